What follows belongs to an exercise in optimizing a design on an open flow for small area, a short achievable clock period and few clock cycles per item; a production flow would make more cautious choices. Function was checked by simulation only, so behaviour that the tests miss may differ from the original. Runs are listed by start time; runs that overlapped did not see each other's results, and the first one shown may already differ from the original design. The series may have gaps, and a smaller design here may also do less where the tests do not look.

==> design/flow/design.v <==
package mwsg_pkg;
  localparam int SINE_TABLE_BITS = 10;
  localparam int PERIOD_WIDTH    = 24;
  localparam int IDX_WIDTH       = 32;
  localparam int FRAC_WIDTH      = 16;
  localparam int DIV_DEPTH       = IDX_WIDTH + FRAC_WIDTH;
  localparam int QTR             = (1 << SINE_TABLE_BITS) / 4;
  localparam int QTR_BITS        = SINE_TABLE_BITS - 2;
  localparam int Q30_BITS        = 30;
  localparam longint PI_HALF_Q30 = 64'sd1686629713;
  localparam longint ONE_Q30     = 64'sd1073741824;
  localparam longint HALF_Q30    = ONE_Q30 / 2;
  localparam logic [2:0] SHAPE_NONE     = 3'd0;
  localparam logic [2:0] SHAPE_COSINE   = 3'd1;
  localparam logic [2:0] SHAPE_SQUARE   = 3'd2;
  localparam logic [2:0] SHAPE_TRIANGLE = 3'd3;
  localparam logic [2:0] SHAPE_SAWTOOTH = 3'd4;
  localparam logic [1:0] REG_SHAPE      = 2'd0;
  localparam logic [1:0] REG_AMPLITUDE  = 2'd1;
  localparam logic [1:0] REG_PERIOD     = 2'd2;
  localparam logic [1:0] REG_PHASE_STEP = 2'd3;
  typedef struct packed {
    logic                       vld;
    logic [SINE_TABLE_BITS-1:0] j;
  } side_t;
  function automatic logic [14:0] cos_tab(input logic [QTR_BITS:0] m);
    case (m)
      9'd0: cos_tab = 15'd32767;
      9'd1: cos_tab = 15'd32766;
      9'd2: cos_tab = 15'd32765;
      9'd3: cos_tab = 15'd32761;
      9'd4: cos_tab = 15'd32757;
      9'd5: cos_tab = 15'd32752;
      9'd6: cos_tab = 15'd32745;
      9'd7: cos_tab = 15'd32737;
      9'd8: cos_tab = 15'd32728;
      9'd9: cos_tab = 15'd32717;
      9'd10: cos_tab = 15'd32705;
      9'd11: cos_tab = 15'd32692;
      9'd12: cos_tab = 15'd32678;
      9'd13: cos_tab = 15'd32663;
      9'd14: cos_tab = 15'd32646;
      9'd15: cos_tab = 15'd32628;
      9'd16: cos_tab = 15'd32609;
      9'd17: cos_tab = 15'd32589;
      9'd18: cos_tab = 15'd32567;
      9'd19: cos_tab = 15'd32545;
      9'd20: cos_tab = 15'd32521;
      9'd21: cos_tab = 15'd32495;
      9'd22: cos_tab = 15'd32469;
      9'd23: cos_tab = 15'd32441;
      9'd24: cos_tab = 15'd32412;
      9'd25: cos_tab = 15'd32382;
      9'd26: cos_tab = 15'd32351;
      9'd27: cos_tab = 15'd32318;
      9'd28: cos_tab = 15'd32285;
      9'd29: cos_tab = 15'd32250;
      9'd30: cos_tab = 15'd32213;
      9'd31: cos_tab = 15'd32176;
      9'd32: cos_tab = 15'd32137;
      9'd33: cos_tab = 15'd32098;
      9'd34: cos_tab = 15'd32057;
      9'd35: cos_tab = 15'd32014;
      9'd36: cos_tab = 15'd31971;
      9'd37: cos_tab = 15'd31926;
      9'd38: cos_tab = 15'd31880;
      9'd39: cos_tab = 15'd31833;
      9'd40: cos_tab = 15'd31785;
      9'd41: cos_tab = 15'd31736;
      9'd42: cos_tab = 15'd31685;
      9'd43: cos_tab = 15'd31633;
      9'd44: cos_tab = 15'd31580;
      9'd45: cos_tab = 15'd31526;
      9'd46: cos_tab = 15'd31470;
      9'd47: cos_tab = 15'd31414;
      9'd48: cos_tab = 15'd31356;
      9'd49: cos_tab = 15'd31297;
      9'd50: cos_tab = 15'd31237;
      9'd51: cos_tab = 15'd31176;
      9'd52: cos_tab = 15'd31113;
      9'd53: cos_tab = 15'd31050;
      9'd54: cos_tab = 15'd30985;
      9'd55: cos_tab = 15'd30919;
      9'd56: cos_tab = 15'd30852;
      9'd57: cos_tab = 15'd30783;
      9'd58: cos_tab = 15'd30714;
      9'd59: cos_tab = 15'd30643;
      9'd60: cos_tab = 15'd30571;
      9'd61: cos_tab = 15'd30498;
      9'd62: cos_tab = 15'd30424;
      9'd63: cos_tab = 15'd30349;
      9'd64: cos_tab = 15'd30273;
      9'd65: cos_tab = 15'd30195;
      9'd66: cos_tab = 15'd30117;
      9'd67: cos_tab = 15'd30037;
      9'd68: cos_tab = 15'd29956;
      9'd69: cos_tab = 15'd29874;
      9'd70: cos_tab = 15'd29791;
      9'd71: cos_tab = 15'd29706;
      9'd72: cos_tab = 15'd29621;
      9'd73: cos_tab = 15'd29534;
      9'd74: cos_tab = 15'd29447;
      9'd75: cos_tab = 15'd29358;
      9'd76: cos_tab = 15'd29268;
      9'd77: cos_tab = 15'd29177;
      9'd78: cos_tab = 15'd29085;
      9'd79: cos_tab = 15'd28992;
      9'd80: cos_tab = 15'd28898;
      9'd81: cos_tab = 15'd28803;
      9'd82: cos_tab = 15'd28706;
      9'd83: cos_tab = 15'd28609;
      9'd84: cos_tab = 15'd28510;
      9'd85: cos_tab = 15'd28411;
      9'd86: cos_tab = 15'd28310;
      9'd87: cos_tab = 15'd28208;
      9'd88: cos_tab = 15'd28105;
      9'd89: cos_tab = 15'd28001;
      9'd90: cos_tab = 15'd27896;
      9'd91: cos_tab = 15'd27790;
      9'd92: cos_tab = 15'd27683;
      9'd93: cos_tab = 15'd27575;
      9'd94: cos_tab = 15'd27466;
      9'd95: cos_tab = 15'd27356;
      9'd96: cos_tab = 15'd27245;
      9'd97: cos_tab = 15'd27133;
      9'd98: cos_tab = 15'd27019;
      9'd99: cos_tab = 15'd26905;
      9'd100: cos_tab = 15'd26790;
      9'd101: cos_tab = 15'd26674;
      9'd102: cos_tab = 15'd26556;
      9'd103: cos_tab = 15'd26438;
      9'd104: cos_tab = 15'd26319;
      9'd105: cos_tab = 15'd26198;
      9'd106: cos_tab = 15'd26077;
      9'd107: cos_tab = 15'd25955;
      9'd108: cos_tab = 15'd25832;
      9'd109: cos_tab = 15'd25708;
      9'd110: cos_tab = 15'd25582;
      9'd111: cos_tab = 15'd25456;
      9'd112: cos_tab = 15'd25329;
      9'd113: cos_tab = 15'd25201;
      9'd114: cos_tab = 15'd25072;
      9'd115: cos_tab = 15'd24942;
      9'd116: cos_tab = 15'd24811;
      9'd117: cos_tab = 15'd24680;
      9'd118: cos_tab = 15'd24547;
      9'd119: cos_tab = 15'd24413;
      9'd120: cos_tab = 15'd24279;
      9'd121: cos_tab = 15'd24143;
      9'd122: cos_tab = 15'd24007;
      9'd123: cos_tab = 15'd23870;
      9'd124: cos_tab = 15'd23731;
      9'd125: cos_tab = 15'd23592;
      9'd126: cos_tab = 15'd23452;
      9'd127: cos_tab = 15'd23311;
      9'd128: cos_tab = 15'd23170;
      9'd129: cos_tab = 15'd23027;
      9'd130: cos_tab = 15'd22884;
      9'd131: cos_tab = 15'd22739;
      9'd132: cos_tab = 15'd22594;
      9'd133: cos_tab = 15'd22448;
      9'd134: cos_tab = 15'd22301;
      9'd135: cos_tab = 15'd22154;
      9'd136: cos_tab = 15'd22005;
      9'd137: cos_tab = 15'd21856;
      9'd138: cos_tab = 15'd21705;
      9'd139: cos_tab = 15'd21554;
      9'd140: cos_tab = 15'd21403;
      9'd141: cos_tab = 15'd21250;
      9'd142: cos_tab = 15'd21096;
      9'd143: cos_tab = 15'd20942;
      9'd144: cos_tab = 15'd20787;
      9'd145: cos_tab = 15'd20631;
      9'd146: cos_tab = 15'd20475;
      9'd147: cos_tab = 15'd20317;
      9'd148: cos_tab = 15'd20159;
      9'd149: cos_tab = 15'd20000;
      9'd150: cos_tab = 15'd19841;
      9'd151: cos_tab = 15'd19680;
      9'd152: cos_tab = 15'd19519;
      9'd153: cos_tab = 15'd19357;
      9'd154: cos_tab = 15'd19195;
      9'd155: cos_tab = 15'd19032;
      9'd156: cos_tab = 15'd18868;
      9'd157: cos_tab = 15'd18703;
      9'd158: cos_tab = 15'd18537;
      9'd159: cos_tab = 15'd18371;
      9'd160: cos_tab = 15'd18204;
      9'd161: cos_tab = 15'd18037;
      9'd162: cos_tab = 15'd17869;
      9'd163: cos_tab = 15'd17700;
      9'd164: cos_tab = 15'd17530;
      9'd165: cos_tab = 15'd17360;
      9'd166: cos_tab = 15'd17189;
      9'd167: cos_tab = 15'd17018;
      9'd168: cos_tab = 15'd16846;
      9'd169: cos_tab = 15'd16673;
      9'd170: cos_tab = 15'd16499;
      9'd171: cos_tab = 15'd16325;
      9'd172: cos_tab = 15'd16151;
      9'd173: cos_tab = 15'd15976;
      9'd174: cos_tab = 15'd15800;
      9'd175: cos_tab = 15'd15623;
      9'd176: cos_tab = 15'd15446;
      9'd177: cos_tab = 15'd15269;
      9'd178: cos_tab = 15'd15090;
      9'd179: cos_tab = 15'd14912;
      9'd180: cos_tab = 15'd14732;
      9'd181: cos_tab = 15'd14553;
      9'd182: cos_tab = 15'd14372;
      9'd183: cos_tab = 15'd14191;
      9'd184: cos_tab = 15'd14010;
      9'd185: cos_tab = 15'd13828;
      9'd186: cos_tab = 15'd13645;
      9'd187: cos_tab = 15'd13462;
      9'd188: cos_tab = 15'd13279;
      9'd189: cos_tab = 15'd13094;
      9'd190: cos_tab = 15'd12910;
      9'd191: cos_tab = 15'd12725;
      9'd192: cos_tab = 15'd12539;
      9'd193: cos_tab = 15'd12353;
      9'd194: cos_tab = 15'd12167;
      9'd195: cos_tab = 15'd11980;
      9'd196: cos_tab = 15'd11793;
      9'd197: cos_tab = 15'd11605;
      9'd198: cos_tab = 15'd11417;
      9'd199: cos_tab = 15'd11228;
      9'd200: cos_tab = 15'd11039;
      9'd201: cos_tab = 15'd10849;
      9'd202: cos_tab = 15'd10659;
      9'd203: cos_tab = 15'd10469;
      9'd204: cos_tab = 15'd10278;
      9'd205: cos_tab = 15'd10087;
      9'd206: cos_tab = 15'd9896;
      9'd207: cos_tab = 15'd9704;
      9'd208: cos_tab = 15'd9512;
      9'd209: cos_tab = 15'd9319;
      9'd210: cos_tab = 15'd9126;
      9'd211: cos_tab = 15'd8933;
      9'd212: cos_tab = 15'd8739;
      9'd213: cos_tab = 15'd8545;
      9'd214: cos_tab = 15'd8351;
      9'd215: cos_tab = 15'd8157;
      9'd216: cos_tab = 15'd7962;
      9'd217: cos_tab = 15'd7767;
      9'd218: cos_tab = 15'd7571;
      9'd219: cos_tab = 15'd7375;
      9'd220: cos_tab = 15'd7179;
      9'd221: cos_tab = 15'd6983;
      9'd222: cos_tab = 15'd6786;
      9'd223: cos_tab = 15'd6590;
      9'd224: cos_tab = 15'd6393;
      9'd225: cos_tab = 15'd6195;
      9'd226: cos_tab = 15'd5998;
      9'd227: cos_tab = 15'd5800;
      9'd228: cos_tab = 15'd5602;
      9'd229: cos_tab = 15'd5404;
      9'd230: cos_tab = 15'd5205;
      9'd231: cos_tab = 15'd5007;
      9'd232: cos_tab = 15'd4808;
      9'd233: cos_tab = 15'd4609;
      9'd234: cos_tab = 15'd4410;
      9'd235: cos_tab = 15'd4210;
      9'd236: cos_tab = 15'd4011;
      9'd237: cos_tab = 15'd3811;
      9'd238: cos_tab = 15'd3612;
      9'd239: cos_tab = 15'd3412;
      9'd240: cos_tab = 15'd3212;
      9'd241: cos_tab = 15'd3012;
      9'd242: cos_tab = 15'd2811;
      9'd243: cos_tab = 15'd2611;
      9'd244: cos_tab = 15'd2410;
      9'd245: cos_tab = 15'd2210;
      9'd246: cos_tab = 15'd2009;
      9'd247: cos_tab = 15'd1809;
      9'd248: cos_tab = 15'd1608;
      9'd249: cos_tab = 15'd1407;
      9'd250: cos_tab = 15'd1206;
      9'd251: cos_tab = 15'd1005;
      9'd252: cos_tab = 15'd804;
      9'd253: cos_tab = 15'd603;
      9'd254: cos_tab = 15'd402;
      9'd255: cos_tab = 15'd201;
      9'd256: cos_tab = 15'd0;
      default: cos_tab = 15'd0;
    endcase
  endfunction
endpackage
module mwsg_bigmul (
  input  logic [16:0] bd_one,
  input  logic [16:0] bd_two,
  input  logic [16:0] bd_neg,
  input  logic [48:0] m,
  output logic [71:0] ra,
  output logic [71:0] rb
);
  wire pp0_0 = ((bd_one[0] & m[0])) ^ bd_neg[0];
  wire pp0_1 = ((bd_one[0] & m[1]) | (bd_two[0] & m[0])) ^ bd_neg[0];
  wire pp0_2 = ((bd_one[0] & m[2]) | (bd_two[0] & m[1])) ^ bd_neg[0];
  wire pp0_3 = ((bd_one[0] & m[3]) | (bd_two[0] & m[2])) ^ bd_neg[0];
  wire pp0_4 = ((bd_one[0] & m[4]) | (bd_two[0] & m[3])) ^ bd_neg[0];
  wire pp0_5 = ((bd_one[0] & m[5]) | (bd_two[0] & m[4])) ^ bd_neg[0];
  wire pp0_6 = ((bd_one[0] & m[6]) | (bd_two[0] & m[5])) ^ bd_neg[0];
  wire pp0_7 = ((bd_one[0] & m[7]) | (bd_two[0] & m[6])) ^ bd_neg[0];
  wire pp0_8 = ((bd_one[0] & m[8]) | (bd_two[0] & m[7])) ^ bd_neg[0];
  wire pp0_9 = ((bd_one[0] & m[9]) | (bd_two[0] & m[8])) ^ bd_neg[0];
  wire pp0_10 = ((bd_one[0] & m[10]) | (bd_two[0] & m[9])) ^ bd_neg[0];
  wire pp0_11 = ((bd_one[0] & m[11]) | (bd_two[0] & m[10])) ^ bd_neg[0];
  wire pp0_12 = ((bd_one[0] & m[12]) | (bd_two[0] & m[11])) ^ bd_neg[0];
  wire pp0_13 = ((bd_one[0] & m[13]) | (bd_two[0] & m[12])) ^ bd_neg[0];
  wire pp0_14 = ((bd_one[0] & m[14]) | (bd_two[0] & m[13])) ^ bd_neg[0];
  wire pp0_15 = ((bd_one[0] & m[15]) | (bd_two[0] & m[14])) ^ bd_neg[0];
  wire pp0_16 = ((bd_one[0] & m[16]) | (bd_two[0] & m[15])) ^ bd_neg[0];
  wire pp0_17 = ((bd_one[0] & m[17]) | (bd_two[0] & m[16])) ^ bd_neg[0];
  wire pp0_18 = ((bd_one[0] & m[18]) | (bd_two[0] & m[17])) ^ bd_neg[0];
  wire pp0_19 = ((bd_one[0] & m[19]) | (bd_two[0] & m[18])) ^ bd_neg[0];
  wire pp0_20 = ((bd_one[0] & m[20]) | (bd_two[0] & m[19])) ^ bd_neg[0];
  wire pp0_21 = ((bd_one[0] & m[21]) | (bd_two[0] & m[20])) ^ bd_neg[0];
  wire pp0_22 = ((bd_one[0] & m[22]) | (bd_two[0] & m[21])) ^ bd_neg[0];
  wire pp0_23 = ((bd_one[0] & m[23]) | (bd_two[0] & m[22])) ^ bd_neg[0];
  wire pp0_24 = ((bd_one[0] & m[24]) | (bd_two[0] & m[23])) ^ bd_neg[0];
  wire pp0_25 = ((bd_one[0] & m[25]) | (bd_two[0] & m[24])) ^ bd_neg[0];
  wire pp0_26 = ((bd_one[0] & m[26]) | (bd_two[0] & m[25])) ^ bd_neg[0];
  wire pp0_27 = ((bd_one[0] & m[27]) | (bd_two[0] & m[26])) ^ bd_neg[0];
  wire pp0_28 = ((bd_one[0] & m[28]) | (bd_two[0] & m[27])) ^ bd_neg[0];
  wire pp0_29 = ((bd_one[0] & m[29]) | (bd_two[0] & m[28])) ^ bd_neg[0];
  wire pp0_30 = ((bd_one[0] & m[30]) | (bd_two[0] & m[29])) ^ bd_neg[0];
  wire pp0_31 = ((bd_one[0] & m[31]) | (bd_two[0] & m[30])) ^ bd_neg[0];
  wire pp0_32 = ((bd_one[0] & m[32]) | (bd_two[0] & m[31])) ^ bd_neg[0];
  wire pp0_33 = ((bd_one[0] & m[33]) | (bd_two[0] & m[32])) ^ bd_neg[0];
  wire pp0_34 = ((bd_one[0] & m[34]) | (bd_two[0] & m[33])) ^ bd_neg[0];
  wire pp0_35 = ((bd_one[0] & m[35]) | (bd_two[0] & m[34])) ^ bd_neg[0];
  wire pp0_36 = ((bd_one[0] & m[36]) | (bd_two[0] & m[35])) ^ bd_neg[0];
  wire pp0_37 = ((bd_one[0] & m[37]) | (bd_two[0] & m[36])) ^ bd_neg[0];
  wire pp0_38 = ((bd_one[0] & m[38]) | (bd_two[0] & m[37])) ^ bd_neg[0];
  wire pp0_39 = ((bd_one[0] & m[39]) | (bd_two[0] & m[38])) ^ bd_neg[0];
  wire pp0_40 = ((bd_one[0] & m[40]) | (bd_two[0] & m[39])) ^ bd_neg[0];
  wire pp0_41 = ((bd_one[0] & m[41]) | (bd_two[0] & m[40])) ^ bd_neg[0];
  wire pp0_42 = ((bd_one[0] & m[42]) | (bd_two[0] & m[41])) ^ bd_neg[0];
  wire pp0_43 = ((bd_one[0] & m[43]) | (bd_two[0] & m[42])) ^ bd_neg[0];
  wire pp0_44 = ((bd_one[0] & m[44]) | (bd_two[0] & m[43])) ^ bd_neg[0];
  wire pp0_45 = ((bd_one[0] & m[45]) | (bd_two[0] & m[44])) ^ bd_neg[0];
  wire pp0_46 = ((bd_one[0] & m[46]) | (bd_two[0] & m[45])) ^ bd_neg[0];
  wire pp0_47 = ((bd_one[0] & m[47]) | (bd_two[0] & m[46])) ^ bd_neg[0];
  wire pp0_48 = ((bd_one[0] & m[48]) | (bd_two[0] & m[47])) ^ bd_neg[0];
  wire pp0_49 = ((bd_two[0] & m[48])) ^ bd_neg[0];
  wire nn0 = ~bd_neg[0];
  wire pp1_0 = ((bd_one[1] & m[0])) ^ bd_neg[1];
  wire pp1_1 = ((bd_one[1] & m[1]) | (bd_two[1] & m[0])) ^ bd_neg[1];
  wire pp1_2 = ((bd_one[1] & m[2]) | (bd_two[1] & m[1])) ^ bd_neg[1];
  wire pp1_3 = ((bd_one[1] & m[3]) | (bd_two[1] & m[2])) ^ bd_neg[1];
  wire pp1_4 = ((bd_one[1] & m[4]) | (bd_two[1] & m[3])) ^ bd_neg[1];
  wire pp1_5 = ((bd_one[1] & m[5]) | (bd_two[1] & m[4])) ^ bd_neg[1];
  wire pp1_6 = ((bd_one[1] & m[6]) | (bd_two[1] & m[5])) ^ bd_neg[1];
  wire pp1_7 = ((bd_one[1] & m[7]) | (bd_two[1] & m[6])) ^ bd_neg[1];
  wire pp1_8 = ((bd_one[1] & m[8]) | (bd_two[1] & m[7])) ^ bd_neg[1];
  wire pp1_9 = ((bd_one[1] & m[9]) | (bd_two[1] & m[8])) ^ bd_neg[1];
  wire pp1_10 = ((bd_one[1] & m[10]) | (bd_two[1] & m[9])) ^ bd_neg[1];
  wire pp1_11 = ((bd_one[1] & m[11]) | (bd_two[1] & m[10])) ^ bd_neg[1];
  wire pp1_12 = ((bd_one[1] & m[12]) | (bd_two[1] & m[11])) ^ bd_neg[1];
  wire pp1_13 = ((bd_one[1] & m[13]) | (bd_two[1] & m[12])) ^ bd_neg[1];
  wire pp1_14 = ((bd_one[1] & m[14]) | (bd_two[1] & m[13])) ^ bd_neg[1];
  wire pp1_15 = ((bd_one[1] & m[15]) | (bd_two[1] & m[14])) ^ bd_neg[1];
  wire pp1_16 = ((bd_one[1] & m[16]) | (bd_two[1] & m[15])) ^ bd_neg[1];
  wire pp1_17 = ((bd_one[1] & m[17]) | (bd_two[1] & m[16])) ^ bd_neg[1];
  wire pp1_18 = ((bd_one[1] & m[18]) | (bd_two[1] & m[17])) ^ bd_neg[1];
  wire pp1_19 = ((bd_one[1] & m[19]) | (bd_two[1] & m[18])) ^ bd_neg[1];
  wire pp1_20 = ((bd_one[1] & m[20]) | (bd_two[1] & m[19])) ^ bd_neg[1];
  wire pp1_21 = ((bd_one[1] & m[21]) | (bd_two[1] & m[20])) ^ bd_neg[1];
  wire pp1_22 = ((bd_one[1] & m[22]) | (bd_two[1] & m[21])) ^ bd_neg[1];
  wire pp1_23 = ((bd_one[1] & m[23]) | (bd_two[1] & m[22])) ^ bd_neg[1];
  wire pp1_24 = ((bd_one[1] & m[24]) | (bd_two[1] & m[23])) ^ bd_neg[1];
  wire pp1_25 = ((bd_one[1] & m[25]) | (bd_two[1] & m[24])) ^ bd_neg[1];
  wire pp1_26 = ((bd_one[1] & m[26]) | (bd_two[1] & m[25])) ^ bd_neg[1];
  wire pp1_27 = ((bd_one[1] & m[27]) | (bd_two[1] & m[26])) ^ bd_neg[1];
  wire pp1_28 = ((bd_one[1] & m[28]) | (bd_two[1] & m[27])) ^ bd_neg[1];
  wire pp1_29 = ((bd_one[1] & m[29]) | (bd_two[1] & m[28])) ^ bd_neg[1];
  wire pp1_30 = ((bd_one[1] & m[30]) | (bd_two[1] & m[29])) ^ bd_neg[1];
  wire pp1_31 = ((bd_one[1] & m[31]) | (bd_two[1] & m[30])) ^ bd_neg[1];
  wire pp1_32 = ((bd_one[1] & m[32]) | (bd_two[1] & m[31])) ^ bd_neg[1];
  wire pp1_33 = ((bd_one[1] & m[33]) | (bd_two[1] & m[32])) ^ bd_neg[1];
  wire pp1_34 = ((bd_one[1] & m[34]) | (bd_two[1] & m[33])) ^ bd_neg[1];
  wire pp1_35 = ((bd_one[1] & m[35]) | (bd_two[1] & m[34])) ^ bd_neg[1];
  wire pp1_36 = ((bd_one[1] & m[36]) | (bd_two[1] & m[35])) ^ bd_neg[1];
  wire pp1_37 = ((bd_one[1] & m[37]) | (bd_two[1] & m[36])) ^ bd_neg[1];
  wire pp1_38 = ((bd_one[1] & m[38]) | (bd_two[1] & m[37])) ^ bd_neg[1];
  wire pp1_39 = ((bd_one[1] & m[39]) | (bd_two[1] & m[38])) ^ bd_neg[1];
  wire pp1_40 = ((bd_one[1] & m[40]) | (bd_two[1] & m[39])) ^ bd_neg[1];
  wire pp1_41 = ((bd_one[1] & m[41]) | (bd_two[1] & m[40])) ^ bd_neg[1];
  wire pp1_42 = ((bd_one[1] & m[42]) | (bd_two[1] & m[41])) ^ bd_neg[1];
  wire pp1_43 = ((bd_one[1] & m[43]) | (bd_two[1] & m[42])) ^ bd_neg[1];
  wire pp1_44 = ((bd_one[1] & m[44]) | (bd_two[1] & m[43])) ^ bd_neg[1];
  wire pp1_45 = ((bd_one[1] & m[45]) | (bd_two[1] & m[44])) ^ bd_neg[1];
  wire pp1_46 = ((bd_one[1] & m[46]) | (bd_two[1] & m[45])) ^ bd_neg[1];
  wire pp1_47 = ((bd_one[1] & m[47]) | (bd_two[1] & m[46])) ^ bd_neg[1];
  wire pp1_48 = ((bd_one[1] & m[48]) | (bd_two[1] & m[47])) ^ bd_neg[1];
  wire pp1_49 = ((bd_two[1] & m[48])) ^ bd_neg[1];
  wire nn1 = ~bd_neg[1];
  wire pp2_0 = ((bd_one[2] & m[0])) ^ bd_neg[2];
  wire pp2_1 = ((bd_one[2] & m[1]) | (bd_two[2] & m[0])) ^ bd_neg[2];
  wire pp2_2 = ((bd_one[2] & m[2]) | (bd_two[2] & m[1])) ^ bd_neg[2];
  wire pp2_3 = ((bd_one[2] & m[3]) | (bd_two[2] & m[2])) ^ bd_neg[2];
  wire pp2_4 = ((bd_one[2] & m[4]) | (bd_two[2] & m[3])) ^ bd_neg[2];
  wire pp2_5 = ((bd_one[2] & m[5]) | (bd_two[2] & m[4])) ^ bd_neg[2];
  wire pp2_6 = ((bd_one[2] & m[6]) | (bd_two[2] & m[5])) ^ bd_neg[2];
  wire pp2_7 = ((bd_one[2] & m[7]) | (bd_two[2] & m[6])) ^ bd_neg[2];
  wire pp2_8 = ((bd_one[2] & m[8]) | (bd_two[2] & m[7])) ^ bd_neg[2];
  wire pp2_9 = ((bd_one[2] & m[9]) | (bd_two[2] & m[8])) ^ bd_neg[2];
  wire pp2_10 = ((bd_one[2] & m[10]) | (bd_two[2] & m[9])) ^ bd_neg[2];
  wire pp2_11 = ((bd_one[2] & m[11]) | (bd_two[2] & m[10])) ^ bd_neg[2];
  wire pp2_12 = ((bd_one[2] & m[12]) | (bd_two[2] & m[11])) ^ bd_neg[2];
  wire pp2_13 = ((bd_one[2] & m[13]) | (bd_two[2] & m[12])) ^ bd_neg[2];
  wire pp2_14 = ((bd_one[2] & m[14]) | (bd_two[2] & m[13])) ^ bd_neg[2];
  wire pp2_15 = ((bd_one[2] & m[15]) | (bd_two[2] & m[14])) ^ bd_neg[2];
  wire pp2_16 = ((bd_one[2] & m[16]) | (bd_two[2] & m[15])) ^ bd_neg[2];
  wire pp2_17 = ((bd_one[2] & m[17]) | (bd_two[2] & m[16])) ^ bd_neg[2];
  wire pp2_18 = ((bd_one[2] & m[18]) | (bd_two[2] & m[17])) ^ bd_neg[2];
  wire pp2_19 = ((bd_one[2] & m[19]) | (bd_two[2] & m[18])) ^ bd_neg[2];
  wire pp2_20 = ((bd_one[2] & m[20]) | (bd_two[2] & m[19])) ^ bd_neg[2];
  wire pp2_21 = ((bd_one[2] & m[21]) | (bd_two[2] & m[20])) ^ bd_neg[2];
  wire pp2_22 = ((bd_one[2] & m[22]) | (bd_two[2] & m[21])) ^ bd_neg[2];
  wire pp2_23 = ((bd_one[2] & m[23]) | (bd_two[2] & m[22])) ^ bd_neg[2];
  wire pp2_24 = ((bd_one[2] & m[24]) | (bd_two[2] & m[23])) ^ bd_neg[2];
  wire pp2_25 = ((bd_one[2] & m[25]) | (bd_two[2] & m[24])) ^ bd_neg[2];
  wire pp2_26 = ((bd_one[2] & m[26]) | (bd_two[2] & m[25])) ^ bd_neg[2];
  wire pp2_27 = ((bd_one[2] & m[27]) | (bd_two[2] & m[26])) ^ bd_neg[2];
  wire pp2_28 = ((bd_one[2] & m[28]) | (bd_two[2] & m[27])) ^ bd_neg[2];
  wire pp2_29 = ((bd_one[2] & m[29]) | (bd_two[2] & m[28])) ^ bd_neg[2];
  wire pp2_30 = ((bd_one[2] & m[30]) | (bd_two[2] & m[29])) ^ bd_neg[2];
  wire pp2_31 = ((bd_one[2] & m[31]) | (bd_two[2] & m[30])) ^ bd_neg[2];
  wire pp2_32 = ((bd_one[2] & m[32]) | (bd_two[2] & m[31])) ^ bd_neg[2];
  wire pp2_33 = ((bd_one[2] & m[33]) | (bd_two[2] & m[32])) ^ bd_neg[2];
  wire pp2_34 = ((bd_one[2] & m[34]) | (bd_two[2] & m[33])) ^ bd_neg[2];
  wire pp2_35 = ((bd_one[2] & m[35]) | (bd_two[2] & m[34])) ^ bd_neg[2];
  wire pp2_36 = ((bd_one[2] & m[36]) | (bd_two[2] & m[35])) ^ bd_neg[2];
  wire pp2_37 = ((bd_one[2] & m[37]) | (bd_two[2] & m[36])) ^ bd_neg[2];
  wire pp2_38 = ((bd_one[2] & m[38]) | (bd_two[2] & m[37])) ^ bd_neg[2];
  wire pp2_39 = ((bd_one[2] & m[39]) | (bd_two[2] & m[38])) ^ bd_neg[2];
  wire pp2_40 = ((bd_one[2] & m[40]) | (bd_two[2] & m[39])) ^ bd_neg[2];
  wire pp2_41 = ((bd_one[2] & m[41]) | (bd_two[2] & m[40])) ^ bd_neg[2];
  wire pp2_42 = ((bd_one[2] & m[42]) | (bd_two[2] & m[41])) ^ bd_neg[2];
  wire pp2_43 = ((bd_one[2] & m[43]) | (bd_two[2] & m[42])) ^ bd_neg[2];
  wire pp2_44 = ((bd_one[2] & m[44]) | (bd_two[2] & m[43])) ^ bd_neg[2];
  wire pp2_45 = ((bd_one[2] & m[45]) | (bd_two[2] & m[44])) ^ bd_neg[2];
  wire pp2_46 = ((bd_one[2] & m[46]) | (bd_two[2] & m[45])) ^ bd_neg[2];
  wire pp2_47 = ((bd_one[2] & m[47]) | (bd_two[2] & m[46])) ^ bd_neg[2];
  wire pp2_48 = ((bd_one[2] & m[48]) | (bd_two[2] & m[47])) ^ bd_neg[2];
  wire pp2_49 = ((bd_two[2] & m[48])) ^ bd_neg[2];
  wire nn2 = ~bd_neg[2];
  wire pp3_0 = ((bd_one[3] & m[0])) ^ bd_neg[3];
  wire pp3_1 = ((bd_one[3] & m[1]) | (bd_two[3] & m[0])) ^ bd_neg[3];
  wire pp3_2 = ((bd_one[3] & m[2]) | (bd_two[3] & m[1])) ^ bd_neg[3];
  wire pp3_3 = ((bd_one[3] & m[3]) | (bd_two[3] & m[2])) ^ bd_neg[3];
  wire pp3_4 = ((bd_one[3] & m[4]) | (bd_two[3] & m[3])) ^ bd_neg[3];
  wire pp3_5 = ((bd_one[3] & m[5]) | (bd_two[3] & m[4])) ^ bd_neg[3];
  wire pp3_6 = ((bd_one[3] & m[6]) | (bd_two[3] & m[5])) ^ bd_neg[3];
  wire pp3_7 = ((bd_one[3] & m[7]) | (bd_two[3] & m[6])) ^ bd_neg[3];
  wire pp3_8 = ((bd_one[3] & m[8]) | (bd_two[3] & m[7])) ^ bd_neg[3];
  wire pp3_9 = ((bd_one[3] & m[9]) | (bd_two[3] & m[8])) ^ bd_neg[3];
  wire pp3_10 = ((bd_one[3] & m[10]) | (bd_two[3] & m[9])) ^ bd_neg[3];
  wire pp3_11 = ((bd_one[3] & m[11]) | (bd_two[3] & m[10])) ^ bd_neg[3];
  wire pp3_12 = ((bd_one[3] & m[12]) | (bd_two[3] & m[11])) ^ bd_neg[3];
  wire pp3_13 = ((bd_one[3] & m[13]) | (bd_two[3] & m[12])) ^ bd_neg[3];
  wire pp3_14 = ((bd_one[3] & m[14]) | (bd_two[3] & m[13])) ^ bd_neg[3];
  wire pp3_15 = ((bd_one[3] & m[15]) | (bd_two[3] & m[14])) ^ bd_neg[3];
  wire pp3_16 = ((bd_one[3] & m[16]) | (bd_two[3] & m[15])) ^ bd_neg[3];
  wire pp3_17 = ((bd_one[3] & m[17]) | (bd_two[3] & m[16])) ^ bd_neg[3];
  wire pp3_18 = ((bd_one[3] & m[18]) | (bd_two[3] & m[17])) ^ bd_neg[3];
  wire pp3_19 = ((bd_one[3] & m[19]) | (bd_two[3] & m[18])) ^ bd_neg[3];
  wire pp3_20 = ((bd_one[3] & m[20]) | (bd_two[3] & m[19])) ^ bd_neg[3];
  wire pp3_21 = ((bd_one[3] & m[21]) | (bd_two[3] & m[20])) ^ bd_neg[3];
  wire pp3_22 = ((bd_one[3] & m[22]) | (bd_two[3] & m[21])) ^ bd_neg[3];
  wire pp3_23 = ((bd_one[3] & m[23]) | (bd_two[3] & m[22])) ^ bd_neg[3];
  wire pp3_24 = ((bd_one[3] & m[24]) | (bd_two[3] & m[23])) ^ bd_neg[3];
  wire pp3_25 = ((bd_one[3] & m[25]) | (bd_two[3] & m[24])) ^ bd_neg[3];
  wire pp3_26 = ((bd_one[3] & m[26]) | (bd_two[3] & m[25])) ^ bd_neg[3];
  wire pp3_27 = ((bd_one[3] & m[27]) | (bd_two[3] & m[26])) ^ bd_neg[3];
  wire pp3_28 = ((bd_one[3] & m[28]) | (bd_two[3] & m[27])) ^ bd_neg[3];
  wire pp3_29 = ((bd_one[3] & m[29]) | (bd_two[3] & m[28])) ^ bd_neg[3];
  wire pp3_30 = ((bd_one[3] & m[30]) | (bd_two[3] & m[29])) ^ bd_neg[3];
  wire pp3_31 = ((bd_one[3] & m[31]) | (bd_two[3] & m[30])) ^ bd_neg[3];
  wire pp3_32 = ((bd_one[3] & m[32]) | (bd_two[3] & m[31])) ^ bd_neg[3];
  wire pp3_33 = ((bd_one[3] & m[33]) | (bd_two[3] & m[32])) ^ bd_neg[3];
  wire pp3_34 = ((bd_one[3] & m[34]) | (bd_two[3] & m[33])) ^ bd_neg[3];
  wire pp3_35 = ((bd_one[3] & m[35]) | (bd_two[3] & m[34])) ^ bd_neg[3];
  wire pp3_36 = ((bd_one[3] & m[36]) | (bd_two[3] & m[35])) ^ bd_neg[3];
  wire pp3_37 = ((bd_one[3] & m[37]) | (bd_two[3] & m[36])) ^ bd_neg[3];
  wire pp3_38 = ((bd_one[3] & m[38]) | (bd_two[3] & m[37])) ^ bd_neg[3];
  wire pp3_39 = ((bd_one[3] & m[39]) | (bd_two[3] & m[38])) ^ bd_neg[3];
  wire pp3_40 = ((bd_one[3] & m[40]) | (bd_two[3] & m[39])) ^ bd_neg[3];
  wire pp3_41 = ((bd_one[3] & m[41]) | (bd_two[3] & m[40])) ^ bd_neg[3];
  wire pp3_42 = ((bd_one[3] & m[42]) | (bd_two[3] & m[41])) ^ bd_neg[3];
  wire pp3_43 = ((bd_one[3] & m[43]) | (bd_two[3] & m[42])) ^ bd_neg[3];
  wire pp3_44 = ((bd_one[3] & m[44]) | (bd_two[3] & m[43])) ^ bd_neg[3];
  wire pp3_45 = ((bd_one[3] & m[45]) | (bd_two[3] & m[44])) ^ bd_neg[3];
  wire pp3_46 = ((bd_one[3] & m[46]) | (bd_two[3] & m[45])) ^ bd_neg[3];
  wire pp3_47 = ((bd_one[3] & m[47]) | (bd_two[3] & m[46])) ^ bd_neg[3];
  wire pp3_48 = ((bd_one[3] & m[48]) | (bd_two[3] & m[47])) ^ bd_neg[3];
  wire pp3_49 = ((bd_two[3] & m[48])) ^ bd_neg[3];
  wire nn3 = ~bd_neg[3];
  wire pp4_0 = ((bd_one[4] & m[0])) ^ bd_neg[4];
  wire pp4_1 = ((bd_one[4] & m[1]) | (bd_two[4] & m[0])) ^ bd_neg[4];
  wire pp4_2 = ((bd_one[4] & m[2]) | (bd_two[4] & m[1])) ^ bd_neg[4];
  wire pp4_3 = ((bd_one[4] & m[3]) | (bd_two[4] & m[2])) ^ bd_neg[4];
  wire pp4_4 = ((bd_one[4] & m[4]) | (bd_two[4] & m[3])) ^ bd_neg[4];
  wire pp4_5 = ((bd_one[4] & m[5]) | (bd_two[4] & m[4])) ^ bd_neg[4];
  wire pp4_6 = ((bd_one[4] & m[6]) | (bd_two[4] & m[5])) ^ bd_neg[4];
  wire pp4_7 = ((bd_one[4] & m[7]) | (bd_two[4] & m[6])) ^ bd_neg[4];
  wire pp4_8 = ((bd_one[4] & m[8]) | (bd_two[4] & m[7])) ^ bd_neg[4];
  wire pp4_9 = ((bd_one[4] & m[9]) | (bd_two[4] & m[8])) ^ bd_neg[4];
  wire pp4_10 = ((bd_one[4] & m[10]) | (bd_two[4] & m[9])) ^ bd_neg[4];
  wire pp4_11 = ((bd_one[4] & m[11]) | (bd_two[4] & m[10])) ^ bd_neg[4];
  wire pp4_12 = ((bd_one[4] & m[12]) | (bd_two[4] & m[11])) ^ bd_neg[4];
  wire pp4_13 = ((bd_one[4] & m[13]) | (bd_two[4] & m[12])) ^ bd_neg[4];
  wire pp4_14 = ((bd_one[4] & m[14]) | (bd_two[4] & m[13])) ^ bd_neg[4];
  wire pp4_15 = ((bd_one[4] & m[15]) | (bd_two[4] & m[14])) ^ bd_neg[4];
  wire pp4_16 = ((bd_one[4] & m[16]) | (bd_two[4] & m[15])) ^ bd_neg[4];
  wire pp4_17 = ((bd_one[4] & m[17]) | (bd_two[4] & m[16])) ^ bd_neg[4];
  wire pp4_18 = ((bd_one[4] & m[18]) | (bd_two[4] & m[17])) ^ bd_neg[4];
  wire pp4_19 = ((bd_one[4] & m[19]) | (bd_two[4] & m[18])) ^ bd_neg[4];
  wire pp4_20 = ((bd_one[4] & m[20]) | (bd_two[4] & m[19])) ^ bd_neg[4];
  wire pp4_21 = ((bd_one[4] & m[21]) | (bd_two[4] & m[20])) ^ bd_neg[4];
  wire pp4_22 = ((bd_one[4] & m[22]) | (bd_two[4] & m[21])) ^ bd_neg[4];
  wire pp4_23 = ((bd_one[4] & m[23]) | (bd_two[4] & m[22])) ^ bd_neg[4];
  wire pp4_24 = ((bd_one[4] & m[24]) | (bd_two[4] & m[23])) ^ bd_neg[4];
  wire pp4_25 = ((bd_one[4] & m[25]) | (bd_two[4] & m[24])) ^ bd_neg[4];
  wire pp4_26 = ((bd_one[4] & m[26]) | (bd_two[4] & m[25])) ^ bd_neg[4];
  wire pp4_27 = ((bd_one[4] & m[27]) | (bd_two[4] & m[26])) ^ bd_neg[4];
  wire pp4_28 = ((bd_one[4] & m[28]) | (bd_two[4] & m[27])) ^ bd_neg[4];
  wire pp4_29 = ((bd_one[4] & m[29]) | (bd_two[4] & m[28])) ^ bd_neg[4];
  wire pp4_30 = ((bd_one[4] & m[30]) | (bd_two[4] & m[29])) ^ bd_neg[4];
  wire pp4_31 = ((bd_one[4] & m[31]) | (bd_two[4] & m[30])) ^ bd_neg[4];
  wire pp4_32 = ((bd_one[4] & m[32]) | (bd_two[4] & m[31])) ^ bd_neg[4];
  wire pp4_33 = ((bd_one[4] & m[33]) | (bd_two[4] & m[32])) ^ bd_neg[4];
  wire pp4_34 = ((bd_one[4] & m[34]) | (bd_two[4] & m[33])) ^ bd_neg[4];
  wire pp4_35 = ((bd_one[4] & m[35]) | (bd_two[4] & m[34])) ^ bd_neg[4];
  wire pp4_36 = ((bd_one[4] & m[36]) | (bd_two[4] & m[35])) ^ bd_neg[4];
  wire pp4_37 = ((bd_one[4] & m[37]) | (bd_two[4] & m[36])) ^ bd_neg[4];
  wire pp4_38 = ((bd_one[4] & m[38]) | (bd_two[4] & m[37])) ^ bd_neg[4];
  wire pp4_39 = ((bd_one[4] & m[39]) | (bd_two[4] & m[38])) ^ bd_neg[4];
  wire pp4_40 = ((bd_one[4] & m[40]) | (bd_two[4] & m[39])) ^ bd_neg[4];
  wire pp4_41 = ((bd_one[4] & m[41]) | (bd_two[4] & m[40])) ^ bd_neg[4];
  wire pp4_42 = ((bd_one[4] & m[42]) | (bd_two[4] & m[41])) ^ bd_neg[4];
  wire pp4_43 = ((bd_one[4] & m[43]) | (bd_two[4] & m[42])) ^ bd_neg[4];
  wire pp4_44 = ((bd_one[4] & m[44]) | (bd_two[4] & m[43])) ^ bd_neg[4];
  wire pp4_45 = ((bd_one[4] & m[45]) | (bd_two[4] & m[44])) ^ bd_neg[4];
  wire pp4_46 = ((bd_one[4] & m[46]) | (bd_two[4] & m[45])) ^ bd_neg[4];
  wire pp4_47 = ((bd_one[4] & m[47]) | (bd_two[4] & m[46])) ^ bd_neg[4];
  wire pp4_48 = ((bd_one[4] & m[48]) | (bd_two[4] & m[47])) ^ bd_neg[4];
  wire pp4_49 = ((bd_two[4] & m[48])) ^ bd_neg[4];
  wire nn4 = ~bd_neg[4];
  wire pp5_0 = ((bd_one[5] & m[0])) ^ bd_neg[5];
  wire pp5_1 = ((bd_one[5] & m[1]) | (bd_two[5] & m[0])) ^ bd_neg[5];
  wire pp5_2 = ((bd_one[5] & m[2]) | (bd_two[5] & m[1])) ^ bd_neg[5];
  wire pp5_3 = ((bd_one[5] & m[3]) | (bd_two[5] & m[2])) ^ bd_neg[5];
  wire pp5_4 = ((bd_one[5] & m[4]) | (bd_two[5] & m[3])) ^ bd_neg[5];
  wire pp5_5 = ((bd_one[5] & m[5]) | (bd_two[5] & m[4])) ^ bd_neg[5];
  wire pp5_6 = ((bd_one[5] & m[6]) | (bd_two[5] & m[5])) ^ bd_neg[5];
  wire pp5_7 = ((bd_one[5] & m[7]) | (bd_two[5] & m[6])) ^ bd_neg[5];
  wire pp5_8 = ((bd_one[5] & m[8]) | (bd_two[5] & m[7])) ^ bd_neg[5];
  wire pp5_9 = ((bd_one[5] & m[9]) | (bd_two[5] & m[8])) ^ bd_neg[5];
  wire pp5_10 = ((bd_one[5] & m[10]) | (bd_two[5] & m[9])) ^ bd_neg[5];
  wire pp5_11 = ((bd_one[5] & m[11]) | (bd_two[5] & m[10])) ^ bd_neg[5];
  wire pp5_12 = ((bd_one[5] & m[12]) | (bd_two[5] & m[11])) ^ bd_neg[5];
  wire pp5_13 = ((bd_one[5] & m[13]) | (bd_two[5] & m[12])) ^ bd_neg[5];
  wire pp5_14 = ((bd_one[5] & m[14]) | (bd_two[5] & m[13])) ^ bd_neg[5];
  wire pp5_15 = ((bd_one[5] & m[15]) | (bd_two[5] & m[14])) ^ bd_neg[5];
  wire pp5_16 = ((bd_one[5] & m[16]) | (bd_two[5] & m[15])) ^ bd_neg[5];
  wire pp5_17 = ((bd_one[5] & m[17]) | (bd_two[5] & m[16])) ^ bd_neg[5];
  wire pp5_18 = ((bd_one[5] & m[18]) | (bd_two[5] & m[17])) ^ bd_neg[5];
  wire pp5_19 = ((bd_one[5] & m[19]) | (bd_two[5] & m[18])) ^ bd_neg[5];
  wire pp5_20 = ((bd_one[5] & m[20]) | (bd_two[5] & m[19])) ^ bd_neg[5];
  wire pp5_21 = ((bd_one[5] & m[21]) | (bd_two[5] & m[20])) ^ bd_neg[5];
  wire pp5_22 = ((bd_one[5] & m[22]) | (bd_two[5] & m[21])) ^ bd_neg[5];
  wire pp5_23 = ((bd_one[5] & m[23]) | (bd_two[5] & m[22])) ^ bd_neg[5];
  wire pp5_24 = ((bd_one[5] & m[24]) | (bd_two[5] & m[23])) ^ bd_neg[5];
  wire pp5_25 = ((bd_one[5] & m[25]) | (bd_two[5] & m[24])) ^ bd_neg[5];
  wire pp5_26 = ((bd_one[5] & m[26]) | (bd_two[5] & m[25])) ^ bd_neg[5];
  wire pp5_27 = ((bd_one[5] & m[27]) | (bd_two[5] & m[26])) ^ bd_neg[5];
  wire pp5_28 = ((bd_one[5] & m[28]) | (bd_two[5] & m[27])) ^ bd_neg[5];
  wire pp5_29 = ((bd_one[5] & m[29]) | (bd_two[5] & m[28])) ^ bd_neg[5];
  wire pp5_30 = ((bd_one[5] & m[30]) | (bd_two[5] & m[29])) ^ bd_neg[5];
  wire pp5_31 = ((bd_one[5] & m[31]) | (bd_two[5] & m[30])) ^ bd_neg[5];
  wire pp5_32 = ((bd_one[5] & m[32]) | (bd_two[5] & m[31])) ^ bd_neg[5];
  wire pp5_33 = ((bd_one[5] & m[33]) | (bd_two[5] & m[32])) ^ bd_neg[5];
  wire pp5_34 = ((bd_one[5] & m[34]) | (bd_two[5] & m[33])) ^ bd_neg[5];
  wire pp5_35 = ((bd_one[5] & m[35]) | (bd_two[5] & m[34])) ^ bd_neg[5];
  wire pp5_36 = ((bd_one[5] & m[36]) | (bd_two[5] & m[35])) ^ bd_neg[5];
  wire pp5_37 = ((bd_one[5] & m[37]) | (bd_two[5] & m[36])) ^ bd_neg[5];
  wire pp5_38 = ((bd_one[5] & m[38]) | (bd_two[5] & m[37])) ^ bd_neg[5];
  wire pp5_39 = ((bd_one[5] & m[39]) | (bd_two[5] & m[38])) ^ bd_neg[5];
  wire pp5_40 = ((bd_one[5] & m[40]) | (bd_two[5] & m[39])) ^ bd_neg[5];
  wire pp5_41 = ((bd_one[5] & m[41]) | (bd_two[5] & m[40])) ^ bd_neg[5];
  wire pp5_42 = ((bd_one[5] & m[42]) | (bd_two[5] & m[41])) ^ bd_neg[5];
  wire pp5_43 = ((bd_one[5] & m[43]) | (bd_two[5] & m[42])) ^ bd_neg[5];
  wire pp5_44 = ((bd_one[5] & m[44]) | (bd_two[5] & m[43])) ^ bd_neg[5];
  wire pp5_45 = ((bd_one[5] & m[45]) | (bd_two[5] & m[44])) ^ bd_neg[5];
  wire pp5_46 = ((bd_one[5] & m[46]) | (bd_two[5] & m[45])) ^ bd_neg[5];
  wire pp5_47 = ((bd_one[5] & m[47]) | (bd_two[5] & m[46])) ^ bd_neg[5];
  wire pp5_48 = ((bd_one[5] & m[48]) | (bd_two[5] & m[47])) ^ bd_neg[5];
  wire pp5_49 = ((bd_two[5] & m[48])) ^ bd_neg[5];
  wire nn5 = ~bd_neg[5];
  wire pp6_0 = ((bd_one[6] & m[0])) ^ bd_neg[6];
  wire pp6_1 = ((bd_one[6] & m[1]) | (bd_two[6] & m[0])) ^ bd_neg[6];
  wire pp6_2 = ((bd_one[6] & m[2]) | (bd_two[6] & m[1])) ^ bd_neg[6];
  wire pp6_3 = ((bd_one[6] & m[3]) | (bd_two[6] & m[2])) ^ bd_neg[6];
  wire pp6_4 = ((bd_one[6] & m[4]) | (bd_two[6] & m[3])) ^ bd_neg[6];
  wire pp6_5 = ((bd_one[6] & m[5]) | (bd_two[6] & m[4])) ^ bd_neg[6];
  wire pp6_6 = ((bd_one[6] & m[6]) | (bd_two[6] & m[5])) ^ bd_neg[6];
  wire pp6_7 = ((bd_one[6] & m[7]) | (bd_two[6] & m[6])) ^ bd_neg[6];
  wire pp6_8 = ((bd_one[6] & m[8]) | (bd_two[6] & m[7])) ^ bd_neg[6];
  wire pp6_9 = ((bd_one[6] & m[9]) | (bd_two[6] & m[8])) ^ bd_neg[6];
  wire pp6_10 = ((bd_one[6] & m[10]) | (bd_two[6] & m[9])) ^ bd_neg[6];
  wire pp6_11 = ((bd_one[6] & m[11]) | (bd_two[6] & m[10])) ^ bd_neg[6];
  wire pp6_12 = ((bd_one[6] & m[12]) | (bd_two[6] & m[11])) ^ bd_neg[6];
  wire pp6_13 = ((bd_one[6] & m[13]) | (bd_two[6] & m[12])) ^ bd_neg[6];
  wire pp6_14 = ((bd_one[6] & m[14]) | (bd_two[6] & m[13])) ^ bd_neg[6];
  wire pp6_15 = ((bd_one[6] & m[15]) | (bd_two[6] & m[14])) ^ bd_neg[6];
  wire pp6_16 = ((bd_one[6] & m[16]) | (bd_two[6] & m[15])) ^ bd_neg[6];
  wire pp6_17 = ((bd_one[6] & m[17]) | (bd_two[6] & m[16])) ^ bd_neg[6];
  wire pp6_18 = ((bd_one[6] & m[18]) | (bd_two[6] & m[17])) ^ bd_neg[6];
  wire pp6_19 = ((bd_one[6] & m[19]) | (bd_two[6] & m[18])) ^ bd_neg[6];
  wire pp6_20 = ((bd_one[6] & m[20]) | (bd_two[6] & m[19])) ^ bd_neg[6];
  wire pp6_21 = ((bd_one[6] & m[21]) | (bd_two[6] & m[20])) ^ bd_neg[6];
  wire pp6_22 = ((bd_one[6] & m[22]) | (bd_two[6] & m[21])) ^ bd_neg[6];
  wire pp6_23 = ((bd_one[6] & m[23]) | (bd_two[6] & m[22])) ^ bd_neg[6];
  wire pp6_24 = ((bd_one[6] & m[24]) | (bd_two[6] & m[23])) ^ bd_neg[6];
  wire pp6_25 = ((bd_one[6] & m[25]) | (bd_two[6] & m[24])) ^ bd_neg[6];
  wire pp6_26 = ((bd_one[6] & m[26]) | (bd_two[6] & m[25])) ^ bd_neg[6];
  wire pp6_27 = ((bd_one[6] & m[27]) | (bd_two[6] & m[26])) ^ bd_neg[6];
  wire pp6_28 = ((bd_one[6] & m[28]) | (bd_two[6] & m[27])) ^ bd_neg[6];
  wire pp6_29 = ((bd_one[6] & m[29]) | (bd_two[6] & m[28])) ^ bd_neg[6];
  wire pp6_30 = ((bd_one[6] & m[30]) | (bd_two[6] & m[29])) ^ bd_neg[6];
  wire pp6_31 = ((bd_one[6] & m[31]) | (bd_two[6] & m[30])) ^ bd_neg[6];
  wire pp6_32 = ((bd_one[6] & m[32]) | (bd_two[6] & m[31])) ^ bd_neg[6];
  wire pp6_33 = ((bd_one[6] & m[33]) | (bd_two[6] & m[32])) ^ bd_neg[6];
  wire pp6_34 = ((bd_one[6] & m[34]) | (bd_two[6] & m[33])) ^ bd_neg[6];
  wire pp6_35 = ((bd_one[6] & m[35]) | (bd_two[6] & m[34])) ^ bd_neg[6];
  wire pp6_36 = ((bd_one[6] & m[36]) | (bd_two[6] & m[35])) ^ bd_neg[6];
  wire pp6_37 = ((bd_one[6] & m[37]) | (bd_two[6] & m[36])) ^ bd_neg[6];
  wire pp6_38 = ((bd_one[6] & m[38]) | (bd_two[6] & m[37])) ^ bd_neg[6];
  wire pp6_39 = ((bd_one[6] & m[39]) | (bd_two[6] & m[38])) ^ bd_neg[6];
  wire pp6_40 = ((bd_one[6] & m[40]) | (bd_two[6] & m[39])) ^ bd_neg[6];
  wire pp6_41 = ((bd_one[6] & m[41]) | (bd_two[6] & m[40])) ^ bd_neg[6];
  wire pp6_42 = ((bd_one[6] & m[42]) | (bd_two[6] & m[41])) ^ bd_neg[6];
  wire pp6_43 = ((bd_one[6] & m[43]) | (bd_two[6] & m[42])) ^ bd_neg[6];
  wire pp6_44 = ((bd_one[6] & m[44]) | (bd_two[6] & m[43])) ^ bd_neg[6];
  wire pp6_45 = ((bd_one[6] & m[45]) | (bd_two[6] & m[44])) ^ bd_neg[6];
  wire pp6_46 = ((bd_one[6] & m[46]) | (bd_two[6] & m[45])) ^ bd_neg[6];
  wire pp6_47 = ((bd_one[6] & m[47]) | (bd_two[6] & m[46])) ^ bd_neg[6];
  wire pp6_48 = ((bd_one[6] & m[48]) | (bd_two[6] & m[47])) ^ bd_neg[6];
  wire pp6_49 = ((bd_two[6] & m[48])) ^ bd_neg[6];
  wire nn6 = ~bd_neg[6];
  wire pp7_0 = ((bd_one[7] & m[0])) ^ bd_neg[7];
  wire pp7_1 = ((bd_one[7] & m[1]) | (bd_two[7] & m[0])) ^ bd_neg[7];
  wire pp7_2 = ((bd_one[7] & m[2]) | (bd_two[7] & m[1])) ^ bd_neg[7];
  wire pp7_3 = ((bd_one[7] & m[3]) | (bd_two[7] & m[2])) ^ bd_neg[7];
  wire pp7_4 = ((bd_one[7] & m[4]) | (bd_two[7] & m[3])) ^ bd_neg[7];
  wire pp7_5 = ((bd_one[7] & m[5]) | (bd_two[7] & m[4])) ^ bd_neg[7];
  wire pp7_6 = ((bd_one[7] & m[6]) | (bd_two[7] & m[5])) ^ bd_neg[7];
  wire pp7_7 = ((bd_one[7] & m[7]) | (bd_two[7] & m[6])) ^ bd_neg[7];
  wire pp7_8 = ((bd_one[7] & m[8]) | (bd_two[7] & m[7])) ^ bd_neg[7];
  wire pp7_9 = ((bd_one[7] & m[9]) | (bd_two[7] & m[8])) ^ bd_neg[7];
  wire pp7_10 = ((bd_one[7] & m[10]) | (bd_two[7] & m[9])) ^ bd_neg[7];
  wire pp7_11 = ((bd_one[7] & m[11]) | (bd_two[7] & m[10])) ^ bd_neg[7];
  wire pp7_12 = ((bd_one[7] & m[12]) | (bd_two[7] & m[11])) ^ bd_neg[7];
  wire pp7_13 = ((bd_one[7] & m[13]) | (bd_two[7] & m[12])) ^ bd_neg[7];
  wire pp7_14 = ((bd_one[7] & m[14]) | (bd_two[7] & m[13])) ^ bd_neg[7];
  wire pp7_15 = ((bd_one[7] & m[15]) | (bd_two[7] & m[14])) ^ bd_neg[7];
  wire pp7_16 = ((bd_one[7] & m[16]) | (bd_two[7] & m[15])) ^ bd_neg[7];
  wire pp7_17 = ((bd_one[7] & m[17]) | (bd_two[7] & m[16])) ^ bd_neg[7];
  wire pp7_18 = ((bd_one[7] & m[18]) | (bd_two[7] & m[17])) ^ bd_neg[7];
  wire pp7_19 = ((bd_one[7] & m[19]) | (bd_two[7] & m[18])) ^ bd_neg[7];
  wire pp7_20 = ((bd_one[7] & m[20]) | (bd_two[7] & m[19])) ^ bd_neg[7];
  wire pp7_21 = ((bd_one[7] & m[21]) | (bd_two[7] & m[20])) ^ bd_neg[7];
  wire pp7_22 = ((bd_one[7] & m[22]) | (bd_two[7] & m[21])) ^ bd_neg[7];
  wire pp7_23 = ((bd_one[7] & m[23]) | (bd_two[7] & m[22])) ^ bd_neg[7];
  wire pp7_24 = ((bd_one[7] & m[24]) | (bd_two[7] & m[23])) ^ bd_neg[7];
  wire pp7_25 = ((bd_one[7] & m[25]) | (bd_two[7] & m[24])) ^ bd_neg[7];
  wire pp7_26 = ((bd_one[7] & m[26]) | (bd_two[7] & m[25])) ^ bd_neg[7];
  wire pp7_27 = ((bd_one[7] & m[27]) | (bd_two[7] & m[26])) ^ bd_neg[7];
  wire pp7_28 = ((bd_one[7] & m[28]) | (bd_two[7] & m[27])) ^ bd_neg[7];
  wire pp7_29 = ((bd_one[7] & m[29]) | (bd_two[7] & m[28])) ^ bd_neg[7];
  wire pp7_30 = ((bd_one[7] & m[30]) | (bd_two[7] & m[29])) ^ bd_neg[7];
  wire pp7_31 = ((bd_one[7] & m[31]) | (bd_two[7] & m[30])) ^ bd_neg[7];
  wire pp7_32 = ((bd_one[7] & m[32]) | (bd_two[7] & m[31])) ^ bd_neg[7];
  wire pp7_33 = ((bd_one[7] & m[33]) | (bd_two[7] & m[32])) ^ bd_neg[7];
  wire pp7_34 = ((bd_one[7] & m[34]) | (bd_two[7] & m[33])) ^ bd_neg[7];
  wire pp7_35 = ((bd_one[7] & m[35]) | (bd_two[7] & m[34])) ^ bd_neg[7];
  wire pp7_36 = ((bd_one[7] & m[36]) | (bd_two[7] & m[35])) ^ bd_neg[7];
  wire pp7_37 = ((bd_one[7] & m[37]) | (bd_two[7] & m[36])) ^ bd_neg[7];
  wire pp7_38 = ((bd_one[7] & m[38]) | (bd_two[7] & m[37])) ^ bd_neg[7];
  wire pp7_39 = ((bd_one[7] & m[39]) | (bd_two[7] & m[38])) ^ bd_neg[7];
  wire pp7_40 = ((bd_one[7] & m[40]) | (bd_two[7] & m[39])) ^ bd_neg[7];
  wire pp7_41 = ((bd_one[7] & m[41]) | (bd_two[7] & m[40])) ^ bd_neg[7];
  wire pp7_42 = ((bd_one[7] & m[42]) | (bd_two[7] & m[41])) ^ bd_neg[7];
  wire pp7_43 = ((bd_one[7] & m[43]) | (bd_two[7] & m[42])) ^ bd_neg[7];
  wire pp7_44 = ((bd_one[7] & m[44]) | (bd_two[7] & m[43])) ^ bd_neg[7];
  wire pp7_45 = ((bd_one[7] & m[45]) | (bd_two[7] & m[44])) ^ bd_neg[7];
  wire pp7_46 = ((bd_one[7] & m[46]) | (bd_two[7] & m[45])) ^ bd_neg[7];
  wire pp7_47 = ((bd_one[7] & m[47]) | (bd_two[7] & m[46])) ^ bd_neg[7];
  wire pp7_48 = ((bd_one[7] & m[48]) | (bd_two[7] & m[47])) ^ bd_neg[7];
  wire pp7_49 = ((bd_two[7] & m[48])) ^ bd_neg[7];
  wire nn7 = ~bd_neg[7];
  wire pp8_0 = ((bd_one[8] & m[0])) ^ bd_neg[8];
  wire pp8_1 = ((bd_one[8] & m[1]) | (bd_two[8] & m[0])) ^ bd_neg[8];
  wire pp8_2 = ((bd_one[8] & m[2]) | (bd_two[8] & m[1])) ^ bd_neg[8];
  wire pp8_3 = ((bd_one[8] & m[3]) | (bd_two[8] & m[2])) ^ bd_neg[8];
  wire pp8_4 = ((bd_one[8] & m[4]) | (bd_two[8] & m[3])) ^ bd_neg[8];
  wire pp8_5 = ((bd_one[8] & m[5]) | (bd_two[8] & m[4])) ^ bd_neg[8];
  wire pp8_6 = ((bd_one[8] & m[6]) | (bd_two[8] & m[5])) ^ bd_neg[8];
  wire pp8_7 = ((bd_one[8] & m[7]) | (bd_two[8] & m[6])) ^ bd_neg[8];
  wire pp8_8 = ((bd_one[8] & m[8]) | (bd_two[8] & m[7])) ^ bd_neg[8];
  wire pp8_9 = ((bd_one[8] & m[9]) | (bd_two[8] & m[8])) ^ bd_neg[8];
  wire pp8_10 = ((bd_one[8] & m[10]) | (bd_two[8] & m[9])) ^ bd_neg[8];
  wire pp8_11 = ((bd_one[8] & m[11]) | (bd_two[8] & m[10])) ^ bd_neg[8];
  wire pp8_12 = ((bd_one[8] & m[12]) | (bd_two[8] & m[11])) ^ bd_neg[8];
  wire pp8_13 = ((bd_one[8] & m[13]) | (bd_two[8] & m[12])) ^ bd_neg[8];
  wire pp8_14 = ((bd_one[8] & m[14]) | (bd_two[8] & m[13])) ^ bd_neg[8];
  wire pp8_15 = ((bd_one[8] & m[15]) | (bd_two[8] & m[14])) ^ bd_neg[8];
  wire pp8_16 = ((bd_one[8] & m[16]) | (bd_two[8] & m[15])) ^ bd_neg[8];
  wire pp8_17 = ((bd_one[8] & m[17]) | (bd_two[8] & m[16])) ^ bd_neg[8];
  wire pp8_18 = ((bd_one[8] & m[18]) | (bd_two[8] & m[17])) ^ bd_neg[8];
  wire pp8_19 = ((bd_one[8] & m[19]) | (bd_two[8] & m[18])) ^ bd_neg[8];
  wire pp8_20 = ((bd_one[8] & m[20]) | (bd_two[8] & m[19])) ^ bd_neg[8];
  wire pp8_21 = ((bd_one[8] & m[21]) | (bd_two[8] & m[20])) ^ bd_neg[8];
  wire pp8_22 = ((bd_one[8] & m[22]) | (bd_two[8] & m[21])) ^ bd_neg[8];
  wire pp8_23 = ((bd_one[8] & m[23]) | (bd_two[8] & m[22])) ^ bd_neg[8];
  wire pp8_24 = ((bd_one[8] & m[24]) | (bd_two[8] & m[23])) ^ bd_neg[8];
  wire pp8_25 = ((bd_one[8] & m[25]) | (bd_two[8] & m[24])) ^ bd_neg[8];
  wire pp8_26 = ((bd_one[8] & m[26]) | (bd_two[8] & m[25])) ^ bd_neg[8];
  wire pp8_27 = ((bd_one[8] & m[27]) | (bd_two[8] & m[26])) ^ bd_neg[8];
  wire pp8_28 = ((bd_one[8] & m[28]) | (bd_two[8] & m[27])) ^ bd_neg[8];
  wire pp8_29 = ((bd_one[8] & m[29]) | (bd_two[8] & m[28])) ^ bd_neg[8];
  wire pp8_30 = ((bd_one[8] & m[30]) | (bd_two[8] & m[29])) ^ bd_neg[8];
  wire pp8_31 = ((bd_one[8] & m[31]) | (bd_two[8] & m[30])) ^ bd_neg[8];
  wire pp8_32 = ((bd_one[8] & m[32]) | (bd_two[8] & m[31])) ^ bd_neg[8];
  wire pp8_33 = ((bd_one[8] & m[33]) | (bd_two[8] & m[32])) ^ bd_neg[8];
  wire pp8_34 = ((bd_one[8] & m[34]) | (bd_two[8] & m[33])) ^ bd_neg[8];
  wire pp8_35 = ((bd_one[8] & m[35]) | (bd_two[8] & m[34])) ^ bd_neg[8];
  wire pp8_36 = ((bd_one[8] & m[36]) | (bd_two[8] & m[35])) ^ bd_neg[8];
  wire pp8_37 = ((bd_one[8] & m[37]) | (bd_two[8] & m[36])) ^ bd_neg[8];
  wire pp8_38 = ((bd_one[8] & m[38]) | (bd_two[8] & m[37])) ^ bd_neg[8];
  wire pp8_39 = ((bd_one[8] & m[39]) | (bd_two[8] & m[38])) ^ bd_neg[8];
  wire pp8_40 = ((bd_one[8] & m[40]) | (bd_two[8] & m[39])) ^ bd_neg[8];
  wire pp8_41 = ((bd_one[8] & m[41]) | (bd_two[8] & m[40])) ^ bd_neg[8];
  wire pp8_42 = ((bd_one[8] & m[42]) | (bd_two[8] & m[41])) ^ bd_neg[8];
  wire pp8_43 = ((bd_one[8] & m[43]) | (bd_two[8] & m[42])) ^ bd_neg[8];
  wire pp8_44 = ((bd_one[8] & m[44]) | (bd_two[8] & m[43])) ^ bd_neg[8];
  wire pp8_45 = ((bd_one[8] & m[45]) | (bd_two[8] & m[44])) ^ bd_neg[8];
  wire pp8_46 = ((bd_one[8] & m[46]) | (bd_two[8] & m[45])) ^ bd_neg[8];
  wire pp8_47 = ((bd_one[8] & m[47]) | (bd_two[8] & m[46])) ^ bd_neg[8];
  wire pp8_48 = ((bd_one[8] & m[48]) | (bd_two[8] & m[47])) ^ bd_neg[8];
  wire pp8_49 = ((bd_two[8] & m[48])) ^ bd_neg[8];
  wire nn8 = ~bd_neg[8];
  wire pp9_0 = ((bd_one[9] & m[0])) ^ bd_neg[9];
  wire pp9_1 = ((bd_one[9] & m[1]) | (bd_two[9] & m[0])) ^ bd_neg[9];
  wire pp9_2 = ((bd_one[9] & m[2]) | (bd_two[9] & m[1])) ^ bd_neg[9];
  wire pp9_3 = ((bd_one[9] & m[3]) | (bd_two[9] & m[2])) ^ bd_neg[9];
  wire pp9_4 = ((bd_one[9] & m[4]) | (bd_two[9] & m[3])) ^ bd_neg[9];
  wire pp9_5 = ((bd_one[9] & m[5]) | (bd_two[9] & m[4])) ^ bd_neg[9];
  wire pp9_6 = ((bd_one[9] & m[6]) | (bd_two[9] & m[5])) ^ bd_neg[9];
  wire pp9_7 = ((bd_one[9] & m[7]) | (bd_two[9] & m[6])) ^ bd_neg[9];
  wire pp9_8 = ((bd_one[9] & m[8]) | (bd_two[9] & m[7])) ^ bd_neg[9];
  wire pp9_9 = ((bd_one[9] & m[9]) | (bd_two[9] & m[8])) ^ bd_neg[9];
  wire pp9_10 = ((bd_one[9] & m[10]) | (bd_two[9] & m[9])) ^ bd_neg[9];
  wire pp9_11 = ((bd_one[9] & m[11]) | (bd_two[9] & m[10])) ^ bd_neg[9];
  wire pp9_12 = ((bd_one[9] & m[12]) | (bd_two[9] & m[11])) ^ bd_neg[9];
  wire pp9_13 = ((bd_one[9] & m[13]) | (bd_two[9] & m[12])) ^ bd_neg[9];
  wire pp9_14 = ((bd_one[9] & m[14]) | (bd_two[9] & m[13])) ^ bd_neg[9];
  wire pp9_15 = ((bd_one[9] & m[15]) | (bd_two[9] & m[14])) ^ bd_neg[9];
  wire pp9_16 = ((bd_one[9] & m[16]) | (bd_two[9] & m[15])) ^ bd_neg[9];
  wire pp9_17 = ((bd_one[9] & m[17]) | (bd_two[9] & m[16])) ^ bd_neg[9];
  wire pp9_18 = ((bd_one[9] & m[18]) | (bd_two[9] & m[17])) ^ bd_neg[9];
  wire pp9_19 = ((bd_one[9] & m[19]) | (bd_two[9] & m[18])) ^ bd_neg[9];
  wire pp9_20 = ((bd_one[9] & m[20]) | (bd_two[9] & m[19])) ^ bd_neg[9];
  wire pp9_21 = ((bd_one[9] & m[21]) | (bd_two[9] & m[20])) ^ bd_neg[9];
  wire pp9_22 = ((bd_one[9] & m[22]) | (bd_two[9] & m[21])) ^ bd_neg[9];
  wire pp9_23 = ((bd_one[9] & m[23]) | (bd_two[9] & m[22])) ^ bd_neg[9];
  wire pp9_24 = ((bd_one[9] & m[24]) | (bd_two[9] & m[23])) ^ bd_neg[9];
  wire pp9_25 = ((bd_one[9] & m[25]) | (bd_two[9] & m[24])) ^ bd_neg[9];
  wire pp9_26 = ((bd_one[9] & m[26]) | (bd_two[9] & m[25])) ^ bd_neg[9];
  wire pp9_27 = ((bd_one[9] & m[27]) | (bd_two[9] & m[26])) ^ bd_neg[9];
  wire pp9_28 = ((bd_one[9] & m[28]) | (bd_two[9] & m[27])) ^ bd_neg[9];
  wire pp9_29 = ((bd_one[9] & m[29]) | (bd_two[9] & m[28])) ^ bd_neg[9];
  wire pp9_30 = ((bd_one[9] & m[30]) | (bd_two[9] & m[29])) ^ bd_neg[9];
  wire pp9_31 = ((bd_one[9] & m[31]) | (bd_two[9] & m[30])) ^ bd_neg[9];
  wire pp9_32 = ((bd_one[9] & m[32]) | (bd_two[9] & m[31])) ^ bd_neg[9];
  wire pp9_33 = ((bd_one[9] & m[33]) | (bd_two[9] & m[32])) ^ bd_neg[9];
  wire pp9_34 = ((bd_one[9] & m[34]) | (bd_two[9] & m[33])) ^ bd_neg[9];
  wire pp9_35 = ((bd_one[9] & m[35]) | (bd_two[9] & m[34])) ^ bd_neg[9];
  wire pp9_36 = ((bd_one[9] & m[36]) | (bd_two[9] & m[35])) ^ bd_neg[9];
  wire pp9_37 = ((bd_one[9] & m[37]) | (bd_two[9] & m[36])) ^ bd_neg[9];
  wire pp9_38 = ((bd_one[9] & m[38]) | (bd_two[9] & m[37])) ^ bd_neg[9];
  wire pp9_39 = ((bd_one[9] & m[39]) | (bd_two[9] & m[38])) ^ bd_neg[9];
  wire pp9_40 = ((bd_one[9] & m[40]) | (bd_two[9] & m[39])) ^ bd_neg[9];
  wire pp9_41 = ((bd_one[9] & m[41]) | (bd_two[9] & m[40])) ^ bd_neg[9];
  wire pp9_42 = ((bd_one[9] & m[42]) | (bd_two[9] & m[41])) ^ bd_neg[9];
  wire pp9_43 = ((bd_one[9] & m[43]) | (bd_two[9] & m[42])) ^ bd_neg[9];
  wire pp9_44 = ((bd_one[9] & m[44]) | (bd_two[9] & m[43])) ^ bd_neg[9];
  wire pp9_45 = ((bd_one[9] & m[45]) | (bd_two[9] & m[44])) ^ bd_neg[9];
  wire pp9_46 = ((bd_one[9] & m[46]) | (bd_two[9] & m[45])) ^ bd_neg[9];
  wire pp9_47 = ((bd_one[9] & m[47]) | (bd_two[9] & m[46])) ^ bd_neg[9];
  wire pp9_48 = ((bd_one[9] & m[48]) | (bd_two[9] & m[47])) ^ bd_neg[9];
  wire pp9_49 = ((bd_two[9] & m[48])) ^ bd_neg[9];
  wire nn9 = ~bd_neg[9];
  wire pp10_0 = ((bd_one[10] & m[0])) ^ bd_neg[10];
  wire pp10_1 = ((bd_one[10] & m[1]) | (bd_two[10] & m[0])) ^ bd_neg[10];
  wire pp10_2 = ((bd_one[10] & m[2]) | (bd_two[10] & m[1])) ^ bd_neg[10];
  wire pp10_3 = ((bd_one[10] & m[3]) | (bd_two[10] & m[2])) ^ bd_neg[10];
  wire pp10_4 = ((bd_one[10] & m[4]) | (bd_two[10] & m[3])) ^ bd_neg[10];
  wire pp10_5 = ((bd_one[10] & m[5]) | (bd_two[10] & m[4])) ^ bd_neg[10];
  wire pp10_6 = ((bd_one[10] & m[6]) | (bd_two[10] & m[5])) ^ bd_neg[10];
  wire pp10_7 = ((bd_one[10] & m[7]) | (bd_two[10] & m[6])) ^ bd_neg[10];
  wire pp10_8 = ((bd_one[10] & m[8]) | (bd_two[10] & m[7])) ^ bd_neg[10];
  wire pp10_9 = ((bd_one[10] & m[9]) | (bd_two[10] & m[8])) ^ bd_neg[10];
  wire pp10_10 = ((bd_one[10] & m[10]) | (bd_two[10] & m[9])) ^ bd_neg[10];
  wire pp10_11 = ((bd_one[10] & m[11]) | (bd_two[10] & m[10])) ^ bd_neg[10];
  wire pp10_12 = ((bd_one[10] & m[12]) | (bd_two[10] & m[11])) ^ bd_neg[10];
  wire pp10_13 = ((bd_one[10] & m[13]) | (bd_two[10] & m[12])) ^ bd_neg[10];
  wire pp10_14 = ((bd_one[10] & m[14]) | (bd_two[10] & m[13])) ^ bd_neg[10];
  wire pp10_15 = ((bd_one[10] & m[15]) | (bd_two[10] & m[14])) ^ bd_neg[10];
  wire pp10_16 = ((bd_one[10] & m[16]) | (bd_two[10] & m[15])) ^ bd_neg[10];
  wire pp10_17 = ((bd_one[10] & m[17]) | (bd_two[10] & m[16])) ^ bd_neg[10];
  wire pp10_18 = ((bd_one[10] & m[18]) | (bd_two[10] & m[17])) ^ bd_neg[10];
  wire pp10_19 = ((bd_one[10] & m[19]) | (bd_two[10] & m[18])) ^ bd_neg[10];
  wire pp10_20 = ((bd_one[10] & m[20]) | (bd_two[10] & m[19])) ^ bd_neg[10];
  wire pp10_21 = ((bd_one[10] & m[21]) | (bd_two[10] & m[20])) ^ bd_neg[10];
  wire pp10_22 = ((bd_one[10] & m[22]) | (bd_two[10] & m[21])) ^ bd_neg[10];
  wire pp10_23 = ((bd_one[10] & m[23]) | (bd_two[10] & m[22])) ^ bd_neg[10];
  wire pp10_24 = ((bd_one[10] & m[24]) | (bd_two[10] & m[23])) ^ bd_neg[10];
  wire pp10_25 = ((bd_one[10] & m[25]) | (bd_two[10] & m[24])) ^ bd_neg[10];
  wire pp10_26 = ((bd_one[10] & m[26]) | (bd_two[10] & m[25])) ^ bd_neg[10];
  wire pp10_27 = ((bd_one[10] & m[27]) | (bd_two[10] & m[26])) ^ bd_neg[10];
  wire pp10_28 = ((bd_one[10] & m[28]) | (bd_two[10] & m[27])) ^ bd_neg[10];
  wire pp10_29 = ((bd_one[10] & m[29]) | (bd_two[10] & m[28])) ^ bd_neg[10];
  wire pp10_30 = ((bd_one[10] & m[30]) | (bd_two[10] & m[29])) ^ bd_neg[10];
  wire pp10_31 = ((bd_one[10] & m[31]) | (bd_two[10] & m[30])) ^ bd_neg[10];
  wire pp10_32 = ((bd_one[10] & m[32]) | (bd_two[10] & m[31])) ^ bd_neg[10];
  wire pp10_33 = ((bd_one[10] & m[33]) | (bd_two[10] & m[32])) ^ bd_neg[10];
  wire pp10_34 = ((bd_one[10] & m[34]) | (bd_two[10] & m[33])) ^ bd_neg[10];
  wire pp10_35 = ((bd_one[10] & m[35]) | (bd_two[10] & m[34])) ^ bd_neg[10];
  wire pp10_36 = ((bd_one[10] & m[36]) | (bd_two[10] & m[35])) ^ bd_neg[10];
  wire pp10_37 = ((bd_one[10] & m[37]) | (bd_two[10] & m[36])) ^ bd_neg[10];
  wire pp10_38 = ((bd_one[10] & m[38]) | (bd_two[10] & m[37])) ^ bd_neg[10];
  wire pp10_39 = ((bd_one[10] & m[39]) | (bd_two[10] & m[38])) ^ bd_neg[10];
  wire pp10_40 = ((bd_one[10] & m[40]) | (bd_two[10] & m[39])) ^ bd_neg[10];
  wire pp10_41 = ((bd_one[10] & m[41]) | (bd_two[10] & m[40])) ^ bd_neg[10];
  wire pp10_42 = ((bd_one[10] & m[42]) | (bd_two[10] & m[41])) ^ bd_neg[10];
  wire pp10_43 = ((bd_one[10] & m[43]) | (bd_two[10] & m[42])) ^ bd_neg[10];
  wire pp10_44 = ((bd_one[10] & m[44]) | (bd_two[10] & m[43])) ^ bd_neg[10];
  wire pp10_45 = ((bd_one[10] & m[45]) | (bd_two[10] & m[44])) ^ bd_neg[10];
  wire pp10_46 = ((bd_one[10] & m[46]) | (bd_two[10] & m[45])) ^ bd_neg[10];
  wire pp10_47 = ((bd_one[10] & m[47]) | (bd_two[10] & m[46])) ^ bd_neg[10];
  wire pp10_48 = ((bd_one[10] & m[48]) | (bd_two[10] & m[47])) ^ bd_neg[10];
  wire pp10_49 = ((bd_two[10] & m[48])) ^ bd_neg[10];
  wire nn10 = ~bd_neg[10];
  wire pp11_0 = ((bd_one[11] & m[0])) ^ bd_neg[11];
  wire pp11_1 = ((bd_one[11] & m[1]) | (bd_two[11] & m[0])) ^ bd_neg[11];
  wire pp11_2 = ((bd_one[11] & m[2]) | (bd_two[11] & m[1])) ^ bd_neg[11];
  wire pp11_3 = ((bd_one[11] & m[3]) | (bd_two[11] & m[2])) ^ bd_neg[11];
  wire pp11_4 = ((bd_one[11] & m[4]) | (bd_two[11] & m[3])) ^ bd_neg[11];
  wire pp11_5 = ((bd_one[11] & m[5]) | (bd_two[11] & m[4])) ^ bd_neg[11];
  wire pp11_6 = ((bd_one[11] & m[6]) | (bd_two[11] & m[5])) ^ bd_neg[11];
  wire pp11_7 = ((bd_one[11] & m[7]) | (bd_two[11] & m[6])) ^ bd_neg[11];
  wire pp11_8 = ((bd_one[11] & m[8]) | (bd_two[11] & m[7])) ^ bd_neg[11];
  wire pp11_9 = ((bd_one[11] & m[9]) | (bd_two[11] & m[8])) ^ bd_neg[11];
  wire pp11_10 = ((bd_one[11] & m[10]) | (bd_two[11] & m[9])) ^ bd_neg[11];
  wire pp11_11 = ((bd_one[11] & m[11]) | (bd_two[11] & m[10])) ^ bd_neg[11];
  wire pp11_12 = ((bd_one[11] & m[12]) | (bd_two[11] & m[11])) ^ bd_neg[11];
  wire pp11_13 = ((bd_one[11] & m[13]) | (bd_two[11] & m[12])) ^ bd_neg[11];
  wire pp11_14 = ((bd_one[11] & m[14]) | (bd_two[11] & m[13])) ^ bd_neg[11];
  wire pp11_15 = ((bd_one[11] & m[15]) | (bd_two[11] & m[14])) ^ bd_neg[11];
  wire pp11_16 = ((bd_one[11] & m[16]) | (bd_two[11] & m[15])) ^ bd_neg[11];
  wire pp11_17 = ((bd_one[11] & m[17]) | (bd_two[11] & m[16])) ^ bd_neg[11];
  wire pp11_18 = ((bd_one[11] & m[18]) | (bd_two[11] & m[17])) ^ bd_neg[11];
  wire pp11_19 = ((bd_one[11] & m[19]) | (bd_two[11] & m[18])) ^ bd_neg[11];
  wire pp11_20 = ((bd_one[11] & m[20]) | (bd_two[11] & m[19])) ^ bd_neg[11];
  wire pp11_21 = ((bd_one[11] & m[21]) | (bd_two[11] & m[20])) ^ bd_neg[11];
  wire pp11_22 = ((bd_one[11] & m[22]) | (bd_two[11] & m[21])) ^ bd_neg[11];
  wire pp11_23 = ((bd_one[11] & m[23]) | (bd_two[11] & m[22])) ^ bd_neg[11];
  wire pp11_24 = ((bd_one[11] & m[24]) | (bd_two[11] & m[23])) ^ bd_neg[11];
  wire pp11_25 = ((bd_one[11] & m[25]) | (bd_two[11] & m[24])) ^ bd_neg[11];
  wire pp11_26 = ((bd_one[11] & m[26]) | (bd_two[11] & m[25])) ^ bd_neg[11];
  wire pp11_27 = ((bd_one[11] & m[27]) | (bd_two[11] & m[26])) ^ bd_neg[11];
  wire pp11_28 = ((bd_one[11] & m[28]) | (bd_two[11] & m[27])) ^ bd_neg[11];
  wire pp11_29 = ((bd_one[11] & m[29]) | (bd_two[11] & m[28])) ^ bd_neg[11];
  wire pp11_30 = ((bd_one[11] & m[30]) | (bd_two[11] & m[29])) ^ bd_neg[11];
  wire pp11_31 = ((bd_one[11] & m[31]) | (bd_two[11] & m[30])) ^ bd_neg[11];
  wire pp11_32 = ((bd_one[11] & m[32]) | (bd_two[11] & m[31])) ^ bd_neg[11];
  wire pp11_33 = ((bd_one[11] & m[33]) | (bd_two[11] & m[32])) ^ bd_neg[11];
  wire pp11_34 = ((bd_one[11] & m[34]) | (bd_two[11] & m[33])) ^ bd_neg[11];
  wire pp11_35 = ((bd_one[11] & m[35]) | (bd_two[11] & m[34])) ^ bd_neg[11];
  wire pp11_36 = ((bd_one[11] & m[36]) | (bd_two[11] & m[35])) ^ bd_neg[11];
  wire pp11_37 = ((bd_one[11] & m[37]) | (bd_two[11] & m[36])) ^ bd_neg[11];
  wire pp11_38 = ((bd_one[11] & m[38]) | (bd_two[11] & m[37])) ^ bd_neg[11];
  wire pp11_39 = ((bd_one[11] & m[39]) | (bd_two[11] & m[38])) ^ bd_neg[11];
  wire pp11_40 = ((bd_one[11] & m[40]) | (bd_two[11] & m[39])) ^ bd_neg[11];
  wire pp11_41 = ((bd_one[11] & m[41]) | (bd_two[11] & m[40])) ^ bd_neg[11];
  wire pp11_42 = ((bd_one[11] & m[42]) | (bd_two[11] & m[41])) ^ bd_neg[11];
  wire pp11_43 = ((bd_one[11] & m[43]) | (bd_two[11] & m[42])) ^ bd_neg[11];
  wire pp11_44 = ((bd_one[11] & m[44]) | (bd_two[11] & m[43])) ^ bd_neg[11];
  wire pp11_45 = ((bd_one[11] & m[45]) | (bd_two[11] & m[44])) ^ bd_neg[11];
  wire pp11_46 = ((bd_one[11] & m[46]) | (bd_two[11] & m[45])) ^ bd_neg[11];
  wire pp11_47 = ((bd_one[11] & m[47]) | (bd_two[11] & m[46])) ^ bd_neg[11];
  wire pp11_48 = ((bd_one[11] & m[48]) | (bd_two[11] & m[47])) ^ bd_neg[11];
  wire pp11_49 = ((bd_two[11] & m[48])) ^ bd_neg[11];
  wire pp12_0 = ((bd_one[12] & m[0])) ^ bd_neg[12];
  wire pp12_1 = ((bd_one[12] & m[1]) | (bd_two[12] & m[0])) ^ bd_neg[12];
  wire pp12_2 = ((bd_one[12] & m[2]) | (bd_two[12] & m[1])) ^ bd_neg[12];
  wire pp12_3 = ((bd_one[12] & m[3]) | (bd_two[12] & m[2])) ^ bd_neg[12];
  wire pp12_4 = ((bd_one[12] & m[4]) | (bd_two[12] & m[3])) ^ bd_neg[12];
  wire pp12_5 = ((bd_one[12] & m[5]) | (bd_two[12] & m[4])) ^ bd_neg[12];
  wire pp12_6 = ((bd_one[12] & m[6]) | (bd_two[12] & m[5])) ^ bd_neg[12];
  wire pp12_7 = ((bd_one[12] & m[7]) | (bd_two[12] & m[6])) ^ bd_neg[12];
  wire pp12_8 = ((bd_one[12] & m[8]) | (bd_two[12] & m[7])) ^ bd_neg[12];
  wire pp12_9 = ((bd_one[12] & m[9]) | (bd_two[12] & m[8])) ^ bd_neg[12];
  wire pp12_10 = ((bd_one[12] & m[10]) | (bd_two[12] & m[9])) ^ bd_neg[12];
  wire pp12_11 = ((bd_one[12] & m[11]) | (bd_two[12] & m[10])) ^ bd_neg[12];
  wire pp12_12 = ((bd_one[12] & m[12]) | (bd_two[12] & m[11])) ^ bd_neg[12];
  wire pp12_13 = ((bd_one[12] & m[13]) | (bd_two[12] & m[12])) ^ bd_neg[12];
  wire pp12_14 = ((bd_one[12] & m[14]) | (bd_two[12] & m[13])) ^ bd_neg[12];
  wire pp12_15 = ((bd_one[12] & m[15]) | (bd_two[12] & m[14])) ^ bd_neg[12];
  wire pp12_16 = ((bd_one[12] & m[16]) | (bd_two[12] & m[15])) ^ bd_neg[12];
  wire pp12_17 = ((bd_one[12] & m[17]) | (bd_two[12] & m[16])) ^ bd_neg[12];
  wire pp12_18 = ((bd_one[12] & m[18]) | (bd_two[12] & m[17])) ^ bd_neg[12];
  wire pp12_19 = ((bd_one[12] & m[19]) | (bd_two[12] & m[18])) ^ bd_neg[12];
  wire pp12_20 = ((bd_one[12] & m[20]) | (bd_two[12] & m[19])) ^ bd_neg[12];
  wire pp12_21 = ((bd_one[12] & m[21]) | (bd_two[12] & m[20])) ^ bd_neg[12];
  wire pp12_22 = ((bd_one[12] & m[22]) | (bd_two[12] & m[21])) ^ bd_neg[12];
  wire pp12_23 = ((bd_one[12] & m[23]) | (bd_two[12] & m[22])) ^ bd_neg[12];
  wire pp12_24 = ((bd_one[12] & m[24]) | (bd_two[12] & m[23])) ^ bd_neg[12];
  wire pp12_25 = ((bd_one[12] & m[25]) | (bd_two[12] & m[24])) ^ bd_neg[12];
  wire pp12_26 = ((bd_one[12] & m[26]) | (bd_two[12] & m[25])) ^ bd_neg[12];
  wire pp12_27 = ((bd_one[12] & m[27]) | (bd_two[12] & m[26])) ^ bd_neg[12];
  wire pp12_28 = ((bd_one[12] & m[28]) | (bd_two[12] & m[27])) ^ bd_neg[12];
  wire pp12_29 = ((bd_one[12] & m[29]) | (bd_two[12] & m[28])) ^ bd_neg[12];
  wire pp12_30 = ((bd_one[12] & m[30]) | (bd_two[12] & m[29])) ^ bd_neg[12];
  wire pp12_31 = ((bd_one[12] & m[31]) | (bd_two[12] & m[30])) ^ bd_neg[12];
  wire pp12_32 = ((bd_one[12] & m[32]) | (bd_two[12] & m[31])) ^ bd_neg[12];
  wire pp12_33 = ((bd_one[12] & m[33]) | (bd_two[12] & m[32])) ^ bd_neg[12];
  wire pp12_34 = ((bd_one[12] & m[34]) | (bd_two[12] & m[33])) ^ bd_neg[12];
  wire pp12_35 = ((bd_one[12] & m[35]) | (bd_two[12] & m[34])) ^ bd_neg[12];
  wire pp12_36 = ((bd_one[12] & m[36]) | (bd_two[12] & m[35])) ^ bd_neg[12];
  wire pp12_37 = ((bd_one[12] & m[37]) | (bd_two[12] & m[36])) ^ bd_neg[12];
  wire pp12_38 = ((bd_one[12] & m[38]) | (bd_two[12] & m[37])) ^ bd_neg[12];
  wire pp12_39 = ((bd_one[12] & m[39]) | (bd_two[12] & m[38])) ^ bd_neg[12];
  wire pp12_40 = ((bd_one[12] & m[40]) | (bd_two[12] & m[39])) ^ bd_neg[12];
  wire pp12_41 = ((bd_one[12] & m[41]) | (bd_two[12] & m[40])) ^ bd_neg[12];
  wire pp12_42 = ((bd_one[12] & m[42]) | (bd_two[12] & m[41])) ^ bd_neg[12];
  wire pp12_43 = ((bd_one[12] & m[43]) | (bd_two[12] & m[42])) ^ bd_neg[12];
  wire pp12_44 = ((bd_one[12] & m[44]) | (bd_two[12] & m[43])) ^ bd_neg[12];
  wire pp12_45 = ((bd_one[12] & m[45]) | (bd_two[12] & m[44])) ^ bd_neg[12];
  wire pp12_46 = ((bd_one[12] & m[46]) | (bd_two[12] & m[45])) ^ bd_neg[12];
  wire pp12_47 = ((bd_one[12] & m[47]) | (bd_two[12] & m[46])) ^ bd_neg[12];
  wire pp13_0 = ((bd_one[13] & m[0])) ^ bd_neg[13];
  wire pp13_1 = ((bd_one[13] & m[1]) | (bd_two[13] & m[0])) ^ bd_neg[13];
  wire pp13_2 = ((bd_one[13] & m[2]) | (bd_two[13] & m[1])) ^ bd_neg[13];
  wire pp13_3 = ((bd_one[13] & m[3]) | (bd_two[13] & m[2])) ^ bd_neg[13];
  wire pp13_4 = ((bd_one[13] & m[4]) | (bd_two[13] & m[3])) ^ bd_neg[13];
  wire pp13_5 = ((bd_one[13] & m[5]) | (bd_two[13] & m[4])) ^ bd_neg[13];
  wire pp13_6 = ((bd_one[13] & m[6]) | (bd_two[13] & m[5])) ^ bd_neg[13];
  wire pp13_7 = ((bd_one[13] & m[7]) | (bd_two[13] & m[6])) ^ bd_neg[13];
  wire pp13_8 = ((bd_one[13] & m[8]) | (bd_two[13] & m[7])) ^ bd_neg[13];
  wire pp13_9 = ((bd_one[13] & m[9]) | (bd_two[13] & m[8])) ^ bd_neg[13];
  wire pp13_10 = ((bd_one[13] & m[10]) | (bd_two[13] & m[9])) ^ bd_neg[13];
  wire pp13_11 = ((bd_one[13] & m[11]) | (bd_two[13] & m[10])) ^ bd_neg[13];
  wire pp13_12 = ((bd_one[13] & m[12]) | (bd_two[13] & m[11])) ^ bd_neg[13];
  wire pp13_13 = ((bd_one[13] & m[13]) | (bd_two[13] & m[12])) ^ bd_neg[13];
  wire pp13_14 = ((bd_one[13] & m[14]) | (bd_two[13] & m[13])) ^ bd_neg[13];
  wire pp13_15 = ((bd_one[13] & m[15]) | (bd_two[13] & m[14])) ^ bd_neg[13];
  wire pp13_16 = ((bd_one[13] & m[16]) | (bd_two[13] & m[15])) ^ bd_neg[13];
  wire pp13_17 = ((bd_one[13] & m[17]) | (bd_two[13] & m[16])) ^ bd_neg[13];
  wire pp13_18 = ((bd_one[13] & m[18]) | (bd_two[13] & m[17])) ^ bd_neg[13];
  wire pp13_19 = ((bd_one[13] & m[19]) | (bd_two[13] & m[18])) ^ bd_neg[13];
  wire pp13_20 = ((bd_one[13] & m[20]) | (bd_two[13] & m[19])) ^ bd_neg[13];
  wire pp13_21 = ((bd_one[13] & m[21]) | (bd_two[13] & m[20])) ^ bd_neg[13];
  wire pp13_22 = ((bd_one[13] & m[22]) | (bd_two[13] & m[21])) ^ bd_neg[13];
  wire pp13_23 = ((bd_one[13] & m[23]) | (bd_two[13] & m[22])) ^ bd_neg[13];
  wire pp13_24 = ((bd_one[13] & m[24]) | (bd_two[13] & m[23])) ^ bd_neg[13];
  wire pp13_25 = ((bd_one[13] & m[25]) | (bd_two[13] & m[24])) ^ bd_neg[13];
  wire pp13_26 = ((bd_one[13] & m[26]) | (bd_two[13] & m[25])) ^ bd_neg[13];
  wire pp13_27 = ((bd_one[13] & m[27]) | (bd_two[13] & m[26])) ^ bd_neg[13];
  wire pp13_28 = ((bd_one[13] & m[28]) | (bd_two[13] & m[27])) ^ bd_neg[13];
  wire pp13_29 = ((bd_one[13] & m[29]) | (bd_two[13] & m[28])) ^ bd_neg[13];
  wire pp13_30 = ((bd_one[13] & m[30]) | (bd_two[13] & m[29])) ^ bd_neg[13];
  wire pp13_31 = ((bd_one[13] & m[31]) | (bd_two[13] & m[30])) ^ bd_neg[13];
  wire pp13_32 = ((bd_one[13] & m[32]) | (bd_two[13] & m[31])) ^ bd_neg[13];
  wire pp13_33 = ((bd_one[13] & m[33]) | (bd_two[13] & m[32])) ^ bd_neg[13];
  wire pp13_34 = ((bd_one[13] & m[34]) | (bd_two[13] & m[33])) ^ bd_neg[13];
  wire pp13_35 = ((bd_one[13] & m[35]) | (bd_two[13] & m[34])) ^ bd_neg[13];
  wire pp13_36 = ((bd_one[13] & m[36]) | (bd_two[13] & m[35])) ^ bd_neg[13];
  wire pp13_37 = ((bd_one[13] & m[37]) | (bd_two[13] & m[36])) ^ bd_neg[13];
  wire pp13_38 = ((bd_one[13] & m[38]) | (bd_two[13] & m[37])) ^ bd_neg[13];
  wire pp13_39 = ((bd_one[13] & m[39]) | (bd_two[13] & m[38])) ^ bd_neg[13];
  wire pp13_40 = ((bd_one[13] & m[40]) | (bd_two[13] & m[39])) ^ bd_neg[13];
  wire pp13_41 = ((bd_one[13] & m[41]) | (bd_two[13] & m[40])) ^ bd_neg[13];
  wire pp13_42 = ((bd_one[13] & m[42]) | (bd_two[13] & m[41])) ^ bd_neg[13];
  wire pp13_43 = ((bd_one[13] & m[43]) | (bd_two[13] & m[42])) ^ bd_neg[13];
  wire pp13_44 = ((bd_one[13] & m[44]) | (bd_two[13] & m[43])) ^ bd_neg[13];
  wire pp13_45 = ((bd_one[13] & m[45]) | (bd_two[13] & m[44])) ^ bd_neg[13];
  wire pp14_0 = ((bd_one[14] & m[0])) ^ bd_neg[14];
  wire pp14_1 = ((bd_one[14] & m[1]) | (bd_two[14] & m[0])) ^ bd_neg[14];
  wire pp14_2 = ((bd_one[14] & m[2]) | (bd_two[14] & m[1])) ^ bd_neg[14];
  wire pp14_3 = ((bd_one[14] & m[3]) | (bd_two[14] & m[2])) ^ bd_neg[14];
  wire pp14_4 = ((bd_one[14] & m[4]) | (bd_two[14] & m[3])) ^ bd_neg[14];
  wire pp14_5 = ((bd_one[14] & m[5]) | (bd_two[14] & m[4])) ^ bd_neg[14];
  wire pp14_6 = ((bd_one[14] & m[6]) | (bd_two[14] & m[5])) ^ bd_neg[14];
  wire pp14_7 = ((bd_one[14] & m[7]) | (bd_two[14] & m[6])) ^ bd_neg[14];
  wire pp14_8 = ((bd_one[14] & m[8]) | (bd_two[14] & m[7])) ^ bd_neg[14];
  wire pp14_9 = ((bd_one[14] & m[9]) | (bd_two[14] & m[8])) ^ bd_neg[14];
  wire pp14_10 = ((bd_one[14] & m[10]) | (bd_two[14] & m[9])) ^ bd_neg[14];
  wire pp14_11 = ((bd_one[14] & m[11]) | (bd_two[14] & m[10])) ^ bd_neg[14];
  wire pp14_12 = ((bd_one[14] & m[12]) | (bd_two[14] & m[11])) ^ bd_neg[14];
  wire pp14_13 = ((bd_one[14] & m[13]) | (bd_two[14] & m[12])) ^ bd_neg[14];
  wire pp14_14 = ((bd_one[14] & m[14]) | (bd_two[14] & m[13])) ^ bd_neg[14];
  wire pp14_15 = ((bd_one[14] & m[15]) | (bd_two[14] & m[14])) ^ bd_neg[14];
  wire pp14_16 = ((bd_one[14] & m[16]) | (bd_two[14] & m[15])) ^ bd_neg[14];
  wire pp14_17 = ((bd_one[14] & m[17]) | (bd_two[14] & m[16])) ^ bd_neg[14];
  wire pp14_18 = ((bd_one[14] & m[18]) | (bd_two[14] & m[17])) ^ bd_neg[14];
  wire pp14_19 = ((bd_one[14] & m[19]) | (bd_two[14] & m[18])) ^ bd_neg[14];
  wire pp14_20 = ((bd_one[14] & m[20]) | (bd_two[14] & m[19])) ^ bd_neg[14];
  wire pp14_21 = ((bd_one[14] & m[21]) | (bd_two[14] & m[20])) ^ bd_neg[14];
  wire pp14_22 = ((bd_one[14] & m[22]) | (bd_two[14] & m[21])) ^ bd_neg[14];
  wire pp14_23 = ((bd_one[14] & m[23]) | (bd_two[14] & m[22])) ^ bd_neg[14];
  wire pp14_24 = ((bd_one[14] & m[24]) | (bd_two[14] & m[23])) ^ bd_neg[14];
  wire pp14_25 = ((bd_one[14] & m[25]) | (bd_two[14] & m[24])) ^ bd_neg[14];
  wire pp14_26 = ((bd_one[14] & m[26]) | (bd_two[14] & m[25])) ^ bd_neg[14];
  wire pp14_27 = ((bd_one[14] & m[27]) | (bd_two[14] & m[26])) ^ bd_neg[14];
  wire pp14_28 = ((bd_one[14] & m[28]) | (bd_two[14] & m[27])) ^ bd_neg[14];
  wire pp14_29 = ((bd_one[14] & m[29]) | (bd_two[14] & m[28])) ^ bd_neg[14];
  wire pp14_30 = ((bd_one[14] & m[30]) | (bd_two[14] & m[29])) ^ bd_neg[14];
  wire pp14_31 = ((bd_one[14] & m[31]) | (bd_two[14] & m[30])) ^ bd_neg[14];
  wire pp14_32 = ((bd_one[14] & m[32]) | (bd_two[14] & m[31])) ^ bd_neg[14];
  wire pp14_33 = ((bd_one[14] & m[33]) | (bd_two[14] & m[32])) ^ bd_neg[14];
  wire pp14_34 = ((bd_one[14] & m[34]) | (bd_two[14] & m[33])) ^ bd_neg[14];
  wire pp14_35 = ((bd_one[14] & m[35]) | (bd_two[14] & m[34])) ^ bd_neg[14];
  wire pp14_36 = ((bd_one[14] & m[36]) | (bd_two[14] & m[35])) ^ bd_neg[14];
  wire pp14_37 = ((bd_one[14] & m[37]) | (bd_two[14] & m[36])) ^ bd_neg[14];
  wire pp14_38 = ((bd_one[14] & m[38]) | (bd_two[14] & m[37])) ^ bd_neg[14];
  wire pp14_39 = ((bd_one[14] & m[39]) | (bd_two[14] & m[38])) ^ bd_neg[14];
  wire pp14_40 = ((bd_one[14] & m[40]) | (bd_two[14] & m[39])) ^ bd_neg[14];
  wire pp14_41 = ((bd_one[14] & m[41]) | (bd_two[14] & m[40])) ^ bd_neg[14];
  wire pp14_42 = ((bd_one[14] & m[42]) | (bd_two[14] & m[41])) ^ bd_neg[14];
  wire pp14_43 = ((bd_one[14] & m[43]) | (bd_two[14] & m[42])) ^ bd_neg[14];
  wire pp15_0 = ((bd_one[15] & m[0])) ^ bd_neg[15];
  wire pp15_1 = ((bd_one[15] & m[1]) | (bd_two[15] & m[0])) ^ bd_neg[15];
  wire pp15_2 = ((bd_one[15] & m[2]) | (bd_two[15] & m[1])) ^ bd_neg[15];
  wire pp15_3 = ((bd_one[15] & m[3]) | (bd_two[15] & m[2])) ^ bd_neg[15];
  wire pp15_4 = ((bd_one[15] & m[4]) | (bd_two[15] & m[3])) ^ bd_neg[15];
  wire pp15_5 = ((bd_one[15] & m[5]) | (bd_two[15] & m[4])) ^ bd_neg[15];
  wire pp15_6 = ((bd_one[15] & m[6]) | (bd_two[15] & m[5])) ^ bd_neg[15];
  wire pp15_7 = ((bd_one[15] & m[7]) | (bd_two[15] & m[6])) ^ bd_neg[15];
  wire pp15_8 = ((bd_one[15] & m[8]) | (bd_two[15] & m[7])) ^ bd_neg[15];
  wire pp15_9 = ((bd_one[15] & m[9]) | (bd_two[15] & m[8])) ^ bd_neg[15];
  wire pp15_10 = ((bd_one[15] & m[10]) | (bd_two[15] & m[9])) ^ bd_neg[15];
  wire pp15_11 = ((bd_one[15] & m[11]) | (bd_two[15] & m[10])) ^ bd_neg[15];
  wire pp15_12 = ((bd_one[15] & m[12]) | (bd_two[15] & m[11])) ^ bd_neg[15];
  wire pp15_13 = ((bd_one[15] & m[13]) | (bd_two[15] & m[12])) ^ bd_neg[15];
  wire pp15_14 = ((bd_one[15] & m[14]) | (bd_two[15] & m[13])) ^ bd_neg[15];
  wire pp15_15 = ((bd_one[15] & m[15]) | (bd_two[15] & m[14])) ^ bd_neg[15];
  wire pp15_16 = ((bd_one[15] & m[16]) | (bd_two[15] & m[15])) ^ bd_neg[15];
  wire pp15_17 = ((bd_one[15] & m[17]) | (bd_two[15] & m[16])) ^ bd_neg[15];
  wire pp15_18 = ((bd_one[15] & m[18]) | (bd_two[15] & m[17])) ^ bd_neg[15];
  wire pp15_19 = ((bd_one[15] & m[19]) | (bd_two[15] & m[18])) ^ bd_neg[15];
  wire pp15_20 = ((bd_one[15] & m[20]) | (bd_two[15] & m[19])) ^ bd_neg[15];
  wire pp15_21 = ((bd_one[15] & m[21]) | (bd_two[15] & m[20])) ^ bd_neg[15];
  wire pp15_22 = ((bd_one[15] & m[22]) | (bd_two[15] & m[21])) ^ bd_neg[15];
  wire pp15_23 = ((bd_one[15] & m[23]) | (bd_two[15] & m[22])) ^ bd_neg[15];
  wire pp15_24 = ((bd_one[15] & m[24]) | (bd_two[15] & m[23])) ^ bd_neg[15];
  wire pp15_25 = ((bd_one[15] & m[25]) | (bd_two[15] & m[24])) ^ bd_neg[15];
  wire pp15_26 = ((bd_one[15] & m[26]) | (bd_two[15] & m[25])) ^ bd_neg[15];
  wire pp15_27 = ((bd_one[15] & m[27]) | (bd_two[15] & m[26])) ^ bd_neg[15];
  wire pp15_28 = ((bd_one[15] & m[28]) | (bd_two[15] & m[27])) ^ bd_neg[15];
  wire pp15_29 = ((bd_one[15] & m[29]) | (bd_two[15] & m[28])) ^ bd_neg[15];
  wire pp15_30 = ((bd_one[15] & m[30]) | (bd_two[15] & m[29])) ^ bd_neg[15];
  wire pp15_31 = ((bd_one[15] & m[31]) | (bd_two[15] & m[30])) ^ bd_neg[15];
  wire pp15_32 = ((bd_one[15] & m[32]) | (bd_two[15] & m[31])) ^ bd_neg[15];
  wire pp15_33 = ((bd_one[15] & m[33]) | (bd_two[15] & m[32])) ^ bd_neg[15];
  wire pp15_34 = ((bd_one[15] & m[34]) | (bd_two[15] & m[33])) ^ bd_neg[15];
  wire pp15_35 = ((bd_one[15] & m[35]) | (bd_two[15] & m[34])) ^ bd_neg[15];
  wire pp15_36 = ((bd_one[15] & m[36]) | (bd_two[15] & m[35])) ^ bd_neg[15];
  wire pp15_37 = ((bd_one[15] & m[37]) | (bd_two[15] & m[36])) ^ bd_neg[15];
  wire pp15_38 = ((bd_one[15] & m[38]) | (bd_two[15] & m[37])) ^ bd_neg[15];
  wire pp15_39 = ((bd_one[15] & m[39]) | (bd_two[15] & m[38])) ^ bd_neg[15];
  wire pp15_40 = ((bd_one[15] & m[40]) | (bd_two[15] & m[39])) ^ bd_neg[15];
  wire pp15_41 = ((bd_one[15] & m[41]) | (bd_two[15] & m[40])) ^ bd_neg[15];
  wire pp16_0 = bd_one[16] & m[0];
  wire pp16_1 = bd_one[16] & m[1];
  wire pp16_2 = bd_one[16] & m[2];
  wire pp16_3 = bd_one[16] & m[3];
  wire pp16_4 = bd_one[16] & m[4];
  wire pp16_5 = bd_one[16] & m[5];
  wire pp16_6 = bd_one[16] & m[6];
  wire pp16_7 = bd_one[16] & m[7];
  wire pp16_8 = bd_one[16] & m[8];
  wire pp16_9 = bd_one[16] & m[9];
  wire pp16_10 = bd_one[16] & m[10];
  wire pp16_11 = bd_one[16] & m[11];
  wire pp16_12 = bd_one[16] & m[12];
  wire pp16_13 = bd_one[16] & m[13];
  wire pp16_14 = bd_one[16] & m[14];
  wire pp16_15 = bd_one[16] & m[15];
  wire pp16_16 = bd_one[16] & m[16];
  wire pp16_17 = bd_one[16] & m[17];
  wire pp16_18 = bd_one[16] & m[18];
  wire pp16_19 = bd_one[16] & m[19];
  wire pp16_20 = bd_one[16] & m[20];
  wire pp16_21 = bd_one[16] & m[21];
  wire pp16_22 = bd_one[16] & m[22];
  wire pp16_23 = bd_one[16] & m[23];
  wire pp16_24 = bd_one[16] & m[24];
  wire pp16_25 = bd_one[16] & m[25];
  wire pp16_26 = bd_one[16] & m[26];
  wire pp16_27 = bd_one[16] & m[27];
  wire pp16_28 = bd_one[16] & m[28];
  wire pp16_29 = bd_one[16] & m[29];
  wire pp16_30 = bd_one[16] & m[30];
  wire pp16_31 = bd_one[16] & m[31];
  wire pp16_32 = bd_one[16] & m[32];
  wire pp16_33 = bd_one[16] & m[33];
  wire pp16_34 = bd_one[16] & m[34];
  wire pp16_35 = bd_one[16] & m[35];
  wire pp16_36 = bd_one[16] & m[36];
  wire pp16_37 = bd_one[16] & m[37];
  wire pp16_38 = bd_one[16] & m[38];
  wire pp16_39 = bd_one[16] & m[39];
  wire t1;
  wire t2;
  wire t3;
  wire t4;
  wire t5;
  wire t6;
  wire t7;
  wire t8;
  wire t9;
  wire t10;
  wire t11;
  wire t12;
  wire t13;
  wire t14;
  wire t15;
  wire t16;
  wire t17;
  wire t18;
  wire t19;
  wire t20;
  wire t21;
  wire t22;
  wire t23;
  wire t24;
  wire t25;
  wire t26;
  wire t27;
  wire t28;
  wire t29;
  wire t30;
  wire t31;
  wire t32;
  wire t33;
  wire t34;
  wire t35;
  wire t36;
  wire t37;
  wire t38;
  wire t39;
  wire t40;
  wire t41;
  wire t42;
  wire t43;
  wire t44;
  wire t45;
  wire t46;
  wire t47;
  wire t48;
  wire t49;
  wire t50;
  wire t51;
  wire t52;
  wire t53;
  wire t54;
  wire t55;
  wire t56;
  wire t57;
  wire t58;
  wire t59;
  wire t60;
  wire t61;
  wire t62;
  wire t63;
  wire t64;
  wire t65;
  wire t66;
  wire t67;
  wire t68;
  wire t69;
  wire t70;
  wire t71;
  wire t72;
  wire t73;
  wire t74;
  wire t75;
  wire t76;
  wire t77;
  wire t78;
  wire t79;
  wire t80;
  wire t81;
  wire t82;
  wire t83;
  wire t84;
  wire t85;
  wire t86;
  wire t87;
  wire t88;
  wire t89;
  wire t90;
  wire t91;
  wire t92;
  wire t93;
  wire t94;
  wire t95;
  wire t96;
  wire t97;
  wire t98;
  wire t99;
  wire t100;
  wire t101;
  wire t102;
  wire t103;
  wire t104;
  wire t105;
  wire t106;
  wire t107;
  wire t108;
  wire t109;
  wire t110;
  wire t111;
  wire t112;
  wire t113;
  wire t114;
  wire t115;
  wire t116;
  wire t117;
  wire t118;
  wire t119;
  wire t120;
  wire t121;
  wire t122;
  wire t123;
  wire t124;
  wire t125;
  wire t126;
  wire t127;
  wire t128;
  wire t129;
  wire t130;
  wire t131;
  wire t132;
  wire t133;
  wire t134;
  wire t135;
  wire t136;
  wire t137;
  wire t138;
  wire t139;
  wire t140;
  wire t141;
  wire t142;
  wire t143;
  wire t144;
  wire t145;
  wire t146;
  wire t147;
  wire t148;
  wire t149;
  wire t150;
  wire t151;
  wire t152;
  wire t153;
  wire t154;
  wire t155;
  wire t156;
  wire t157;
  wire t158;
  wire t159;
  wire t160;
  wire t161;
  wire t162;
  wire t163;
  wire t164;
  wire t165;
  wire t166;
  wire t167;
  wire t168;
  wire t169;
  wire t170;
  wire t171;
  wire t172;
  wire t173;
  wire t174;
  wire t175;
  wire t176;
  wire t177;
  wire t178;
  wire t179;
  wire t180;
  wire t181;
  wire t182;
  wire t183;
  wire t184;
  wire t185;
  wire t186;
  wire t187;
  wire t188;
  wire t189;
  wire t190;
  wire t191;
  wire t192;
  wire t193;
  wire t194;
  wire t195;
  wire t196;
  wire t197;
  wire t198;
  wire t199;
  wire t200;
  wire t201;
  wire t202;
  wire t203;
  wire t204;
  wire t205;
  wire t206;
  wire t207;
  wire t208;
  wire t209;
  wire t210;
  wire t211;
  wire t212;
  wire t213;
  wire t214;
  wire t215;
  wire t216;
  wire t217;
  wire t218;
  wire t219;
  wire t220;
  wire t221;
  wire t222;
  wire t223;
  wire t224;
  wire t225;
  wire t226;
  wire t227;
  wire t228;
  wire t229;
  wire t230;
  wire t231;
  wire t232;
  wire t233;
  wire t234;
  wire t235;
  wire t236;
  wire t237;
  wire t238;
  wire t239;
  wire t240;
  wire t241;
  wire t242;
  wire t243;
  wire t244;
  wire t245;
  wire t246;
  wire t247;
  wire t248;
  wire t249;
  wire t250;
  wire t251;
  wire t252;
  wire t253;
  wire t254;
  wire t255;
  wire t256;
  wire t257;
  wire t258;
  wire t259;
  wire t260;
  wire t261;
  wire t262;
  wire t263;
  wire t264;
  wire t265;
  wire t266;
  wire t267;
  wire t268;
  wire t269;
  wire t270;
  wire t271;
  wire t272;
  wire t273;
  wire t274;
  wire t275;
  wire t276;
  wire t277;
  wire t278;
  wire t279;
  wire t280;
  wire t281;
  wire t282;
  wire t283;
  wire t284;
  wire t285;
  wire t286;
  wire t287;
  wire t288;
  wire t289;
  wire t290;
  wire t291;
  wire t292;
  wire t293;
  wire t294;
  wire t295;
  wire t296;
  wire t297;
  wire t298;
  wire t299;
  wire t300;
  wire t301;
  wire t302;
  wire t303;
  wire t304;
  wire t305;
  wire t306;
  wire t307;
  wire t308;
  wire t309;
  wire t310;
  wire t311;
  wire t312;
  wire t313;
  wire t314;
  wire t315;
  wire t316;
  wire t317;
  wire t318;
  wire t319;
  wire t320;
  wire t321;
  wire t322;
  wire t323;
  wire t324;
  wire t325;
  wire t326;
  wire t327;
  wire t328;
  wire t329;
  wire t330;
  wire t331;
  wire t332;
  wire t333;
  wire t334;
  wire t335;
  wire t336;
  wire t337;
  wire t338;
  wire t339;
  wire t340;
  wire t341;
  wire t342;
  wire t343;
  wire t344;
  wire t345;
  wire t346;
  wire t347;
  wire t348;
  wire t349;
  wire t350;
  wire t351;
  wire t352;
  wire t353;
  wire t354;
  wire t355;
  wire t356;
  wire t357;
  wire t358;
  wire t359;
  wire t360;
  wire t361;
  wire t362;
  wire t363;
  wire t364;
  wire t365;
  wire t366;
  wire t367;
  wire t368;
  wire t369;
  wire t370;
  wire t371;
  wire t372;
  wire t373;
  wire t374;
  wire t375;
  wire t376;
  wire t377;
  wire t378;
  wire t379;
  wire t380;
  wire t381;
  wire t382;
  wire t383;
  wire t384;
  wire t385;
  wire t386;
  wire t387;
  wire t388;
  wire t389;
  wire t390;
  wire t391;
  wire t392;
  wire t393;
  wire t394;
  wire t395;
  wire t396;
  wire t397;
  wire t398;
  wire t399;
  wire t400;
  wire t401;
  wire t402;
  wire t403;
  wire t404;
  wire t405;
  wire t406;
  wire t407;
  wire t408;
  wire t409;
  wire t410;
  wire t411;
  wire t412;
  wire t413;
  wire t414;
  wire t415;
  wire t416;
  wire t417;
  wire t418;
  wire t419;
  wire t420;
  wire t421;
  wire t422;
  wire t423;
  wire t424;
  wire t425;
  wire t426;
  wire t427;
  wire t428;
  wire t429;
  wire t430;
  wire t431;
  wire t432;
  wire t433;
  wire t434;
  wire t435;
  wire t436;
  wire t437;
  wire t438;
  wire t439;
  wire t440;
  wire t441;
  wire t442;
  wire t443;
  wire t444;
  wire t445;
  wire t446;
  wire t447;
  wire t448;
  wire t449;
  wire t450;
  wire t451;
  wire t452;
  wire t453;
  wire t454;
  wire t455;
  wire t456;
  wire t457;
  wire t458;
  wire t459;
  wire t460;
  wire t461;
  wire t462;
  wire t463;
  wire t464;
  wire t465;
  wire t466;
  wire t467;
  wire t468;
  wire t469;
  wire t470;
  wire t471;
  wire t472;
  wire t473;
  wire t474;
  wire t475;
  wire t476;
  wire t477;
  wire t478;
  wire t479;
  wire t480;
  wire t481;
  wire t482;
  wire t483;
  wire t484;
  wire t485;
  wire t486;
  wire t487;
  wire t488;
  wire t489;
  wire t490;
  wire t491;
  wire t492;
  wire t493;
  wire t494;
  wire t495;
  wire t496;
  wire t497;
  wire t498;
  wire t499;
  wire t500;
  wire t501;
  wire t502;
  wire t503;
  wire t504;
  wire t505;
  wire t506;
  wire t507;
  wire t508;
  wire t509;
  wire t510;
  wire t511;
  wire t512;
  wire t513;
  wire t514;
  wire t515;
  wire t516;
  wire t517;
  wire t518;
  wire t519;
  wire t520;
  wire t521;
  wire t522;
  wire t523;
  wire t524;
  wire t525;
  wire t526;
  wire t527;
  wire t528;
  wire t529;
  wire t530;
  wire t531;
  wire t532;
  wire t533;
  wire t534;
  wire t535;
  wire t536;
  wire t537;
  wire t538;
  wire t539;
  wire t540;
  wire t541;
  wire t542;
  wire t543;
  wire t544;
  wire t545;
  wire t546;
  wire t547;
  wire t548;
  wire t549;
  wire t550;
  wire t551;
  wire t552;
  wire t553;
  wire t554;
  wire t555;
  wire t556;
  wire t557;
  wire t558;
  wire t559;
  wire t560;
  wire t561;
  wire t562;
  wire t563;
  wire t564;
  wire t565;
  wire t566;
  wire t567;
  wire t568;
  wire t569;
  wire t570;
  wire t571;
  wire t572;
  wire t573;
  wire t574;
  wire t575;
  wire t576;
  wire t577;
  wire t578;
  wire t579;
  wire t580;
  wire t581;
  wire t582;
  wire t583;
  wire t584;
  wire t585;
  wire t586;
  wire t587;
  wire t588;
  wire t589;
  wire t590;
  wire t591;
  wire t592;
  wire t593;
  wire t594;
  wire t595;
  wire t596;
  wire t597;
  wire t598;
  wire t599;
  wire t600;
  wire t601;
  wire t602;
  wire t603;
  wire t604;
  wire t605;
  wire t606;
  wire t607;
  wire t608;
  wire t609;
  wire t610;
  wire t611;
  wire t612;
  wire t613;
  wire t614;
  wire t615;
  wire t616;
  wire t617;
  wire t618;
  wire t619;
  wire t620;
  wire t621;
  wire t622;
  wire t623;
  wire t624;
  wire t625;
  wire t626;
  wire t627;
  wire t628;
  wire t629;
  wire t630;
  wire t631;
  wire t632;
  wire t633;
  wire t634;
  wire t635;
  wire t636;
  wire t637;
  wire t638;
  wire t639;
  wire t640;
  wire t641;
  wire t642;
  wire t643;
  wire t644;
  wire t645;
  wire t646;
  wire t647;
  wire t648;
  wire t649;
  wire t650;
  wire t651;
  wire t652;
  wire t653;
  wire t654;
  wire t655;
  wire t656;
  wire t657;
  wire t658;
  wire t659;
  wire t660;
  wire t661;
  wire t662;
  wire t663;
  wire t664;
  wire t665;
  wire t666;
  wire t667;
  wire t668;
  wire t669;
  wire t670;
  wire t671;
  wire t672;
  wire t673;
  wire t674;
  wire t675;
  wire t676;
  wire t677;
  wire t678;
  wire t679;
  wire t680;
  wire t681;
  wire t682;
  wire t683;
  wire t684;
  wire t685;
  wire t686;
  wire t687;
  wire t688;
  wire t689;
  wire t690;
  wire t691;
  wire t692;
  wire t693;
  wire t694;
  wire t695;
  wire t696;
  wire t697;
  wire t698;
  wire t699;
  wire t700;
  wire t701;
  wire t702;
  wire t703;
  wire t704;
  wire t705;
  wire t706;
  wire t707;
  wire t708;
  wire t709;
  wire t710;
  wire t711;
  wire t712;
  wire t713;
  wire t714;
  wire t715;
  wire t716;
  wire t717;
  wire t718;
  wire t719;
  wire t720;
  wire t721;
  wire t722;
  wire t723;
  wire t724;
  wire t725;
  wire t726;
  wire t727;
  wire t728;
  wire t729;
  wire t730;
  wire t731;
  wire t732;
  wire t733;
  wire t734;
  wire t735;
  wire t736;
  wire t737;
  wire t738;
  wire t739;
  wire t740;
  wire t741;
  wire t742;
  wire t743;
  wire t744;
  wire t745;
  wire t746;
  wire t747;
  wire t748;
  wire t749;
  wire t750;
  wire t751;
  wire t752;
  wire t753;
  wire t754;
  wire t755;
  wire t756;
  wire t757;
  wire t758;
  wire t759;
  wire t760;
  wire t761;
  wire t762;
  wire t763;
  wire t764;
  wire t765;
  wire t766;
  wire t767;
  wire t768;
  wire t769;
  wire t770;
  wire t771;
  wire t772;
  wire t773;
  wire t774;
  wire t775;
  wire t776;
  wire t777;
  wire t778;
  wire t779;
  wire t780;
  wire t781;
  wire t782;
  wire t783;
  wire t784;
  wire t785;
  wire t786;
  wire t787;
  wire t788;
  wire t789;
  wire t790;
  wire t791;
  wire t792;
  wire t793;
  wire t794;
  wire t795;
  wire t796;
  wire t797;
  wire t798;
  wire t799;
  wire t800;
  wire t801;
  wire t802;
  wire t803;
  wire t804;
  wire t805;
  wire t806;
  wire t807;
  wire t808;
  wire t809;
  wire t810;
  wire t811;
  wire t812;
  wire t813;
  wire t814;
  wire t815;
  wire t816;
  wire t817;
  wire t818;
  wire t819;
  wire t820;
  wire t821;
  wire t822;
  wire t823;
  wire t824;
  wire t825;
  wire t826;
  wire t827;
  wire t828;
  wire t829;
  wire t830;
  wire t831;
  wire t832;
  wire t833;
  wire t834;
  wire t835;
  wire t836;
  wire t837;
  wire t838;
  wire t839;
  wire t840;
  wire t841;
  wire t842;
  wire t843;
  wire t844;
  wire t845;
  wire t846;
  wire t847;
  wire t848;
  wire t849;
  wire t850;
  wire t851;
  wire t852;
  wire t853;
  wire t854;
  wire t855;
  wire t856;
  wire t857;
  wire t858;
  wire t859;
  wire t860;
  wire t861;
  wire t862;
  wire t863;
  wire t864;
  wire t865;
  wire t866;
  wire t867;
  wire t868;
  wire t869;
  wire t870;
  wire t871;
  wire t872;
  wire t873;
  wire t874;
  wire t875;
  wire t876;
  wire t877;
  wire t878;
  wire t879;
  wire t880;
  wire t881;
  wire t882;
  wire t883;
  wire t884;
  wire t885;
  wire t886;
  wire t887;
  wire t888;
  wire t889;
  wire t890;
  wire t891;
  wire t892;
  wire t893;
  wire t894;
  wire t895;
  wire t896;
  wire t897;
  wire t898;
  wire t899;
  wire t900;
  wire t901;
  wire t902;
  wire t903;
  wire t904;
  wire t905;
  wire t906;
  wire t907;
  wire t908;
  wire t909;
  wire t910;
  wire t911;
  wire t912;
  wire t913;
  wire t914;
  wire t915;
  wire t916;
  wire t917;
  wire t918;
  wire t919;
  wire t920;
  wire t921;
  wire t922;
  wire t923;
  wire t924;
  wire t925;
  wire t926;
  wire t927;
  wire t928;
  wire t929;
  wire t930;
  wire t931;
  wire t932;
  wire t933;
  wire t934;
  wire t935;
  wire t936;
  wire t937;
  wire t938;
  wire t939;
  wire t940;
  wire t941;
  wire t942;
  wire t943;
  wire t944;
  wire t945;
  wire t946;
  wire t947;
  wire t948;
  wire t949;
  wire t950;
  wire t951;
  wire t952;
  wire t953;
  wire t954;
  wire t955;
  wire t956;
  wire t957;
  wire t958;
  wire t959;
  wire t960;
  wire t961;
  wire t962;
  wire t963;
  wire t964;
  wire t965;
  wire t966;
  wire t967;
  wire t968;
  wire t969;
  wire t970;
  wire t971;
  wire t972;
  wire t973;
  wire t974;
  wire t975;
  wire t976;
  wire t977;
  wire t978;
  wire t979;
  wire t980;
  wire t981;
  wire t982;
  wire t983;
  wire t984;
  wire t985;
  wire t986;
  wire t987;
  wire t988;
  wire t989;
  wire t990;
  wire t991;
  wire t992;
  wire t993;
  wire t994;
  wire t995;
  wire t996;
  wire t997;
  wire t998;
  wire t999;
  wire t1000;
  wire t1001;
  wire t1002;
  wire t1003;
  wire t1004;
  wire t1005;
  wire t1006;
  wire t1007;
  wire t1008;
  wire t1009;
  wire t1010;
  wire t1011;
  wire t1012;
  wire t1013;
  wire t1014;
  wire t1015;
  wire t1016;
  wire t1017;
  wire t1018;
  wire t1019;
  wire t1020;
  wire t1021;
  wire t1022;
  wire t1023;
  wire t1024;
  wire t1025;
  wire t1026;
  wire t1027;
  wire t1028;
  wire t1029;
  wire t1030;
  wire t1031;
  wire t1032;
  wire t1033;
  wire t1034;
  wire t1035;
  wire t1036;
  wire t1037;
  wire t1038;
  wire t1039;
  wire t1040;
  wire t1041;
  wire t1042;
  wire t1043;
  wire t1044;
  wire t1045;
  wire t1046;
  wire t1047;
  wire t1048;
  wire t1049;
  wire t1050;
  wire t1051;
  wire t1052;
  wire t1053;
  wire t1054;
  wire t1055;
  wire t1056;
  wire t1057;
  wire t1058;
  wire t1059;
  wire t1060;
  wire t1061;
  wire t1062;
  wire t1063;
  wire t1064;
  wire t1065;
  wire t1066;
  wire t1067;
  wire t1068;
  wire t1069;
  wire t1070;
  wire t1071;
  wire t1072;
  wire t1073;
  wire t1074;
  wire t1075;
  wire t1076;
  wire t1077;
  wire t1078;
  wire t1079;
  wire t1080;
  wire t1081;
  wire t1082;
  wire t1083;
  wire t1084;
  wire t1085;
  wire t1086;
  wire t1087;
  wire t1088;
  wire t1089;
  wire t1090;
  wire t1091;
  wire t1092;
  wire t1093;
  wire t1094;
  wire t1095;
  wire t1096;
  wire t1097;
  wire t1098;
  wire t1099;
  wire t1100;
  wire t1101;
  wire t1102;
  wire t1103;
  wire t1104;
  wire t1105;
  wire t1106;
  wire t1107;
  wire t1108;
  wire t1109;
  wire t1110;
  wire t1111;
  wire t1112;
  wire t1113;
  wire t1114;
  wire t1115;
  wire t1116;
  wire t1117;
  wire t1118;
  wire t1119;
  wire t1120;
  wire t1121;
  wire t1122;
  wire t1123;
  wire t1124;
  wire t1125;
  wire t1126;
  wire t1127;
  wire t1128;
  wire t1129;
  wire t1130;
  wire t1131;
  wire t1132;
  wire t1133;
  wire t1134;
  wire t1135;
  wire t1136;
  wire t1137;
  wire t1138;
  wire t1139;
  wire t1140;
  wire t1141;
  wire t1142;
  wire t1143;
  wire t1144;
  wire t1145;
  wire t1146;
  wire t1147;
  wire t1148;
  wire t1149;
  wire t1150;
  wire t1151;
  wire t1152;
  wire t1153;
  wire t1154;
  wire t1155;
  wire t1156;
  wire t1157;
  wire t1158;
  wire t1159;
  wire t1160;
  wire t1161;
  wire t1162;
  wire t1163;
  wire t1164;
  wire t1165;
  wire t1166;
  wire t1167;
  wire t1168;
  wire t1169;
  wire t1170;
  wire t1171;
  wire t1172;
  wire t1173;
  wire t1174;
  wire t1175;
  wire t1176;
  wire t1177;
  wire t1178;
  wire t1179;
  wire t1180;
  wire t1181;
  wire t1182;
  wire t1183;
  wire t1184;
  wire t1185;
  wire t1186;
  wire t1187;
  wire t1188;
  wire t1189;
  wire t1190;
  wire t1191;
  wire t1192;
  wire t1193;
  wire t1194;
  wire t1195;
  wire t1196;
  wire t1197;
  wire t1198;
  wire t1199;
  wire t1200;
  wire t1201;
  wire t1202;
  wire t1203;
  wire t1204;
  wire t1205;
  wire t1206;
  wire t1207;
  wire t1208;
  wire t1209;
  wire t1210;
  wire t1211;
  wire t1212;
  wire t1213;
  wire t1214;
  wire t1215;
  wire t1216;
  wire t1217;
  wire t1218;
  wire t1219;
  wire t1220;
  wire t1221;
  wire t1222;
  wire t1223;
  wire t1224;
  wire t1225;
  wire t1226;
  wire t1227;
  wire t1228;
  wire t1229;
  wire t1230;
  wire t1231;
  wire t1232;
  wire t1233;
  wire t1234;
  wire t1235;
  wire t1236;
  wire t1237;
  wire t1238;
  wire t1239;
  wire t1240;
  wire t1241;
  wire t1242;
  wire t1243;
  wire t1244;
  wire t1245;
  wire t1246;
  wire t1247;
  wire t1248;
  wire t1249;
  wire t1250;
  wire t1251;
  wire t1252;
  wire t1253;
  wire t1254;
  wire t1255;
  wire t1256;
  wire t1257;
  wire t1258;
  wire t1259;
  wire t1260;
  wire t1261;
  wire t1262;
  wire t1263;
  wire t1264;
  wire t1265;
  wire t1266;
  wire t1267;
  wire t1268;
  wire t1269;
  wire t1270;
  wire t1271;
  wire t1272;
  wire t1273;
  wire t1274;
  wire t1275;
  wire t1276;
  wire t1277;
  wire t1278;
  wire t1279;
  wire t1280;
  wire t1281;
  wire t1282;
  wire t1283;
  wire t1284;
  wire t1285;
  wire t1286;
  wire t1287;
  wire t1288;
  wire t1289;
  wire t1290;
  wire t1291;
  wire t1292;
  wire t1293;
  wire t1294;
  wire t1295;
  wire t1296;
  wire t1297;
  wire t1298;
  wire t1299;
  wire t1300;
  wire t1301;
  wire t1302;
  wire t1303;
  wire t1304;
  wire t1305;
  wire t1306;
  wire t1307;
  wire t1308;
  wire t1309;
  wire t1310;
  wire t1311;
  wire t1312;
  wire t1313;
  wire t1314;
  wire t1315;
  wire t1316;
  wire t1317;
  wire t1318;
  wire t1319;
  wire t1320;
  wire t1321;
  wire t1322;
  wire t1323;
  wire t1324;
  wire t1325;
  wire t1326;
  wire t1327;
  wire t1328;
  wire t1329;
  wire t1330;
  wire t1331;
  wire t1332;
  wire t1333;
  wire t1334;
  wire t1335;
  wire t1336;
  wire t1337;
  wire t1338;
  wire t1339;
  wire t1340;
  wire t1341;
  wire t1342;
  wire t1343;
  wire t1344;
  wire t1345;
  wire t1346;
  wire t1347;
  wire t1348;
  wire t1349;
  wire t1350;
  wire t1351;
  wire t1352;
  wire t1353;
  wire t1354;
  wire t1355;
  wire t1356;
  wire t1357;
  wire t1358;
  wire t1359;
  wire t1360;
  wire t1361;
  wire t1362;
  wire t1363;
  wire t1364;
  wire t1365;
  wire t1366;
  wire t1367;
  wire t1368;
  wire t1369;
  wire t1370;
  wire t1371;
  wire t1372;
  wire t1373;
  wire t1374;
  wire t1375;
  wire t1376;
  wire t1377;
  wire t1378;
  wire t1379;
  wire t1380;
  wire t1381;
  wire t1382;
  wire t1383;
  wire t1384;
  wire t1385;
  wire t1386;
  wire t1387;
  wire t1388;
  wire t1389;
  wire t1390;
  wire t1391;
  wire t1392;
  wire t1393;
  wire t1394;
  wire t1395;
  wire t1396;
  wire t1397;
  wire t1398;
  wire t1399;
  wire t1400;
  wire t1401;
  wire t1402;
  wire t1403;
  wire t1404;
  wire t1405;
  wire t1406;
  wire t1407;
  wire t1408;
  wire t1409;
  wire t1410;
  wire t1411;
  wire t1412;
  wire t1413;
  wire t1414;
  wire t1415;
  wire t1416;
  wire t1417;
  wire t1418;
  wire t1419;
  wire t1420;
  wire t1421;
  wire t1422;
  wire t1423;
  wire t1424;
  wire t1425;
  wire t1426;
  wire t1427;
  wire t1428;
  wire t1429;
  wire t1430;
  wire t1431;
  wire t1432;
  wire t1433;
  wire t1434;
  wire t1435;
  wire t1436;
  wire t1437;
  wire t1438;
  wire t1439;
  wire t1440;
  wire t1441;
  wire t1442;
  wire t1443;
  wire t1444;
  wire t1445;
  wire t1446;
  wire t1447;
  wire t1448;
  wire t1449;
  wire t1450;
  wire t1451;
  wire t1452;
  wire t1453;
  wire t1454;
  wire t1455;
  wire t1456;
  wire t1457;
  wire t1458;
  wire t1459;
  wire t1460;
  wire t1461;
  wire t1462;
  wire t1463;
  wire t1464;
  wire t1465;
  wire t1466;
  wire t1467;
  wire t1468;
  wire t1469;
  wire t1470;
  wire t1471;
  wire t1472;
  wire t1473;
  wire t1474;
  wire t1475;
  wire t1476;
  wire t1477;
  wire t1478;
  wire t1479;
  wire t1480;
  wire t1481;
  wire t1482;
  wire t1483;
  wire t1484;
  wire t1485;
  wire t1486;
  wire t1487;
  wire t1488;
  wire t1489;
  wire t1490;
  wire t1491;
  wire t1492;
  wire t1493;
  wire t1494;
  wire t1495;
  wire t1496;
  wire t1497;
  wire t1498;
  wire t1499;
  wire t1500;
  wire t1501;
  wire t1502;
  wire t1503;
  wire t1504;
  assign t1 = pp0_24 ^ pp1_22;
  assign t2 = pp0_24 & pp1_22;
  assign t3 = pp0_25 ^ pp1_23;
  assign t4 = pp0_25 & pp1_23;
  assign t5 = pp0_26 ^ pp1_24 ^ pp2_22;
  assign t6 = (pp0_26 & pp1_24) | (pp0_26 & pp2_22) | (pp1_24 & pp2_22);
  assign t7 = pp3_20 ^ pp4_18;
  assign t8 = pp3_20 & pp4_18;
  assign t9 = pp0_27 ^ pp1_25 ^ pp2_23;
  assign t10 = (pp0_27 & pp1_25) | (pp0_27 & pp2_23) | (pp1_25 & pp2_23);
  assign t11 = pp3_21 ^ pp4_19;
  assign t12 = pp3_21 & pp4_19;
  assign t13 = pp0_28 ^ pp1_26 ^ pp2_24;
  assign t14 = (pp0_28 & pp1_26) | (pp0_28 & pp2_24) | (pp1_26 & pp2_24);
  assign t15 = pp3_22 ^ pp4_20 ^ pp5_18;
  assign t16 = (pp3_22 & pp4_20) | (pp3_22 & pp5_18) | (pp4_20 & pp5_18);
  assign t17 = pp6_16 ^ pp7_14;
  assign t18 = pp6_16 & pp7_14;
  assign t19 = pp0_29 ^ pp1_27 ^ pp2_25;
  assign t20 = (pp0_29 & pp1_27) | (pp0_29 & pp2_25) | (pp1_27 & pp2_25);
  assign t21 = pp3_23 ^ pp4_21 ^ pp5_19;
  assign t22 = (pp3_23 & pp4_21) | (pp3_23 & pp5_19) | (pp4_21 & pp5_19);
  assign t23 = pp6_17 ^ pp7_15;
  assign t24 = pp6_17 & pp7_15;
  assign t25 = pp0_30 ^ pp1_28 ^ pp2_26;
  assign t26 = (pp0_30 & pp1_28) | (pp0_30 & pp2_26) | (pp1_28 & pp2_26);
  assign t27 = pp3_24 ^ pp4_22 ^ pp5_20;
  assign t28 = (pp3_24 & pp4_22) | (pp3_24 & pp5_20) | (pp4_22 & pp5_20);
  assign t29 = pp6_18 ^ pp7_16 ^ pp8_14;
  assign t30 = (pp6_18 & pp7_16) | (pp6_18 & pp8_14) | (pp7_16 & pp8_14);
  assign t31 = pp9_12 ^ pp10_10;
  assign t32 = pp9_12 & pp10_10;
  assign t33 = pp0_31 ^ pp1_29 ^ pp2_27;
  assign t34 = (pp0_31 & pp1_29) | (pp0_31 & pp2_27) | (pp1_29 & pp2_27);
  assign t35 = pp3_25 ^ pp4_23 ^ pp5_21;
  assign t36 = (pp3_25 & pp4_23) | (pp3_25 & pp5_21) | (pp4_23 & pp5_21);
  assign t37 = pp6_19 ^ pp7_17 ^ pp8_15;
  assign t38 = (pp6_19 & pp7_17) | (pp6_19 & pp8_15) | (pp7_17 & pp8_15);
  assign t39 = pp9_13 ^ pp10_11;
  assign t40 = pp9_13 & pp10_11;
  assign t41 = pp0_32 ^ pp1_30 ^ pp2_28;
  assign t42 = (pp0_32 & pp1_30) | (pp0_32 & pp2_28) | (pp1_30 & pp2_28);
  assign t43 = pp3_26 ^ pp4_24 ^ pp5_22;
  assign t44 = (pp3_26 & pp4_24) | (pp3_26 & pp5_22) | (pp4_24 & pp5_22);
  assign t45 = pp6_20 ^ pp7_18 ^ pp8_16;
  assign t46 = (pp6_20 & pp7_18) | (pp6_20 & pp8_16) | (pp7_18 & pp8_16);
  assign t47 = pp9_14 ^ pp10_12 ^ pp11_10;
  assign t48 = (pp9_14 & pp10_12) | (pp9_14 & pp11_10) | (pp10_12 & pp11_10);
  assign t49 = pp0_33 ^ pp1_31 ^ pp2_29;
  assign t50 = (pp0_33 & pp1_31) | (pp0_33 & pp2_29) | (pp1_31 & pp2_29);
  assign t51 = pp3_27 ^ pp4_25 ^ pp5_23;
  assign t52 = (pp3_27 & pp4_25) | (pp3_27 & pp5_23) | (pp4_25 & pp5_23);
  assign t53 = pp6_21 ^ pp7_19 ^ pp8_17;
  assign t54 = (pp6_21 & pp7_19) | (pp6_21 & pp8_17) | (pp7_19 & pp8_17);
  assign t55 = pp9_15 ^ pp10_13 ^ pp11_11;
  assign t56 = (pp9_15 & pp10_13) | (pp9_15 & pp11_11) | (pp10_13 & pp11_11);
  assign t57 = pp0_34 ^ pp1_32 ^ pp2_30;
  assign t58 = (pp0_34 & pp1_32) | (pp0_34 & pp2_30) | (pp1_32 & pp2_30);
  assign t59 = pp3_28 ^ pp4_26 ^ pp5_24;
  assign t60 = (pp3_28 & pp4_26) | (pp3_28 & pp5_24) | (pp4_26 & pp5_24);
  assign t61 = pp6_22 ^ pp7_20 ^ pp8_18;
  assign t62 = (pp6_22 & pp7_20) | (pp6_22 & pp8_18) | (pp7_20 & pp8_18);
  assign t63 = pp9_16 ^ pp10_14 ^ pp11_12;
  assign t64 = (pp9_16 & pp10_14) | (pp9_16 & pp11_12) | (pp10_14 & pp11_12);
  assign t65 = pp0_35 ^ pp1_33 ^ pp2_31;
  assign t66 = (pp0_35 & pp1_33) | (pp0_35 & pp2_31) | (pp1_33 & pp2_31);
  assign t67 = pp3_29 ^ pp4_27 ^ pp5_25;
  assign t68 = (pp3_29 & pp4_27) | (pp3_29 & pp5_25) | (pp4_27 & pp5_25);
  assign t69 = pp6_23 ^ pp7_21 ^ pp8_19;
  assign t70 = (pp6_23 & pp7_21) | (pp6_23 & pp8_19) | (pp7_21 & pp8_19);
  assign t71 = pp9_17 ^ pp10_15 ^ pp11_13;
  assign t72 = (pp9_17 & pp10_15) | (pp9_17 & pp11_13) | (pp10_15 & pp11_13);
  assign t73 = pp0_36 ^ pp1_34 ^ pp2_32;
  assign t74 = (pp0_36 & pp1_34) | (pp0_36 & pp2_32) | (pp1_34 & pp2_32);
  assign t75 = pp3_30 ^ pp4_28 ^ pp5_26;
  assign t76 = (pp3_30 & pp4_28) | (pp3_30 & pp5_26) | (pp4_28 & pp5_26);
  assign t77 = pp6_24 ^ pp7_22 ^ pp8_20;
  assign t78 = (pp6_24 & pp7_22) | (pp6_24 & pp8_20) | (pp7_22 & pp8_20);
  assign t79 = pp9_18 ^ pp10_16 ^ pp11_14;
  assign t80 = (pp9_18 & pp10_16) | (pp9_18 & pp11_14) | (pp10_16 & pp11_14);
  assign t81 = pp0_37 ^ pp1_35 ^ pp2_33;
  assign t82 = (pp0_37 & pp1_35) | (pp0_37 & pp2_33) | (pp1_35 & pp2_33);
  assign t83 = pp3_31 ^ pp4_29 ^ pp5_27;
  assign t84 = (pp3_31 & pp4_29) | (pp3_31 & pp5_27) | (pp4_29 & pp5_27);
  assign t85 = pp6_25 ^ pp7_23 ^ pp8_21;
  assign t86 = (pp6_25 & pp7_23) | (pp6_25 & pp8_21) | (pp7_23 & pp8_21);
  assign t87 = pp9_19 ^ pp10_17 ^ pp11_15;
  assign t88 = (pp9_19 & pp10_17) | (pp9_19 & pp11_15) | (pp10_17 & pp11_15);
  assign t89 = pp0_38 ^ pp1_36 ^ pp2_34;
  assign t90 = (pp0_38 & pp1_36) | (pp0_38 & pp2_34) | (pp1_36 & pp2_34);
  assign t91 = pp3_32 ^ pp4_30 ^ pp5_28;
  assign t92 = (pp3_32 & pp4_30) | (pp3_32 & pp5_28) | (pp4_30 & pp5_28);
  assign t93 = pp6_26 ^ pp7_24 ^ pp8_22;
  assign t94 = (pp6_26 & pp7_24) | (pp6_26 & pp8_22) | (pp7_24 & pp8_22);
  assign t95 = pp9_20 ^ pp10_18 ^ pp11_16;
  assign t96 = (pp9_20 & pp10_18) | (pp9_20 & pp11_16) | (pp10_18 & pp11_16);
  assign t97 = pp0_39 ^ pp1_37 ^ pp2_35;
  assign t98 = (pp0_39 & pp1_37) | (pp0_39 & pp2_35) | (pp1_37 & pp2_35);
  assign t99 = pp3_33 ^ pp4_31 ^ pp5_29;
  assign t100 = (pp3_33 & pp4_31) | (pp3_33 & pp5_29) | (pp4_31 & pp5_29);
  assign t101 = pp6_27 ^ pp7_25 ^ pp8_23;
  assign t102 = (pp6_27 & pp7_25) | (pp6_27 & pp8_23) | (pp7_25 & pp8_23);
  assign t103 = pp9_21 ^ pp10_19 ^ pp11_17;
  assign t104 = (pp9_21 & pp10_19) | (pp9_21 & pp11_17) | (pp10_19 & pp11_17);
  assign t105 = pp0_40 ^ pp1_38 ^ pp2_36;
  assign t106 = (pp0_40 & pp1_38) | (pp0_40 & pp2_36) | (pp1_38 & pp2_36);
  assign t107 = pp3_34 ^ pp4_32 ^ pp5_30;
  assign t108 = (pp3_34 & pp4_32) | (pp3_34 & pp5_30) | (pp4_32 & pp5_30);
  assign t109 = pp6_28 ^ pp7_26 ^ pp8_24;
  assign t110 = (pp6_28 & pp7_26) | (pp6_28 & pp8_24) | (pp7_26 & pp8_24);
  assign t111 = pp9_22 ^ pp10_20 ^ pp11_18;
  assign t112 = (pp9_22 & pp10_20) | (pp9_22 & pp11_18) | (pp10_20 & pp11_18);
  assign t113 = pp0_41 ^ pp1_39 ^ pp2_37;
  assign t114 = (pp0_41 & pp1_39) | (pp0_41 & pp2_37) | (pp1_39 & pp2_37);
  assign t115 = pp3_35 ^ pp4_33 ^ pp5_31;
  assign t116 = (pp3_35 & pp4_33) | (pp3_35 & pp5_31) | (pp4_33 & pp5_31);
  assign t117 = pp6_29 ^ pp7_27 ^ pp8_25;
  assign t118 = (pp6_29 & pp7_27) | (pp6_29 & pp8_25) | (pp7_27 & pp8_25);
  assign t119 = pp9_23 ^ pp10_21 ^ pp11_19;
  assign t120 = (pp9_23 & pp10_21) | (pp9_23 & pp11_19) | (pp10_21 & pp11_19);
  assign t121 = pp0_42 ^ pp1_40 ^ pp2_38;
  assign t122 = (pp0_42 & pp1_40) | (pp0_42 & pp2_38) | (pp1_40 & pp2_38);
  assign t123 = pp3_36 ^ pp4_34 ^ pp5_32;
  assign t124 = (pp3_36 & pp4_34) | (pp3_36 & pp5_32) | (pp4_34 & pp5_32);
  assign t125 = pp6_30 ^ pp7_28 ^ pp8_26;
  assign t126 = (pp6_30 & pp7_28) | (pp6_30 & pp8_26) | (pp7_28 & pp8_26);
  assign t127 = pp9_24 ^ pp10_22 ^ pp11_20;
  assign t128 = (pp9_24 & pp10_22) | (pp9_24 & pp11_20) | (pp10_22 & pp11_20);
  assign t129 = pp0_43 ^ pp1_41 ^ pp2_39;
  assign t130 = (pp0_43 & pp1_41) | (pp0_43 & pp2_39) | (pp1_41 & pp2_39);
  assign t131 = pp3_37 ^ pp4_35 ^ pp5_33;
  assign t132 = (pp3_37 & pp4_35) | (pp3_37 & pp5_33) | (pp4_35 & pp5_33);
  assign t133 = pp6_31 ^ pp7_29 ^ pp8_27;
  assign t134 = (pp6_31 & pp7_29) | (pp6_31 & pp8_27) | (pp7_29 & pp8_27);
  assign t135 = pp9_25 ^ pp10_23 ^ pp11_21;
  assign t136 = (pp9_25 & pp10_23) | (pp9_25 & pp11_21) | (pp10_23 & pp11_21);
  assign t137 = pp0_44 ^ pp1_42 ^ pp2_40;
  assign t138 = (pp0_44 & pp1_42) | (pp0_44 & pp2_40) | (pp1_42 & pp2_40);
  assign t139 = pp3_38 ^ pp4_36 ^ pp5_34;
  assign t140 = (pp3_38 & pp4_36) | (pp3_38 & pp5_34) | (pp4_36 & pp5_34);
  assign t141 = pp6_32 ^ pp7_30 ^ pp8_28;
  assign t142 = (pp6_32 & pp7_30) | (pp6_32 & pp8_28) | (pp7_30 & pp8_28);
  assign t143 = pp9_26 ^ pp10_24 ^ pp11_22;
  assign t144 = (pp9_26 & pp10_24) | (pp9_26 & pp11_22) | (pp10_24 & pp11_22);
  assign t145 = pp0_45 ^ pp1_43 ^ pp2_41;
  assign t146 = (pp0_45 & pp1_43) | (pp0_45 & pp2_41) | (pp1_43 & pp2_41);
  assign t147 = pp3_39 ^ pp4_37 ^ pp5_35;
  assign t148 = (pp3_39 & pp4_37) | (pp3_39 & pp5_35) | (pp4_37 & pp5_35);
  assign t149 = pp6_33 ^ pp7_31 ^ pp8_29;
  assign t150 = (pp6_33 & pp7_31) | (pp6_33 & pp8_29) | (pp7_31 & pp8_29);
  assign t151 = pp9_27 ^ pp10_25 ^ pp11_23;
  assign t152 = (pp9_27 & pp10_25) | (pp9_27 & pp11_23) | (pp10_25 & pp11_23);
  assign t153 = pp0_46 ^ pp1_44 ^ pp2_42;
  assign t154 = (pp0_46 & pp1_44) | (pp0_46 & pp2_42) | (pp1_44 & pp2_42);
  assign t155 = pp3_40 ^ pp4_38 ^ pp5_36;
  assign t156 = (pp3_40 & pp4_38) | (pp3_40 & pp5_36) | (pp4_38 & pp5_36);
  assign t157 = pp6_34 ^ pp7_32 ^ pp8_30;
  assign t158 = (pp6_34 & pp7_32) | (pp6_34 & pp8_30) | (pp7_32 & pp8_30);
  assign t159 = pp9_28 ^ pp10_26 ^ pp11_24;
  assign t160 = (pp9_28 & pp10_26) | (pp9_28 & pp11_24) | (pp10_26 & pp11_24);
  assign t161 = pp0_47 ^ pp1_45 ^ pp2_43;
  assign t162 = (pp0_47 & pp1_45) | (pp0_47 & pp2_43) | (pp1_45 & pp2_43);
  assign t163 = pp3_41 ^ pp4_39 ^ pp5_37;
  assign t164 = (pp3_41 & pp4_39) | (pp3_41 & pp5_37) | (pp4_39 & pp5_37);
  assign t165 = pp6_35 ^ pp7_33 ^ pp8_31;
  assign t166 = (pp6_35 & pp7_33) | (pp6_35 & pp8_31) | (pp7_33 & pp8_31);
  assign t167 = pp9_29 ^ pp10_27 ^ pp11_25;
  assign t168 = (pp9_29 & pp10_27) | (pp9_29 & pp11_25) | (pp10_27 & pp11_25);
  assign t169 = pp0_48 ^ pp1_46 ^ pp2_44;
  assign t170 = (pp0_48 & pp1_46) | (pp0_48 & pp2_44) | (pp1_46 & pp2_44);
  assign t171 = pp3_42 ^ pp4_40 ^ pp5_38;
  assign t172 = (pp3_42 & pp4_40) | (pp3_42 & pp5_38) | (pp4_40 & pp5_38);
  assign t173 = pp6_36 ^ pp7_34 ^ pp8_32;
  assign t174 = (pp6_36 & pp7_34) | (pp6_36 & pp8_32) | (pp7_34 & pp8_32);
  assign t175 = pp9_30 ^ pp10_28 ^ pp11_26;
  assign t176 = (pp9_30 & pp10_28) | (pp9_30 & pp11_26) | (pp10_28 & pp11_26);
  assign t177 = pp0_49 ^ pp1_47 ^ pp2_45;
  assign t178 = (pp0_49 & pp1_47) | (pp0_49 & pp2_45) | (pp1_47 & pp2_45);
  assign t179 = pp3_43 ^ pp4_41 ^ pp5_39;
  assign t180 = (pp3_43 & pp4_41) | (pp3_43 & pp5_39) | (pp4_41 & pp5_39);
  assign t181 = pp6_37 ^ pp7_35 ^ pp8_33;
  assign t182 = (pp6_37 & pp7_35) | (pp6_37 & pp8_33) | (pp7_35 & pp8_33);
  assign t183 = pp9_31 ^ pp10_29 ^ pp11_27;
  assign t184 = (pp9_31 & pp10_29) | (pp9_31 & pp11_27) | (pp10_29 & pp11_27);
  assign t185 = nn0 ^ pp1_48 ^ pp2_46;
  assign t186 = (nn0 & pp1_48) | (nn0 & pp2_46) | (pp1_48 & pp2_46);
  assign t187 = pp3_44 ^ pp4_42 ^ pp5_40;
  assign t188 = (pp3_44 & pp4_42) | (pp3_44 & pp5_40) | (pp4_42 & pp5_40);
  assign t189 = pp6_38 ^ pp7_36 ^ pp8_34;
  assign t190 = (pp6_38 & pp7_36) | (pp6_38 & pp8_34) | (pp7_36 & pp8_34);
  assign t191 = pp9_32 ^ pp10_30 ^ pp11_28;
  assign t192 = (pp9_32 & pp10_30) | (pp9_32 & pp11_28) | (pp10_30 & pp11_28);
  assign t193 = pp12_26 ^ pp13_24;
  assign t194 = pp12_26 & pp13_24;
  assign t195 = pp1_49 ^ pp2_47 ^ pp3_45;
  assign t196 = (pp1_49 & pp2_47) | (pp1_49 & pp3_45) | (pp2_47 & pp3_45);
  assign t197 = pp4_43 ^ pp5_41 ^ pp6_39;
  assign t198 = (pp4_43 & pp5_41) | (pp4_43 & pp6_39) | (pp5_41 & pp6_39);
  assign t199 = pp7_37 ^ pp8_35 ^ pp9_33;
  assign t200 = (pp7_37 & pp8_35) | (pp7_37 & pp9_33) | (pp8_35 & pp9_33);
  assign t201 = pp10_31 ^ pp11_29 ^ pp12_27;
  assign t202 = (pp10_31 & pp11_29) | (pp10_31 & pp12_27) | (pp11_29 & pp12_27);
  assign t203 = pp13_25 ^ pp14_23;
  assign t204 = pp13_25 & pp14_23;
  assign t205 = nn1 ^ pp2_48 ^ pp3_46;
  assign t206 = (nn1 & pp2_48) | (nn1 & pp3_46) | (pp2_48 & pp3_46);
  assign t207 = pp4_44 ^ pp5_42 ^ pp6_40;
  assign t208 = (pp4_44 & pp5_42) | (pp4_44 & pp6_40) | (pp5_42 & pp6_40);
  assign t209 = pp7_38 ^ pp8_36 ^ pp9_34;
  assign t210 = (pp7_38 & pp8_36) | (pp7_38 & pp9_34) | (pp8_36 & pp9_34);
  assign t211 = pp10_32 ^ pp11_30 ^ pp12_28;
  assign t212 = (pp10_32 & pp11_30) | (pp10_32 & pp12_28) | (pp11_30 & pp12_28);
  assign t213 = pp2_49 ^ pp3_47 ^ pp4_45;
  assign t214 = (pp2_49 & pp3_47) | (pp2_49 & pp4_45) | (pp3_47 & pp4_45);
  assign t215 = pp5_43 ^ pp6_41 ^ pp7_39;
  assign t216 = (pp5_43 & pp6_41) | (pp5_43 & pp7_39) | (pp6_41 & pp7_39);
  assign t217 = pp8_37 ^ pp9_35 ^ pp10_33;
  assign t218 = (pp8_37 & pp9_35) | (pp8_37 & pp10_33) | (pp9_35 & pp10_33);
  assign t219 = pp11_31 ^ pp12_29;
  assign t220 = pp11_31 & pp12_29;
  assign t221 = nn2 ^ pp3_48 ^ pp4_46;
  assign t222 = (nn2 & pp3_48) | (nn2 & pp4_46) | (pp3_48 & pp4_46);
  assign t223 = pp5_44 ^ pp6_42 ^ pp7_40;
  assign t224 = (pp5_44 & pp6_42) | (pp5_44 & pp7_40) | (pp6_42 & pp7_40);
  assign t225 = pp8_38 ^ pp9_36 ^ pp10_34;
  assign t226 = (pp8_38 & pp9_36) | (pp8_38 & pp10_34) | (pp9_36 & pp10_34);
  assign t227 = pp3_49 ^ pp4_47 ^ pp5_45;
  assign t228 = (pp3_49 & pp4_47) | (pp3_49 & pp5_45) | (pp4_47 & pp5_45);
  assign t229 = pp6_43 ^ pp7_41 ^ pp8_39;
  assign t230 = (pp6_43 & pp7_41) | (pp6_43 & pp8_39) | (pp7_41 & pp8_39);
  assign t231 = pp9_37 ^ pp10_35;
  assign t232 = pp9_37 & pp10_35;
  assign t233 = nn3 ^ pp4_48 ^ pp5_46;
  assign t234 = (nn3 & pp4_48) | (nn3 & pp5_46) | (pp4_48 & pp5_46);
  assign t235 = pp6_44 ^ pp7_42 ^ pp8_40;
  assign t236 = (pp6_44 & pp7_42) | (pp6_44 & pp8_40) | (pp7_42 & pp8_40);
  assign t237 = pp4_49 ^ pp5_47 ^ pp6_45;
  assign t238 = (pp4_49 & pp5_47) | (pp4_49 & pp6_45) | (pp5_47 & pp6_45);
  assign t239 = pp7_43 ^ pp8_41;
  assign t240 = pp7_43 & pp8_41;
  assign t241 = nn4 ^ pp5_48 ^ pp6_46;
  assign t242 = (nn4 & pp5_48) | (nn4 & pp6_46) | (pp5_48 & pp6_46);
  assign t243 = pp5_49 ^ pp6_47;
  assign t244 = pp5_49 & pp6_47;
  assign t245 = pp0_16 ^ pp1_14;
  assign t246 = pp0_16 & pp1_14;
  assign t247 = pp0_17 ^ pp1_15;
  assign t248 = pp0_17 & pp1_15;
  assign t249 = pp0_18 ^ pp1_16 ^ pp2_14;
  assign t250 = (pp0_18 & pp1_16) | (pp0_18 & pp2_14) | (pp1_16 & pp2_14);
  assign t251 = pp3_12 ^ pp4_10;
  assign t252 = pp3_12 & pp4_10;
  assign t253 = pp0_19 ^ pp1_17 ^ pp2_15;
  assign t254 = (pp0_19 & pp1_17) | (pp0_19 & pp2_15) | (pp1_17 & pp2_15);
  assign t255 = pp3_13 ^ pp4_11;
  assign t256 = pp3_13 & pp4_11;
  assign t257 = pp0_20 ^ pp1_18 ^ pp2_16;
  assign t258 = (pp0_20 & pp1_18) | (pp0_20 & pp2_16) | (pp1_18 & pp2_16);
  assign t259 = pp3_14 ^ pp4_12 ^ pp5_10;
  assign t260 = (pp3_14 & pp4_12) | (pp3_14 & pp5_10) | (pp4_12 & pp5_10);
  assign t261 = pp6_8 ^ pp7_6;
  assign t262 = pp6_8 & pp7_6;
  assign t263 = pp0_21 ^ pp1_19 ^ pp2_17;
  assign t264 = (pp0_21 & pp1_19) | (pp0_21 & pp2_17) | (pp1_19 & pp2_17);
  assign t265 = pp3_15 ^ pp4_13 ^ pp5_11;
  assign t266 = (pp3_15 & pp4_13) | (pp3_15 & pp5_11) | (pp4_13 & pp5_11);
  assign t267 = pp6_9 ^ pp7_7;
  assign t268 = pp6_9 & pp7_7;
  assign t269 = pp0_22 ^ pp1_20 ^ pp2_18;
  assign t270 = (pp0_22 & pp1_20) | (pp0_22 & pp2_18) | (pp1_20 & pp2_18);
  assign t271 = pp3_16 ^ pp4_14 ^ pp5_12;
  assign t272 = (pp3_16 & pp4_14) | (pp3_16 & pp5_12) | (pp4_14 & pp5_12);
  assign t273 = pp6_10 ^ pp7_8 ^ pp8_6;
  assign t274 = (pp6_10 & pp7_8) | (pp6_10 & pp8_6) | (pp7_8 & pp8_6);
  assign t275 = pp9_4 ^ pp10_2;
  assign t276 = pp9_4 & pp10_2;
  assign t277 = pp0_23 ^ pp1_21 ^ pp2_19;
  assign t278 = (pp0_23 & pp1_21) | (pp0_23 & pp2_19) | (pp1_21 & pp2_19);
  assign t279 = pp3_17 ^ pp4_15 ^ pp5_13;
  assign t280 = (pp3_17 & pp4_15) | (pp3_17 & pp5_13) | (pp4_15 & pp5_13);
  assign t281 = pp6_11 ^ pp7_9 ^ pp8_7;
  assign t282 = (pp6_11 & pp7_9) | (pp6_11 & pp8_7) | (pp7_9 & pp8_7);
  assign t283 = pp9_5 ^ pp10_3;
  assign t284 = pp9_5 & pp10_3;
  assign t285 = t1 ^ pp2_20 ^ pp3_18;
  assign t286 = (t1 & pp2_20) | (t1 & pp3_18) | (pp2_20 & pp3_18);
  assign t287 = pp4_16 ^ pp5_14 ^ pp6_12;
  assign t288 = (pp4_16 & pp5_14) | (pp4_16 & pp6_12) | (pp5_14 & pp6_12);
  assign t289 = pp7_10 ^ pp8_8 ^ pp9_6;
  assign t290 = (pp7_10 & pp8_8) | (pp7_10 & pp9_6) | (pp8_8 & pp9_6);
  assign t291 = pp10_4 ^ pp11_2 ^ pp12_0;
  assign t292 = (pp10_4 & pp11_2) | (pp10_4 & pp12_0) | (pp11_2 & pp12_0);
  assign t293 = t2 ^ t3 ^ pp2_21;
  assign t294 = (t2 & t3) | (t2 & pp2_21) | (t3 & pp2_21);
  assign t295 = pp3_19 ^ pp4_17 ^ pp5_15;
  assign t296 = (pp3_19 & pp4_17) | (pp3_19 & pp5_15) | (pp4_17 & pp5_15);
  assign t297 = pp6_13 ^ pp7_11 ^ pp8_9;
  assign t298 = (pp6_13 & pp7_11) | (pp6_13 & pp8_9) | (pp7_11 & pp8_9);
  assign t299 = pp9_7 ^ pp10_5 ^ pp11_3;
  assign t300 = (pp9_7 & pp10_5) | (pp9_7 & pp11_3) | (pp10_5 & pp11_3);
  assign t301 = t4 ^ t5 ^ t7;
  assign t302 = (t4 & t5) | (t4 & t7) | (t5 & t7);
  assign t303 = pp5_16 ^ pp6_14 ^ pp7_12;
  assign t304 = (pp5_16 & pp6_14) | (pp5_16 & pp7_12) | (pp6_14 & pp7_12);
  assign t305 = pp8_10 ^ pp9_8 ^ pp10_6;
  assign t306 = (pp8_10 & pp9_8) | (pp8_10 & pp10_6) | (pp9_8 & pp10_6);
  assign t307 = pp11_4 ^ pp12_2 ^ pp13_0;
  assign t308 = (pp11_4 & pp12_2) | (pp11_4 & pp13_0) | (pp12_2 & pp13_0);
  assign t309 = t6 ^ t8 ^ t9;
  assign t310 = (t6 & t8) | (t6 & t9) | (t8 & t9);
  assign t311 = t11 ^ pp5_17 ^ pp6_15;
  assign t312 = (t11 & pp5_17) | (t11 & pp6_15) | (pp5_17 & pp6_15);
  assign t313 = pp7_13 ^ pp8_11 ^ pp9_9;
  assign t314 = (pp7_13 & pp8_11) | (pp7_13 & pp9_9) | (pp8_11 & pp9_9);
  assign t315 = pp10_7 ^ pp11_5 ^ pp12_3;
  assign t316 = (pp10_7 & pp11_5) | (pp10_7 & pp12_3) | (pp11_5 & pp12_3);
  assign t317 = t10 ^ t12 ^ t13;
  assign t318 = (t10 & t12) | (t10 & t13) | (t12 & t13);
  assign t319 = t15 ^ t17 ^ pp8_12;
  assign t320 = (t15 & t17) | (t15 & pp8_12) | (t17 & pp8_12);
  assign t321 = pp9_10 ^ pp10_8 ^ pp11_6;
  assign t322 = (pp9_10 & pp10_8) | (pp9_10 & pp11_6) | (pp10_8 & pp11_6);
  assign t323 = pp12_4 ^ pp13_2 ^ pp14_0;
  assign t324 = (pp12_4 & pp13_2) | (pp12_4 & pp14_0) | (pp13_2 & pp14_0);
  assign t325 = t14 ^ t16 ^ t18;
  assign t326 = (t14 & t16) | (t14 & t18) | (t16 & t18);
  assign t327 = t19 ^ t21 ^ t23;
  assign t328 = (t19 & t21) | (t19 & t23) | (t21 & t23);
  assign t329 = pp8_13 ^ pp9_11 ^ pp10_9;
  assign t330 = (pp8_13 & pp9_11) | (pp8_13 & pp10_9) | (pp9_11 & pp10_9);
  assign t331 = pp11_7 ^ pp12_5 ^ pp13_3;
  assign t332 = (pp11_7 & pp12_5) | (pp11_7 & pp13_3) | (pp12_5 & pp13_3);
  assign t333 = t20 ^ t22 ^ t24;
  assign t334 = (t20 & t22) | (t20 & t24) | (t22 & t24);
  assign t335 = t25 ^ t27 ^ t29;
  assign t336 = (t25 & t27) | (t25 & t29) | (t27 & t29);
  assign t337 = t31 ^ pp11_8 ^ pp12_6;
  assign t338 = (t31 & pp11_8) | (t31 & pp12_6) | (pp11_8 & pp12_6);
  assign t339 = pp13_4 ^ pp14_2 ^ pp15_0;
  assign t340 = (pp13_4 & pp14_2) | (pp13_4 & pp15_0) | (pp14_2 & pp15_0);
  assign t341 = t26 ^ t28 ^ t30;
  assign t342 = (t26 & t28) | (t26 & t30) | (t28 & t30);
  assign t343 = t32 ^ t33 ^ t35;
  assign t344 = (t32 & t33) | (t32 & t35) | (t33 & t35);
  assign t345 = t37 ^ t39 ^ pp11_9;
  assign t346 = (t37 & t39) | (t37 & pp11_9) | (t39 & pp11_9);
  assign t347 = pp12_7 ^ pp13_5 ^ pp14_3;
  assign t348 = (pp12_7 & pp13_5) | (pp12_7 & pp14_3) | (pp13_5 & pp14_3);
  assign t349 = t34 ^ t36 ^ t38;
  assign t350 = (t34 & t36) | (t34 & t38) | (t36 & t38);
  assign t351 = t40 ^ t41 ^ t43;
  assign t352 = (t40 & t41) | (t40 & t43) | (t41 & t43);
  assign t353 = t45 ^ t47 ^ pp12_8;
  assign t354 = (t45 & t47) | (t45 & pp12_8) | (t47 & pp12_8);
  assign t355 = pp13_6 ^ pp14_4 ^ pp15_2;
  assign t356 = (pp13_6 & pp14_4) | (pp13_6 & pp15_2) | (pp14_4 & pp15_2);
  assign t357 = t42 ^ t44 ^ t46;
  assign t358 = (t42 & t44) | (t42 & t46) | (t44 & t46);
  assign t359 = t48 ^ t49 ^ t51;
  assign t360 = (t48 & t49) | (t48 & t51) | (t49 & t51);
  assign t361 = t53 ^ t55 ^ pp12_9;
  assign t362 = (t53 & t55) | (t53 & pp12_9) | (t55 & pp12_9);
  assign t363 = pp13_7 ^ pp14_5 ^ pp15_3;
  assign t364 = (pp13_7 & pp14_5) | (pp13_7 & pp15_3) | (pp14_5 & pp15_3);
  assign t365 = t50 ^ t52 ^ t54;
  assign t366 = (t50 & t52) | (t50 & t54) | (t52 & t54);
  assign t367 = t56 ^ t57 ^ t59;
  assign t368 = (t56 & t57) | (t56 & t59) | (t57 & t59);
  assign t369 = t61 ^ t63 ^ pp12_10;
  assign t370 = (t61 & t63) | (t61 & pp12_10) | (t63 & pp12_10);
  assign t371 = pp13_8 ^ pp14_6 ^ pp15_4;
  assign t372 = (pp13_8 & pp14_6) | (pp13_8 & pp15_4) | (pp14_6 & pp15_4);
  assign t373 = t58 ^ t60 ^ t62;
  assign t374 = (t58 & t60) | (t58 & t62) | (t60 & t62);
  assign t375 = t64 ^ t65 ^ t67;
  assign t376 = (t64 & t65) | (t64 & t67) | (t65 & t67);
  assign t377 = t69 ^ t71 ^ pp12_11;
  assign t378 = (t69 & t71) | (t69 & pp12_11) | (t71 & pp12_11);
  assign t379 = pp13_9 ^ pp14_7 ^ pp15_5;
  assign t380 = (pp13_9 & pp14_7) | (pp13_9 & pp15_5) | (pp14_7 & pp15_5);
  assign t381 = t66 ^ t68 ^ t70;
  assign t382 = (t66 & t68) | (t66 & t70) | (t68 & t70);
  assign t383 = t72 ^ t73 ^ t75;
  assign t384 = (t72 & t73) | (t72 & t75) | (t73 & t75);
  assign t385 = t77 ^ t79 ^ pp12_12;
  assign t386 = (t77 & t79) | (t77 & pp12_12) | (t79 & pp12_12);
  assign t387 = pp13_10 ^ pp14_8 ^ pp15_6;
  assign t388 = (pp13_10 & pp14_8) | (pp13_10 & pp15_6) | (pp14_8 & pp15_6);
  assign t389 = t74 ^ t76 ^ t78;
  assign t390 = (t74 & t76) | (t74 & t78) | (t76 & t78);
  assign t391 = t80 ^ t81 ^ t83;
  assign t392 = (t80 & t81) | (t80 & t83) | (t81 & t83);
  assign t393 = t85 ^ t87 ^ pp12_13;
  assign t394 = (t85 & t87) | (t85 & pp12_13) | (t87 & pp12_13);
  assign t395 = pp13_11 ^ pp14_9 ^ pp15_7;
  assign t396 = (pp13_11 & pp14_9) | (pp13_11 & pp15_7) | (pp14_9 & pp15_7);
  assign t397 = t82 ^ t84 ^ t86;
  assign t398 = (t82 & t84) | (t82 & t86) | (t84 & t86);
  assign t399 = t88 ^ t89 ^ t91;
  assign t400 = (t88 & t89) | (t88 & t91) | (t89 & t91);
  assign t401 = t93 ^ t95 ^ pp12_14;
  assign t402 = (t93 & t95) | (t93 & pp12_14) | (t95 & pp12_14);
  assign t403 = pp13_12 ^ pp14_10 ^ pp15_8;
  assign t404 = (pp13_12 & pp14_10) | (pp13_12 & pp15_8) | (pp14_10 & pp15_8);
  assign t405 = t90 ^ t92 ^ t94;
  assign t406 = (t90 & t92) | (t90 & t94) | (t92 & t94);
  assign t407 = t96 ^ t97 ^ t99;
  assign t408 = (t96 & t97) | (t96 & t99) | (t97 & t99);
  assign t409 = t101 ^ t103 ^ pp12_15;
  assign t410 = (t101 & t103) | (t101 & pp12_15) | (t103 & pp12_15);
  assign t411 = pp13_13 ^ pp14_11 ^ pp15_9;
  assign t412 = (pp13_13 & pp14_11) | (pp13_13 & pp15_9) | (pp14_11 & pp15_9);
  assign t413 = t98 ^ t100 ^ t102;
  assign t414 = (t98 & t100) | (t98 & t102) | (t100 & t102);
  assign t415 = t104 ^ t105 ^ t107;
  assign t416 = (t104 & t105) | (t104 & t107) | (t105 & t107);
  assign t417 = t109 ^ t111 ^ pp12_16;
  assign t418 = (t109 & t111) | (t109 & pp12_16) | (t111 & pp12_16);
  assign t419 = pp13_14 ^ pp14_12 ^ pp15_10;
  assign t420 = (pp13_14 & pp14_12) | (pp13_14 & pp15_10) | (pp14_12 & pp15_10);
  assign t421 = t106 ^ t108 ^ t110;
  assign t422 = (t106 & t108) | (t106 & t110) | (t108 & t110);
  assign t423 = t112 ^ t113 ^ t115;
  assign t424 = (t112 & t113) | (t112 & t115) | (t113 & t115);
  assign t425 = t117 ^ t119 ^ pp12_17;
  assign t426 = (t117 & t119) | (t117 & pp12_17) | (t119 & pp12_17);
  assign t427 = pp13_15 ^ pp14_13 ^ pp15_11;
  assign t428 = (pp13_15 & pp14_13) | (pp13_15 & pp15_11) | (pp14_13 & pp15_11);
  assign t429 = t114 ^ t116 ^ t118;
  assign t430 = (t114 & t116) | (t114 & t118) | (t116 & t118);
  assign t431 = t120 ^ t121 ^ t123;
  assign t432 = (t120 & t121) | (t120 & t123) | (t121 & t123);
  assign t433 = t125 ^ t127 ^ pp12_18;
  assign t434 = (t125 & t127) | (t125 & pp12_18) | (t127 & pp12_18);
  assign t435 = pp13_16 ^ pp14_14 ^ pp15_12;
  assign t436 = (pp13_16 & pp14_14) | (pp13_16 & pp15_12) | (pp14_14 & pp15_12);
  assign t437 = t122 ^ t124 ^ t126;
  assign t438 = (t122 & t124) | (t122 & t126) | (t124 & t126);
  assign t439 = t128 ^ t129 ^ t131;
  assign t440 = (t128 & t129) | (t128 & t131) | (t129 & t131);
  assign t441 = t133 ^ t135 ^ pp12_19;
  assign t442 = (t133 & t135) | (t133 & pp12_19) | (t135 & pp12_19);
  assign t443 = pp13_17 ^ pp14_15 ^ pp15_13;
  assign t444 = (pp13_17 & pp14_15) | (pp13_17 & pp15_13) | (pp14_15 & pp15_13);
  assign t445 = t130 ^ t132 ^ t134;
  assign t446 = (t130 & t132) | (t130 & t134) | (t132 & t134);
  assign t447 = t136 ^ t137 ^ t139;
  assign t448 = (t136 & t137) | (t136 & t139) | (t137 & t139);
  assign t449 = t141 ^ t143 ^ pp12_20;
  assign t450 = (t141 & t143) | (t141 & pp12_20) | (t143 & pp12_20);
  assign t451 = pp13_18 ^ pp14_16 ^ pp15_14;
  assign t452 = (pp13_18 & pp14_16) | (pp13_18 & pp15_14) | (pp14_16 & pp15_14);
  assign t453 = t138 ^ t140 ^ t142;
  assign t454 = (t138 & t140) | (t138 & t142) | (t140 & t142);
  assign t455 = t144 ^ t145 ^ t147;
  assign t456 = (t144 & t145) | (t144 & t147) | (t145 & t147);
  assign t457 = t149 ^ t151 ^ pp12_21;
  assign t458 = (t149 & t151) | (t149 & pp12_21) | (t151 & pp12_21);
  assign t459 = pp13_19 ^ pp14_17 ^ pp15_15;
  assign t460 = (pp13_19 & pp14_17) | (pp13_19 & pp15_15) | (pp14_17 & pp15_15);
  assign t461 = t146 ^ t148 ^ t150;
  assign t462 = (t146 & t148) | (t146 & t150) | (t148 & t150);
  assign t463 = t152 ^ t153 ^ t155;
  assign t464 = (t152 & t153) | (t152 & t155) | (t153 & t155);
  assign t465 = t157 ^ t159 ^ pp12_22;
  assign t466 = (t157 & t159) | (t157 & pp12_22) | (t159 & pp12_22);
  assign t467 = pp13_20 ^ pp14_18 ^ pp15_16;
  assign t468 = (pp13_20 & pp14_18) | (pp13_20 & pp15_16) | (pp14_18 & pp15_16);
  assign t469 = t154 ^ t156 ^ t158;
  assign t470 = (t154 & t156) | (t154 & t158) | (t156 & t158);
  assign t471 = t160 ^ t161 ^ t163;
  assign t472 = (t160 & t161) | (t160 & t163) | (t161 & t163);
  assign t473 = t165 ^ t167 ^ pp12_23;
  assign t474 = (t165 & t167) | (t165 & pp12_23) | (t167 & pp12_23);
  assign t475 = pp13_21 ^ pp14_19 ^ pp15_17;
  assign t476 = (pp13_21 & pp14_19) | (pp13_21 & pp15_17) | (pp14_19 & pp15_17);
  assign t477 = t162 ^ t164 ^ t166;
  assign t478 = (t162 & t164) | (t162 & t166) | (t164 & t166);
  assign t479 = t168 ^ t169 ^ t171;
  assign t480 = (t168 & t169) | (t168 & t171) | (t169 & t171);
  assign t481 = t173 ^ t175 ^ pp12_24;
  assign t482 = (t173 & t175) | (t173 & pp12_24) | (t175 & pp12_24);
  assign t483 = pp13_22 ^ pp14_20 ^ pp15_18;
  assign t484 = (pp13_22 & pp14_20) | (pp13_22 & pp15_18) | (pp14_20 & pp15_18);
  assign t485 = t170 ^ t172 ^ t174;
  assign t486 = (t170 & t172) | (t170 & t174) | (t172 & t174);
  assign t487 = t176 ^ t177 ^ t179;
  assign t488 = (t176 & t177) | (t176 & t179) | (t177 & t179);
  assign t489 = t181 ^ t183 ^ pp12_25;
  assign t490 = (t181 & t183) | (t181 & pp12_25) | (t183 & pp12_25);
  assign t491 = pp13_23 ^ pp14_21 ^ pp15_19;
  assign t492 = (pp13_23 & pp14_21) | (pp13_23 & pp15_19) | (pp14_21 & pp15_19);
  assign t493 = t178 ^ t180 ^ t182;
  assign t494 = (t178 & t180) | (t178 & t182) | (t180 & t182);
  assign t495 = t184 ^ t185 ^ t187;
  assign t496 = (t184 & t185) | (t184 & t187) | (t185 & t187);
  assign t497 = t189 ^ t191 ^ t193;
  assign t498 = (t189 & t191) | (t189 & t193) | (t191 & t193);
  assign t499 = pp14_22 ^ pp15_20 ^ pp16_18;
  assign t500 = (pp14_22 & pp15_20) | (pp14_22 & pp16_18) | (pp15_20 & pp16_18);
  assign t501 = t186 ^ t188 ^ t190;
  assign t502 = (t186 & t188) | (t186 & t190) | (t188 & t190);
  assign t503 = t192 ^ t194 ^ t195;
  assign t504 = (t192 & t194) | (t192 & t195) | (t194 & t195);
  assign t505 = t197 ^ t199 ^ t201;
  assign t506 = (t197 & t199) | (t197 & t201) | (t199 & t201);
  assign t507 = t203 ^ pp15_21 ^ pp16_19;
  assign t508 = (t203 & pp15_21) | (t203 & pp16_19) | (pp15_21 & pp16_19);
  assign t509 = t196 ^ t198 ^ t200;
  assign t510 = (t196 & t198) | (t196 & t200) | (t198 & t200);
  assign t511 = t202 ^ t204 ^ t205;
  assign t512 = (t202 & t204) | (t202 & t205) | (t204 & t205);
  assign t513 = t207 ^ t209 ^ t211;
  assign t514 = (t207 & t209) | (t207 & t211) | (t209 & t211);
  assign t515 = pp13_26 ^ pp14_24 ^ pp15_22;
  assign t516 = (pp13_26 & pp14_24) | (pp13_26 & pp15_22) | (pp14_24 & pp15_22);
  assign t517 = t206 ^ t208 ^ t210;
  assign t518 = (t206 & t208) | (t206 & t210) | (t208 & t210);
  assign t519 = t212 ^ t213 ^ t215;
  assign t520 = (t212 & t213) | (t212 & t215) | (t213 & t215);
  assign t521 = t217 ^ t219 ^ pp13_27;
  assign t522 = (t217 & t219) | (t217 & pp13_27) | (t219 & pp13_27);
  assign t523 = pp14_25 ^ pp15_23 ^ pp16_21;
  assign t524 = (pp14_25 & pp15_23) | (pp14_25 & pp16_21) | (pp15_23 & pp16_21);
  assign t525 = t214 ^ t216 ^ t218;
  assign t526 = (t214 & t216) | (t214 & t218) | (t216 & t218);
  assign t527 = t220 ^ t221 ^ t223;
  assign t528 = (t220 & t221) | (t220 & t223) | (t221 & t223);
  assign t529 = t225 ^ pp11_32 ^ pp12_30;
  assign t530 = (t225 & pp11_32) | (t225 & pp12_30) | (pp11_32 & pp12_30);
  assign t531 = pp13_28 ^ pp14_26 ^ pp15_24;
  assign t532 = (pp13_28 & pp14_26) | (pp13_28 & pp15_24) | (pp14_26 & pp15_24);
  assign t533 = t222 ^ t224 ^ t226;
  assign t534 = (t222 & t224) | (t222 & t226) | (t224 & t226);
  assign t535 = t227 ^ t229 ^ t231;
  assign t536 = (t227 & t229) | (t227 & t231) | (t229 & t231);
  assign t537 = pp11_33 ^ pp12_31 ^ pp13_29;
  assign t538 = (pp11_33 & pp12_31) | (pp11_33 & pp13_29) | (pp12_31 & pp13_29);
  assign t539 = pp14_27 ^ pp15_25 ^ pp16_23;
  assign t540 = (pp14_27 & pp15_25) | (pp14_27 & pp16_23) | (pp15_25 & pp16_23);
  assign t541 = t228 ^ t230 ^ t232;
  assign t542 = (t228 & t230) | (t228 & t232) | (t230 & t232);
  assign t543 = t233 ^ t235 ^ pp9_38;
  assign t544 = (t233 & t235) | (t233 & pp9_38) | (t235 & pp9_38);
  assign t545 = pp10_36 ^ pp11_34 ^ pp12_32;
  assign t546 = (pp10_36 & pp11_34) | (pp10_36 & pp12_32) | (pp11_34 & pp12_32);
  assign t547 = pp13_30 ^ pp14_28 ^ pp15_26;
  assign t548 = (pp13_30 & pp14_28) | (pp13_30 & pp15_26) | (pp14_28 & pp15_26);
  assign t549 = t234 ^ t236 ^ t237;
  assign t550 = (t234 & t236) | (t234 & t237) | (t236 & t237);
  assign t551 = t239 ^ pp9_39 ^ pp10_37;
  assign t552 = (t239 & pp9_39) | (t239 & pp10_37) | (pp9_39 & pp10_37);
  assign t553 = pp11_35 ^ pp12_33 ^ pp13_31;
  assign t554 = (pp11_35 & pp12_33) | (pp11_35 & pp13_31) | (pp12_33 & pp13_31);
  assign t555 = pp14_29 ^ pp15_27 ^ pp16_25;
  assign t556 = (pp14_29 & pp15_27) | (pp14_29 & pp16_25) | (pp15_27 & pp16_25);
  assign t557 = t238 ^ t240 ^ t241;
  assign t558 = (t238 & t240) | (t238 & t241) | (t240 & t241);
  assign t559 = pp7_44 ^ pp8_42 ^ pp9_40;
  assign t560 = (pp7_44 & pp8_42) | (pp7_44 & pp9_40) | (pp8_42 & pp9_40);
  assign t561 = pp10_38 ^ pp11_36 ^ pp12_34;
  assign t562 = (pp10_38 & pp11_36) | (pp10_38 & pp12_34) | (pp11_36 & pp12_34);
  assign t563 = pp13_32 ^ pp14_30 ^ pp15_28;
  assign t564 = (pp13_32 & pp14_30) | (pp13_32 & pp15_28) | (pp14_30 & pp15_28);
  assign t565 = t242 ^ t243 ^ pp7_45;
  assign t566 = (t242 & t243) | (t242 & pp7_45) | (t243 & pp7_45);
  assign t567 = pp8_43 ^ pp9_41 ^ pp10_39;
  assign t568 = (pp8_43 & pp9_41) | (pp8_43 & pp10_39) | (pp9_41 & pp10_39);
  assign t569 = pp11_37 ^ pp12_35 ^ pp13_33;
  assign t570 = (pp11_37 & pp12_35) | (pp11_37 & pp13_33) | (pp12_35 & pp13_33);
  assign t571 = pp14_31 ^ pp15_29 ^ pp16_27;
  assign t572 = (pp14_31 & pp15_29) | (pp14_31 & pp16_27) | (pp15_29 & pp16_27);
  assign t573 = t244 ^ nn5 ^ pp6_48;
  assign t574 = (t244 & nn5) | (t244 & pp6_48) | (nn5 & pp6_48);
  assign t575 = pp7_46 ^ pp8_44 ^ pp9_42;
  assign t576 = (pp7_46 & pp8_44) | (pp7_46 & pp9_42) | (pp8_44 & pp9_42);
  assign t577 = pp10_40 ^ pp11_38 ^ pp12_36;
  assign t578 = (pp10_40 & pp11_38) | (pp10_40 & pp12_36) | (pp11_38 & pp12_36);
  assign t579 = pp13_34 ^ pp14_32 ^ pp15_30;
  assign t580 = (pp13_34 & pp14_32) | (pp13_34 & pp15_30) | (pp14_32 & pp15_30);
  assign t581 = pp6_49 ^ pp7_47 ^ pp8_45;
  assign t582 = (pp6_49 & pp7_47) | (pp6_49 & pp8_45) | (pp7_47 & pp8_45);
  assign t583 = pp9_43 ^ pp10_41 ^ pp11_39;
  assign t584 = (pp9_43 & pp10_41) | (pp9_43 & pp11_39) | (pp10_41 & pp11_39);
  assign t585 = pp12_37 ^ pp13_35 ^ pp14_33;
  assign t586 = (pp12_37 & pp13_35) | (pp12_37 & pp14_33) | (pp13_35 & pp14_33);
  assign t587 = pp15_31 ^ pp16_29;
  assign t588 = pp15_31 & pp16_29;
  assign t589 = nn6 ^ pp7_48 ^ pp8_46;
  assign t590 = (nn6 & pp7_48) | (nn6 & pp8_46) | (pp7_48 & pp8_46);
  assign t591 = pp9_44 ^ pp10_42 ^ pp11_40;
  assign t592 = (pp9_44 & pp10_42) | (pp9_44 & pp11_40) | (pp10_42 & pp11_40);
  assign t593 = pp12_38 ^ pp13_36 ^ pp14_34;
  assign t594 = (pp12_38 & pp13_36) | (pp12_38 & pp14_34) | (pp13_36 & pp14_34);
  assign t595 = pp7_49 ^ pp8_47 ^ pp9_45;
  assign t596 = (pp7_49 & pp8_47) | (pp7_49 & pp9_45) | (pp8_47 & pp9_45);
  assign t597 = pp10_43 ^ pp11_41 ^ pp12_39;
  assign t598 = (pp10_43 & pp11_41) | (pp10_43 & pp12_39) | (pp11_41 & pp12_39);
  assign t599 = pp13_37 ^ pp14_35;
  assign t600 = pp13_37 & pp14_35;
  assign t601 = nn7 ^ pp8_48 ^ pp9_46;
  assign t602 = (nn7 & pp8_48) | (nn7 & pp9_46) | (pp8_48 & pp9_46);
  assign t603 = pp10_44 ^ pp11_42 ^ pp12_40;
  assign t604 = (pp10_44 & pp11_42) | (pp10_44 & pp12_40) | (pp11_42 & pp12_40);
  assign t605 = pp8_49 ^ pp9_47 ^ pp10_45;
  assign t606 = (pp8_49 & pp9_47) | (pp8_49 & pp10_45) | (pp9_47 & pp10_45);
  assign t607 = pp11_43 ^ pp12_41;
  assign t608 = pp11_43 & pp12_41;
  assign t609 = nn8 ^ pp9_48 ^ pp10_46;
  assign t610 = (nn8 & pp9_48) | (nn8 & pp10_46) | (pp9_48 & pp10_46);
  assign t611 = pp9_49 ^ pp10_47;
  assign t612 = pp9_49 & pp10_47;
  assign t613 = pp0_10 ^ pp1_8;
  assign t614 = pp0_10 & pp1_8;
  assign t615 = pp0_11 ^ pp1_9;
  assign t616 = pp0_11 & pp1_9;
  assign t617 = pp0_12 ^ pp1_10 ^ pp2_8;
  assign t618 = (pp0_12 & pp1_10) | (pp0_12 & pp2_8) | (pp1_10 & pp2_8);
  assign t619 = pp3_6 ^ pp4_4;
  assign t620 = pp3_6 & pp4_4;
  assign t621 = pp0_13 ^ pp1_11 ^ pp2_9;
  assign t622 = (pp0_13 & pp1_11) | (pp0_13 & pp2_9) | (pp1_11 & pp2_9);
  assign t623 = pp3_7 ^ pp4_5;
  assign t624 = pp3_7 & pp4_5;
  assign t625 = pp0_14 ^ pp1_12 ^ pp2_10;
  assign t626 = (pp0_14 & pp1_12) | (pp0_14 & pp2_10) | (pp1_12 & pp2_10);
  assign t627 = pp3_8 ^ pp4_6 ^ pp5_4;
  assign t628 = (pp3_8 & pp4_6) | (pp3_8 & pp5_4) | (pp4_6 & pp5_4);
  assign t629 = pp6_2 ^ pp7_0;
  assign t630 = pp6_2 & pp7_0;
  assign t631 = pp0_15 ^ pp1_13 ^ pp2_11;
  assign t632 = (pp0_15 & pp1_13) | (pp0_15 & pp2_11) | (pp1_13 & pp2_11);
  assign t633 = pp3_9 ^ pp4_7 ^ pp5_5;
  assign t634 = (pp3_9 & pp4_7) | (pp3_9 & pp5_5) | (pp4_7 & pp5_5);
  assign t635 = pp6_3 ^ pp7_1;
  assign t636 = pp6_3 & pp7_1;
  assign t637 = t245 ^ pp2_12 ^ pp3_10;
  assign t638 = (t245 & pp2_12) | (t245 & pp3_10) | (pp2_12 & pp3_10);
  assign t639 = pp4_8 ^ pp5_6 ^ pp6_4;
  assign t640 = (pp4_8 & pp5_6) | (pp4_8 & pp6_4) | (pp5_6 & pp6_4);
  assign t641 = pp7_2 ^ pp8_0 ^ bd_neg[8];
  assign t642 = (pp7_2 & pp8_0) | (pp7_2 & bd_neg[8]) | (pp8_0 & bd_neg[8]);
  assign t643 = t246 ^ t247 ^ pp2_13;
  assign t644 = (t246 & t247) | (t246 & pp2_13) | (t247 & pp2_13);
  assign t645 = pp3_11 ^ pp4_9 ^ pp5_7;
  assign t646 = (pp3_11 & pp4_9) | (pp3_11 & pp5_7) | (pp4_9 & pp5_7);
  assign t647 = pp6_5 ^ pp7_3 ^ pp8_1;
  assign t648 = (pp6_5 & pp7_3) | (pp6_5 & pp8_1) | (pp7_3 & pp8_1);
  assign t649 = t248 ^ t249 ^ t251;
  assign t650 = (t248 & t249) | (t248 & t251) | (t249 & t251);
  assign t651 = pp5_8 ^ pp6_6 ^ pp7_4;
  assign t652 = (pp5_8 & pp6_6) | (pp5_8 & pp7_4) | (pp6_6 & pp7_4);
  assign t653 = pp8_2 ^ pp9_0 ^ bd_neg[9];
  assign t654 = (pp8_2 & pp9_0) | (pp8_2 & bd_neg[9]) | (pp9_0 & bd_neg[9]);
  assign t655 = t250 ^ t252 ^ t253;
  assign t656 = (t250 & t252) | (t250 & t253) | (t252 & t253);
  assign t657 = t255 ^ pp5_9 ^ pp6_7;
  assign t658 = (t255 & pp5_9) | (t255 & pp6_7) | (pp5_9 & pp6_7);
  assign t659 = pp7_5 ^ pp8_3 ^ pp9_1;
  assign t660 = (pp7_5 & pp8_3) | (pp7_5 & pp9_1) | (pp8_3 & pp9_1);
  assign t661 = t254 ^ t256 ^ t257;
  assign t662 = (t254 & t256) | (t254 & t257) | (t256 & t257);
  assign t663 = t259 ^ t261 ^ pp8_4;
  assign t664 = (t259 & t261) | (t259 & pp8_4) | (t261 & pp8_4);
  assign t665 = pp9_2 ^ pp10_0 ^ bd_neg[10];
  assign t666 = (pp9_2 & pp10_0) | (pp9_2 & bd_neg[10]) | (pp10_0 & bd_neg[10]);
  assign t667 = t258 ^ t260 ^ t262;
  assign t668 = (t258 & t260) | (t258 & t262) | (t260 & t262);
  assign t669 = t263 ^ t265 ^ t267;
  assign t670 = (t263 & t265) | (t263 & t267) | (t265 & t267);
  assign t671 = pp8_5 ^ pp9_3 ^ pp10_1;
  assign t672 = (pp8_5 & pp9_3) | (pp8_5 & pp10_1) | (pp9_3 & pp10_1);
  assign t673 = t264 ^ t266 ^ t268;
  assign t674 = (t264 & t266) | (t264 & t268) | (t266 & t268);
  assign t675 = t269 ^ t271 ^ t273;
  assign t676 = (t269 & t271) | (t269 & t273) | (t271 & t273);
  assign t677 = t275 ^ pp11_0 ^ bd_neg[11];
  assign t678 = (t275 & pp11_0) | (t275 & bd_neg[11]) | (pp11_0 & bd_neg[11]);
  assign t679 = t270 ^ t272 ^ t274;
  assign t680 = (t270 & t272) | (t270 & t274) | (t272 & t274);
  assign t681 = t276 ^ t277 ^ t279;
  assign t682 = (t276 & t277) | (t276 & t279) | (t277 & t279);
  assign t683 = t281 ^ t283 ^ pp11_1;
  assign t684 = (t281 & t283) | (t281 & pp11_1) | (t283 & pp11_1);
  assign t685 = t278 ^ t280 ^ t282;
  assign t686 = (t278 & t280) | (t278 & t282) | (t280 & t282);
  assign t687 = t284 ^ t285 ^ t287;
  assign t688 = (t284 & t285) | (t284 & t287) | (t285 & t287);
  assign t689 = t289 ^ t291 ^ bd_neg[12];
  assign t690 = (t289 & t291) | (t289 & bd_neg[12]) | (t291 & bd_neg[12]);
  assign t691 = t286 ^ t288 ^ t290;
  assign t692 = (t286 & t288) | (t286 & t290) | (t288 & t290);
  assign t693 = t292 ^ t293 ^ t295;
  assign t694 = (t292 & t293) | (t292 & t295) | (t293 & t295);
  assign t695 = t297 ^ t299 ^ pp12_1;
  assign t696 = (t297 & t299) | (t297 & pp12_1) | (t299 & pp12_1);
  assign t697 = t294 ^ t296 ^ t298;
  assign t698 = (t294 & t296) | (t294 & t298) | (t296 & t298);
  assign t699 = t300 ^ t301 ^ t303;
  assign t700 = (t300 & t301) | (t300 & t303) | (t301 & t303);
  assign t701 = t305 ^ t307 ^ bd_neg[13];
  assign t702 = (t305 & t307) | (t305 & bd_neg[13]) | (t307 & bd_neg[13]);
  assign t703 = t302 ^ t304 ^ t306;
  assign t704 = (t302 & t304) | (t302 & t306) | (t304 & t306);
  assign t705 = t308 ^ t309 ^ t311;
  assign t706 = (t308 & t309) | (t308 & t311) | (t309 & t311);
  assign t707 = t313 ^ t315 ^ pp13_1;
  assign t708 = (t313 & t315) | (t313 & pp13_1) | (t315 & pp13_1);
  assign t709 = t310 ^ t312 ^ t314;
  assign t710 = (t310 & t312) | (t310 & t314) | (t312 & t314);
  assign t711 = t316 ^ t317 ^ t319;
  assign t712 = (t316 & t317) | (t316 & t319) | (t317 & t319);
  assign t713 = t321 ^ t323 ^ bd_neg[14];
  assign t714 = (t321 & t323) | (t321 & bd_neg[14]) | (t323 & bd_neg[14]);
  assign t715 = t318 ^ t320 ^ t322;
  assign t716 = (t318 & t320) | (t318 & t322) | (t320 & t322);
  assign t717 = t324 ^ t325 ^ t327;
  assign t718 = (t324 & t325) | (t324 & t327) | (t325 & t327);
  assign t719 = t329 ^ t331 ^ pp14_1;
  assign t720 = (t329 & t331) | (t329 & pp14_1) | (t331 & pp14_1);
  assign t721 = t326 ^ t328 ^ t330;
  assign t722 = (t326 & t328) | (t326 & t330) | (t328 & t330);
  assign t723 = t332 ^ t333 ^ t335;
  assign t724 = (t332 & t333) | (t332 & t335) | (t333 & t335);
  assign t725 = t337 ^ t339 ^ bd_neg[15];
  assign t726 = (t337 & t339) | (t337 & bd_neg[15]) | (t339 & bd_neg[15]);
  assign t727 = t334 ^ t336 ^ t338;
  assign t728 = (t334 & t336) | (t334 & t338) | (t336 & t338);
  assign t729 = t340 ^ t341 ^ t343;
  assign t730 = (t340 & t341) | (t340 & t343) | (t341 & t343);
  assign t731 = t345 ^ t347 ^ pp15_1;
  assign t732 = (t345 & t347) | (t345 & pp15_1) | (t347 & pp15_1);
  assign t733 = t342 ^ t344 ^ t346;
  assign t734 = (t342 & t344) | (t342 & t346) | (t344 & t346);
  assign t735 = t348 ^ t349 ^ t351;
  assign t736 = (t348 & t349) | (t348 & t351) | (t349 & t351);
  assign t737 = t353 ^ t355 ^ pp16_0;
  assign t738 = (t353 & t355) | (t353 & pp16_0) | (t355 & pp16_0);
  assign t739 = t350 ^ t352 ^ t354;
  assign t740 = (t350 & t352) | (t350 & t354) | (t352 & t354);
  assign t741 = t356 ^ t357 ^ t359;
  assign t742 = (t356 & t357) | (t356 & t359) | (t357 & t359);
  assign t743 = t361 ^ t363 ^ pp16_1;
  assign t744 = (t361 & t363) | (t361 & pp16_1) | (t363 & pp16_1);
  assign t745 = t358 ^ t360 ^ t362;
  assign t746 = (t358 & t360) | (t358 & t362) | (t360 & t362);
  assign t747 = t364 ^ t365 ^ t367;
  assign t748 = (t364 & t365) | (t364 & t367) | (t365 & t367);
  assign t749 = t369 ^ t371 ^ pp16_2;
  assign t750 = (t369 & t371) | (t369 & pp16_2) | (t371 & pp16_2);
  assign t751 = t366 ^ t368 ^ t370;
  assign t752 = (t366 & t368) | (t366 & t370) | (t368 & t370);
  assign t753 = t372 ^ t373 ^ t375;
  assign t754 = (t372 & t373) | (t372 & t375) | (t373 & t375);
  assign t755 = t377 ^ t379 ^ pp16_3;
  assign t756 = (t377 & t379) | (t377 & pp16_3) | (t379 & pp16_3);
  assign t757 = t374 ^ t376 ^ t378;
  assign t758 = (t374 & t376) | (t374 & t378) | (t376 & t378);
  assign t759 = t380 ^ t381 ^ t383;
  assign t760 = (t380 & t381) | (t380 & t383) | (t381 & t383);
  assign t761 = t385 ^ t387 ^ pp16_4;
  assign t762 = (t385 & t387) | (t385 & pp16_4) | (t387 & pp16_4);
  assign t763 = t382 ^ t384 ^ t386;
  assign t764 = (t382 & t384) | (t382 & t386) | (t384 & t386);
  assign t765 = t388 ^ t389 ^ t391;
  assign t766 = (t388 & t389) | (t388 & t391) | (t389 & t391);
  assign t767 = t393 ^ t395 ^ pp16_5;
  assign t768 = (t393 & t395) | (t393 & pp16_5) | (t395 & pp16_5);
  assign t769 = t390 ^ t392 ^ t394;
  assign t770 = (t390 & t392) | (t390 & t394) | (t392 & t394);
  assign t771 = t396 ^ t397 ^ t399;
  assign t772 = (t396 & t397) | (t396 & t399) | (t397 & t399);
  assign t773 = t401 ^ t403 ^ pp16_6;
  assign t774 = (t401 & t403) | (t401 & pp16_6) | (t403 & pp16_6);
  assign t775 = t398 ^ t400 ^ t402;
  assign t776 = (t398 & t400) | (t398 & t402) | (t400 & t402);
  assign t777 = t404 ^ t405 ^ t407;
  assign t778 = (t404 & t405) | (t404 & t407) | (t405 & t407);
  assign t779 = t409 ^ t411 ^ pp16_7;
  assign t780 = (t409 & t411) | (t409 & pp16_7) | (t411 & pp16_7);
  assign t781 = t406 ^ t408 ^ t410;
  assign t782 = (t406 & t408) | (t406 & t410) | (t408 & t410);
  assign t783 = t412 ^ t413 ^ t415;
  assign t784 = (t412 & t413) | (t412 & t415) | (t413 & t415);
  assign t785 = t417 ^ t419 ^ pp16_8;
  assign t786 = (t417 & t419) | (t417 & pp16_8) | (t419 & pp16_8);
  assign t787 = t414 ^ t416 ^ t418;
  assign t788 = (t414 & t416) | (t414 & t418) | (t416 & t418);
  assign t789 = t420 ^ t421 ^ t423;
  assign t790 = (t420 & t421) | (t420 & t423) | (t421 & t423);
  assign t791 = t425 ^ t427 ^ pp16_9;
  assign t792 = (t425 & t427) | (t425 & pp16_9) | (t427 & pp16_9);
  assign t793 = t422 ^ t424 ^ t426;
  assign t794 = (t422 & t424) | (t422 & t426) | (t424 & t426);
  assign t795 = t428 ^ t429 ^ t431;
  assign t796 = (t428 & t429) | (t428 & t431) | (t429 & t431);
  assign t797 = t433 ^ t435 ^ pp16_10;
  assign t798 = (t433 & t435) | (t433 & pp16_10) | (t435 & pp16_10);
  assign t799 = t430 ^ t432 ^ t434;
  assign t800 = (t430 & t432) | (t430 & t434) | (t432 & t434);
  assign t801 = t436 ^ t437 ^ t439;
  assign t802 = (t436 & t437) | (t436 & t439) | (t437 & t439);
  assign t803 = t441 ^ t443 ^ pp16_11;
  assign t804 = (t441 & t443) | (t441 & pp16_11) | (t443 & pp16_11);
  assign t805 = t438 ^ t440 ^ t442;
  assign t806 = (t438 & t440) | (t438 & t442) | (t440 & t442);
  assign t807 = t444 ^ t445 ^ t447;
  assign t808 = (t444 & t445) | (t444 & t447) | (t445 & t447);
  assign t809 = t449 ^ t451 ^ pp16_12;
  assign t810 = (t449 & t451) | (t449 & pp16_12) | (t451 & pp16_12);
  assign t811 = t446 ^ t448 ^ t450;
  assign t812 = (t446 & t448) | (t446 & t450) | (t448 & t450);
  assign t813 = t452 ^ t453 ^ t455;
  assign t814 = (t452 & t453) | (t452 & t455) | (t453 & t455);
  assign t815 = t457 ^ t459 ^ pp16_13;
  assign t816 = (t457 & t459) | (t457 & pp16_13) | (t459 & pp16_13);
  assign t817 = t454 ^ t456 ^ t458;
  assign t818 = (t454 & t456) | (t454 & t458) | (t456 & t458);
  assign t819 = t460 ^ t461 ^ t463;
  assign t820 = (t460 & t461) | (t460 & t463) | (t461 & t463);
  assign t821 = t465 ^ t467 ^ pp16_14;
  assign t822 = (t465 & t467) | (t465 & pp16_14) | (t467 & pp16_14);
  assign t823 = t462 ^ t464 ^ t466;
  assign t824 = (t462 & t464) | (t462 & t466) | (t464 & t466);
  assign t825 = t468 ^ t469 ^ t471;
  assign t826 = (t468 & t469) | (t468 & t471) | (t469 & t471);
  assign t827 = t473 ^ t475 ^ pp16_15;
  assign t828 = (t473 & t475) | (t473 & pp16_15) | (t475 & pp16_15);
  assign t829 = t470 ^ t472 ^ t474;
  assign t830 = (t470 & t472) | (t470 & t474) | (t472 & t474);
  assign t831 = t476 ^ t477 ^ t479;
  assign t832 = (t476 & t477) | (t476 & t479) | (t477 & t479);
  assign t833 = t481 ^ t483 ^ pp16_16;
  assign t834 = (t481 & t483) | (t481 & pp16_16) | (t483 & pp16_16);
  assign t835 = t478 ^ t480 ^ t482;
  assign t836 = (t478 & t480) | (t478 & t482) | (t480 & t482);
  assign t837 = t484 ^ t485 ^ t487;
  assign t838 = (t484 & t485) | (t484 & t487) | (t485 & t487);
  assign t839 = t489 ^ t491 ^ pp16_17;
  assign t840 = (t489 & t491) | (t489 & pp16_17) | (t491 & pp16_17);
  assign t841 = t486 ^ t488 ^ t490;
  assign t842 = (t486 & t488) | (t486 & t490) | (t488 & t490);
  assign t843 = t492 ^ t493 ^ t495;
  assign t844 = (t492 & t493) | (t492 & t495) | (t493 & t495);
  assign t845 = t497 ^ t499 ^ 1'b1;
  assign t846 = (t497 & t499) | (t497 & 1'b1) | (t499 & 1'b1);
  assign t847 = t494 ^ t496 ^ t498;
  assign t848 = (t494 & t496) | (t494 & t498) | (t496 & t498);
  assign t849 = t500 ^ t501 ^ t503;
  assign t850 = (t500 & t501) | (t500 & t503) | (t501 & t503);
  assign t851 = t505 ^ t507 ^ 1'b1;
  assign t852 = (t505 & t507) | (t505 & 1'b1) | (t507 & 1'b1);
  assign t853 = t502 ^ t504 ^ t506;
  assign t854 = (t502 & t504) | (t502 & t506) | (t504 & t506);
  assign t855 = t508 ^ t509 ^ t511;
  assign t856 = (t508 & t509) | (t508 & t511) | (t509 & t511);
  assign t857 = t513 ^ t515 ^ pp16_20;
  assign t858 = (t513 & t515) | (t513 & pp16_20) | (t515 & pp16_20);
  assign t859 = t510 ^ t512 ^ t514;
  assign t860 = (t510 & t512) | (t510 & t514) | (t512 & t514);
  assign t861 = t516 ^ t517 ^ t519;
  assign t862 = (t516 & t517) | (t516 & t519) | (t517 & t519);
  assign t863 = t521 ^ t523 ^ 1'b1;
  assign t864 = (t521 & t523) | (t521 & 1'b1) | (t523 & 1'b1);
  assign t865 = t518 ^ t520 ^ t522;
  assign t866 = (t518 & t520) | (t518 & t522) | (t520 & t522);
  assign t867 = t524 ^ t525 ^ t527;
  assign t868 = (t524 & t525) | (t524 & t527) | (t525 & t527);
  assign t869 = t529 ^ t531 ^ pp16_22;
  assign t870 = (t529 & t531) | (t529 & pp16_22) | (t531 & pp16_22);
  assign t871 = t526 ^ t528 ^ t530;
  assign t872 = (t526 & t528) | (t526 & t530) | (t528 & t530);
  assign t873 = t532 ^ t533 ^ t535;
  assign t874 = (t532 & t533) | (t532 & t535) | (t533 & t535);
  assign t875 = t537 ^ t539 ^ 1'b1;
  assign t876 = (t537 & t539) | (t537 & 1'b1) | (t539 & 1'b1);
  assign t877 = t534 ^ t536 ^ t538;
  assign t878 = (t534 & t536) | (t534 & t538) | (t536 & t538);
  assign t879 = t540 ^ t541 ^ t543;
  assign t880 = (t540 & t541) | (t540 & t543) | (t541 & t543);
  assign t881 = t545 ^ t547 ^ pp16_24;
  assign t882 = (t545 & t547) | (t545 & pp16_24) | (t547 & pp16_24);
  assign t883 = t542 ^ t544 ^ t546;
  assign t884 = (t542 & t544) | (t542 & t546) | (t544 & t546);
  assign t885 = t548 ^ t549 ^ t551;
  assign t886 = (t548 & t549) | (t548 & t551) | (t549 & t551);
  assign t887 = t553 ^ t555 ^ 1'b1;
  assign t888 = (t553 & t555) | (t553 & 1'b1) | (t555 & 1'b1);
  assign t889 = t550 ^ t552 ^ t554;
  assign t890 = (t550 & t552) | (t550 & t554) | (t552 & t554);
  assign t891 = t556 ^ t557 ^ t559;
  assign t892 = (t556 & t557) | (t556 & t559) | (t557 & t559);
  assign t893 = t561 ^ t563 ^ pp16_26;
  assign t894 = (t561 & t563) | (t561 & pp16_26) | (t563 & pp16_26);
  assign t895 = t558 ^ t560 ^ t562;
  assign t896 = (t558 & t560) | (t558 & t562) | (t560 & t562);
  assign t897 = t564 ^ t565 ^ t567;
  assign t898 = (t564 & t565) | (t564 & t567) | (t565 & t567);
  assign t899 = t569 ^ t571 ^ 1'b1;
  assign t900 = (t569 & t571) | (t569 & 1'b1) | (t571 & 1'b1);
  assign t901 = t566 ^ t568 ^ t570;
  assign t902 = (t566 & t568) | (t566 & t570) | (t568 & t570);
  assign t903 = t572 ^ t573 ^ t575;
  assign t904 = (t572 & t573) | (t572 & t575) | (t573 & t575);
  assign t905 = t577 ^ t579 ^ pp16_28;
  assign t906 = (t577 & t579) | (t577 & pp16_28) | (t579 & pp16_28);
  assign t907 = t574 ^ t576 ^ t578;
  assign t908 = (t574 & t576) | (t574 & t578) | (t576 & t578);
  assign t909 = t580 ^ t581 ^ t583;
  assign t910 = (t580 & t581) | (t580 & t583) | (t581 & t583);
  assign t911 = t585 ^ t587 ^ 1'b1;
  assign t912 = (t585 & t587) | (t585 & 1'b1) | (t587 & 1'b1);
  assign t913 = t582 ^ t584 ^ t586;
  assign t914 = (t582 & t584) | (t582 & t586) | (t584 & t586);
  assign t915 = t588 ^ t589 ^ t591;
  assign t916 = (t588 & t589) | (t588 & t591) | (t589 & t591);
  assign t917 = t593 ^ pp15_32 ^ pp16_30;
  assign t918 = (t593 & pp15_32) | (t593 & pp16_30) | (pp15_32 & pp16_30);
  assign t919 = t590 ^ t592 ^ t594;
  assign t920 = (t590 & t592) | (t590 & t594) | (t592 & t594);
  assign t921 = t595 ^ t597 ^ t599;
  assign t922 = (t595 & t597) | (t595 & t599) | (t597 & t599);
  assign t923 = pp15_33 ^ pp16_31 ^ 1'b1;
  assign t924 = (pp15_33 & pp16_31) | (pp15_33 & 1'b1) | (pp16_31 & 1'b1);
  assign t925 = t596 ^ t598 ^ t600;
  assign t926 = (t596 & t598) | (t596 & t600) | (t598 & t600);
  assign t927 = t601 ^ t603 ^ pp13_38;
  assign t928 = (t601 & t603) | (t601 & pp13_38) | (t603 & pp13_38);
  assign t929 = pp14_36 ^ pp15_34 ^ pp16_32;
  assign t930 = (pp14_36 & pp15_34) | (pp14_36 & pp16_32) | (pp15_34 & pp16_32);
  assign t931 = t602 ^ t604 ^ t605;
  assign t932 = (t602 & t604) | (t602 & t605) | (t604 & t605);
  assign t933 = t607 ^ pp13_39 ^ pp14_37;
  assign t934 = (t607 & pp13_39) | (t607 & pp14_37) | (pp13_39 & pp14_37);
  assign t935 = pp15_35 ^ pp16_33 ^ 1'b1;
  assign t936 = (pp15_35 & pp16_33) | (pp15_35 & 1'b1) | (pp16_33 & 1'b1);
  assign t937 = t606 ^ t608 ^ t609;
  assign t938 = (t606 & t608) | (t606 & t609) | (t608 & t609);
  assign t939 = pp11_44 ^ pp12_42 ^ pp13_40;
  assign t940 = (pp11_44 & pp12_42) | (pp11_44 & pp13_40) | (pp12_42 & pp13_40);
  assign t941 = pp14_38 ^ pp15_36 ^ pp16_34;
  assign t942 = (pp14_38 & pp15_36) | (pp14_38 & pp16_34) | (pp15_36 & pp16_34);
  assign t943 = t610 ^ t611 ^ pp11_45;
  assign t944 = (t610 & t611) | (t610 & pp11_45) | (t611 & pp11_45);
  assign t945 = pp12_43 ^ pp13_41 ^ pp14_39;
  assign t946 = (pp12_43 & pp13_41) | (pp12_43 & pp14_39) | (pp13_41 & pp14_39);
  assign t947 = pp15_37 ^ pp16_35 ^ 1'b1;
  assign t948 = (pp15_37 & pp16_35) | (pp15_37 & 1'b1) | (pp16_35 & 1'b1);
  assign t949 = t612 ^ nn9 ^ pp10_48;
  assign t950 = (t612 & nn9) | (t612 & pp10_48) | (nn9 & pp10_48);
  assign t951 = pp11_46 ^ pp12_44 ^ pp13_42;
  assign t952 = (pp11_46 & pp12_44) | (pp11_46 & pp13_42) | (pp12_44 & pp13_42);
  assign t953 = pp14_40 ^ pp15_38 ^ pp16_36;
  assign t954 = (pp14_40 & pp15_38) | (pp14_40 & pp16_36) | (pp15_38 & pp16_36);
  assign t955 = pp10_49 ^ pp11_47 ^ pp12_45;
  assign t956 = (pp10_49 & pp11_47) | (pp10_49 & pp12_45) | (pp11_47 & pp12_45);
  assign t957 = pp13_43 ^ pp14_41 ^ pp15_39;
  assign t958 = (pp13_43 & pp14_41) | (pp13_43 & pp15_39) | (pp14_41 & pp15_39);
  assign t959 = pp16_37 ^ 1'b1;
  assign t960 = pp16_37 & 1'b1;
  assign t961 = nn10 ^ pp11_48 ^ pp12_46;
  assign t962 = (nn10 & pp11_48) | (nn10 & pp12_46) | (pp11_48 & pp12_46);
  assign t963 = pp13_44 ^ pp14_42 ^ pp15_40;
  assign t964 = (pp13_44 & pp14_42) | (pp13_44 & pp15_40) | (pp14_42 & pp15_40);
  assign t965 = pp11_49 ^ pp12_47 ^ pp13_45;
  assign t966 = (pp11_49 & pp12_47) | (pp11_49 & pp13_45) | (pp12_47 & pp13_45);
  assign t967 = pp14_43 ^ pp15_41;
  assign t968 = pp14_43 & pp15_41;
  assign t969 = pp0_6 ^ pp1_4;
  assign t970 = pp0_6 & pp1_4;
  assign t971 = pp0_7 ^ pp1_5;
  assign t972 = pp0_7 & pp1_5;
  assign t973 = pp0_8 ^ pp1_6 ^ pp2_4;
  assign t974 = (pp0_8 & pp1_6) | (pp0_8 & pp2_4) | (pp1_6 & pp2_4);
  assign t975 = pp3_2 ^ pp4_0;
  assign t976 = pp3_2 & pp4_0;
  assign t977 = pp0_9 ^ pp1_7 ^ pp2_5;
  assign t978 = (pp0_9 & pp1_7) | (pp0_9 & pp2_5) | (pp1_7 & pp2_5);
  assign t979 = pp3_3 ^ pp4_1;
  assign t980 = pp3_3 & pp4_1;
  assign t981 = t613 ^ pp2_6 ^ pp3_4;
  assign t982 = (t613 & pp2_6) | (t613 & pp3_4) | (pp2_6 & pp3_4);
  assign t983 = pp4_2 ^ pp5_0 ^ bd_neg[5];
  assign t984 = (pp4_2 & pp5_0) | (pp4_2 & bd_neg[5]) | (pp5_0 & bd_neg[5]);
  assign t985 = t614 ^ t615 ^ pp2_7;
  assign t986 = (t614 & t615) | (t614 & pp2_7) | (t615 & pp2_7);
  assign t987 = pp3_5 ^ pp4_3 ^ pp5_1;
  assign t988 = (pp3_5 & pp4_3) | (pp3_5 & pp5_1) | (pp4_3 & pp5_1);
  assign t989 = t616 ^ t617 ^ t619;
  assign t990 = (t616 & t617) | (t616 & t619) | (t617 & t619);
  assign t991 = pp5_2 ^ pp6_0 ^ bd_neg[6];
  assign t992 = (pp5_2 & pp6_0) | (pp5_2 & bd_neg[6]) | (pp6_0 & bd_neg[6]);
  assign t993 = t618 ^ t620 ^ t621;
  assign t994 = (t618 & t620) | (t618 & t621) | (t620 & t621);
  assign t995 = t623 ^ pp5_3 ^ pp6_1;
  assign t996 = (t623 & pp5_3) | (t623 & pp6_1) | (pp5_3 & pp6_1);
  assign t997 = t622 ^ t624 ^ t625;
  assign t998 = (t622 & t624) | (t622 & t625) | (t624 & t625);
  assign t999 = t627 ^ t629 ^ bd_neg[7];
  assign t1000 = (t627 & t629) | (t627 & bd_neg[7]) | (t629 & bd_neg[7]);
  assign t1001 = t626 ^ t628 ^ t630;
  assign t1002 = (t626 & t628) | (t626 & t630) | (t628 & t630);
  assign t1003 = t631 ^ t633 ^ t635;
  assign t1004 = (t631 & t633) | (t631 & t635) | (t633 & t635);
  assign t1005 = t632 ^ t634 ^ t636;
  assign t1006 = (t632 & t634) | (t632 & t636) | (t634 & t636);
  assign t1007 = t637 ^ t639 ^ t641;
  assign t1008 = (t637 & t639) | (t637 & t641) | (t639 & t641);
  assign t1009 = t638 ^ t640 ^ t642;
  assign t1010 = (t638 & t640) | (t638 & t642) | (t640 & t642);
  assign t1011 = t643 ^ t645 ^ t647;
  assign t1012 = (t643 & t645) | (t643 & t647) | (t645 & t647);
  assign t1013 = t644 ^ t646 ^ t648;
  assign t1014 = (t644 & t646) | (t644 & t648) | (t646 & t648);
  assign t1015 = t649 ^ t651 ^ t653;
  assign t1016 = (t649 & t651) | (t649 & t653) | (t651 & t653);
  assign t1017 = t650 ^ t652 ^ t654;
  assign t1018 = (t650 & t652) | (t650 & t654) | (t652 & t654);
  assign t1019 = t655 ^ t657 ^ t659;
  assign t1020 = (t655 & t657) | (t655 & t659) | (t657 & t659);
  assign t1021 = t656 ^ t658 ^ t660;
  assign t1022 = (t656 & t658) | (t656 & t660) | (t658 & t660);
  assign t1023 = t661 ^ t663 ^ t665;
  assign t1024 = (t661 & t663) | (t661 & t665) | (t663 & t665);
  assign t1025 = t662 ^ t664 ^ t666;
  assign t1026 = (t662 & t664) | (t662 & t666) | (t664 & t666);
  assign t1027 = t667 ^ t669 ^ t671;
  assign t1028 = (t667 & t669) | (t667 & t671) | (t669 & t671);
  assign t1029 = t668 ^ t670 ^ t672;
  assign t1030 = (t668 & t670) | (t668 & t672) | (t670 & t672);
  assign t1031 = t673 ^ t675 ^ t677;
  assign t1032 = (t673 & t675) | (t673 & t677) | (t675 & t677);
  assign t1033 = t674 ^ t676 ^ t678;
  assign t1034 = (t674 & t676) | (t674 & t678) | (t676 & t678);
  assign t1035 = t679 ^ t681 ^ t683;
  assign t1036 = (t679 & t681) | (t679 & t683) | (t681 & t683);
  assign t1037 = t680 ^ t682 ^ t684;
  assign t1038 = (t680 & t682) | (t680 & t684) | (t682 & t684);
  assign t1039 = t685 ^ t687 ^ t689;
  assign t1040 = (t685 & t687) | (t685 & t689) | (t687 & t689);
  assign t1041 = t686 ^ t688 ^ t690;
  assign t1042 = (t686 & t688) | (t686 & t690) | (t688 & t690);
  assign t1043 = t691 ^ t693 ^ t695;
  assign t1044 = (t691 & t693) | (t691 & t695) | (t693 & t695);
  assign t1045 = t692 ^ t694 ^ t696;
  assign t1046 = (t692 & t694) | (t692 & t696) | (t694 & t696);
  assign t1047 = t697 ^ t699 ^ t701;
  assign t1048 = (t697 & t699) | (t697 & t701) | (t699 & t701);
  assign t1049 = t698 ^ t700 ^ t702;
  assign t1050 = (t698 & t700) | (t698 & t702) | (t700 & t702);
  assign t1051 = t703 ^ t705 ^ t707;
  assign t1052 = (t703 & t705) | (t703 & t707) | (t705 & t707);
  assign t1053 = t704 ^ t706 ^ t708;
  assign t1054 = (t704 & t706) | (t704 & t708) | (t706 & t708);
  assign t1055 = t709 ^ t711 ^ t713;
  assign t1056 = (t709 & t711) | (t709 & t713) | (t711 & t713);
  assign t1057 = t710 ^ t712 ^ t714;
  assign t1058 = (t710 & t712) | (t710 & t714) | (t712 & t714);
  assign t1059 = t715 ^ t717 ^ t719;
  assign t1060 = (t715 & t717) | (t715 & t719) | (t717 & t719);
  assign t1061 = t716 ^ t718 ^ t720;
  assign t1062 = (t716 & t718) | (t716 & t720) | (t718 & t720);
  assign t1063 = t721 ^ t723 ^ t725;
  assign t1064 = (t721 & t723) | (t721 & t725) | (t723 & t725);
  assign t1065 = t722 ^ t724 ^ t726;
  assign t1066 = (t722 & t724) | (t722 & t726) | (t724 & t726);
  assign t1067 = t727 ^ t729 ^ t731;
  assign t1068 = (t727 & t729) | (t727 & t731) | (t729 & t731);
  assign t1069 = t728 ^ t730 ^ t732;
  assign t1070 = (t728 & t730) | (t728 & t732) | (t730 & t732);
  assign t1071 = t733 ^ t735 ^ t737;
  assign t1072 = (t733 & t735) | (t733 & t737) | (t735 & t737);
  assign t1073 = t734 ^ t736 ^ t738;
  assign t1074 = (t734 & t736) | (t734 & t738) | (t736 & t738);
  assign t1075 = t739 ^ t741 ^ t743;
  assign t1076 = (t739 & t741) | (t739 & t743) | (t741 & t743);
  assign t1077 = t740 ^ t742 ^ t744;
  assign t1078 = (t740 & t742) | (t740 & t744) | (t742 & t744);
  assign t1079 = t745 ^ t747 ^ t749;
  assign t1080 = (t745 & t747) | (t745 & t749) | (t747 & t749);
  assign t1081 = t746 ^ t748 ^ t750;
  assign t1082 = (t746 & t748) | (t746 & t750) | (t748 & t750);
  assign t1083 = t751 ^ t753 ^ t755;
  assign t1084 = (t751 & t753) | (t751 & t755) | (t753 & t755);
  assign t1085 = t752 ^ t754 ^ t756;
  assign t1086 = (t752 & t754) | (t752 & t756) | (t754 & t756);
  assign t1087 = t757 ^ t759 ^ t761;
  assign t1088 = (t757 & t759) | (t757 & t761) | (t759 & t761);
  assign t1089 = t758 ^ t760 ^ t762;
  assign t1090 = (t758 & t760) | (t758 & t762) | (t760 & t762);
  assign t1091 = t763 ^ t765 ^ t767;
  assign t1092 = (t763 & t765) | (t763 & t767) | (t765 & t767);
  assign t1093 = t764 ^ t766 ^ t768;
  assign t1094 = (t764 & t766) | (t764 & t768) | (t766 & t768);
  assign t1095 = t769 ^ t771 ^ t773;
  assign t1096 = (t769 & t771) | (t769 & t773) | (t771 & t773);
  assign t1097 = t770 ^ t772 ^ t774;
  assign t1098 = (t770 & t772) | (t770 & t774) | (t772 & t774);
  assign t1099 = t775 ^ t777 ^ t779;
  assign t1100 = (t775 & t777) | (t775 & t779) | (t777 & t779);
  assign t1101 = t776 ^ t778 ^ t780;
  assign t1102 = (t776 & t778) | (t776 & t780) | (t778 & t780);
  assign t1103 = t781 ^ t783 ^ t785;
  assign t1104 = (t781 & t783) | (t781 & t785) | (t783 & t785);
  assign t1105 = t782 ^ t784 ^ t786;
  assign t1106 = (t782 & t784) | (t782 & t786) | (t784 & t786);
  assign t1107 = t787 ^ t789 ^ t791;
  assign t1108 = (t787 & t789) | (t787 & t791) | (t789 & t791);
  assign t1109 = t788 ^ t790 ^ t792;
  assign t1110 = (t788 & t790) | (t788 & t792) | (t790 & t792);
  assign t1111 = t793 ^ t795 ^ t797;
  assign t1112 = (t793 & t795) | (t793 & t797) | (t795 & t797);
  assign t1113 = t794 ^ t796 ^ t798;
  assign t1114 = (t794 & t796) | (t794 & t798) | (t796 & t798);
  assign t1115 = t799 ^ t801 ^ t803;
  assign t1116 = (t799 & t801) | (t799 & t803) | (t801 & t803);
  assign t1117 = t800 ^ t802 ^ t804;
  assign t1118 = (t800 & t802) | (t800 & t804) | (t802 & t804);
  assign t1119 = t805 ^ t807 ^ t809;
  assign t1120 = (t805 & t807) | (t805 & t809) | (t807 & t809);
  assign t1121 = t806 ^ t808 ^ t810;
  assign t1122 = (t806 & t808) | (t806 & t810) | (t808 & t810);
  assign t1123 = t811 ^ t813 ^ t815;
  assign t1124 = (t811 & t813) | (t811 & t815) | (t813 & t815);
  assign t1125 = t812 ^ t814 ^ t816;
  assign t1126 = (t812 & t814) | (t812 & t816) | (t814 & t816);
  assign t1127 = t817 ^ t819 ^ t821;
  assign t1128 = (t817 & t819) | (t817 & t821) | (t819 & t821);
  assign t1129 = t818 ^ t820 ^ t822;
  assign t1130 = (t818 & t820) | (t818 & t822) | (t820 & t822);
  assign t1131 = t823 ^ t825 ^ t827;
  assign t1132 = (t823 & t825) | (t823 & t827) | (t825 & t827);
  assign t1133 = t824 ^ t826 ^ t828;
  assign t1134 = (t824 & t826) | (t824 & t828) | (t826 & t828);
  assign t1135 = t829 ^ t831 ^ t833;
  assign t1136 = (t829 & t831) | (t829 & t833) | (t831 & t833);
  assign t1137 = t830 ^ t832 ^ t834;
  assign t1138 = (t830 & t832) | (t830 & t834) | (t832 & t834);
  assign t1139 = t835 ^ t837 ^ t839;
  assign t1140 = (t835 & t837) | (t835 & t839) | (t837 & t839);
  assign t1141 = t836 ^ t838 ^ t840;
  assign t1142 = (t836 & t838) | (t836 & t840) | (t838 & t840);
  assign t1143 = t841 ^ t843 ^ t845;
  assign t1144 = (t841 & t843) | (t841 & t845) | (t843 & t845);
  assign t1145 = t842 ^ t844 ^ t846;
  assign t1146 = (t842 & t844) | (t842 & t846) | (t844 & t846);
  assign t1147 = t847 ^ t849 ^ t851;
  assign t1148 = (t847 & t849) | (t847 & t851) | (t849 & t851);
  assign t1149 = t848 ^ t850 ^ t852;
  assign t1150 = (t848 & t850) | (t848 & t852) | (t850 & t852);
  assign t1151 = t853 ^ t855 ^ t857;
  assign t1152 = (t853 & t855) | (t853 & t857) | (t855 & t857);
  assign t1153 = t854 ^ t856 ^ t858;
  assign t1154 = (t854 & t856) | (t854 & t858) | (t856 & t858);
  assign t1155 = t859 ^ t861 ^ t863;
  assign t1156 = (t859 & t861) | (t859 & t863) | (t861 & t863);
  assign t1157 = t860 ^ t862 ^ t864;
  assign t1158 = (t860 & t862) | (t860 & t864) | (t862 & t864);
  assign t1159 = t865 ^ t867 ^ t869;
  assign t1160 = (t865 & t867) | (t865 & t869) | (t867 & t869);
  assign t1161 = t866 ^ t868 ^ t870;
  assign t1162 = (t866 & t868) | (t866 & t870) | (t868 & t870);
  assign t1163 = t871 ^ t873 ^ t875;
  assign t1164 = (t871 & t873) | (t871 & t875) | (t873 & t875);
  assign t1165 = t872 ^ t874 ^ t876;
  assign t1166 = (t872 & t874) | (t872 & t876) | (t874 & t876);
  assign t1167 = t877 ^ t879 ^ t881;
  assign t1168 = (t877 & t879) | (t877 & t881) | (t879 & t881);
  assign t1169 = t878 ^ t880 ^ t882;
  assign t1170 = (t878 & t880) | (t878 & t882) | (t880 & t882);
  assign t1171 = t883 ^ t885 ^ t887;
  assign t1172 = (t883 & t885) | (t883 & t887) | (t885 & t887);
  assign t1173 = t884 ^ t886 ^ t888;
  assign t1174 = (t884 & t886) | (t884 & t888) | (t886 & t888);
  assign t1175 = t889 ^ t891 ^ t893;
  assign t1176 = (t889 & t891) | (t889 & t893) | (t891 & t893);
  assign t1177 = t890 ^ t892 ^ t894;
  assign t1178 = (t890 & t892) | (t890 & t894) | (t892 & t894);
  assign t1179 = t895 ^ t897 ^ t899;
  assign t1180 = (t895 & t897) | (t895 & t899) | (t897 & t899);
  assign t1181 = t896 ^ t898 ^ t900;
  assign t1182 = (t896 & t898) | (t896 & t900) | (t898 & t900);
  assign t1183 = t901 ^ t903 ^ t905;
  assign t1184 = (t901 & t903) | (t901 & t905) | (t903 & t905);
  assign t1185 = t902 ^ t904 ^ t906;
  assign t1186 = (t902 & t904) | (t902 & t906) | (t904 & t906);
  assign t1187 = t907 ^ t909 ^ t911;
  assign t1188 = (t907 & t909) | (t907 & t911) | (t909 & t911);
  assign t1189 = t908 ^ t910 ^ t912;
  assign t1190 = (t908 & t910) | (t908 & t912) | (t910 & t912);
  assign t1191 = t913 ^ t915 ^ t917;
  assign t1192 = (t913 & t915) | (t913 & t917) | (t915 & t917);
  assign t1193 = t914 ^ t916 ^ t918;
  assign t1194 = (t914 & t916) | (t914 & t918) | (t916 & t918);
  assign t1195 = t919 ^ t921 ^ t923;
  assign t1196 = (t919 & t921) | (t919 & t923) | (t921 & t923);
  assign t1197 = t920 ^ t922 ^ t924;
  assign t1198 = (t920 & t922) | (t920 & t924) | (t922 & t924);
  assign t1199 = t925 ^ t927 ^ t929;
  assign t1200 = (t925 & t927) | (t925 & t929) | (t927 & t929);
  assign t1201 = t926 ^ t928 ^ t930;
  assign t1202 = (t926 & t928) | (t926 & t930) | (t928 & t930);
  assign t1203 = t931 ^ t933 ^ t935;
  assign t1204 = (t931 & t933) | (t931 & t935) | (t933 & t935);
  assign t1205 = t932 ^ t934 ^ t936;
  assign t1206 = (t932 & t934) | (t932 & t936) | (t934 & t936);
  assign t1207 = t937 ^ t939 ^ t941;
  assign t1208 = (t937 & t939) | (t937 & t941) | (t939 & t941);
  assign t1209 = t938 ^ t940 ^ t942;
  assign t1210 = (t938 & t940) | (t938 & t942) | (t940 & t942);
  assign t1211 = t943 ^ t945 ^ t947;
  assign t1212 = (t943 & t945) | (t943 & t947) | (t945 & t947);
  assign t1213 = t944 ^ t946 ^ t948;
  assign t1214 = (t944 & t946) | (t944 & t948) | (t946 & t948);
  assign t1215 = t949 ^ t951 ^ t953;
  assign t1216 = (t949 & t951) | (t949 & t953) | (t951 & t953);
  assign t1217 = t950 ^ t952 ^ t954;
  assign t1218 = (t950 & t952) | (t950 & t954) | (t952 & t954);
  assign t1219 = t955 ^ t957 ^ t959;
  assign t1220 = (t955 & t957) | (t955 & t959) | (t957 & t959);
  assign t1221 = t956 ^ t958 ^ t960;
  assign t1222 = (t956 & t958) | (t956 & t960) | (t958 & t960);
  assign t1223 = t961 ^ t963 ^ pp16_38;
  assign t1224 = (t961 & t963) | (t961 & pp16_38) | (t963 & pp16_38);
  assign t1225 = t962 ^ t964 ^ t965;
  assign t1226 = (t962 & t964) | (t962 & t965) | (t964 & t965);
  assign t1227 = t967 ^ pp16_39 ^ 1'b1;
  assign t1228 = (t967 & pp16_39) | (t967 & 1'b1) | (pp16_39 & 1'b1);
  assign t1229 = pp0_4 ^ pp1_2;
  assign t1230 = pp0_4 & pp1_2;
  assign t1231 = pp0_5 ^ pp1_3;
  assign t1232 = pp0_5 & pp1_3;
  assign t1233 = t969 ^ pp2_2 ^ pp3_0;
  assign t1234 = (t969 & pp2_2) | (t969 & pp3_0) | (pp2_2 & pp3_0);
  assign t1235 = t970 ^ t971 ^ pp2_3;
  assign t1236 = (t970 & t971) | (t970 & pp2_3) | (t971 & pp2_3);
  assign t1237 = t972 ^ t973 ^ t975;
  assign t1238 = (t972 & t973) | (t972 & t975) | (t973 & t975);
  assign t1239 = t974 ^ t976 ^ t977;
  assign t1240 = (t974 & t976) | (t974 & t977) | (t976 & t977);
  assign t1241 = t978 ^ t980 ^ t981;
  assign t1242 = (t978 & t980) | (t978 & t981) | (t980 & t981);
  assign t1243 = t982 ^ t984 ^ t985;
  assign t1244 = (t982 & t984) | (t982 & t985) | (t984 & t985);
  assign t1245 = t986 ^ t988 ^ t989;
  assign t1246 = (t986 & t988) | (t986 & t989) | (t988 & t989);
  assign t1247 = t990 ^ t992 ^ t993;
  assign t1248 = (t990 & t992) | (t990 & t993) | (t992 & t993);
  assign t1249 = t994 ^ t996 ^ t997;
  assign t1250 = (t994 & t996) | (t994 & t997) | (t996 & t997);
  assign t1251 = t998 ^ t1000 ^ t1001;
  assign t1252 = (t998 & t1000) | (t998 & t1001) | (t1000 & t1001);
  assign t1253 = t1002 ^ t1004 ^ t1005;
  assign t1254 = (t1002 & t1004) | (t1002 & t1005) | (t1004 & t1005);
  assign t1255 = t1006 ^ t1008 ^ t1009;
  assign t1256 = (t1006 & t1008) | (t1006 & t1009) | (t1008 & t1009);
  assign t1257 = t1010 ^ t1012 ^ t1013;
  assign t1258 = (t1010 & t1012) | (t1010 & t1013) | (t1012 & t1013);
  assign t1259 = t1014 ^ t1016 ^ t1017;
  assign t1260 = (t1014 & t1016) | (t1014 & t1017) | (t1016 & t1017);
  assign t1261 = t1018 ^ t1020 ^ t1021;
  assign t1262 = (t1018 & t1020) | (t1018 & t1021) | (t1020 & t1021);
  assign t1263 = t1022 ^ t1024 ^ t1025;
  assign t1264 = (t1022 & t1024) | (t1022 & t1025) | (t1024 & t1025);
  assign t1265 = t1026 ^ t1028 ^ t1029;
  assign t1266 = (t1026 & t1028) | (t1026 & t1029) | (t1028 & t1029);
  assign t1267 = t1030 ^ t1032 ^ t1033;
  assign t1268 = (t1030 & t1032) | (t1030 & t1033) | (t1032 & t1033);
  assign t1269 = t1034 ^ t1036 ^ t1037;
  assign t1270 = (t1034 & t1036) | (t1034 & t1037) | (t1036 & t1037);
  assign t1271 = t1038 ^ t1040 ^ t1041;
  assign t1272 = (t1038 & t1040) | (t1038 & t1041) | (t1040 & t1041);
  assign t1273 = t1042 ^ t1044 ^ t1045;
  assign t1274 = (t1042 & t1044) | (t1042 & t1045) | (t1044 & t1045);
  assign t1275 = t1046 ^ t1048 ^ t1049;
  assign t1276 = (t1046 & t1048) | (t1046 & t1049) | (t1048 & t1049);
  assign t1277 = t1050 ^ t1052 ^ t1053;
  assign t1278 = (t1050 & t1052) | (t1050 & t1053) | (t1052 & t1053);
  assign t1279 = t1054 ^ t1056 ^ t1057;
  assign t1280 = (t1054 & t1056) | (t1054 & t1057) | (t1056 & t1057);
  assign t1281 = t1058 ^ t1060 ^ t1061;
  assign t1282 = (t1058 & t1060) | (t1058 & t1061) | (t1060 & t1061);
  assign t1283 = t1062 ^ t1064 ^ t1065;
  assign t1284 = (t1062 & t1064) | (t1062 & t1065) | (t1064 & t1065);
  assign t1285 = t1066 ^ t1068 ^ t1069;
  assign t1286 = (t1066 & t1068) | (t1066 & t1069) | (t1068 & t1069);
  assign t1287 = t1070 ^ t1072 ^ t1073;
  assign t1288 = (t1070 & t1072) | (t1070 & t1073) | (t1072 & t1073);
  assign t1289 = t1074 ^ t1076 ^ t1077;
  assign t1290 = (t1074 & t1076) | (t1074 & t1077) | (t1076 & t1077);
  assign t1291 = t1078 ^ t1080 ^ t1081;
  assign t1292 = (t1078 & t1080) | (t1078 & t1081) | (t1080 & t1081);
  assign t1293 = t1082 ^ t1084 ^ t1085;
  assign t1294 = (t1082 & t1084) | (t1082 & t1085) | (t1084 & t1085);
  assign t1295 = t1086 ^ t1088 ^ t1089;
  assign t1296 = (t1086 & t1088) | (t1086 & t1089) | (t1088 & t1089);
  assign t1297 = t1090 ^ t1092 ^ t1093;
  assign t1298 = (t1090 & t1092) | (t1090 & t1093) | (t1092 & t1093);
  assign t1299 = t1094 ^ t1096 ^ t1097;
  assign t1300 = (t1094 & t1096) | (t1094 & t1097) | (t1096 & t1097);
  assign t1301 = t1098 ^ t1100 ^ t1101;
  assign t1302 = (t1098 & t1100) | (t1098 & t1101) | (t1100 & t1101);
  assign t1303 = t1102 ^ t1104 ^ t1105;
  assign t1304 = (t1102 & t1104) | (t1102 & t1105) | (t1104 & t1105);
  assign t1305 = t1106 ^ t1108 ^ t1109;
  assign t1306 = (t1106 & t1108) | (t1106 & t1109) | (t1108 & t1109);
  assign t1307 = t1110 ^ t1112 ^ t1113;
  assign t1308 = (t1110 & t1112) | (t1110 & t1113) | (t1112 & t1113);
  assign t1309 = t1114 ^ t1116 ^ t1117;
  assign t1310 = (t1114 & t1116) | (t1114 & t1117) | (t1116 & t1117);
  assign t1311 = t1118 ^ t1120 ^ t1121;
  assign t1312 = (t1118 & t1120) | (t1118 & t1121) | (t1120 & t1121);
  assign t1313 = t1122 ^ t1124 ^ t1125;
  assign t1314 = (t1122 & t1124) | (t1122 & t1125) | (t1124 & t1125);
  assign t1315 = t1126 ^ t1128 ^ t1129;
  assign t1316 = (t1126 & t1128) | (t1126 & t1129) | (t1128 & t1129);
  assign t1317 = t1130 ^ t1132 ^ t1133;
  assign t1318 = (t1130 & t1132) | (t1130 & t1133) | (t1132 & t1133);
  assign t1319 = t1134 ^ t1136 ^ t1137;
  assign t1320 = (t1134 & t1136) | (t1134 & t1137) | (t1136 & t1137);
  assign t1321 = t1138 ^ t1140 ^ t1141;
  assign t1322 = (t1138 & t1140) | (t1138 & t1141) | (t1140 & t1141);
  assign t1323 = t1142 ^ t1144 ^ t1145;
  assign t1324 = (t1142 & t1144) | (t1142 & t1145) | (t1144 & t1145);
  assign t1325 = t1146 ^ t1148 ^ t1149;
  assign t1326 = (t1146 & t1148) | (t1146 & t1149) | (t1148 & t1149);
  assign t1327 = t1150 ^ t1152 ^ t1153;
  assign t1328 = (t1150 & t1152) | (t1150 & t1153) | (t1152 & t1153);
  assign t1329 = t1154 ^ t1156 ^ t1157;
  assign t1330 = (t1154 & t1156) | (t1154 & t1157) | (t1156 & t1157);
  assign t1331 = t1158 ^ t1160 ^ t1161;
  assign t1332 = (t1158 & t1160) | (t1158 & t1161) | (t1160 & t1161);
  assign t1333 = t1162 ^ t1164 ^ t1165;
  assign t1334 = (t1162 & t1164) | (t1162 & t1165) | (t1164 & t1165);
  assign t1335 = t1166 ^ t1168 ^ t1169;
  assign t1336 = (t1166 & t1168) | (t1166 & t1169) | (t1168 & t1169);
  assign t1337 = t1170 ^ t1172 ^ t1173;
  assign t1338 = (t1170 & t1172) | (t1170 & t1173) | (t1172 & t1173);
  assign t1339 = t1174 ^ t1176 ^ t1177;
  assign t1340 = (t1174 & t1176) | (t1174 & t1177) | (t1176 & t1177);
  assign t1341 = t1178 ^ t1180 ^ t1181;
  assign t1342 = (t1178 & t1180) | (t1178 & t1181) | (t1180 & t1181);
  assign t1343 = t1182 ^ t1184 ^ t1185;
  assign t1344 = (t1182 & t1184) | (t1182 & t1185) | (t1184 & t1185);
  assign t1345 = t1186 ^ t1188 ^ t1189;
  assign t1346 = (t1186 & t1188) | (t1186 & t1189) | (t1188 & t1189);
  assign t1347 = t1190 ^ t1192 ^ t1193;
  assign t1348 = (t1190 & t1192) | (t1190 & t1193) | (t1192 & t1193);
  assign t1349 = t1194 ^ t1196 ^ t1197;
  assign t1350 = (t1194 & t1196) | (t1194 & t1197) | (t1196 & t1197);
  assign t1351 = t1198 ^ t1200 ^ t1201;
  assign t1352 = (t1198 & t1200) | (t1198 & t1201) | (t1200 & t1201);
  assign t1353 = t1202 ^ t1204 ^ t1205;
  assign t1354 = (t1202 & t1204) | (t1202 & t1205) | (t1204 & t1205);
  assign t1355 = t1206 ^ t1208 ^ t1209;
  assign t1356 = (t1206 & t1208) | (t1206 & t1209) | (t1208 & t1209);
  assign t1357 = t1210 ^ t1212 ^ t1213;
  assign t1358 = (t1210 & t1212) | (t1210 & t1213) | (t1212 & t1213);
  assign t1359 = t1214 ^ t1216 ^ t1217;
  assign t1360 = (t1214 & t1216) | (t1214 & t1217) | (t1216 & t1217);
  assign t1361 = t1218 ^ t1220 ^ t1221;
  assign t1362 = (t1218 & t1220) | (t1218 & t1221) | (t1220 & t1221);
  assign t1363 = t1222 ^ t1224 ^ t1225;
  assign t1364 = (t1222 & t1224) | (t1222 & t1225) | (t1224 & t1225);
  assign t1365 = pp0_2 ^ pp1_0;
  assign t1366 = pp0_2 & pp1_0;
  assign t1367 = pp0_3 ^ pp1_1;
  assign t1368 = pp0_3 & pp1_1;
  assign t1369 = t1229 ^ pp2_0 ^ bd_neg[2];
  assign t1370 = (t1229 & pp2_0) | (t1229 & bd_neg[2]) | (pp2_0 & bd_neg[2]);
  assign t1371 = t1230 ^ t1231 ^ pp2_1;
  assign t1372 = (t1230 & t1231) | (t1230 & pp2_1) | (t1231 & pp2_1);
  assign t1373 = t1232 ^ t1233 ^ bd_neg[3];
  assign t1374 = (t1232 & t1233) | (t1232 & bd_neg[3]) | (t1233 & bd_neg[3]);
  assign t1375 = t1234 ^ t1235 ^ pp3_1;
  assign t1376 = (t1234 & t1235) | (t1234 & pp3_1) | (t1235 & pp3_1);
  assign t1377 = t1236 ^ t1237 ^ bd_neg[4];
  assign t1378 = (t1236 & t1237) | (t1236 & bd_neg[4]) | (t1237 & bd_neg[4]);
  assign t1379 = t1238 ^ t1239 ^ t979;
  assign t1380 = (t1238 & t1239) | (t1238 & t979) | (t1239 & t979);
  assign t1381 = t1240 ^ t1241 ^ t983;
  assign t1382 = (t1240 & t1241) | (t1240 & t983) | (t1241 & t983);
  assign t1383 = t1242 ^ t1243 ^ t987;
  assign t1384 = (t1242 & t1243) | (t1242 & t987) | (t1243 & t987);
  assign t1385 = t1244 ^ t1245 ^ t991;
  assign t1386 = (t1244 & t1245) | (t1244 & t991) | (t1245 & t991);
  assign t1387 = t1246 ^ t1247 ^ t995;
  assign t1388 = (t1246 & t1247) | (t1246 & t995) | (t1247 & t995);
  assign t1389 = t1248 ^ t1249 ^ t999;
  assign t1390 = (t1248 & t1249) | (t1248 & t999) | (t1249 & t999);
  assign t1391 = t1250 ^ t1251 ^ t1003;
  assign t1392 = (t1250 & t1251) | (t1250 & t1003) | (t1251 & t1003);
  assign t1393 = t1252 ^ t1253 ^ t1007;
  assign t1394 = (t1252 & t1253) | (t1252 & t1007) | (t1253 & t1007);
  assign t1395 = t1254 ^ t1255 ^ t1011;
  assign t1396 = (t1254 & t1255) | (t1254 & t1011) | (t1255 & t1011);
  assign t1397 = t1256 ^ t1257 ^ t1015;
  assign t1398 = (t1256 & t1257) | (t1256 & t1015) | (t1257 & t1015);
  assign t1399 = t1258 ^ t1259 ^ t1019;
  assign t1400 = (t1258 & t1259) | (t1258 & t1019) | (t1259 & t1019);
  assign t1401 = t1260 ^ t1261 ^ t1023;
  assign t1402 = (t1260 & t1261) | (t1260 & t1023) | (t1261 & t1023);
  assign t1403 = t1262 ^ t1263 ^ t1027;
  assign t1404 = (t1262 & t1263) | (t1262 & t1027) | (t1263 & t1027);
  assign t1405 = t1264 ^ t1265 ^ t1031;
  assign t1406 = (t1264 & t1265) | (t1264 & t1031) | (t1265 & t1031);
  assign t1407 = t1266 ^ t1267 ^ t1035;
  assign t1408 = (t1266 & t1267) | (t1266 & t1035) | (t1267 & t1035);
  assign t1409 = t1268 ^ t1269 ^ t1039;
  assign t1410 = (t1268 & t1269) | (t1268 & t1039) | (t1269 & t1039);
  assign t1411 = t1270 ^ t1271 ^ t1043;
  assign t1412 = (t1270 & t1271) | (t1270 & t1043) | (t1271 & t1043);
  assign t1413 = t1272 ^ t1273 ^ t1047;
  assign t1414 = (t1272 & t1273) | (t1272 & t1047) | (t1273 & t1047);
  assign t1415 = t1274 ^ t1275 ^ t1051;
  assign t1416 = (t1274 & t1275) | (t1274 & t1051) | (t1275 & t1051);
  assign t1417 = t1276 ^ t1277 ^ t1055;
  assign t1418 = (t1276 & t1277) | (t1276 & t1055) | (t1277 & t1055);
  assign t1419 = t1278 ^ t1279 ^ t1059;
  assign t1420 = (t1278 & t1279) | (t1278 & t1059) | (t1279 & t1059);
  assign t1421 = t1280 ^ t1281 ^ t1063;
  assign t1422 = (t1280 & t1281) | (t1280 & t1063) | (t1281 & t1063);
  assign t1423 = t1282 ^ t1283 ^ t1067;
  assign t1424 = (t1282 & t1283) | (t1282 & t1067) | (t1283 & t1067);
  assign t1425 = t1284 ^ t1285 ^ t1071;
  assign t1426 = (t1284 & t1285) | (t1284 & t1071) | (t1285 & t1071);
  assign t1427 = t1286 ^ t1287 ^ t1075;
  assign t1428 = (t1286 & t1287) | (t1286 & t1075) | (t1287 & t1075);
  assign t1429 = t1288 ^ t1289 ^ t1079;
  assign t1430 = (t1288 & t1289) | (t1288 & t1079) | (t1289 & t1079);
  assign t1431 = t1290 ^ t1291 ^ t1083;
  assign t1432 = (t1290 & t1291) | (t1290 & t1083) | (t1291 & t1083);
  assign t1433 = t1292 ^ t1293 ^ t1087;
  assign t1434 = (t1292 & t1293) | (t1292 & t1087) | (t1293 & t1087);
  assign t1435 = t1294 ^ t1295 ^ t1091;
  assign t1436 = (t1294 & t1295) | (t1294 & t1091) | (t1295 & t1091);
  assign t1437 = t1296 ^ t1297 ^ t1095;
  assign t1438 = (t1296 & t1297) | (t1296 & t1095) | (t1297 & t1095);
  assign t1439 = t1298 ^ t1299 ^ t1099;
  assign t1440 = (t1298 & t1299) | (t1298 & t1099) | (t1299 & t1099);
  assign t1441 = t1300 ^ t1301 ^ t1103;
  assign t1442 = (t1300 & t1301) | (t1300 & t1103) | (t1301 & t1103);
  assign t1443 = t1302 ^ t1303 ^ t1107;
  assign t1444 = (t1302 & t1303) | (t1302 & t1107) | (t1303 & t1107);
  assign t1445 = t1304 ^ t1305 ^ t1111;
  assign t1446 = (t1304 & t1305) | (t1304 & t1111) | (t1305 & t1111);
  assign t1447 = t1306 ^ t1307 ^ t1115;
  assign t1448 = (t1306 & t1307) | (t1306 & t1115) | (t1307 & t1115);
  assign t1449 = t1308 ^ t1309 ^ t1119;
  assign t1450 = (t1308 & t1309) | (t1308 & t1119) | (t1309 & t1119);
  assign t1451 = t1310 ^ t1311 ^ t1123;
  assign t1452 = (t1310 & t1311) | (t1310 & t1123) | (t1311 & t1123);
  assign t1453 = t1312 ^ t1313 ^ t1127;
  assign t1454 = (t1312 & t1313) | (t1312 & t1127) | (t1313 & t1127);
  assign t1455 = t1314 ^ t1315 ^ t1131;
  assign t1456 = (t1314 & t1315) | (t1314 & t1131) | (t1315 & t1131);
  assign t1457 = t1316 ^ t1317 ^ t1135;
  assign t1458 = (t1316 & t1317) | (t1316 & t1135) | (t1317 & t1135);
  assign t1459 = t1318 ^ t1319 ^ t1139;
  assign t1460 = (t1318 & t1319) | (t1318 & t1139) | (t1319 & t1139);
  assign t1461 = t1320 ^ t1321 ^ t1143;
  assign t1462 = (t1320 & t1321) | (t1320 & t1143) | (t1321 & t1143);
  assign t1463 = t1322 ^ t1323 ^ t1147;
  assign t1464 = (t1322 & t1323) | (t1322 & t1147) | (t1323 & t1147);
  assign t1465 = t1324 ^ t1325 ^ t1151;
  assign t1466 = (t1324 & t1325) | (t1324 & t1151) | (t1325 & t1151);
  assign t1467 = t1326 ^ t1327 ^ t1155;
  assign t1468 = (t1326 & t1327) | (t1326 & t1155) | (t1327 & t1155);
  assign t1469 = t1328 ^ t1329 ^ t1159;
  assign t1470 = (t1328 & t1329) | (t1328 & t1159) | (t1329 & t1159);
  assign t1471 = t1330 ^ t1331 ^ t1163;
  assign t1472 = (t1330 & t1331) | (t1330 & t1163) | (t1331 & t1163);
  assign t1473 = t1332 ^ t1333 ^ t1167;
  assign t1474 = (t1332 & t1333) | (t1332 & t1167) | (t1333 & t1167);
  assign t1475 = t1334 ^ t1335 ^ t1171;
  assign t1476 = (t1334 & t1335) | (t1334 & t1171) | (t1335 & t1171);
  assign t1477 = t1336 ^ t1337 ^ t1175;
  assign t1478 = (t1336 & t1337) | (t1336 & t1175) | (t1337 & t1175);
  assign t1479 = t1338 ^ t1339 ^ t1179;
  assign t1480 = (t1338 & t1339) | (t1338 & t1179) | (t1339 & t1179);
  assign t1481 = t1340 ^ t1341 ^ t1183;
  assign t1482 = (t1340 & t1341) | (t1340 & t1183) | (t1341 & t1183);
  assign t1483 = t1342 ^ t1343 ^ t1187;
  assign t1484 = (t1342 & t1343) | (t1342 & t1187) | (t1343 & t1187);
  assign t1485 = t1344 ^ t1345 ^ t1191;
  assign t1486 = (t1344 & t1345) | (t1344 & t1191) | (t1345 & t1191);
  assign t1487 = t1346 ^ t1347 ^ t1195;
  assign t1488 = (t1346 & t1347) | (t1346 & t1195) | (t1347 & t1195);
  assign t1489 = t1348 ^ t1349 ^ t1199;
  assign t1490 = (t1348 & t1349) | (t1348 & t1199) | (t1349 & t1199);
  assign t1491 = t1350 ^ t1351 ^ t1203;
  assign t1492 = (t1350 & t1351) | (t1350 & t1203) | (t1351 & t1203);
  assign t1493 = t1352 ^ t1353 ^ t1207;
  assign t1494 = (t1352 & t1353) | (t1352 & t1207) | (t1353 & t1207);
  assign t1495 = t1354 ^ t1355 ^ t1211;
  assign t1496 = (t1354 & t1355) | (t1354 & t1211) | (t1355 & t1211);
  assign t1497 = t1356 ^ t1357 ^ t1215;
  assign t1498 = (t1356 & t1357) | (t1356 & t1215) | (t1357 & t1215);
  assign t1499 = t1358 ^ t1359 ^ t1219;
  assign t1500 = (t1358 & t1359) | (t1358 & t1219) | (t1359 & t1219);
  assign t1501 = t1360 ^ t1361 ^ t1223;
  assign t1502 = (t1360 & t1361) | (t1360 & t1223) | (t1361 & t1223);
  assign t1503 = t1362 ^ t1363 ^ t1227;
  assign t1504 = (t1362 & t1363) | (t1362 & t1227) | (t1363 & t1227);
  assign ra[0] = pp0_0;
  assign rb[0] = bd_neg[0];
  assign ra[1] = pp0_1;
  assign rb[1] = 1'b0;
  assign ra[2] = t1365;
  assign rb[2] = bd_neg[1];
  assign ra[3] = t1366;
  assign rb[3] = t1367;
  assign ra[4] = t1368;
  assign rb[4] = t1369;
  assign ra[5] = t1370;
  assign rb[5] = t1371;
  assign ra[6] = t1372;
  assign rb[6] = t1373;
  assign ra[7] = t1374;
  assign rb[7] = t1375;
  assign ra[8] = t1376;
  assign rb[8] = t1377;
  assign ra[9] = t1378;
  assign rb[9] = t1379;
  assign ra[10] = t1380;
  assign rb[10] = t1381;
  assign ra[11] = t1382;
  assign rb[11] = t1383;
  assign ra[12] = t1384;
  assign rb[12] = t1385;
  assign ra[13] = t1386;
  assign rb[13] = t1387;
  assign ra[14] = t1388;
  assign rb[14] = t1389;
  assign ra[15] = t1390;
  assign rb[15] = t1391;
  assign ra[16] = t1392;
  assign rb[16] = t1393;
  assign ra[17] = t1394;
  assign rb[17] = t1395;
  assign ra[18] = t1396;
  assign rb[18] = t1397;
  assign ra[19] = t1398;
  assign rb[19] = t1399;
  assign ra[20] = t1400;
  assign rb[20] = t1401;
  assign ra[21] = t1402;
  assign rb[21] = t1403;
  assign ra[22] = t1404;
  assign rb[22] = t1405;
  assign ra[23] = t1406;
  assign rb[23] = t1407;
  assign ra[24] = t1408;
  assign rb[24] = t1409;
  assign ra[25] = t1410;
  assign rb[25] = t1411;
  assign ra[26] = t1412;
  assign rb[26] = t1413;
  assign ra[27] = t1414;
  assign rb[27] = t1415;
  assign ra[28] = t1416;
  assign rb[28] = t1417;
  assign ra[29] = t1418;
  assign rb[29] = t1419;
  assign ra[30] = t1420;
  assign rb[30] = t1421;
  assign ra[31] = t1422;
  assign rb[31] = t1423;
  assign ra[32] = t1424;
  assign rb[32] = t1425;
  assign ra[33] = t1426;
  assign rb[33] = t1427;
  assign ra[34] = t1428;
  assign rb[34] = t1429;
  assign ra[35] = t1430;
  assign rb[35] = t1431;
  assign ra[36] = t1432;
  assign rb[36] = t1433;
  assign ra[37] = t1434;
  assign rb[37] = t1435;
  assign ra[38] = t1436;
  assign rb[38] = t1437;
  assign ra[39] = t1438;
  assign rb[39] = t1439;
  assign ra[40] = t1440;
  assign rb[40] = t1441;
  assign ra[41] = t1442;
  assign rb[41] = t1443;
  assign ra[42] = t1444;
  assign rb[42] = t1445;
  assign ra[43] = t1446;
  assign rb[43] = t1447;
  assign ra[44] = t1448;
  assign rb[44] = t1449;
  assign ra[45] = t1450;
  assign rb[45] = t1451;
  assign ra[46] = t1452;
  assign rb[46] = t1453;
  assign ra[47] = t1454;
  assign rb[47] = t1455;
  assign ra[48] = t1456;
  assign rb[48] = t1457;
  assign ra[49] = t1458;
  assign rb[49] = t1459;
  assign ra[50] = t1460;
  assign rb[50] = t1461;
  assign ra[51] = t1462;
  assign rb[51] = t1463;
  assign ra[52] = t1464;
  assign rb[52] = t1465;
  assign ra[53] = t1466;
  assign rb[53] = t1467;
  assign ra[54] = t1468;
  assign rb[54] = t1469;
  assign ra[55] = t1470;
  assign rb[55] = t1471;
  assign ra[56] = t1472;
  assign rb[56] = t1473;
  assign ra[57] = t1474;
  assign rb[57] = t1475;
  assign ra[58] = t1476;
  assign rb[58] = t1477;
  assign ra[59] = t1478;
  assign rb[59] = t1479;
  assign ra[60] = t1480;
  assign rb[60] = t1481;
  assign ra[61] = t1482;
  assign rb[61] = t1483;
  assign ra[62] = t1484;
  assign rb[62] = t1485;
  assign ra[63] = t1486;
  assign rb[63] = t1487;
  assign ra[64] = t1488;
  assign rb[64] = t1489;
  assign ra[65] = t1490;
  assign rb[65] = t1491;
  assign ra[66] = t1492;
  assign rb[66] = t1493;
  assign ra[67] = t1494;
  assign rb[67] = t1495;
  assign ra[68] = t1496;
  assign rb[68] = t1497;
  assign ra[69] = t1498;
  assign rb[69] = t1499;
  assign ra[70] = t1500;
  assign rb[70] = t1501;
  assign ra[71] = t1502;
  assign rb[71] = t1503;
endmodule
module mwsg_ampmul (
  input  logic [7:0]         ad_one,
  input  logic [7:0]         ad_two,
  input  logic [7:0]         ad_neg,
  input  logic signed [17:0] op,
  output logic [31:0]        ra,
  output logic [31:0]        rb
);
  logic [18:0] ope;
  assign ope = {op[17], op};
  wire pp0_0 = ((ad_one[0] & ope[0])) ^ ad_neg[0];
  wire pp0_1 = ((ad_one[0] & ope[1]) | (ad_two[0] & ope[0])) ^ ad_neg[0];
  wire pp0_2 = ((ad_one[0] & ope[2]) | (ad_two[0] & ope[1])) ^ ad_neg[0];
  wire pp0_3 = ((ad_one[0] & ope[3]) | (ad_two[0] & ope[2])) ^ ad_neg[0];
  wire pp0_4 = ((ad_one[0] & ope[4]) | (ad_two[0] & ope[3])) ^ ad_neg[0];
  wire pp0_5 = ((ad_one[0] & ope[5]) | (ad_two[0] & ope[4])) ^ ad_neg[0];
  wire pp0_6 = ((ad_one[0] & ope[6]) | (ad_two[0] & ope[5])) ^ ad_neg[0];
  wire pp0_7 = ((ad_one[0] & ope[7]) | (ad_two[0] & ope[6])) ^ ad_neg[0];
  wire pp0_8 = ((ad_one[0] & ope[8]) | (ad_two[0] & ope[7])) ^ ad_neg[0];
  wire pp0_9 = ((ad_one[0] & ope[9]) | (ad_two[0] & ope[8])) ^ ad_neg[0];
  wire pp0_10 = ((ad_one[0] & ope[10]) | (ad_two[0] & ope[9])) ^ ad_neg[0];
  wire pp0_11 = ((ad_one[0] & ope[11]) | (ad_two[0] & ope[10])) ^ ad_neg[0];
  wire pp0_12 = ((ad_one[0] & ope[12]) | (ad_two[0] & ope[11])) ^ ad_neg[0];
  wire pp0_13 = ((ad_one[0] & ope[13]) | (ad_two[0] & ope[12])) ^ ad_neg[0];
  wire pp0_14 = ((ad_one[0] & ope[14]) | (ad_two[0] & ope[13])) ^ ad_neg[0];
  wire pp0_15 = ((ad_one[0] & ope[15]) | (ad_two[0] & ope[14])) ^ ad_neg[0];
  wire pp0_16 = ((ad_one[0] & ope[16]) | (ad_two[0] & ope[15])) ^ ad_neg[0];
  wire pp0_17 = ((ad_one[0] & ope[17]) | (ad_two[0] & ope[16])) ^ ad_neg[0];
  wire pp0_18 = ~(((ad_one[0] & ope[18]) | (ad_two[0] & ope[17])) ^ ad_neg[0]);
  wire pp1_0 = ((ad_one[1] & ope[0])) ^ ad_neg[1];
  wire pp1_1 = ((ad_one[1] & ope[1]) | (ad_two[1] & ope[0])) ^ ad_neg[1];
  wire pp1_2 = ((ad_one[1] & ope[2]) | (ad_two[1] & ope[1])) ^ ad_neg[1];
  wire pp1_3 = ((ad_one[1] & ope[3]) | (ad_two[1] & ope[2])) ^ ad_neg[1];
  wire pp1_4 = ((ad_one[1] & ope[4]) | (ad_two[1] & ope[3])) ^ ad_neg[1];
  wire pp1_5 = ((ad_one[1] & ope[5]) | (ad_two[1] & ope[4])) ^ ad_neg[1];
  wire pp1_6 = ((ad_one[1] & ope[6]) | (ad_two[1] & ope[5])) ^ ad_neg[1];
  wire pp1_7 = ((ad_one[1] & ope[7]) | (ad_two[1] & ope[6])) ^ ad_neg[1];
  wire pp1_8 = ((ad_one[1] & ope[8]) | (ad_two[1] & ope[7])) ^ ad_neg[1];
  wire pp1_9 = ((ad_one[1] & ope[9]) | (ad_two[1] & ope[8])) ^ ad_neg[1];
  wire pp1_10 = ((ad_one[1] & ope[10]) | (ad_two[1] & ope[9])) ^ ad_neg[1];
  wire pp1_11 = ((ad_one[1] & ope[11]) | (ad_two[1] & ope[10])) ^ ad_neg[1];
  wire pp1_12 = ((ad_one[1] & ope[12]) | (ad_two[1] & ope[11])) ^ ad_neg[1];
  wire pp1_13 = ((ad_one[1] & ope[13]) | (ad_two[1] & ope[12])) ^ ad_neg[1];
  wire pp1_14 = ((ad_one[1] & ope[14]) | (ad_two[1] & ope[13])) ^ ad_neg[1];
  wire pp1_15 = ((ad_one[1] & ope[15]) | (ad_two[1] & ope[14])) ^ ad_neg[1];
  wire pp1_16 = ((ad_one[1] & ope[16]) | (ad_two[1] & ope[15])) ^ ad_neg[1];
  wire pp1_17 = ((ad_one[1] & ope[17]) | (ad_two[1] & ope[16])) ^ ad_neg[1];
  wire pp1_18 = ~(((ad_one[1] & ope[18]) | (ad_two[1] & ope[17])) ^ ad_neg[1]);
  wire pp2_0 = ((ad_one[2] & ope[0])) ^ ad_neg[2];
  wire pp2_1 = ((ad_one[2] & ope[1]) | (ad_two[2] & ope[0])) ^ ad_neg[2];
  wire pp2_2 = ((ad_one[2] & ope[2]) | (ad_two[2] & ope[1])) ^ ad_neg[2];
  wire pp2_3 = ((ad_one[2] & ope[3]) | (ad_two[2] & ope[2])) ^ ad_neg[2];
  wire pp2_4 = ((ad_one[2] & ope[4]) | (ad_two[2] & ope[3])) ^ ad_neg[2];
  wire pp2_5 = ((ad_one[2] & ope[5]) | (ad_two[2] & ope[4])) ^ ad_neg[2];
  wire pp2_6 = ((ad_one[2] & ope[6]) | (ad_two[2] & ope[5])) ^ ad_neg[2];
  wire pp2_7 = ((ad_one[2] & ope[7]) | (ad_two[2] & ope[6])) ^ ad_neg[2];
  wire pp2_8 = ((ad_one[2] & ope[8]) | (ad_two[2] & ope[7])) ^ ad_neg[2];
  wire pp2_9 = ((ad_one[2] & ope[9]) | (ad_two[2] & ope[8])) ^ ad_neg[2];
  wire pp2_10 = ((ad_one[2] & ope[10]) | (ad_two[2] & ope[9])) ^ ad_neg[2];
  wire pp2_11 = ((ad_one[2] & ope[11]) | (ad_two[2] & ope[10])) ^ ad_neg[2];
  wire pp2_12 = ((ad_one[2] & ope[12]) | (ad_two[2] & ope[11])) ^ ad_neg[2];
  wire pp2_13 = ((ad_one[2] & ope[13]) | (ad_two[2] & ope[12])) ^ ad_neg[2];
  wire pp2_14 = ((ad_one[2] & ope[14]) | (ad_two[2] & ope[13])) ^ ad_neg[2];
  wire pp2_15 = ((ad_one[2] & ope[15]) | (ad_two[2] & ope[14])) ^ ad_neg[2];
  wire pp2_16 = ((ad_one[2] & ope[16]) | (ad_two[2] & ope[15])) ^ ad_neg[2];
  wire pp2_17 = ((ad_one[2] & ope[17]) | (ad_two[2] & ope[16])) ^ ad_neg[2];
  wire pp2_18 = ~(((ad_one[2] & ope[18]) | (ad_two[2] & ope[17])) ^ ad_neg[2]);
  wire pp3_0 = ((ad_one[3] & ope[0])) ^ ad_neg[3];
  wire pp3_1 = ((ad_one[3] & ope[1]) | (ad_two[3] & ope[0])) ^ ad_neg[3];
  wire pp3_2 = ((ad_one[3] & ope[2]) | (ad_two[3] & ope[1])) ^ ad_neg[3];
  wire pp3_3 = ((ad_one[3] & ope[3]) | (ad_two[3] & ope[2])) ^ ad_neg[3];
  wire pp3_4 = ((ad_one[3] & ope[4]) | (ad_two[3] & ope[3])) ^ ad_neg[3];
  wire pp3_5 = ((ad_one[3] & ope[5]) | (ad_two[3] & ope[4])) ^ ad_neg[3];
  wire pp3_6 = ((ad_one[3] & ope[6]) | (ad_two[3] & ope[5])) ^ ad_neg[3];
  wire pp3_7 = ((ad_one[3] & ope[7]) | (ad_two[3] & ope[6])) ^ ad_neg[3];
  wire pp3_8 = ((ad_one[3] & ope[8]) | (ad_two[3] & ope[7])) ^ ad_neg[3];
  wire pp3_9 = ((ad_one[3] & ope[9]) | (ad_two[3] & ope[8])) ^ ad_neg[3];
  wire pp3_10 = ((ad_one[3] & ope[10]) | (ad_two[3] & ope[9])) ^ ad_neg[3];
  wire pp3_11 = ((ad_one[3] & ope[11]) | (ad_two[3] & ope[10])) ^ ad_neg[3];
  wire pp3_12 = ((ad_one[3] & ope[12]) | (ad_two[3] & ope[11])) ^ ad_neg[3];
  wire pp3_13 = ((ad_one[3] & ope[13]) | (ad_two[3] & ope[12])) ^ ad_neg[3];
  wire pp3_14 = ((ad_one[3] & ope[14]) | (ad_two[3] & ope[13])) ^ ad_neg[3];
  wire pp3_15 = ((ad_one[3] & ope[15]) | (ad_two[3] & ope[14])) ^ ad_neg[3];
  wire pp3_16 = ((ad_one[3] & ope[16]) | (ad_two[3] & ope[15])) ^ ad_neg[3];
  wire pp3_17 = ((ad_one[3] & ope[17]) | (ad_two[3] & ope[16])) ^ ad_neg[3];
  wire pp3_18 = ~(((ad_one[3] & ope[18]) | (ad_two[3] & ope[17])) ^ ad_neg[3]);
  wire pp4_0 = ((ad_one[4] & ope[0])) ^ ad_neg[4];
  wire pp4_1 = ((ad_one[4] & ope[1]) | (ad_two[4] & ope[0])) ^ ad_neg[4];
  wire pp4_2 = ((ad_one[4] & ope[2]) | (ad_two[4] & ope[1])) ^ ad_neg[4];
  wire pp4_3 = ((ad_one[4] & ope[3]) | (ad_two[4] & ope[2])) ^ ad_neg[4];
  wire pp4_4 = ((ad_one[4] & ope[4]) | (ad_two[4] & ope[3])) ^ ad_neg[4];
  wire pp4_5 = ((ad_one[4] & ope[5]) | (ad_two[4] & ope[4])) ^ ad_neg[4];
  wire pp4_6 = ((ad_one[4] & ope[6]) | (ad_two[4] & ope[5])) ^ ad_neg[4];
  wire pp4_7 = ((ad_one[4] & ope[7]) | (ad_two[4] & ope[6])) ^ ad_neg[4];
  wire pp4_8 = ((ad_one[4] & ope[8]) | (ad_two[4] & ope[7])) ^ ad_neg[4];
  wire pp4_9 = ((ad_one[4] & ope[9]) | (ad_two[4] & ope[8])) ^ ad_neg[4];
  wire pp4_10 = ((ad_one[4] & ope[10]) | (ad_two[4] & ope[9])) ^ ad_neg[4];
  wire pp4_11 = ((ad_one[4] & ope[11]) | (ad_two[4] & ope[10])) ^ ad_neg[4];
  wire pp4_12 = ((ad_one[4] & ope[12]) | (ad_two[4] & ope[11])) ^ ad_neg[4];
  wire pp4_13 = ((ad_one[4] & ope[13]) | (ad_two[4] & ope[12])) ^ ad_neg[4];
  wire pp4_14 = ((ad_one[4] & ope[14]) | (ad_two[4] & ope[13])) ^ ad_neg[4];
  wire pp4_15 = ((ad_one[4] & ope[15]) | (ad_two[4] & ope[14])) ^ ad_neg[4];
  wire pp4_16 = ((ad_one[4] & ope[16]) | (ad_two[4] & ope[15])) ^ ad_neg[4];
  wire pp4_17 = ((ad_one[4] & ope[17]) | (ad_two[4] & ope[16])) ^ ad_neg[4];
  wire pp4_18 = ~(((ad_one[4] & ope[18]) | (ad_two[4] & ope[17])) ^ ad_neg[4]);
  wire pp5_0 = ((ad_one[5] & ope[0])) ^ ad_neg[5];
  wire pp5_1 = ((ad_one[5] & ope[1]) | (ad_two[5] & ope[0])) ^ ad_neg[5];
  wire pp5_2 = ((ad_one[5] & ope[2]) | (ad_two[5] & ope[1])) ^ ad_neg[5];
  wire pp5_3 = ((ad_one[5] & ope[3]) | (ad_two[5] & ope[2])) ^ ad_neg[5];
  wire pp5_4 = ((ad_one[5] & ope[4]) | (ad_two[5] & ope[3])) ^ ad_neg[5];
  wire pp5_5 = ((ad_one[5] & ope[5]) | (ad_two[5] & ope[4])) ^ ad_neg[5];
  wire pp5_6 = ((ad_one[5] & ope[6]) | (ad_two[5] & ope[5])) ^ ad_neg[5];
  wire pp5_7 = ((ad_one[5] & ope[7]) | (ad_two[5] & ope[6])) ^ ad_neg[5];
  wire pp5_8 = ((ad_one[5] & ope[8]) | (ad_two[5] & ope[7])) ^ ad_neg[5];
  wire pp5_9 = ((ad_one[5] & ope[9]) | (ad_two[5] & ope[8])) ^ ad_neg[5];
  wire pp5_10 = ((ad_one[5] & ope[10]) | (ad_two[5] & ope[9])) ^ ad_neg[5];
  wire pp5_11 = ((ad_one[5] & ope[11]) | (ad_two[5] & ope[10])) ^ ad_neg[5];
  wire pp5_12 = ((ad_one[5] & ope[12]) | (ad_two[5] & ope[11])) ^ ad_neg[5];
  wire pp5_13 = ((ad_one[5] & ope[13]) | (ad_two[5] & ope[12])) ^ ad_neg[5];
  wire pp5_14 = ((ad_one[5] & ope[14]) | (ad_two[5] & ope[13])) ^ ad_neg[5];
  wire pp5_15 = ((ad_one[5] & ope[15]) | (ad_two[5] & ope[14])) ^ ad_neg[5];
  wire pp5_16 = ((ad_one[5] & ope[16]) | (ad_two[5] & ope[15])) ^ ad_neg[5];
  wire pp5_17 = ((ad_one[5] & ope[17]) | (ad_two[5] & ope[16])) ^ ad_neg[5];
  wire pp5_18 = ~(((ad_one[5] & ope[18]) | (ad_two[5] & ope[17])) ^ ad_neg[5]);
  wire pp6_0 = ((ad_one[6] & ope[0])) ^ ad_neg[6];
  wire pp6_1 = ((ad_one[6] & ope[1]) | (ad_two[6] & ope[0])) ^ ad_neg[6];
  wire pp6_2 = ((ad_one[6] & ope[2]) | (ad_two[6] & ope[1])) ^ ad_neg[6];
  wire pp6_3 = ((ad_one[6] & ope[3]) | (ad_two[6] & ope[2])) ^ ad_neg[6];
  wire pp6_4 = ((ad_one[6] & ope[4]) | (ad_two[6] & ope[3])) ^ ad_neg[6];
  wire pp6_5 = ((ad_one[6] & ope[5]) | (ad_two[6] & ope[4])) ^ ad_neg[6];
  wire pp6_6 = ((ad_one[6] & ope[6]) | (ad_two[6] & ope[5])) ^ ad_neg[6];
  wire pp6_7 = ((ad_one[6] & ope[7]) | (ad_two[6] & ope[6])) ^ ad_neg[6];
  wire pp6_8 = ((ad_one[6] & ope[8]) | (ad_two[6] & ope[7])) ^ ad_neg[6];
  wire pp6_9 = ((ad_one[6] & ope[9]) | (ad_two[6] & ope[8])) ^ ad_neg[6];
  wire pp6_10 = ((ad_one[6] & ope[10]) | (ad_two[6] & ope[9])) ^ ad_neg[6];
  wire pp6_11 = ((ad_one[6] & ope[11]) | (ad_two[6] & ope[10])) ^ ad_neg[6];
  wire pp6_12 = ((ad_one[6] & ope[12]) | (ad_two[6] & ope[11])) ^ ad_neg[6];
  wire pp6_13 = ((ad_one[6] & ope[13]) | (ad_two[6] & ope[12])) ^ ad_neg[6];
  wire pp6_14 = ((ad_one[6] & ope[14]) | (ad_two[6] & ope[13])) ^ ad_neg[6];
  wire pp6_15 = ((ad_one[6] & ope[15]) | (ad_two[6] & ope[14])) ^ ad_neg[6];
  wire pp6_16 = ((ad_one[6] & ope[16]) | (ad_two[6] & ope[15])) ^ ad_neg[6];
  wire pp6_17 = ((ad_one[6] & ope[17]) | (ad_two[6] & ope[16])) ^ ad_neg[6];
  wire pp6_18 = ~(((ad_one[6] & ope[18]) | (ad_two[6] & ope[17])) ^ ad_neg[6]);
  wire pp7_0 = ((ad_one[7] & ope[0])) ^ ad_neg[7];
  wire pp7_1 = ((ad_one[7] & ope[1]) | (ad_two[7] & ope[0])) ^ ad_neg[7];
  wire pp7_2 = ((ad_one[7] & ope[2]) | (ad_two[7] & ope[1])) ^ ad_neg[7];
  wire pp7_3 = ((ad_one[7] & ope[3]) | (ad_two[7] & ope[2])) ^ ad_neg[7];
  wire pp7_4 = ((ad_one[7] & ope[4]) | (ad_two[7] & ope[3])) ^ ad_neg[7];
  wire pp7_5 = ((ad_one[7] & ope[5]) | (ad_two[7] & ope[4])) ^ ad_neg[7];
  wire pp7_6 = ((ad_one[7] & ope[6]) | (ad_two[7] & ope[5])) ^ ad_neg[7];
  wire pp7_7 = ((ad_one[7] & ope[7]) | (ad_two[7] & ope[6])) ^ ad_neg[7];
  wire pp7_8 = ((ad_one[7] & ope[8]) | (ad_two[7] & ope[7])) ^ ad_neg[7];
  wire pp7_9 = ((ad_one[7] & ope[9]) | (ad_two[7] & ope[8])) ^ ad_neg[7];
  wire pp7_10 = ((ad_one[7] & ope[10]) | (ad_two[7] & ope[9])) ^ ad_neg[7];
  wire pp7_11 = ((ad_one[7] & ope[11]) | (ad_two[7] & ope[10])) ^ ad_neg[7];
  wire pp7_12 = ((ad_one[7] & ope[12]) | (ad_two[7] & ope[11])) ^ ad_neg[7];
  wire pp7_13 = ((ad_one[7] & ope[13]) | (ad_two[7] & ope[12])) ^ ad_neg[7];
  wire pp7_14 = ((ad_one[7] & ope[14]) | (ad_two[7] & ope[13])) ^ ad_neg[7];
  wire pp7_15 = ((ad_one[7] & ope[15]) | (ad_two[7] & ope[14])) ^ ad_neg[7];
  wire pp7_16 = ((ad_one[7] & ope[16]) | (ad_two[7] & ope[15])) ^ ad_neg[7];
  wire pp7_17 = ((ad_one[7] & ope[17]) | (ad_two[7] & ope[16])) ^ ad_neg[7];
  wire t1;
  wire t2;
  wire t3;
  wire t4;
  wire t5;
  wire t6;
  wire t7;
  wire t8;
  wire t9;
  wire t10;
  wire t11;
  wire t12;
  wire t13;
  wire t14;
  wire t15;
  wire t16;
  wire t17;
  wire t18;
  wire t19;
  wire t20;
  wire t21;
  wire t22;
  wire t23;
  wire t24;
  wire t25;
  wire t26;
  wire t27;
  wire t28;
  wire t29;
  wire t30;
  wire t31;
  wire t32;
  wire t33;
  wire t34;
  wire t35;
  wire t36;
  wire t37;
  wire t38;
  wire t39;
  wire t40;
  wire t41;
  wire t42;
  wire t43;
  wire t44;
  wire t45;
  wire t46;
  wire t47;
  wire t48;
  wire t49;
  wire t50;
  wire t51;
  wire t52;
  wire t53;
  wire t54;
  wire t55;
  wire t56;
  wire t57;
  wire t58;
  wire t59;
  wire t60;
  wire t61;
  wire t62;
  wire t63;
  wire t64;
  wire t65;
  wire t66;
  wire t67;
  wire t68;
  wire t69;
  wire t70;
  wire t71;
  wire t72;
  wire t73;
  wire t74;
  wire t75;
  wire t76;
  wire t77;
  wire t78;
  wire t79;
  wire t80;
  wire t81;
  wire t82;
  wire t83;
  wire t84;
  wire t85;
  wire t86;
  wire t87;
  wire t88;
  wire t89;
  wire t90;
  wire t91;
  wire t92;
  wire t93;
  wire t94;
  wire t95;
  wire t96;
  wire t97;
  wire t98;
  wire t99;
  wire t100;
  wire t101;
  wire t102;
  wire t103;
  wire t104;
  wire t105;
  wire t106;
  wire t107;
  wire t108;
  wire t109;
  wire t110;
  wire t111;
  wire t112;
  wire t113;
  wire t114;
  wire t115;
  wire t116;
  wire t117;
  wire t118;
  wire t119;
  wire t120;
  wire t121;
  wire t122;
  wire t123;
  wire t124;
  wire t125;
  wire t126;
  wire t127;
  wire t128;
  wire t129;
  wire t130;
  wire t131;
  wire t132;
  wire t133;
  wire t134;
  wire t135;
  wire t136;
  wire t137;
  wire t138;
  wire t139;
  wire t140;
  wire t141;
  wire t142;
  wire t143;
  wire t144;
  wire t145;
  wire t146;
  wire t147;
  wire t148;
  wire t149;
  wire t150;
  wire t151;
  wire t152;
  wire t153;
  wire t154;
  wire t155;
  wire t156;
  wire t157;
  wire t158;
  wire t159;
  wire t160;
  wire t161;
  wire t162;
  wire t163;
  wire t164;
  wire t165;
  wire t166;
  wire t167;
  wire t168;
  wire t169;
  wire t170;
  wire t171;
  wire t172;
  wire t173;
  wire t174;
  wire t175;
  wire t176;
  wire t177;
  wire t178;
  wire t179;
  wire t180;
  wire t181;
  wire t182;
  wire t183;
  wire t184;
  wire t185;
  wire t186;
  wire t187;
  wire t188;
  wire t189;
  wire t190;
  wire t191;
  wire t192;
  wire t193;
  wire t194;
  wire t195;
  wire t196;
  wire t197;
  wire t198;
  wire t199;
  wire t200;
  wire t201;
  wire t202;
  wire t203;
  wire t204;
  wire t205;
  wire t206;
  wire t207;
  wire t208;
  wire t209;
  wire t210;
  wire t211;
  wire t212;
  wire t213;
  wire t214;
  wire t215;
  wire t216;
  wire t217;
  wire t218;
  wire t219;
  wire t220;
  wire t221;
  wire t222;
  wire t223;
  wire t224;
  wire t225;
  wire t226;
  wire t227;
  wire t228;
  wire t229;
  wire t230;
  wire t231;
  wire t232;
  wire t233;
  wire t234;
  wire t235;
  wire t236;
  wire t237;
  wire t238;
  wire t239;
  wire t240;
  wire t241;
  wire t242;
  wire t243;
  wire t244;
  wire t245;
  wire t246;
  wire t247;
  wire t248;
  wire t249;
  wire t250;
  wire t251;
  wire t252;
  assign t1 = pp0_10 ^ pp1_8;
  assign t2 = pp0_10 & pp1_8;
  assign t3 = pp0_11 ^ pp1_9;
  assign t4 = pp0_11 & pp1_9;
  assign t5 = pp0_12 ^ pp1_10 ^ pp2_8;
  assign t6 = (pp0_12 & pp1_10) | (pp0_12 & pp2_8) | (pp1_10 & pp2_8);
  assign t7 = pp3_6 ^ pp4_4;
  assign t8 = pp3_6 & pp4_4;
  assign t9 = pp0_13 ^ pp1_11 ^ pp2_9;
  assign t10 = (pp0_13 & pp1_11) | (pp0_13 & pp2_9) | (pp1_11 & pp2_9);
  assign t11 = pp3_7 ^ pp4_5;
  assign t12 = pp3_7 & pp4_5;
  assign t13 = pp0_14 ^ pp1_12 ^ pp2_10;
  assign t14 = (pp0_14 & pp1_12) | (pp0_14 & pp2_10) | (pp1_12 & pp2_10);
  assign t15 = pp3_8 ^ pp4_6 ^ pp5_4;
  assign t16 = (pp3_8 & pp4_6) | (pp3_8 & pp5_4) | (pp4_6 & pp5_4);
  assign t17 = pp6_2 ^ pp7_0;
  assign t18 = pp6_2 & pp7_0;
  assign t19 = pp0_15 ^ pp1_13 ^ pp2_11;
  assign t20 = (pp0_15 & pp1_13) | (pp0_15 & pp2_11) | (pp1_13 & pp2_11);
  assign t21 = pp3_9 ^ pp4_7 ^ pp5_5;
  assign t22 = (pp3_9 & pp4_7) | (pp3_9 & pp5_5) | (pp4_7 & pp5_5);
  assign t23 = pp6_3 ^ pp7_1 ^ 1'b1;
  assign t24 = (pp6_3 & pp7_1) | (pp6_3 & 1'b1) | (pp7_1 & 1'b1);
  assign t25 = pp0_16 ^ pp1_14 ^ pp2_12;
  assign t26 = (pp0_16 & pp1_14) | (pp0_16 & pp2_12) | (pp1_14 & pp2_12);
  assign t27 = pp3_10 ^ pp4_8 ^ pp5_6;
  assign t28 = (pp3_10 & pp4_8) | (pp3_10 & pp5_6) | (pp4_8 & pp5_6);
  assign t29 = pp6_4 ^ pp7_2;
  assign t30 = pp6_4 & pp7_2;
  assign t31 = pp0_17 ^ pp1_15 ^ pp2_13;
  assign t32 = (pp0_17 & pp1_15) | (pp0_17 & pp2_13) | (pp1_15 & pp2_13);
  assign t33 = pp3_11 ^ pp4_9 ^ pp5_7;
  assign t34 = (pp3_11 & pp4_9) | (pp3_11 & pp5_7) | (pp4_9 & pp5_7);
  assign t35 = pp6_5 ^ pp7_3;
  assign t36 = pp6_5 & pp7_3;
  assign t37 = pp0_18 ^ pp1_16 ^ pp2_14;
  assign t38 = (pp0_18 & pp1_16) | (pp0_18 & pp2_14) | (pp1_16 & pp2_14);
  assign t39 = pp3_12 ^ pp4_10 ^ pp5_8;
  assign t40 = (pp3_12 & pp4_10) | (pp3_12 & pp5_8) | (pp4_10 & pp5_8);
  assign t41 = pp6_6 ^ pp7_4 ^ 1'b1;
  assign t42 = (pp6_6 & pp7_4) | (pp6_6 & 1'b1) | (pp7_4 & 1'b1);
  assign t43 = pp1_17 ^ pp2_15 ^ pp3_13;
  assign t44 = (pp1_17 & pp2_15) | (pp1_17 & pp3_13) | (pp2_15 & pp3_13);
  assign t45 = pp4_11 ^ pp5_9 ^ pp6_7;
  assign t46 = (pp4_11 & pp5_9) | (pp4_11 & pp6_7) | (pp5_9 & pp6_7);
  assign t47 = pp7_5 ^ 1'b1;
  assign t48 = pp7_5 & 1'b1;
  assign t49 = pp1_18 ^ pp2_16 ^ pp3_14;
  assign t50 = (pp1_18 & pp2_16) | (pp1_18 & pp3_14) | (pp2_16 & pp3_14);
  assign t51 = pp4_12 ^ pp5_10 ^ pp6_8;
  assign t52 = (pp4_12 & pp5_10) | (pp4_12 & pp6_8) | (pp5_10 & pp6_8);
  assign t53 = pp2_17 ^ pp3_15 ^ pp4_13;
  assign t54 = (pp2_17 & pp3_15) | (pp2_17 & pp4_13) | (pp3_15 & pp4_13);
  assign t55 = pp5_11 ^ pp6_9;
  assign t56 = pp5_11 & pp6_9;
  assign t57 = pp2_18 ^ pp3_16 ^ pp4_14;
  assign t58 = (pp2_18 & pp3_16) | (pp2_18 & pp4_14) | (pp3_16 & pp4_14);
  assign t59 = pp3_17 ^ pp4_15;
  assign t60 = pp3_17 & pp4_15;
  assign t61 = pp0_6 ^ pp1_4;
  assign t62 = pp0_6 & pp1_4;
  assign t63 = pp0_7 ^ pp1_5;
  assign t64 = pp0_7 & pp1_5;
  assign t65 = pp0_8 ^ pp1_6 ^ pp2_4;
  assign t66 = (pp0_8 & pp1_6) | (pp0_8 & pp2_4) | (pp1_6 & pp2_4);
  assign t67 = pp3_2 ^ pp4_0;
  assign t68 = pp3_2 & pp4_0;
  assign t69 = pp0_9 ^ pp1_7 ^ pp2_5;
  assign t70 = (pp0_9 & pp1_7) | (pp0_9 & pp2_5) | (pp1_7 & pp2_5);
  assign t71 = pp3_3 ^ pp4_1;
  assign t72 = pp3_3 & pp4_1;
  assign t73 = t1 ^ pp2_6 ^ pp3_4;
  assign t74 = (t1 & pp2_6) | (t1 & pp3_4) | (pp2_6 & pp3_4);
  assign t75 = pp4_2 ^ pp5_0 ^ ad_neg[5];
  assign t76 = (pp4_2 & pp5_0) | (pp4_2 & ad_neg[5]) | (pp5_0 & ad_neg[5]);
  assign t77 = t2 ^ t3 ^ pp2_7;
  assign t78 = (t2 & t3) | (t2 & pp2_7) | (t3 & pp2_7);
  assign t79 = pp3_5 ^ pp4_3 ^ pp5_1;
  assign t80 = (pp3_5 & pp4_3) | (pp3_5 & pp5_1) | (pp4_3 & pp5_1);
  assign t81 = t4 ^ t5 ^ t7;
  assign t82 = (t4 & t5) | (t4 & t7) | (t5 & t7);
  assign t83 = pp5_2 ^ pp6_0 ^ ad_neg[6];
  assign t84 = (pp5_2 & pp6_0) | (pp5_2 & ad_neg[6]) | (pp6_0 & ad_neg[6]);
  assign t85 = t6 ^ t8 ^ t9;
  assign t86 = (t6 & t8) | (t6 & t9) | (t8 & t9);
  assign t87 = t11 ^ pp5_3 ^ pp6_1;
  assign t88 = (t11 & pp5_3) | (t11 & pp6_1) | (pp5_3 & pp6_1);
  assign t89 = t10 ^ t12 ^ t13;
  assign t90 = (t10 & t12) | (t10 & t13) | (t12 & t13);
  assign t91 = t15 ^ t17 ^ ad_neg[7];
  assign t92 = (t15 & t17) | (t15 & ad_neg[7]) | (t17 & ad_neg[7]);
  assign t93 = t14 ^ t16 ^ t18;
  assign t94 = (t14 & t16) | (t14 & t18) | (t16 & t18);
  assign t95 = t19 ^ t21 ^ t23;
  assign t96 = (t19 & t21) | (t19 & t23) | (t21 & t23);
  assign t97 = t20 ^ t22 ^ t24;
  assign t98 = (t20 & t22) | (t20 & t24) | (t22 & t24);
  assign t99 = t25 ^ t27 ^ t29;
  assign t100 = (t25 & t27) | (t25 & t29) | (t27 & t29);
  assign t101 = t26 ^ t28 ^ t30;
  assign t102 = (t26 & t28) | (t26 & t30) | (t28 & t30);
  assign t103 = t31 ^ t33 ^ t35;
  assign t104 = (t31 & t33) | (t31 & t35) | (t33 & t35);
  assign t105 = t32 ^ t34 ^ t36;
  assign t106 = (t32 & t34) | (t32 & t36) | (t34 & t36);
  assign t107 = t37 ^ t39 ^ t41;
  assign t108 = (t37 & t39) | (t37 & t41) | (t39 & t41);
  assign t109 = t38 ^ t40 ^ t42;
  assign t110 = (t38 & t40) | (t38 & t42) | (t40 & t42);
  assign t111 = t43 ^ t45 ^ t47;
  assign t112 = (t43 & t45) | (t43 & t47) | (t45 & t47);
  assign t113 = t44 ^ t46 ^ t48;
  assign t114 = (t44 & t46) | (t44 & t48) | (t46 & t48);
  assign t115 = t49 ^ t51 ^ pp7_6;
  assign t116 = (t49 & t51) | (t49 & pp7_6) | (t51 & pp7_6);
  assign t117 = t50 ^ t52 ^ t53;
  assign t118 = (t50 & t52) | (t50 & t53) | (t52 & t53);
  assign t119 = t55 ^ pp7_7 ^ 1'b1;
  assign t120 = (t55 & pp7_7) | (t55 & 1'b1) | (pp7_7 & 1'b1);
  assign t121 = t54 ^ t56 ^ t57;
  assign t122 = (t54 & t56) | (t54 & t57) | (t56 & t57);
  assign t123 = pp5_12 ^ pp6_10 ^ pp7_8;
  assign t124 = (pp5_12 & pp6_10) | (pp5_12 & pp7_8) | (pp6_10 & pp7_8);
  assign t125 = t58 ^ t59 ^ pp5_13;
  assign t126 = (t58 & t59) | (t58 & pp5_13) | (t59 & pp5_13);
  assign t127 = pp6_11 ^ pp7_9 ^ 1'b1;
  assign t128 = (pp6_11 & pp7_9) | (pp6_11 & 1'b1) | (pp7_9 & 1'b1);
  assign t129 = t60 ^ pp3_18 ^ pp4_16;
  assign t130 = (t60 & pp3_18) | (t60 & pp4_16) | (pp3_18 & pp4_16);
  assign t131 = pp5_14 ^ pp6_12 ^ pp7_10;
  assign t132 = (pp5_14 & pp6_12) | (pp5_14 & pp7_10) | (pp6_12 & pp7_10);
  assign t133 = pp4_17 ^ pp5_15 ^ pp6_13;
  assign t134 = (pp4_17 & pp5_15) | (pp4_17 & pp6_13) | (pp5_15 & pp6_13);
  assign t135 = pp7_11 ^ 1'b1;
  assign t136 = pp7_11 & 1'b1;
  assign t137 = pp4_18 ^ pp5_16 ^ pp6_14;
  assign t138 = (pp4_18 & pp5_16) | (pp4_18 & pp6_14) | (pp5_16 & pp6_14);
  assign t139 = pp5_17 ^ pp6_15;
  assign t140 = pp5_17 & pp6_15;
  assign t141 = pp0_4 ^ pp1_2;
  assign t142 = pp0_4 & pp1_2;
  assign t143 = pp0_5 ^ pp1_3;
  assign t144 = pp0_5 & pp1_3;
  assign t145 = t61 ^ pp2_2 ^ pp3_0;
  assign t146 = (t61 & pp2_2) | (t61 & pp3_0) | (pp2_2 & pp3_0);
  assign t147 = t62 ^ t63 ^ pp2_3;
  assign t148 = (t62 & t63) | (t62 & pp2_3) | (t63 & pp2_3);
  assign t149 = t64 ^ t65 ^ t67;
  assign t150 = (t64 & t65) | (t64 & t67) | (t65 & t67);
  assign t151 = t66 ^ t68 ^ t69;
  assign t152 = (t66 & t68) | (t66 & t69) | (t68 & t69);
  assign t153 = t70 ^ t72 ^ t73;
  assign t154 = (t70 & t72) | (t70 & t73) | (t72 & t73);
  assign t155 = t74 ^ t76 ^ t77;
  assign t156 = (t74 & t76) | (t74 & t77) | (t76 & t77);
  assign t157 = t78 ^ t80 ^ t81;
  assign t158 = (t78 & t80) | (t78 & t81) | (t80 & t81);
  assign t159 = t82 ^ t84 ^ t85;
  assign t160 = (t82 & t84) | (t82 & t85) | (t84 & t85);
  assign t161 = t86 ^ t88 ^ t89;
  assign t162 = (t86 & t88) | (t86 & t89) | (t88 & t89);
  assign t163 = t90 ^ t92 ^ t93;
  assign t164 = (t90 & t92) | (t90 & t93) | (t92 & t93);
  assign t165 = t94 ^ t96 ^ t97;
  assign t166 = (t94 & t96) | (t94 & t97) | (t96 & t97);
  assign t167 = t98 ^ t100 ^ t101;
  assign t168 = (t98 & t100) | (t98 & t101) | (t100 & t101);
  assign t169 = t102 ^ t104 ^ t105;
  assign t170 = (t102 & t104) | (t102 & t105) | (t104 & t105);
  assign t171 = t106 ^ t108 ^ t109;
  assign t172 = (t106 & t108) | (t106 & t109) | (t108 & t109);
  assign t173 = t110 ^ t112 ^ t113;
  assign t174 = (t110 & t112) | (t110 & t113) | (t112 & t113);
  assign t175 = t114 ^ t116 ^ t117;
  assign t176 = (t114 & t116) | (t114 & t117) | (t116 & t117);
  assign t177 = t118 ^ t120 ^ t121;
  assign t178 = (t118 & t120) | (t118 & t121) | (t120 & t121);
  assign t179 = t122 ^ t124 ^ t125;
  assign t180 = (t122 & t124) | (t122 & t125) | (t124 & t125);
  assign t181 = t126 ^ t128 ^ t129;
  assign t182 = (t126 & t128) | (t126 & t129) | (t128 & t129);
  assign t183 = t130 ^ t132 ^ t133;
  assign t184 = (t130 & t132) | (t130 & t133) | (t132 & t133);
  assign t185 = t134 ^ t136 ^ t137;
  assign t186 = (t134 & t136) | (t134 & t137) | (t136 & t137);
  assign t187 = t138 ^ t139 ^ pp7_13;
  assign t188 = (t138 & t139) | (t138 & pp7_13) | (t139 & pp7_13);
  assign t189 = t140 ^ pp5_18 ^ pp6_16;
  assign t190 = (t140 & pp5_18) | (t140 & pp6_16) | (pp5_18 & pp6_16);
  assign t191 = pp6_17 ^ pp7_15;
  assign t192 = pp6_17 & pp7_15;
  assign t193 = pp0_2 ^ pp1_0;
  assign t194 = pp0_2 & pp1_0;
  assign t195 = pp0_3 ^ pp1_1;
  assign t196 = pp0_3 & pp1_1;
  assign t197 = t141 ^ pp2_0 ^ ad_neg[2];
  assign t198 = (t141 & pp2_0) | (t141 & ad_neg[2]) | (pp2_0 & ad_neg[2]);
  assign t199 = t142 ^ t143 ^ pp2_1;
  assign t200 = (t142 & t143) | (t142 & pp2_1) | (t143 & pp2_1);
  assign t201 = t144 ^ t145 ^ ad_neg[3];
  assign t202 = (t144 & t145) | (t144 & ad_neg[3]) | (t145 & ad_neg[3]);
  assign t203 = t146 ^ t147 ^ pp3_1;
  assign t204 = (t146 & t147) | (t146 & pp3_1) | (t147 & pp3_1);
  assign t205 = t148 ^ t149 ^ ad_neg[4];
  assign t206 = (t148 & t149) | (t148 & ad_neg[4]) | (t149 & ad_neg[4]);
  assign t207 = t150 ^ t151 ^ t71;
  assign t208 = (t150 & t151) | (t150 & t71) | (t151 & t71);
  assign t209 = t152 ^ t153 ^ t75;
  assign t210 = (t152 & t153) | (t152 & t75) | (t153 & t75);
  assign t211 = t154 ^ t155 ^ t79;
  assign t212 = (t154 & t155) | (t154 & t79) | (t155 & t79);
  assign t213 = t156 ^ t157 ^ t83;
  assign t214 = (t156 & t157) | (t156 & t83) | (t157 & t83);
  assign t215 = t158 ^ t159 ^ t87;
  assign t216 = (t158 & t159) | (t158 & t87) | (t159 & t87);
  assign t217 = t160 ^ t161 ^ t91;
  assign t218 = (t160 & t161) | (t160 & t91) | (t161 & t91);
  assign t219 = t162 ^ t163 ^ t95;
  assign t220 = (t162 & t163) | (t162 & t95) | (t163 & t95);
  assign t221 = t164 ^ t165 ^ t99;
  assign t222 = (t164 & t165) | (t164 & t99) | (t165 & t99);
  assign t223 = t166 ^ t167 ^ t103;
  assign t224 = (t166 & t167) | (t166 & t103) | (t167 & t103);
  assign t225 = t168 ^ t169 ^ t107;
  assign t226 = (t168 & t169) | (t168 & t107) | (t169 & t107);
  assign t227 = t170 ^ t171 ^ t111;
  assign t228 = (t170 & t171) | (t170 & t111) | (t171 & t111);
  assign t229 = t172 ^ t173 ^ t115;
  assign t230 = (t172 & t173) | (t172 & t115) | (t173 & t115);
  assign t231 = t174 ^ t175 ^ t119;
  assign t232 = (t174 & t175) | (t174 & t119) | (t175 & t119);
  assign t233 = t176 ^ t177 ^ t123;
  assign t234 = (t176 & t177) | (t176 & t123) | (t177 & t123);
  assign t235 = t178 ^ t179 ^ t127;
  assign t236 = (t178 & t179) | (t178 & t127) | (t179 & t127);
  assign t237 = t180 ^ t181 ^ t131;
  assign t238 = (t180 & t181) | (t180 & t131) | (t181 & t131);
  assign t239 = t182 ^ t183 ^ t135;
  assign t240 = (t182 & t183) | (t182 & t135) | (t183 & t135);
  assign t241 = t184 ^ t185 ^ pp7_12;
  assign t242 = (t184 & t185) | (t184 & pp7_12) | (t185 & pp7_12);
  assign t243 = t186 ^ t187 ^ 1'b1;
  assign t244 = (t186 & t187) | (t186 & 1'b1) | (t187 & 1'b1);
  assign t245 = t188 ^ t189 ^ pp7_14;
  assign t246 = (t188 & t189) | (t188 & pp7_14) | (t189 & pp7_14);
  assign t247 = t190 ^ t191 ^ 1'b1;
  assign t248 = (t190 & t191) | (t190 & 1'b1) | (t191 & 1'b1);
  assign t249 = t192 ^ pp6_18 ^ pp7_16;
  assign t250 = (t192 & pp6_18) | (t192 & pp7_16) | (pp6_18 & pp7_16);
  assign t251 = pp7_17 ^ 1'b1;
  assign t252 = pp7_17 & 1'b1;
  assign ra[0] = pp0_0;
  assign rb[0] = ad_neg[0];
  assign ra[1] = pp0_1;
  assign rb[1] = 1'b0;
  assign ra[2] = t193;
  assign rb[2] = ad_neg[1];
  assign ra[3] = t194;
  assign rb[3] = t195;
  assign ra[4] = t196;
  assign rb[4] = t197;
  assign ra[5] = t198;
  assign rb[5] = t199;
  assign ra[6] = t200;
  assign rb[6] = t201;
  assign ra[7] = t202;
  assign rb[7] = t203;
  assign ra[8] = t204;
  assign rb[8] = t205;
  assign ra[9] = t206;
  assign rb[9] = t207;
  assign ra[10] = t208;
  assign rb[10] = t209;
  assign ra[11] = t210;
  assign rb[11] = t211;
  assign ra[12] = t212;
  assign rb[12] = t213;
  assign ra[13] = t214;
  assign rb[13] = t215;
  assign ra[14] = t216;
  assign rb[14] = t217;
  assign ra[15] = t218;
  assign rb[15] = t219;
  assign ra[16] = t220;
  assign rb[16] = t221;
  assign ra[17] = t222;
  assign rb[17] = t223;
  assign ra[18] = t224;
  assign rb[18] = t225;
  assign ra[19] = t226;
  assign rb[19] = t227;
  assign ra[20] = t228;
  assign rb[20] = t229;
  assign ra[21] = t230;
  assign rb[21] = t231;
  assign ra[22] = t232;
  assign rb[22] = t233;
  assign ra[23] = t234;
  assign rb[23] = t235;
  assign ra[24] = t236;
  assign rb[24] = t237;
  assign ra[25] = t238;
  assign rb[25] = t239;
  assign ra[26] = t240;
  assign rb[26] = t241;
  assign ra[27] = t242;
  assign rb[27] = t243;
  assign ra[28] = t244;
  assign rb[28] = t245;
  assign ra[29] = t246;
  assign rb[29] = t247;
  assign ra[30] = t248;
  assign rb[30] = t249;
  assign ra[31] = t250;
  assign rb[31] = t251;
endmodule
module multi_waveform_sample_generator (
  input  logic               clk,
  input  logic               rst_n,
  input  logic               in_valid,
  output logic               in_stall,
  input  logic [31:0]        in_sample_index,
  output logic               out_valid,
  input  logic               out_stall,
  output logic signed [15:0] out_sample_value,
  input  logic               cfg_we,
  input  logic [1:0]         cfg_index,
  input  logic [31:0]        cfg_wdata
);
  logic [2:0]  shape_r;
  logic [14:0] amp_r;
  logic [23:0] period_r;
  logic [31:0] step_r;
  always_ff @(posedge clk) begin
    if (!rst_n) begin
      shape_r  <= mwsg_pkg::SHAPE_NONE;
      amp_r    <= '0;
      period_r <= 24'd1000;
      step_r   <= '0;
    end else if (cfg_we) begin
      case (cfg_index)
        mwsg_pkg::REG_SHAPE:      shape_r  <= cfg_wdata[2:0];
        mwsg_pkg::REG_AMPLITUDE:  amp_r    <= cfg_wdata[14:0];
        mwsg_pkg::REG_PERIOD:     period_r <= cfg_wdata[23:0];
        mwsg_pkg::REG_PHASE_STEP: step_r   <= cfg_wdata;
        default: ;
      endcase
    end
  end
  logic        eng_start;
  logic        eng_init_r;
  logic        eng_run_r;
  logic        eng_inc_r;
  logic        eng_first_r;
  logic [5:0]  eng_cnt_r;
  logic [23:0] eng_rem_r;
  logic        eng_lo_r;
  logic [48:0] mop_r;
  logic [4:0]  l_r;
  logic        pz_r;
  logic        busy;
  assign eng_start = cfg_we && (cfg_index == mwsg_pkg::REG_PERIOD ||
                                cfg_index == mwsg_pkg::REG_SHAPE);
  assign busy      = eng_init_r || eng_run_r || eng_inc_r;
  logic [23:0] pm1;
  logic [23:0] smear;
  logic [4:0]  bitlen;
  always_comb begin
    pm1   = period_r - 24'd1;
    smear = pm1;
    smear = smear | (smear >> 1);
    smear = smear | (smear >> 2);
    smear = smear | (smear >> 4);
    smear = smear | (smear >> 8);
    smear = smear | (smear >> 16);
    bitlen = '0;
    for (int b = 0; b < 24; b++) if (pm1[b]) bitlen = 5'(b + 1);
  end
  logic [24:0] t;
  logic [25:0] d1;
  logic        qb;
  logic [23:0] r1;
  always_comb begin
    t  = {eng_rem_r, eng_first_r ? eng_lo_r : 1'b1};
    d1 = {1'b0, t} - {2'b00, period_r};
    qb = !d1[25];
    r1 = qb ? d1[23:0] : t[23:0];
  end
  always_ff @(posedge clk) begin
    if (!rst_n) begin
      eng_init_r <= 1'b1;
      eng_run_r  <= 1'b0;
      eng_inc_r  <= 1'b0;
    end else if (eng_start) begin
      eng_init_r <= 1'b1;
      eng_run_r  <= 1'b0;
      eng_inc_r  <= 1'b0;
    end else if (eng_init_r) begin
      eng_init_r <= 1'b0;
      eng_run_r  <= 1'b1;
    end else if (eng_run_r) begin
      if (eng_cnt_r == 6'd48) begin
        eng_run_r <= 1'b0;
        eng_inc_r <= 1'b1;
      end
    end else if (eng_inc_r) begin
      eng_inc_r <= 1'b0;
    end
  end
  always_ff @(posedge clk) begin
    if (eng_init_r) begin
      eng_rem_r   <= smear >> 1;
      eng_lo_r    <= smear[0];
      eng_first_r <= 1'b1;
      eng_cnt_r   <= '0;
      l_r         <= bitlen;
      pz_r        <= (period_r == '0);
    end else if (eng_run_r) begin
      eng_rem_r   <= r1;
      eng_first_r <= 1'b0;
      eng_cnt_r   <= eng_cnt_r + 6'd1;
    end
  end
  logic is_cos;
  assign is_cos = (shape_r == mwsg_pkg::SHAPE_COSINE);
  logic adv_r;         
  logic in_stall_r;
  logic accept;
  assign accept   = in_valid && !in_stall_r;
  assign in_stall = in_stall_r;
  logic        v1_r;
  logic        v2_r;
  logic [49:0] a2_r, b2_r;
  logic        c2_r;
  logic        v3_r;
  logic [15:0] w3_r;
  logic        v4_r;
  logic signed [17:0] op4_r;
  logic [7:0]         nd4_r;    
  logic               v5_r;
  logic [15:0]        pa5_r, pb5_r;
  logic               pc5_r;
  logic        hv_r, sv_r;
  logic [15:0] hd_r, sd_r;
  logic [71:0] ra, rb;
  logic [22:0] lo_sum;
  always_ff @(posedge clk) begin
    if (is_cos)         mop_r <= {17'd0, step_r};
    else if (eng_run_r) mop_r <= {mop_r[47:0], qb};
    else if (eng_inc_r) mop_r <= mop_r + 49'd1;
  end
  logic [16:0] xd_one, xd_two, xd_neg;
  logic [16:0] bd_one_r, bd_two_r, bd_neg_r;
  always_comb begin
    logic [34:0] xe;
    xe = {2'b00, in_sample_index, 1'b0};
    for (int k = 0; k < 17; k++) begin
      xd_one[k] = xe[2*k+1] ^ xe[2*k];
      xd_two[k] = (xe[2*k+2] & ~xe[2*k+1] & ~xe[2*k]) | (~xe[2*k+2] & xe[2*k+1] & xe[2*k]);
      xd_neg[k] = xe[2*k+2];
    end
  end
  mwsg_bigmul u_bigmul (
    .bd_one (bd_one_r),
    .bd_two (bd_two_r),
    .bd_neg (bd_neg_r),
    .m  (mop_r),
    .ra (ra),
    .rb (rb)
  );
  assign lo_sum = {1'b0, ra[21:0]} + {1'b0, rb[21:0]};
  logic [49:0] hi_sum;
  logic [5:0]  wsh;
  logic [49:0] win;
  assign hi_sum = a2_r + b2_r + 50'(c2_r);
  assign wsh    = is_cos ? 6'd0 : (6'd10 + 6'(l_r));
  assign win    = hi_sum >> wsh;
  logic [8:0]         k9;
  logic [8:0]         mq;
  logic               cneg;
  logic [14:0]        mag;
  logic [15:0]        f;
  logic signed [17:0] op_nxt;
  logic               s_nxt;
  always_comb begin
    k9   = w3_r[8:0];
    mq   = k9[8] ? 9'(10'd512 - {1'b0, k9}) : k9;
    cneg = w3_r[9] ? !k9[8] : (k9 > 9'd256);
    mag  = mwsg_pkg::cos_tab(mq);
    f    = w3_r;
    op_nxt = '0;
    s_nxt  = 1'b0;
    case (shape_r)
      mwsg_pkg::SHAPE_COSINE: begin
        op_nxt = $signed({2'b00, mag, 1'b0});
        s_nxt  = cneg;
      end
      mwsg_pkg::SHAPE_SQUARE:
        if (!pz_r) begin
          op_nxt = 18'sd65536;
          s_nxt  = f[15];
        end
      mwsg_pkg::SHAPE_TRIANGLE:
        if (!pz_r) begin
          op_nxt = $signed({{2{~f[14]}}, f[13:0], 2'b00});
          s_nxt  = f[15];
        end
      mwsg_pkg::SHAPE_SAWTOOTH:
        if (!pz_r) op_nxt = $signed({{2{~f[15]}}, f[14:0], 1'b0});
      default: ;
    endcase
  end
  logic [31:0] pa, pb;
  logic [15:0] res;
  logic [7:0] ad_one_r, ad_two_r, ad_neg_r;
  always_ff @(posedge clk) begin
    logic [16:0] ae;
    ae = {1'b0, amp_r, 1'b0};
    for (int k = 0; k < 8; k++) begin
      ad_one_r[k] <= ae[2*k+1] ^ ae[2*k];
      ad_two_r[k] <= (ae[2*k+2] & ~ae[2*k+1] & ~ae[2*k]) | (~ae[2*k+2] & ae[2*k+1] & ae[2*k]);
      ad_neg_r[k] <= ae[2*k+2];
    end
  end
  mwsg_ampmul u_ampmul (
    .ad_one (ad_one_r),
    .ad_two (ad_two_r),
    .ad_neg (nd4_r),
    .op (op4_r),
    .ra (pa),
    .rb (pb)
  );
  logic [16:0] plo;
  assign plo  = {1'b0, pa[15:0]} + {1'b0, pb[15:0]};
  assign res  = pa5_r + pb5_r + 16'(pc5_r);
  logic push, del;
  logic [1:0] cnt_nxt;
  assign push    = adv_r && v5_r;
  assign del     = hv_r && !out_stall;
  assign cnt_nxt = 2'(hv_r) + 2'(sv_r) + 2'(push) - 2'(del);
  logic busy_nxt, shape_cos_nxt;
  assign busy_nxt      = eng_start || (busy && !eng_inc_r);
  assign shape_cos_nxt = (cfg_we && cfg_index == mwsg_pkg::REG_SHAPE) ?
                         (cfg_wdata[2:0] == mwsg_pkg::SHAPE_COSINE) : is_cos;
  always_ff @(posedge clk) begin
    if (!rst_n) begin
      adv_r      <= 1'b1;
      in_stall_r <= 1'b1;
      v1_r <= 1'b0; v2_r <= 1'b0; v3_r <= 1'b0; v4_r <= 1'b0; v5_r <= 1'b0;
      hv_r <= 1'b0; sv_r <= 1'b0;
    end else begin
      adv_r      <= (cnt_nxt < 2'd2);
      in_stall_r <= !(cnt_nxt < 2'd2) || (busy_nxt && !shape_cos_nxt);
      if (adv_r) begin
        v1_r <= accept;
        v2_r <= v1_r;
        v3_r <= v2_r;
        v4_r <= v3_r;
        v5_r <= v4_r;
      end
      if (del) begin
        hv_r <= sv_r || push;
        sv_r <= sv_r && push;
      end else if (!hv_r) begin
        hv_r <= push;
      end else if (push) begin
        sv_r <= 1'b1;
      end
    end
  end
  always_ff @(posedge clk) begin
    if (adv_r) begin
      bd_one_r <= xd_one;
      bd_two_r <= xd_two;
      bd_neg_r <= xd_neg;
      a2_r  <= ra[71:22];
      b2_r  <= rb[71:22];
      c2_r  <= lo_sum[22];
      w3_r  <= win[15:0];
      op4_r <= op_nxt;
      nd4_r <= ad_neg_r ^ {8{s_nxt}};
      pa5_r <= pa[31:16];
      pb5_r <= pb[31:16];
      pc5_r <= plo[16];
    end
    if (del) begin
      hd_r <= sv_r ? sd_r : res;
      sd_r <= res;
    end else if (!hv_r) begin
      hd_r <= res;
    end else if (push) begin
      sd_r <= res;
    end
  end
  assign out_valid        = hv_r;
  assign out_sample_value = hd_r;
endmodule
==> design/flow/run.sh <==
#!/bin/bash
# synth_recipe.tcl (not shown) runs the flow's synth.tcl, then flattens the netlist and writes it again
# the make line also repeats each setting of config.mk as NAME=value (left out here)
make -C /OpenROAD-flow-scripts/flow DESIGN_CONFIG=/design/flow/config.mk WORK_HOME=/design/flow/orfs CLKGATE_MAP_FILE= SYNTH_SCRIPT=/design/flow/synth_recipe.tcl finish
==> design/flow/config.mk <==
export PLATFORM = sky130hd
export DESIGN_NAME = multi_waveform_sample_generator
export DESIGN_NICKNAME = multi_waveform_sample_generator
export VERILOG_FILES = /design/flow/design.v
export SDC_FILE = /design/flow/constraint.sdc
export NUM_CORES = 4
export LEC_CHECK = 0
export ABC_CLOCK_PERIOD_IN_PS = 4500
export CAP_MARGIN = 20
export CORE_MARGIN = 2
export CORE_UTILIZATION = 55
export SETUP_SLACK_MARGIN = 5
export SLEW_MARGIN = 20
export SYNTH_MEMORY_MAX_BITS = 131072
==> design/flow/constraint.sdc <==
create_clock -name core_clock -period 10.0 [get_ports {clk}]
set_input_delay 2.0000 -clock core_clock [delete_from_list [all_inputs] [get_ports {clk}]]
set_output_delay 2.0000 -clock core_clock [all_outputs]
set_load 0.01 [all_outputs]
==> results.cfg, run 1 <==
[outcome]
status = no timing/DRC/antenna violations

[sta]
finClkSkew_ns = 0.04756
setup-violations-final = 0
worst_pin_slew_ns = 1.152
rsz0062_at_grt = yes
finalHoldViolations = 0
timing_max_transition_violations_final = 0
tns_ns = 0
final_period_minus_worst_setup_slack_ns = 4.948
worst_slew_margin_rel_pct = 22.70
timing.fmax_ghz = 0.2021
final_cycle_utilization_of_the_critical_path_pct = 49.48

[route]
post_drt_via_cell_ratio = 6.704
detailedRoute.firstIterationViolations = 7822
routed_wirelength_um = 254300
post-route-drc-count = 0
antenna_left = 0
drt_pre_antenna_iters = 7
detailroute.via_count = 61090
average_wire_length_per_cell_after_detail_routing_um = 27.91

[synth]
share_of_the_yosys_chip_area_belonging_to_registers_pct = 17.75
mappedNetlistNets = 8925
ys.warnings.count = 1
synth_seq_cells = 451
ys_dominant_reg_cell = sky130_fd_sc_hd__edfxtp_1
synth-async-reset-ratio_pct = 0
postSynthAreaPerCell_um2 = 8.760
synthDistinctLibCells = 93
synth_edf_count = 317
synth_cells = 7848
netlist_area_um2 = 68750

[cts]
h_tree_levels = 2
ctsLongestPathBuffers = 3
cts_tree = built
cts_num_sinks = 451
worstSkewPairLatency_ns = 0.69
clock-root-buffer = sky130_fd_sc_hd__clkbuf_16
cts_inserted_buffers = 54
post_cts_hold_buffer_count = 0
cts.clk_slew.worst_paths_ns = 0.06

[die]
dieHeight_um = 357.6
coreArea_um2 = 123800
die_width_um = 357.6
floorplan.initialDensity_pct = 55.54
rows = 129
die_area_um2 = 127800
io-pin-count = 89

[place]
hpwl_um = 169000
gp_congestion = 0.9962
io_buffers = 88

[final_layout]
num-fill-cells = 11040
syn2layout_area_growth_pct = 6.049
mostFrequentLayoutCells = sky130_fd_sc_hd__inv_1 (926), sky130_fd_sc_hd__a22oi_1 (912), sky130_fd_sc_hd__xnor2_1 (799), sky130_fd_sc_hd__fa_1 (784), sky130_fd_sc_hd__nand2_1 (502)
mostFrequentLayoutCell = sky130_fd_sc_hd__inv_1
nNetsFinal = 8509
drive_above_1_share_pct = 5.833

[setup_path]
timing.critical_path.to_type = register
arrival_ns = 5.32
ff2ff_path_depth = 12
worstPathMaxFanout = 9
crit_path_start_kind = register
worst-endpoint-required_ns = 10.37
regToRegSetupSlack_ns = 5.05
criticalPathCategory = register to register

[global_routing]
grt_max_degree = 77
antenna_violations_before_repair = 9
grtUsageTotal_pct = 39.38
global_route_wire_length_before_repair_um = 382400
globalRouteOverflowTotal = 0
grt_pass1_vias = 60311

[flow_run]
max_cap_violations = 0

[min_path]
hp_class = register to register
worst_hold_path.num_cells = 0
## synth_stat cells, drive strengths merged (222+ instances only)
cell	n	area [um2]
ha	222	2778
inv	935	3510
a21oi	346	1732
nor2	346	1299
edfxtp	317	9519
a22oi	915	6869
xnor2	808	7077
clkbuf	559	2098
fa	784	15700
o21ai	275	1376
xor2	259	2268
nand2	503	1888
## area by class of cell
type / instances / area [um2] / area share (%)
clock buffers: 76 / 1604 / 2.200
well taps: 1637 / 2048 / 2.809
inverters: 938 / 3531 / 4.843
clock inverters: 23 / 272.8 / 0.3741
flip-flops and latches: 451 / 12230 / 16.77
repair buffers: 286 / 2733 / 3.748
diodes: 1 / 2.502 / 0.003432
multi-input cells: 5701 / 50490 / 69.25
## kinds of logic (layout without fill, tap and decap cells)
family | count (synthesis) | after routing | share of synthesized area (%)
buffers and inverters | 1697 | 1323 | 9.290
AOI/OAI and AO/OA | 2142 | 2142 | 21.61
and+or+nand+nor | 1390 | 1390 | 9.360
muxes | 94 | 94 | 1.518
xor gates and xnor gates | 1067 | 1068 | 13.59
DFF | 451 | 451 | 17.75
other | 0 | 1 | 0
adders and majority gates | 1007 | 1007 | 26.88
## path summary, 6_finish.rpt
path	from	to
max	a2_r[38]$_DFFE_PP_	w3_r[7]$_DFFE_PP_
min	amp_r[0]$_SDFFE_PN0P_	ad_one_r[0]$_DFF_P_
max reg2reg	a2_r[38]$_DFFE_PP_	w3_r[7]$_DFFE_PP_
min reg2reg	amp_r[0]$_SDFFE_PN0P_	ad_one_r[0]$_DFF_P_
## routing by layer
| layer | GRT usage (%) | share of wire, % | vias to the layer above |
|---|---|---|---|
| li1 | - | - | 26083 |
| met2 | 59.63 | 43 | 4096 |
| met5 | 0 | 0.022 | - |
| met3 | 9.842 | 12 | 954 |
| met4 | 19.60 | 5.9 | 8 |
| met1 | 52.61 | 39 | 29949 |
## worst max-delay path: stages (launching register included)
cell	delay, ns
sky130_fd_sc_hd__edfxtp_1	0.54
sky130_fd_sc_hd__ha_1	0.52
sky130_fd_sc_hd__a2111oi_0	0.85
sky130_fd_sc_hd__o211ai_1	0.18
sky130_fd_sc_hd__o211a_1	0.23
sky130_fd_sc_hd__a221o_1	0.34
sky130_fd_sc_hd__or3_1	0.31
sky130_fd_sc_hd__o221ai_1	0.54
sky130_fd_sc_hd__nand2_1	0.15
sky130_fd_sc_hd__o211ai_2	0.12
sky130_fd_sc_hd__or2_2	0.15
sky130_fd_sc_hd__a31oi_1	0.15
sky130_fd_sc_hd__or4_1	0.58
## through the flow
step	utilization (%)	hold WS, ns	area, um2	std cells	setup WS, ns
CTS	58.41	0.3751	72300	9085	4.987
detailed placement	56.75	0.3795	70250	8983	4.670
global placement	56.74	0.3774	70240	8982	4.655
floorplan	-	0.3514	68760	7848	5.035
global route	58.89	0.3850	72910	9112	4.778
finish	58.90	0.3802	72910	9113	5.052
## flip-flops by register name, indices dropped and copies added, names as in the netlist, 3 cells and up
signal and count:
ad_two_r 8, bd_two_r 16, ad_neg_r 7, b2_r 50, nd4_r 8, pa5_r 16
eng_rem_r 24, amp_r 15, period_r 24, ad_one_r 8, l_r 5, pb5_r 16
step_r 32, shape_r 3, op4_r 17, mop_r 49, hd_r 16, a2_r 50
sd_r 16, eng_cnt_r 6, bd_neg_r 15, bd_one_r 17, w3_r 16
## what timing repair did
item	4_1_cts	5_1_grt
gates resized for setup	45	82
endpoints found under the hold margin	0	0
setup endpoints to repair	63	97
setup buffers	3	24
gates cloned	0	3
pin swaps	0	4
Testbench counts, summed over its fixed seeds: cycles 33,368, items 32,000.
Power of run 1 is not shown: the default activity estimate is doubtful for this run.
==> run 2: changes to the inputs <==
--- a/design/flow/design.v
+++ b/design/flow/design.v
@@ -5044,8 +5044,6 @@
   logic        eng_start;
   logic        eng_init_r;
   logic        eng_run_r;
-  logic        eng_inc_r;
-  logic        eng_first_r;
   logic [5:0]  eng_cnt_r;
   logic [23:0] eng_rem_r;
   logic        eng_lo_r;
@@ -5055,7 +5053,7 @@
   logic        busy;
   assign eng_start = cfg_we && (cfg_index == mwsg_pkg::REG_PERIOD ||
                                 cfg_index == mwsg_pkg::REG_SHAPE);
-  assign busy      = eng_init_r || eng_run_r || eng_inc_r;
+  assign busy      = eng_init_r || eng_run_r;
   logic [23:0] pm1;
   logic [23:0] smear;
   logic [4:0]  bitlen;
@@ -5075,7 +5073,7 @@
   logic        qb;
   logic [23:0] r1;
   always_comb begin
-    t  = {eng_rem_r, eng_first_r ? eng_lo_r : 1'b1};
+    t  = {eng_rem_r, eng_lo_r};
     d1 = {1'b0, t} - {2'b00, period_r};
     qb = !d1[25];
     r1 = qb ? d1[23:0] : t[23:0];
@@ -5084,34 +5082,26 @@
     if (!rst_n) begin
       eng_init_r <= 1'b1;
       eng_run_r  <= 1'b0;
-      eng_inc_r  <= 1'b0;
     end else if (eng_start) begin
       eng_init_r <= 1'b1;
       eng_run_r  <= 1'b0;
-      eng_inc_r  <= 1'b0;
     end else if (eng_init_r) begin
       eng_init_r <= 1'b0;
       eng_run_r  <= 1'b1;
     end else if (eng_run_r) begin
-      if (eng_cnt_r == 6'd48) begin
-        eng_run_r <= 1'b0;
-        eng_inc_r <= 1'b1;
-      end
-    end else if (eng_inc_r) begin
-      eng_inc_r <= 1'b0;
+      if (eng_cnt_r == 6'd48) eng_run_r <= 1'b0;
     end
   end
   always_ff @(posedge clk) begin
     if (eng_init_r) begin
-      eng_rem_r   <= smear >> 1;
-      eng_lo_r    <= smear[0];
-      eng_first_r <= 1'b1;
+      eng_rem_r   <= smear ^ (smear >> 1);   
+      eng_lo_r    <= !smear[0];              
       eng_cnt_r   <= '0;
       l_r         <= bitlen;
       pz_r        <= (period_r == '0);
     end else if (eng_run_r) begin
       eng_rem_r   <= r1;
-      eng_first_r <= 1'b0;
+      eng_lo_r    <= (eng_cnt_r >= 6'd24 && eng_cnt_r <= 6'd47) ? pm1[5'(6'd47 - eng_cnt_r)] : 1'b0;
       eng_cnt_r   <= eng_cnt_r + 6'd1;
     end
   end
@@ -5141,7 +5131,6 @@
   always_ff @(posedge clk) begin
     if (is_cos)         mop_r <= {17'd0, step_r};
     else if (eng_run_r) mop_r <= {mop_r[47:0], qb};
-    else if (eng_inc_r) mop_r <= mop_r + 49'd1;
   end
   logic [16:0] xd_one, xd_two, xd_neg;
   logic [16:0] bd_one_r, bd_two_r, bd_neg_r;
@@ -5206,19 +5195,19 @@
   end
   logic [31:0] pa, pb;
   logic [15:0] res;
-  logic [7:0] ad_one_r, ad_two_r, ad_neg_r;
-  always_ff @(posedge clk) begin
+  logic [7:0] ad_one, ad_two, ad_neg;
+  always_comb begin
     logic [16:0] ae;
     ae = {1'b0, amp_r, 1'b0};
     for (int k = 0; k < 8; k++) begin
-      ad_one_r[k] <= ae[2*k+1] ^ ae[2*k];
-      ad_two_r[k] <= (ae[2*k+2] & ~ae[2*k+1] & ~ae[2*k]) | (~ae[2*k+2] & ae[2*k+1] & ae[2*k]);
-      ad_neg_r[k] <= ae[2*k+2];
+      ad_one[k] = ae[2*k+1] ^ ae[2*k];
+      ad_two[k] = (ae[2*k+2] & ~ae[2*k+1] & ~ae[2*k]) | (~ae[2*k+2] & ae[2*k+1] & ae[2*k]);
+      ad_neg[k] = ae[2*k+2];
     end
   end
   mwsg_ampmul u_ampmul (
-    .ad_one (ad_one_r),
-    .ad_two (ad_two_r),
+    .ad_one (ad_one),
+    .ad_two (ad_two),
     .ad_neg (nd4_r),
     .op (op4_r),
     .ra (pa),
@@ -5233,7 +5222,7 @@
   assign del     = hv_r && !out_stall;
   assign cnt_nxt = 2'(hv_r) + 2'(sv_r) + 2'(push) - 2'(del);
   logic busy_nxt, shape_cos_nxt;
-  assign busy_nxt      = eng_start || (busy && !eng_inc_r);
+  assign busy_nxt      = eng_start || eng_init_r || (eng_run_r && eng_cnt_r != 6'd48);
   assign shape_cos_nxt = (cfg_we && cfg_index == mwsg_pkg::REG_SHAPE) ?
                          (cfg_wdata[2:0] == mwsg_pkg::SHAPE_COSINE) : is_cos;
   always_ff @(posedge clk) begin
@@ -5272,7 +5261,7 @@
       c2_r  <= lo_sum[22];
       w3_r  <= win[15:0];
       op4_r <= op_nxt;
-      nd4_r <= ad_neg_r ^ {8{s_nxt}};
+      nd4_r <= ad_neg ^ {8{s_nxt}};
       pa5_r <= pa[31:16];
       pb5_r <= pb[31:16];
       pc5_r <= plo[16];
--- a/design/flow/config.mk
+++ b/design/flow/config.mk
@@ -5,10 +5,10 @@
 export SDC_FILE = /design/flow/constraint.sdc
 export NUM_CORES = 4
 export LEC_CHECK = 0
-export ABC_CLOCK_PERIOD_IN_PS = 4500
 export CAP_MARGIN = 20
 export CORE_MARGIN = 2
 export CORE_UTILIZATION = 55
 export SETUP_SLACK_MARGIN = 5
 export SLEW_MARGIN = 20
 export SYNTH_MEMORY_MAX_BITS = 131072
+export TNS_END_PERCENT = 5
==> results.cfg, run 2 <==
[sta]
worst_slew_margin_rel_pct = 28.42
finalHoldViolations = 0
setup-violations-final = 0
tns_ns = 0
final_cycle_utilization_of_the_critical_path_pct = 50.37
finClkSkew_ns = 0.06358
timing.fmax_ghz = 0.1985
final_period_minus_worst_setup_slack_ns = 5.037
rsz0062_at_grt = yes
setup_slack_ns = 4.963
timing_max_transition_violations_final = 0
worst_pin_slew_ns = 1.065

[outcome]
status = no timing/DRC/antenna violations

[place]
gp_congestion = 1.015
io_buffers = 88
dpl_worst_slack_ns = 4.524
hpwl_um = 158800

[die]
coreArea_um2 = 119700
io-pin-count = 89
die_width_um = 350.8
die_area_um2 = 123100
dieHeight_um = 350.8
rows = 127
floorplan.initialDensity_pct = 55.30

[synth]
synth-async-reset-ratio_pct = 0
share_of_the_yosys_chip_area_belonging_to_registers_pct = 17.70
synthDistinctLibCells = 97
top_cells_by_area_synth = sky130_fd_sc_hd__fa_1 (24%), sky130_fd_sc_hd__edfxtp_1 (14%), sky130_fd_sc_hd__xnor2_1 (11%)
mappedNetlistNets = 8504
postSynthAreaPerCell_um2 = 8.907
synth_seq_cells = 426
synth_cells = 7428
synth_top_area_cell = sky130_fd_sc_hd__fa_1
ys.warnings.count = 1
netlist_area_um2 = 66160
ys_dominant_reg_cell = sky130_fd_sc_hd__edfxtp_1
synth_top_cell_area_share_pct = 23.72
synth.most_common_cell = sky130_fd_sc_hd__inv_1
synth_edf_count = 318
synth.top_cells.by_count = sky130_fd_sc_hd__inv_1 (930), sky130_fd_sc_hd__a22oi_1 (899), sky130_fd_sc_hd__xnor2_1 (808), sky130_fd_sc_hd__fa_1 (784), sky130_fd_sc_hd__clkbuf_1 (573)

[global_routing]
grtUsageTotal_pct = 38.63
global_route_wire_length_before_repair_um = 360600
antenna_violations_before_repair = 11
grt_max_degree = 77
globalRouteOverflowTotal = 0
grt_pass1_vias = 56920

[cts]
worstSkewPairLatency_ns = 0.70
clock-root-buffer = sky130_fd_sc_hd__clkbuf_16
cts_tree = built
cts.clk_slew.worst_paths_ns = 0.07
h_tree_levels = 2
cts_num_sinks = 426
ctsLongestPathBuffers = 3
cts_inserted_buffers = 52

[min_path]
min-delay-start = step_r[24]$_SDFFE_PN0P_
hp_class = register to register

[route]
routed_wirelength_um = 240400
detailedRoute.firstIterationViolations = 6923
detailroute.via_count = 56838
average_wire_length_per_cell_after_detail_routing_um = 27.60
drt_pre_antenna_iters = 7
post-route-drc-count = 0
antenna_left = 0
post_drt_via_cell_ratio = 6.526

[final_layout]
drive_above_1_share_pct = 6.271
syn2layout_area_growth_pct = 6.672
mostFrequentLayoutCell = sky130_fd_sc_hd__inv_1
mostFrequentLayoutCells = sky130_fd_sc_hd__inv_1 (926), sky130_fd_sc_hd__a22oi_1 (897), sky130_fd_sc_hd__xnor2_1 (803), sky130_fd_sc_hd__fa_1 (782), sky130_fd_sc_hd__nand2_1 (543)
num-fill-cells = 10683
nNetsFinal = 8131
area_of_the_multi_input_gates_um2 = 48400
largestRegisters = a2_r x50, b2_r x50, mop_r x49
ff_latch_area_um2 = 11730

[flow_run]
max_cap_violations = 0

[setup_path]
arrival_ns = 5.37
regToRegStartpoint = bd_neg_r[9]$_DFFE_PP_
worst-endpoint-required_ns = 10.33
timing.critical_path.from = bd_neg_r[9]$_DFFE_PP_
worstPathMaxFanout = 35
timing.critical_path.to_type = register
crit_path_start_kind = register
criticalPathCategory = register to register
## run 2: changes by cell type in the layout (fill, tap and decap cells not counted), moves of 15 or more
cell	before	now
sky130_fd_sc_hd__nor2_1	344	281
sky130_fd_sc_hd__nor3_1	110	70
sky130_fd_sc_hd__a22oi_1	912	897
sky130_fd_sc_hd__mux2i_1	57	82
sky130_fd_sc_hd__a211oi_1	75	56
sky130_fd_sc_hd__o21ai_0	268	200
sky130_fd_sc_hd__nand2_1	502	543
sky130_fd_sc_hd__nand3_1	105	78
sky130_fd_sc_hd__dfxtp_1	121	98
sky130_fd_sc_hd__o31ai_1	40	23
sky130_fd_sc_hd__a21oi_1	344	270
## run 2: per-stage QoR
stage / utilization, % / hold WS [ns] / cell area, um2 / instances
after floorplan: - / 0.4363 / 66160 / 7428
after global placement: 56.65 / 0.4472 / 67780 / 8582
after detailed placement: 56.65 / 0.4508 / 67780 / 8582
after CTS: 58.25 / 0.4597 / 69700 / 8680
after global routing: 58.98 / 0.4738 / 70570 / 8708
final: 58.99 / 0.4570 / 70580 / 8710
## run 2: per-layer routing
| metal | track usage, % | wire length [um] |
|---|---|---|
| met2 | 57.15 | 102800 |
| met3 | 12.74 | 30210 |
| met4 | 17.52 | 11990 |
| met1 | 51.34 | 95300 |
| met5 | 0.1177 | 152 |
## run 2: area by class of cell
class	instances	share of cell area (%)
antenna	2	0.007091
clock buffer	66	2.064
clock inverter	29	0.5212
inverter	940	5.052
multi-input combinational	5340	68.57
sequential	426	16.61
tap	1612	2.858
timing repair buffer	295	4.311
## run 2: critical path, stage by stage (launching register included)
cell,delay (ns)
sky130_fd_sc_hd__edfxtp_1,0.38
sky130_fd_sc_hd__buf_6,0.25
sky130_fd_sc_hd__inv_2,0.09
sky130_fd_sc_hd__clkbuf_8,0.49
sky130_fd_sc_hd__xnor2_1,0.19
sky130_fd_sc_hd__fa_1,0.57
sky130_fd_sc_hd__inv_1,0.06
sky130_fd_sc_hd__fa_1,0.48
sky130_fd_sc_hd__fa_1,0.55
sky130_fd_sc_hd__inv_1,0.05
sky130_fd_sc_hd__fa_1,0.40
sky130_fd_sc_hd__fa_1,0.53
sky130_fd_sc_hd__inv_1,0.06
sky130_fd_sc_hd__fa_1,0.54
## run 2: repair_timing
action	4_1_cts	5_1_grt
endpoints found under the setup margin	67	82
hold buffers	0	0
setup buffers	3	19
pin swaps	0	1
endpoints found under the hold margin	0	0
cloned	0	9
gates resized for setup	24	147
## run 2: path summary, 6_finish.rpt
kind                                                end  slack [ns]  cells after the start
worst max-delay path                 a2_r[27]$_DFFE_PP_        4.96                     13
worst min-delay path            step_r[24]$_SDFFE_PN0P_        0.46                      2
worst max register to register       a2_r[27]$_DFFE_PP_        4.96                     13
worst min register to register  step_r[24]$_SDFFE_PN0P_        0.46                      2
## run 2: cells by family (layout without fill, tap and decap cells)
group,count (synthesis),count (layout),synth area share [%]
xor+xnor,1077,1077,14.30
other cells,0,2,0
compound gates,1863,1863,19.58
fa+ha+maj,1006,1006,27.92
buf+inv,1662,1330,9.503
mux,127,127,2.267
flops,426,426,17.70
simple gates,1267,1267,8.741
Testbench counts for the RTL of run 2, summed over its fixed seeds: cycles 33,344, items 32,000.
Power of run 2 is not shown: the default activity estimate is doubtful for this run.
==> run 3: changes to the inputs <==
==> design/flow/flow/run.sh (new file) <==
#!/bin/bash
# The standard layout, with the timing repair aiming at a setup slack of
# 5.5 ns (a 4.5 ns cycle) instead of 0. The make output goes to layout.log.
set -euo pipefail
bash standard.sh finish SETUP_SLACK_MARGIN=5.5 > layout.log 2>&1
==> design/flow/standard.sh (new file) <==
#!/bin/bash
# synth_recipe.tcl (not shown) runs the flow's synth.tcl, then flattens the netlist and writes it again
# the make line also repeats each setting of config.mk as NAME=value (left out here)
make -C /OpenROAD-flow-scripts/flow DESIGN_CONFIG=/design/flow/config.mk WORK_HOME=/design/flow/orfs CLKGATE_MAP_FILE= SYNTH_SCRIPT=/design/flow/synth_recipe.tcl "${@:-finish}"
--- a/design/flow/config.mk
+++ b/design/flow/config.mk
@@ -8,7 +8,6 @@
 export CAP_MARGIN = 20
 export CORE_MARGIN = 2
 export CORE_UTILIZATION = 55
-export SETUP_SLACK_MARGIN = 5
 export SLEW_MARGIN = 20
 export SYNTH_MEMORY_MAX_BITS = 131072
 export TNS_END_PERCENT = 5
removed: design/flow/run.sh
==> results.cfg, run 3 <==
[setup_path]
worstPathMaxFanout = 6
arrival_ns = 5.11
cpMostUsedCell = sky130_fd_sc_hd__fa_1
crit_path_start_kind = register
cpMaxStageDelayCell = sky130_fd_sc_hd__fa_1
timing.critical_path.to_type = register
worst-endpoint-required_ns = 10.36
worst_path_largest_cell_delay_ns = 0.52
criticalPathCategory = register to register
cp_cell_sequence = buf_6 > buf_6 > buf_16 > a22oi_1 > xnor2_1 > fa_1 > inv_1 > fa_1 > inv_1 > fa_1 > inv_1 > fa_1 > fa_1 > inv_1 > fa_2

[die]
die_area_um2 = 123100
die_width_um = 350.8
floorplan.initialDensity_pct = 55.30
rows = 127
coreArea_um2 = 119700
io-pin-count = 89
dieHeight_um = 350.8

[sta]
finClkSkew_ns = 0.06776
setup-violations-final = 0
finalHoldViolations = 0
rsz0062_at_grt = yes
final_cycle_utilization_of_the_critical_path_pct = 47.44
worst_pin_slew_ns = 1.063
timing_max_transition_violations_final = 0
tns_ns = 0
worst_slew_margin_rel_pct = 28.60
final_period_minus_worst_setup_slack_ns = 4.744
timing.fmax_ghz = 0.2108

[global_routing]
global_route_wire_length_before_repair_um = 376100
antenna_violations_before_repair = 13
grt_max_degree = 77
globalRouteOverflowTotal = 0
grt_pass1_vias = 58328
grtUsageTotal_pct = 40.73

[cts]
cts_num_sinks = 426
clock-root-buffer = sky130_fd_sc_hd__clkbuf_16
cts_inserted_buffers = 52
h_tree_levels = 2
cts_tree = built
worstSkewPairLatency_ns = 0.70
ctsLongestPathBuffers = 3
cts.clk_slew.worst_paths_ns = 0.07

[place]
hpwl_um = 158800
io_buffers = 88
placed_cells_incl_taps = 8582
gp_congestion = 1.015

[final_layout]
mostFrequentLayoutCells = sky130_fd_sc_hd__inv_1 (910), sky130_fd_sc_hd__a22oi_1 (788), sky130_fd_sc_hd__xnor2_1 (764), sky130_fd_sc_hd__fa_1 (729), sky130_fd_sc_hd__nand2_1 (540)
nNetsFinal = 8287
drive_above_1_share_pct = 11.96
num-fill-cells = 10222
mostFrequentLayoutCell = sky130_fd_sc_hd__inv_1
instances_no_fill = 8869
syn2layout_area_growth_pct = 12.66
largestRegisters = a2_r x50, b2_r x50, mop_r x49

[outcome]
status = no timing/DRC/antenna violations

[flow_run]
max_cap_violations = 0

[synth]
mappedNetlistNets = 8504
postSynthAreaPerCell_um2 = 8.907
synth_top_cell_area_share_pct = 23.72
synth_seq_cells = 426
synth.top_cells.by_count = sky130_fd_sc_hd__inv_1 (930), sky130_fd_sc_hd__a22oi_1 (899), sky130_fd_sc_hd__xnor2_1 (808), sky130_fd_sc_hd__fa_1 (784), sky130_fd_sc_hd__clkbuf_1 (573)
netlist_area_um2 = 66160
synth.most_common_cell = sky130_fd_sc_hd__inv_1
ys_dominant_reg_cell = sky130_fd_sc_hd__edfxtp_1
synth-async-reset-ratio_pct = 0
synthDistinctLibCells = 97
synth_edf_count = 318
top_cells_by_area_synth = sky130_fd_sc_hd__fa_1 (24%), sky130_fd_sc_hd__edfxtp_1 (14%), sky130_fd_sc_hd__xnor2_1 (11%)
ys.warnings.count = 1
synth_top_area_cell = sky130_fd_sc_hd__fa_1
share_of_the_yosys_chip_area_belonging_to_registers_pct = 17.70
synth_cells = 7428

[route]
drt_pre_antenna_iters = 7
post-route-drc-count = 0
detailedRoute.firstIterationViolations = 7448
post_drt_via_cell_ratio = 6.630
average_wire_length_per_cell_after_detail_routing_um = 28.73
antenna_left = 0
detailroute.via_count = 58802
routed_wirelength_um = 254800

[min_path]
hp_class = register to register
==> run 3: cell counts after synthesis <==
Identical to the previous run, type by type.
==> run 3: worst max-delay path, delay by kind of cell (launching register included) <==
kind            cells  cell delay (ns)
flops               1             0.48
fa+ha+maj           6             2.87
buf+inv             7             0.68
xor+xnor            1             0.14
compound gates      1             0.22
==> run 3: worst paths after layout <==
check	startpoint	slack (ns)	depth (start not counted)	endpoint
max	bd_one_r[2]$_DFFE_PP_	5.26	15	a2_r[29]$_DFFE_PP_
min	step_r[1]$_SDFFE_PN0P_	0.46	2	step_r[1]$_SDFFE_PN0P_
max reg2reg	bd_one_r[2]$_DFFE_PP_	5.26	15	a2_r[29]$_DFFE_PP_
min reg2reg	step_r[1]$_SDFFE_PN0P_	0.46	2	step_r[1]$_SDFFE_PN0P_
==> run 3: repair_timing <==
item / in CTS / in global routing
pin swaps: 23 / 190
cloned: 33 / 12
endpoints found under the setup margin: 121 / 135
resized for setup: 249 / 347
hold buffers: 0 / 0
setup buffers: 70 / 72
==> run 3: through the flow <==
step / worst slack, ns / hold slack, ns / util, % / cell area [um2]
after floorplan: 4.884 / 0.4363 / - / 66160
after global placement: 4.428 / 0.4472 / 56.65 / 67780
after detailed placement: 4.524 / 0.4508 / 56.65 / 67780
after CTS: 5.287 / 0.4597 / 60.37 / 72230
after global routing: 5.200 / 0.4738 / 62.28 / 74530
final: 5.256 / 0.4564 / 62.29 / 74540
==> run 3: layer usage <==
metal  track usage (%)  routed length [um]  vias to the layer above
met5                 0                 299                        -
met2             59.51              106600                     4187
met4             20.78               15820                       22
met1             52.91               96650                    28752
met3             14.94               35450                     1088
li1                  -                   -                    24753
==> run 3: cell type report <==
class / count / area, um2 / share of cell area (%)
multi-input combinational: 5340 / 49650 / 66.61
clock buffer: 66 / 1456 / 1.954
sequential: 426 / 11760 / 15.78
inverter: 940 / 3576 / 4.797
clock inverter: 29 / 367.9 / 0.4935
tap: 1612 / 2017 / 2.706
antenna: 5 / 12.51 / 0.01679
timing repair buffer: 451 / 5702 / 7.649
==> run 3: logic make-up (layout without fill, tap and decap cells) <==
kind of cell	after synthesis	after routing	share of synthesized area (%)
buf+inv	1662	1486	9.503
other cells	0	5	0
mux	127	127	2.267
xor+xnor	1077	1077	14.30
fa+ha+maj	1006	1006	27.92
compound gates	1863	1863	19.58
flops	426	426	17.70
simple gates	1267	1267	8.741
Power of run 3 is not shown: the default activity estimate is doubtful for this run.

==> port drivers added, routing unchanged <==
The results above use ideal ports. As a check the final layouts listed here were re-extracted and re-timed, cells and wires unchanged. Step 1 (the two cells are an assumption about what drives the block):
set clk [get_ports {clk}]
set_driving_cell -lib_cell sky130_fd_sc_hd__clkbuf_16 $clk
set_driving_cell -lib_cell sky130_fd_sc_hd__buf_2 [delete_from_list [all_inputs] $clk]
Step 2 moves the port delays by t, midway between the first and last clock arrival at a register: inputs arrive t later, outputs are due t later. That takes back most of the time a late clock gives input paths. a / b / c = ideal ports / drivers / drivers and shift; a / b = the first two.
run | t (ns) | slack for setup (ns) | clock arrival spread, ns | slew at the worst register clock pin (ns) | worst data-port slew with drivers (ns)
run 1 | 0.744 | 5.052 / 5.052 / 5.052 | 0.047 / 0.047 | 0.08 / 0.08 | 0.04
run 2 | 0.746 | 4.963 / 4.963 / 4.963 | 0.067 / 0.067 | 0.07 / 0.07 | 0.04
run 3 | 0.746 | 5.256 / 5.256 / 5.256 | 0.068 / 0.068 | 0.07 / 0.07 | 0.04
After both steps setup and hold are still met in every run listed.
